What follows belongs to an exercise in optimizing a design on an open flow for small area and a short achievable clock period; a production flow would make more cautious choices.
At most, simulation tests tie the RTL to the original design; equivalence was not proved.
The runs stand in the order in which they began. Some may have run side by side, so a run need not build on the results above it, and the first need not be the original design.
The series may have gaps, and a smaller design here may also do less where the tests do not look.
The RTL of runs 2 to 5, 8 to 11, 17, 25 and 30 was laid out without a check of its function.
Power is estimated from default activity; no workload was simulated.

$ cat config.mk
export PLATFORM = sky130hd
export DESIGN_NAME = pu_net
export DESIGN_NICKNAME = pu_net
export VERILOG_FILES = /design/flow/design.v
export SDC_FILE = /design/flow/constraint.sdc
export NUM_CORES = 4
export LEC_CHECK = 0
export CAP_MARGIN = 20
export CORE_MARGIN = 2
export CORE_UTILIZATION = 40
export SLEW_MARGIN = 20
$ cat constraint.sdc
create_clock -name core_clock -period 10.0 [get_ports {clk}]
set_input_delay 2.0000 -clock core_clock [delete_from_list [all_inputs] [get_ports {clk}]]
set_output_delay 2.0000 -clock core_clock [all_outputs]
set_load 0.01 [all_outputs]
$ cat design.v
`default_nettype none
package pu_bus_pkg;
    localparam int attr_width       = 4;  
    localparam int attr_invalid_bit = 0;  
    typedef logic [attr_width-1:0] attr_t;
endpackage
`default_nettype wire
`default_nettype none
package pu_ctrl_pkg;
    typedef enum logic [2:0] {
        src_none  = 3'd0,  
        src_ext   = 3'd1,  
        src_mult  = 3'd2,
        src_accum = 3'd3,
        src_fram  = 3'd4
    } src_e;
    typedef enum logic [2:0] {
        dst_none  = 3'd0,  
        dst_mult  = 3'd1,
        dst_accum = 3'd2,
        dst_fram  = 3'd3,
        dst_ext   = 3'd4   
    } dst_e;
    typedef struct packed {
        src_e       src;
        dst_e       dst;
        logic       sel;   
        logic [1:0] addr;  
        logic       last;  
    } instr_t;
    localparam logic [2:0] SRC_NONE  = 3'd0;
    localparam logic [2:0] SRC_EXT   = 3'd1;
    localparam logic [2:0] SRC_MULT  = 3'd2;
    localparam logic [2:0] SRC_ACCUM = 3'd3;
    localparam logic [2:0] SRC_FRAM  = 3'd4;
    localparam logic [2:0] DST_NONE  = 3'd0;
    localparam logic [2:0] DST_MULT  = 3'd1;
    localparam logic [2:0] DST_ACCUM = 3'd2;
    localparam logic [2:0] DST_FRAM  = 3'd3;
    localparam logic [2:0] DST_EXT   = 3'd4;
    localparam int instr_width = 10;  
endpackage
`default_nettype wire
`timescale 1ns/1ps
`default_nettype none
import pu_bus_pkg::*;
module pu_multiplier
#(
    parameter int DATA_WIDTH = 32
) (
    input  wire logic                  clk,
    input  wire logic                  rst,
    input  wire logic                  signal_wr,
    input  wire logic                  signal_sel,
    input  wire logic [DATA_WIDTH-1:0] data_in,
    input  wire logic [attr_width-1:0] attr_in,
    input  wire logic                  signal_oe,
    output logic      [DATA_WIDTH-1:0] data_out,
    output logic [attr_width-1:0]                      attr_out
);
    localparam int HALF = DATA_WIDTH / 2;
    logic [DATA_WIDTH-1:0] arg [2];
    logic                  arg_inv [2];
    logic                  sel_q;            
    logic                  capture;          
    logic [DATA_WIDTH-1:0] product;
    logic                  product_inv;
    logic [DATA_WIDTH-1:0] result;
    logic                  result_inv;
    logic [attr_width-1:0]                 result_attr;
    function automatic logic fits_half(input logic [DATA_WIDTH-1:0] value);
        logic [HALF:0] top;
        top = value[DATA_WIDTH-1:HALF-1];
        fits_half = (&top) || !(|top);
    endfunction
    always_ff @(posedge clk) begin
        if (rst) begin
            arg[0]     <= '0;
            arg[1]     <= '0;
            arg_inv[0] <= 1'b0;
            arg_inv[1] <= 1'b0;
        end else if (signal_wr) begin
            arg[signal_sel]     <= data_in;
            arg_inv[signal_sel] <= attr_in[attr_invalid_bit];
        end
    end
    assign product = $signed(arg[0][HALF-1:0]) * $signed(arg[1][HALF-1:0]);
    assign product_inv = !fits_half(arg[0]) || !fits_half(arg[1])
                         || arg_inv[0] || arg_inv[1];
    always_ff @(posedge clk) begin
        if (rst) begin
            sel_q   <= 1'b0;
            capture <= 1'b0;
        end else begin
            sel_q   <= signal_sel;
            capture <= sel_q && !signal_sel;  
        end
    end
    always_ff @(posedge clk) begin
        if (rst) begin
            result     <= '0;
            result_inv <= 1'b0;
        end else if (capture) begin
            result     <= product;
            result_inv <= product_inv;
        end
    end
    always_comb begin
        result_attr                   = '0;
        result_attr[attr_invalid_bit] = result_inv;
    end
    assign data_out = signal_oe ? result : '0;
    assign attr_out = signal_oe ? result_attr : '0;
endmodule
`default_nettype wire
`timescale 1ns/1ps
`default_nettype none
import pu_bus_pkg::*;
module pu_accum
#(
    parameter int DATA_WIDTH = 32
) (
    input  wire logic                  clk,
    input  wire logic                  rst,
    input  wire logic                  signal_wr,
    input  wire logic                  signal_sel,
    input  wire logic [DATA_WIDTH-1:0] data_in,
    input  wire logic [attr_width-1:0] attr_in,
    input  wire logic                  signal_oe,
    output logic      [DATA_WIDTH-1:0] data_out,
    output logic [attr_width-1:0]                      attr_out
);
    logic [DATA_WIDTH-1:0] acc;
    logic                  acc_inv;
    logic [DATA_WIDTH-1:0] sum;
    logic                  overflow;
    logic [attr_width-1:0]                 acc_attr;
    assign sum = acc + data_in;
    assign overflow = (acc[DATA_WIDTH-1] == data_in[DATA_WIDTH-1])
                      && (sum[DATA_WIDTH-1] != acc[DATA_WIDTH-1]);
    always_ff @(posedge clk) begin
        if (rst) begin
            acc     <= '0;
            acc_inv <= 1'b0;
        end else if (signal_wr) begin
            if (signal_sel) begin
                acc     <= sum;
                acc_inv <= acc_inv || overflow || attr_in[attr_invalid_bit];  
            end else begin
                acc     <= data_in;
                acc_inv <= attr_in[attr_invalid_bit];
            end
        end
    end
    always_comb begin
        acc_attr                   = '0;
        acc_attr[attr_invalid_bit] = acc_inv;
    end
    assign data_out = signal_oe ? acc : '0;
    assign attr_out = signal_oe ? acc_attr : '0;
endmodule
`default_nettype wire
`timescale 1ns/1ps
`default_nettype none
import pu_bus_pkg::*;
module pu_fram
#(
    parameter int DATA_WIDTH = 32
) (
    input  wire logic                  clk,
    input  wire logic                  rst,
    input  wire logic                  signal_wr,
    input  wire logic [1:0]            signal_addr,
    input  wire logic [DATA_WIDTH-1:0] data_in,
    input  wire logic [attr_width-1:0] attr_in,
    input  wire logic                  signal_oe,
    output logic      [DATA_WIDTH-1:0] data_out,
    output logic [attr_width-1:0]                      attr_out
);
    logic [DATA_WIDTH-1:0] words [4];
    logic [attr_width-1:0]                 attrs [4];
    for (genvar i = 0; i < 4; i++) begin : g_word
        always_ff @(posedge clk) begin
            if (rst) begin
                words[i] <= '0;
                attrs[i] <= '0;
            end else if (signal_wr && (signal_addr == 2'(i))) begin
                words[i] <= data_in;
                attrs[i] <= attr_in;  
            end
        end
    end
    assign data_out = signal_oe ? words[signal_addr] : '0;
    assign attr_out = signal_oe ? attrs[signal_addr] : '0;
endmodule
`default_nettype wire
`timescale 1ns/1ps
`default_nettype none
import pu_ctrl_pkg::*;
module pu_sequencer
#(
    parameter int PROG_DEPTH = 16
) (
    input  wire logic                          clk,
    input  wire logic                          rst,
    input  wire logic                          prog_we,
    input  wire logic [$clog2(PROG_DEPTH)-1:0] prog_addr,
    input  wire logic [instr_width-1:0]        prog_data,
    input  wire logic                          start,
    output logic                               in_take,
    output logic                               ext_oe,
    output logic                               mult_oe,
    output logic                               accum_oe,
    output logic                               fram_oe,
    output logic                               mult_wr,
    output logic                               mult_sel,
    output logic                               accum_wr,
    output logic                               accum_sel,
    output logic                               fram_wr,
    output logic [1:0]                         fram_addr,
    output logic                               out_capture,
    output logic                               busy,
    output logic                               done
);
    localparam int PC_WIDTH = $clog2(PROG_DEPTH);
    logic   [instr_width-1:0] prog_mem [PROG_DEPTH];
    logic   [instr_width-1:0] cur;
    logic   [2:0]          cur_src;
    logic   [2:0]          cur_dst;
    logic                  cur_sel;
    logic   [1:0]          cur_addr;
    logic                  cur_last;
    logic   [PC_WIDTH-1:0] pc;
    logic                  mult_sel_q;
    logic                  accum_sel_q;
    logic   [1:0]          fram_addr_q;
    always_ff @(posedge clk) begin
        if (prog_we && !busy) begin
            prog_mem[prog_addr] <= prog_data;
        end
    end
    assign cur = prog_mem[pc];
    assign {cur_src, cur_dst, cur_sel, cur_addr, cur_last} = cur;  
    always_ff @(posedge clk) begin
        if (rst) begin
            pc   <= '0;
            busy <= 1'b0;
            done <= 1'b0;
        end else begin
            done <= busy && cur_last;
            if (!busy) begin
                if (start) begin
                    pc   <= '0;
                    busy <= 1'b1;
                end
            end else if (cur_last) begin
                busy <= 1'b0;
            end else begin
                pc <= pc + 1'b1;
            end
        end
    end
    assign ext_oe   = busy && (cur_src == pu_ctrl_pkg::SRC_EXT);
    assign mult_oe  = busy && (cur_src == pu_ctrl_pkg::SRC_MULT);
    assign accum_oe = busy && (cur_src == pu_ctrl_pkg::SRC_ACCUM);
    assign fram_oe  = busy && (cur_src == pu_ctrl_pkg::SRC_FRAM);
    assign in_take  = ext_oe;
    assign mult_wr     = busy && (cur_dst == pu_ctrl_pkg::DST_MULT);
    assign accum_wr    = busy && (cur_dst == pu_ctrl_pkg::DST_ACCUM);
    assign fram_wr     = busy && (cur_dst == pu_ctrl_pkg::DST_FRAM);
    assign out_capture = busy && (cur_dst == pu_ctrl_pkg::DST_EXT);
    assign mult_sel  = mult_wr ? cur_sel : mult_sel_q;
    assign accum_sel = accum_wr ? cur_sel : accum_sel_q;
    assign fram_addr = (fram_wr || fram_oe) ? cur_addr : fram_addr_q;
    always_ff @(posedge clk) begin
        if (rst) begin
            mult_sel_q  <= 1'b0;
            accum_sel_q <= 1'b0;
            fram_addr_q <= '0;
        end else begin
            mult_sel_q  <= mult_sel;
            accum_sel_q <= accum_sel;
            fram_addr_q <= fram_addr;
        end
    end
endmodule
`default_nettype wire
`timescale 1ns/1ps
`default_nettype none
import pu_bus_pkg::*;
import pu_ctrl_pkg::*;
module pu_net
#(
    parameter int DATA_WIDTH = 32,
    parameter int PROG_DEPTH = 16
) (
    input  wire logic                          clk,
    input  wire logic                          rst,
    input  wire logic                          prog_we,
    input  wire logic [$clog2(PROG_DEPTH)-1:0] prog_addr,
    input  wire logic [instr_width-1:0]        prog_data,
    input  wire logic                          start,
    input  wire logic [DATA_WIDTH-1:0]         in_data,
    input  wire logic [attr_width-1:0]         in_attr,
    output logic                               in_take,
    output logic                               out_valid,
    output logic      [DATA_WIDTH-1:0]         out_data,
    output logic [attr_width-1:0]                              out_attr,
    output logic                               busy,
    output logic                               done
);
    logic                  ext_oe, mult_oe, accum_oe, fram_oe;
    logic                  mult_wr, mult_sel, accum_wr, accum_sel, fram_wr;
    logic [1:0]            fram_addr;
    logic                  out_capture;
    logic [DATA_WIDTH-1:0] mult_data, accum_data, fram_data, bus_data;
    logic [attr_width-1:0]                 mult_attr, accum_attr, fram_attr, bus_attr;
    pu_sequencer #(
        .PROG_DEPTH(PROG_DEPTH)
    ) i_pu_sequencer (
        .clk, .rst, .prog_we, .prog_addr, .prog_data, .start, .in_take,
        .ext_oe, .mult_oe, .accum_oe, .fram_oe,
        .mult_wr, .mult_sel, .accum_wr, .accum_sel, .fram_wr, .fram_addr,
        .out_capture, .busy, .done
    );
    assign bus_data = (ext_oe ? in_data : '0) | mult_data | accum_data | fram_data;
    assign bus_attr = (ext_oe ? in_attr : '0) | mult_attr | accum_attr | fram_attr;
    pu_multiplier #(.DATA_WIDTH(DATA_WIDTH)) i_pu_multiplier (
        .clk, .rst, .signal_wr(mult_wr), .signal_sel(mult_sel),
        .data_in(bus_data), .attr_in(bus_attr), .signal_oe(mult_oe),
        .data_out(mult_data), .attr_out(mult_attr)
    );
    pu_accum #(.DATA_WIDTH(DATA_WIDTH)) i_pu_accum (
        .clk, .rst, .signal_wr(accum_wr), .signal_sel(accum_sel),
        .data_in(bus_data), .attr_in(bus_attr), .signal_oe(accum_oe),
        .data_out(accum_data), .attr_out(accum_attr)
    );
    pu_fram #(.DATA_WIDTH(DATA_WIDTH)) i_pu_fram (
        .clk, .rst, .signal_wr(fram_wr), .signal_addr(fram_addr),
        .data_in(bus_data), .attr_in(bus_attr), .signal_oe(fram_oe),
        .data_out(fram_data), .attr_out(fram_attr)
    );
    always_ff @(posedge clk) begin
        if (rst) begin
            out_valid <= 1'b0;
        end else begin
            out_valid <= out_capture;
        end
    end
    always_ff @(posedge clk) begin
        if (out_capture) begin
            out_data <= bus_data;
            out_attr <= bus_attr;
        end
    end
endmodule
`default_nettype wire
$ cat run.sh
#!/bin/bash
# synth_recipe.tcl (not shown) runs the flow's synth.tcl, then flattens the netlist and writes it again
# the make line also repeats each setting of config.mk as NAME=value (left out here)
make -C /OpenROAD-flow-scripts/flow DESIGN_CONFIG=/design/flow/config.mk WORK_HOME=/design/flow/orfs CLKGATE_MAP_FILE= SYNTH_SCRIPT=/design/flow/synth_recipe.tcl finish
==> reports/results.tsv, run 1 <==
stage	metric	value	unit
timing	# setup viols final	0	
die	CORE AREA	77100	µm²
cts	CTS Buffer Depth	3	
cts	cts bufs inserted	52	
timing	Final Hold Fails	0	
timing	RSZ-0062 raised after global routing	false	
detailed_routing	remaining antenna violation count	0	
worst_setup_path	arrival time worst endpoint	8.32	ns
cts	Clock Latency Late Sink	0.62	ns
logic_synthesis	Async SR Flop Fraction	0	%
worst_setup_path	critical path capture point type	register	
place	RD Place Congestion	0.877	
timing	Total Neg Setup Slack	0	ns
status	status	complete, no violations	
logic_synthesis	syn_area_per_cell	10.6	µm²
flow_run	MaxCap Viol Count	0	
die	Top Ports	94	
logic_synthesis	Cell Area, Synth	31000	µm²
place	IO buf count	93	
detailed_routing	Pre-antenna DRT Iters	5	
die	Die H	282	µm
worst_hold_path	Hold Crit Class	reg2reg	
die	Die X	282	µm
global_route	vias in the first global route	22700	
place	hpwl dp	59.3	mm
detailed_routing	drt total wl	84.0	mm
final_layout	sequential cell area	12400	µm²
cts	CTS resizes	0	
die	Die ar.	79800	µm²
cts	Setup Buffers After CTS	0	
logic_synthesis	Synth cell types	74	
timing	Slew @ Worst Pin	1.04	ns
cts	CTS tree	built	
power_and_ir_drop	power per cell area	167	nW/µm²
final_layout	most common cell after layout, fill and taps aside	inv_1	
die	Initial Utilization	40.2	%
final_layout	area used by multi-input combinational logic	16700	µm²
global_route	All-Layer GR Usage	21.6	%
logic_synthesis	top post-synthesis cells by area	edfxtp_1 (25%), fa_1 (17%), dfxtp_1 (15%)	
logic_synthesis	largest area contributor in the netlist	edfxtp_1	
cts	H-tree depth	2	
logic_synthesis	top-area cell type share of the netlist area	25.4	%
final_layout	Finished Layout Cells	4031	
die	row count	102	
worst_setup_path	critical path class	reg2reg	
global_route	global-route wire length before repair	132	mm
global_route	pin count of the biggest net entering global routing	78	
cts	Hold-fix buffers, CTS	0	
global_route	antenna violations before repair	3	
logic_synthesis	post-synthesis net count	3346	
logic_synthesis	gate count of the mapped netlist	2915	
detailed_routing	drt drc	0	
final_layout	share of layout cells above drive strength 1	8.99	%
timing	Rel. slew slack	30.8	%
logic_synthesis	post-synthesis register bit count	487	
logic_synthesis	number of flops mapped to enable cells by yosys	262	
timing	crit path time final	7.85	ns
detailed_routing	DRT iter0 DRCs	1667	
final_layout	nets@finish	3379	
worst_setup_path	Worst EP required	10.47	ns
timing	fin crit share	78.5	%
worst_setup_path	maximum fanout along the worst path	56	
detailed_routing	DR vias	21800	
logic_synthesis	Most used DFF post-synth	edfxtp_1	
timing	Max Slew Vio Count	0	
cts	Clock Tree Root	clkbuf_16	
place	Cell Count Post-Placement	3934	
power_and_ir_drop	Max VDD drop	143	µV
detailed_routing	Vias/cell	5.41	
final_layout	# diodes	0	
final_layout	fill count	7240	
timing	Clock Skews	0.0512	ns
power_and_ir_drop	P_leak	13.2	nW
final_layout	Area Overhead vs Synth	12.3	%
cts	clk sinks	487	
detailed_routing	routed len/inst	20.8	µm
worst_setup_path	CP startpoint kind	register	
logic_synthesis	sequential area share after synthesis	39.9	%
logic_synthesis	YS warnings	7	
final_layout	most frequent cells in the layout	inv_1 (350), nor2_1 (297), fa_1 (263)	
timing	Achievable Freq	0.127	GHz
cts	clk slew on worst S/H paths	0.07	ns
global_route	Overflow after GRT	0	
==> final cells by class <==
| type | count | area share (%) |
|---|---|---|
| tap | 1040 | 3.74 |
| inverter | 353 | 3.80 |
| sequential | 487 | 35.5 |
| timing repair buffer | 137 | 3.66 |
| multi-input combinational | 1917 | 47.9 |
| clock buffer | 64 | 4.07 |
| clock inverter | 33 | 1.29 |
==> state kept, by name (all words and copies together), names as in the netlist, 2 cells and up, named ones only <==
name	cells
i_pu_fram.attrs	16
out_data	32
i_pu_multiplier.result	32
i_pu_multiplier.arg	64
out_attr	4
i_pu_sequencer.pc	4
i_pu_sequencer.fram_addr_q	2
i_pu_sequencer.prog_mem	160
i_pu_accum.acc	32
i_pu_multiplier.arg_inv	2
i_pu_fram.words	128
==> cell families (layout without fill, tap and decap cells) <==
logic type | Yosys count | in the layout | synth area share [%]
flops | 487 | 487 | 39.9
compound gates | 526 | 526 | 11.9
fa+ha+maj | 377 | 377 | 21.6
mux | 149 | 149 | 6.64
simple gates | 810 | 810 | 12.0
buf+inv | 511 | 587 | 6.47
xor+xnor | 55 | 55 | 1.55
==> metal layers <==
layer	GRT usage, %	vias to the layer above	share of wire [%]
met5	0	-	0.037
li1	-	10000	-
met2	35.5	717	47
met4	7.29	4	3.3
met3	2.86	140	6.5
met1	29.4	10900	43
==> cell usage after synthesis (all sizes together) (3+ instances only) <==
| master | count |
|---|---|
| inv | 353 |
| nor2 | 302 |
| fa | 263 |
| edfxtp | 262 |
| nand2 | 226 |
| dfxtp | 225 |
| a211oi | 183 |
| o21ai | 124 |
| clkbuf | 118 |
| and2 | 115 |
| ha | 114 |
| mux2i | 97 |
| a21oi | 81 |
| nor3 | 56 |
| mux4 | 44 |
| xnor2 | 44 |
| buf | 40 |
| a21o | 32 |
| nand2b | 25 |
| a22oi | 21 |
| a31oi | 15 |
| nor4 | 15 |
| nand3 | 14 |
| nand4 | 14 |
| nor2b | 12 |
| and3 | 11 |
| xor2 | 11 |
| a32oi | 8 |
| mux2 | 8 |
| o21a | 8 |
| o211ai | 7 |
| a211o | 6 |
| or3 | 6 |
| o22ai | 5 |
| a221o | 4 |
| a31o | 4 |
| o21bai | 4 |
| or2 | 4 |
| a311oi | 3 |
| nand4b | 3 |
| o31ai | 3 |
| o41ai | 3 |
==> stage by stage <==
stage / area, µm² / total power, mW / setup slack (ns) / hold WS, ns / utilization [%]
2_1_floorplan: 31000 / 3.34 / 4.01 / 0.432 / -
3_3_place_gp: 33000 / 3.74 / 2.26 / 0.448 / 42.8
3_5_place_dp: 33000 / 3.76 / 2.08 / 0.462 / 42.8
4_1_cts: 34800 / 5.84 / 2.06 / 0.471 / 45.2
5_1_grt: 34800 / 6.14 / 1.34 / 0.475 / 45.2
6_report: 34800 / 5.81 / 2.15 / 0.470 / 45.2
==> final timing paths <==
kind	from	to	slack [ns]	cells past startpoint
max	register	i_pu_accum.acc[31]	2.15	22
max reg2reg	register	i_pu_accum.acc[31]	2.15	22
min reg2reg	i_pu_multiplier.sel_q	i_pu_multiplier.capture	0.47	1
min	i_pu_multiplier.sel_q	i_pu_multiplier.capture	0.47	1
==> worst max-delay path, cell delays in order (launching register included) <==
cell,delay [ns]
dfxtp_2,0.94
buf_4,0.42
mux4_2,0.53
mux2i_1,0.19
o2bb2ai_1,0.25
nand3_2,0.27
nand2_2,0.20
mux2_4,0.80
buf_4,0.42
mux2i_1,0.28
a211oi_2,0.10
a21oi_2,0.36
inv_1,0.12
ha_1,0.26
a211oi_1,0.30
o211ai_1,0.21
nand4_1,0.18
a2111oi_0,0.16
o31ai_1,0.36
o22ai_1,0.19
o41ai_1,0.72
mux2i_1,0.27
a31oi_1,0.10
==> power by group <==
group	leakage (nW)	internal (mW)	total, mW	switching (mW)
logic	8.04	0.641	1.57	0.925
registers	4.31	2.13	2.17	0.0390
clock network	0.896	1.23	2.08	0.847
==> run 2, diff against run 1 <==
==> design.v (replaced) <==
`default_nettype none
package pu_bus_pkg;
    localparam int attr_width       = 4;  
    localparam int attr_invalid_bit = 0;  
    typedef logic [attr_width-1:0] attr_t;
endpackage
`default_nettype wire
`default_nettype none
package pu_ctrl_pkg;
    typedef enum logic [2:0] {
        src_none  = 3'd0,  
        src_ext   = 3'd1,  
        src_mult  = 3'd2,
        src_accum = 3'd3,
        src_fram  = 3'd4
    } src_e;
    typedef enum logic [2:0] {
        dst_none  = 3'd0,  
        dst_mult  = 3'd1,
        dst_accum = 3'd2,
        dst_fram  = 3'd3,
        dst_ext   = 3'd4   
    } dst_e;
    typedef struct packed {
        src_e       src;
        dst_e       dst;
        logic       sel;   
        logic [1:0] addr;  
        logic       last;  
    } instr_t;
    localparam logic [2:0] SRC_NONE  = 3'd0;
    localparam logic [2:0] SRC_EXT   = 3'd1;
    localparam logic [2:0] SRC_MULT  = 3'd2;
    localparam logic [2:0] SRC_ACCUM = 3'd3;
    localparam logic [2:0] SRC_FRAM  = 3'd4;
    localparam logic [2:0] DST_NONE  = 3'd0;
    localparam logic [2:0] DST_MULT  = 3'd1;
    localparam logic [2:0] DST_ACCUM = 3'd2;
    localparam logic [2:0] DST_FRAM  = 3'd3;
    localparam logic [2:0] DST_EXT   = 3'd4;
    localparam int instr_width = 10;  
endpackage
`default_nettype wire
`timescale 1ns/1ps
`default_nettype none
import pu_bus_pkg::*;
module pu_multiplier
#(
    parameter int DATA_WIDTH = 32
) (
    input  wire logic                  clk,
    input  wire logic                  rst,
    input  wire logic                  signal_wr,
    input  wire logic                  signal_sel,
    input  wire logic [DATA_WIDTH-1:0] bus_q_data,    
    input  wire logic [attr_width-1:0] bus_q_attr,
    input  wire logic                  signal_oe,
    output logic      [DATA_WIDTH-1:0] data_out,
    output logic [attr_width-1:0]      attr_out
);
    localparam int HALF = DATA_WIDTH / 2;
    localparam int NPP  = HALF / 2;
    logic            sel_q;        
    logic            capture;      
    logic            arg1_pend;    
    logic [NPP-1:0]  b_one, b_two, b_neg;
    logic            arg1_bad;
    logic            arg0_bad;
    logic            has_result;
    logic [DATA_WIDTH-1:0] res_s, res_c;
    logic            result_inv;
    logic [DATA_WIDTH-1:0] pp_s, pp_c;
    function automatic logic fits_half(input logic [DATA_WIDTH-1:0] value);
        logic [HALF:0] top;
        top = value[DATA_WIDTH-1:HALF-1];
        fits_half = (&top) || !(|top);
    endfunction
    always_ff @(posedge clk) begin
        if (rst) begin
            sel_q     <= 1'b0;
            capture   <= 1'b0;
            arg1_pend <= 1'b0;
        end else begin
            if (signal_wr) sel_q <= signal_sel;
            capture   <= signal_wr && !signal_sel && sel_q;  
            arg1_pend <= signal_wr && signal_sel;
        end
    end
    always_ff @(posedge clk) begin
        if (arg1_pend) begin
            for (int i = 0; i < NPP; i++) begin
                logic b2, b1, b0;
                b2 = bus_q_data[2*i+1];
                b1 = bus_q_data[2*i];
                b0 = (i == 0) ? 1'b0 : bus_q_data[2*i-1];
                b_one[i] <= b1 ^ b0;
                b_two[i] <= (b2 & !b1 & !b0) | (!b2 & b1 & b0);
                b_neg[i] <= b2;
            end
            arg1_bad <= bus_q_attr[attr_invalid_bit] || !fits_half(bus_q_data);
        end
    end
    assign arg0_bad = bus_q_attr[attr_invalid_bit] || !fits_half(bus_q_data);
    always_comb begin
        logic [DATA_WIDTH-1:0] row [NPP+1];
        logic [HALF-1:0]       a;
        logic [HALF:0]         m, x;
        logic [DATA_WIDTH-1:0] s1, c1, s2, c2, s3, c3, s4, c4, s5, c5, s6, c6;
        a = bus_q_data[HALF-1:0];
        row[NPP] = 32'haaab_0000;
        for (int i = 0; i < NPP; i++) begin
            m = ({(HALF+1){b_one[i]}} & {a[HALF-1], a}) | ({(HALF+1){b_two[i]}} & {a, 1'b0});
            x = m ^ {(HALF+1){b_neg[i]}};
            row[i] = DATA_WIDTH'({!x[HALF], x[HALF-1:0]}) << (2*i);
            row[NPP][2*i] = b_neg[i];
        end
        s1 = row[0] ^ row[1] ^ row[2];
        c1 = ((row[0] & row[1]) | (row[0] & row[2]) | (row[1] & row[2])) << 1;
        s2 = row[3] ^ row[4] ^ row[5];
        c2 = ((row[3] & row[4]) | (row[3] & row[5]) | (row[4] & row[5])) << 1;
        s3 = row[6] ^ row[7] ^ row[8];
        c3 = ((row[6] & row[7]) | (row[6] & row[8]) | (row[7] & row[8])) << 1;
        s4 = s1 ^ c1 ^ s2;
        c4 = ((s1 & c1) | (s1 & s2) | (c1 & s2)) << 1;
        s5 = c2 ^ s3 ^ c3;
        c5 = ((c2 & s3) | (c2 & c3) | (s3 & c3)) << 1;
        s6 = s4 ^ c4 ^ s5;
        c6 = ((s4 & c4) | (s4 & s5) | (c4 & s5)) << 1;
        pp_s = s6 ^ c6 ^ c5;
        pp_c = ((s6 & c6) | (s6 & c5) | (c6 & c5)) << 1;
    end
    always_ff @(posedge clk) begin
        if (rst) begin
            has_result <= 1'b0;
        end else if (capture) begin
            has_result <= 1'b1;
        end
    end
    always_ff @(posedge clk) begin
        if (capture) begin
            res_s      <= pp_s;
            res_c      <= pp_c;
            result_inv <= arg0_bad || arg1_bad;
        end
    end
    logic rd;
    assign rd       = signal_oe && has_result;
    assign data_out = rd ? res_s + res_c : '0;
    assign attr_out = rd ? {{(attr_width-1){1'b0}}, result_inv} : '0;
endmodule
`default_nettype wire
`timescale 1ns/1ps
`default_nettype none
import pu_bus_pkg::*;
module pu_accum
#(
    parameter int DATA_WIDTH = 32
) (
    input  wire logic                  clk,
    input  wire logic                  rst,
    input  wire logic                  signal_wr,
    input  wire logic                  signal_sel,
    input  wire logic [DATA_WIDTH-1:0] bus_q_data,    
    input  wire logic [attr_width-1:0] bus_q_attr,
    input  wire logic                  signal_oe,
    output logic      [DATA_WIDTH-1:0] data_out,
    output logic [attr_width-1:0]      attr_out
);
    logic [DATA_WIDTH-1:0] acc;
    logic                  acc_inv;
    logic                  pend_load, pend_add;
    logic [DATA_WIDTH-1:0] sum, acc_now;
    logic                  overflow, inv_now;
    assign sum = acc + bus_q_data;
    assign overflow = (acc[DATA_WIDTH-1] == bus_q_data[DATA_WIDTH-1])
                      && (sum[DATA_WIDTH-1] != acc[DATA_WIDTH-1]);
    always_comb begin
        if (pend_add) begin
            acc_now = sum;
            inv_now = acc_inv || overflow || bus_q_attr[attr_invalid_bit];
        end else if (pend_load) begin
            acc_now = bus_q_data;
            inv_now = bus_q_attr[attr_invalid_bit];
        end else begin
            acc_now = acc;
            inv_now = acc_inv;
        end
    end
    always_ff @(posedge clk) begin
        if (rst) begin
            acc       <= '0;
            acc_inv   <= 1'b0;
            pend_load <= 1'b0;
            pend_add  <= 1'b0;
        end else begin
            acc       <= acc_now;
            acc_inv   <= inv_now;
            pend_load <= signal_wr && !signal_sel;
            pend_add  <= signal_wr && signal_sel;
        end
    end
    assign data_out = signal_oe ? acc_now : '0;
    assign attr_out = signal_oe ? {{(attr_width-1){1'b0}}, inv_now} : '0;
endmodule
`default_nettype wire
`timescale 1ns/1ps
`default_nettype none
import pu_bus_pkg::*;
module pu_fram
#(
    parameter int DATA_WIDTH = 32
) (
    input  wire logic                  clk,
    input  wire logic                  rst,
    input  wire logic                  signal_wr,
    input  wire logic [1:0]            signal_addr,
    input  wire logic [DATA_WIDTH-1:0] data_in,
    input  wire logic [attr_width-1:0] attr_in,
    input  wire logic                  signal_oe,
    output logic      [DATA_WIDTH-1:0] data_out,
    output logic [attr_width-1:0]      attr_out
);
    logic [DATA_WIDTH-1:0] words [4];
    logic [attr_width-1:0] attrs [4];
    logic [3:0]            full;
    logic                  rd;
    for (genvar i = 0; i < 4; i++) begin : g_word
        always_ff @(posedge clk) begin
            if (signal_wr && (signal_addr == 2'(i))) begin
                words[i] <= data_in;
                attrs[i] <= attr_in;  
            end
        end
    end
    always_ff @(posedge clk) begin
        if (rst) begin
            full <= '0;
        end else if (signal_wr) begin
            full[signal_addr] <= 1'b1;
        end
    end
    assign rd       = signal_oe && full[signal_addr];
    assign data_out = rd ? words[signal_addr] : '0;
    assign attr_out = rd ? attrs[signal_addr] : '0;
endmodule
`default_nettype wire
`timescale 1ns/1ps
`default_nettype none
import pu_ctrl_pkg::*;
module pu_sequencer
#(
    parameter int PROG_DEPTH = 16
) (
    input  wire logic                          clk,
    input  wire logic                          rst,
    input  wire logic                          prog_we,
    input  wire logic [$clog2(PROG_DEPTH)-1:0] prog_addr,
    input  wire logic [instr_width-1:0]        prog_data,
    input  wire logic                          start,
    output logic                               s_ext,    
    output logic                               s_mult,
    output logic                               s_accum,
    output logic                               s_fram,
    output logic                               d_mult,
    output logic                               d_accum,
    output logic                               d_fram,
    output logic                               d_out,
    output logic                               sel,
    output logic [1:0]                         addr,
    output logic                               busy,
    output logic                               done
);
    localparam int PC_WIDTH = $clog2(PROG_DEPTH);
    logic [instr_width-1:0] prog_mem [PROG_DEPTH];
    logic [PC_WIDTH-1:0]    fa;       
    logic                   last;
    logic                   we_ok;
    logic                   fwd;
    logic                   go;
    logic [instr_width-1:0] fw;
    logic [11:0]            dec_mem, dec_new, dec;
    assign we_ok = prog_we && !busy;
    always_ff @(posedge clk) begin
        if (we_ok) begin
            prog_mem[prog_addr] <= prog_data;
        end
    end
    function automatic logic [11:0] decode(input logic [instr_width-1:0] w);
        logic [2:0] src, dst;
        src = w[9:7];
        dst = w[6:4];
        decode = {src == SRC_EXT, src == SRC_MULT, src == SRC_ACCUM, src == SRC_FRAM,
                  dst == DST_MULT, dst == DST_ACCUM, dst == DST_FRAM, dst == DST_EXT,
                  w[3], w[2:1], w[0]};
    endfunction
    assign fwd     = we_ok && (prog_addr == '0);
    assign dec_mem = decode(prog_mem[fa]);
    assign dec_new = decode(prog_data);
    assign go      = busy ? !last : start;
    assign dec     = go ? (fwd ? dec_new : dec_mem) : '0;
    always_ff @(posedge clk) begin
        if (rst) begin
            busy <= 1'b0;
            done <= 1'b0;
            fa   <= '0;
            {s_ext, s_mult, s_accum, s_fram, d_mult, d_accum, d_fram, d_out,
             sel, addr, last} <= '0;
        end else begin
            busy <= go;
            done <= last;
            fa   <= go ? fa + 1'b1 : '0;
            {s_ext, s_mult, s_accum, s_fram, d_mult, d_accum, d_fram, d_out,
             sel, addr, last} <= dec;
        end
    end
endmodule
`default_nettype wire
`timescale 1ns/1ps
`default_nettype none
import pu_bus_pkg::*;
import pu_ctrl_pkg::*;
module pu_net
#(
    parameter int DATA_WIDTH = 32,
    parameter int PROG_DEPTH = 16
) (
    input  wire logic                          clk,
    input  wire logic                          rst,
    input  wire logic                          prog_we,
    input  wire logic [$clog2(PROG_DEPTH)-1:0] prog_addr,
    input  wire logic [instr_width-1:0]        prog_data,
    input  wire logic                          start,
    input  wire logic [DATA_WIDTH-1:0]         in_data,
    input  wire logic [attr_width-1:0]         in_attr,
    output logic                               in_take,
    output logic                               out_valid,
    output logic      [DATA_WIDTH-1:0]         out_data,
    output logic [attr_width-1:0]              out_attr,
    output logic                               busy,
    output logic                               done
);
    logic                  s_ext, s_mult, s_accum, s_fram;
    logic                  d_mult, d_accum, d_fram, d_out;
    logic                  sel;
    logic [1:0]            addr;
    logic [DATA_WIDTH-1:0] mult_data, accum_data, fram_data, bus_data;
    logic [attr_width-1:0] mult_attr, accum_attr, fram_attr, bus_attr;
    logic [DATA_WIDTH-1:0] bus_q_data;
    logic [attr_width-1:0] bus_q_attr;
    pu_sequencer #(
        .PROG_DEPTH(PROG_DEPTH)
    ) i_pu_sequencer (
        .clk, .rst, .prog_we, .prog_addr, .prog_data, .start,
        .s_ext, .s_mult, .s_accum, .s_fram, .d_mult, .d_accum, .d_fram, .d_out,
        .sel, .addr, .busy, .done
    );
    assign in_take = s_ext;
    assign bus_data = (s_ext ? in_data : '0) | mult_data | accum_data | fram_data;
    assign bus_attr = (s_ext ? in_attr : '0) | mult_attr | accum_attr | fram_attr;
    always_ff @(posedge clk) begin
        bus_q_data <= bus_data;
        bus_q_attr <= bus_attr;
    end
    assign out_data = bus_q_data;
    assign out_attr = bus_q_attr;
    always_ff @(posedge clk) begin
        if (rst) begin
            out_valid <= 1'b0;
        end else begin
            out_valid <= d_out;
        end
    end
    pu_multiplier #(.DATA_WIDTH(DATA_WIDTH)) i_pu_multiplier (
        .clk, .rst, .signal_wr(d_mult), .signal_sel(sel),
        .bus_q_data, .bus_q_attr, .signal_oe(s_mult),
        .data_out(mult_data), .attr_out(mult_attr)
    );
    pu_accum #(.DATA_WIDTH(DATA_WIDTH)) i_pu_accum (
        .clk, .rst, .signal_wr(d_accum), .signal_sel(sel),
        .bus_q_data, .bus_q_attr, .signal_oe(s_accum),
        .data_out(accum_data), .attr_out(accum_attr)
    );
    pu_fram #(.DATA_WIDTH(DATA_WIDTH)) i_pu_fram (
        .clk, .rst, .signal_wr(d_fram), .signal_addr(addr),
        .data_in(bus_data), .attr_in(bus_attr), .signal_oe(s_fram),
        .data_out(fram_data), .attr_out(fram_attr)
    );
endmodule
`default_nettype wire
--- a/config.mk
+++ b/config.mk
@@ -5,7 +5,9 @@
 export SDC_FILE = /design/flow/constraint.sdc
 export NUM_CORES = 4
 export LEC_CHECK = 0
+export ABC_CLOCK_PERIOD_IN_PS = 2500
 export CAP_MARGIN = 20
 export CORE_MARGIN = 2
 export CORE_UTILIZATION = 40
+export SETUP_SLACK_MARGIN = 5
 export SLEW_MARGIN = 20
==> run 2 against run 1 <==
Effect of this change: final cell count shrank 26%; combinational power shrank 79%; largest cell class is now flip-flops and latches; critical path type is now reg2out; non-clock buffer count shrank 8; worst setup slack gained 3.4 ns; fmax grew 78%; first-iteration DRC count grew 0.72%; die area shrank 14%; area after synthesis shrank 14%; global-route usage shrank 1.2 points; via count shrank 21%.
==> reports/results.tsv, run 2 <==
stage	metric	value	unit	change
final_layout	Area Overhead vs Synth	12.8	%	
logic_synthesis	Cell Area, Synth	26600	µm²	-14%
logic_synthesis	largest area contributor in the netlist	edfxtp_1		
die	CORE AREA	65700	µm²	-15%
power_and_ir_drop	Flop pwr share	50.6	%	+13 points
detailed_routing	DR vias	17200		-21%
timing	Slew @ Worst Pin	1.23	ns	+0.190 ns
worst_setup_path	CP startpoint kind	register		
logic_synthesis	syn_area_per_cell	13.1	µm²	+23%
cts	clk sinks	488		+0.21%
power_and_ir_drop	Max VDD drop	132	µV	-7.7%
final_layout	Reg with most FFs	i_pu_sequencer.prog_mem		
cts	cts bufs inserted	52		unchanged
timing	Max Slew Vio Count	0		unchanged
worst_setup_path	reg2reg start	bus_q_data[12]		
power_and_ir_drop	clock share of power	41.8	%	+6.0 points
worst_setup_path	maximum fanout along the worst path	22		-61%
place	IO buf count	93		unchanged
final_layout	most frequent cells in the layout	edfxtp_1 (390), a22oi_1 (122), nand2_1 (116), ha_1 (116), xor2_1 (108)		
worst_setup_path	FF-to-FF path depth	8		-64%
cts	Setup Buffers After CTS	0		unchanged
die	row count	94		-7.8%
final_layout	most common cell after layout, fill and taps aside	edfxtp_1		
timing	Total Neg Setup Slack	0	ns	unchanged
power_and_ir_drop	Overall Power	4.41	mW	-24%
power_and_ir_drop	P_leak	10.4	nW	-21%
power_and_ir_drop	NetSw	1.03	mW	-43%
worst_setup_path	setup slack, reg-to-reg	6.04	ns	+3.89 ns
cts	clk slew on worst S/H paths	0.06	ns	about the same
final_layout	Finished Layout Cells	2978		-26%
final_layout	Largest regs	i_pu_sequencer.prog_mem (160), i_pu_fram.words (128)		
power_and_ir_drop	Int Power	3.37	mW	-16%
logic_synthesis	sequential area share after synthesis	51.4	%	+12 points
logic_synthesis	gate count of the mapped netlist	2033		-30%
detailed_routing	Pre-antenna DRT Iters	8		+3
worst_hold_path	Worst Hold Depth	2		+1
cts	Clock Latency Late Sink	0.63	ns	about the same
logic_synthesis	most frequent cell after synthesis	edfxtp_1		
logic_synthesis	top-area cell type share of the netlist area	44.1	%	+19 points
worst_setup_path	Worst EP required	8.00	ns	-2.47 ns
worst_setup_path	CP delay by family, top	flip-flops		
worst_setup_path	arrival time worst endpoint	2.41	ns	-5.91 ns
worst_setup_path	Worst path slowest cell	dfxtp_1		
logic_synthesis	Most used DFF post-synth	edfxtp_1		
logic_synthesis	Synth top cells by count	edfxtp_1 (390), a22oi_1 (122), ha_1 (116), nand2_1 (116)		
timing	fin crit share	44.1	%	-34 points
detailed_routing	drt drc	0		unchanged
timing	# setup viols final	0		unchanged
timing	crit path time final	4.41	ns	-3.44 ns
cts	H-tree depth	2		unchanged
place	Cell Count Post-Placement	2879		-27%
place	RD Place Congestion	0.906		+3.3%
logic_synthesis	YS warnings	8		+1
global_route	antenna violations before repair	0		-3
worst_setup_path	slowest stage delay, CP	1.07	ns	+0.13 ns
flow_run	MaxCap Viol Count	0		unchanged
logic_synthesis	top post-synthesis cells by area	edfxtp_1 (44%), dfxtp_1 (7.4%), mux4_2 (7.4%)		
power_and_ir_drop	power per cell area	147	nW/µm²	-12%
final_layout	share of layout cells above drive strength 1	11.7	%	+2.7 points
detailed_routing	DRT iter0 DRCs	1679		+0.72%
worst_hold_path	Hold Crit Class	reg2reg		
timing	Final Hold Fails	0		unchanged
global_route	Overflow after GRT	0		unchanged
logic_synthesis	Async SR Flop Fraction	0	%	unchanged
logic_synthesis	post-synthesis register bit count	488		+0.21%
final_layout	max reg flops	160		unchanged
timing	Clock Skews	0.0380	ns	-0.0132 ns
cts	CTS Buffer Depth	3		unchanged
global_route	All-Layer GR Usage	20.3	%	-1.2 points
timing	Achievable Freq	0.227	GHz	+78%
die	Top Ports	94		unchanged
die	Initial Utilization	40.4	%	+0.18 points
status	status	complete, no violations		
worst_hold_path	hold path start	i_pu_multiplier.sel_q		
final_layout	post-route design area	30000	µm²	-14%
die	Die H	262	µm	-7.3%
cts	Hold-fix buffers, CTS	0		unchanged
global_route	vias in the first global route	17400		-23%
cts	CTS tree	built		
die	Die ar.	68500	µm²	-14%
detailed_routing	drt total wl	69.5	mm	-17%
detailed_routing	remaining antenna violation count	0		unchanged
worst_setup_path	RR Endpoint	i_pu_fram.words[1][29]		
place	hpwl dp	46.4	mm	-22%
global_route	global-route wire length before repair	106	mm	-20%
worst_setup_path	Bufs and invs on worst path	1		-2
timing	RSZ-0062 raised after global routing	false		
timing	Rel. slew slack	18.0	%	-13 points
worst_setup_path	crit path cell chain	clkdlybuf4s50_1		
final_layout	# diodes	0		unchanged
power_and_ir_drop	Combinational Power Share	7.6	%	-19 points
global_route	pin count of the biggest net entering global routing	63		-19%
logic_synthesis	Synth cell types	74		unchanged
final_layout	nets@finish	2326		-31%
worst_setup_path	critical path class	reg2out		
detailed_routing	Vias/cell	5.79		+7.0%
worst_setup_path	critical path capture point type	output port		
cts	CTS resizes	0		unchanged
power_and_ir_drop	Sw Share	23.4	%	-7.7 points
worst_hold_path	Hold EP	i_pu_multiplier.capture		
die	Die X	262	µm	-7.3%
logic_synthesis	number of flops mapped to enable cells by yosys	390		+49%
logic_synthesis	post-synthesis net count	2288		-32%
cts	Clock Tree Root	clkbuf_16		
detailed_routing	routed len/inst	23.3	µm	+12%
place	Post-DP Area	28300	µm²	-14%
## run 2: changes by cell type after synthesis, sizes merged, moves of 67 or more
cell,change
a211oi,-170
and2,-97
dfxtp,-127
nor2,-199
xor2,+97
nand2,-110
mux2i,-67
fa,-178
a22oi,+101
inv,-259
edfxtp,+128
## run 2: worst max-delay path by stage
stage | start | end | slack, ns | depth (start not counted)
2_1_floorplan | i_pu_sequencer.addr[0] | i_pu_fram.attrs[0][0] | 5.73 | 4
3_3_place_gp | prog_we | i_pu_sequencer.d_fram | 5.65 | 9
3_5_place_dp | prog_we | i_pu_sequencer.s_fram | 5.56 | 8
4_1_cts | bus_q_data[10] | out_data[10] | 5.45 | 1
5_1_grt | bus_q_data[12] | out_data[12] | 5.53 | 1
6_report | bus_q_data[12] | out_data[12] | 5.59 | 1
## run 2: logic make-up (layout without fill, tap and decap cells)
kind of cell / Yosys count / after routing / share of synthesized area (%)
flops: 488 / 488 / 51.4
compound gates: 422 / 422 / 11.4
simple gates: 353 / 353 / 6.19
buf+inv: 241 / 322 / 3.51
fa+ha+maj: 201 / 201 / 11.9
xor+xnor: 198 / 198 / 6.53
mux: 130 / 130 / 9.05
## run 2: through the flow
step	util [%]	hold slack, ns	setup slack, ns
2_1_floorplan	-	0.414	5.73
3_3_place_gp	43.0	0.414	5.65
3_5_place_dp	43.0	0.424	5.56
4_1_cts	45.5	0.434	5.45
5_1_grt	45.6	0.466	5.53
6_report	45.6	0.432	5.59
## run 2: power groups by stage
stage	logic (mW)	clock network, mW	registers, mW
final	0.336	1.84	2.23
after global routing	0.375	1.96	2.23
after CTS	0.340	1.88	2.23
after detailed placement	0.339	0	2.27
after global placement	0.329	0	2.27
after floorplan	0.213	0	2.27
## run 2: metal layers
layer  share of wire (%)  track usage [%]
met5                   0                0
met4                 2.2             5.82
met3                 7.6             3.80
met2                  45             31.6
met1                  45             29.2
## run 2: worst reg2reg max path, delay by kind of cell (launching register included)
family,cells,cell delay [ns]
mux,1,0.32
simple gates,2,0.72
flops,1,1.07
fa+ha+maj,1,0.41
compound gates,4,1.16
## run 2: area by class of cell
class | count | area, µm²
fillers | 5769 | 35800
flip-flops and latches | 488 | 13700
repair buffers | 129 | 1200
multi-input cells | 1304 | 12000
well taps | 864 | 1080
inverters | 96 | 360
clock inverters | 25 | 219
clock buffers | 72 | 1430
==> run 3, diff against run 2 <==
--- a/config.mk
+++ b/config.mk
@@ -5,9 +5,7 @@
 export SDC_FILE = /design/flow/constraint.sdc
 export NUM_CORES = 4
 export LEC_CHECK = 0
-export ABC_CLOCK_PERIOD_IN_PS = 2500
 export CAP_MARGIN = 20
 export CORE_MARGIN = 2
 export CORE_UTILIZATION = 40
-export SETUP_SLACK_MARGIN = 5
 export SLEW_MARGIN = 20
==> run 3 against run 2 <==
Effect of this change: first-iteration DRC count did not move; area after synthesis did not move; global-route usage did not move; highest routed layer unchanged; synthesized cell count did not move; still clean; clock power barely moved.
==> reports/results.tsv, run 3 <==
stage	metric	value	unit	change
worst_setup_path	slowest stage delay, CP	1.07	ns	about the same
cts	clk sinks	488		unchanged
detailed_routing	drt total wl	69.5	mm	unchanged
worst_hold_path	hold path start	i_pu_multiplier.sel_q		
detailed_routing	Vias/cell	5.79		unchanged
worst_setup_path	CP startpoint kind	register		
logic_synthesis	post-synthesis register bit count	488		unchanged
die	CORE AREA	65700	µm²	unchanged
status	status	complete, no violations		
timing	Clock Skews	0.0380	ns	unchanged
final_layout	nets@finish	2326		unchanged
logic_synthesis	Synth cell types	74		unchanged
timing	fin crit share	44.1	%	unchanged
logic_synthesis	Cell Area, Synth	26600	µm²	unchanged
worst_setup_path	arrival time worst endpoint	2.41	ns	about the same
logic_synthesis	top post-synthesis cells by area	edfxtp_1 (44%), dfxtp_1 (7.4%), mux4_2 (7.4%)		
final_layout	most frequent cells in the layout	edfxtp_1 (390), a22oi_1 (122), nand2_1 (116), ha_1 (116), xor2_1 (108)		
logic_synthesis	Most used DFF post-synth	edfxtp_1		
worst_setup_path	critical path capture point type	output port		
final_layout	max reg flops	160		unchanged
timing	Max Slew Vio Count	0		unchanged
cts	Setup Buffers After CTS	0		unchanged
die	row count	94		unchanged
final_layout	Area Overhead vs Synth	12.8	%	unchanged
global_route	global-route wire length before repair	106	mm	unchanged
worst_setup_path	maximum fanout along the worst path	22		unchanged
timing	Setup WS post-layout	5.59	ns	unchanged
timing	Slew @ Worst Pin	1.23	ns	unchanged
logic_synthesis	Async SR Flop Fraction	0	%	unchanged
worst_setup_path	setup slack, reg-to-reg	6.04	ns	about the same
global_route	vias in the first global route	17400		unchanged
worst_hold_path	Hold Crit Class	reg2reg		
place	IO buf count	93		unchanged
global_route	met2 usage	31.6	%	unchanged
logic_synthesis	most frequent cell after synthesis	edfxtp_1		
worst_setup_path	Bufs and invs on worst path	1		unchanged
power_and_ir_drop	Int Power	3.37	mW	unchanged
logic_synthesis	largest area contributor in the netlist	edfxtp_1		
place	hpwl dp	46.4	mm	unchanged
die	Die ar.	68500	µm²	unchanged
final_layout	most common cell after layout, fill and taps aside	edfxtp_1		
power_and_ir_drop	Combinational Power Share	7.6	%	about the same
worst_setup_path	Crit. Startpoint	bus_q_data[12]		
global_route	met1 GRT Util	29.2	%	unchanged
detailed_routing	Pre-antenna DRT Iters	8		unchanged
logic_synthesis	top-area cell type share of the netlist area	44.1	%	unchanged
cts	Hold-fix buffers, CTS	0		unchanged
die	Die X	262	µm	unchanged
place	Placement Setup Slack	5.56	ns	unchanged
timing	RSZ-0062 raised after global routing	false		
cts	H-tree depth	2		unchanged
worst_setup_path	critical path class	reg2out		
logic_synthesis	number of flops mapped to enable cells by yosys	390		unchanged
timing	Rel. slew slack	18.0	%	unchanged
timing	crit path time final	4.41	ns	unchanged
cts	Clock Tree Root	clkbuf_16		
place	RD Place Congestion	0.906		unchanged
power_and_ir_drop	clock share of power	41.8	%	about the same
cts	CTS Buffer Depth	3		unchanged
final_layout	Largest regs	i_pu_sequencer.prog_mem (160), i_pu_fram.words (128)		
worst_setup_path	crit path cell chain	clkdlybuf4s50_1		
final_layout	Reg with most FFs	i_pu_sequencer.prog_mem		
final_layout	# diodes	0		unchanged
global_route	All-Layer GR Usage	20.3	%	unchanged
global_route	GR Layer Usage met3	3.80	%	unchanged
power_and_ir_drop	P_leak	10.4	nW	unchanged
worst_setup_path	reg2reg start	bus_q_data[12]		
worst_setup_path	FF-to-FF path depth	8		unchanged
flow_run	MaxCap Viol Count	0		unchanged
die	Initial Utilization	40.4	%	unchanged
power_and_ir_drop	Flop pwr share	50.6	%	about the same
worst_setup_path	Critical Path Stages	1		unchanged
cts	Clock Latency Late Sink	0.63	ns	about the same
detailed_routing	remaining antenna violation count	0		unchanged
logic_synthesis	Synth top cells by count	edfxtp_1 (390), a22oi_1 (122), ha_1 (116), nand2_1 (116)		
final_layout	share of layout cells above drive strength 1	11.7	%	unchanged
timing	Achievable Freq	0.227	GHz	unchanged
logic_synthesis	syn_area_per_cell	13.1	µm²	unchanged
worst_setup_path	Worst path slowest cell	dfxtp_1		
die	Top Ports	94		unchanged
logic_synthesis	YS warnings	8		unchanged
logic_synthesis	sequential area share after synthesis	51.4	%	unchanged
worst_setup_path	CP delay by family, top	flip-flops		
detailed_routing	routed len/inst	23.3	µm	unchanged
power_and_ir_drop	NetSw	1.03	mW	unchanged
global_route	Most Used Layer, Global Route	met2		
global_route	Overflow after GRT	0		unchanged
cts	clk slew on worst S/H paths	0.06	ns	about the same
cts	CTS tree	built		
detailed_routing	drt drc	0		unchanged
global_route	antenna violations before repair	0		unchanged
timing	# setup viols final	0		unchanged
power_and_ir_drop	Overall Power	4.41	mW	unchanged
cts	cts bufs inserted	52		unchanged
die	Die H	262	µm	unchanged
power_and_ir_drop	Sw Share	23.4	%	unchanged
global_route	pin count of the biggest net entering global routing	63		unchanged
cts	CTS resizes	0		unchanged
logic_synthesis	gate count of the mapped netlist	2033		unchanged
power_and_ir_drop	power per cell area	147	nW/µm²	unchanged
detailed_routing	DRT iter0 DRCs	1679		unchanged
worst_setup_path	Worst EP required	8.00	ns	about the same
worst_hold_path	Worst Hold Depth	2		unchanged
power_and_ir_drop	Max VDD drop	132	µV	unchanged
timing	Final Hold Fails	0		unchanged
logic_synthesis	post-synthesis net count	2288		unchanged
timing	Total Neg Setup Slack	0	ns	unchanged
detailed_routing	DR vias	17200		unchanged
-- run 3: cell counts after synthesis --
Identical to the previous run, type by type.
-- run 3: worst paths after layout --
kind	endpoint
max reg2reg	i_pu_fram.words[1][29]
min	i_pu_multiplier.capture
min reg2reg	i_pu_multiplier.capture
max	out_data[12]
-- run 3: final cells by class --
class | instances | area (µm²)
Fill cell | 5769 | 35800
Sequential cell | 488 | 13700
Multi-Input combinational cell | 1304 | 12000
Clock buffer | 72 | 1430
Timing Repair Buffer | 129 | 1200
Tap cell | 864 | 1080
Inverter | 96 | 360
Clock inverter | 25 | 219
-- run 3: power by group through the flow --
stage / clock network, mW / registers (mW) / logic, mW
final: 1.84 / 2.23 / 0.336
after global placement: 0 / 2.27 / 0.329
after CTS: 1.88 / 2.23 / 0.340
after global routing: 1.96 / 2.23 / 0.375
after detailed placement: 0 / 2.27 / 0.339
after floorplan: 0 / 2.27 / 0.213
-- run 3: logic make-up (layout without fill, tap and decap cells) --
family                     Yosys count  in the layout  synth area share (%)
buffers and inverters              241            322                  3.51
muxes                              130            130                  9.05
adders and majority gates          201            201                  11.9
DFF                                488            488                  51.4
xor gates and xnor gates           198            198                  6.53
and+or+nand+nor                    353            353                  6.19
AOI/OAI and AO/OA                  422            422                  11.4
-- run 3: metal layers --
| layer | share of wire, % | vias to the layer above |
|---|---|---|
| li1 | - | 7720 |
| met1 | 45 | 8788 |
| met2 | 45 | 639 |
| met3 | 7.6 | 97 |
| met4 | 2.2 | 0 |
| met5 | 0 | - |
-- run 3: per-stage QoR --
step / instances / area, µm² / utilization (%) / hold WS [ns]
floorplan: 2033 / 26600 / - / 0.414
global route: 2978 / 30000 / 45.6 / 0.466
CTS: 2976 / 29900 / 45.5 / 0.434
detailed placement: 2879 / 28300 / 43.0 / 0.424
finish: 2978 / 30000 / 45.6 / 0.432
global placement: 2879 / 28300 / 43.0 / 0.414
==> run 4, diff against run 3 <==
==> flow/run.sh (new file) <==
#!/bin/bash
# Standard layout, with repair_timing aiming for a larger setup slack margin.
set -euo pipefail
bash standard.sh finish SETUP_SLACK_MARGIN=6.5 > standard_flow.log 2>&1
==> standard.sh (new file) <==
#!/bin/bash
# synth_recipe.tcl (not shown) runs the flow's synth.tcl, then flattens the netlist and writes it again
# the make line also repeats each setting of config.mk as NAME=value (left out here)
make -C /OpenROAD-flow-scripts/flow DESIGN_CONFIG=/design/flow/config.mk WORK_HOME=/design/flow/orfs CLKGATE_MAP_FILE= SYNTH_SCRIPT=/design/flow/synth_recipe.tcl "${@:-finish}"
removed: run.sh
==> run 4 against run 3 <==
Effect of this change: largest cell class unchanged; critical path depth increased by 3; wire length grew 7.2%; register-to-register slack better by 0.53 ns; global-route usage up 1.2 points; non-clock buffer count grew 85; first-iteration DRC count fell by 6.4%; combinational power is 6.3% higher; fmax grew 25%; sequential share of layout area down 2.0 points; utilization rose by 2.3 points; clock power increased by 7%.
==> reports/results.tsv, run 4 <==
stage	metric	value	unit	change
final_layout	most common cell after layout, fill and taps aside	edfxtp_1		
die	Die X	262	µm	unchanged
detailed_routing	routed len/inst	24.3	µm	+4.3%
timing	Final Hold Fails	0		unchanged
timing	fin crit share	35.4	%	-8.7 points
place	IO buf count	93		unchanged
timing	Rel. slew slack	27.6	%	+9.6 points
timing	Total Neg Setup Slack	0	ns	unchanged
cts	H-tree depth	2		unchanged
cts	Hold-fix buffers, CTS	0		unchanged
global_route	antenna violations before repair	0		unchanged
logic_synthesis	Most used DFF post-synth	edfxtp_1		
cts	CTS tree	built		
worst_setup_path	arrival time worst endpoint	3.78	ns	+1.37 ns
detailed_routing	DR vias	17900		+3.9%
final_layout	Largest regs	i_pu_sequencer.prog_mem (160), i_pu_fram.words (128)		
logic_synthesis	Synth top cells by count	edfxtp_1 (390), a22oi_1 (122), ha_1 (116), nand2_1 (116)		
logic_synthesis	post-synthesis register bit count	488		unchanged
timing	Slew @ Worst Pin	1.09	ns	-0.140 ns
cts	CTS Buffer Depth	3		unchanged
timing	crit path time final	3.54	ns	-0.870 ns
die	row count	94		unchanged
final_layout	nets@finish	2410		+3.6%
detailed_routing	DRT iter0 DRCs	1571		-6.4%
global_route	Overflow after GRT	0		unchanged
worst_setup_path	Worst path slowest cell	nor3_2		
final_layout	sequential cell area	13800	µm²	+0.56%
logic_synthesis	top post-synthesis cells by area	edfxtp_1 (44%), dfxtp_1 (7.4%), mux4_2 (7.4%)		
logic_synthesis	number of flops mapped to enable cells by yosys	390		unchanged
logic_synthesis	largest area contributor in the netlist	edfxtp_1		
logic_synthesis	sequential area share after synthesis	51.4	%	unchanged
detailed_routing	Pre-antenna DRT Iters	7		-1
detailed_routing	drt drc	0		unchanged
timing	# setup viols final	0		unchanged
worst_setup_path	Worst EP required	10.24	ns	+2.24 ns
logic_synthesis	gate count of the mapped netlist	2033		unchanged
logic_synthesis	most frequent cell after synthesis	edfxtp_1		
logic_synthesis	syn_area_per_cell	13.1	µm²	unchanged
detailed_routing	remaining antenna violation count	0		unchanged
place	RD Place Congestion	0.919		+1.5%
logic_synthesis	top-area cell type share of the netlist area	44.1	%	unchanged
logic_synthesis	Cell Area, Synth	26600	µm²	unchanged
logic_synthesis	Async SR Flop Fraction	0	%	unchanged
worst_setup_path	slowest stage delay, CP	0.68	ns	-0.39 ns
global_route	All-Layer GR Usage	21.5	%	+1.2 points
final_layout	most frequent cells in the layout	edfxtp_1 (390), a22oi_1 (121), ha_1 (115)		
global_route	global-route wire length before repair	111	mm	+5.0%
cts	clk sinks	488		unchanged
worst_setup_path	CP startpoint kind	input pin		
detailed_routing	Vias/cell	5.85		+1.1%
power_and_ir_drop	P_leak	11.2	nW	+7.9%
logic_synthesis	post-synthesis net count	2288		unchanged
worst_setup_path	maximum fanout along the worst path	10		-55%
final_layout	share of layout cells above drive strength 1	18.4	%	+6.7 points
cts	Clock Latency Late Sink	0.62	ns	about the same
timing	Achievable Freq	0.283	GHz	+25%
flow_run	MaxCap Viol Count	0		unchanged
die	Top Ports	94		unchanged
die	Die H	262	µm	unchanged
final_layout	Reg with most FFs	i_pu_sequencer.prog_mem		
detailed_routing	drt total wl	74.5	mm	+7.2%
timing	Max Slew Vio Count	0		unchanged
logic_synthesis	Synth cell types	74		unchanged
global_route	pin count of the biggest net entering global routing	62		-1.6%
status	status	complete, no violations		
worst_setup_path	critical path class	in2reg		
place	Post-DP Area	28300	µm²	about the same
worst_setup_path	crit path cell chain	clkdlybuf4s50_1 > nand2b_1 > or3b_2 > nor3_2		
global_route	vias in the first global route	18000		+3.5%
power_and_ir_drop	power per cell area	144	nW/µm²	-1.9%
timing	Clock Skews	0.0362	ns	-0.00183 ns
place	hpwl dp	47.0	mm	+1.1%
die	CORE AREA	65700	µm²	unchanged
final_layout	area used by multi-input combinational logic	12200	µm²	+1.6%
cts	Clock Tree Root	clkbuf_16		
die	Initial Utilization	40.4	%	unchanged
logic_synthesis	YS warnings	8		unchanged
timing	RSZ-0062 raised after global routing	true		
cts	clk slew on worst S/H paths	0.06	ns	about the same
final_layout	Area Overhead vs Synth	18.5	%	
final_layout	max reg flops	160		unchanged
cts	cts bufs inserted	51		-1.9%
power_and_ir_drop	Max VDD drop	131	µV	-0.84%
worst_hold_path	Hold Crit Class	reg2reg		
final_layout	fill count	5731		-0.66%
worst_setup_path	critical path capture point type	register		
die	Die ar.	68500	µm²	unchanged
final_layout	post-route design area	31500	µm²	+5.1%
run 4: cell counts after synthesis:
No cell type changed its count.
run 4: metal layers:
metal / global-route usage [%] / share of wire [%]
met1: 30.6 / 44
met5: 0 / 0
met4: 7.51 / 3.3
met3: 3.23 / 7.5
met2: 33.7 / 45
run 4: power by group:
group / internal [mW] / switching (mW)
Combinational: 0.159 / 0.198
Sequential: 2.21 / 0.0120
Clock: 1.15 / 0.817
Total: 3.52 / 1.03
run 4: worst paths after layout:
check                         from                            end  slack, ns  depth (start not counted)
max                        prog_we  i_pu_sequencer.prog_mem[8][0]       6.46                          4
min          i_pu_multiplier.sel_q        i_pu_multiplier.capture       0.44                          2
max reg2reg          bus_q_data[0]         i_pu_fram.words[3][30]       6.57                         11
min reg2reg  i_pu_multiplier.sel_q        i_pu_multiplier.capture       0.44                          2
run 4: what timing repair did:
| action | CTS | global route |
|---|---|---|
| gates cloned | 5 | 2 |
| pin swaps | 1 | 9 |
| endpoints found under the setup margin | 220 | 159 |
| setup buffers | 46 | 38 |
| gates resized for setup | 144 | 42 |
run 4: cells by family after synthesis:
group	after synthesis	share of synthesized area, %
mux	130	9.05
simple gates	353	6.19
flops	488	51.4
fa+ha+maj	201	11.9
compound gates	422	11.4
buf+inv	241	3.51
xor+xnor	198	6.53
run 4: layout make-up:
cell class,count,area share [%]
repair buffers,214,7.41
inverters,96,1.21
diodes,1,0.00794
flip-flops and latches,488,43.7
well taps,864,3.43
multi-input cells,1304,38.7
clock inverters,26,0.997
clock buffers,70,4.57
run 4: stage by stage:
step | hold WS (ns) | total power [mW] | setup WS [ns] | utilization [%] | std cells
finish | 0.442 | 4.55 | 6.46 | 47.9 | 3063
global route | 0.459 | 4.70 | 6.41 | 47.9 | 3062
CTS | 0.444 | 4.58 | 6.49 | 47.1 | 3022
detailed placement | 0.433 | 2.61 | 5.55 | 43.0 | 2875
global placement | 0.431 | 2.60 | 5.64 | 43.0 | 2875
floorplan | 0.414 | 2.48 | 6.50 | - | 2033
run 4: worst max-delay path, delay by kind of cell:
family	cells	cell delay [ns]
buf+inv	1	0.48
simple gates	3	1.29
==> run 5, diff against run 4 <==
==> flow/run.sh (replaced) <==
#!/bin/bash
# Standard layout, with repair_timing aiming for a larger setup slack margin.
set -euo pipefail
bash standard.sh finish SETUP_SLACK_MARGIN=7.3 > standard_flow.log 2>&1
==> run 5 against run 4 <==
Effect of this change: still clean on timing, DRC and antenna; via count increased by 4.1%; sequential share of layout area decreased by 4.6 points; worst setup slack improved by 0.18 ns; clock power increased by 2%; power increased by 2.2%; design area increased by 12%; clock skew increased by 0.0052 ns; die area unchanged; critical endpoint is now i_pu_multiplier.res_s[19].
==> reports/results.tsv, run 5 <==
stage	metric	value	unit	change
final_layout	Largest regs	i_pu_sequencer.prog_mem (160), i_pu_fram.words (128)		
final_layout	Finished Layout Cells	3207		+4.7%
detailed_routing	DR vias	18700		+4.1%
global_route	met1 GRT Util	32.2	%	+1.6 points
status	status	complete, no violations		
final_layout	Area Overhead vs Synth	32.9	%	
detailed_routing	Pre-antenna DRT Iters	6		-1
timing	Final Hold Fails	0		unchanged
worst_setup_path	crit path cell chain	buf_12 > buf_4 > a22oi_2 > xor2_1 > fa_2 > fa_2 > fa_1 > inv_1 > fa_2		
die	CORE AREA	65700	µm²	unchanged
die	Die X	262	µm	unchanged
die	Die ar.	68500	µm²	unchanged
logic_synthesis	post-synthesis register bit count	488		unchanged
power_and_ir_drop	Int Power	3.57	mW	+1.3%
cts	Hold-fix buffers, CTS	0		unchanged
worst_setup_path	Crit. Startpoint	i_pu_multiplier.b_one[5]		
timing	Clock Skews	0.0414	ns	+0.00519 ns
final_layout	fill count	5275		-8.0%
worst_setup_path	Worst EP required	10.33	ns	+0.09 ns
cts	CTS tree	built		
power_and_ir_drop	Max VDD drop	153	µV	+17%
power_and_ir_drop	power per cell area	132	nW/µm²	-8.8%
worst_setup_path	maximum fanout along the worst path	9		-1
timing	Rel. slew slack	19.5	%	-8.1 points
place	hpwl dp	47.8	mm	+1.9%
die	row count	94		unchanged
timing	Total Neg Setup Slack	0	ns	unchanged
logic_synthesis	largest area contributor in the netlist	edfxtp_1		
worst_setup_path	RR Endpoint	i_pu_multiplier.res_s[19]		
global_route	met2 usage	36.7	%	+2.9 points
power_and_ir_drop	Combinational Power Share	9.1	%	+1.2 points
logic_synthesis	sequential area share after synthesis	51.4	%	unchanged
power_and_ir_drop	Overall Power	4.65	mW	+2.2%
detailed_routing	drt total wl	80.6	mm	+8.2%
logic_synthesis	Synth cell types	74		unchanged
logic_synthesis	top post-synthesis cells by area	edfxtp_1 (44%), dfxtp_1 (7.4%), mux4_2 (7.4%)		
cts	clk sinks	488		unchanged
detailed_routing	routed len/inst	25.1	µm	+3.3%
worst_hold_path	hold path start	i_pu_multiplier.sel_q		
detailed_routing	remaining antenna violation count	0		unchanged
detailed_routing	DRT iter0 DRCs	1753		+12%
worst_setup_path	critical path capture point type	register		
detailed_routing	drt drc	0		unchanged
timing	fin crit share	33.5	%	-1.8 points
timing	RSZ-0062 raised after global routing	true		
worst_setup_path	reg2reg start	i_pu_multiplier.b_one[5]		
worst_setup_path	Worst path slowest cell	fa_2		
timing	Slew @ Worst Pin	1.21	ns	+0.122 ns
worst_setup_path	critical path class	reg2reg		
worst_hold_path	Hold Crit Class	reg2reg		
die	Top Ports	94		unchanged
worst_setup_path	FF-to-FF path depth	9		-2
logic_synthesis	YS warnings	8		unchanged
final_layout	most frequent cells in the layout	edfxtp_1 (390), buf_4 (154), xor2_1 (97)		
timing	# setup viols final	0		unchanged
global_route	GR Layer Usage met3	4.21	%	+0.97 points
logic_synthesis	top-area cell type share of the netlist area	44.1	%	unchanged
power_and_ir_drop	clock share of power	43.2	%	about the same
power_and_ir_drop	Flop pwr share	47.7	%	-1.2 points
global_route	global-route wire length before repair	119	mm	+7.0%
logic_synthesis	syn_area_per_cell	13.1	µm²	unchanged
global_route	All-Layer GR Usage	23.3	%	+1.8 points
die	Die H	262	µm	unchanged
final_layout	most common cell after layout, fill and taps aside	edfxtp_1		
place	Post-DP Area	28800	µm²	+2.0%
cts	H-tree depth	2		unchanged
final_layout	nets@finish	2555		+6.0%
logic_synthesis	number of flops mapped to enable cells by yosys	390		unchanged
place	RD Place Congestion	0.877		-4.6%
final_layout	share of layout cells above drive strength 1	38.4	%	+20 points
timing	Achievable Freq	0.298	GHz	+5.5%
final_layout	max reg flops	160		unchanged
worst_setup_path	arrival time worst endpoint	3.68	ns	-0.10 ns
worst_setup_path	CP dominant cell by count	fa_2		
global_route	pin count of the biggest net entering global routing	63		+1.6%
global_route	vias in the first global route	19100		+6.0%
logic_synthesis	Cell Area, Synth	26600	µm²	unchanged
global_route	Overflow after GRT	0		unchanged
cts	clk slew on worst S/H paths	0.06	ns	about the same
cts	CTS Buffer Depth	3		unchanged
timing	crit path time final	3.35	ns	-0.184 ns
die	Initial Utilization	40.4	%	unchanged
logic_synthesis	post-synthesis net count	2288		unchanged
logic_synthesis	gate count of the mapped netlist	2033		unchanged
final_layout	post-route design area	35300	µm²	+12%
global_route	antenna violations before repair	1		+1
place	IO buf count	93		unchanged
final_layout	Reg with most FFs	i_pu_sequencer.prog_mem		
worst_setup_path	slowest stage delay, CP	0.56	ns	-0.12 ns
logic_synthesis	Synth top cells by count	edfxtp_1 (390), a22oi_1 (122), ha_1 (116), nand2_1 (116)		
power_and_ir_drop	Sw Share	23.3	%	+0.72 points
worst_setup_path	crit path to	i_pu_multiplier.res_s[19]		
logic_synthesis	Most used DFF post-synth	edfxtp_1		
flow_run	MaxCap Viol Count	0		unchanged
timing	worst hold slack	0.441	ns	-0.000801 ns
worst_setup_path	CP startpoint kind	register		
power_and_ir_drop	NetSw	1.08	mW	+5.5%
cts	Clock Tree Root	clkbuf_16		
global_route	Most Used Layer, Global Route	met2		
detailed_routing	Vias/cell	5.82		-0.55%
cts	cts bufs inserted	50		-2.0%
logic_synthesis	most frequent cell after synthesis	edfxtp_1		
cts	Clock Latency Late Sink	0.63	ns	about the same
power_and_ir_drop	P_leak	12.5	nW	+11%
place	Cell Count Post-Placement	2866		-0.31%
logic_synthesis	Async SR Flop Fraction	0	%	unchanged
worst_setup_path	setup slack, reg-to-reg	6.65	ns	+0.08 ns
timing	Max Slew Vio Count	0		unchanged
## run 5: changes by cell type in the layout (fill, tap and decap cells not counted), moves of 27 or more
| cell | previous run | this run |
|---|---|---|
| a22oi_1 | 121 | 49 |
| a22oi_2 | 1 | 73 |
| buf_12 | 29 | 59 |
| buf_4 | 79 | 154 |
| buf_6 | 4 | 76 |
| fa_1 | 85 | 57 |
| fa_2 | 0 | 28 |
| ha_1 | 115 | 88 |
## run 5: kinds of logic (layout without fill, tap and decap cells)
| kind of cell | after synthesis | count (layout) | share of synthesized area [%] |
|---|---|---|---|
| multiplexers | 130 | 130 | 9.05 |
| XOR/XNOR | 198 | 198 | 6.53 |
| buffers and inverters | 241 | 550 | 3.51 |
| AO/OA/AOI/OAI | 422 | 422 | 11.4 |
| flip-flops | 488 | 488 | 51.4 |
| adder cells (fa/ha/maj) | 201 | 201 | 11.9 |
| other | 0 | 1 | 0 |
| AND/OR/NAND/NOR | 353 | 353 | 6.19 |
## run 5: stage by stage
step | utilization (%) | setup slack, ns
2_1_floorplan | - | 6.67
3_3_place_gp | 43.9 | 5.89
3_5_place_dp | 43.9 | 5.79
4_1_cts | 52.3 | 6.67
5_1_grt | 53.7 | 6.56
6_report | 53.7 | 6.65
## run 5: critical path: cells and delay by family (launching register included)
kind	cells	cell delay, ns
XOR/XNOR	1	0.21
adder cells (fa/ha/maj)	4	1.88
buffers and inverters	3	0.40
flip-flops	1	0.41
AO/OA/AOI/OAI	1	0.16
## run 5: cell type report
type	instances	area, µm²	share of cell area, %
Multi-Input combinational cell	1304	14200	40.2
Sequential cell	488	13800	39.1
Timing Repair Buffer	360	4050	11.5
Clock buffer	60	1320	3.73
Tap cell	864	1080	3.06
Clock inverter	34	454	1.29
Inverter	96	397	1.12
Antenna cell	1	2.50	0.00708
## run 5: power groups by stage
stage                     logic [mW]  registers, mW  clock network [mW]
after global placement         0.342           2.28                   0
after global routing           0.459           2.22                2.11
after CTS                      0.407           2.22                2.03
after floorplan                0.231           2.27                   0
final                          0.422           2.22                2.01
after detailed placement       0.349           2.28                   0
## run 5: how the worst min path moves through the flow
stage                                         end  slack [ns]  cells past startpoint
after global routing      i_pu_multiplier.capture        0.46                      2
after global placement    i_pu_multiplier.capture        0.42                      2
after detailed placement  i_pu_multiplier.capture        0.42                      2
after CTS                 i_pu_multiplier.capture        0.44                      2
after floorplan           i_pu_multiplier.capture        0.41                      2
final                     i_pu_multiplier.capture        0.44                      2
## run 5: what timing repair did
| action | 4_1_cts | 5_1_grt |
|---|---|---|
| endpoints found under the setup margin | 462 | 405 |
| resized for setup | 552 | 148 |
| gates cloned | 5 | 0 |
| endpoints found under the hold margin | 0 | 0 |
| pin swaps | 147 | 121 |
| setup buffers | 210 | 31 |
## run 5: routing by layer
metal | up-vias | share of wire [%]
li1 | 8197 | -
met1 | 9661 | 43
met2 | 673 | 46
met3 | 134 | 7.3
met4 | 0 | 3.7
met5 | - | 0
==> run 6, diff against run 5 <==
--- a/design.v
+++ b/design.v
@@ -271,20 +271,45 @@
     output logic                               done
 );
     localparam int PC_WIDTH = $clog2(PROG_DEPTH);
-    logic [instr_width-1:0] prog_mem [PROG_DEPTH];
+    logic [7:0]             prog_mem [PROG_DEPTH];
     logic [PC_WIDTH-1:0]    fa;       
     logic                   last;
     logic                   we_ok;
     logic                   fwd;
     logic                   go;
-    logic [instr_width-1:0] fw;
     logic [11:0]            dec_mem, dec_new, dec;
     assign we_ok = prog_we && !busy;
     always_ff @(posedge clk) begin
         if (we_ok) begin
-            prog_mem[prog_addr] <= prog_data;
+            prog_mem[prog_addr] <= pack(prog_data);
         end
     end
+    function automatic logic [7:0] pack(input logic [instr_width-1:0] w);
+        logic [2:0] src, dst;
+        logic       src_f, dst_f;
+        logic [1:0] s2, d2, u, v;
+        src   = w[9:7];
+        dst   = w[6:4];
+        src_f = (src == SRC_FRAM);
+        dst_f = (dst == DST_FRAM);
+        s2    = src[2] ? 2'd0 : src[1:0];
+        d2    = {(dst == DST_ACCUM) || (dst == DST_EXT), (dst == DST_MULT) || (dst == DST_EXT)};
+        u     = src_f ? d2 : s2;
+        v     = (src_f || dst_f) ? w[2:1] : d2;
+        pack  = {w[0], w[3], src_f, dst_f, u, v};
+    endfunction
+    function automatic logic [11:0] unpack(input logic [7:0] c);
+        logic       src_f, dst_f;
+        logic [1:0] u, v, d2;
+        src_f  = c[5];
+        dst_f  = c[4];
+        u      = c[3:2];
+        v      = c[1:0];
+        d2     = src_f ? u : v;
+        unpack = {!src_f && (u == 2'd1), !src_f && (u == 2'd2), !src_f && (u == 2'd3), src_f,
+                  !dst_f && (d2 == 2'd1), !dst_f && (d2 == 2'd2), dst_f, !dst_f && (d2 == 2'd3),
+                  c[6], v, c[7]};
+    endfunction
     function automatic logic [11:0] decode(input logic [instr_width-1:0] w);
         logic [2:0] src, dst;
         src = w[9:7];
@@ -294,7 +319,7 @@
                   w[3], w[2:1], w[0]};
     endfunction
     assign fwd     = we_ok && (prog_addr == '0);
-    assign dec_mem = decode(prog_mem[fa]);
+    assign dec_mem = unpack(prog_mem[fa]);
     assign dec_new = decode(prog_data);
     assign go      = busy ? !last : start;
     assign dec     = go ? (fwd ? dec_new : dec_mem) : '0;
==> flow/run.sh (replaced) <==
#!/bin/bash
# Standard layout; port buffers are buf_2 cells and repair_timing aims for a
# larger setup slack margin.
set -euo pipefail
bash standard.sh finish SETUP_SLACK_MARGIN=6.5 "BUFFER_PORTS_ARGS=-buffer_cell sky130_fd_sc_hd__buf_2" > standard_flow.log 2>&1
==> run 6 against run 5 <==
Effect of this change: still clean on timing, DRC and antenna; flip-flop and latch count is 32 lower; clock skew up 0.0050 ns; critical path type is now reg2out; critical path depth fell by 7.
==> reports/results.tsv, run 6 <==
stage	metric	value	unit	change
timing	crit path time final	3.43	ns	+0.0781 ns
detailed_routing	drt total wl	67.8	mm	-16%
worst_setup_path	crit path cell chain	buf_8 > buf_2		
timing	Slew @ Worst Pin	1.07	ns	-0.137 ns
final_layout	# diodes	0		-1
logic_synthesis	top-area cell type share of the netlist area	42.2	%	-1.9 points
power_and_ir_drop	NetSw	1.04	mW	-3.8%
worst_setup_path	maximum fanout along the worst path	18		+9
cts	H-tree depth	2		unchanged
final_layout	most common cell after layout, fill and taps aside	edfxtp_1		
logic_synthesis	mux cell area share after synthesis	8.37	%	-0.69 points
final_layout	Largest regs	i_pu_fram.words (128), i_pu_sequencer.prog_mem (128)		
timing	Clock Skews	0.0464	ns	+0.00501 ns
worst_setup_path	CP delay by family, top	flip-flops		
detailed_routing	Pre-antenna DRT Iters	6		unchanged
final_layout	share of layout cells above drive strength 1	19.5	%	-19 points
global_route	All-Layer GR Usage	20.3	%	-3.0 points
worst_hold_path	Worst Hold Depth	2		unchanged
logic_synthesis	main combinational cell family by area after synthesis	compound AO/OA/AOI/OAI gates		
logic_synthesis	gate count of the mapped netlist	2000		-1.6%
power_and_ir_drop	Flop pwr share	47.8	%	about the same
timing	RSZ-0062 raised after global routing	false		
logic_synthesis	YS warnings	8		unchanged
power_and_ir_drop	Overall Power	4.39	mW	-5.5%
logic_synthesis	post-synthesis compound-gate area fraction	12.5	%	+1.1 points
worst_setup_path	Worst path slowest cell	dfxtp_4		
power_and_ir_drop	Sw Share	23.7	%	+0.41 points
flow_run	MaxCap Viol Count	0		unchanged
logic_synthesis	Synth top cells by count	edfxtp_1 (358), a22oi_1 (123), xor2_1 (117)		
worst_setup_path	FF-to-FF path depth	9		unchanged
logic_synthesis	Cell Area, Synth	25500	µm²	-4.1%
cts	Hold-fix buffers, CTS	0		unchanged
die	Die H	256	µm	-2.0%
timing	Total Neg Setup Slack	0	ns	unchanged
power_and_ir_drop	Max VDD drop	196	µV	+28%
detailed_routing	drt drc	0		unchanged
timing	# setup viols final	0		unchanged
timing	Max Slew Vio Count	0		unchanged
die	Initial Utilization	40.4	%	about the same
cts	CTS tree	built		
logic_synthesis	Async SR Flop Fraction	0	%	unchanged
worst_setup_path	critical path capture point type	output port		
timing	fin crit share	34.3	%	+0.78 points
cts	cts bufs inserted	50		unchanged
detailed_routing	DRT iter0 DRCs	1624		-7.4%
cts	clk sinks	456		-6.6%
global_route	vias in the first global route	17400		-8.9%
timing	Achievable Freq	0.292	GHz	-2.3%
detailed_routing	remaining antenna violation count	0		unchanged
logic_synthesis	syn_area_per_cell	12.7	µm²	-2.5%
logic_synthesis	top post-synthesis cells by area	edfxtp_1 (42%), dfxtp_1 (7.7%), fa_1 (6.7%)		
logic_synthesis	post-synthesis net count	2255		-1.4%
logic_synthesis	most frequent cell after synthesis	edfxtp_1		
die	row count	92		-2.1%
die	Die X	256	µm	-2.0%
status	status	complete, no violations		
final_layout	most frequent cells in the layout	edfxtp_1 (358), a22oi_1 (123), ha_1 (115)		
final_layout	share of the core filled with cells	46.6	%	-7.1 points
logic_synthesis	Simple-Gate Fraction of Synth Area	6.53	%	+0.35 points
place	RD Place Congestion	0.887		+1.1%
detailed_routing	WL met1	29.7	mm	-13%
cts	Clock Tree Root	clkbuf_16		
die	Top Ports	94		unchanged
worst_setup_path	critical path class	reg2out		
worst_hold_path	Hold Crit Class	reg2reg		
detailed_routing	met3 routed WL	4.87	mm	-18%
final_layout	fill count	5710		+8.2%
cts	Clock Latency Late Sink	0.62	ns	about the same
place	Placement Setup Slack	5.69	ns	-0.0993 ns
cts	clk slew on worst S/H paths	0.06	ns	about the same
logic_synthesis	XOR/XNOR share of the synthesized area	6.74	%	+0.21 points
detailed_routing	DR top layer	met4		
final_layout	sequential cell area	12800	µm²	-7.7%
logic_synthesis	post-synthesis register bit count	456		-6.6%
global_route	pin count of the biggest net entering global routing	60		-4.8%
final_layout	nets@finish	2368		-7.3%
detailed_routing	metal2 WL	31.8	mm	-15%
worst_setup_path	Bufs and invs on worst path	2		-1
logic_synthesis	sequential area share after synthesis	49.9	%	-1.6 points
final_layout	area used by multi-input combinational logic	12000	µm²	-15%
place	IO buf count	93		unchanged
logic_synthesis	number of flops mapped to enable cells by yosys	358		-8.2%
cts	CTS Buffer Depth	3		unchanged
logic_synthesis	Synth cell types	81		+9.5%
worst_setup_path	slowest stage delay, CP	0.45	ns	-0.11 ns
worst_setup_path	arrival time worst endpoint	1.43	ns	-2.25 ns
logic_synthesis	largest area contributor in the netlist	edfxtp_1		
detailed_routing	DR vias	17100		-8.5%
power_and_ir_drop	P_leak	10.8	nW	-13%
global_route	global-route wire length before repair	104	mm	-13%
final_layout	Area Overhead vs Synth	15.3	%	
detailed_routing	routed len/inst	22.6	µm	-10%
power_and_ir_drop	power per cell area	150	nW/µm²	+14%
global_route	Overflow after GRT	0		unchanged
detailed_routing	Vias/cell	5.69		-2.2%
logic_synthesis	post-synthesis adder-cell area fraction	12.4	%	+0.51 points
worst_setup_path	Critical Path Stages	2		-7
power_and_ir_drop	clock share of power	43.4	%	+0.2 points
die	Die ar.	65700	µm²	-4.0%
worst_setup_path	CP startpoint kind	register		
global_route	antenna violations before repair	0		-1
logic_synthesis	Most used DFF post-synth	edfxtp_1		
worst_setup_path	Worst EP required	8.00	ns	-2.33 ns
timing	Final Hold Fails	0		unchanged
place	hpwl dp	44.8	mm	-6.4%
power_and_ir_drop	Combinational Power Share	8.9	%	-0.2 points
power_and_ir_drop	Int Power	3.35	mW	-6.0%
timing	Rel. slew slack	28.4	%	+8.9 points
timing	Setup WS post-layout	6.57	ns	-0.0781 ns
die	CORE AREA	63100	µm²	-4.1%
[run 6: cell count changes in the layout (fill, tap and decap cells not counted), sizes merged, moves of 11 or more]
cell	change
buf	-110
clkdlybuf4s50	-37
edfxtp	-32
a21oi	+17
nand2	-14
nor2b	+14
a21o	+13
mux4	-13
nand3	-12
xnor2	-11
[run 6: power by group through the flow]
stage               logic (mW)  clock network, mW  registers, mW
floorplan                0.265                  0           2.13
global placement         0.378                  0           2.14
detailed placement       0.387                  0           2.14
CTS                      0.392               1.94           2.10
global route             0.439               2.02           2.10
finish                   0.389               1.91           2.10
[run 6: what timing repair did]
item,4_1_cts,5_1_grt
setup endpoints to repair,133,112
gates cloned,0,1
resized for setup,28,25
pin swaps,2,8
setup buffers,37,37
[run 6: cell families (layout without fill, tap and decap cells)]
kind of cell             count (synthesis)  after routing
flip-flops                             456            456
AO/OA/AOI/OAI                          444            444
AND/OR/NAND/NOR                        345            346
buffers and inverters                  239            392
adder cells (fa/ha/maj)                201            201
XOR/XNOR                               196            196
multiplexers                           119            119
[run 6: metal layers]
metal | up-vias | track usage (%)
met5 | - | 0
met4 | 0 | 5.20
met3 | 100 | 3.83
met2 | 633 | 33.0
met1 | 8593 | 28.1
li1 | 7757 | -
[run 6: worst paths after layout]
kind	slack, ns	startpoint	end
hold / removal	0.43	i_pu_multiplier.sel_q	i_pu_multiplier.capture
setup / recovery	6.57	bus_q_data[1]	out_data[1]
hold reg to reg	0.43	i_pu_multiplier.sel_q	i_pu_multiplier.capture
setup reg to reg	6.62	i_pu_multiplier.res_c[12]	i_pu_fram.words[0][31]
[run 6: worst register-to-register path: stages, from the launching register on]
cell	delay [ns]
edfxtp_1	0.42
ha_1	0.41
nand4_1	0.16
o22ai_1	0.17
or4_2	0.70
o2111a_1	0.18
o21ai_0	0.26
o31ai_1	0.17
xnor2_2	0.33
o211ai_1	0.25
[run 6: stage by stage]
step | instances | hold slack, ns | instance area, µm²
final | 3000 | 0.431 | 29400
after global routing | 3000 | 0.454 | 29400
after CTS | 2962 | 0.433 | 28900
after detailed placement | 2832 | 0.421 | 26700
after global placement | 2832 | 0.416 | 26700
after floorplan | 2000 | 0.414 | 25500
[run 6: area by class of cell]
type | instances | share of cell area, %
clock inverters | 33 | 1.36
clock buffers | 60 | 4.45
inverters | 102 | 1.33
well taps | 846 | 3.60
repair buffers | 197 | 4.97
flip-flops and latches | 456 | 43.4
multi-input cells | 1306 | 40.9
==> run 7, diff against run 6 <==
==> flow/run.sh (replaced) <==
#!/bin/bash
# Standard layout; port buffers are buf_2 cells and repair_timing aims for a
# larger setup slack margin.
set -euo pipefail
bash standard.sh finish SETUP_SLACK_MARGIN=7.0 "BUFFER_PORTS_ARGS=-buffer_cell sky130_fd_sc_hd__buf_2" > standard_flow.log 2>&1
==> run 7 against run 6 <==
Effect of this change: register-to-register slack barely moved; clock power fell by 6%; global-route usage rose by 2.4 points; non-clock buffer count rose by 136; fmax rose by 1.7%; via count rose by 6.4%; power fell by 1.1%; first-iteration DRC count rose by 16%.
==> reports/results.tsv, run 7 <==
stage	metric	value	unit	change
die	Die X	256	µm	unchanged
die	row count	92		unchanged
timing	Achievable Freq	0.297	GHz	+1.7%
detailed_routing	Vias/cell	5.80		+1.9%
logic_synthesis	post-synthesis compound-gate area fraction	12.5	%	unchanged
worst_setup_path	critical path class	reg2reg		
power_and_ir_drop	Overall Power	4.35	mW	-1.1%
worst_setup_path	arrival time worst endpoint	3.70	ns	+2.27 ns
cts	cts bufs inserted	48		-4.0%
power_and_ir_drop	NetSw	1.04	mW	+0.12%
detailed_routing	drt drc	0		unchanged
global_route	All-Layer GR Usage	22.7	%	+2.4 points
power_and_ir_drop	P_leak	11.8	nW	+9.5%
logic_synthesis	Synth top cells by count	edfxtp_1 (358), a22oi_1 (123), xor2_1 (117)		
worst_setup_path	maximum fanout along the worst path	8		-10
logic_synthesis	top post-synthesis cells by area	edfxtp_1 (42%), dfxtp_1 (7.7%), fa_1 (6.7%)		
final_layout	most frequent cells in the layout	edfxtp_1 (358), buf_4 (161), nand2_1 (98)		
global_route	Overflow after GRT	0		unchanged
timing	Total Neg Setup Slack	0	ns	unchanged
power_and_ir_drop	Combinational Power Share	10.7	%	+1.8 points
logic_synthesis	XOR/XNOR share of the synthesized area	6.74	%	unchanged
final_layout	Largest regs	i_pu_fram.words (128), i_pu_sequencer.prog_mem (128)		
global_route	pin count of the biggest net entering global routing	61		+1.7%
logic_synthesis	post-synthesis adder-cell area fraction	12.4	%	unchanged
timing	Final Hold Fails	0		unchanged
logic_synthesis	largest area contributor in the netlist	edfxtp_1		
global_route	antenna violations before repair	1		+1
final_layout	fill count	5409		-5.3%
worst_setup_path	critical path capture point type	register		
logic_synthesis	syn_area_per_cell	12.7	µm²	unchanged
power_and_ir_drop	power per cell area	133	nW/µm²	-11%
cts	CTS tree	built		
timing	RSZ-0062 raised after global routing	true		
cts	H-tree depth	2		unchanged
status	status	complete, no violations		
final_layout	most common cell after layout, fill and taps aside	edfxtp_1		
logic_synthesis	mux cell area share after synthesis	8.37	%	unchanged
die	Die ar.	65700	µm²	unchanged
cts	Clock Tree Root	clkbuf_16		
timing	# setup viols final	0		unchanged
place	Placement Setup Slack	5.99	ns	+0.301 ns
logic_synthesis	gate count of the mapped netlist	2000		unchanged
power_and_ir_drop	clock share of power	41.1	%	-2.3 points
logic_synthesis	Most used DFF post-synth	edfxtp_1		
place	IO buf count	93		unchanged
cts	CTS Buffer Depth	3		unchanged
detailed_routing	routed len/inst	24.2	µm	+7.2%
timing	fin crit share	33.7	%	-0.58 points
detailed_routing	DR vias	18200		+6.4%
place	RD Place Congestion	0.935		+5.4%
place	hpwl dp	46.1	mm	+3.1%
timing	Setup WS post-layout	6.63	ns	+0.0577 ns
detailed_routing	DRT iter0 DRCs	1888		+16%
cts	Clock Latency Late Sink	0.62	ns	about the same
logic_synthesis	most frequent cell after synthesis	edfxtp_1		
power_and_ir_drop	Flop pwr share	48.2	%	+0.4 points
cts	clk sinks	456		unchanged
die	CORE AREA	63100	µm²	unchanged
global_route	vias in the first global route	18500		+6.3%
logic_synthesis	post-synthesis net count	2255		unchanged
logic_synthesis	Synth cell types	81		unchanged
logic_synthesis	Async SR Flop Fraction	0	%	unchanged
logic_synthesis	YS warnings	8		unchanged
timing	Max Slew Vio Count	0		unchanged
global_route	global-route wire length before repair	114	mm	+10%
die	Die H	256	µm	unchanged
power_and_ir_drop	Sw Share	24.0	%	+0.29 points
logic_synthesis	main combinational cell family by area after synthesis	compound AO/OA/AOI/OAI gates		
detailed_routing	Pre-antenna DRT Iters	7		+1
logic_synthesis	top-area cell type share of the netlist area	42.2	%	unchanged
final_layout	nets@finish	2502		+5.7%
power_and_ir_drop	Int Power	3.30	mW	-1.5%
logic_synthesis	Simple-Gate Fraction of Synth Area	6.53	%	unchanged
die	Top Ports	94		unchanged
die	Initial Utilization	40.4	%	unchanged
logic_synthesis	Cell Area, Synth	25500	µm²	unchanged
cts	clk slew on worst S/H paths	0.06	ns	about the same
flow_run	MaxCap Viol Count	0		unchanged
logic_synthesis	post-synthesis register bit count	456		unchanged
detailed_routing	drt total wl	76.0	mm	+12%
worst_setup_path	CP startpoint kind	register		
final_layout	share of layout cells above drive strength 1	35.4	%	+16 points
timing	crit path time final	3.37	ns	-0.0577 ns
cts	Hold-fix buffers, CTS	0		unchanged
detailed_routing	remaining antenna violation count	0		unchanged
worst_setup_path	Worst EP required	10.33	ns	+2.33 ns
timing	Rel. slew slack	13.7	%	-15 points
timing	Clock Skews	0.0394	ns	-0.00697 ns
final_layout	Area Overhead vs Synth	28.1	%	
worst_hold_path	Hold Crit Class	reg2reg		
power_and_ir_drop	Max VDD drop	158	µV	-20%
logic_synthesis	number of flops mapped to enable cells by yosys	358		unchanged
logic_synthesis	sequential area share after synthesis	49.9	%	unchanged
timing	Slew @ Worst Pin	1.29	ns	+0.220 ns
[run 7: cell counts after synthesis]
No cell type changed its count.
[run 7: power groups by stage]
stage          combinational, mW  sequential [mW]  clock [mW]
2_1_floorplan              0.278             2.13           0
4_1_cts                    0.449             2.10        1.82
3_5_place_dp               0.390             2.15           0
6_report                   0.466             2.09        1.79
5_1_grt                    0.516             2.10        1.90
3_3_place_gp               0.384             2.15           0
[run 7: final cells by class]
type / instances / area (µm²) / share of cell area (%)
multi-input cells: 1306 / 13400 / 41.1
flip-flops and latches: 456 / 12900 / 39.4
repair buffers: 333 / 3320 / 10.2
clock buffers: 70 / 1410 / 4.31
well taps: 846 / 1060 / 3.24
inverters: 102 / 395 / 1.21
clock inverters: 20 / 201 / 0.617
diodes: 1 / 2.50 / 0.00767
[run 7: path summary, 6_finish.rpt]
kind                       startpoint                         to  slack, ns  cells after the start
max          i_pu_multiplier.b_one[5]  i_pu_multiplier.res_s[19]       6.63                      9
min              i_pu_sequencer.d_out                  out_valid       0.45                      1
max reg2reg  i_pu_multiplier.b_one[5]  i_pu_multiplier.res_s[19]       6.63                      9
min reg2reg      i_pu_sequencer.d_out                  out_valid       0.45                      1
[run 7: routing by layer]
metal	track usage, %	routed length [µm]
met1	31.5	32300
met2	36.8	35800
met3	3.11	5240
met4	7.74	2650
met5	0	0
[run 7: stage by stage]
stage                     instances  area [µm²]  utilization (%)  hold slack (ns)
after floorplan                2000       26200                -            0.414
after global placement         2829       27000             42.8            0.415
after detailed placement       2829       27000             42.8            0.420
after CTS                      3106       31700             50.3            0.455
after global routing           3134       32600             51.7            0.474
final                          3134       32600             51.7            0.450
[run 7: cell families (layout without fill, tap and decap cells)]
logic type / Yosys count / after routing
DFF: 456 / 456
AOI/OAI and AO/OA: 444 / 444
and+or+nand+nor: 345 / 346
buffers and inverters: 239 / 525
adders and majority gates: 201 / 201
xor gates and xnor gates: 196 / 196
muxes: 119 / 119
other: 0 / 1
[run 7: worst max-delay path: stages (launching register included)]
cell	delay, ns
edfxtp_1	0.41
buf_12	0.17
buf_12	0.13
a22oi_2	0.15
xor2_1	0.23
fa_2	0.51
fa_2	0.55
fa_1	0.41
inv_1	0.09
fa_2	0.42
[run 7: timing repair]
action	in CTS	in global routing
gates resized for setup	260	139
pin swaps	96	99
setup buffers	180	26
hold endpoints to repair	0	0
gates cloned	7	0
endpoints found under the setup margin	274	226
==> run 8, diff against run 7 <==
--- a/design.v
+++ b/design.v
@@ -52,6 +52,7 @@
     input  wire logic                  rst,
     input  wire logic                  signal_wr,
     input  wire logic                  signal_sel,
+    input  wire logic [DATA_WIDTH-1:0] bus_data,      
     input  wire logic [DATA_WIDTH-1:0] bus_q_data,    
     input  wire logic [attr_width-1:0] bus_q_attr,
     input  wire logic                  signal_oe,
@@ -63,7 +64,8 @@
     logic            sel_q;        
     logic            capture;      
     logic            arg1_pend;    
-    logic [NPP-1:0]  b_one, b_two, b_neg;
+    logic [NPP-1:0]  a_one, a_two, a_neg;
+    logic [HALF-1:0] arg1;
     logic            arg1_bad;
     logic            arg0_bad;
     logic            has_result;
@@ -87,32 +89,34 @@
         end
     end
     always_ff @(posedge clk) begin
+        for (int i = 0; i < NPP; i++) begin
+            logic b2, b1, b0;
+            b2 = bus_data[2*i+1];
+            b1 = bus_data[2*i];
+            b0 = (i == 0) ? 1'b0 : bus_data[2*i-1];
+            a_one[i] <= b1 ^ b0;
+            a_two[i] <= (b2 & !b1 & !b0) | (!b2 & b1 & b0);
+            a_neg[i] <= b2;
+        end
+    end
+    always_ff @(posedge clk) begin
         if (arg1_pend) begin
-            for (int i = 0; i < NPP; i++) begin
-                logic b2, b1, b0;
-                b2 = bus_q_data[2*i+1];
-                b1 = bus_q_data[2*i];
-                b0 = (i == 0) ? 1'b0 : bus_q_data[2*i-1];
-                b_one[i] <= b1 ^ b0;
-                b_two[i] <= (b2 & !b1 & !b0) | (!b2 & b1 & b0);
-                b_neg[i] <= b2;
-            end
+            arg1     <= bus_q_data[HALF-1:0];
             arg1_bad <= bus_q_attr[attr_invalid_bit] || !fits_half(bus_q_data);
         end
     end
     assign arg0_bad = bus_q_attr[attr_invalid_bit] || !fits_half(bus_q_data);
     always_comb begin
         logic [DATA_WIDTH-1:0] row [NPP+1];
-        logic [HALF-1:0]       a;
         logic [HALF:0]         m, x;
         logic [DATA_WIDTH-1:0] s1, c1, s2, c2, s3, c3, s4, c4, s5, c5, s6, c6;
-        a = bus_q_data[HALF-1:0];
         row[NPP] = 32'haaab_0000;
         for (int i = 0; i < NPP; i++) begin
-            m = ({(HALF+1){b_one[i]}} & {a[HALF-1], a}) | ({(HALF+1){b_two[i]}} & {a, 1'b0});
-            x = m ^ {(HALF+1){b_neg[i]}};
+            m = ({(HALF+1){a_one[i]}} & {arg1[HALF-1], arg1})
+              | ({(HALF+1){a_two[i]}} & {arg1, 1'b0});
+            x = m ^ {(HALF+1){a_neg[i]}};
             row[i] = DATA_WIDTH'({!x[HALF], x[HALF-1:0]}) << (2*i);
-            row[NPP][2*i] = b_neg[i];
+            row[NPP][2*i] = a_neg[i];
         end
         s1 = row[0] ^ row[1] ^ row[2];
         c1 = ((row[0] & row[1]) | (row[0] & row[2]) | (row[1] & row[2])) << 1;
@@ -397,7 +401,7 @@
     end
     pu_multiplier #(.DATA_WIDTH(DATA_WIDTH)) i_pu_multiplier (
         .clk, .rst, .signal_wr(d_mult), .signal_sel(sel),
-        .bus_q_data, .bus_q_attr, .signal_oe(s_mult),
+        .bus_data, .bus_q_data, .bus_q_attr, .signal_oe(s_mult),
         .data_out(mult_data), .attr_out(mult_attr)
     );
     pu_accum #(.DATA_WIDTH(DATA_WIDTH)) i_pu_accum (
==> flow/run.sh (replaced) <==
#!/bin/bash
# Standard layout run through standard.sh with extra ORFS settings; make output goes to standard_flow.log.
set -euo pipefail
bash standard.sh finish "SETUP_SLACK_MARGIN=6.5" "BUFFER_PORTS_ARGS=-buffer_cell sky130_fd_sc_hd__buf_2" > standard_flow.log 2>&1
==> run 8 against run 7 <==
Effect of this change: critical path type unchanged; worst setup slack got worse by 0.26 ns; power increased by 2.6%; clock skew increased by 0.012 ns; critical path depth increased by 3; non-clock buffer count decreased by 154; sequential share of layout area increased by 4.3 points; synthesized cell count increased by 1.7%; register-to-register slack got worse by 0.26 ns; fmax decreased by 7.1%; combinational power increased by 6.0%; still clean; clock power about the same; largest cell class is now flip-flops and latches; critical endpoint is now i_pu_fram.words[1][26]; sequential power increased by 3%.
==> reports/results.tsv, run 8 <==
stage	metric	value	unit	change
status	status	complete, no violations		
logic_synthesis	syn_area_per_cell	12.5	µm²	-1.6%
logic_synthesis	top-area cell type share of the netlist area	41.2	%	-0.99 points
timing	crit path time final	3.63	ns	+0.257 ns
logic_synthesis	YS warnings	8		unchanged
global_route	pin count of the biggest net entering global routing	63		+3.3%
logic_synthesis	most frequent cell after synthesis	edfxtp_1		
final_layout	nets@finish	2387		-4.6%
logic_synthesis	Async SR Flop Fraction	0	%	unchanged
worst_setup_path	RR Endpoint	i_pu_fram.words[1][26]		
global_route	Overflow after GRT	0		unchanged
logic_synthesis	gate count of the mapped netlist	2034		+1.7%
flow_run	MaxCap Viol Count	0		unchanged
timing	# setup viols final	0		unchanged
global_route	GR Layer Usage met3	3.60	%	+0.48 points
logic_synthesis	largest area contributor in the netlist	edfxtp_1		
timing	Rel. slew slack	32.6	%	+19 points
die	CORE AREA	63100	µm²	unchanged
timing	Achievable Freq	0.276	GHz	-7.1%
logic_synthesis	Cell Area, Synth	25500	µm²	+0.10%
logic_synthesis	Synth cell types	81		unchanged
die	Die ar.	65800	µm²	+0.10%
cts	CTS tree	built		
timing	Total Neg Setup Slack	0	ns	unchanged
global_route	antenna violations before repair	4		+3
timing	Max Slew Vio Count	0		unchanged
die	row count	92		unchanged
die	Die X	257	µm	about the same
worst_hold_path	Hold Crit Class	reg2reg		
worst_setup_path	maximum fanout along the worst path	5		-3
die	Die H	257	µm	about the same
detailed_routing	routed len/inst	23.4	µm	-3.6%
final_layout	Largest regs	i_pu_fram.words (128), i_pu_sequencer.prog_mem (128)		
global_route	All-Layer GR Usage	21.1	%	-1.6 points
global_route	met1 GRT Util	29.8	%	-1.7 points
worst_setup_path	critical path capture point type	register		
power_and_ir_drop	P_leak	10.8	nW	-8.7%
logic_synthesis	sequential area share after synthesis	50.1	%	+0.18 points
global_route	Most Used Layer, Global Route	met2		
logic_synthesis	post-synthesis register bit count	463		+1.5%
detailed_routing	drt drc	0		unchanged
logic_synthesis	number of flops mapped to enable cells by yosys	350		-2.2%
cts	Clock Tree Root	clkbuf_16		
power_and_ir_drop	Int Power	3.36	mW	+1.7%
power_and_ir_drop	NetSw	1.10	mW	+5.5%
global_route	vias in the first global route	17500		-5.6%
power_and_ir_drop	Max VDD drop	113	µV	-29%
worst_setup_path	CP startpoint kind	register		
global_route	global-route wire length before repair	107	mm	-6.4%
timing	Setup WS post-layout	6.37	ns	-0.257 ns
final_layout	share of layout cells above drive strength 1	18.8	%	-17 points
detailed_routing	Vias/cell	5.78		-0.34%
timing	Slew @ Worst Pin	1.01	ns	-0.283 ns
logic_synthesis	Most used DFF post-synth	edfxtp_1		
logic_synthesis	Synth top cells by count	edfxtp_1 (350), a22oi_1 (128), ha_1 (116)		
final_layout	most frequent cells in the layout	edfxtp_1 (350), a22oi_1 (128), ha_1 (113)		
logic_synthesis	post-synthesis net count	2289		+1.5%
final_layout	Area Overhead vs Synth	14.9	%	
worst_setup_path	critical path class	reg2reg		
power_and_ir_drop	power per cell area	152	nW/µm²	+14%
power_and_ir_drop	clock share of power	40.8	%	-0.3 points
timing	Clock Skews	0.0513	ns	+0.0119 ns
worst_setup_path	arrival time worst endpoint	3.98	ns	+0.28 ns
place	hpwl dp	46.9	mm	+1.7%
cts	H-tree depth	2		unchanged
detailed_routing	drt total wl	70.7	mm	-7.0%
logic_synthesis	top post-synthesis cells by area	edfxtp_1 (41%), dfxtp_1 (8.9%), fa_1 (6.7%)		
worst_hold_path	Worst Hold Depth	2		+1
timing	RSZ-0062 raised after global routing	true		
place	IO buf count	93		unchanged
power_and_ir_drop	Flop pwr share	48.1	%	about the same
timing	Final Hold Fails	0		unchanged
worst_setup_path	FF-to-FF path depth	12		+3
place	Placement Setup Slack	5.70	ns	-0.296 ns
cts	Hold-fix buffers, CTS	0		unchanged
timing	fin crit share	36.3	%	+2.6 points
cts	clk slew on worst S/H paths	0.06	ns	about the same
power_and_ir_drop	Combinational Power Share	11.1	%	+0.4 points
cts	Clock Latency Late Sink	0.64	ns	+0.02 ns
global_route	met2 usage	33.3	%	-3.6 points
detailed_routing	remaining antenna violation count	0		unchanged
final_layout	most common cell after layout, fill and taps aside	edfxtp_1		
die	Top Ports	94		unchanged
place	RD Place Congestion	0.882		-5.7%
power_and_ir_drop	Sw Share	24.7	%	+0.67 points
detailed_routing	Pre-antenna DRT Iters	8		+1
detailed_routing	DR vias	17500		-3.8%
worst_hold_path	hold path start	i_pu_multiplier.sel_q		
worst_setup_path	Worst EP required	10.36	ns	+0.03 ns
worst_setup_path	reg2reg start	i_pu_multiplier.a_one[0]		
cts	cts bufs inserted	50		+4.2%
detailed_routing	DRT iter0 DRCs	1544		-18%
cts	CTS Buffer Depth	3		unchanged
worst_hold_path	Hold EP	i_pu_multiplier.capture		
die	Initial Utilization	40.4	%	+0.042 points
worst_setup_path	setup slack, reg-to-reg	6.37	ns	-0.26 ns
cts	clk sinks	463		+1.5%
timing	worst hold slack	0.433	ns	-0.0170 ns
==> run 8: cell types whose count changed in the layout (fill, tap and decap cells not counted), sizes merged, moves of 10 or more <==
cell,delta
a221oi,+15
xnor2,+12
nor2,+18
buf,-149
nor2b,-10
clkbuf,+10
mux2i,+20
dfxtp,+15
mux4,-12
xor2,-16
==> run 8: area by class of cell <==
type,count,area [µm²]
antenna,4,10.0
fill,5735,33800
multi-input combinational,1333,12100
clock inverter,15,183
timing repair buffer,179,1280
tap,846,1060
sequential,463,12800
inverter,104,403
timing repair inverter,1,5.00
clock buffer,79,1450
==> run 8: logic make-up (layout without fill, tap and decap cells) <==
| group | Yosys count | after routing | share of synthesized area, % |
|---|---|---|---|
| compound gates | 447 | 447 | 12.5 |
| xor+xnor | 192 | 192 | 6.59 |
| fa+ha+maj | 201 | 201 | 12.4 |
| buf+inv | 239 | 378 | 3.62 |
| flops | 463 | 463 | 50.1 |
| mux | 127 | 127 | 8.08 |
| other cells | 0 | 4 | 0 |
| simple gates | 365 | 366 | 6.81 |
==> run 8: worst max path at each step <==
| stage | start | endpoint | slack [ns] | depth (start not counted) |
|---|---|---|---|---|
| after global routing | i_pu_multiplier.a_one[0] | i_pu_fram.words[1][26] | 6.30 | 12 |
| after global placement | rst | i_pu_sequencer.fa[1] | 5.75 | 5 |
| final | i_pu_multiplier.a_one[0] | i_pu_fram.words[1][26] | 6.37 | 12 |
| after detailed placement | rst | i_pu_sequencer.fa[1] | 5.70 | 5 |
| after floorplan | i_pu_multiplier.a_neg[3] | i_pu_multiplier.res_s[13] | 6.51 | 9 |
| after CTS | i_pu_multiplier.a_neg[5] | out_data[11] | 6.51 | 2 |
==> run 8: layer usage <==
layer  vias to the layer above  routed length (µm)
met2                       700               32500
li1                       7821                   -
met1                      8846               30900
met4                         2                1860
met5                         -                  13
met3                       112                5350
==> run 8: what timing repair did <==
item,CTS,global route
resized for setup,39,48
setup buffers,44,13
setup endpoints to repair,143,108
pin swaps,11,23
cloned,1,2
==> run 8: metrics by stage <==
stage          instance area, µm²  total power [mW]  instances  util [%]
2_1_floorplan               25600              2.52       2034         -
3_3_place_gp                26800              2.66       2866      42.4
3_5_place_dp                26800              2.68       2866      42.4
4_1_cts                     28900              4.49       3005      45.9
5_1_grt                     29300              4.63       3022      46.5
6_report                    29300              4.46       3024      46.5
==> run 8: power by group through the flow <==
stage	Sequential (mW)	Clock [mW]	Combinational [mW]
5_1_grt	2.15	1.92	0.561
3_5_place_dp	2.19	0	0.488
4_1_cts	2.15	1.85	0.497
3_3_place_gp	2.19	0	0.470
2_1_floorplan	2.17	0	0.350
6_report	2.15	1.82	0.494
==> run 8: worst max-delay path, stage by stage, from the launching register on <==
cell,delay [ns]
dfxtp_4,0.36
ha_4,0.16
fa_2,0.35
a21o_1,0.20
a311o_1,0.41
a2111oi_4,0.53
o41ai_4,0.17
a31o_2,0.31
a22oi_2,0.26
a21oi_2,0.10
xnor2_1,0.23
o211ai_1,0.13
buf_4,0.17
==> run 9, diff against run 8 <==
==> flow/run.sh (replaced) <==
#!/bin/bash
# Standard layout run through standard.sh with extra ORFS settings; make output goes to standard_flow.log.
set -euo pipefail
bash standard.sh finish "SETUP_SLACK_MARGIN=6.5" "BUFFER_PORTS_ARGS=-buffer_cell sky130_fd_sc_hd__buf_2" "CTS_BUF_LIST=sky130_fd_sc_hd__clkbuf_4 sky130_fd_sc_hd__clkbuf_8" "CTS_CLUSTER_SIZE=20" > standard_flow.log 2>&1
==> run 9 against run 8 <==
Effect of this change: power grew 1.3%; largest power group unchanged; flip-flop and latch count did not move; global-route usage grew 0.73 points; still clean on timing, DRC and antenna; largest cell class unchanged.
==> reports/results.tsv, run 9 <==
stage	metric	value	unit	change
logic_synthesis	Async SR Flop Fraction	0	%	unchanged
worst_setup_path	CP startpoint kind	register		
detailed_routing	remaining antenna violation count	0		unchanged
logic_synthesis	Cell Area, Synth	25500	µm²	unchanged
worst_setup_path	CP dominant cell by count	buf_4		
logic_synthesis	post-synthesis register bit count	463		unchanged
logic_synthesis	Most used DFF post-synth	edfxtp_1		
worst_setup_path	slowest stage delay, CP	0.42	ns	-0.11 ns
die	Die X	257	µm	unchanged
cts	Clock Tree Root	clkbuf_8		
cts	H-tree depth	3		+1
detailed_routing	DRT iter0 DRCs	1631		+5.6%
global_route	vias in the first global route	17900		+2.3%
logic_synthesis	number of flops mapped to enable cells by yosys	350		unchanged
global_route	Overflow after GRT	0		unchanged
place	IO buf count	93		unchanged
final_layout	share of layout cells above drive strength 1	22.6	%	+3.8 points
detailed_routing	routed len/inst	23.5	µm	+0.68%
timing	worst hold slack	0.425	ns	-0.00764 ns
worst_setup_path	Bufs and invs on worst path	2		+1
logic_synthesis	top-area cell type share of the netlist area	41.2	%	unchanged
detailed_routing	drt drc	0		unchanged
worst_setup_path	CP delay by family, top	compound AO/OA/AOI/OAI gates		
timing	Total Neg Setup Slack	0	ns	unchanged
timing	crit path time final	3.57	ns	-0.0604 ns
power_and_ir_drop	P_leak	11.1	nW	+2.6%
die	CORE AREA	63100	µm²	unchanged
place	RD Place Congestion	0.882		unchanged
worst_setup_path	Worst path slowest cell	a311o_1		
logic_synthesis	Synth top cells by count	edfxtp_1 (350), a22oi_1 (128), ha_1 (116)		
die	Die H	257	µm	unchanged
die	Top Ports	94		unchanged
logic_synthesis	largest area contributor in the netlist	edfxtp_1		
die	Initial Utilization	40.4	%	unchanged
timing	Max Slew Vio Count	0		unchanged
cts	clk sinks	463		unchanged
worst_setup_path	critical path class	reg2reg		
worst_setup_path	crit path cell chain	ha_4 > fa_2 > a21o_1 > a311o_1 > a2111oi_4 > buf_4 > o41ai_4 > a31o_2 > a22oi_2 > a21oi_2 > xnor2_1 > o211ai_1 > buf_4		
cts	CTS Buffer Depth	3		unchanged
detailed_routing	Vias/cell	5.78		about the same
logic_synthesis	top post-synthesis cells by area	edfxtp_1 (41%), dfxtp_1 (8.9%), fa_1 (6.7%)		
cts	cts bufs inserted	80		+60%
global_route	global-route wire length before repair	110	mm	+2.5%
die	Die ar.	65800	µm²	unchanged
worst_hold_path	Hold Crit Class	reg2reg		
global_route	antenna violations before repair	4		unchanged
flow_run	MaxCap Viol Count	0		unchanged
detailed_routing	DR vias	17900		+2.2%
worst_setup_path	Worst EP required	10.44	ns	+0.08 ns
final_layout	Largest regs	i_pu_fram.words (128), i_pu_sequencer.prog_mem (128)		
power_and_ir_drop	power per cell area	152	nW/µm²	-0.22%
global_route	All-Layer GR Usage	21.8	%	+0.73 points
logic_synthesis	sequential area share after synthesis	50.1	%	unchanged
global_route	pin count of the biggest net entering global routing	63		unchanged
logic_synthesis	gate count of the mapped netlist	2034		unchanged
logic_synthesis	post-synthesis net count	2289		unchanged
power_and_ir_drop	Max VDD drop	95.0	µV	-16%
worst_setup_path	critical path capture point type	register		
timing	Final Hold Fails	0		unchanged
timing	Clock Skews	0.0476	ns	-0.00375 ns
status	status	complete, no violations		
logic_synthesis	syn_area_per_cell	12.5	µm²	unchanged
worst_setup_path	maximum fanout along the worst path	5		unchanged
logic_synthesis	most frequent cell after synthesis	edfxtp_1		
detailed_routing	drt total wl	72.7	mm	+2.9%
timing	RSZ-0062 raised after global routing	true		
timing	Slew @ Worst Pin	1.04	ns	+0.0292 ns
logic_synthesis	Synth cell types	81		unchanged
die	row count	92		unchanged
cts	Clock Latency Late Sink	0.71	ns	+0.07 ns
final_layout	most common cell after layout, fill and taps aside	edfxtp_1		
final_layout	most frequent cells in the layout	edfxtp_1 (350), a22oi_1 (128), nor2_1 (110)		
cts	Hold-fix buffers, CTS	0		unchanged
timing	fin crit share	35.7	%	-0.60 points
worst_setup_path	arrival time worst endpoint	4.01	ns	+0.03 ns
logic_synthesis	YS warnings	8		unchanged
timing	Rel. slew slack	30.6	%	-2.0 points
place	hpwl dp	46.9	mm	unchanged
final_layout	Area Overhead vs Synth	16.7	%	
cts	clk slew on worst S/H paths	0.06	ns	about the same
timing	Achievable Freq	0.280	GHz	+1.7%
final_layout	nets@finish	2432		+1.9%
timing	# setup viols final	0		unchanged
cts	CTS tree	built		
detailed_routing	Pre-antenna DRT Iters	5		-3
## run 9: cell counts after synthesis
No cell type changed its count.
## run 9: power by group
| group | internal, mW | leakage (nW) | total (mW) | switching [mW] |
|---|---|---|---|---|
| clock network | 1.03 | 0.936 | 1.87 | 0.837 |
| logic | 0.214 | 5.96 | 0.501 | 0.287 |
| registers | 2.12 | 4.19 | 2.15 | 0.0328 |
## run 9: path summary, 6_finish.rpt
| check | start | end | slack [ns] | cells past startpoint |
|---|---|---|---|---|
| worst max-delay path | i_pu_multiplier.a_one[0] | i_pu_fram.words[0][26] | 6.43 | 13 |
| worst min-delay path | i_pu_multiplier.sel_q | i_pu_multiplier.capture | 0.43 | 2 |
| worst max register to register | i_pu_multiplier.a_one[0] | i_pu_fram.words[0][26] | 6.43 | 13 |
| worst min register to register | i_pu_multiplier.sel_q | i_pu_multiplier.capture | 0.43 | 2 |
## run 9: layout make-up
cell class              count  area (µm²)
flip-flops and latches    463       12800
repair inverters            1        7.51
well taps                 846        1060
multi-input cells        1332       12100
repair buffers            195        1580
clock buffers             117        1450
fillers                  5741       33300
clock inverters            29         297
inverters                 104         403
diodes                      5        12.5
## run 9: cell families after synthesis
logic type               share of synthesized area (%)
adder cells (fa/ha/maj)                           12.4
AND/OR/NAND/NOR                                   6.81
AO/OA/AOI/OAI                                     12.5
flip-flops                                        50.1
multiplexers                                      8.08
buffers and inverters                             3.62
XOR/XNOR                                          6.59
## run 9: repair_timing
item                                    CTS  global route
setup buffers                            48            21
pin swaps                                10            28
resized for setup                        53            59
cloned                                    5             1
endpoints found under the setup margin  139            87
## run 9: per-stage QoR
step | setup slack, ns | power [mW] | util (%) | cells | area [µm²]
global route | 6.38 | 4.71 | 47.2 | 3089 | 29800
floorplan | 6.51 | 2.52 | - | 2034 | 25600
finish | 6.43 | 4.52 | 47.2 | 3092 | 29800
detailed placement | 5.70 | 2.68 | 42.4 | 2866 | 26800
CTS | 6.49 | 4.56 | 46.4 | 3065 | 29300
global placement | 5.75 | 2.66 | 42.4 | 2866 | 26800
## run 9: worst register-to-register path, cell delays in order (launching register included)
cell	delay [ns]
dfxtp_4	0.36
ha_4	0.17
fa_2	0.35
a21o_1	0.21
a311o_1	0.42
a2111oi_4	0.32
buf_4	0.19
o41ai_4	0.10
a31o_2	0.32
a22oi_2	0.27
a21oi_2	0.10
xnor2_1	0.23
o211ai_1	0.14
buf_4	0.17
## run 9: layer usage
| metal | wire [µm] | global-route usage, % | vias up |
|---|---|---|---|
| li1 | - | - | 7925 |
| met3 | 6120 | 3.87 | 153 |
| met2 | 33100 | 34.0 | 794 |
| met1 | 31100 | 30.6 | 8987 |
| met5 | 13 | 0 | - |
| met4 | 2370 | 7.91 | 2 |
==> run 10, diff against run 9 <==
--- a/design.v
+++ b/design.v
@@ -52,7 +52,6 @@
     input  wire logic                  rst,
     input  wire logic                  signal_wr,
     input  wire logic                  signal_sel,
-    input  wire logic [DATA_WIDTH-1:0] bus_data,      
     input  wire logic [DATA_WIDTH-1:0] bus_q_data,    
     input  wire logic [attr_width-1:0] bus_q_attr,
     input  wire logic                  signal_oe,
@@ -64,8 +63,7 @@
     logic            sel_q;        
     logic            capture;      
     logic            arg1_pend;    
-    logic [NPP-1:0]  a_one, a_two, a_neg;
-    logic [HALF-1:0] arg1;
+    logic [NPP-1:0]  b_one, b_two, b_neg;
     logic            arg1_bad;
     logic            arg0_bad;
     logic            has_result;
@@ -89,34 +87,32 @@
         end
     end
     always_ff @(posedge clk) begin
-        for (int i = 0; i < NPP; i++) begin
-            logic b2, b1, b0;
-            b2 = bus_data[2*i+1];
-            b1 = bus_data[2*i];
-            b0 = (i == 0) ? 1'b0 : bus_data[2*i-1];
-            a_one[i] <= b1 ^ b0;
-            a_two[i] <= (b2 & !b1 & !b0) | (!b2 & b1 & b0);
-            a_neg[i] <= b2;
-        end
-    end
-    always_ff @(posedge clk) begin
         if (arg1_pend) begin
-            arg1     <= bus_q_data[HALF-1:0];
+            for (int i = 0; i < NPP; i++) begin
+                logic b2, b1, b0;
+                b2 = bus_q_data[2*i+1];
+                b1 = bus_q_data[2*i];
+                b0 = (i == 0) ? 1'b0 : bus_q_data[2*i-1];
+                b_one[i] <= b1 ^ b0;
+                b_two[i] <= (b2 & !b1 & !b0) | (!b2 & b1 & b0);
+                b_neg[i] <= b2;
+            end
             arg1_bad <= bus_q_attr[attr_invalid_bit] || !fits_half(bus_q_data);
         end
     end
     assign arg0_bad = bus_q_attr[attr_invalid_bit] || !fits_half(bus_q_data);
     always_comb begin
         logic [DATA_WIDTH-1:0] row [NPP+1];
+        logic [HALF-1:0]       a;
         logic [HALF:0]         m, x;
         logic [DATA_WIDTH-1:0] s1, c1, s2, c2, s3, c3, s4, c4, s5, c5, s6, c6;
+        a = bus_q_data[HALF-1:0];
         row[NPP] = 32'haaab_0000;
         for (int i = 0; i < NPP; i++) begin
-            m = ({(HALF+1){a_one[i]}} & {arg1[HALF-1], arg1})
-              | ({(HALF+1){a_two[i]}} & {arg1, 1'b0});
-            x = m ^ {(HALF+1){a_neg[i]}};
+            m = ({(HALF+1){b_one[i]}} & {a[HALF-1], a}) | ({(HALF+1){b_two[i]}} & {a, 1'b0});
+            x = m ^ {(HALF+1){b_neg[i]}};
             row[i] = DATA_WIDTH'({!x[HALF], x[HALF-1:0]}) << (2*i);
-            row[NPP][2*i] = a_neg[i];
+            row[NPP][2*i] = b_neg[i];
         end
         s1 = row[0] ^ row[1] ^ row[2];
         c1 = ((row[0] & row[1]) | (row[0] & row[2]) | (row[1] & row[2])) << 1;
@@ -218,8 +214,8 @@
     input  wire logic                  rst,
     input  wire logic                  signal_wr,
     input  wire logic [1:0]            signal_addr,
-    input  wire logic [DATA_WIDTH-1:0] data_in,
-    input  wire logic [attr_width-1:0] attr_in,
+    input  wire logic [DATA_WIDTH-1:0] bus_q_data,    
+    input  wire logic [attr_width-1:0] bus_q_attr,
     input  wire logic                  signal_oe,
     output logic      [DATA_WIDTH-1:0] data_out,
     output logic [attr_width-1:0]      attr_out
@@ -227,25 +223,39 @@
     logic [DATA_WIDTH-1:0] words [4];
     logic [attr_width-1:0] attrs [4];
     logic [3:0]            full;
-    logic                  rd;
+    logic                  pend_wr;
+    logic [1:0]            pend_addr;
+    logic                  hit, rd_word, rd_pend;
+    always_ff @(posedge clk) begin
+        if (rst) begin
+            pend_wr <= 1'b0;
+        end else begin
+            pend_wr <= signal_wr;
+        end
+        if (signal_wr) begin
+            pend_addr <= signal_addr;
+        end
+    end
     for (genvar i = 0; i < 4; i++) begin : g_word
         always_ff @(posedge clk) begin
-            if (signal_wr && (signal_addr == 2'(i))) begin
-                words[i] <= data_in;
-                attrs[i] <= attr_in;  
+            if (pend_wr && (pend_addr == 2'(i))) begin
+                words[i] <= bus_q_data;
+                attrs[i] <= bus_q_attr;  
             end
         end
     end
     always_ff @(posedge clk) begin
         if (rst) begin
             full <= '0;
-        end else if (signal_wr) begin
-            full[signal_addr] <= 1'b1;
+        end else if (pend_wr) begin
+            full[pend_addr] <= 1'b1;
         end
     end
-    assign rd       = signal_oe && full[signal_addr];
-    assign data_out = rd ? words[signal_addr] : '0;
-    assign attr_out = rd ? attrs[signal_addr] : '0;
+    assign hit      = pend_wr && (pend_addr == signal_addr);
+    assign rd_word  = signal_oe && full[signal_addr] && !hit;
+    assign rd_pend  = signal_oe && hit;
+    assign data_out = (rd_word ? words[signal_addr] : '0) | (rd_pend ? bus_q_data : '0);
+    assign attr_out = (rd_word ? attrs[signal_addr] : '0) | (rd_pend ? bus_q_attr : '0);
 endmodule
 `default_nettype wire
 `timescale 1ns/1ps
@@ -390,8 +400,12 @@
         bus_q_data <= bus_data;
         bus_q_attr <= bus_attr;
     end
-    assign out_data = bus_q_data;
-    assign out_attr = bus_q_attr;
+    always_ff @(posedge clk) begin
+        if (d_out) begin
+            out_data <= bus_data;
+            out_attr <= bus_attr;
+        end
+    end
     always_ff @(posedge clk) begin
         if (rst) begin
             out_valid <= 1'b0;
@@ -401,7 +415,7 @@
     end
     pu_multiplier #(.DATA_WIDTH(DATA_WIDTH)) i_pu_multiplier (
         .clk, .rst, .signal_wr(d_mult), .signal_sel(sel),
-        .bus_data, .bus_q_data, .bus_q_attr, .signal_oe(s_mult),
+        .bus_q_data, .bus_q_attr, .signal_oe(s_mult),
         .data_out(mult_data), .attr_out(mult_attr)
     );
     pu_accum #(.DATA_WIDTH(DATA_WIDTH)) i_pu_accum (
@@ -411,7 +425,7 @@
     );
     pu_fram #(.DATA_WIDTH(DATA_WIDTH)) i_pu_fram (
         .clk, .rst, .signal_wr(d_fram), .signal_addr(addr),
-        .data_in(bus_data), .attr_in(bus_attr), .signal_oe(s_fram),
+        .bus_q_data, .bus_q_attr, .signal_oe(s_fram),
         .data_out(fram_data), .attr_out(fram_attr)
     );
 endmodule
==> flow/run.sh (replaced) <==
#!/bin/bash
# Standard layout run through standard.sh with extra ORFS settings; make output goes to standard_flow.log.
set -euo pipefail
bash standard.sh finish "SETUP_SLACK_MARGIN=6.5" "BUFFER_PORTS_ARGS=-buffer_cell sky130_fd_sc_hd__buf_2" > standard_flow.log 2>&1
==> run 10 against run 9 <==
Effect of this change: still clean; flip-flop and latch count up 32; die area up 5.3%; clock skew down 0.016 ns; sequential share of layout area grew 2.3 points; synthesized cell count is 2.6% higher.
==> reports/results.tsv, run 10 <==
stage	metric	value	unit	change
status	status	complete, no violations		
worst_setup_path	CP delay by family, top	compound AO/OA/AOI/OAI gates		
worst_setup_path	Worst EP required	10.30	ns	-0.14 ns
power_and_ir_drop	Max VDD drop	128	µV	+35%
global_route	antenna violations before repair	0		-4
logic_synthesis	top post-synthesis cells by area	edfxtp_1 (44%), dfxtp_1 (7.4%), mux4_2 (6.5%)		
worst_setup_path	slowest stage delay, CP	0.44	ns	+0.02 ns
logic_synthesis	YS warnings	8		unchanged
logic_synthesis	post-synthesis adder-cell area fraction	11.7	%	-0.63 points
timing	Setup WS post-layout	6.60	ns	+0.166 ns
logic_synthesis	XOR/XNOR share of the synthesized area	6.32	%	-0.27 points
final_layout	Area Overhead vs Synth	14.0	%	
global_route	pin count of the biggest net entering global routing	63		unchanged
logic_synthesis	Synth cell types	79		-2.5%
die	Die ar.	69300	µm²	+5.3%
timing	RSZ-0062 raised after global routing	true		
die	CORE AREA	66800	µm²	+5.9%
final_layout	most common cell after layout, fill and taps aside	edfxtp_1		
worst_setup_path	arrival time worst endpoint	3.70	ns	-0.31 ns
logic_synthesis	number of flops mapped to enable cells by yosys	396		+13%
cts	H-tree depth	2		-1
logic_synthesis	Most used DFF post-synth	edfxtp_1		
worst_setup_path	Bufs and invs on worst path	1		-1
logic_synthesis	Simple-Gate Fraction of Synth Area	6.63	%	-0.18 points
timing	Rel. slew slack	24.5	%	-6.2 points
final_layout	Largest regs	i_pu_fram.words (128), i_pu_sequencer.prog_mem (128)		
detailed_routing	DRT iter0 DRCs	1677		+2.8%
die	Die X	263	µm	+2.6%
timing	Achievable Freq	0.294	GHz	+4.9%
power_and_ir_drop	power per cell area	146	nW/µm²	-3.9%
logic_synthesis	sequential area share after synthesis	51.6	%	+1.6 points
place	Placement Setup Slack	6.01	ns	+0.317 ns
worst_setup_path	maximum fanout along the worst path	25		+20
timing	# setup viols final	0		unchanged
worst_setup_path	setup slack, reg-to-reg	6.60	ns	+0.17 ns
timing	Clock Skews	0.0317	ns	-0.0159 ns
detailed_routing	drt drc	0		unchanged
die	row count	95		+3.3%
die	Top Ports	94		unchanged
timing	Total Neg Setup Slack	0	ns	unchanged
logic_synthesis	Async SR Flop Fraction	0	%	unchanged
global_route	global-route wire length before repair	107	mm	-2.7%
detailed_routing	routed len/inst	22.3	µm	-5.0%
place	IO buf count	93		unchanged
detailed_routing	DR vias	17800		-0.42%
logic_synthesis	top-area cell type share of the netlist area	44.2	%	+3.1 points
logic_synthesis	largest area contributor in the netlist	edfxtp_1		
detailed_routing	drt total wl	69.1	mm	-5.0%
final_layout	share of layout cells above drive strength 1	17.8	%	-4.8 points
final_layout	most frequent cells in the layout	edfxtp_1 (396), a22oi_1 (123), ha_1 (115)		
timing	fin crit share	34.0	%	-1.7 points
logic_synthesis	post-synthesis net count	2342		+2.3%
worst_setup_path	critical path class	reg2reg		
die	Die H	263	µm	+2.6%
worst_setup_path	Worst path slowest cell	fa_1		
detailed_routing	Pre-antenna DRT Iters	8		+3
logic_synthesis	syn_area_per_cell	12.9	µm²	+2.7%
worst_hold_path	Hold Crit Class	reg2reg		
worst_setup_path	CP startpoint kind	register		
timing	crit path time final	3.40	ns	-0.166 ns
logic_synthesis	mux cell area share after synthesis	7.75	%	-0.34 points
logic_synthesis	Cell Area, Synth	26900	µm²	+5.3%
logic_synthesis	most frequent cell after synthesis	edfxtp_1		
global_route	Overflow after GRT	0		unchanged
global_route	All-Layer GR Usage	19.7	%	-2.1 points
die	Initial Utilization	40.2	%	-0.21 points
final_layout	# diodes	0		-5
timing	Max Slew Vio Count	0		unchanged
cts	cts bufs inserted	53		-34%
timing	Slew @ Worst Pin	1.13	ns	+0.0920 ns
cts	CTS Buffer Depth	3		unchanged
worst_setup_path	critical path capture point type	register		
flow_run	MaxCap Viol Count	0		unchanged
cts	clk sinks	495		+6.9%
timing	Final Hold Fails	0		unchanged
worst_setup_path	crit path cell chain	buf_4 > ha_2 > fa_1 > a21oi_2 > o22ai_2 > a31o_2 > a211oi_4 > o21ai_2 > a221oi_2 > or3_1 > nand4_1		
logic_synthesis	gate count of the mapped netlist	2087		+2.6%
logic_synthesis	main combinational cell family by area after synthesis	compound AO/OA/AOI/OAI gates		
logic_synthesis	post-synthesis compound-gate area fraction	12.3	%	-0.19 points
cts	clk slew on worst S/H paths	0.06	ns	about the same
final_layout	share of the core filled with cells	45.9	%	-1.3 points
logic_synthesis	Synth top cells by count	edfxtp_1 (396), a22oi_1 (123), clkbuf_1 (120)		
cts	Clock Latency Late Sink	0.62	ns	-0.09 ns
detailed_routing	remaining antenna violation count	0		unchanged
global_route	vias in the first global route	18100		+1.5%
power_and_ir_drop	P_leak	11.0	nW	-0.86%
detailed_routing	Vias/cell	5.75		-0.42%
cts	CTS tree	built		
place	RD Place Congestion	0.890		+0.88%
final_layout	nets@finish	2433		+0.041%
place	hpwl dp	45.0	mm	-4.0%
logic_synthesis	post-synthesis register bit count	495		+6.9%
cts	Clock Tree Root	clkbuf_16		
==> run 10: layout make-up <==
type,count,area [µm²]
clock inverter,27,272
tap,873,1090
inverter,107,408
multi-input combinational,1338,12100
clock buffer,69,1420
fill,5898,36200
sequential,495,13900
timing repair buffer,183,1420
==> run 10: logic make-up (layout without fill, tap and decap cells) <==
kind of cell | Yosys count | in the layout
adders and majority gates | 201 | 201
buffers and inverters | 254 | 386
AOI/OAI and AO/OA | 458 | 458
DFF | 495 | 495
xor gates and xnor gates | 194 | 194
and+or+nand+nor | 374 | 374
muxes | 111 | 111
==> run 10: metal layers <==
layer  vias to the layer above  share of wire (%)  GRT usage (%)
li1                       8053                  -              -
met1                      8976                 43           26.3
met2                       628                 48           33.0
met3                       129                6.1           3.20
met4                         0                2.5           5.93
met5                         -                  0              0
==> run 10: worst register-to-register path, delay by kind of cell (launching register included) <==
kind	cells	cell delay [ns]
AND/OR/NAND/NOR	2	0.35
adder cells (fa/ha/maj)	2	0.72
buffers and inverters	1	0.23
AO/OA/AOI/OAI	6	1.51
flip-flops	1	0.30
==> run 10: what timing repair did <==
| item | 4_1_cts | 5_1_grt |
|---|---|---|
| resized for setup | 9 | 21 |
| pin swaps | 2 | 4 |
| endpoints found under the setup margin | 51 | 36 |
| hold buffers | 0 | 0 |
| setup buffers | 31 | 22 |
==> run 10: final timing paths <==
check / startpoint / to / cells after the start
min reg2reg: i_pu_multiplier.sel_q / i_pu_multiplier.capture / 2
max: bus_q_data[0] / out_data[30] / 11
max reg2reg: bus_q_data[0] / out_data[30] / 11
min: i_pu_multiplier.sel_q / i_pu_multiplier.capture / 2
==> run 10: through the flow <==
stage	hold slack (ns)	instance area, µm²	total power, mW	std cells
after detailed placement	0.419	28200	2.59	2942
after global routing	0.463	30600	4.63	3092
final	0.441	30600	4.47	3092
after CTS	0.447	30200	4.51	3069
after floorplan	0.414	26900	2.49	2087
after global placement	0.422	28200	2.59	2941
==> run 10: report_power, final <==
group	total, mW	leakage [nW]	switching, mW	internal [mW]
combinational	0.285	5.74	0.166	0.119
sequential	2.26	4.43	0.0150	2.25
clock	1.92	0.821	0.837	1.08
total	4.47	11.0	1.02	3.45
==> run 11, diff against run 10 <==
==> flow/run.sh (replaced) <==
#!/bin/bash
# Standard layout run through standard.sh with extra ORFS settings; make output goes to standard_flow.log.
set -euo pipefail
bash standard.sh finish "SETUP_SLACK_MARGIN=6.9" "BUFFER_PORTS_ARGS=-buffer_cell sky130_fd_sc_hd__buf_2" > standard_flow.log 2>&1
==> run 11 against run 10 <==
Effect of this change: wire length grew 7.9%; highest routed layer unchanged; die area stayed put; still clean; utilization rose by 2.2 points; first-iteration DRC count increased by 13%.
==> reports/results.tsv, run 11 <==
stage	metric	value	unit	change
status	status	complete, no violations		
final_layout	share of layout cells above drive strength 1	26.1	%	+8.3 points
power_and_ir_drop	P_leak	11.4	nW	+3.6%
global_route	vias in the first global route	18400		+1.4%
logic_synthesis	Async SR Flop Fraction	0	%	unchanged
logic_synthesis	post-synthesis net count	2342		unchanged
cts	H-tree depth	2		unchanged
logic_synthesis	top post-synthesis cells by area	edfxtp_1 (44%), dfxtp_1 (7.4%), mux4_2 (6.5%)		
logic_synthesis	post-synthesis compound-gate area fraction	12.3	%	unchanged
timing	crit path time final	3.35	ns	-0.0534 ns
logic_synthesis	mux cell area share after synthesis	7.75	%	unchanged
logic_synthesis	Simple-Gate Fraction of Synth Area	6.63	%	unchanged
power_and_ir_drop	Max VDD drop	141	µV	+10%
die	Die H	263	µm	unchanged
cts	clk sinks	495		unchanged
place	RD Place Congestion	0.889		-0.18%
final_layout	Area Overhead vs Synth	19.4	%	
power_and_ir_drop	power per cell area	142	nW/µm²	-2.7%
detailed_routing	drt total wl	74.5	mm	+7.9%
worst_hold_path	Hold EP	i_pu_multiplier.capture		
die	row count	95		unchanged
die	Die ar.	69300	µm²	unchanged
cts	Hold-fix buffers, CTS	0		unchanged
timing	fin crit share	33.5	%	-0.53 points
logic_synthesis	XOR/XNOR share of the synthesized area	6.32	%	unchanged
worst_setup_path	maximum fanout along the worst path	10		-60%
detailed_routing	routed len/inst	23.7	µm	+6.2%
place	IO buf count	93		unchanged
detailed_routing	DRT iter0 DRCs	1898		+13%
cts	CTS Buffer Depth	3		unchanged
logic_synthesis	post-synthesis register bit count	495		unchanged
detailed_routing	Vias/cell	5.83		+1.3%
final_layout	most common cell after layout, fill and taps aside	edfxtp_1		
worst_hold_path	hold path start	i_pu_multiplier.sel_q		
final_layout	fill count	5836		-1.1%
worst_setup_path	reg2reg start	i_pu_multiplier.b_one[3]		
timing	Slew @ Worst Pin	1.10	ns	-0.0321 ns
worst_setup_path	FF-to-FF path depth	9		-2
global_route	Overflow after GRT	0		unchanged
global_route	pin count of the biggest net entering global routing	77		+22%
global_route	antenna violations before repair	0		unchanged
timing	Final Hold Fails	0		unchanged
timing	Max Slew Vio Count	0		unchanged
die	Die X	263	µm	unchanged
logic_synthesis	number of flops mapped to enable cells by yosys	396		unchanged
logic_synthesis	Synth top cells by count	edfxtp_1 (396), a22oi_1 (123), clkbuf_1 (120)		
logic_synthesis	Most used DFF post-synth	edfxtp_1		
logic_synthesis	most frequent cell after synthesis	edfxtp_1		
worst_hold_path	Worst Hold Depth	2		unchanged
logic_synthesis	post-synthesis adder-cell area fraction	11.7	%	unchanged
logic_synthesis	YS warnings	8		unchanged
cts	CTS tree	built		
timing	RSZ-0062 raised after global routing	true		
worst_hold_path	Hold Crit Class	reg2reg		
final_layout	Largest regs	i_pu_fram.words (128), i_pu_sequencer.prog_mem (128)		
cts	Clock Latency Late Sink	0.63	ns	about the same
logic_synthesis	gate count of the mapped netlist	2087		unchanged
global_route	global-route wire length before repair	113	mm	+5.8%
worst_setup_path	RR Endpoint	i_pu_multiplier.res_s[17]		
worst_setup_path	critical path class	reg2reg		
die	Top Ports	94		unchanged
global_route	All-Layer GR Usage	21.3	%	+1.6 points
logic_synthesis	syn_area_per_cell	12.9	µm²	unchanged
worst_setup_path	CP startpoint kind	register		
timing	Clock Skews	0.0391	ns	+0.00734 ns
cts	clk slew on worst S/H paths	0.06	ns	about the same
logic_synthesis	largest area contributor in the netlist	edfxtp_1		
timing	Total Neg Setup Slack	0	ns	unchanged
die	Initial Utilization	40.2	%	unchanged
detailed_routing	Pre-antenna DRT Iters	7		-1
logic_synthesis	main combinational cell family by area after synthesis	compound AO/OA/AOI/OAI gates		
worst_setup_path	Worst EP required	10.34	ns	+0.04 ns
timing	Rel. slew slack	26.6	%	+2.1 points
logic_synthesis	Cell Area, Synth	26900	µm²	unchanged
detailed_routing	DR vias	18300		+3.0%
timing	# setup viols final	0		unchanged
cts	Clock Tree Root	clkbuf_16		
detailed_routing	drt drc	0		unchanged
worst_setup_path	arrival time worst endpoint	3.69	ns	about the same
die	CORE AREA	66800	µm²	unchanged
flow_run	MaxCap Viol Count	0		unchanged
worst_setup_path	critical path capture point type	register		
final_layout	nets@finish	2481		+2.0%
worst_setup_path	setup slack, reg-to-reg	6.65	ns	+0.05 ns
logic_synthesis	Synth cell types	79		unchanged
timing	Achievable Freq	0.299	GHz	+1.6%
cts	cts bufs inserted	53		unchanged
timing	worst hold slack	0.439	ns	-0.00288 ns
logic_synthesis	sequential area share after synthesis	51.6	%	unchanged
detailed_routing	remaining antenna violation count	0		unchanged
final_layout	most frequent cells in the layout	edfxtp_1 (396), nand2_1 (108), xor2_1 (107)		
logic_synthesis	top-area cell type share of the netlist area	44.2	%	unchanged
place	hpwl dp	47.3	mm	+5.1%
run 11: final cells by class:
class                           instances  area (µm²)  share of cell area [%]
Sequential cell                       495       13900                    43.4
Clock inverter                         25         307                   0.955
Antenna cell                            1        2.50                 0.00780
Multi-Input combinational cell       1339       13000                    40.4
Timing Repair Buffer                  230        1950                    6.07
Clock buffer                           73        1440                    4.49
Inverter                              107         412                    1.28
Tap cell                              873        1090                    3.40
run 11: metrics by stage:
stage               area, µm²  util (%)  total power, mW  cells  setup slack, ns
global route            32100      48.0             4.71   3142             6.59
floorplan               27400         -             2.50   2087             6.65
global placement        28400      42.5             2.59   2940             5.81
CTS                     31600      47.4             4.59   3134             6.68
detailed placement      28400      42.5             2.60   2941             6.09
finish                  32100      48.0             4.55   3143             6.65
run 11: worst max-delay path by stage:
| stage | start | endpoint | slack [ns] | cells after the start |
|---|---|---|---|---|
| floorplan | prog_addr[3] | i_pu_sequencer.prog_mem[0][0] | 6.65 | 5 |
| global placement | prog_data[9] | i_pu_sequencer.prog_mem[8][2] | 5.81 | 5 |
| detailed placement | prog_data[9] | i_pu_sequencer.prog_mem[15][2] | 6.09 | 5 |
| CTS | i_pu_multiplier.b_one[5] | i_pu_multiplier.res_s[19] | 6.68 | 9 |
| global route | i_pu_multiplier.b_two[3] | i_pu_multiplier.res_s[19] | 6.59 | 9 |
| finish | i_pu_multiplier.b_one[3] | i_pu_multiplier.res_s[17] | 6.65 | 9 |
run 11: power by group:
part	switching [mW]	internal [mW]	leakage (nW)
sequential	0.0170	2.25	4.45
clock	0.833	1.15	0.849
combinational	0.177	0.132	6.09
run 11: worst max-delay path: stages (launching register included):
cell	delay, ns
edfxtp_1	0.41
buf_12	0.17
buf_4	0.14
a22oi_2	0.18
xor2_1	0.26
fa_1	0.45
fa_1	0.46
fa_1	0.49
inv_1	0.05
fa_1	0.44
run 11: repair_timing:
action                     in CTS  in global routing
pin swaps                      39                 46
cloned                          0                  2
hold endpoints to repair        0                  0
setup buffers                  95                  6
resized for setup             111                 75
setup endpoints to repair     200                154
run 11: kinds of logic (layout without fill, tap and decap cells):
group	Yosys count	in the layout
buf+inv	254	435
simple gates	374	375
compound gates	458	458
fa+ha+maj	201	201
xor+xnor	194	194
mux	111	111
other cells	0	1
flops	495	495
run 11: per-layer routing:
layer,up-vias,part of all wire (%),GRT usage (%)
li1,8169,-,-
met1,9314,43,29.9
met2,720,48,34.8
met3,114,6.8,2.89
met4,0,2.2,5.90
met5,-,0,0
==> run 12, diff against run 11 <==
==> design.v: back to that of run 6 <==
==> flow/run.sh (replaced) <==
#!/bin/bash
# Standard layout run through standard.sh with extra ORFS settings; make output goes to standard_flow.log.
set -euo pipefail
bash standard.sh finish "SETUP_SLACK_MARGIN=6.5" "BUFFER_PORTS_ARGS=-buffer_cell sky130_fd_sc_hd__buf_2" "ABC_AREA=1" > standard_flow.log 2>&1
==> run 12 against run 11 <==
Effect of this change: sequential power fell by 6%; register-to-register slack got worse by 0.13 ns; final cell count rose by 24%; worst setup slack got worse by 0.13 ns; via count rose by 18%; utilization fell by 1.6 points; global-route usage rose by 2.8 points; clock skew fell by 0.0057 ns; first-iteration DRC count rose by 6.4%.
==> reports/results.tsv, run 12 <==
stage	metric	value	unit	change
status	status	complete, no violations		
timing	Achievable Freq	0.287	GHz	-3.8%
timing	Slew @ Worst Pin	1.11	ns	+0.0105 ns
worst_setup_path	setup slack, reg-to-reg	6.52	ns	-0.13 ns
timing	Clock Skews	0.0334	ns	-0.00568 ns
logic_synthesis	syn_area_per_cell	9.26	µm²	-28%
global_route	antenna violations before repair	1		+1
cts	Hold-fix buffers, CTS	0		unchanged
final_layout	share of the core filled with cells	46.4	%	-1.6 points
timing	RSZ-0062 raised after global routing	true		
detailed_routing	DR vias	21500		+18%
worst_setup_path	arrival time worst endpoint	3.82	ns	+0.13 ns
worst_setup_path	critical path capture point type	register		
place	hpwl dp	58.6	mm	+24%
power_and_ir_drop	NetSw	1.17	mW	+14%
die	Die H	261	µm	-0.84%
die	Die ar.	68100	µm²	-1.7%
power_and_ir_drop	P_leak	12.5	nW	+9.7%
logic_synthesis	number of flops mapped to enable cells by yosys	358		-9.6%
worst_hold_path	Hold Crit Class	reg2reg		
cts	Clock Latency Late Sink	0.63	ns	about the same
detailed_routing	Vias/cell	5.53		-5.1%
power_and_ir_drop	clock share of power	42.6	%	-0.9 points
place	RD Place Congestion	0.925		+4.1%
global_route	pin count of the biggest net entering global routing	74		-3.9%
final_layout	nets@finish	3241		+31%
worst_setup_path	Worst EP required	10.34	ns	about the same
logic_synthesis	Cell Area, Synth	26400	µm²	-1.7%
final_layout	# diodes	0		-1
detailed_routing	drt total wl	84.4	mm	+13%
cts	clk sinks	456		-7.9%
final_layout	most common cell after layout, fill and taps aside	nand2_1		
logic_synthesis	post-synthesis register bit count	456		-7.9%
logic_synthesis	Async SR Flop Fraction	0	%	unchanged
logic_synthesis	YS warnings	8		unchanged
logic_synthesis	Synth top cells by count	nand2_1 (583), edfxtp_1 (358), nor2_1 (301)		
final_layout	most frequent cells in the layout	nand2_1 (583), edfxtp_1 (358), nor2_1 (296)		
die	CORE AREA	65600	µm²	-1.8%
place	IO buf count	93		unchanged
detailed_routing	DRT iter0 DRCs	2019		+6.4%
cts	clk slew on worst S/H paths	0.06	ns	about the same
power_and_ir_drop	Flop pwr share	46.1	%	-3.6 points
cts	cts bufs inserted	49		-7.5%
timing	Total Neg Setup Slack	0	ns	unchanged
cts	CTS Buffer Depth	3		unchanged
logic_synthesis	top-area cell type share of the netlist area	40.7	%	-3.6 points
final_layout	Area Overhead vs Synth	15.3	%	
detailed_routing	routed len/inst	21.7	µm	-8.5%
logic_synthesis	sequential area share after synthesis	48.1	%	-3.5 points
die	Initial Utilization	40.3	%	about the same
global_route	All-Layer GR Usage	24.1	%	+2.8 points
power_and_ir_drop	Max VDD drop	155	µV	+9.5%
detailed_routing	remaining antenna violation count	0		unchanged
timing	Rel. slew slack	25.9	%	-0.70 points
die	row count	94		-1.1%
timing	worst hold slack	0.428	ns	-0.0108 ns
cts	H-tree depth	2		unchanged
global_route	global-route wire length before repair	124	mm	+10%
timing	crit path time final	3.48	ns	+0.132 ns
power_and_ir_drop	Combinational Power Share	11.3	%	+4.5 points
cts	Clock Tree Root	clkbuf_16		
logic_synthesis	post-synthesis net count	3107		+33%
power_and_ir_drop	Int Power	3.43	mW	-2.8%
worst_setup_path	CP startpoint kind	register		
detailed_routing	drt drc	0		unchanged
global_route	Overflow after GRT	0		unchanged
global_route	vias in the first global route	20700		+13%
logic_synthesis	Synth cell types	47		-41%
final_layout	Largest regs	i_pu_fram.words (128), i_pu_sequencer.prog_mem (128)		
power_and_ir_drop	Sw Share	25.5	%	+2.9 points
timing	fin crit share	34.8	%	+1.3 points
logic_synthesis	Most used DFF post-synth	edfxtp_1		
timing	Max Slew Vio Count	0		unchanged
detailed_routing	Pre-antenna DRT Iters	6		-1
logic_synthesis	top post-synthesis cells by area	edfxtp_1 (41%), nand2_1 (8.3%), dfxtp_1 (7.4%)		
logic_synthesis	most frequent cell after synthesis	nand2_1		
power_and_ir_drop	power per cell area	151	nW/µm²	+6.5%
worst_setup_path	maximum fanout along the worst path	7		-3
die	Top Ports	94		unchanged
cts	CTS tree	built		
logic_synthesis	gate count of the mapped netlist	2852		+37%
timing	# setup viols final	0		unchanged
logic_synthesis	largest area contributor in the netlist	edfxtp_1		
worst_setup_path	critical path class	reg2reg		
flow_run	MaxCap Viol Count	0		unchanged
die	Die X	261	µm	-0.84%
final_layout	share of layout cells above drive strength 1	12.5	%	-14 points
timing	Final Hold Fails	0		unchanged
-- run 12: changes by cell type in the layout (fill, tap and decap cells not counted), moves of 67 or more --
cell     delta
a21oi_1    +67
inv_1     +170
mux4_2     -77
nor2_1    +199
nand2_1   +475
nand3_1   +120
o22ai_1   +109
o21ai_0    +72
-- run 12: logic make-up after synthesis --
group / Yosys count / synth area share [%]
adders and majority gates: 201 / 11.9
buffers and inverters: 436 / 6.46
AOI/OAI and AO/OA: 507 / 11.5
xor gates and xnor gates: 150 / 4.97
DFF: 456 / 48.1
and+or+nand+nor: 1102 / 17.0
-- run 12: metal layers --
metal  track usage [%]  part of all wire [%]  vias up
li1                  -                     -     9973
met1              32.1                    42    10500
met2              40.2                    47      936
met3              3.84                   7.7      157
met4              8.05                   3.4        2
met5                 0                 0.012        -
-- run 12: timing repair --
item,in CTS,in global routing
pin swaps,0,15
setup endpoints to repair,43,27
resized for setup,49,39
setup buffers,30,40
cloned,0,5
-- run 12: area by class of cell --
class | instances | area (µm²)
clock inverter | 24 | 334
clock buffer | 68 | 1430
inverter | 322 | 1360
tap | 864 | 1080
sequential | 456 | 12700
timing repair buffer | 193 | 1340
fill | 6135 | 35200
timing repair inverter | 4 | 27.5
multi-input combinational | 1960 | 12200
-- run 12: path summary, 6_finish.rpt --
| check | startpoint | end | depth (start not counted) |
|---|---|---|---|
| setup / recovery | i_pu_multiplier.b_one[3] | i_pu_multiplier.res_s[11] | 11 |
| hold / removal | i_pu_sequencer.d_out | out_valid | 2 |
| setup reg to reg | i_pu_multiplier.b_one[3] | i_pu_multiplier.res_s[11] | 11 |
| hold reg to reg | i_pu_sequencer.d_out | out_valid | 2 |
-- run 12: critical path, stage by stage (launching register included) --
cell        delay, ns
edfxtp_1         0.47
clkinvlp_4       0.20
buf_12           0.18
o22ai_1          0.17
xor2_1           0.11
fa_1             0.50
inv_1            0.06
fa_1             0.53
inv_1            0.06
fa_1             0.48
inv_1            0.05
fa_1             0.42
-- run 12: power groups by stage --
stage | clock (mW) | sequential, mW | combinational, mW
final | 1.96 | 2.12 | 0.522
after global routing | 2.05 | 2.12 | 0.589
after CTS | 1.98 | 2.12 | 0.514
after detailed placement | 0 | 2.16 | 0.510
after global placement | 0 | 2.16 | 0.487
after floorplan | 0 | 2.15 | 0.332
-- run 12: through the flow --
stage / worst slack (ns) / std cells / total power [mW] / cell area [µm²]
floorplan: 6.51 / 2852 / 2.49 / 26400
global placement: 5.95 / 3722 / 2.64 / 27700
detailed placement: 5.86 / 3724 / 2.67 / 27700
CTS: 6.50 / 3846 / 4.62 / 29900
global route: 6.45 / 3891 / 4.76 / 30500
finish: 6.52 / 3891 / 4.60 / 30500
==> run 13, diff against run 12 <==
==> flow/run.sh (replaced) <==
#!/bin/bash
# Standard layout run through standard.sh with extra ORFS settings; make output goes to standard_flow.log.
set -euo pipefail
bash standard.sh finish "SETUP_SLACK_MARGIN=6.2" "BUFFER_PORTS_ARGS=-buffer_cell sky130_fd_sc_hd__buf_2" > standard_flow.log 2>&1
==> run 13 against run 12 <==
Effect of this change: final cell count decreased by 24%; worst setup slack worse by 0.21 ns; hold slack gained 0.0043 ns; area after synthesis is 3.5% lower; critical path type is now in2reg; utilization shrank 0.92 points; combinational power is 28% lower; via count shrank 21%; highest routed layer is now met4; clock skew grew 0.032 ns; largest power group unchanged; die area down 3.5%; still clean.
==> reports/results.tsv, run 13 <==
stage	metric	value	unit	change
final_layout	share of layout cells above drive strength 1	16.7	%	+4.1 points
power_and_ir_drop	Overall Power	4.38	mW	-4.8%
worst_setup_path	slowest stage delay, CP	0.57	ns	+0.04 ns
detailed_routing	Pre-antenna DRT Iters	6		unchanged
cts	cts bufs inserted	51		+4.1%
worst_setup_path	FF-to-FF path depth	9		-2
die	Die X	256	µm	-1.8%
logic_synthesis	Async SR Flop Fraction	0	%	unchanged
timing	RSZ-0062 raised after global routing	false		
worst_setup_path	Worst path slowest cell	inv_1		
logic_synthesis	Cell Area, Synth	25500	µm²	-3.5%
worst_setup_path	crit path to	i_pu_sequencer.d_out		
logic_synthesis	gate count of the mapped netlist	2000		-30%
worst_setup_path	CP delay by family, top	simple AND/OR/NAND/NOR gates		
detailed_routing	drt drc	0		unchanged
power_and_ir_drop	Sw Share	23.7	%	-1.8 points
worst_setup_path	Crit. Startpoint	prog_we		
die	Die ar.	65700	µm²	-3.5%
final_layout	most frequent cells in the layout	edfxtp_1 (358), a22oi_1 (123), xor2_1 (117)		
die	row count	92		-2.1%
logic_synthesis	Synth cell types	81		+72%
power_and_ir_drop	P_leak	10.5	nW	-16%
logic_synthesis	top post-synthesis cells by area	edfxtp_1 (42%), dfxtp_1 (7.7%), fa_1 (6.7%)		
worst_setup_path	Critical Path Stages	8		-3
worst_setup_path	setup slack, reg-to-reg	6.34	ns	-0.18 ns
timing	Rel. slew slack	27.8	%	+1.9 points
cts	CTS tree	built		
final_layout	post-route design area	28700	µm²	-5.8%
timing	# setup viols final	0		unchanged
detailed_routing	WL met1	29.8	mm	-16%
timing	crit path time final	3.69	ns	+0.213 ns
final_layout	# diodes	0		unchanged
detailed_routing	metal2 WL	31.9	mm	-19%
worst_setup_path	Bufs and invs on worst path	2		-3
global_route	global-route wire length before repair	104	mm	-17%
logic_synthesis	syn_area_per_cell	12.7	µm²	+38%
place	hpwl dp	45.1	mm	-23%
cts	CTS Buffer Depth	3		unchanged
final_layout	sequential cell area	12700	µm²	about the same
final_layout	fill count	5727		-6.7%
final_layout	nets@finish	2315		-29%
timing	Slew @ Worst Pin	1.08	ns	-0.0239 ns
timing	Achievable Freq	0.271	GHz	-5.8%
logic_synthesis	largest area contributor in the netlist	edfxtp_1		
logic_synthesis	YS warnings	8		unchanged
logic_synthesis	number of flops mapped to enable cells by yosys	358		unchanged
detailed_routing	DRT iter0 DRCs	1782		-12%
detailed_routing	DR vias	16900		-21%
detailed_routing	DR top layer	met4		
cts	clk sinks	456		unchanged
timing	fin crit share	36.9	%	+2.1 points
final_layout	Area Overhead vs Synth	12.6	%	
die	Top Ports	94		unchanged
die	CORE AREA	63100	µm²	-3.9%
global_route	pin count of the biggest net entering global routing	60		-19%
cts	H-tree depth	2		unchanged
global_route	Overflow after GRT	0		unchanged
power_and_ir_drop	Max VDD drop	139	µV	-10%
worst_setup_path	reg2reg start	i_pu_multiplier.b_one[3]		
timing	Final Hold Fails	0		unchanged
die	Die H	256	µm	-1.8%
cts	Clock Latency Late Sink	0.65	ns	+0.02 ns
worst_setup_path	CP startpoint kind	input pin		
die	Initial Utilization	40.4	%	+0.14 points
cts	Hold-fix buffers, CTS	0		unchanged
cts	Clock Tree Root	clkbuf_16		
logic_synthesis	most frequent cell after synthesis	edfxtp_1		
status	status	complete, no violations		
timing	Total Neg Setup Slack	0	ns	unchanged
detailed_routing	Vias/cell	5.75		+3.8%
place	Post-DP Area	26700	µm²	-3.7%
detailed_routing	drt total wl	68.1	mm	-19%
worst_setup_path	Worst EP required	10.53	ns	+0.19 ns
logic_synthesis	top-area cell type share of the netlist area	42.2	%	+1.5 points
global_route	antenna violations before repair	0		-1
power_and_ir_drop	NetSw	1.04	mW	-11%
power_and_ir_drop	Flop pwr share	48.1	%	+2.0 points
cts	clk slew on worst S/H paths	0.07	ns	about the same
power_and_ir_drop	Int Power	3.34	mW	-2.6%
worst_setup_path	CP dominant cell by count	or3_1		
worst_setup_path	crit path cell chain	buf_2 > nand2b_1 > or3_1 > or3_1 > inv_1 > nor3_1 > nor2b_1 > a32o_1		
logic_synthesis	Most used DFF post-synth	edfxtp_1		
flow_run	MaxCap Viol Count	0		unchanged
final_layout	Largest regs	i_pu_fram.words (128), i_pu_sequencer.prog_mem (128)		
global_route	All-Layer GR Usage	20.5	%	-3.7 points
logic_synthesis	post-synthesis net count	2255		-27%
worst_setup_path	RR Endpoint	i_pu_multiplier.res_s[11]		
final_layout	area used by multi-input combinational logic	11900	µm²	-2.0%
detailed_routing	remaining antenna violation count	0		unchanged
detailed_routing	met3 routed WL	4.77	mm	-27%
logic_synthesis	sequential area share after synthesis	49.9	%	+1.8 points
global_route	vias in the first global route	17000		-18%
timing	Clock Skews	0.0658	ns	+0.0324 ns
power_and_ir_drop	Combinational Power Share	8.6	%	-2.7 points
worst_setup_path	critical path class	in2reg		
place	IO buf count	93		unchanged
logic_synthesis	post-synthesis register bit count	456		unchanged
worst_setup_path	arrival time worst endpoint	4.23	ns	+0.41 ns
timing	Max Slew Vio Count	0		unchanged
place	RD Place Congestion	0.868		-6.1%
detailed_routing	routed len/inst	23.1	µm	+6.5%
power_and_ir_drop	power per cell area	153	nW/µm²	+1.1%
power_and_ir_drop	clock share of power	43.2	%	+0.6 points
worst_hold_path	Hold Crit Class	reg2reg		
logic_synthesis	Synth top cells by count	edfxtp_1 (358), a22oi_1 (123), xor2_1 (117)		
worst_setup_path	critical path capture point type	register		
final_layout	most common cell after layout, fill and taps aside	edfxtp_1		
worst_setup_path	maximum fanout along the worst path	18		+11
==> run 13: per-stage QoR <==
stage          cells  hold slack, ns  util (%)  setup slack (ns)
5_1_grt         2947           0.451      45.5              6.16
4_1_cts         2922           0.440      45.1              6.24
2_1_floorplan   2000           0.414         -              6.23
6_report        2947           0.432      45.5              6.31
3_3_place_gp    2828           0.415      42.3              5.74
3_5_place_dp    2828           0.437      42.4              5.67
==> run 13: final cells by class <==
cell class / instances / share of cell area (%)
tap: 846 / 3.69
clock inverter: 25 / 0.990
sequential: 456 / 44.4
timing repair buffer: 144 / 3.09
clock buffer: 69 / 5.01
inverter: 102 / 1.34
multi-input combinational: 1305 / 41.5
==> run 13: power groups by stage <==
| stage | Sequential [mW] | Combinational, mW | Clock, mW |
|---|---|---|---|
| finish | 2.11 | 0.378 | 1.89 |
| global route | 2.11 | 0.427 | 2.01 |
| CTS | 2.11 | 0.383 | 1.93 |
| detailed placement | 2.15 | 0.378 | 0 |
| global placement | 2.15 | 0.372 | 0 |
| floorplan | 2.13 | 0.265 | 0 |
==> run 13: tightest hold or removal path: stages, from the launching register on <==
cell     delay [ns]
dfxtp_1        0.31
nand2_1        0.06
nor3_1         0.04
==> run 13: layer usage <==
layer	global-route usage, %	vias to the layer above
met5	0	-
met4	5.99	0
met3	3.49	114
met2	32.7	652
met1	28.7	8528
li1	-	7639
==> run 13: how the worst min path moves through the flow <==
stage          cells past startpoint                   from                       to  slack (ns)
2_1_floorplan                      2  i_pu_multiplier.sel_q  i_pu_multiplier.capture        0.41
3_3_place_gp                       2  i_pu_multiplier.sel_q  i_pu_multiplier.capture        0.41
3_5_place_dp                       2  i_pu_multiplier.sel_q  i_pu_multiplier.capture        0.44
4_1_cts                            2  i_pu_multiplier.sel_q  i_pu_multiplier.capture        0.44
5_1_grt                            2  i_pu_multiplier.sel_q  i_pu_multiplier.capture        0.45
6_report                           2  i_pu_multiplier.sel_q  i_pu_multiplier.capture        0.43
==> run 13: cell families (layout without fill, tap and decap cells) <==
| family | after synthesis | in the layout | share of synthesized area [%] |
|---|---|---|---|
| AO/OA/AOI/OAI | 444 | 444 | 12.5 |
| XOR/XNOR | 196 | 196 | 6.74 |
| flip-flops | 456 | 456 | 49.9 |
| buffers and inverters | 239 | 340 | 3.63 |
| adder cells (fa/ha/maj) | 201 | 201 | 12.4 |
| AND/OR/NAND/NOR | 345 | 345 | 6.53 |
| multiplexers | 119 | 119 | 8.37 |
==> run 13: what timing repair did <==
action                                  CTS  global route
resized for setup                        10             3
setup buffers                             0            25
endpoints found under the setup margin   39            21
pin swaps                                 0             1
==> run 14, diff against run 13 <==
==> flow/run.sh (replaced) <==
#!/bin/bash
# Standard layout run through standard.sh with extra ORFS settings; make output goes to standard_flow.log.
set -euo pipefail
bash standard.sh finish "SETUP_SLACK_MARGIN=6.8" "BUFFER_PORTS_ARGS=-buffer_cell sky130_fd_sc_hd__buf_2" "TNS_END_PERCENT=0" > standard_flow.log 2>&1
==> run 14 against run 13 <==
Effect of this change: still clean; final cell count increased by 1.7%; first-iteration DRC count decreased by 5.4%; clock skew decreased by 0.028 ns; global-route usage increased by 0.76 points; die area unchanged; hold slack improved by 0.025 ns; flip-flop and latch count unchanged; sequential share of layout area decreased by 1.4 points; utilization increased by 1.6 points; count of clock-buffer cells in the layout decreased by 3; fmax increased by 9.5%; critical endpoint is now i_pu_multiplier.res_s[13]; largest cell class unchanged; largest power group unchanged; highest routed layer unchanged.
==> reports/results.tsv, run 14 <==
stage	metric	value	unit	change
status	status	complete, no violations		
logic_synthesis	gate count of the mapped netlist	2000		unchanged
worst_hold_path	Hold EP	i_pu_multiplier.capture		
final_layout	nets@finish	2363		+2.1%
die	Die ar.	65700	µm²	unchanged
logic_synthesis	largest area contributor in the netlist	edfxtp_1		
worst_setup_path	critical path capture point type	register		
die	CORE AREA	63100	µm²	unchanged
cts	Clock Latency Late Sink	0.62	ns	-0.03 ns
final_layout	most common cell after layout, fill and taps aside	edfxtp_1		
global_route	global-route wire length before repair	107	mm	+3.7%
logic_synthesis	Synth cell types	81		unchanged
final_layout	# diodes	0		unchanged
detailed_routing	Vias/cell	5.85		+1.8%
die	Die X	256	µm	unchanged
logic_synthesis	top post-synthesis cells by area	edfxtp_1 (42%), dfxtp_1 (7.7%), fa_1 (6.7%)		
worst_hold_path	Worst Hold Depth	2		unchanged
logic_synthesis	Async SR Flop Fraction	0	%	unchanged
logic_synthesis	sequential area share after synthesis	49.9	%	unchanged
place	RD Place Congestion	0.935		+7.7%
timing	Achievable Freq	0.296	GHz	+9.5%
worst_setup_path	slowest stage delay, CP	0.55	ns	-0.02 ns
final_layout	Largest regs	i_pu_fram.words (128), i_pu_sequencer.prog_mem (128)		
logic_synthesis	most frequent cell after synthesis	edfxtp_1		
detailed_routing	Pre-antenna DRT Iters	6		unchanged
cts	clk sinks	456		unchanged
cts	clk slew on worst S/H paths	0.06	ns	about the same
worst_setup_path	CP dominant cell by count	fa_1		
worst_setup_path	reg2reg start	i_pu_multiplier.b_one[5]		
worst_setup_path	Worst EP required	10.35	ns	-0.18 ns
worst_setup_path	maximum fanout along the worst path	4		-14
timing	Total Neg Setup Slack	0	ns	unchanged
timing	Max Slew Vio Count	0		unchanged
global_route	vias in the first global route	18000		+5.5%
detailed_routing	drt total wl	70.5	mm	+3.6%
final_layout	share of layout cells above drive strength 1	20.1	%	+3.4 points
cts	CTS Buffer Depth	3		unchanged
final_layout	fill count	5670		-1.0%
global_route	All-Layer GR Usage	21.2	%	+0.76 points
logic_synthesis	number of flops mapped to enable cells by yosys	358		unchanged
power_and_ir_drop	P_leak	10.9	nW	+3.8%
detailed_routing	DRT iter0 DRCs	1686		-5.4%
place	hpwl dp	44.8	mm	-0.80%
worst_setup_path	arrival time worst endpoint	3.73	ns	-0.50 ns
detailed_routing	routed len/inst	23.5	µm	+1.9%
timing	Rel. slew slack	27.6	%	-0.12 points
timing	Slew @ Worst Pin	1.08	ns	-0.00216 ns
logic_synthesis	YS warnings	8		unchanged
logic_synthesis	top-area cell type share of the netlist area	42.2	%	unchanged
power_and_ir_drop	power per cell area	149	nW/µm²	-2.4%
worst_hold_path	hold path start	i_pu_multiplier.sel_q		
worst_setup_path	RR Endpoint	i_pu_multiplier.res_s[13]		
detailed_routing	DR vias	17500		+3.5%
timing	crit path time final	3.37	ns	-0.321 ns
worst_hold_path	Hold Crit Class	reg2reg		
power_and_ir_drop	Overall Power	4.42	mW	+0.99%
power_and_ir_drop	Max VDD drop	140	µV	+0.46%
place	IO buf count	93		unchanged
logic_synthesis	Most used DFF post-synth	edfxtp_1		
worst_setup_path	critical path class	reg2reg		
cts	cts bufs inserted	50		-2.0%
flow_run	MaxCap Viol Count	0		unchanged
cts	Clock Tree Root	clkbuf_16		
cts	H-tree depth	2		unchanged
logic_synthesis	Synth top cells by count	edfxtp_1 (358), a22oi_1 (123), xor2_1 (117)		
global_route	antenna violations before repair	1		+1
final_layout	most frequent cells in the layout	edfxtp_1 (358), a22oi_1 (117), xor2_1 (115)		
worst_setup_path	crit path cell chain	buf_6 > a22oi_2 > xnor2_2 > fa_1 > inv_1 > fa_1 > inv_1 > fa_1 > fa_1		
die	Die H	256	µm	unchanged
logic_synthesis	post-synthesis register bit count	456		unchanged
timing	RSZ-0062 raised after global routing	true		
cts	CTS tree	built		
logic_synthesis	post-synthesis net count	2255		unchanged
worst_setup_path	Worst path slowest cell	fa_1		
worst_setup_path	setup slack, reg-to-reg	6.63	ns	+0.29 ns
global_route	Overflow after GRT	0		unchanged
worst_setup_path	CP startpoint kind	register		
detailed_routing	remaining antenna violation count	0		unchanged
detailed_routing	drt drc	0		unchanged
timing	Final Hold Fails	0		unchanged
die	row count	92		unchanged
global_route	pin count of the biggest net entering global routing	61		+1.7%
final_layout	Area Overhead vs Synth	16.5	%	
worst_setup_path	FF-to-FF path depth	9		unchanged
logic_synthesis	syn_area_per_cell	12.7	µm²	unchanged
logic_synthesis	Cell Area, Synth	25500	µm²	unchanged
timing	fin crit share	33.7	%	-3.2 points
timing	Clock Skews	0.0382	ns	-0.0276 ns
die	Initial Utilization	40.4	%	unchanged
die	Top Ports	94		unchanged
timing	# setup viols final	0		unchanged
## run 14: routing by layer
layer,track usage [%],routed length (µm),vias to the layer above
li1,-,-,7758
met1,28.7,29900,8892
met2,34.6,33200,744
met3,3.57,5210,131
met4,7.43,2290,0
met5,0,0,-
## run 14: cells by family after synthesis
group           synth area share [%]
compound gates                  12.5
xor+xnor                        6.74
fa+ha+maj                       12.4
buf+inv                         3.63
flops                           49.9
mux                             8.37
simple gates                    6.53
## run 14: where the power goes
part	leakage, nW	internal [mW]	switching (mW)
combinational	5.91	0.171	0.223
clock	0.832	1.14	0.784
sequential	4.14	2.08	0.0235
## run 14: worst max-delay path: cells and delay by family, from the launching register on
family	cells	cell delay [ns]
adders and majority gates	4	2.02
DFF	1	0.50
buffers and inverters	3	0.30
AOI/OAI and AO/OA	1	0.19
xor gates and xnor gates	1	0.10
## run 14: timing repair
action / 4_1_cts / 5_1_grt
endpoints found under the hold margin: 0 / 0
gates resized for setup: 54 / 30
gates cloned: 2 / 0
pin swaps: 3 / 28
setup endpoints to repair: 232 / 208
setup buffers: 64 / 7
hold buffers: 0 / 0
## run 14: layout make-up
class | instances | area (µm²) | share of cell area [%]
flip-flops and latches | 456 | 12800 | 43.0
clock buffers | 66 | 1340 | 4.52
well taps | 846 | 1060 | 3.56
multi-input cells | 1305 | 12100 | 40.7
inverters | 102 | 392 | 1.32
clock inverters | 28 | 407 | 1.37
repair buffers | 193 | 1650 | 5.56
## run 14: stage by stage
stage / cells / hold WS (ns) / util [%] / setup slack [ns] / area, µm²
2_1_floorplan: 2000 / 0.414 / - / 5.95 / 25500
3_3_place_gp: 2827 / 0.419 / 42.3 / 5.77 / 26700
3_5_place_dp: 2827 / 0.422 / 42.3 / 5.70 / 26700
4_1_cts: 2987 / 0.466 / 46.7 / 6.62 / 29400
5_1_grt: 2996 / 0.480 / 47.1 / 6.56 / 29700
6_report: 2996 / 0.457 / 47.1 / 6.63 / 29700
## run 14: worst max-delay path by stage
| stage | start | to | slack (ns) | depth (start not counted) |
|---|---|---|---|---|
| 2_1_floorplan | prog_data[8] | i_pu_sequencer.prog_mem[0][1] | 5.95 | 5 |
| 3_3_place_gp | prog_addr[3] | i_pu_sequencer.d_out | 5.77 | 7 |
| 3_5_place_dp | prog_addr[3] | i_pu_sequencer.d_out | 5.70 | 7 |
| 4_1_cts | bus_q_data[13] | out_data[13] | 6.62 | 2 |
| 5_1_grt | i_pu_multiplier.b_one[5] | i_pu_multiplier.res_s[16] | 6.56 | 8 |
| 6_report | i_pu_multiplier.b_one[5] | i_pu_multiplier.res_s[13] | 6.63 | 9 |
==> run 15, diff against run 14 <==
==> flow/run.sh (replaced) <==
#!/bin/bash
# Standard layout run through standard.sh with extra ORFS settings; make output goes to standard_flow.log.
set -euo pipefail
bash standard.sh finish "SETUP_SLACK_MARGIN=6.5" "BUFFER_PORTS_ARGS=-buffer_cell sky130_fd_sc_hd__buf_2" "CTS_CLUSTER_DIAMETER=100" "CTS_CLUSTER_SIZE=30" > standard_flow.log 2>&1
==> run 15 against run 14 <==
Effect of this change: non-clock buffer count down 2; power decreased by 17%; hold slack got worse by 0.018 ns; fmax decreased by 2.2%; sequential power barely moved; count of clock-buffer cells in the layout decreased by 37; die area did not move; critical path type is now reg2out; highest routed layer unchanged.
==> reports/results.tsv, run 15 <==
stage	metric	value	unit	change
worst_setup_path	critical path capture point type	output port		
place	hpwl dp	44.8	mm	about the same
worst_setup_path	crit path cell chain	buf_2		
worst_setup_path	Worst EP required	8.00	ns	-2.35 ns
detailed_routing	Pre-antenna DRT Iters	8		+2
place	RD Place Congestion	0.887		-5.1%
final_layout	most common cell after layout, fill and taps aside	edfxtp_1		
timing	Max Slew Vio Count	0		unchanged
worst_setup_path	CP delay by family, top	flip-flops		
final_layout	Area Overhead vs Synth	11.6	%	
logic_synthesis	number of flops mapped to enable cells by yosys	358		unchanged
worst_setup_path	Crit. Startpoint	bus_q_data[9]		
place	Cell Count Post-Placement	2832		+0.18%
timing	Total Neg Setup Slack	0	ns	unchanged
timing	Slew @ Worst Pin	1.17	ns	+0.0891 ns
die	Initial Utilization	40.4	%	unchanged
power_and_ir_drop	Max VDD drop	149	µV	+6.8%
logic_synthesis	Async SR Flop Fraction	0	%	unchanged
global_route	Overflow after GRT	0		unchanged
detailed_routing	DR vias	16800		-4.0%
place	IO buf count	93		unchanged
worst_hold_path	hold path start	i_pu_multiplier.sel_q		
timing	RSZ-0062 raised after global routing	false		
cts	cts bufs inserted	23		-54%
detailed_routing	remaining antenna violation count	0		unchanged
detailed_routing	routed len/inst	22.9	µm	-2.6%
power_and_ir_drop	P_leak	10.4	nW	-4.8%
power_and_ir_drop	power per cell area	128	nW/µm²	-14%
global_route	antenna violations before repair	0		-1
logic_synthesis	post-synthesis net count	2255		unchanged
worst_hold_path	Hold Crit Class	reg2reg		
die	Top Ports	94		unchanged
timing	fin crit share	34.5	%	+0.74 points
logic_synthesis	top-area cell type share of the netlist area	42.2	%	unchanged
logic_synthesis	post-synthesis register bit count	456		unchanged
logic_synthesis	Synth top cells by count	edfxtp_1 (358), a22oi_1 (123), xor2_1 (117)		
cts	H-tree depth	1		-1
timing	Rel. slew slack	21.8	%	-5.9 points
logic_synthesis	most frequent cell after synthesis	edfxtp_1		
power_and_ir_drop	Overall Power	3.65	mW	-17%
final_layout	most frequent cells in the layout	edfxtp_1 (358), a22oi_1 (123), ha_1 (115)		
global_route	vias in the first global route	17100		-4.9%
final_layout	Largest regs	i_pu_fram.words (128), i_pu_sequencer.prog_mem (128)		
logic_synthesis	Synth cell types	81		unchanged
global_route	global-route wire length before repair	103	mm	-4.3%
timing	Final Hold Fails	0		unchanged
die	Die H	256	µm	unchanged
logic_synthesis	Cell Area, Synth	25500	µm²	unchanged
cts	Clock Latency Late Sink	0.61	ns	about the same
cts	clk sinks	456		unchanged
detailed_routing	drt total wl	67.5	mm	-4.4%
logic_synthesis	syn_area_per_cell	12.7	µm²	unchanged
final_layout	# diodes	0		unchanged
final_layout	Finished Layout Cells	2943		-1.8%
worst_setup_path	Bufs and invs on worst path	1		-2
final_layout	share of the core filled with cells	45.1	%	-2.0 points
timing	crit path time final	3.45	ns	+0.0742 ns
cts	Clock Tree Root	clkbuf_16		
worst_setup_path	Worst path slowest cell	dfxtp_4		
logic_synthesis	sequential area share after synthesis	49.9	%	unchanged
die	Die ar.	65700	µm²	unchanged
worst_setup_path	reg2reg start	i_pu_multiplier.res_c[12]		
final_layout	share of layout cells above drive strength 1	17.8	%	-2.3 points
flow_run	MaxCap Viol Count	0		unchanged
final_layout	sequential cell area	12800	µm²	about the same
logic_synthesis	Most used DFF post-synth	edfxtp_1		
detailed_routing	Vias/cell	5.72		-2.3%
die	CORE AREA	63100	µm²	unchanged
cts	clk slew on worst S/H paths	0.12	ns	+0.06 ns
logic_synthesis	gate count of the mapped netlist	2000		unchanged
final_layout	area used by multi-input combinational logic	12000	µm²	-0.66%
timing	# setup viols final	0		unchanged
timing	Achievable Freq	0.290	GHz	-2.2%
worst_setup_path	maximum fanout along the worst path	25		+21
worst_setup_path	arrival time worst endpoint	1.45	ns	-2.28 ns
worst_setup_path	critical path class	reg2out		
final_layout	fill count	5772		+1.8%
global_route	All-Layer GR Usage	20.0	%	-1.2 points
timing	Clock Skews	0.0387	ns	+0.000581 ns
cts	CTS tree	built		
logic_synthesis	largest area contributor in the netlist	edfxtp_1		
die	row count	92		unchanged
worst_setup_path	CP startpoint kind	register		
logic_synthesis	top post-synthesis cells by area	edfxtp_1 (42%), dfxtp_1 (7.7%), fa_1 (6.7%)		
cts	CTS Buffer Depth	3		unchanged
final_layout	nets@finish	2335		-1.2%
global_route	pin count of the biggest net entering global routing	60		-1.6%
die	Die X	256	µm	unchanged
detailed_routing	DRT iter0 DRCs	1731		+2.7%
worst_setup_path	slowest stage delay, CP	0.60	ns	+0.05 ns
detailed_routing	drt drc	0		unchanged
status	status	complete, no violations		
logic_synthesis	YS warnings	8		unchanged
## run 15: layout make-up
type,count,share of cell area [%]
flip-flops and latches,456,44.8
multi-input cells,1306,42.2
repair buffers,191,5.04
well taps,846,3.72
clock buffers,29,2.18
inverters,102,1.38
clock inverters,13,0.664
## run 15: power by group
| part | switching, mW | internal [mW] |
|---|---|---|
| logic | 0.223 | 0.166 |
| registers | 0.0187 | 2.08 |
| clock network | 0.683 | 0.482 |
## run 15: worst register-to-register path: stages, from the launching register on
cell      delay, ns
edfxtp_1       0.43
ha_1           0.41
nand4_1        0.16
o22ai_1        0.17
or4_2          0.70
o2111a_1       0.18
o21ai_0        0.29
o31ai_1        0.18
xnor2_2        0.34
o211ai_1       0.16
buf_4          0.17
## run 15: routing by layer
layer,wire length (µm),track usage [%]
met1,29800,28.1
met2,31800,32.6
met3,4340,3.09
met4,1490,4.52
met5,0,0
## run 15: path summary, 6_finish.rpt
kind,endpoint,slack (ns),depth (start not counted)
setup / recovery,out_data[9],6.55,1
hold / removal,i_pu_multiplier.capture,0.44,2
setup reg to reg,i_pu_fram.words[1][31],6.58,10
hold reg to reg,i_pu_multiplier.capture,0.44,2
## run 15: cell families after synthesis
family                   after synthesis  share of synthesized area [%]
adder cells (fa/ha/maj)              201                           12.4
flip-flops                           456                           49.9
buffers and inverters                239                           3.63
multiplexers                         119                           8.37
AO/OA/AOI/OAI                        444                           12.5
AND/OR/NAND/NOR                      345                           6.53
XOR/XNOR                             196                           6.74
## run 15: timing repair
item	4_1_cts	5_1_grt
setup buffers	33	35
pin swaps	2	10
setup endpoints to repair	135	117
resized for setup	34	19
cloned	0	1
hold buffers	0	0
## run 15: per-stage QoR
stage               worst slack (ns)  hold slack [ns]  instance area, µm²
finish                          6.55            0.439               28400
detailed placement              5.69            0.421               26700
global route                    6.48            0.462               28400
CTS                             6.50            0.440               28000
global placement                5.72            0.416               26700
floorplan                       6.51            0.414               25500
==> run 16, diff against run 15 <==
==> flow/run.sh (replaced) <==
#!/bin/bash
# Standard layout run through standard.sh with extra ORFS settings; make output goes to standard_flow.log.
set -euo pipefail
bash standard.sh finish "SETUP_SLACK_MARGIN=7.1" "BUFFER_PORTS_ARGS=-buffer_cell sky130_fd_sc_hd__buf_2" "TNS_END_PERCENT=0" "CTS_CLUSTER_DIAMETER=100" "CTS_CLUSTER_SIZE=30" > standard_flow.log 2>&1
==> run 16 against run 15 <==
Effect of this change: critical path depth up 7; register-to-register slack better by 0.13 ns; sequential share of layout area down 1.5 points; synthesized cell count unchanged; clock power down 4%; first-iteration DRC count down 6.8%; die area unchanged; critical endpoint is now i_pu_sequencer.d_out; design area up 3.7%; area after synthesis unchanged; via count up 3.6%; power down 0.74%; still clean.
==> reports/results.tsv, run 16 <==
stage	metric	value	unit	change
status	status	complete, no violations		
timing	Final Hold Fails	0		unchanged
die	row count	92		unchanged
detailed_routing	DR vias	17400		+3.6%
global_route	met2 usage	34.3	%	+1.6 points
logic_synthesis	mux cell area share after synthesis	8.37	%	unchanged
final_layout	# diodes	0		unchanged
cts	H-tree depth	1		unchanged
logic_synthesis	Async SR Flop Fraction	0	%	unchanged
place	RD Place Congestion	0.897		+1.1%
power_and_ir_drop	Flop pwr share	57.7	%	+0.3 points
final_layout	most common cell after layout, fill and taps aside	edfxtp_1		
final_layout	Largest regs	i_pu_fram.words (128), i_pu_sequencer.prog_mem (128)		
final_layout	Finished Layout Cells	3001		+2.0%
final_layout	nets@finish	2394		+2.5%
power_and_ir_drop	P_leak	10.8	nW	+4.2%
power_and_ir_drop	Max VDD drop	153	µV	+2.3%
detailed_routing	routed len/inst	23.6	µm	+2.8%
worst_hold_path	Hold Crit Class	reg2reg		
power_and_ir_drop	clock share of power	30.8	%	-1.1 points
logic_synthesis	main combinational cell family by area after synthesis	compound AO/OA/AOI/OAI gates		
final_layout	most frequent cells in the layout	edfxtp_1 (358), ha_1 (113), buf_4 (112)		
flow_run	MaxCap Viol Count	0		unchanged
global_route	met1 GRT Util	29.9	%	+1.7 points
timing	Slew @ Worst Pin	1.02	ns	-0.151 ns
timing	Total Neg Setup Slack	0	ns	unchanged
cts	CTS Buffer Depth	3		unchanged
power_and_ir_drop	NetSw	900	µW	-2.8%
worst_setup_path	arrival time worst endpoint	3.78	ns	+2.33 ns
global_route	global-route wire length before repair	107	mm	+4.2%
die	Top Ports	94		unchanged
power_and_ir_drop	Overall Power	3.63	mW	-0.74%
worst_setup_path	critical path capture point type	register		
cts	Clock Latency Late Sink	0.60	ns	about the same
final_layout	fill count	5701		-1.2%
timing	Clock Skews	0.0428	ns	+0.00405 ns
global_route	antenna violations before repair	0		unchanged
timing	Rel. slew slack	31.9	%	+10 points
place	hpwl dp	44.9	mm	+0.37%
global_route	GR Layer Usage met3	2.77	%	-0.33 points
logic_synthesis	post-synthesis net count	2255		unchanged
cts	CTS tree	built		
logic_synthesis	Synth cell types	81		unchanged
detailed_routing	drt drc	0		unchanged
logic_synthesis	post-synthesis adder-cell area fraction	12.4	%	unchanged
global_route	All-Layer GR Usage	21.1	%	+1.1 points
logic_synthesis	syn_area_per_cell	12.7	µm²	unchanged
timing	Achievable Freq	0.304	GHz	+4.7%
logic_synthesis	post-synthesis register bit count	456		unchanged
logic_synthesis	most frequent cell after synthesis	edfxtp_1		
worst_setup_path	CP startpoint kind	input pin		
logic_synthesis	XOR/XNOR share of the synthesized area	6.74	%	unchanged
detailed_routing	Pre-antenna DRT Iters	6		-2
logic_synthesis	gate count of the mapped netlist	2000		unchanged
place	Cell Count Post-Placement	2832		unchanged
power_and_ir_drop	power per cell area	123	nW/µm²	-4.3%
logic_synthesis	top post-synthesis cells by area	edfxtp_1 (42%), dfxtp_1 (7.7%), fa_1 (6.7%)		
global_route	Most Used Layer, Global Route	met2		
logic_synthesis	top-area cell type share of the netlist area	42.2	%	unchanged
power_and_ir_drop	Combinational Power Share	11.5	%	+0.8 points
global_route	vias in the first global route	17400		+2.0%
place	IO buf count	93		unchanged
cts	clk sinks	456		unchanged
die	Die X	256	µm	unchanged
global_route	Overflow after GRT	0		unchanged
timing	RSZ-0062 raised after global routing	true		
die	Initial Utilization	40.4	%	unchanged
timing	crit path time final	3.29	ns	-0.156 ns
cts	cts bufs inserted	22		-4.3%
cts	Clock Tree Root	clkbuf_16		
logic_synthesis	sequential area share after synthesis	49.9	%	unchanged
timing	Max Slew Vio Count	0		unchanged
detailed_routing	DRT iter0 DRCs	1614		-6.8%
power_and_ir_drop	Int Power	2.73	mW	about the same
logic_synthesis	largest area contributor in the netlist	edfxtp_1		
timing	fin crit share	32.9	%	-1.6 points
worst_setup_path	critical path class	in2reg		
logic_synthesis	YS warnings	8		unchanged
die	Die H	256	µm	unchanged
logic_synthesis	Most used DFF post-synth	edfxtp_1		
final_layout	Area Overhead vs Synth	15.7	%	
worst_setup_path	Worst EP required	10.49	ns	+2.49 ns
cts	clk slew on worst S/H paths	0.11	ns	about the same
die	Die ar.	65700	µm²	unchanged
logic_synthesis	Cell Area, Synth	25500	µm²	unchanged
worst_setup_path	maximum fanout along the worst path	11		-56%
logic_synthesis	Synth top cells by count	edfxtp_1 (358), a22oi_1 (123), xor2_1 (117)		
global_route	pin count of the biggest net entering global routing	63		+5.0%
detailed_routing	drt total wl	70.8	mm	+4.9%
logic_synthesis	number of flops mapped to enable cells by yosys	358		unchanged
detailed_routing	remaining antenna violation count	0		unchanged
die	CORE AREA	63100	µm²	unchanged
final_layout	share of layout cells above drive strength 1	22.3	%	+4.5 points
power_and_ir_drop	Sw Share	24.8	%	-0.51 points
detailed_routing	Vias/cell	5.81		+1.6%
timing	# setup viols final	0		unchanged
logic_synthesis	Simple-Gate Fraction of Synth Area	6.53	%	unchanged
logic_synthesis	post-synthesis compound-gate area fraction	12.5	%	unchanged
-- run 16: cell counts after synthesis --
Identical to the previous run, type by type.
-- run 16: path summary, 6_finish.rpt --
check	startpoint	to	slack [ns]	depth (start not counted)
hold reg to reg	i_pu_multiplier.sel_q	i_pu_multiplier.capture	0.46	2
setup reg to reg	i_pu_multiplier.b_one[4]	i_pu_multiplier.res_s[11]	6.71	10
setup / recovery	prog_we	i_pu_sequencer.d_out	6.71	8
hold / removal	i_pu_multiplier.sel_q	i_pu_multiplier.capture	0.46	2
-- run 16: stage by stage --
step                utilization (%)  worst slack, ns  area, µm²  hold WS [ns]
floorplan                         -             6.61      25500         0.414
global placement               42.4             5.76      26700         0.419
detailed placement             42.4             5.73      26700         0.420
CTS                            46.3             6.71      29200         0.462
global route                   46.8             6.62      29500         0.487
finish                         46.8             6.71      29500         0.459
-- run 16: final cells by class --
cell class / instances / area, µm² / area share (%)
multi-input combinational: 1306 / 12200 / 41.5
clock inverter: 9 / 139 / 0.471
clock buffer: 31 / 614 / 2.08
tap: 846 / 1060 / 3.59
inverter: 102 / 392 / 1.33
timing repair buffer: 251 / 2260 / 7.67
sequential: 456 / 12800 / 43.3
-- run 16: cell families after synthesis --
| kind of cell | count (synthesis) |
|---|---|
| compound gates | 444 |
| fa+ha+maj | 201 |
| simple gates | 345 |
| flops | 456 |
| mux | 119 |
| xor+xnor | 196 |
| buf+inv | 239 |
-- run 16: critical path, cell delays in order --
cell	delay (ns)
buf_2	0.11
nand2b_1	0.09
or3_4	0.35
or3_1	0.56
clkinvlp_4	0.21
nor3_1	0.07
nor2b_1	0.17
a32o_1	0.21
-- run 16: routing by layer --
layer	wire length (µm)	vias to the layer above
met5	0	-
met4	1900	0
met3	4760	108
met2	33500	633
met1	30600	8887
li1	-	7795
-- run 16: power groups by stage --
| stage | registers [mW] | clock network (mW) | logic, mW |
|---|---|---|---|
| after floorplan | 2.13 | 0 | 0.266 |
| after global placement | 2.14 | 0 | 0.375 |
| after detailed placement | 2.14 | 0 | 0.382 |
| after CTS | 2.09 | 1.14 | 0.417 |
| after global routing | 2.10 | 1.21 | 0.467 |
| final | 2.09 | 1.12 | 0.416 |
-- run 16: repair_timing --
action	4_1_cts	5_1_grt
setup endpoints to repair	401	420
setup buffers	111	9
resized for setup	99	43
pin swaps	24	47
gates cloned	9	0
hold buffers	0	0
==> run 17, diff against run 16 <==
--- a/design.v
+++ b/design.v
@@ -52,6 +52,7 @@
     input  wire logic                  rst,
     input  wire logic                  signal_wr,
     input  wire logic                  signal_sel,
+    input  wire logic [DATA_WIDTH-1:0] bus_data,      
     input  wire logic [DATA_WIDTH-1:0] bus_q_data,    
     input  wire logic [attr_width-1:0] bus_q_attr,
     input  wire logic                  signal_oe,
@@ -63,6 +64,7 @@
     logic            sel_q;        
     logic            capture;      
     logic            arg1_pend;    
+    logic [HALF-1:0] arg0;
     logic [NPP-1:0]  b_one, b_two, b_neg;
     logic            arg1_bad;
     logic            arg0_bad;
@@ -87,6 +89,11 @@
         end
     end
     always_ff @(posedge clk) begin
+        if (signal_wr) begin
+            arg0 <= bus_data[HALF-1:0];
+        end
+    end
+    always_ff @(posedge clk) begin
         if (arg1_pend) begin
             for (int i = 0; i < NPP; i++) begin
                 logic b2, b1, b0;
@@ -106,7 +113,7 @@
         logic [HALF-1:0]       a;
         logic [HALF:0]         m, x;
         logic [DATA_WIDTH-1:0] s1, c1, s2, c2, s3, c3, s4, c4, s5, c5, s6, c6;
-        a = bus_q_data[HALF-1:0];
+        a = arg0;
         row[NPP] = 32'haaab_0000;
         for (int i = 0; i < NPP; i++) begin
             m = ({(HALF+1){b_one[i]}} & {a[HALF-1], a}) | ({(HALF+1){b_two[i]}} & {a, 1'b0});
@@ -397,7 +404,7 @@
     end
     pu_multiplier #(.DATA_WIDTH(DATA_WIDTH)) i_pu_multiplier (
         .clk, .rst, .signal_wr(d_mult), .signal_sel(sel),
-        .bus_q_data, .bus_q_attr, .signal_oe(s_mult),
+        .bus_data, .bus_q_data, .bus_q_attr, .signal_oe(s_mult),
         .data_out(mult_data), .attr_out(mult_attr)
     );
     pu_accum #(.DATA_WIDTH(DATA_WIDTH)) i_pu_accum (
==> flow/run.sh (replaced) <==
#!/bin/bash
# Standard layout run through standard.sh with extra ORFS settings; make output goes to standard_flow.log.
set -euo pipefail
bash standard.sh finish "SETUP_SLACK_MARGIN=6.8" "BUFFER_PORTS_ARGS=-buffer_cell sky130_fd_sc_hd__buf_2" "TNS_END_PERCENT=0" "CTS_CLUSTER_DIAMETER=100" "CTS_CLUSTER_SIZE=30" > standard_flow.log 2>&1
==> run 17 against run 16 <==
Effect of this change: final cell count rose by 0.63%; still clean; design area fell by 0.34%; synthesized cell count rose by 1.7%; largest power group unchanged; power fell by 0.78%; largest cell class unchanged.
==> reports/results.tsv, run 17 <==
stage	metric	value	unit	change
worst_setup_path	slowest stage delay, CP	0.43	ns	-0.13 ns
timing	# setup viols final	0		unchanged
logic_synthesis	number of flops mapped to enable cells by yosys	374		+4.5%
timing	Rel. slew slack	25.4	%	-6.5 points
worst_setup_path	crit path cell chain	ha_1 > ha_1 > a21oi_1 > o21ai_1 > o221ai_2 > nor4_1 > or2_1 > o41ai_2 > xor2_2 > o221ai_2		
timing	Achievable Freq	0.298	GHz	-1.9%
place	IO buf count	93		unchanged
timing	Final Hold Fails	0		unchanged
die	Initial Utilization	40.3	%	-0.063 points
worst_hold_path	Hold Crit Class	reg2reg		
die	row count	93		+1.1%
final_layout	post-route design area	29400	µm²	-0.34%
timing	Slew @ Worst Pin	1.11	ns	+0.0946 ns
logic_synthesis	Synth cell types	78		-3.7%
logic_synthesis	Most used DFF post-synth	edfxtp_1		
detailed_routing	Vias/cell	5.77		-0.63%
worst_setup_path	critical path capture point type	register		
logic_synthesis	top-area cell type share of the netlist area	43.3	%	+1.1 points
cts	clk slew on worst S/H paths	0.11	ns	about the same
logic_synthesis	Async SR Flop Fraction	0	%	unchanged
logic_synthesis	post-synthesis net count	2288		+1.5%
cts	Clock Tree Root	clkbuf_16		
die	Die H	259	µm	+0.91%
power_and_ir_drop	clock share of power	29.5	%	-1.3 points
timing	crit path time final	3.35	ns	+0.0631 ns
logic_synthesis	post-synthesis register bit count	472		+3.5%
place	hpwl dp	47.4	mm	+5.6%
cts	H-tree depth	1		unchanged
logic_synthesis	gate count of the mapped netlist	2033		+1.7%
timing	RSZ-0062 raised after global routing	true		
global_route	pin count of the biggest net entering global routing	61		-3.2%
logic_synthesis	sequential area share after synthesis	50.8	%	+0.94 points
global_route	Overflow after GRT	0		unchanged
logic_synthesis	main combinational cell family by area after synthesis	adder cells		
timing	Clock Skews	0.0301	ns	-0.0127 ns
global_route	vias in the first global route	17900		+2.5%
die	Die X	259	µm	+0.91%
final_layout	nets@finish	2404		+0.42%
power_and_ir_drop	power per cell area	122	nW/µm²	-0.44%
worst_setup_path	reg2reg start	i_pu_multiplier.res_c[2]		
logic_synthesis	XOR/XNOR share of the synthesized area	6.71	%	-0.021 points
logic_synthesis	top post-synthesis cells by area	edfxtp_1 (43%), dfxtp_1 (7.6%), mux4_2 (6.7%)		
die	Die ar.	66900	µm²	+1.8%
worst_setup_path	Worst EP required	10.27	ns	-0.22 ns
timing	fin crit share	33.5	%	+0.63 points
final_layout	most common cell after layout, fill and taps aside	edfxtp_1		
logic_synthesis	syn_area_per_cell	12.8	µm²	+0.20%
detailed_routing	routed len/inst	23.9	µm	+1.2%
final_layout	share of the core filled with cells	45.7	%	-1.1 points
cts	Hold-fix buffers, CTS	0		unchanged
final_layout	Area Overhead vs Synth	13.2	%	
worst_setup_path	FF-to-FF path depth	10		unchanged
die	CORE AREA	64300	µm²	+2.0%
cts	CTS tree	built		
global_route	All-Layer GR Usage	21.3	%	+0.18 points
final_layout	fill count	5808		+1.9%
power_and_ir_drop	P_leak	10.9	nW	+0.62%
logic_synthesis	Simple-Gate Fraction of Synth Area	6.28	%	-0.25 points
logic_synthesis	YS warnings	8		unchanged
global_route	GR Layer Usage met3	2.33	%	-0.44 points
detailed_routing	DRT iter0 DRCs	1788		+11%
worst_setup_path	Worst path slowest cell	o41ai_2		
detailed_routing	drt total wl	72.1	mm	+1.9%
logic_synthesis	post-synthesis adder-cell area fraction	12.1	%	-0.22 points
logic_synthesis	post-synthesis compound-gate area fraction	12.1	%	-0.42 points
global_route	met1 GRT Util	29.0	%	-0.90 points
detailed_routing	drt drc	0		unchanged
cts	clk sinks	472		+3.5%
cts	Clock Latency Late Sink	0.58	ns	-0.02 ns
cts	cts bufs inserted	21		-4.5%
power_and_ir_drop	Int Power	2.72	mW	about the same
global_route	met2 usage	36.3	%	+2.0 points
worst_setup_path	RR Endpoint	i_pu_fram.words[0][28]		
logic_synthesis	largest area contributor in the netlist	edfxtp_1		
power_and_ir_drop	Sw Share	24.2	%	-0.58 points
power_and_ir_drop	Flop pwr share	60.6	%	+2.9 points
place	Post-DP Area	27100	µm²	+1.3%
cts	CTS Buffer Depth	3		unchanged
worst_hold_path	Worst Hold Depth	1		-1
logic_synthesis	Synth top cells by count	edfxtp_1 (374), a22oi_1 (121), clkbuf_1 (118)		
final_layout	Largest regs	i_pu_fram.words (128), i_pu_sequencer.prog_mem (128)		
power_and_ir_drop	Combinational Power Share	9.8	%	-1.7 points
status	status	complete, no violations		
worst_hold_path	hold path start	i_pu_multiplier.sel_q		
timing	Total Neg Setup Slack	0	ns	unchanged
detailed_routing	Pre-antenna DRT Iters	8		+2
logic_synthesis	mux cell area share after synthesis	8.02	%	-0.35 points
global_route	Most Used Layer, Global Route	met2		
final_layout	most frequent cells in the layout	edfxtp_1 (374), ha_1 (116), nand2_1 (112)		
worst_setup_path	CP startpoint kind	register		
power_and_ir_drop	NetSw	872	µW	-3.1%
flow_run	MaxCap Viol Count	0		unchanged
power_and_ir_drop	Max VDD drop	179	µV	+17%
global_route	antenna violations before repair	0		unchanged
final_layout	share of layout cells above drive strength 1	20.8	%	-1.5 points
worst_setup_path	setup slack, reg-to-reg	6.65	ns	-0.06 ns
worst_hold_path	Hold EP	i_pu_multiplier.capture		
worst_setup_path	maximum fanout along the worst path	5		-6
logic_synthesis	Cell Area, Synth	26000	µm²	+1.9%
timing	Max Slew Vio Count	0		unchanged
global_route	global-route wire length before repair	109	mm	+2.0%
logic_synthesis	most frequent cell after synthesis	edfxtp_1		
worst_setup_path	arrival time worst endpoint	3.62	ns	-0.16 ns
detailed_routing	DR vias	17400		-0.0057%
worst_setup_path	critical path class	reg2reg		
detailed_routing	remaining antenna violation count	0		unchanged
die	Top Ports	94		unchanged
place	RD Place Congestion	0.885		-1.3%
[run 17: layout make-up]
| cell class | count | area, µm² | share of cell area [%] |
|---|---|---|---|
| multi-input combinational | 1307 | 12000 | 41.0 |
| clock inverter | 7 | 92.6 | 0.315 |
| timing repair buffer | 238 | 1970 | 6.72 |
| clock buffer | 31 | 563 | 1.92 |
| inverter | 109 | 418 | 1.42 |
| antenna | 1 | 2.50 | 0.00851 |
| tap | 855 | 1070 | 3.64 |
| sequential | 472 | 13200 | 45.0 |
[run 17: what timing repair did]
item,CTS,global route
pin swaps,17,19
gates cloned,1,1
setup endpoints to repair,193,183
resized for setup,59,21
setup buffers,118,1
[run 17: power groups by stage]
stage / Combinational [mW] / Sequential (mW) / Clock [mW]
6_report: 0.354 / 2.18 / 1.06
2_1_floorplan: 0.237 / 2.21 / 0
5_1_grt: 0.396 / 2.19 / 1.15
3_5_place_dp: 0.328 / 2.24 / 0
3_3_place_gp: 0.317 / 2.23 / 0
4_1_cts: 0.357 / 2.18 / 1.09
[run 17: worst max-delay path by stage]
| stage | to | startpoint | slack, ns |
|---|---|---|---|
| finish | i_pu_fram.words[0][28] | i_pu_multiplier.res_c[2] | 6.65 |
| CTS | out_data[14] | bus_q_data[14] | 6.70 |
| detailed placement | i_pu_sequencer.s_accum | prog_addr[3] | 5.74 |
| global placement | i_pu_sequencer.s_accum | prog_addr[3] | 5.81 |
| global route | i_pu_multiplier.res_s[16] | i_pu_multiplier.b_one[5] | 6.53 |
| floorplan | i_pu_sequencer.prog_mem[0][1] | prog_data[8] | 5.84 |
[run 17: metal layers]
layer	routed length (µm)	up-vias
met3	4390	114
met5	0	-
li1	-	7806
met1	30500	8871
met4	2210	0
met2	35000	631
[run 17: metrics by stage]
step	std cells	power, mW	hold WS [ns]	worst slack, ns
floorplan	2033	2.44	0.414	5.84
global placement	2859	2.55	0.446	5.81
detailed placement	2859	2.56	0.446	5.74
CTS	3016	3.63	0.463	6.70
global route	3019	3.73	0.477	6.53
finish	3020	3.60	0.466	6.65
[run 17: logic make-up (layout without fill, tap and decap cells)]
group	after synthesis	count (layout)
AO/OA/AOI/OAI	452	452
XOR/XNOR	199	199
adder cells (fa/ha/maj)	201	201
buffers and inverters	254	385
flip-flops	472	472
multiplexers	110	110
other	0	1
AND/OR/NAND/NOR	345	345
[run 17: worst max-delay path, delay by kind of cell, from the launching register on]
family,cells,cell delay [ns]
simple gates,2,0.42
compound gates,5,1.43
flops,1,0.38
xor+xnor,1,0.34
fa+ha+maj,2,0.49
==> run 18, diff against run 17 <==
--- a/design.v
+++ b/design.v
@@ -52,7 +52,6 @@
     input  wire logic                  rst,
     input  wire logic                  signal_wr,
     input  wire logic                  signal_sel,
-    input  wire logic [DATA_WIDTH-1:0] bus_data,      
     input  wire logic [DATA_WIDTH-1:0] bus_q_data,    
     input  wire logic [attr_width-1:0] bus_q_attr,
     input  wire logic                  signal_oe,
@@ -64,7 +63,6 @@
     logic            sel_q;        
     logic            capture;      
     logic            arg1_pend;    
-    logic [HALF-1:0] arg0;
     logic [NPP-1:0]  b_one, b_two, b_neg;
     logic            arg1_bad;
     logic            arg0_bad;
@@ -89,11 +87,6 @@
         end
     end
     always_ff @(posedge clk) begin
-        if (signal_wr) begin
-            arg0 <= bus_data[HALF-1:0];
-        end
-    end
-    always_ff @(posedge clk) begin
         if (arg1_pend) begin
             for (int i = 0; i < NPP; i++) begin
                 logic b2, b1, b0;
@@ -113,7 +106,7 @@
         logic [HALF-1:0]       a;
         logic [HALF:0]         m, x;
         logic [DATA_WIDTH-1:0] s1, c1, s2, c2, s3, c3, s4, c4, s5, c5, s6, c6;
-        a = arg0;
+        a = bus_q_data[HALF-1:0];
         row[NPP] = 32'haaab_0000;
         for (int i = 0; i < NPP; i++) begin
             m = ({(HALF+1){b_one[i]}} & {a[HALF-1], a}) | ({(HALF+1){b_two[i]}} & {a, 1'b0});
@@ -404,7 +397,7 @@
     end
     pu_multiplier #(.DATA_WIDTH(DATA_WIDTH)) i_pu_multiplier (
         .clk, .rst, .signal_wr(d_mult), .signal_sel(sel),
-        .bus_data, .bus_q_data, .bus_q_attr, .signal_oe(s_mult),
+        .bus_q_data, .bus_q_attr, .signal_oe(s_mult),
         .data_out(mult_data), .attr_out(mult_attr)
     );
     pu_accum #(.DATA_WIDTH(DATA_WIDTH)) i_pu_accum (
==> run 18 against run 17 <==
Effect of this change: still clean; via count is 0.76% lower; fmax is 0.10% lower; area after synthesis is 1.8% lower; critical path depth is 9 lower; non-clock buffer count is 42 lower; highest routed layer unchanged.
==> reports/results.tsv, run 18 <==
stage	metric	value	unit	change
worst_setup_path	slowest stage delay, CP	0.54	ns	+0.11 ns
timing	crit path time final	3.36	ns	+0.00343 ns
global_route	All-Layer GR Usage	20.8	%	-0.45 points
place	IO buf count	93		unchanged
worst_setup_path	setup slack, reg-to-reg	6.64	ns	about the same
power_and_ir_drop	power per cell area	127	nW/µm²	+3.8%
die	row count	92		-1.1%
worst_setup_path	reg2reg start	i_pu_multiplier.res_c[12]		
detailed_routing	routed len/inst	23.8	µm	-0.39%
timing	# setup viols final	0		unchanged
timing	Achievable Freq	0.298	GHz	-0.10%
status	status	complete, no violations		
flow_run	MaxCap Viol Count	0		unchanged
final_layout	Area Overhead vs Synth	12.9	%	
cts	Clock Tree Root	clkbuf_16		
logic_synthesis	Most used DFF post-synth	edfxtp_1		
detailed_routing	drt drc	0		unchanged
place	hpwl dp	44.8	mm	-5.7%
logic_synthesis	most frequent cell after synthesis	edfxtp_1		
worst_hold_path	hold path start	i_pu_multiplier.sel_q		
final_layout	Largest regs	i_pu_fram.words (128), i_pu_sequencer.prog_mem (128)		
timing	Final Hold Fails	0		unchanged
worst_setup_path	critical path capture point type	output port		
worst_setup_path	Worst EP required	8.00	ns	-2.27 ns
global_route	global-route wire length before repair	106	mm	-3.2%
timing	Max Slew Vio Count	0		unchanged
final_layout	most frequent cells in the layout	edfxtp_1 (358), xor2_1 (114), ha_1 (114)		
logic_synthesis	gate count of the mapped netlist	2000		-1.6%
logic_synthesis	largest area contributor in the netlist	edfxtp_1		
logic_synthesis	post-synthesis register bit count	456		-3.4%
worst_setup_path	arrival time worst endpoint	1.36	ns	-2.26 ns
logic_synthesis	top-area cell type share of the netlist area	42.2	%	-1.1 points
worst_setup_path	Bufs and invs on worst path	1		+1
global_route	Overflow after GRT	0		unchanged
logic_synthesis	Async SR Flop Fraction	0	%	unchanged
worst_setup_path	maximum fanout along the worst path	14		+9
global_route	vias in the first global route	17600		-1.5%
final_layout	share of the core filled with cells	45.6	%	-0.062 points
worst_hold_path	Hold Crit Class	reg2reg		
die	Top Ports	94		unchanged
detailed_routing	drt total wl	70.1	mm	-2.8%
timing	Setup WS post-layout	6.64	ns	-0.00343 ns
detailed_routing	Pre-antenna DRT Iters	8		unchanged
cts	Hold-fix buffers, CTS	0		unchanged
worst_setup_path	crit path cell chain	buf_2		
timing	Slew @ Worst Pin	1.14	ns	+0.0246 ns
final_layout	most common cell after layout, fill and taps aside	edfxtp_1		
worst_hold_path	Worst Hold Depth	2		+1
logic_synthesis	post-synthesis net count	2255		-1.4%
cts	H-tree depth	1		unchanged
die	Initial Utilization	40.4	%	+0.063 points
cts	clk sinks	456		-3.4%
global_route	antenna violations before repair	1		+1
global_route	pin count of the biggest net entering global routing	61		unchanged
logic_synthesis	Synth cell types	81		+3.8%
worst_setup_path	CP startpoint kind	register		
worst_setup_path	Worst path slowest cell	dfxtp_4		
cts	Clock Latency Late Sink	0.60	ns	+0.02 ns
timing	fin crit share	33.6	%	+0.034 points
detailed_routing	remaining antenna violation count	0		unchanged
final_layout	nets@finish	2339		-2.7%
detailed_routing	DRT iter0 DRCs	1814		+1.5%
cts	CTS Buffer Depth	3		unchanged
logic_synthesis	YS warnings	8		unchanged
timing	Total Neg Setup Slack	0	ns	unchanged
place	RD Place Congestion	0.935		+5.7%
logic_synthesis	number of flops mapped to enable cells by yosys	358		-4.3%
cts	cts bufs inserted	23		+9.5%
timing	RSZ-0062 raised after global routing	true		
final_layout	share of layout cells above drive strength 1	19.2	%	-1.6 points
power_and_ir_drop	Max VDD drop	130	µV	-27%
worst_setup_path	CP delay by family, top	flip-flops		
logic_synthesis	Synth top cells by count	edfxtp_1 (358), a22oi_1 (123), xor2_1 (117)		
final_layout	fill count	5737		-1.2%
place	Placement Setup Slack	5.70	ns	-0.0413 ns
final_layout	# diodes	0		-1
die	Die H	256	µm	-0.90%
power_and_ir_drop	P_leak	10.4	nW	-4.0%
worst_setup_path	FF-to-FF path depth	10		unchanged
logic_synthesis	Cell Area, Synth	25500	µm²	-1.8%
logic_synthesis	top post-synthesis cells by area	edfxtp_1 (42%), dfxtp_1 (7.7%), fa_1 (6.7%)		
die	CORE AREA	63100	µm²	-2.0%
detailed_routing	DR vias	17300		-0.76%
cts	clk slew on worst S/H paths	0.12	ns	about the same
detailed_routing	Vias/cell	5.87		+1.7%
die	Die ar.	65700	µm²	-1.8%
worst_setup_path	critical path class	reg2out		
logic_synthesis	syn_area_per_cell	12.7	µm²	-0.20%
logic_synthesis	sequential area share after synthesis	49.9	%	-0.94 points
timing	Rel. slew slack	23.8	%	-1.5 points
timing	Clock Skews	0.0495	ns	+0.0193 ns
worst_hold_path	Hold EP	i_pu_multiplier.capture		
die	Die X	256	µm	-0.90%
worst_setup_path	RR Endpoint	i_pu_fram.words[0][31]		
cts	CTS tree	built		
run 18: cell count changes after synthesis, moves of 8 or more:
cell / previous run / this run
xnor2_1: 91 / 79
a211oi_1: 23 / 14
o21ai_1: 17 / 3
clkbuf_1: 118 / 100
edfxtp_1: 374 / 358
nor2b_1: 13 / 24
inv_1: 108 / 100
a21o_1: 22 / 38
a21oi_1: 92 / 80
nand2_1: 113 / 102
xor2_1: 108 / 117
buf_1: 11 / 26
mux2i_1: 20 / 33
run 18: worst max-delay path by stage:
stage                              start  slack [ns]  depth (start not counted)                             to
2_1_floorplan               prog_data[8]        5.95                          5  i_pu_sequencer.prog_mem[0][1]
3_3_place_gp                prog_addr[3]        5.77                          7           i_pu_sequencer.d_out
3_5_place_dp                prog_addr[3]        5.70                          7           i_pu_sequencer.d_out
4_1_cts                    bus_q_data[1]        6.63                          2                    out_data[1]
5_1_grt        i_pu_multiplier.res_c[12]        6.57                         10         i_pu_fram.words[0][31]
6_report                   bus_q_data[5]        6.64                          1                    out_data[5]
run 18: stage by stage:
stage               area [µm²]  total power, mW  cells  hold slack (ns)
floorplan                25500             2.40   2000            0.414
global placement         26700             2.51   2827            0.419
detailed placement       26700             2.53   2827            0.422
CTS                      28500             3.69   2937            0.476
global route             28800             3.80   2947            0.482
finish                   28800             3.65   2947            0.465
run 18: routing by layer:
layer  track usage, %  vias to the layer above  wire, µm
met4             6.15                        0      2200
li1                 -                     7686         -
met5                0                        -         0
met3             3.50                      116      5740
met1             28.3                     8768     29300
met2             34.3                      719     32900
run 18: logic make-up after synthesis:
family          Yosys count  share of synthesized area [%]
flops                   456                           49.9
xor+xnor                196                           6.74
simple gates            345                           6.53
compound gates          444                           12.5
fa+ha+maj               201                           12.4
buf+inv                 239                           3.63
mux                     119                           8.37
run 18: area by class of cell:
| class | instances | area, µm² | area share (%) |
|---|---|---|---|
| Tap cell | 846 | 1060 | 3.68 |
| Sequential cell | 456 | 12800 | 44.4 |
| Timing Repair Buffer | 196 | 1630 | 5.68 |
| Clock buffer | 31 | 627 | 2.18 |
| Inverter | 102 | 392 | 1.36 |
| Multi-Input combinational cell | 1305 | 12100 | 42.2 |
| Clock inverter | 11 | 165 | 0.574 |
run 18: power breakdown:
group / switching (mW) / internal [mW]
registers: 0.0235 / 2.08
logic: 0.224 / 0.170
clock network: 0.671 / 0.487
run 18: what timing repair did:
| action | CTS | global route |
|---|---|---|
| cloned | 1 | 1 |
| setup endpoints to repair | 233 | 214 |
| resized for setup | 54 | 39 |
| pin swaps | 3 | 38 |
| setup buffers | 67 | 9 |
| endpoints found under the hold margin | 0 | 0 |
==> run 19, diff against run 18 <==
==> flow/run.sh (replaced) <==
#!/bin/bash
# Standard layout run through standard.sh with extra ORFS settings; make output goes to standard_flow.log.
set -euo pipefail
bash standard.sh finish "SETUP_SLACK_MARGIN=6.8" "BUFFER_PORTS_ARGS=-buffer_cell sky130_fd_sc_hd__buf_2" "TNS_END_PERCENT=0" "CTS_CLUSTER_DIAMETER=100" "CTS_CLUSTER_SIZE=30" "CORE_UTILIZATION=60" > standard_flow.log 2>&1
==> run 19 against run 18 <==
Effect of this change: area after synthesis did not move; largest cell class unchanged; first-iteration DRC count rose by 4.1%; worst setup slack got worse by 0.0090 ns; fmax fell by 0.27%; highest routed layer unchanged; critical path type is now reg2reg; sequential power barely moved; sequential share of layout area fell by 0.077 points.
==> reports/results.tsv, run 19 <==
stage	metric	value	unit	change
worst_setup_path	reg2reg start	bus_q_data[0]		
status	status	complete, no violations		
power_and_ir_drop	Sw Share	24.7	%	-0.46 points
logic_synthesis	Simple-Gate Fraction of Synth Area	6.53	%	unchanged
timing	Achievable Freq	0.297	GHz	-0.27%
final_layout	Largest regs	i_pu_fram.words (128), i_pu_sequencer.prog_mem (128)		
timing	Clock Skews	0.0333	ns	-0.0161 ns
detailed_routing	drt total wl	72.3	mm	+3.1%
logic_synthesis	Synth top cells by count	edfxtp_1 (358), a22oi_1 (123), xor2_1 (117)		
detailed_routing	Pre-antenna DRT Iters	8		unchanged
detailed_routing	routed len/inst	26.9	µm	+13%
power_and_ir_drop	Combinational Power Share	12.0	%	+1.2 points
worst_setup_path	setup slack, reg-to-reg	6.63	ns	about the same
worst_hold_path	Hold Crit Class	reg2reg		
timing	RSZ-0062 raised after global routing	true		
timing	Rel. slew slack	23.1	%	-0.75 points
die	CORE AREA	41900	µm²	-34%
cts	CTS Buffer Depth	3		unchanged
logic_synthesis	sequential area share after synthesis	49.9	%	unchanged
global_route	pin count of the biggest net entering global routing	61		unchanged
final_layout	most frequent cells in the layout	edfxtp_1 (358), xor2_1 (116), ha_1 (114)		
detailed_routing	remaining antenna violation count	0		unchanged
place	hpwl dp	46.0	mm	+2.9%
logic_synthesis	post-synthesis net count	2255		unchanged
detailed_routing	drt drc	0		unchanged
timing	crit path time final	3.37	ns	+0.00904 ns
worst_setup_path	critical path class	reg2reg		
logic_synthesis	post-synthesis register bit count	456		unchanged
logic_synthesis	Synth cell types	81		unchanged
flow_run	MaxCap Viol Count	0		unchanged
logic_synthesis	top post-synthesis cells by area	edfxtp_1 (42%), dfxtp_1 (7.7%), fa_1 (6.7%)		
logic_synthesis	gate count of the mapped netlist	2000		unchanged
timing	Setup WS post-layout	6.63	ns	-0.00904 ns
timing	# setup viols final	0		unchanged
detailed_routing	Vias/cell	6.56		+12%
cts	clk sinks	456		unchanged
final_layout	fill count	3026		-47%
worst_setup_path	FF-to-FF path depth	11		+1
global_route	global-route wire length before repair	103	mm	-3.1%
power_and_ir_drop	power per cell area	122	nW/µm²	-3.6%
worst_setup_path	RR Endpoint	i_pu_fram.words[1][30]		
logic_synthesis	largest area contributor in the netlist	edfxtp_1		
cts	Clock Latency Late Sink	0.59	ns	about the same
cts	H-tree depth	1		unchanged
power_and_ir_drop	clock share of power	28.7	%	-3.0 points
die	Initial Utilization	60.8	%	+20 points
logic_synthesis	post-synthesis adder-cell area fraction	12.4	%	unchanged
logic_synthesis	top-area cell type share of the netlist area	42.2	%	unchanged
die	Die H	210	µm	-18%
timing	Total Neg Setup Slack	0	ns	unchanged
final_layout	most common cell after layout, fill and taps aside	edfxtp_1		
power_and_ir_drop	Max VDD drop	200	µV	+54%
power_and_ir_drop	Flop pwr share	59.3	%	+1.8 points
power_and_ir_drop	P_leak	10.6	nW	+2.0%
logic_synthesis	Async SR Flop Fraction	0	%	unchanged
worst_setup_path	maximum fanout along the worst path	11		-3
die	Die ar.	44100	µm²	-33%
cts	clk slew on worst S/H paths	0.11	ns	about the same
global_route	All-Layer GR Usage	30.8	%	+10 points
global_route	vias in the first global route	16900		-4.0%
die	Top Ports	94		unchanged
worst_setup_path	critical path capture point type	register		
logic_synthesis	Cell Area, Synth	25500	µm²	unchanged
worst_hold_path	hold path start	i_pu_multiplier.sel_q		
detailed_routing	DRT iter0 DRCs	1888		+4.1%
logic_synthesis	XOR/XNOR share of the synthesized area	6.74	%	unchanged
place	RD Place Congestion	0.911		-2.6%
worst_setup_path	arrival time worst endpoint	3.63	ns	+2.27 ns
place	Placement Setup Slack	5.71	ns	+0.0129 ns
cts	CTS tree	built		
global_route	Overflow after GRT	0		unchanged
logic_synthesis	syn_area_per_cell	12.7	µm²	unchanged
detailed_routing	DR vias	17600		+1.8%
logic_synthesis	Most used DFF post-synth	edfxtp_1		
final_layout	share of layout cells above drive strength 1	21.3	%	+2.1 points
cts	cts bufs inserted	20		-13%
logic_synthesis	most frequent cell after synthesis	edfxtp_1		
worst_hold_path	Worst Hold Depth	2		unchanged
logic_synthesis	main combinational cell family by area after synthesis	compound AO/OA/AOI/OAI gates		
place	IO buf count	93		unchanged
cts	Clock Tree Root	clkbuf_16		
logic_synthesis	YS warnings	8		unchanged
worst_setup_path	Worst EP required	10.27	ns	+2.27 ns
timing	Slew @ Worst Pin	1.15	ns	+0.00916 ns
logic_synthesis	mux cell area share after synthesis	8.37	%	unchanged
worst_hold_path	Hold EP	i_pu_multiplier.capture		
timing	Max Slew Vio Count	0		unchanged
power_and_ir_drop	NetSw	872	µW	-5.1%
logic_synthesis	number of flops mapped to enable cells by yosys	358		unchanged
worst_setup_path	CP startpoint kind	register		
timing	fin crit share	33.7	%	+0.090 points
global_route	antenna violations before repair	3		+2
die	row count	75		-18%
final_layout	Area Overhead vs Synth	13.2	%	
final_layout	nets@finish	2384		+1.9%
power_and_ir_drop	Int Power	2.66	mW	-2.8%
timing	Final Hold Fails	0		unchanged
die	Die X	210	µm	-18%
logic_synthesis	post-synthesis compound-gate area fraction	12.5	%	unchanged
[run 19: cell counts after synthesis]
Identical to the previous run, type by type.
[run 19: worst max-delay path, stage by stage (launching register included)]
cell and delay [ns]:
dfxtp_4 0.37, buf_12 0.15, ha_2 0.22, fa_2 0.42
a21oi_2 0.17, o21ai_1 0.12, a21oi_2 0.26, o211ai_1 0.24
a211o_1 0.41, a31oi_2 0.21, xor2_1 0.23, o221ai_2 0.24
[run 19: kinds of logic after synthesis]
| logic type | after synthesis |
|---|---|
| muxes | 119 |
| buffers and inverters | 239 |
| DFF | 456 |
| AOI/OAI and AO/OA | 444 |
| adders and majority gates | 201 |
| and+or+nand+nor | 345 |
| xor gates and xnor gates | 196 |
[run 19: layout make-up]
cell class                 instances  area [µm²]  area share, %
timing repair buffer             244        2200           7.62
clock inverter                     5        93.8          0.325
antenna                            1        2.50        0.00867
clock buffer                      31         542           1.88
tap                              539         674           2.34
sequential                       456       12800           44.3
inverter                         102         392           1.36
multi-input combinational       1305       12200           42.2
[run 19: metal layers]
| layer | track usage [%] | vias up | wire [µm] |
|---|---|---|---|
| li1 | - | 7762 | - |
| met1 | 43.5 | 8880 | 29100 |
| met2 | 49.8 | 843 | 34000 |
| met3 | 3.99 | 121 | 6210 |
| met4 | 11.0 | 0 | 3020 |
| met5 | 0 | - | 0 |
[run 19: worst max-delay path by stage]
stage | from | end | slack, ns | depth (start not counted)
2_1_floorplan | prog_data[8] | i_pu_sequencer.prog_mem[0][1] | 5.95 | 5
3_3_place_gp | prog_addr[3] | i_pu_sequencer.d_out | 5.80 | 7
3_5_place_dp | prog_addr[3] | i_pu_sequencer.d_out | 5.71 | 7
4_1_cts | bus_q_data[1] | out_data[1] | 6.58 | 2
5_1_grt | bus_q_data[0] | i_pu_fram.words[2][30] | 6.57 | 11
6_report | bus_q_data[0] | i_pu_fram.words[1][30] | 6.63 | 11
[run 19: through the flow]
stage	std cells	total power [mW]	instance area (µm²)	util [%]	hold WS, ns
global route	2682	3.66	28800	68.8	0.457
detailed placement	2528	2.53	26400	62.9	0.418
global placement	2528	2.52	26400	62.9	0.416
floorplan	2000	2.40	25500	-	0.414
finish	2683	3.53	28800	68.8	0.445
CTS	2622	3.53	27700	66.0	0.437
[run 19: what timing repair did]
action                     CTS  global route
pin swaps                    4            49
hold buffers                 0             0
setup buffers               58            48
setup endpoints to repair  216           233
gates cloned                 0            12
gates resized for setup     36           111
[run 19: power by group through the flow]
stage / Sequential [mW] / Clock [mW] / Combinational, mW
3_5_place_dp: 2.14 / 0 / 0.392
4_1_cts: 2.10 / 1.03 / 0.400
3_3_place_gp: 2.14 / 0 / 0.379
5_1_grt: 2.10 / 1.09 / 0.469
2_1_floorplan: 2.13 / 0 / 0.265
6_report: 2.10 / 1.01 / 0.423
==> run 20, diff against run 19 <==
==> flow/run.sh (replaced) <==
#!/bin/bash
# Standard layout run through standard.sh with extra ORFS settings; make output goes to standard_flow.log.
set -euo pipefail
bash standard.sh finish "SETUP_SLACK_MARGIN=6.8" "BUFFER_PORTS_ARGS=-buffer_cell sky130_fd_sc_hd__buf_2" "TNS_END_PERCENT=0" "CTS_CLUSTER_DIAMETER=100" "CTS_CLUSTER_SIZE=30" "CAP_MARGIN=5" "SLEW_MARGIN=5" > standard_flow.log 2>&1
==> run 20 against run 19 <==
Effect of this change: non-clock buffer count fell by 41; hold slack worse by 0.0034 ns; first-iteration DRC count down 13%; via count is 1.3% lower; count of clock-buffer cells in the layout fell by 1; sequential share of layout area up 0.19 points; largest power group unchanged; still clean.
==> reports/results.tsv, run 20 <==
stage	metric	value	unit	change
global_route	All-Layer GR Usage	20.8	%	-10 points
detailed_routing	drt total wl	70.0	mm	-3.2%
final_layout	most common cell after layout, fill and taps aside	edfxtp_1		
logic_synthesis	sequential area share after synthesis	49.9	%	unchanged
final_layout	# diodes	0		-1
global_route	Overflow after GRT	0		unchanged
logic_synthesis	Synth top cells by count	edfxtp_1 (358), a22oi_1 (123), xor2_1 (117)		
power_and_ir_drop	clock share of power	31.7	%	+3.0 points
logic_synthesis	number of flops mapped to enable cells by yosys	358		unchanged
global_route	antenna violations before repair	1		-2
timing	Max Slew Vio Count	0		unchanged
cts	Clock Tree Root	clkbuf_16		
logic_synthesis	Most used DFF post-synth	edfxtp_1		
worst_hold_path	Hold Crit Class	reg2reg		
timing	RSZ-0062 raised after global routing	true		
die	row count	92		+23%
worst_setup_path	arrival time worst endpoint	3.71	ns	+0.08 ns
logic_synthesis	largest area contributor in the netlist	edfxtp_1		
worst_setup_path	critical path class	reg2reg		
timing	Setup WS post-layout	6.63	ns	-0.00396 ns
logic_synthesis	post-synthesis net count	2255		unchanged
worst_setup_path	CP dominant cell by count	fa_1		
logic_synthesis	Async SR Flop Fraction	0	%	unchanged
final_layout	Area Overhead vs Synth	12.6	%	
flow_run	MaxCap Viol Count	0		unchanged
die	Die H	256	µm	+22%
timing	fin crit share	33.7	%	+0.040 points
power_and_ir_drop	Int Power	2.72	mW	+2.4%
timing	# setup viols final	0		unchanged
global_route	global-route wire length before repair	106	mm	+3.6%
cts	H-tree depth	1		unchanged
cts	clk slew on worst S/H paths	0.12	ns	about the same
die	Die X	256	µm	+22%
worst_setup_path	Crit. Startpoint	i_pu_multiplier.b_two[5]		
final_layout	fill count	5794		+91%
global_route	vias in the first global route	17600		+4.5%
timing	Rel. slew slack	20.4	%	-2.7 points
cts	CTS Buffer Depth	3		unchanged
cts	Clock Latency Late Sink	0.61	ns	+0.02 ns
final_layout	Largest regs	i_pu_fram.words (128), i_pu_sequencer.prog_mem (128)		
logic_synthesis	post-synthesis compound-gate area fraction	12.5	%	unchanged
power_and_ir_drop	Sw Share	25.4	%	+0.74 points
power_and_ir_drop	P_leak	10.4	nW	-1.9%
place	IO buf count	93		unchanged
place	RD Place Congestion	0.935		+2.6%
cts	clk sinks	456		unchanged
detailed_routing	Vias/cell	5.88		-10%
worst_setup_path	reg2reg start	i_pu_multiplier.b_two[5]		
logic_synthesis	Cell Area, Synth	25500	µm²	unchanged
logic_synthesis	post-synthesis register bit count	456		unchanged
detailed_routing	remaining antenna violation count	0		unchanged
final_layout	most frequent cells in the layout	edfxtp_1 (358), xor2_1 (114), ha_1 (114)		
cts	CTS tree	built		
die	CORE AREA	63100	µm²	+50%
place	hpwl dp	44.8	mm	-2.8%
logic_synthesis	Simple-Gate Fraction of Synth Area	6.53	%	unchanged
timing	crit path time final	3.37	ns	+0.00396 ns
timing	Total Neg Setup Slack	0	ns	unchanged
die	Top Ports	94		unchanged
timing	Slew @ Worst Pin	1.19	ns	+0.0419 ns
worst_setup_path	setup slack, reg-to-reg	6.63	ns	about the same
place	Placement Setup Slack	5.71	ns	-0.00143 ns
logic_synthesis	top-area cell type share of the netlist area	42.2	%	unchanged
final_layout	share of layout cells above drive strength 1	19.2	%	-2.1 points
logic_synthesis	YS warnings	8		unchanged
worst_setup_path	slowest stage delay, CP	0.52	ns	+0.10 ns
cts	cts bufs inserted	23		+15%
logic_synthesis	XOR/XNOR share of the synthesized area	6.74	%	unchanged
final_layout	nets@finish	2346		-1.6%
logic_synthesis	post-synthesis adder-cell area fraction	12.4	%	unchanged
worst_setup_path	critical path capture point type	register		
logic_synthesis	syn_area_per_cell	12.7	µm²	unchanged
power_and_ir_drop	power per cell area	127	nW/µm²	+3.9%
worst_setup_path	Worst path slowest cell	edfxtp_1		
logic_synthesis	main combinational cell family by area after synthesis	compound AO/OA/AOI/OAI gates		
worst_setup_path	CP startpoint kind	register		
power_and_ir_drop	Max VDD drop	139	µV	-30%
logic_synthesis	most frequent cell after synthesis	edfxtp_1		
logic_synthesis	top post-synthesis cells by area	edfxtp_1 (42%), dfxtp_1 (7.7%), fa_1 (6.7%)		
detailed_routing	drt drc	0		unchanged
final_layout	share of the core filled with cells	45.5	%	-23 points
power_and_ir_drop	NetSw	928	µW	+6.5%
detailed_routing	routed len/inst	23.7	µm	-12%
detailed_routing	DR vias	17400		-1.3%
die	Initial Utilization	40.4	%	-20 points
timing	Clock Skews	0.0458	ns	+0.0124 ns
status	status	complete, no violations		
logic_synthesis	Synth cell types	81		unchanged
logic_synthesis	gate count of the mapped netlist	2000		unchanged
global_route	pin count of the biggest net entering global routing	61		unchanged
worst_hold_path	hold path start	i_pu_multiplier.sel_q		
worst_setup_path	Worst EP required	10.33	ns	+0.06 ns
die	Die ar.	65700	µm²	+49%
detailed_routing	DRT iter0 DRCs	1648		-13%
worst_setup_path	maximum fanout along the worst path	7		-4
worst_setup_path	crit path cell chain	buf_12 > a22oi_1 > xor2_1 > fa_1 > fa_1 > fa_1 > inv_1 > fa_1		
cts	Hold-fix buffers, CTS	0		unchanged
power_and_ir_drop	Combinational Power Share	10.8	%	-1.2 points
power_and_ir_drop	Flop pwr share	57.6	%	-1.7 points
logic_synthesis	mux cell area share after synthesis	8.37	%	unchanged
detailed_routing	Pre-antenna DRT Iters	7		-1
timing	Achievable Freq	0.297	GHz	-0.12%
timing	Final Hold Fails	0		unchanged
[run 20: cell counts after synthesis]
Identical to the previous run, type by type.
[run 20: kinds of logic after synthesis]
logic type / Yosys count
AND/OR/NAND/NOR: 345
adder cells (fa/ha/maj): 201
flip-flops: 456
AO/OA/AOI/OAI: 444
buffers and inverters: 239
multiplexers: 119
XOR/XNOR: 196
[run 20: per-layer routing]
metal	wire, µm	global-route usage [%]	share of wire (%)	up-vias
met2	33000	34.2	47	742
met3	5520	3.28	7.9	113
li1	-	-	-	7692
met1	29400	28.6	42	8822
met5	0	0	0	-
met4	2070	5.94	3.0	0
[run 20: layout make-up]
class	count	area [µm²]	share of cell area, %
flip-flops and latches	456	12800	44.5
clock buffers	30	612	2.13
inverters	102	392	1.36
well taps	846	1060	3.69
repair buffers	203	1610	5.59
clock inverters	12	168	0.584
multi-input cells	1305	12100	42.2
[run 20: power by group through the flow]
stage	Sequential, mW	Combinational, mW	Clock (mW)
after floorplan	2.13	0.265	0
after global placement	2.15	0.363	0
after detailed placement	2.15	0.375	0
after CTS	2.10	0.394	1.18
after global routing	2.10	0.441	1.24
final	2.10	0.393	1.16
[run 20: worst max-delay path, delay by kind of cell (launching register included)]
family / cells / cell delay (ns)
compound gates: 1 / 0.18
xor+xnor: 1 / 0.23
fa+ha+maj: 4 / 1.93
buf+inv: 2 / 0.25
flops: 1 / 0.52
[run 20: final timing paths]
path / cells after the start / endpoint
worst max-delay path: 8 / i_pu_multiplier.res_s[17]
worst min-delay path: 2 / i_pu_multiplier.capture
worst max register to register: 8 / i_pu_multiplier.res_s[17]
worst min register to register: 2 / i_pu_multiplier.capture
[run 20: per-stage QoR]
| stage | cell area (µm²) | std cells | hold WS, ns | power, mW |
|---|---|---|---|---|
| 6_report | 28700 | 2954 | 0.442 | 3.65 |
| 5_1_grt | 28700 | 2954 | 0.457 | 3.79 |
| 4_1_cts | 28300 | 2940 | 0.442 | 3.68 |
| 3_5_place_dp | 26700 | 2827 | 0.422 | 2.53 |
| 3_3_place_gp | 26700 | 2827 | 0.419 | 2.51 |
| 2_1_floorplan | 25500 | 2000 | 0.414 | 2.40 |
[run 20: repair_timing]
action	CTS	global route
setup endpoints to repair	235	213
setup buffers	71	13
gates resized for setup	44	45
cloned	0	1
endpoints found under the hold margin	0	0
pin swaps	2	34
==> run 21, diff against run 20 <==
==> flow/run.sh (replaced) <==
#!/bin/bash
# Standard layout run through standard.sh with extra ORFS settings; make output goes to standard_flow.log.
set -euo pipefail
bash standard.sh finish "SETUP_SLACK_MARGIN=6.8" "BUFFER_PORTS_ARGS=-buffer_cell sky130_fd_sc_hd__buf_2" "TNS_END_PERCENT=0" "CTS_CLUSTER_DIAMETER=100" "CTS_CLUSTER_SIZE=30" "PLACE_DENSITY=0.65" > standard_flow.log 2>&1
==> run 21 against run 20 <==
Effect of this change: non-clock buffer count up 43; first-iteration DRC count increased by 1.2%; power grew 0.77%; design area is 2.8% higher; die area is the same; still clean on timing, DRC and antenna; critical path depth increased by 1; global-route usage increased by 0.24 points; critical endpoint is now i_pu_multiplier.res_s[11]; sequential share of layout area fell by 1.2 points; combinational power increased by 6.9%; sequential power about the same; critical path type unchanged; register-to-register slack better by 0.04 ns.
==> reports/results.tsv, run 21 <==
stage	metric	value	unit	change
status	status	complete, no violations		
detailed_routing	Vias/cell	5.82		-1.0%
power_and_ir_drop	Flop pwr share	56.9	%	-0.7 points
cts	cts bufs inserted	23		unchanged
final_layout	area used by multi-input combinational logic	12200	µm²	+0.98%
detailed_routing	Pre-antenna DRT Iters	8		+1
power_and_ir_drop	Combinational Power Share	11.4	%	+0.6 points
die	Die X	256	µm	unchanged
timing	# setup viols final	0		unchanged
timing	Clock Skews	0.0445	ns	-0.00123 ns
logic_synthesis	most frequent cell after synthesis	edfxtp_1		
place	Cell Count Post-Placement	2833		+0.21%
worst_setup_path	Worst EP required	10.35	ns	+0.02 ns
worst_setup_path	reg2reg start	bus_q_data[9]		
logic_synthesis	largest area contributor in the netlist	edfxtp_1		
detailed_routing	DRT iter0 DRCs	1668		+1.2%
place	IO buf count	93		unchanged
global_route	antenna violations before repair	0		-1
worst_setup_path	critical path capture point type	register		
cts	Hold-fix buffers, CTS	0		unchanged
logic_synthesis	sequential area share after synthesis	49.9	%	unchanged
power_and_ir_drop	power per cell area	125	nW/µm²	-2.0%
final_layout	most frequent cells in the layout	edfxtp_1 (358), ha_1 (114), xor2_1 (113)		
final_layout	Finished Layout Cells	2997		+1.5%
cts	CTS Buffer Depth	3		unchanged
logic_synthesis	YS warnings	8		unchanged
global_route	pin count of the biggest net entering global routing	51		-16%
worst_setup_path	crit path cell chain	buf_4 > bufbuf_16 > a22oi_1 > xor2_1 > fa_1 > fa_2 > inv_1 > fa_2 > fa_1		
final_layout	# diodes	0		unchanged
logic_synthesis	Async SR Flop Fraction	0	%	unchanged
logic_synthesis	top post-synthesis cells by area	edfxtp_1 (42%), dfxtp_1 (7.7%), fa_1 (6.7%)		
die	Initial Utilization	40.4	%	unchanged
logic_synthesis	Synth cell types	81		unchanged
final_layout	nets@finish	2389		+1.8%
logic_synthesis	Cell Area, Synth	25500	µm²	unchanged
power_and_ir_drop	P_leak	10.8	nW	+3.3%
timing	Achievable Freq	0.300	GHz	+1.2%
power_and_ir_drop	Int Power	2.74	mW	+0.65%
logic_synthesis	number of flops mapped to enable cells by yosys	358		unchanged
detailed_routing	remaining antenna violation count	0		unchanged
worst_setup_path	critical path class	reg2reg		
worst_setup_path	Crit. Startpoint	bus_q_data[9]		
worst_setup_path	setup slack, reg-to-reg	6.67	ns	+0.04 ns
worst_setup_path	Worst path slowest cell	fa_2		
logic_synthesis	gate count of the mapped netlist	2000		unchanged
detailed_routing	DR vias	17400		+0.40%
worst_hold_path	Hold Crit Class	reg2reg		
cts	CTS tree	built		
die	Die H	256	µm	unchanged
final_layout	sequential cell area	12800	µm²	+0.11%
cts	clk sinks	456		unchanged
cts	H-tree depth	1		unchanged
final_layout	fill count	5675		-2.1%
global_route	All-Layer GR Usage	21.1	%	+0.24 points
power_and_ir_drop	Sw Share	25.5	%	+0.088 points
die	row count	92		unchanged
timing	fin crit share	33.3	%	-0.39 points
timing	Slew @ Worst Pin	1.12	ns	-0.0688 ns
cts	Clock Tree Root	clkbuf_16		
worst_setup_path	arrival time worst endpoint	3.68	ns	-0.03 ns
logic_synthesis	post-synthesis net count	2255		unchanged
global_route	global-route wire length before repair	107	mm	+0.73%
timing	Total Neg Setup Slack	0	ns	unchanged
logic_synthesis	top-area cell type share of the netlist area	42.2	%	unchanged
detailed_routing	drt drc	0		unchanged
logic_synthesis	Most used DFF post-synth	edfxtp_1		
global_route	Overflow after GRT	0		unchanged
logic_synthesis	post-synthesis register bit count	456		unchanged
worst_setup_path	CP startpoint kind	register		
logic_synthesis	syn_area_per_cell	12.7	µm²	unchanged
global_route	vias in the first global route	17500		-0.98%
logic_synthesis	Synth top cells by count	edfxtp_1 (358), a22oi_1 (123), xor2_1 (117)		
worst_setup_path	crit path to	i_pu_multiplier.res_s[11]		
die	Top Ports	94		unchanged
timing	Final Hold Fails	0		unchanged
final_layout	most common cell after layout, fill and taps aside	edfxtp_1		
place	RD Place Congestion	0.870		-6.9%
final_layout	share of layout cells above drive strength 1	22.1	%	+2.9 points
die	Die ar.	65700	µm²	unchanged
worst_setup_path	RR Endpoint	i_pu_multiplier.res_s[11]		
timing	Max Slew Vio Count	0		unchanged
worst_setup_path	maximum fanout along the worst path	12		+5
worst_setup_path	CP delay by family, top	adder cells		
final_layout	Area Overhead vs Synth	15.8	%	
power_and_ir_drop	NetSw	939	µW	+1.1%
worst_setup_path	slowest stage delay, CP	0.53	ns	about the same
final_layout	Largest regs	i_pu_fram.words (128), i_pu_sequencer.prog_mem (128)		
timing	RSZ-0062 raised after global routing	true		
timing	Rel. slew slack	25.1	%	+4.7 points
cts	Clock Latency Late Sink	0.62	ns	about the same
worst_setup_path	Bufs and invs on worst path	3		+1
die	CORE AREA	63100	µm²	unchanged
power_and_ir_drop	clock share of power	31.7	%	about the same
detailed_routing	routed len/inst	23.7	µm	about the same
timing	crit path time final	3.33	ns	-0.0393 ns
worst_setup_path	Critical Path Stages	9		+1
flow_run	MaxCap Viol Count	0		unchanged
detailed_routing	drt total wl	70.9	mm	+1.4%
cts	clk slew on worst S/H paths	0.12	ns	about the same
power_and_ir_drop	Max VDD drop	139	µV	about the same
place	hpwl dp	44.9	mm	+0.22%
worst_setup_path	FF-to-FF path depth	9		+1
run 21: cell count changes in the layout (fill, tap and decap cells not counted), moves of 4 or more:
cell       previous run  this run
buf_8                 4         0
buf_2                93        87
buf_12               18        26
buf_4                76       110
a22oi_1             112       102
bufbuf_16             0        10
dfxtp_4              11        15
a22oi_2              11        21
run 21: layout make-up:
class / count / area share (%)
sequential: 456 / 43.3
multi-input combinational: 1305 / 41.4
clock buffer: 32 / 2.10
inverter: 102 / 1.34
tap: 846 / 3.59
clock inverter: 10 / 0.636
timing repair buffer: 246 / 7.61
run 21: stage by stage:
step | area (µm²) | worst slack, ns | util (%) | hold WS, ns | power, mW
floorplan | 25500 | 5.95 | - | 0.414 | 2.40
global placement | 26700 | 5.74 | 42.4 | 0.414 | 2.52
detailed placement | 26700 | 5.71 | 42.4 | 0.422 | 2.53
CTS | 29100 | 6.69 | 46.1 | 0.436 | 3.69
global route | 29500 | 6.60 | 46.8 | 0.455 | 3.81
finish | 29500 | 6.67 | 46.8 | 0.438 | 3.68
run 21: worst min-delay path: cells and delay by family, from the launching register on:
kind,cells,cell delay [ns]
and+or+nand+nor,2,0.08
DFF,1,0.33
run 21: power groups by stage:
stage | logic, mW | registers (mW) | clock network [mW]
final | 0.420 | 2.09 | 1.17
after detailed placement | 0.383 | 2.14 | 0
after CTS | 0.414 | 2.09 | 1.18
after global routing | 0.464 | 2.10 | 1.25
after global placement | 0.374 | 2.14 | 0
after floorplan | 0.265 | 2.13 | 0
run 21: cells by family (layout without fill, tap and decap cells):
| family | Yosys count | in the layout | share of synthesized area (%) |
|---|---|---|---|
| flops | 456 | 456 | 49.9 |
| simple gates | 345 | 345 | 6.53 |
| xor+xnor | 196 | 196 | 6.74 |
| fa+ha+maj | 201 | 201 | 12.4 |
| buf+inv | 239 | 390 | 3.63 |
| mux | 119 | 119 | 8.37 |
| compound gates | 444 | 444 | 12.5 |
run 21: routing by layer:
layer	wire length, µm	track usage (%)	share of wire, %	vias up
li1	-	-	-	7779
met1	30100	29.0	42	8783
met2	33100	33.8	47	736
met3	4960	3.20	7.0	140
met4	2720	7.75	3.8	0
met5	0	0	0	-
run 21: worst min-delay path by stage:
stage                                startpoint                      end  cells after the start
after global placement    i_pu_multiplier.sel_q  i_pu_multiplier.capture                      2
after detailed placement  i_pu_multiplier.sel_q  i_pu_multiplier.capture                      2
after CTS                 i_pu_multiplier.sel_q  i_pu_multiplier.capture                      2
after floorplan           i_pu_multiplier.sel_q  i_pu_multiplier.capture                      2
after global routing      i_pu_multiplier.sel_q  i_pu_multiplier.capture                      2
final                     i_pu_multiplier.sel_q  i_pu_multiplier.capture                      2
run 21: repair_timing:
| item | CTS | global route |
|---|---|---|
| gates resized for setup | 91 | 56 |
| gates cloned | 10 | 0 |
| endpoints found under the setup margin | 226 | 186 |
| setup buffers | 97 | 15 |
| pin swaps | 8 | 44 |
==> run 22, diff against run 21 <==
==> flow/run.sh (replaced) <==
#!/bin/bash
# Standard layout run through standard.sh with extra ORFS settings; make output goes to standard_flow.log.
set -euo pipefail
bash standard.sh finish "SETUP_SLACK_MARGIN=6.8" "BUFFER_PORTS_ARGS=-buffer_cell sky130_fd_sc_hd__buf_2" "TNS_END_PERCENT=0" "CTS_CLUSTER_DIAMETER=100" "CTS_CLUSTER_SIZE=30" "PLACE_DENSITY=0.80" > standard_flow.log 2>&1
==> run 22 against run 21 <==
Effect of this change: still clean on timing, DRC and antenna; sequential power hardly changed; wire length down 3.8%; worst setup slack improved by 0.013 ns; non-clock buffer count fell by 38; combinational power fell by 3%; die area did not move; design area is 2.8% lower; highest routed layer is now met5.
==> reports/results.tsv, run 22 <==
stage	metric	value	unit	change
detailed_routing	drt total wl	68.2	mm	-3.8%
place	RD Place Congestion	0.873		+0.28%
logic_synthesis	Most used DFF post-synth	edfxtp_1		
global_route	Overflow after GRT	0		unchanged
logic_synthesis	Cell Area, Synth	25500	µm²	unchanged
global_route	Most Used Layer, Global Route	met2		
timing	# setup viols final	0		unchanged
die	row count	92		unchanged
worst_hold_path	hold path start	i_pu_multiplier.sel_q		
worst_setup_path	CP startpoint kind	register		
timing	Slew @ Worst Pin	1.06	ns	-0.0642 ns
final_layout	fill count	5603		-1.3%
global_route	pin count of the biggest net entering global routing	62		+22%
power_and_ir_drop	P_leak	10.4	nW	-3.3%
global_route	global-route wire length before repair	103	mm	-3.9%
timing	Rel. slew slack	29.3	%	+4.2 points
die	Initial Utilization	40.4	%	unchanged
final_layout	nets@finish	2348		-1.7%
timing	Final Hold Fails	0		unchanged
detailed_routing	Vias/cell	5.95		+2.3%
detailed_routing	drt drc	0		unchanged
final_layout	most common cell after layout, fill and taps aside	edfxtp_1		
logic_synthesis	largest area contributor in the netlist	edfxtp_1		
cts	H-tree depth	1		unchanged
cts	CTS Buffer Depth	3		unchanged
worst_setup_path	reg2reg start	bus_q_data[0]		
die	Die X	256	µm	unchanged
logic_synthesis	gate count of the mapped netlist	2000		unchanged
timing	Max Slew Vio Count	0		unchanged
die	CORE AREA	63100	µm²	unchanged
logic_synthesis	Async SR Flop Fraction	0	%	unchanged
place	Cell Count Post-Placement	2829		-0.14%
timing	fin crit share	33.2	%	-0.13 points
cts	cts bufs inserted	20		-13%
flow_run	MaxCap Viol Count	0		unchanged
logic_synthesis	post-synthesis net count	2255		unchanged
power_and_ir_drop	power per cell area	123	nW/µm²	-1.6%
detailed_routing	DRT iter0 DRCs	1796		+7.7%
status	status	complete, no violations		
global_route	All-Layer GR Usage	20.0	%	-1.1 points
timing	Total Neg Setup Slack	0	ns	unchanged
detailed_routing	DR vias	17600		+0.86%
global_route	vias in the first global route	17700		+1.5%
global_route	met2 usage	32.8	%	-1.0 points
final_layout	Finished Layout Cells	2954		-1.4%
worst_hold_path	Hold Crit Class	reg2reg		
power_and_ir_drop	Max VDD drop	105	µV	-25%
timing	Clock Skews	0.0321	ns	-0.0125 ns
timing	crit path time final	3.32	ns	-0.0129 ns
final_layout	share of layout cells above drive strength 1	18.6	%	-3.6 points
final_layout	most frequent cells in the layout	edfxtp_1 (358), a22oi_1 (115), xor2_1 (115), ha_1 (115), nand2_1 (102)		
detailed_routing	routed len/inst	23.1	µm	-2.4%
cts	Clock Tree Root	clkbuf_16		
logic_synthesis	most frequent cell after synthesis	edfxtp_1		
logic_synthesis	Synth cell types	81		unchanged
global_route	met1 GRT Util	26.7	%	-2.3 points
worst_setup_path	maximum fanout along the worst path	22		+10
timing	RSZ-0062 raised after global routing	true		
worst_setup_path	critical path capture point type	output port		
logic_synthesis	top-area cell type share of the netlist area	42.2	%	unchanged
worst_setup_path	Worst EP required	8.00	ns	-2.35 ns
detailed_routing	remaining antenna violation count	0		unchanged
global_route	GR Layer Usage met3	2.98	%	-0.23 points
place	IO buf count	93		unchanged
power_and_ir_drop	Overall Power	3.52	mW	-4.3%
logic_synthesis	YS warnings	8		unchanged
die	Die ar.	65700	µm²	unchanged
logic_synthesis	syn_area_per_cell	12.7	µm²	unchanged
logic_synthesis	post-synthesis register bit count	456		unchanged
final_layout	Largest regs	i_pu_fram.words (128), i_pu_sequencer.prog_mem (128)		
detailed_routing	Pre-antenna DRT Iters	6		-2
cts	CTS tree	built		
logic_synthesis	top post-synthesis cells by area	edfxtp_1 (42%), dfxtp_1 (7.7%), fa_1 (6.7%)		
timing	Achievable Freq	0.301	GHz	+0.39%
final_layout	Area Overhead vs Synth	12.5	%	
worst_setup_path	critical path class	reg2out		
cts	Clock Latency Late Sink	0.58	ns	-0.04 ns
global_route	antenna violations before repair	2		+2
worst_setup_path	arrival time worst endpoint	1.32	ns	-2.36 ns
logic_synthesis	number of flops mapped to enable cells by yosys	358		unchanged
place	hpwl dp	44.1	mm	-1.7%
die	Top Ports	94		unchanged
cts	clk slew on worst S/H paths	0.11	ns	about the same
logic_synthesis	sequential area share after synthesis	49.9	%	unchanged
die	Die H	256	µm	unchanged
cts	clk sinks	456		unchanged
logic_synthesis	Synth top cells by count	edfxtp_1 (358), a22oi_1 (123), xor2_1 (117)		
worst_setup_path	Crit. Startpoint	bus_q_data[2]		
## run 22: cell counts after synthesis
Identical to the previous run, type by type.
## run 22: metrics by stage
stage                     hold WS [ns]  area [µm²]  utilization, %  worst slack, ns
final                            0.438       28700            45.5             6.68
after global routing             0.476       28700            45.5             6.62
after CTS                        0.441       28300            44.9             6.66
after detailed placement         0.423       26700            42.3             5.71
after global placement           0.411       26700            42.3             5.80
after floorplan                  0.414       25500               -             5.95
## run 22: cell type report
| type | instances | area, µm² | area share [%] |
|---|---|---|---|
| antenna | 1 | 2.50 | 0.00873 |
| clock buffer | 31 | 563 | 1.96 |
| clock inverter | 5 | 66.3 | 0.231 |
| inverter | 102 | 392 | 1.37 |
| multi-input combinational | 1305 | 12000 | 42.0 |
| sequential | 456 | 12800 | 44.5 |
| tap | 846 | 1060 | 3.69 |
| timing repair buffer | 208 | 1780 | 6.20 |
## run 22: repair_timing
item | in CTS | in global routing
setup endpoints to repair | 227 | 189
hold endpoints to repair | 0 | 0
cloned | 2 | 3
pin swaps | 1 | 20
setup buffers | 68 | 15
gates resized for setup | 59 | 32
hold buffers | 0 | 0
## run 22: logic make-up (layout without fill, tap and decap cells)
logic type,after synthesis,in the layout,share of synthesized area (%)
other,0,1,0
muxes,119,119,8.37
DFF,456,456,49.9
buffers and inverters,239,346,3.63
AOI/OAI and AO/OA,444,444,12.5
xor gates and xnor gates,196,196,6.74
adders and majority gates,201,201,12.4
and+or+nand+nor,345,345,6.53
## run 22: metal layers
layer | wire (µm) | share of wire (%)
met2 | 32400 | 48
met4 | 2930 | 4.3
met5 | 12 | 0.018
met1 | 26700 | 39
met3 | 6140 | 9.0
## run 22: critical path, cell delays in order (launching register included)
cell     delay, ns
dfxtp_1       0.38
buf_12        0.20
buf_2         0.16
## run 22: path summary, 6_finish.rpt
path / end / slack (ns) / depth (start not counted)
setup / recovery: out_data[2] / 6.68 / 2
hold / removal: i_pu_multiplier.capture / 0.44 / 2
setup reg to reg: i_pu_fram.words[3][30] / 6.69 / 10
hold reg to reg: i_pu_multiplier.capture / 0.44 / 2
## run 22: power by group
part           leakage, nW  switching [mW]  internal, mW
registers             4.14          0.0195          2.08
clock network        0.303           0.606         0.410
logic                 5.98           0.231         0.175
total                 10.4           0.856          2.66
==> run 23, diff against run 22 <==
==> flow/run.sh (replaced) <==
#!/bin/bash
# Standard layout run through standard.sh with extra ORFS settings; make output goes to standard_flow.log.
set -euo pipefail
bash standard.sh finish "SETUP_SLACK_MARGIN=6.8" "BUFFER_PORTS_ARGS=-buffer_cell sky130_fd_sc_hd__buf_2" "TNS_END_PERCENT=0" "CTS_CLUSTER_DIAMETER=100" "CTS_CLUSTER_SIZE=30" "PLACE_DENSITY=0.75" > standard_flow.log 2>&1
==> run 23 against run 22 <==
Effect of this change: area after synthesis stayed put; flip-flop and latch count stayed put; critical path depth is 1 lower; die area stayed put; sequential share of layout area is 0.21 points higher; fmax is 1.3% lower; synthesized cell count stayed put; still clean; clock skew is 0.0065 ns higher; count of clock-buffer cells in the layout is 1 lower; worst setup slack worse by 0.044 ns; global-route usage is 0.69 points lower; power is 2.0% lower.
==> reports/results.tsv, run 23 <==
stage	metric	value	unit	change
power_and_ir_drop	P_leak	10.4	nW	-0.56%
logic_synthesis	XOR/XNOR share of the synthesized area	6.74	%	unchanged
timing	Final Hold Fails	0		unchanged
detailed_routing	DR vias	17300		-1.7%
die	row count	92		unchanged
worst_setup_path	reg2reg start	i_pu_multiplier.b_one[5]		
global_route	global-route wire length before repair	100	mm	-2.5%
cts	cts bufs inserted	19		-5.0%
logic_synthesis	post-synthesis net count	2255		unchanged
final_layout	Area Overhead vs Synth	11.8	%	
timing	Setup WS post-layout	6.64	ns	-0.0440 ns
logic_synthesis	post-synthesis compound-gate area fraction	12.5	%	unchanged
timing	worst hold slack	0.468	ns	+0.0304 ns
final_layout	most common cell after layout, fill and taps aside	edfxtp_1		
worst_setup_path	Bufs and invs on worst path	1		-1
cts	clk sinks	456		unchanged
global_route	Overflow after GRT	0		unchanged
die	Die ar.	65700	µm²	unchanged
logic_synthesis	largest area contributor in the netlist	edfxtp_1		
timing	Achievable Freq	0.297	GHz	-1.3%
logic_synthesis	Synth top cells by count	edfxtp_1 (358), a22oi_1 (123), xor2_1 (117)		
detailed_routing	drt total wl	66.3	mm	-2.8%
timing	# setup viols final	0		unchanged
final_layout	nets@finish	2353		+0.21%
timing	Max Slew Vio Count	0		unchanged
place	Post-DP Area	26700	µm²	about the same
logic_synthesis	top-area cell type share of the netlist area	42.2	%	unchanged
detailed_routing	routed len/inst	22.4	µm	-2.9%
power_and_ir_drop	power per cell area	121	nW/µm²	-1.3%
global_route	pin count of the biggest net entering global routing	61		-1.6%
die	Top Ports	94		unchanged
timing	RSZ-0062 raised after global routing	true		
status	status	complete, no violations		
power_and_ir_drop	Overall Power	3.45	mW	-2.0%
logic_synthesis	sequential area share after synthesis	49.9	%	unchanged
final_layout	area used by multi-input combinational logic	12100	µm²	about the same
die	CORE AREA	63100	µm²	unchanged
worst_hold_path	Hold Crit Class	reg2reg		
flow_run	MaxCap Viol Count	0		unchanged
place	RD Place Congestion	0.878		+0.66%
timing	fin crit share	33.6	%	+0.44 points
worst_setup_path	CP delay by family, top	flip-flops		
worst_setup_path	setup slack, reg-to-reg	6.67	ns	-0.02 ns
logic_synthesis	Most used DFF post-synth	edfxtp_1		
worst_setup_path	Crit. Startpoint	bus_q_data[7]		
logic_synthesis	post-synthesis register bit count	456		unchanged
detailed_routing	WL met1	27.4	mm	+2.5%
place	IO buf count	93		unchanged
global_route	vias in the first global route	17600		-0.60%
timing	crit path time final	3.36	ns	+0.0440 ns
final_layout	fill count	5721		+2.1%
timing	Clock Skews	0.0385	ns	+0.00646 ns
logic_synthesis	post-synthesis adder-cell area fraction	12.4	%	unchanged
worst_setup_path	crit path cell chain	buf_2		
place	Placement Setup Slack	5.68	ns	-0.0290 ns
worst_setup_path	arrival time worst endpoint	1.36	ns	+0.04 ns
logic_synthesis	Cell Area, Synth	25500	µm²	unchanged
detailed_routing	Vias/cell	5.85		-1.8%
timing	Rel. slew slack	28.8	%	-0.53 points
timing	Total Neg Setup Slack	0	ns	unchanged
final_layout	sequential cell area	12800	µm²	-0.18%
die	Die X	256	µm	unchanged
worst_setup_path	Critical Path Stages	1		-1
logic_synthesis	mux cell area share after synthesis	8.37	%	unchanged
detailed_routing	DR top layer	met5		
die	Die H	256	µm	unchanged
timing	Slew @ Worst Pin	1.06	ns	+0.00788 ns
detailed_routing	drt drc	0		unchanged
worst_setup_path	Worst path slowest cell	dfxtp_4		
cts	H-tree depth	1		unchanged
cts	Clock Latency Late Sink	0.57	ns	about the same
worst_setup_path	crit path to	out_data[7]		
detailed_routing	Pre-antenna DRT Iters	7		+1
global_route	All-Layer GR Usage	19.3	%	-0.69 points
logic_synthesis	top post-synthesis cells by area	edfxtp_1 (42%), dfxtp_1 (7.7%), fa_1 (6.7%)		
cts	Clock Tree Root	clkbuf_16		
detailed_routing	met3 routed WL	4.75	mm	-23%
logic_synthesis	most frequent cell after synthesis	edfxtp_1		
logic_synthesis	syn_area_per_cell	12.7	µm²	unchanged
die	Initial Utilization	40.4	%	unchanged
final_layout	share of layout cells above drive strength 1	18.5	%	-0.035 points
detailed_routing	DRT iter0 DRCs	1517		-16%
worst_setup_path	critical path capture point type	output port		
logic_synthesis	main combinational cell family by area after synthesis	compound AO/OA/AOI/OAI gates		
worst_setup_path	Worst EP required	8.00	ns	about the same
logic_synthesis	number of flops mapped to enable cells by yosys	358		unchanged
cts	CTS Buffer Depth	3		unchanged
logic_synthesis	YS warnings	8		unchanged
global_route	antenna violations before repair	1		-1
worst_setup_path	CP startpoint kind	register		
detailed_routing	metal2 WL	31.8	mm	-1.8%
final_layout	Largest regs	i_pu_fram.words (128), i_pu_sequencer.prog_mem (128)		
worst_setup_path	critical path class	reg2out		
power_and_ir_drop	Max VDD drop	144	µV	+38%
place	hpwl dp	44.3	mm	+0.50%
final_layout	most frequent cells in the layout	edfxtp_1 (358), ha_1 (116), a22oi_1 (114)		
worst_setup_path	slowest stage delay, CP	0.58	ns	+0.20 ns
worst_setup_path	FF-to-FF path depth	10		unchanged
logic_synthesis	gate count of the mapped netlist	2000		unchanged
worst_setup_path	maximum fanout along the worst path	25		+14%
worst_setup_path	RR Endpoint	i_pu_multiplier.res_s[11]		
logic_synthesis	Synth cell types	81		unchanged
final_layout	# diodes	0		-1
logic_synthesis	Simple-Gate Fraction of Synth Area	6.53	%	unchanged
detailed_routing	remaining antenna violation count	0		unchanged
final_layout	post-route design area	28500	µm²	-0.65%
logic_synthesis	Async SR Flop Fraction	0	%	unchanged
cts	CTS tree	built		
cts	clk slew on worst S/H paths	0.11	ns	about the same
==> run 23: logic make-up after synthesis <==
group,after synthesis
DFF,456
AOI/OAI and AO/OA,444
and+or+nand+nor,345
buffers and inverters,239
adders and majority gates,201
xor gates and xnor gates,196
muxes,119
==> run 23: stage by stage <==
stage                     cells  utilization (%)
after floorplan            2000                -
after global placement     2830             42.3
after detailed placement   2830             42.3
after CTS                  2920             44.2
after global routing       2957             45.2
final                      2957             45.2
==> run 23: how the worst min path moves through the flow <==
| stage | startpoint | endpoint | slack, ns | cells past startpoint |
|---|---|---|---|---|
| 5_1_grt | i_pu_multiplier.capture | i_pu_multiplier.result_inv | 0.49 | 0 |
| 2_1_floorplan | i_pu_multiplier.sel_q | i_pu_multiplier.capture | 0.41 | 2 |
| 3_5_place_dp | i_pu_multiplier.capture | i_pu_multiplier.result_inv | 0.45 | 0 |
| 4_1_cts | i_pu_multiplier.sel_q | i_pu_multiplier.capture | 0.47 | 2 |
| 6_report | i_pu_multiplier.sel_q | i_pu_multiplier.capture | 0.47 | 2 |
| 3_3_place_gp | i_pu_multiplier.sel_q | i_pu_multiplier.capture | 0.41 | 2 |
==> run 23: report_power, final <==
group          total [mW]  internal, mW  switching (mW)
logic               0.399         0.171           0.228
registers            2.10          2.08          0.0205
clock network       0.951         0.371           0.580
==> run 23: what timing repair did <==
item | in CTS | in global routing
resized for setup | 20 | 56
gates cloned | 0 | 1
setup buffers | 56 | 36
pin swaps | 0 | 25
hold buffers | 0 | 0
setup endpoints to repair | 231 | 188
==> run 23: metal layers <==
| metal | global-route usage (%) | up-vias |
|---|---|---|
| met5 | 0 | - |
| met3 | 2.92 | 129 |
| met1 | 25.8 | 8715 |
| met2 | 31.7 | 751 |
| li1 | - | 7692 |
| met4 | 7.53 | 2 |
==> run 23: cell type report <==
| cell class | count | share of cell area (%) |
|---|---|---|
| Sequential cell | 456 | 44.8 |
| Multi-Input combinational cell | 1305 | 42.3 |
| Timing Repair Buffer | 214 | 5.89 |
| Tap cell | 846 | 3.72 |
| Clock buffer | 30 | 1.81 |
| Inverter | 102 | 1.37 |
| Clock inverter | 4 | 0.132 |
==> run 24, diff against run 23 <==
==> flow/run.sh (replaced) <==
#!/bin/bash
# Standard layout run through standard.sh with extra ORFS settings; make output goes to standard_flow.log.
set -euo pipefail
bash standard.sh finish "SETUP_SLACK_MARGIN=7.0" "BUFFER_PORTS_ARGS=-buffer_cell sky130_fd_sc_hd__buf_2" "TNS_END_PERCENT=0" "CTS_CLUSTER_DIAMETER=100" "CTS_CLUSTER_SIZE=24" "PLACE_DENSITY=0.75" > standard_flow.log 2>&1
==> run 24 against run 23 <==
Effect of this change: still clean on timing, DRC and antenna; via count rose by 2.1%; die area is the same; register-to-register slack about the same; worst setup slack better by 0.044 ns; utilization increased by 1.0 points; sequential power barely moved; critical path type is now reg2reg.
==> reports/results.tsv, run 24 <==
stage	metric	value	unit	change
status	status	complete, no violations		
power_and_ir_drop	Overall Power	3.57	mW	+3.6%
place	Cell Count Post-Placement	2830		unchanged
global_route	pin count of the biggest net entering global routing	61		unchanged
cts	H-tree depth	1		unchanged
worst_setup_path	CP dominant cell by count	fa_1		
logic_synthesis	XOR/XNOR share of the synthesized area	6.74	%	unchanged
timing	Achievable Freq	0.301	GHz	+1.3%
timing	fin crit share	33.2	%	-0.44 points
logic_synthesis	post-synthesis net count	2255		unchanged
detailed_routing	routed len/inst	23.3	µm	+3.9%
final_layout	share of the core filled with cells	46.2	%	+1.0 points
global_route	All-Layer GR Usage	21.0	%	+1.7 points
detailed_routing	drt total wl	69.6	mm	+5.1%
logic_synthesis	largest area contributor in the netlist	edfxtp_1		
global_route	antenna violations before repair	1		unchanged
logic_synthesis	syn_area_per_cell	12.7	µm²	unchanged
timing	RSZ-0062 raised after global routing	true		
cts	Clock Latency Late Sink	0.59	ns	+0.02 ns
detailed_routing	drt drc	0		unchanged
flow_run	MaxCap Viol Count	0		unchanged
logic_synthesis	most frequent cell after synthesis	edfxtp_1		
detailed_routing	Pre-antenna DRT Iters	5		-2
worst_setup_path	arrival time worst endpoint	3.67	ns	+2.31 ns
die	Die X	256	µm	unchanged
worst_setup_path	Worst path slowest cell	fa_1		
timing	Total Neg Setup Slack	0	ns	unchanged
detailed_routing	DRT iter0 DRCs	1717		+13%
cts	clk sinks	456		unchanged
logic_synthesis	top-area cell type share of the netlist area	42.2	%	unchanged
final_layout	most common cell after layout, fill and taps aside	edfxtp_1		
timing	worst hold slack	0.458	ns	-0.0104 ns
final_layout	most frequent cells in the layout	edfxtp_1 (358), ha_1 (116), a22oi_1 (115)		
global_route	Overflow after GRT	0		unchanged
die	Top Ports	94		unchanged
logic_synthesis	Synth cell types	81		unchanged
timing	crit path time final	3.32	ns	-0.0440 ns
final_layout	post-route design area	29100	µm²	+2.2%
final_layout	share of layout cells above drive strength 1	20.2	%	+1.7 points
worst_setup_path	slowest stage delay, CP	0.54	ns	-0.04 ns
logic_synthesis	gate count of the mapped netlist	2000		unchanged
logic_synthesis	Async SR Flop Fraction	0	%	unchanged
timing	Setup WS post-layout	6.68	ns	+0.0440 ns
final_layout	area used by multi-input combinational logic	12000	µm²	-0.10%
worst_hold_path	Hold Crit Class	reg2reg		
logic_synthesis	Simple-Gate Fraction of Synth Area	6.53	%	unchanged
worst_setup_path	Worst EP required	10.35	ns	+2.35 ns
worst_setup_path	CP startpoint kind	register		
power_and_ir_drop	power per cell area	123	nW/µm²	+1.3%
worst_setup_path	CP delay by family, top	adder cells		
die	Die ar.	65700	µm²	unchanged
logic_synthesis	sequential area share after synthesis	49.9	%	unchanged
timing	Rel. slew slack	26.4	%	-2.4 points
logic_synthesis	main combinational cell family by area after synthesis	compound AO/OA/AOI/OAI gates		
logic_synthesis	mux cell area share after synthesis	8.37	%	unchanged
final_layout	Finished Layout Cells	2991		+1.1%
logic_synthesis	Most used DFF post-synth	edfxtp_1		
final_layout	fill count	5643		-1.4%
final_layout	# diodes	0		unchanged
die	CORE AREA	63100	µm²	unchanged
logic_synthesis	number of flops mapped to enable cells by yosys	358		unchanged
cts	cts bufs inserted	23		+4
logic_synthesis	post-synthesis compound-gate area fraction	12.5	%	unchanged
cts	CTS tree	built		
place	Post-DP Area	26700	µm²	unchanged
cts	Hold-fix buffers, CTS	0		unchanged
worst_setup_path	Bufs and invs on worst path	2		+1
place	Placement Setup Slack	5.68	ns	unchanged
place	hpwl dp	44.3	mm	unchanged
timing	Max Slew Vio Count	0		unchanged
detailed_routing	remaining antenna violation count	0		unchanged
worst_setup_path	critical path class	reg2reg		
power_and_ir_drop	P_leak	10.7	nW	+2.9%
die	Die H	256	µm	unchanged
worst_setup_path	maximum fanout along the worst path	6		-76%
worst_setup_path	crit path cell chain	buf_4 > a22oi_1 > xor2_1 > fa_1 > fa_1 > inv_1 > fa_1 > fa_1		
place	RD Place Congestion	0.878		unchanged
cts	Clock Tree Root	clkbuf_16		
logic_synthesis	post-synthesis adder-cell area fraction	12.4	%	unchanged
timing	# setup viols final	0		unchanged
final_layout	Area Overhead vs Synth	14.3	%	
worst_setup_path	critical path capture point type	register		
logic_synthesis	Cell Area, Synth	25500	µm²	unchanged
die	Initial Utilization	40.4	%	unchanged
detailed_routing	DR vias	17700		+2.1%
final_layout	Largest regs	i_pu_fram.words (128), i_pu_sequencer.prog_mem (128)		
timing	Slew @ Worst Pin	1.10	ns	+0.0358 ns
final_layout	sequential cell area	12800	µm²	+0.28%
logic_synthesis	YS warnings	8		unchanged
detailed_routing	Vias/cell	5.90		+0.98%
global_route	global-route wire length before repair	108	mm	+7.2%
timing	Clock Skews	0.0212	ns	-0.0173 ns
logic_synthesis	post-synthesis register bit count	456		unchanged
die	row count	92		unchanged
logic_synthesis	Synth top cells by count	edfxtp_1 (358), a22oi_1 (123), xor2_1 (117)		
place	IO buf count	93		unchanged
final_layout	nets@finish	2384		+1.3%
timing	Final Hold Fails	0		unchanged
cts	clk slew on worst S/H paths	0.11	ns	about the same
logic_synthesis	top post-synthesis cells by area	edfxtp_1 (42%), dfxtp_1 (7.7%), fa_1 (6.7%)		
global_route	vias in the first global route	18200		+3.5%
power_and_ir_drop	Max VDD drop	140	µV	-3.1%
cts	CTS Buffer Depth	3		unchanged
-- run 24: cell counts after synthesis --
Identical to the previous run, type by type.
-- run 24: layout make-up --
class	count	share of cell area, %
Inverter	102	1.34
Clock buffer	37	2.16
Tap cell	846	3.64
Multi-Input combinational cell	1305	41.4
Timing Repair Buffer	241	7.42
Clock inverter	4	0.176
Sequential cell	456	43.9
-- run 24: layer usage --
metal	wire length (µm)	up-vias	part of all wire, %	global-route usage, %
met1	27900	8909	40	27.2
met4	3110	2	4.5	9.50
met3	5340	165	7.7	3.25
met2	33300	821	48	34.7
li1	-	7762	-	-
met5	12	-	0.017	0
-- run 24: repair_timing --
item / 4_1_cts / 5_1_grt
pin swaps: 15 / 11
setup endpoints to repair: 325 / 326
resized for setup: 98 / 17
setup buffers: 105 / 4
gates cloned: 10 / 0
-- run 24: worst paths after layout --
check,startpoint,endpoint,slack [ns],cells past startpoint
min,i_pu_multiplier.sel_q,i_pu_multiplier.capture,0.46,2
max reg2reg,i_pu_multiplier.b_one[2],i_pu_multiplier.res_s[13],6.68,8
min reg2reg,i_pu_multiplier.sel_q,i_pu_multiplier.capture,0.46,2
max,i_pu_multiplier.b_one[2],i_pu_multiplier.res_s[13],6.68,8
-- run 24: tightest hold or removal path, delay by kind of cell, from the launching register on --
kind | cells | cell delay, ns
DFF | 1 | 0.33
and+or+nand+nor | 2 | 0.10
-- run 24: power by group --
group | switching [mW] | internal [mW] | leakage [nW]
logic | 0.234 | 0.185 | 6.19
clock network | 0.612 | 0.445 | 0.326
registers | 0.0201 | 2.08 | 4.14
total | 0.866 | 2.71 | 10.7
-- run 24: logic make-up (layout without fill, tap and decap cells) --
group                    count (synthesis)  after routing
XOR/XNOR                               196            196
multiplexers                           119            119
flip-flops                             456            456
AND/OR/NAND/NOR                        345            345
buffers and inverters                  239            384
adder cells (fa/ha/maj)                201            201
AO/OA/AOI/OAI                          444            444
==> run 25, diff against run 24 <==
--- a/design.v
+++ b/design.v
@@ -52,6 +52,7 @@
     input  wire logic                  rst,
     input  wire logic                  signal_wr,
     input  wire logic                  signal_sel,
+    input  wire logic [DATA_WIDTH-1:0] bus_data,      
     input  wire logic [DATA_WIDTH-1:0] bus_q_data,    
     input  wire logic [attr_width-1:0] bus_q_attr,
     input  wire logic                  signal_oe,
@@ -63,6 +64,7 @@
     logic            sel_q;        
     logic            capture;      
     logic            arg1_pend;    
+    logic [HALF-1:0] arg0;
     logic [NPP-1:0]  b_one, b_two, b_neg;
     logic            arg1_bad;
     logic            arg0_bad;
@@ -87,6 +89,11 @@
         end
     end
     always_ff @(posedge clk) begin
+        if (signal_wr) begin
+            arg0 <= bus_data[HALF-1:0];
+        end
+    end
+    always_ff @(posedge clk) begin
         if (arg1_pend) begin
             for (int i = 0; i < NPP; i++) begin
                 logic b2, b1, b0;
@@ -106,7 +113,7 @@
         logic [HALF-1:0]       a;
         logic [HALF:0]         m, x;
         logic [DATA_WIDTH-1:0] s1, c1, s2, c2, s3, c3, s4, c4, s5, c5, s6, c6;
-        a = bus_q_data[HALF-1:0];
+        a = arg0;
         row[NPP] = 32'haaab_0000;
         for (int i = 0; i < NPP; i++) begin
             m = ({(HALF+1){b_one[i]}} & {a[HALF-1], a}) | ({(HALF+1){b_two[i]}} & {a, 1'b0});
@@ -397,7 +404,7 @@
     end
     pu_multiplier #(.DATA_WIDTH(DATA_WIDTH)) i_pu_multiplier (
         .clk, .rst, .signal_wr(d_mult), .signal_sel(sel),
-        .bus_q_data, .bus_q_attr, .signal_oe(s_mult),
+        .bus_data, .bus_q_data, .bus_q_attr, .signal_oe(s_mult),
         .data_out(mult_data), .attr_out(mult_attr)
     );
     pu_accum #(.DATA_WIDTH(DATA_WIDTH)) i_pu_accum (
==> flow/run.sh (replaced) <==
#!/bin/bash
# Standard layout run through standard.sh with extra ORFS settings; make output goes to standard_flow.log.
set -euo pipefail
bash standard.sh finish "SETUP_SLACK_MARGIN=6.8" "BUFFER_PORTS_ARGS=-buffer_cell sky130_fd_sc_hd__buf_2" "TNS_END_PERCENT=0" "CTS_CLUSTER_DIAMETER=100" "CTS_CLUSTER_SIZE=24" "PLACE_DENSITY=0.75" > standard_flow.log 2>&1
==> run 25 against run 24 <==
Effect of this change: register-to-register slack got worse by 0.12 ns; sequential share of layout area is 1.2 points higher; hold slack better by 0.00074 ns; global-route usage rose by 0.19 points; final cell count increased by 0.90%; critical endpoint is now i_pu_fram.words[2][29]; still clean; critical path type unchanged; non-clock buffer count is 15 lower; die area is 1.8% higher; wire length increased by 2.9%; count of clock-buffer cells in the layout up 2.
==> reports/results.tsv, run 25 <==
stage	metric	value	unit	change
flow_run	MaxCap Viol Count	0		unchanged
final_layout	most frequent cells in the layout	edfxtp_1 (374), ha_1 (114), nand2_1 (113), a22oi_1 (113), inv_1 (107)		
logic_synthesis	gate count of the mapped netlist	2033		+1.7%
timing	Total Neg Setup Slack	0	ns	unchanged
place	RD Place Congestion	1.03		+17%
global_route	vias in the first global route	18600		+2.1%
logic_synthesis	Most used DFF post-synth	edfxtp_1		
logic_synthesis	post-synthesis register bit count	472		+3.5%
die	Die H	259	µm	+0.91%
logic_synthesis	largest area contributor in the netlist	edfxtp_1		
logic_synthesis	Synth cell types	78		-3.7%
worst_setup_path	critical path class	reg2reg		
cts	clk sinks	472		+3.5%
die	Top Ports	94		unchanged
timing	Final Hold Fails	0		unchanged
logic_synthesis	sequential area share after synthesis	50.8	%	+0.94 points
worst_setup_path	RR Endpoint	i_pu_fram.words[2][29]		
power_and_ir_drop	power per cell area	127	nW/µm²	+3.5%
worst_setup_path	crit path cell chain	ha_1 > nand3_1 > nor4b_4 > o21ai_1 > a32oi_2 > a31oi_1 > o31ai_1 > xnor2_1 > o221ai_2		
global_route	Overflow after GRT	0		unchanged
status	status	complete, no violations		
worst_setup_path	CP startpoint kind	register		
worst_setup_path	slowest stage delay, CP	0.44	ns	-0.10 ns
logic_synthesis	number of flops mapped to enable cells by yosys	374		+4.5%
detailed_routing	Vias/cell	5.99		+1.5%
die	CORE AREA	64300	µm²	+2.0%
die	Die ar.	66900	µm²	+1.8%
final_layout	nets@finish	2398		+0.59%
final_layout	# diodes	0		unchanged
global_route	All-Layer GR Usage	21.2	%	+0.19 points
detailed_routing	routed len/inst	23.7	µm	+2.0%
timing	Achievable Freq	0.291	GHz	-3.6%
timing	fin crit share	34.4	%	+1.2 points
timing	# setup viols final	0		unchanged
place	hpwl dp	46.6	mm	+5.0%
worst_setup_path	arrival time worst endpoint	3.74	ns	+0.07 ns
detailed_routing	DR vias	18100		+2.4%
timing	Setup WS post-layout	6.56	ns	-0.122 ns
cts	Hold-fix buffers, CTS	0		unchanged
global_route	global-route wire length before repair	109	mm	+1.6%
timing	RSZ-0062 raised after global routing	true		
cts	CTS tree	built		
cts	CTS Buffer Depth	3		unchanged
worst_setup_path	maximum fanout along the worst path	6		unchanged
power_and_ir_drop	P_leak	10.8	nW	+1.6%
detailed_routing	DRT iter0 DRCs	2474		+44%
worst_setup_path	setup slack, reg-to-reg	6.56	ns	-0.12 ns
timing	Rel. slew slack	23.8	%	-2.6 points
detailed_routing	remaining antenna violation count	0		unchanged
cts	cts bufs inserted	26		+13%
worst_setup_path	Worst EP required	10.30	ns	-0.05 ns
final_layout	post-route design area	29300	µm²	+0.64%
place	Placement Setup Slack	5.75	ns	+0.0703 ns
timing	Max Slew Vio Count	0		unchanged
global_route	pin count of the biggest net entering global routing	73		+20%
worst_setup_path	reg2reg start	i_pu_multiplier.res_c[8]		
detailed_routing	drt drc	0		unchanged
worst_setup_path	Worst path slowest cell	a32oi_2		
worst_hold_path	Worst Hold Depth	1		-1
die	Initial Utilization	40.3	%	-0.063 points
cts	Clock Tree Root	clkbuf_16		
detailed_routing	drt total wl	71.6	mm	+2.9%
logic_synthesis	Async SR Flop Fraction	0	%	unchanged
worst_setup_path	Bufs and invs on worst path	0		-2
timing	Clock Skews	0.0200	ns	-0.00123 ns
worst_hold_path	Hold EP	i_pu_multiplier.capture		
worst_setup_path	FF-to-FF path depth	9		+1
worst_hold_path	Hold Crit Class	reg2reg		
cts	H-tree depth	1		unchanged
global_route	antenna violations before repair	3		+2
cts	clk slew on worst S/H paths	0.09	ns	-0.02 ns
cts	Clock Latency Late Sink	0.60	ns	about the same
die	row count	93		+1.1%
worst_setup_path	CP delay by family, top	compound AO/OA/AOI/OAI gates		
logic_synthesis	top post-synthesis cells by area	edfxtp_1 (43%), dfxtp_1 (7.6%), mux4_2 (6.7%)		
final_layout	most common cell after layout, fill and taps aside	edfxtp_1		
final_layout	Largest regs	i_pu_fram.words (128), i_pu_sequencer.prog_mem (128)		
detailed_routing	Pre-antenna DRT Iters	8		+3
final_layout	share of layout cells above drive strength 1	19.7	%	-0.49 points
power_and_ir_drop	Max VDD drop	125	µV	-11%
logic_synthesis	syn_area_per_cell	12.8	µm²	+0.20%
logic_synthesis	YS warnings	8		unchanged
place	IO buf count	93		unchanged
final_layout	Area Overhead vs Synth	12.9	%	
logic_synthesis	most frequent cell after synthesis	edfxtp_1		
timing	crit path time final	3.44	ns	+0.122 ns
worst_hold_path	hold path start	i_pu_multiplier.sel_q		
logic_synthesis	top-area cell type share of the netlist area	43.3	%	+1.1 points
logic_synthesis	post-synthesis net count	2288		+1.5%
logic_synthesis	Synth top cells by count	edfxtp_1 (374), a22oi_1 (121), clkbuf_1 (118)		
worst_setup_path	critical path capture point type	register		
place	Post-DP Area	27000	µm²	+1.2%
timing	Slew @ Worst Pin	1.14	ns	+0.0432 ns
logic_synthesis	Cell Area, Synth	26000	µm²	+1.9%
die	Die X	259	µm	+0.91%
-- run 25: worst reg2reg max path, delay by kind of cell, from the launching register on --
family,cells,cell delay [ns]
flops,1,0.40
simple gates,2,0.57
xor+xnor,1,0.31
compound gates,5,1.47
fa+ha+maj,1,0.41
-- run 25: repair_timing --
action,in CTS,in global routing
cloned,2,0
setup buffers,111,6
pin swaps,8,13
gates resized for setup,31,20
hold endpoints to repair,0,0
setup endpoints to repair,188,210
-- run 25: power breakdown --
group,leakage (nW),total (mW),internal (mW),switching [mW]
Combinational,6.14,0.362,0.156,0.206
Clock,0.397,1.19,0.522,0.664
Sequential,4.29,2.17,2.15,0.0227
-- run 25: metrics by stage --
| stage | hold WS, ns | util [%] | instances | total power, mW |
|---|---|---|---|---|
| 5_1_grt | 0.468 | 45.5 | 3018 | 3.84 |
| 3_3_place_gp | 0.444 | 42.0 | 2851 | 2.54 |
| 6_report | 0.458 | 45.5 | 3018 | 3.72 |
| 2_1_floorplan | 0.414 | - | 2033 | 2.44 |
| 4_1_cts | 0.460 | 45.3 | 3012 | 3.74 |
| 3_5_place_dp | 0.447 | 42.0 | 2851 | 2.56 |
-- run 25: area by class of cell --
class                           count  area [µm²]
Inverter                          109         422
Timing Repair Buffer              226        1810
Multi-Input combinational cell   1308       12000
Sequential cell                   472       13200
Fill cell                        5534       35000
Clock inverter                      9         100
Tap cell                          855        1070
Clock buffer                       39         721
-- run 25: how the worst max path moves through the flow --
stage / from / endpoint / slack [ns] / cells after the start
after floorplan: prog_data[8] / i_pu_sequencer.prog_mem[0][1] / 5.84 / 4
after global placement: prog_data[8] / i_pu_sequencer.prog_mem[12][1] / 5.75 / 5
after detailed placement: prog_we / i_pu_sequencer.s_accum / 5.75 / 8
after CTS: i_pu_multiplier.b_one[5] / i_pu_multiplier.res_s[14] / 6.65 / 8
after global routing: i_pu_multiplier.b_one[5] / i_pu_multiplier.res_s[14] / 6.51 / 8
final: i_pu_multiplier.res_c[8] / i_pu_fram.words[2][29] / 6.56 / 9
-- run 25: cell families (layout without fill, tap and decap cells) --
group / Yosys count / count (layout) / synth area share [%]
flops: 472 / 472 / 50.8
buf+inv: 254 / 383 / 3.96
xor+xnor: 199 / 199 / 6.71
compound gates: 452 / 452 / 12.1
mux: 110 / 110 / 8.02
simple gates: 345 / 346 / 6.28
fa+ha+maj: 201 / 201 / 12.1
-- run 25: per-layer routing --
metal	routed length, µm	vias up	global-route usage (%)
met5	37	-	0
met4	3590	6	9.23
met3	7190	241	4.58
met2	34200	1047	34.9
met1	26700	8968	26.8
li1	-	7821	-
==> run 26, diff against run 25 <==
--- a/design.v
+++ b/design.v
@@ -52,7 +52,6 @@
     input  wire logic                  rst,
     input  wire logic                  signal_wr,
     input  wire logic                  signal_sel,
-    input  wire logic [DATA_WIDTH-1:0] bus_data,      
     input  wire logic [DATA_WIDTH-1:0] bus_q_data,    
     input  wire logic [attr_width-1:0] bus_q_attr,
     input  wire logic                  signal_oe,
@@ -64,7 +63,6 @@
     logic            sel_q;        
     logic            capture;      
     logic            arg1_pend;    
-    logic [HALF-1:0] arg0;
     logic [NPP-1:0]  b_one, b_two, b_neg;
     logic            arg1_bad;
     logic            arg0_bad;
@@ -89,11 +87,6 @@
         end
     end
     always_ff @(posedge clk) begin
-        if (signal_wr) begin
-            arg0 <= bus_data[HALF-1:0];
-        end
-    end
-    always_ff @(posedge clk) begin
         if (arg1_pend) begin
             for (int i = 0; i < NPP; i++) begin
                 logic b2, b1, b0;
@@ -113,7 +106,7 @@
         logic [HALF-1:0]       a;
         logic [HALF:0]         m, x;
         logic [DATA_WIDTH-1:0] s1, c1, s2, c2, s3, c3, s4, c4, s5, c5, s6, c6;
-        a = arg0;
+        a = bus_q_data[HALF-1:0];
         row[NPP] = 32'haaab_0000;
         for (int i = 0; i < NPP; i++) begin
             m = ({(HALF+1){b_one[i]}} & {a[HALF-1], a}) | ({(HALF+1){b_two[i]}} & {a, 1'b0});
@@ -404,7 +397,7 @@
     end
     pu_multiplier #(.DATA_WIDTH(DATA_WIDTH)) i_pu_multiplier (
         .clk, .rst, .signal_wr(d_mult), .signal_sel(sel),
-        .bus_data, .bus_q_data, .bus_q_attr, .signal_oe(s_mult),
+        .bus_q_data, .bus_q_attr, .signal_oe(s_mult),
         .data_out(mult_data), .attr_out(mult_attr)
     );
     pu_accum #(.DATA_WIDTH(DATA_WIDTH)) i_pu_accum (
==> flow/run.sh (replaced) <==
#!/bin/bash
# Standard layout run through standard.sh with extra ORFS settings; make output goes to standard_flow.log.
set -euo pipefail
bash standard.sh finish "SETUP_SLACK_MARGIN=6.8" "BUFFER_PORTS_ARGS=-buffer_cell sky130_fd_sc_hd__buf_2" "TNS_END_PERCENT=0" "CTS_CLUSTER_DIAMETER=100" "CTS_CLUSTER_SIZE=24" "PLACE_DENSITY=0.75" "GPL_ROUTABILITY_DRIVEN=0" > standard_flow.log 2>&1
==> run 26 against run 25 <==
Effect of this change: sequential share of layout area decreased by 1.4 points; highest routed layer is now met4; sequential power down 4%; power shrank 2.3%; fmax grew 3.5%; non-clock buffer count increased by 7; die area fell by 1.8%; hold slack worse by 0.030 ns; still clean; register-to-register slack gained 0.13 ns.
==> reports/results.tsv, run 26 <==
stage	metric	value	unit	change
status	status	complete, no violations		
logic_synthesis	gate count of the mapped netlist	2000		-1.6%
die	CORE AREA	63100	µm²	-2.0%
power_and_ir_drop	P_leak	10.6	nW	-1.7%
logic_synthesis	syn_area_per_cell	12.7	µm²	-0.20%
timing	Clock Skews	0.0271	ns	+0.00709 ns
power_and_ir_drop	power per cell area	124	nW/µm²	-2.1%
detailed_routing	drt drc	0		unchanged
logic_synthesis	top-area cell type share of the netlist area	42.2	%	-1.1 points
detailed_routing	Vias/cell	5.99		about the same
timing	# setup viols final	0		unchanged
worst_setup_path	CP delay by family, top	flip-flops		
worst_hold_path	hold path start	i_pu_multiplier.sel_q		
global_route	All-Layer GR Usage	20.0	%	-1.2 points
die	Die ar.	65700	µm²	-1.8%
worst_hold_path	Hold Crit Class	reg2reg		
cts	Clock Latency Late Sink	0.60	ns	about the same
cts	CTS tree	built		
timing	Achievable Freq	0.301	GHz	+3.5%
place	hpwl dp	44.0	mm	-5.6%
logic_synthesis	most frequent cell after synthesis	edfxtp_1		
worst_setup_path	Critical Path Stages	1		-8
detailed_routing	routed len/inst	23.5	µm	-1.1%
worst_setup_path	critical path class	reg2out		
final_layout	Area Overhead vs Synth	14.8	%	
die	Top Ports	94		unchanged
detailed_routing	drt total wl	70.1	mm	-2.1%
cts	cts bufs inserted	24		-7.7%
logic_synthesis	Cell Area, Synth	25500	µm²	-1.8%
logic_synthesis	post-synthesis net count	2255		-1.4%
worst_setup_path	Worst path slowest cell	dfxtp_4		
timing	Slew @ Worst Pin	1.14	ns	-0.00444 ns
die	row count	92		-1.1%
logic_synthesis	largest area contributor in the netlist	edfxtp_1		
logic_synthesis	top post-synthesis cells by area	edfxtp_1 (42%), dfxtp_1 (7.7%), fa_1 (6.7%)		
worst_hold_path	Hold EP	i_pu_multiplier.capture		
worst_setup_path	slowest stage delay, CP	0.53	ns	+0.09 ns
cts	CTS Buffer Depth	3		unchanged
worst_setup_path	FF-to-FF path depth	8		-1
global_route	antenna violations before repair	0		-3
logic_synthesis	Most used DFF post-synth	edfxtp_1		
detailed_routing	remaining antenna violation count	0		unchanged
final_layout	most common cell after layout, fill and taps aside	edfxtp_1		
global_route	global-route wire length before repair	103	mm	-6.1%
logic_synthesis	number of flops mapped to enable cells by yosys	358		-4.3%
die	Die X	256	µm	-0.90%
worst_setup_path	arrival time worst endpoint	1.33	ns	-2.41 ns
final_layout	most frequent cells in the layout	edfxtp_1 (358), xor2_1 (114), ha_1 (112)		
logic_synthesis	YS warnings	8		unchanged
worst_setup_path	crit path cell chain	buf_2		
worst_setup_path	setup slack, reg-to-reg	6.69	ns	+0.13 ns
cts	H-tree depth	1		unchanged
place	Placement Setup Slack	5.74	ns	-0.0133 ns
final_layout	nets@finish	2378		-0.83%
logic_synthesis	Async SR Flop Fraction	0	%	unchanged
detailed_routing	Pre-antenna DRT Iters	11		+3
power_and_ir_drop	Max VDD drop	150	µV	+21%
global_route	pin count of the biggest net entering global routing	63		-14%
worst_setup_path	RR Endpoint	i_pu_multiplier.res_s[16]		
timing	RSZ-0062 raised after global routing	true		
timing	Max Slew Vio Count	0		unchanged
timing	crit path time final	3.33	ns	-0.116 ns
timing	Rel. slew slack	23.8	%	about the same
worst_setup_path	critical path capture point type	output port		
worst_setup_path	Worst EP required	8.00	ns	-2.30 ns
logic_synthesis	Synth cell types	81		+3.8%
worst_setup_path	CP startpoint kind	register		
detailed_routing	DR vias	17900		-1.0%
timing	Total Neg Setup Slack	0	ns	unchanged
timing	fin crit share	33.3	%	-1.2 points
worst_setup_path	reg2reg start	i_pu_multiplier.b_one[5]		
logic_synthesis	sequential area share after synthesis	49.9	%	-0.94 points
cts	Clock Tree Root	clkbuf_16		
final_layout	fill count	5577		+0.78%
global_route	Overflow after GRT	0		unchanged
worst_setup_path	maximum fanout along the worst path	12		+6
flow_run	MaxCap Viol Count	0		unchanged
place	IO buf count	93		unchanged
global_route	vias in the first global route	17700		-4.8%
worst_setup_path	Bufs and invs on worst path	1		+1
logic_synthesis	Synth top cells by count	edfxtp_1 (358), a22oi_1 (123), xor2_1 (117)		
die	Die H	256	µm	-0.90%
final_layout	# diodes	0		unchanged
worst_hold_path	Worst Hold Depth	2		+1
final_layout	Largest regs	i_pu_fram.words (128), i_pu_sequencer.prog_mem (128)		
logic_synthesis	post-synthesis register bit count	456		-3.4%
final_layout	share of layout cells above drive strength 1	20.8	%	+1.1 points
cts	clk slew on worst S/H paths	0.09	ns	about the same
cts	clk sinks	456		-3.4%
die	Initial Utilization	40.4	%	+0.063 points
worst_setup_path	Crit. Startpoint	bus_q_data[6]		
timing	Setup WS post-layout	6.67	ns	+0.116 ns
timing	Final Hold Fails	0		unchanged
detailed_routing	DRT iter0 DRCs	1958		-21%
-- run 26: how the worst max path moves through the flow --
stage / slack [ns] / endpoint
floorplan: 5.95 / i_pu_sequencer.prog_mem[0][1]
global placement: 5.80 / i_pu_sequencer.d_out
detailed placement: 5.74 / i_pu_sequencer.d_out
CTS: 6.62 / out_data[0]
global route: 6.58 / i_pu_multiplier.res_s[16]
finish: 6.67 / out_data[6]
-- run 26: final cells by class --
type	count	area, µm²	area share [%]
clock buffer	39	667	2.28
clock inverter	5	85.1	0.291
inverter	102	392	1.34
multi-input combinational	1306	12200	41.7
sequential	456	12800	43.7
tap	846	1060	3.62
timing repair buffer	233	2070	7.08
-- run 26: metrics by stage --
step / area (µm²) / power [mW] / instances / utilization, % / hold slack (ns)
2_1_floorplan: 25500 / 2.40 / 2000 / - / 0.414
3_3_place_gp: 26700 / 2.52 / 2830 / 42.3 / 0.415
3_5_place_dp: 26700 / 2.53 / 2830 / 42.4 / 0.415
4_1_cts: 28200 / 3.63 / 2932 / 44.7 / 0.428
5_1_grt: 29200 / 3.76 / 2987 / 46.4 / 0.450
6_report: 29200 / 3.64 / 2987 / 46.4 / 0.428
-- run 26: cell families (layout without fill, tap and decap cells) --
logic type | count (synthesis) | in the layout | share of synthesized area, %
AO/OA/AOI/OAI | 444 | 444 | 12.5
XOR/XNOR | 196 | 196 | 6.74
adder cells (fa/ha/maj) | 201 | 201 | 12.4
buffers and inverters | 239 | 379 | 3.63
flip-flops | 456 | 456 | 49.9
multiplexers | 119 | 119 | 8.37
AND/OR/NAND/NOR | 345 | 346 | 6.53
-- run 26: routing by layer --
layer  share of wire [%]  wire (µm)  global-route usage [%]  vias to the layer above
li1                    -          -                       -                     7755
met1                  38      26900                    26.5                     8956
met2                  48      33400                    33.1                     1020
met3                 9.4       6620                    3.03                      172
met4                 4.6       3200                    7.86                        0
met5                   0          0                       0                        -
-- run 26: where the power goes --
group | internal [mW] | leakage (nW) | switching, mW | total [mW]
clock network | 0.478 | 0.357 | 0.635 | 1.11
logic | 0.185 | 6.15 | 0.244 | 0.429
registers | 2.08 | 4.14 | 0.0168 | 2.09
-- run 26: timing repair --
| item | 4_1_cts | 5_1_grt |
|---|---|---|
| setup endpoints to repair | 295 | 247 |
| hold buffers | 0 | 0 |
| resized for setup | 44 | 84 |
| pin swaps | 0 | 43 |
| setup buffers | 57 | 47 |
| cloned | 1 | 8 |
==> run 27, diff against run 26 <==
==> flow/run.sh (replaced) <==
#!/bin/bash
# Standard layout run through standard.sh with extra ORFS settings; make output goes to standard_flow.log.
set -euo pipefail
bash standard.sh finish "SETUP_SLACK_MARGIN=6.7" "BUFFER_PORTS_ARGS=-buffer_cell sky130_fd_sc_hd__buf_2" "TNS_END_PERCENT=0" "CTS_CLUSTER_DIAMETER=100" "CTS_CLUSTER_SIZE=24" "PLACE_DENSITY=0.75" > standard_flow.log 2>&1
==> run 27 against run 26 <==
Effect of this change: final cell count fell by 1.0%; register-to-register slack got worse by 0.10 ns; area after synthesis did not move; fmax fell by 2.7%; combinational power fell by 9.6%; global-route usage fell by 0.63 points; die area did not move; sequential share of layout area rose by 1.3 points; largest cell class unchanged; largest power group unchanged; highest routed layer is now met5.
==> reports/results.tsv, run 27 <==
stage	metric	value	unit	change
status	status	complete, no violations		
detailed_routing	drt total wl	64.6	mm	-7.8%
worst_setup_path	RR Endpoint	i_pu_fram.words[3][27]		
detailed_routing	DRT iter0 DRCs	1491		-24%
worst_setup_path	arrival time worst endpoint	1.42	ns	+0.09 ns
worst_setup_path	maximum fanout along the worst path	22		+10
global_route	pin count of the biggest net entering global routing	61		-3.2%
final_layout	share of layout cells above drive strength 1	17.5	%	-3.3 points
worst_hold_path	Worst Hold Depth	2		unchanged
worst_hold_path	hold path start	i_pu_multiplier.sel_q		
logic_synthesis	post-synthesis net count	2255		unchanged
logic_synthesis	most frequent cell after synthesis	edfxtp_1		
die	Die ar.	65700	µm²	unchanged
detailed_routing	DR top layer	met5		
global_route	All-Layer GR Usage	19.4	%	-0.63 points
detailed_routing	routed len/inst	21.9	µm	-6.9%
die	Top Ports	94		unchanged
final_layout	most frequent cells in the layout	edfxtp_1 (358), a22oi_1 (121), ha_1 (116)		
final_layout	Largest regs	i_pu_fram.words (128), i_pu_sequencer.prog_mem (128)		
die	Die X	256	µm	unchanged
detailed_routing	remaining antenna violation count	0		unchanged
power_and_ir_drop	Overall Power	3.54	mW	-2.6%
worst_setup_path	critical path capture point type	output port		
global_route	antenna violations before repair	1		+1
detailed_routing	Pre-antenna DRT Iters	7		-4
global_route	vias in the first global route	17700		-0.26%
place	IO buf count	93		unchanged
cts	H-tree depth	1		unchanged
timing	Max Slew Vio Count	0		unchanged
power_and_ir_drop	power per cell area	125	nW/µm²	+0.49%
logic_synthesis	Synth top cells by count	edfxtp_1 (358), a22oi_1 (123), xor2_1 (117)		
detailed_routing	met3 routed WL	4.73	mm	-29%
detailed_routing	DR vias	17100		-4.3%
die	Initial Utilization	40.4	%	unchanged
worst_setup_path	Worst EP required	8.00	ns	about the same
flow_run	MaxCap Viol Count	0		unchanged
logic_synthesis	sequential area share after synthesis	49.9	%	unchanged
timing	Slew @ Worst Pin	1.12	ns	-0.0214 ns
timing	Total Neg Setup Slack	0	ns	unchanged
global_route	Overflow after GRT	0		unchanged
final_layout	share of the core filled with cells	44.9	%	-1.4 points
cts	Clock Latency Late Sink	0.59	ns	about the same
worst_setup_path	Crit. Startpoint	bus_q_data[8]		
detailed_routing	WL met1	26.7	mm	-0.95%
logic_synthesis	top-area cell type share of the netlist area	42.2	%	unchanged
logic_synthesis	top post-synthesis cells by area	edfxtp_1 (42%), dfxtp_1 (7.7%), fa_1 (6.7%)		
logic_synthesis	syn_area_per_cell	12.7	µm²	unchanged
final_layout	nets@finish	2350		-1.2%
global_route	global-route wire length before repair	101	mm	-1.9%
logic_synthesis	largest area contributor in the netlist	edfxtp_1		
timing	fin crit share	34.2	%	+0.93 points
cts	Clock Tree Root	clkbuf_16		
cts	CTS tree	built		
worst_setup_path	setup slack, reg-to-reg	6.59	ns	-0.10 ns
detailed_routing	drt drc	0		unchanged
cts	cts bufs inserted	23		-4.2%
timing	Final Hold Fails	0		unchanged
logic_synthesis	gate count of the mapped netlist	2000		unchanged
logic_synthesis	YS warnings	8		unchanged
logic_synthesis	number of flops mapped to enable cells by yosys	358		unchanged
cts	clk slew on worst S/H paths	0.09	ns	about the same
logic_synthesis	Synth cell types	81		unchanged
worst_setup_path	critical path class	reg2out		
cts	clk sinks	456		unchanged
worst_setup_path	reg2reg start	i_pu_multiplier.res_c[4]		
place	hpwl dp	44.3	mm	+0.86%
logic_synthesis	Async SR Flop Fraction	0	%	unchanged
cts	CTS Buffer Depth	3		unchanged
timing	Rel. slew slack	25.2	%	+1.4 points
detailed_routing	Vias/cell	5.80		-3.3%
worst_setup_path	CP startpoint kind	register		
logic_synthesis	Most used DFF post-synth	edfxtp_1		
final_layout	# diodes	0		unchanged
timing	RSZ-0062 raised after global routing	true		
detailed_routing	metal2 WL	30.9	mm	-7.3%
timing	# setup viols final	0		unchanged
logic_synthesis	post-synthesis register bit count	456		unchanged
logic_synthesis	Cell Area, Synth	25500	µm²	unchanged
die	row count	92		unchanged
cts	Hold-fix buffers, CTS	0		unchanged
final_layout	most common cell after layout, fill and taps aside	edfxtp_1		
die	CORE AREA	63100	µm²	unchanged
place	RD Place Congestion	0.878		
timing	Clock Skews	0.0181	ns	-0.00898 ns
timing	crit path time final	3.42	ns	+0.0935 ns
worst_hold_path	Hold Crit Class	reg2reg		
power_and_ir_drop	P_leak	10.3	nW	-2.8%
power_and_ir_drop	Max VDD drop	139	µV	-7.6%
worst_setup_path	FF-to-FF path depth	9		+1
worst_hold_path	Hold EP	i_pu_multiplier.capture		
die	Die H	256	µm	unchanged
final_layout	Area Overhead vs Synth	11.2	%	
timing	Achievable Freq	0.292	GHz	-2.7%
[run 27: changes by cell type in the layout (fill, tap and decap cells not counted), moves of 3 or more]
cell / before / now
dfxtp_1: 74 / 85
clkbuf_16: 31 / 23
o21ai_1: 6 / 3
buf_12: 28 / 13
a22oi_2: 22 / 2
o21ai_0: 54 / 57
ha_1: 112 / 116
a22oi_1: 101 / 121
dfxtp_4: 16 / 7
[run 27: where the power goes]
group          internal (mW)  switching [mW]
Combinational          0.167           0.221
Sequential              2.08          0.0216
Clock                  0.445           0.608
[run 27: cell families (layout without fill, tap and decap cells)]
group	count (synthesis)	count (layout)	share of synthesized area, %
XOR/XNOR	196	196	6.74
multiplexers	119	119	8.37
buffers and inverters	239	350	3.63
AND/OR/NAND/NOR	345	345	6.53
flip-flops	456	456	49.9
AO/OA/AOI/OAI	444	444	12.5
adder cells (fa/ha/maj)	201	201	12.4
[run 27: what timing repair did]
item	CTS	global route
setup endpoints to repair	191	124
setup buffers	60	25
resized for setup	24	20
pin swaps	0	8
[run 27: how the worst max path moves through the flow]
stage | endpoint | slack [ns]
finish | out_data[8] | 6.58
global route | i_pu_fram.words[0][30] | 6.53
CTS | i_pu_multiplier.res_s[11] | 6.55
detailed placement | i_pu_sequencer.d_out | 5.68
global placement | i_pu_sequencer.d_out | 5.79
floorplan | i_pu_sequencer.prog_mem[0][1] | 5.95
[run 27: area by class of cell]
cell class | count | area (µm²)
Clock buffer | 37 | 628
Clock inverter | 4 | 51.3
Fill cell | 5727 | 34700
Inverter | 102 | 392
Multi-Input combinational cell | 1305 | 12000
Sequential cell | 456 | 12700
Tap cell | 846 | 1060
Timing Repair Buffer | 207 | 1520
[run 27: stage by stage]
step	cells	hold WS (ns)	cell area [µm²]	setup slack, ns
final	2957	0.457	28300	6.58
after global routing	2957	0.474	28300	6.53
after CTS	2931	0.467	28000	6.55
after detailed placement	2830	0.453	26700	5.68
after global placement	2830	0.415	26700	5.79
after floorplan	2000	0.414	25500	5.95
[run 27: layer usage]
metal  vias up  global-route usage [%]
met4         2                    7.66
met3       142                    2.99
li1       7696                       -
met5         -                       0
met2       684                    31.8
met1      8613                    25.9
[run 27: critical path, stage by stage, from the launching register on]
cell	delay, ns
dfxtp_1	0.32
buf_4	0.32
buf_2	0.21
==> run 28, diff against run 27 <==
==> flow/run.sh (replaced) <==
#!/bin/bash
# Standard layout run through standard.sh with extra ORFS settings; make output goes to standard_flow.log.
set -euo pipefail
bash standard.sh finish "SETUP_SLACK_MARGIN=6.8" "BUFFER_PORTS_ARGS=-buffer_cell sky130_fd_sc_hd__buf_2" "TNS_END_PERCENT=10" "CTS_CLUSTER_DIAMETER=100" "CTS_CLUSTER_SIZE=24" "PLACE_DENSITY=0.75" > standard_flow.log 2>&1
==> run 28 against run 27 <==
Effect of this change: final cell count up 0.98%; design area up 2.0%; combinational power up 5.2%; largest cell class unchanged; critical endpoint is now out_data[12]; synthesized cell count unchanged; wire length up 5.4%; fmax up 1.3%; worst setup slack better by 0.043 ns; register-to-register slack better by 0.04 ns; sequential share of layout area down 0.86 points.
==> reports/results.tsv, run 28 <==
stage	metric	value	unit	change
logic_synthesis	post-synthesis net count	2255		unchanged
place	hpwl dp	44.3	mm	unchanged
logic_synthesis	Async SR Flop Fraction	0	%	unchanged
timing	fin crit share	33.8	%	-0.43 points
detailed_routing	Pre-antenna DRT Iters	9		+2
place	IO buf count	93		unchanged
die	Die X	256	µm	unchanged
global_route	met1 GRT Util	26.4	%	+0.59 points
logic_synthesis	Synth cell types	81		unchanged
final_layout	Largest regs	i_pu_fram.words (128), i_pu_sequencer.prog_mem (128)		
place	Post-DP Area	26700	µm²	unchanged
detailed_routing	remaining antenna violation count	0		unchanged
global_route	Most Used Layer, Global Route	met2		
cts	Clock Latency Late Sink	0.59	ns	about the same
timing	Achievable Freq	0.296	GHz	+1.3%
global_route	pin count of the biggest net entering global routing	61		unchanged
final_layout	Area Overhead vs Synth	13.5	%	
power_and_ir_drop	clock share of power	29.6	%	about the same
detailed_routing	DRT iter0 DRCs	1668		+12%
final_layout	nets@finish	2379		+1.2%
cts	CTS tree	built		
logic_synthesis	syn_area_per_cell	12.7	µm²	unchanged
timing	Max Slew Vio Count	0		unchanged
worst_setup_path	CP startpoint kind	register		
global_route	antenna violations before repair	1		unchanged
flow_run	MaxCap Viol Count	0		unchanged
power_and_ir_drop	power per cell area	123	nW/µm²	-1.5%
detailed_routing	routed len/inst	22.8	µm	+4.3%
power_and_ir_drop	NetSw	860	µW	+1.1%
cts	H-tree depth	1		unchanged
cts	clk sinks	456		unchanged
global_route	All-Layer GR Usage	20.1	%	+0.72 points
logic_synthesis	post-synthesis register bit count	456		unchanged
timing	crit path time final	3.38	ns	-0.0428 ns
logic_synthesis	Cell Area, Synth	25500	µm²	unchanged
timing	Total Neg Setup Slack	0	ns	unchanged
worst_setup_path	Worst EP required	8.00	ns	about the same
detailed_routing	DR vias	17500		+2.3%
timing	Clock Skews	0.0223	ns	+0.00422 ns
power_and_ir_drop	P_leak	10.5	nW	+1.8%
die	CORE AREA	63100	µm²	unchanged
die	Die H	256	µm	unchanged
timing	Rel. slew slack	24.2	%	-1.1 points
cts	CTS Buffer Depth	3		unchanged
global_route	met2 usage	33.6	%	+1.8 points
logic_synthesis	Synth top cells by count	edfxtp_1 (358), a22oi_1 (123), xor2_1 (117)		
final_layout	most frequent cells in the layout	edfxtp_1 (358), xor2_1 (114), ha_1 (110), buf_4 (110), a22oi_1 (109)		
worst_hold_path	Hold Crit Class	reg2reg		
timing	Slew @ Worst Pin	1.13	ns	+0.0161 ns
global_route	Overflow after GRT	0		unchanged
power_and_ir_drop	Int Power	2.70	mW	+0.32%
final_layout	share of layout cells above drive strength 1	20.8	%	+3.3 points
final_layout	most common cell after layout, fill and taps aside	edfxtp_1		
die	Die ar.	65700	µm²	unchanged
final_layout	post-route design area	28900	µm²	+2.0%
detailed_routing	drt total wl	68.1	mm	+5.4%
logic_synthesis	Most used DFF post-synth	edfxtp_1		
power_and_ir_drop	Max VDD drop	139	µV	+0.37%
worst_setup_path	arrival time worst endpoint	1.38	ns	-0.04 ns
die	row count	92		unchanged
status	status	complete, no violations		
final_layout	Finished Layout Cells	2986		+0.98%
logic_synthesis	top post-synthesis cells by area	edfxtp_1 (42%), dfxtp_1 (7.7%), fa_1 (6.7%)		
power_and_ir_drop	Sw Share	24.2	%	+0.15 points
logic_synthesis	gate count of the mapped netlist	2000		unchanged
timing	# setup viols final	0		unchanged
place	Cell Count Post-Placement	2830		unchanged
detailed_routing	drt drc	0		unchanged
cts	Clock Tree Root	clkbuf_16		
power_and_ir_drop	Flop pwr share	58.9	%	-0.4 points
timing	Final Hold Fails	0		unchanged
power_and_ir_drop	Combinational Power Share	11.5	%	+0.6 points
global_route	vias in the first global route	17900		+1.7%
global_route	GR Layer Usage met3	2.88	%	-0.11 points
worst_setup_path	maximum fanout along the worst path	22		unchanged
die	Initial Utilization	40.4	%	unchanged
logic_synthesis	number of flops mapped to enable cells by yosys	358		unchanged
cts	cts bufs inserted	23		unchanged
timing	RSZ-0062 raised after global routing	true		
logic_synthesis	top-area cell type share of the netlist area	42.2	%	unchanged
worst_setup_path	setup slack, reg-to-reg	6.63	ns	+0.04 ns
logic_synthesis	sequential area share after synthesis	49.9	%	unchanged
logic_synthesis	largest area contributor in the netlist	edfxtp_1		
final_layout	# diodes	0		unchanged
place	RD Place Congestion	0.878		unchanged
cts	clk slew on worst S/H paths	0.09	ns	about the same
detailed_routing	Vias/cell	5.87		+1.3%
cts	Hold-fix buffers, CTS	0		unchanged
global_route	global-route wire length before repair	104	mm	+3.3%
worst_setup_path	critical path capture point type	output port		
logic_synthesis	most frequent cell after synthesis	edfxtp_1		
die	Top Ports	94		unchanged
worst_setup_path	critical path class	reg2out		
logic_synthesis	YS warnings	8		unchanged
run 28: metal layers:
metal / part of all wire (%) / wire (µm)
met2: 48 / 32700
met4: 3.9 / 2640
met3: 7.4 / 5030
met1: 41 / 27700
met5: 0.018 / 12
run 28: final timing paths:
check	endpoint	startpoint	cells after the start
setup reg to reg	i_pu_multiplier.res_s[13]	i_pu_multiplier.b_one[5]	9
setup / recovery	out_data[12]	bus_q_data[12]	2
hold reg to reg	i_pu_multiplier.capture	i_pu_multiplier.sel_q	2
hold / removal	i_pu_multiplier.capture	i_pu_multiplier.sel_q	2
run 28: metrics by stage:
step                      hold slack, ns  util (%)  worst slack, ns  total power [mW]
after global routing               0.474      45.8             6.53              3.70
after floorplan                    0.414         -             5.95              2.40
after global placement             0.415      42.3             5.79              2.52
after CTS                          0.467      45.2             6.55              3.58
after detailed placement           0.453      42.3             5.68              2.53
final                              0.456      45.8             6.62              3.56
run 28: cell type report:
cell class / instances / area (µm²)
clock inverter: 4 / 51.3
fill: 5654 / 34200
clock buffer: 37 / 628
timing repair buffer: 236 / 1810
multi-input combinational: 1305 / 12200
inverter: 102 / 392
tap: 846 / 1060
sequential: 456 / 12800
run 28: logic make-up after synthesis:
| logic type | synth area share, % |
|---|---|
| compound gates | 12.5 |
| xor+xnor | 6.74 |
| fa+ha+maj | 12.4 |
| buf+inv | 3.63 |
| flops | 49.9 |
| mux | 8.37 |
| simple gates | 6.53 |
run 28: power groups by stage:
stage | Combinational [mW] | Sequential [mW] | Clock (mW)
5_1_grt | 0.454 | 2.10 | 1.14
3_3_place_gp | 0.372 | 2.14 | 0
3_5_place_dp | 0.385 | 2.15 | 0
6_report | 0.408 | 2.10 | 1.05
2_1_floorplan | 0.265 | 2.13 | 0
4_1_cts | 0.406 | 2.10 | 1.08
run 28: repair_timing:
action / 4_1_cts / 5_1_grt
pin swaps: 37 / 17
hold endpoints to repair: 0 / 0
endpoints found under the setup margin: 229 / 173
setup buffers: 102 / 10
gates cloned: 0 / 2
resized for setup: 60 / 57
run 28: worst max-delay path, cell delays in order, from the launching register on:
cell and delay, ns:
dfxtp_1 0.34, buf_6 0.26, buf_2 0.19
==> run 29, diff against run 28 <==
==> flow/run.sh (replaced) <==
#!/bin/bash
# Standard layout run through standard.sh with extra ORFS settings; make output goes to standard_flow.log.
set -euo pipefail
bash standard.sh finish "SETUP_SLACK_MARGIN=6.8" "BUFFER_PORTS_ARGS=-buffer_cell sky130_fd_sc_hd__buf_2" "TNS_END_PERCENT=0" "CTS_CLUSTER_DIAMETER=150" "CTS_CLUSTER_SIZE=26" "PLACE_DENSITY=0.75" > standard_flow.log 2>&1
==> run 29 against run 28 <==
Effect of this change: still clean on timing, DRC and antenna; synthesized cell count stayed put; power decreased by 1.9%; critical path depth rose by 7; register-to-register slack got worse by 0.03 ns; wire length decreased by 3.2%; first-iteration DRC count fell by 3.3%; sequential power about the same; non-clock buffer count down 21; final cell count is 0.80% lower; critical path type is now reg2reg.
==> reports/results.tsv, run 29 <==
stage	metric	value	unit	change
status	status	complete, no violations		
logic_synthesis	top post-synthesis cells by area	edfxtp_1 (42%), dfxtp_1 (7.7%), fa_1 (6.7%)		
logic_synthesis	largest area contributor in the netlist	edfxtp_1		
timing	Total Neg Setup Slack	0	ns	unchanged
logic_synthesis	post-synthesis adder-cell area fraction	12.4	%	unchanged
logic_synthesis	XOR/XNOR share of the synthesized area	6.74	%	unchanged
logic_synthesis	Cell Area, Synth	25500	µm²	unchanged
power_and_ir_drop	Flop pwr share	60.2	%	+1.3 points
logic_synthesis	Simple-Gate Fraction of Synth Area	6.53	%	unchanged
worst_setup_path	CP startpoint kind	register		
timing	Max Slew Vio Count	0		unchanged
final_layout	share of layout cells above drive strength 1	18.3	%	-2.6 points
timing	Slew @ Worst Pin	1.09	ns	-0.0411 ns
cts	CTS tree	built		
die	row count	92		unchanged
worst_setup_path	arrival time worst endpoint	3.68	ns	+2.30 ns
detailed_routing	remaining antenna violation count	0		unchanged
logic_synthesis	Synth cell types	81		unchanged
die	CORE AREA	63100	µm²	unchanged
logic_synthesis	mux cell area share after synthesis	8.37	%	unchanged
power_and_ir_drop	Max VDD drop	145	µV	+4.1%
die	Top Ports	94		unchanged
timing	Rel. slew slack	26.9	%	+2.8 points
worst_setup_path	crit path cell chain	ha_1 > a311oi_1 > nor4_1 > nor3_2 > o21ai_2 > a2111o_4 > a41oi_2 > xor2_1 > o211ai_1		
final_layout	# diodes	0		unchanged
power_and_ir_drop	clock share of power	28.5	%	-1.1 points
power_and_ir_drop	NetSw	836	µW	-2.9%
detailed_routing	drt total wl	65.9	mm	-3.2%
power_and_ir_drop	Combinational Power Share	11.3	%	-0.2 points
global_route	All-Layer GR Usage	19.4	%	-0.75 points
timing	Clock Skews	0.0290	ns	+0.00670 ns
worst_setup_path	Worst EP required	10.28	ns	+2.28 ns
global_route	pin count of the biggest net entering global routing	61		unchanged
die	Die ar.	65700	µm²	unchanged
die	Die X	256	µm	unchanged
logic_synthesis	gate count of the mapped netlist	2000		unchanged
logic_synthesis	number of flops mapped to enable cells by yosys	358		unchanged
place	hpwl dp	44.3	mm	unchanged
final_layout	nets@finish	2356		-0.97%
cts	Hold-fix buffers, CTS	0		unchanged
cts	clk sinks	456		unchanged
logic_synthesis	main combinational cell family by area after synthesis	compound AO/OA/AOI/OAI gates		
logic_synthesis	YS warnings	8		unchanged
worst_setup_path	slowest stage delay, CP	0.59	ns	+0.25 ns
logic_synthesis	Most used DFF post-synth	edfxtp_1		
cts	CTS Buffer Depth	3		unchanged
timing	Final Hold Fails	0		unchanged
detailed_routing	drt drc	0		unchanged
global_route	vias in the first global route	17600		-1.9%
detailed_routing	routed len/inst	22.2	µm	-2.4%
final_layout	most common cell after layout, fill and taps aside	edfxtp_1		
power_and_ir_drop	power per cell area	122	nW/µm²	-0.52%
worst_setup_path	critical path class	reg2reg		
global_route	antenna violations before repair	1		unchanged
final_layout	most frequent cells in the layout	edfxtp_1 (358), ha_1 (116), xor2_1 (115)		
flow_run	MaxCap Viol Count	0		unchanged
power_and_ir_drop	P_leak	10.4	nW	-1.4%
power_and_ir_drop	Int Power	2.65	mW	-1.7%
power_and_ir_drop	Sw Share	23.9	%	-0.23 points
cts	H-tree depth	1		unchanged
logic_synthesis	Async SR Flop Fraction	0	%	unchanged
worst_setup_path	maximum fanout along the worst path	6		-73%
timing	Achievable Freq	0.294	GHz	-0.68%
place	RD Place Congestion	0.878		unchanged
worst_hold_path	Hold Crit Class	reg2reg		
detailed_routing	Pre-antenna DRT Iters	9		unchanged
timing	RSZ-0062 raised after global routing	true		
place	IO buf count	93		unchanged
logic_synthesis	Synth top cells by count	edfxtp_1 (358), a22oi_1 (123), xor2_1 (117)		
global_route	global-route wire length before repair	101	mm	-3.4%
detailed_routing	DR vias	17300		-1.5%
logic_synthesis	top-area cell type share of the netlist area	42.2	%	unchanged
logic_synthesis	most frequent cell after synthesis	edfxtp_1		
detailed_routing	DRT iter0 DRCs	1613		-3.3%
logic_synthesis	post-synthesis net count	2255		unchanged
cts	Clock Tree Root	clkbuf_16		
worst_setup_path	critical path capture point type	register		
worst_setup_path	Bufs and invs on worst path	0		-2
cts	cts bufs inserted	21		-8.7%
logic_synthesis	post-synthesis compound-gate area fraction	12.5	%	unchanged
final_layout	Area Overhead vs Synth	11.8	%	
final_layout	Largest regs	i_pu_fram.words (128), i_pu_sequencer.prog_mem (128)		
final_layout	fill count	5704		+0.88%
die	Die H	256	µm	unchanged
global_route	Overflow after GRT	0		unchanged
power_and_ir_drop	Overall Power	3.49	mW	-1.9%
timing	# setup viols final	0		unchanged
timing	crit path time final	3.40	ns	+0.0231 ns
cts	Clock Latency Late Sink	0.58	ns	about the same
logic_synthesis	sequential area share after synthesis	49.9	%	unchanged
logic_synthesis	post-synthesis register bit count	456		unchanged
worst_setup_path	Worst path slowest cell	a2111o_4		
logic_synthesis	syn_area_per_cell	12.7	µm²	unchanged
worst_setup_path	CP delay by family, top	compound AO/OA/AOI/OAI gates		
cts	clk slew on worst S/H paths	0.10	ns	about the same
detailed_routing	Vias/cell	5.83		-0.69%
die	Initial Utilization	40.4	%	unchanged
timing	fin crit share	34.0	%	+0.23 points
run 29: power groups by stage:
stage / registers, mW / clock network, mW / logic, mW
finish: 2.10 / 0.996 / 0.394
global route: 2.10 / 1.08 / 0.440
CTS: 2.10 / 1.02 / 0.391
detailed placement: 2.15 / 0 / 0.385
global placement: 2.14 / 0 / 0.372
floorplan: 2.13 / 0 / 0.265
run 29: cells by family after synthesis:
| kind of cell | Yosys count |
|---|---|
| AO/OA/AOI/OAI | 444 |
| XOR/XNOR | 196 |
| adder cells (fa/ha/maj) | 201 |
| buffers and inverters | 239 |
| flip-flops | 456 |
| multiplexers | 119 |
| AND/OR/NAND/NOR | 345 |
run 29: worst register-to-register path, delay by kind of cell, from the launching register on:
kind | cells | cell delay (ns)
AOI/OAI and AO/OA | 5 | 1.57
xor gates and xnor gates | 1 | 0.42
DFF | 1 | 0.38
and+or+nand+nor | 2 | 0.38
adders and majority gates | 1 | 0.36
run 29: layout make-up:
type | count | area [µm²] | share of cell area (%)
clock buffers | 36 | 582 | 2.04
clock inverters | 2 | 25.0 | 0.0878
inverters | 102 | 392 | 1.37
multi-input cells | 1305 | 12000 | 42.2
flip-flops and latches | 456 | 12700 | 44.7
well taps | 846 | 1060 | 3.71
repair buffers | 215 | 1670 | 5.87
run 29: final timing paths:
| path | from | cells after the start | endpoint | slack, ns |
|---|---|---|---|---|
| hold / removal | i_pu_multiplier.sel_q | 2 | i_pu_multiplier.capture | 0.45 |
| hold reg to reg | i_pu_multiplier.sel_q | 2 | i_pu_multiplier.capture | 0.45 |
| setup / recovery | i_pu_multiplier.res_c[4] | 9 | i_pu_fram.words[1][27] | 6.60 |
| setup reg to reg | i_pu_multiplier.res_c[4] | 9 | i_pu_fram.words[1][27] | 6.60 |
run 29: what timing repair did:
action | in CTS | in global routing
endpoints found under the setup margin | 232 | 184
setup buffers | 55 | 37
hold endpoints to repair | 0 | 0
gates cloned | 0 | 1
resized for setup | 21 | 45
pin swaps | 0 | 27
run 29: through the flow:
step	setup WS, ns	utilization [%]	cells	hold slack (ns)	area (µm²)
final	6.60	45.2	2962	0.448	28500
after global routing	6.50	45.2	2962	0.450	28500
after detailed placement	5.68	42.3	2830	0.453	26700
after CTS	6.54	44.2	2923	0.445	27900
after floorplan	5.95	-	2000	0.414	25500
after global placement	5.79	42.3	2830	0.415	26700
run 29: routing by layer:
| metal | part of all wire [%] | routed length, µm | vias up | global-route usage [%] |
|---|---|---|---|---|
| met2 | 48 | 31500 | 766 | 31.4 |
| met1 | 41 | 26900 | 8657 | 26.0 |
| li1 | - | - | 7697 | - |
| met3 | 7.8 | 5140 | 147 | 3.01 |
| met5 | 0.018 | 12 | - | 0 |
| met4 | 3.6 | 2370 | 2 | 7.95 |
==> run 30, diff against run 29 <==
--- a/design.v
+++ b/design.v
@@ -101,34 +101,371 @@
         end
     end
     assign arg0_bad = bus_q_attr[attr_invalid_bit] || !fits_half(bus_q_data);
-    always_comb begin
-        logic [DATA_WIDTH-1:0] row [NPP+1];
-        logic [HALF-1:0]       a;
-        logic [HALF:0]         m, x;
-        logic [DATA_WIDTH-1:0] s1, c1, s2, c2, s3, c3, s4, c4, s5, c5, s6, c6;
-        a = bus_q_data[HALF-1:0];
-        row[NPP] = 32'haaab_0000;
-        for (int i = 0; i < NPP; i++) begin
-            m = ({(HALF+1){b_one[i]}} & {a[HALF-1], a}) | ({(HALF+1){b_two[i]}} & {a, 1'b0});
-            x = m ^ {(HALF+1){b_neg[i]}};
-            row[i] = DATA_WIDTH'({!x[HALF], x[HALF-1:0]}) << (2*i);
-            row[NPP][2*i] = b_neg[i];
-        end
-        s1 = row[0] ^ row[1] ^ row[2];
-        c1 = ((row[0] & row[1]) | (row[0] & row[2]) | (row[1] & row[2])) << 1;
-        s2 = row[3] ^ row[4] ^ row[5];
-        c2 = ((row[3] & row[4]) | (row[3] & row[5]) | (row[4] & row[5])) << 1;
-        s3 = row[6] ^ row[7] ^ row[8];
-        c3 = ((row[6] & row[7]) | (row[6] & row[8]) | (row[7] & row[8])) << 1;
-        s4 = s1 ^ c1 ^ s2;
-        c4 = ((s1 & c1) | (s1 & s2) | (c1 & s2)) << 1;
-        s5 = c2 ^ s3 ^ c3;
-        c5 = ((c2 & s3) | (c2 & c3) | (s3 & c3)) << 1;
-        s6 = s4 ^ c4 ^ s5;
-        c6 = ((s4 & c4) | (s4 & s5) | (c4 & s5)) << 1;
-        pp_s = s6 ^ c6 ^ c5;
-        pp_c = ((s6 & c6) | (s6 & c5) | (c6 & c5)) << 1;
-    end
+    logic [HALF-1:0] a;
+    assign a = bus_q_data[HALF-1:0];
+    logic pp0_0, pp0_1, pp0_2, pp1_0, pp0_3, pp1_1, pp0_4, pp1_2, pp2_0, pp0_5, pp1_3, pp2_1, pp0_6, pp1_4, pp2_2, pp3_0, pp0_7, pp1_5, pp2_3, pp3_1, pp0_8, pp1_6, pp2_4, pp3_2, pp4_0, pp0_9, pp1_7, pp2_5, pp3_3, pp4_1, pp0_10, pp1_8, pp2_6, pp3_4, pp4_2, pp5_0, pp0_11, pp1_9, pp2_7, pp3_5, pp4_3, pp5_1, pp0_12, pp1_10, pp2_8, pp3_6, pp4_4, pp5_2, pp6_0, pp0_13, pp1_11, pp2_9, pp3_7, pp4_5, pp5_3, pp6_1, pp0_14, pp1_12, pp2_10, pp3_8, pp4_6, pp5_4, pp6_2, pp7_0, pp0_15, pp1_13, pp2_11, pp3_9, pp4_7, pp5_5, pp6_3, pp7_1, pp0_16, pp1_14, pp2_12, pp3_10, pp4_8, pp5_6, pp6_4, pp7_2, pp1_15, pp2_13, pp3_11, pp4_9, pp5_7, pp6_5, pp7_3, pp1_16, pp2_14, pp3_12, pp4_10, pp5_8, pp6_6, pp7_4, pp2_15, pp3_13, pp4_11, pp5_9, pp6_7, pp7_5, pp2_16, pp3_14, pp4_12, pp5_10, pp6_8, pp7_6, pp3_15, pp4_13, pp5_11, pp6_9, pp7_7, pp3_16, pp4_14, pp5_12, pp6_10, pp7_8, pp4_15, pp5_13, pp6_11, pp7_9, pp4_16, pp5_14, pp6_12, pp7_10, pp5_15, pp6_13, pp7_11, pp5_16, pp6_14, pp7_12, pp6_15, pp7_13, pp6_16, pp7_14, pp7_15, pp7_16, s1, c2, s3, c4, s5, c6, s7, c8, s9, c10, s11, c12, s13, c14, s15, c16, s17, c18, s19, c20, s21, c22, s23, c24, s25, c26, s27, c28, s29, c30, s31, c32, s33, c34, s35, c36, s37, c38, s39, c40, s41, c42, s43, c44, s45, c46, s47, c48, s49, c50, s51, c52, s53, c54, s55, c56, s57, c58, s59, c60, s61, c62, s63, c64, s65, c66, s67, c68, s69, c70, s71, c72, s73, c74, s75, c76, s77, c78, s79, c80, s81, c82, s83, c84, s85, c86, s87, c88, s89, c90, s91, c92, s93, c94, s95, c96, s97, c98, s99, c100, s101, c102, s103, c104, s105, c106, s107, c108, s109, c110, s111, c112, s113, c114, s115, c116, s117, c118, s119, c120, s121, c122, s123, c124, s125, c126, s127, c128, s129, c130, s131, c132, s133, c134, s135, c136, s137, c138, s139, c140, s141, c142, s143, c144, s145, c146, s147, c148, s149, c150, s151, c152, s153, c154, s155, c156, s157, c158, s159, c160, s161, c162, s163, c164, s165, c166, s167, c168, s169, c170, s171, c172, s173, c174, s175, c176, s177, c178, s179, c180, s181, c182, s183, c184, s185, c186, s187, c188, s189, c190, s191, c192, s193, c194, s195, c196, s197, c198, s199, c200, s201, c202, s203, c204, s205, c206, s207, c208, s209, c210, s211, c212, s213, c214, s215, c216, s217, c218, s219, c220, s221, c222, s223, c224;
+    assign pp0_0 = ((b_one[0] & a[0])) ^ b_neg[0];
+    assign pp0_1 = ((b_one[0] & a[1]) | (b_two[0] & a[0])) ^ b_neg[0];
+    assign pp0_2 = ((b_one[0] & a[2]) | (b_two[0] & a[1])) ^ b_neg[0];
+    assign pp0_3 = ((b_one[0] & a[3]) | (b_two[0] & a[2])) ^ b_neg[0];
+    assign pp0_4 = ((b_one[0] & a[4]) | (b_two[0] & a[3])) ^ b_neg[0];
+    assign pp0_5 = ((b_one[0] & a[5]) | (b_two[0] & a[4])) ^ b_neg[0];
+    assign pp0_6 = ((b_one[0] & a[6]) | (b_two[0] & a[5])) ^ b_neg[0];
+    assign pp0_7 = ((b_one[0] & a[7]) | (b_two[0] & a[6])) ^ b_neg[0];
+    assign pp0_8 = ((b_one[0] & a[8]) | (b_two[0] & a[7])) ^ b_neg[0];
+    assign pp0_9 = ((b_one[0] & a[9]) | (b_two[0] & a[8])) ^ b_neg[0];
+    assign pp0_10 = ((b_one[0] & a[10]) | (b_two[0] & a[9])) ^ b_neg[0];
+    assign pp0_11 = ((b_one[0] & a[11]) | (b_two[0] & a[10])) ^ b_neg[0];
+    assign pp0_12 = ((b_one[0] & a[12]) | (b_two[0] & a[11])) ^ b_neg[0];
+    assign pp0_13 = ((b_one[0] & a[13]) | (b_two[0] & a[12])) ^ b_neg[0];
+    assign pp0_14 = ((b_one[0] & a[14]) | (b_two[0] & a[13])) ^ b_neg[0];
+    assign pp0_15 = ((b_one[0] & a[15]) | (b_two[0] & a[14])) ^ b_neg[0];
+    assign pp0_16 = !(((b_one[0] & a[15]) | (b_two[0] & a[15])) ^ b_neg[0]);
+    assign pp1_0 = ((b_one[1] & a[0])) ^ b_neg[1];
+    assign pp1_1 = ((b_one[1] & a[1]) | (b_two[1] & a[0])) ^ b_neg[1];
+    assign pp1_2 = ((b_one[1] & a[2]) | (b_two[1] & a[1])) ^ b_neg[1];
+    assign pp1_3 = ((b_one[1] & a[3]) | (b_two[1] & a[2])) ^ b_neg[1];
+    assign pp1_4 = ((b_one[1] & a[4]) | (b_two[1] & a[3])) ^ b_neg[1];
+    assign pp1_5 = ((b_one[1] & a[5]) | (b_two[1] & a[4])) ^ b_neg[1];
+    assign pp1_6 = ((b_one[1] & a[6]) | (b_two[1] & a[5])) ^ b_neg[1];
+    assign pp1_7 = ((b_one[1] & a[7]) | (b_two[1] & a[6])) ^ b_neg[1];
+    assign pp1_8 = ((b_one[1] & a[8]) | (b_two[1] & a[7])) ^ b_neg[1];
+    assign pp1_9 = ((b_one[1] & a[9]) | (b_two[1] & a[8])) ^ b_neg[1];
+    assign pp1_10 = ((b_one[1] & a[10]) | (b_two[1] & a[9])) ^ b_neg[1];
+    assign pp1_11 = ((b_one[1] & a[11]) | (b_two[1] & a[10])) ^ b_neg[1];
+    assign pp1_12 = ((b_one[1] & a[12]) | (b_two[1] & a[11])) ^ b_neg[1];
+    assign pp1_13 = ((b_one[1] & a[13]) | (b_two[1] & a[12])) ^ b_neg[1];
+    assign pp1_14 = ((b_one[1] & a[14]) | (b_two[1] & a[13])) ^ b_neg[1];
+    assign pp1_15 = ((b_one[1] & a[15]) | (b_two[1] & a[14])) ^ b_neg[1];
+    assign pp1_16 = !(((b_one[1] & a[15]) | (b_two[1] & a[15])) ^ b_neg[1]);
+    assign pp2_0 = ((b_one[2] & a[0])) ^ b_neg[2];
+    assign pp2_1 = ((b_one[2] & a[1]) | (b_two[2] & a[0])) ^ b_neg[2];
+    assign pp2_2 = ((b_one[2] & a[2]) | (b_two[2] & a[1])) ^ b_neg[2];
+    assign pp2_3 = ((b_one[2] & a[3]) | (b_two[2] & a[2])) ^ b_neg[2];
+    assign pp2_4 = ((b_one[2] & a[4]) | (b_two[2] & a[3])) ^ b_neg[2];
+    assign pp2_5 = ((b_one[2] & a[5]) | (b_two[2] & a[4])) ^ b_neg[2];
+    assign pp2_6 = ((b_one[2] & a[6]) | (b_two[2] & a[5])) ^ b_neg[2];
+    assign pp2_7 = ((b_one[2] & a[7]) | (b_two[2] & a[6])) ^ b_neg[2];
+    assign pp2_8 = ((b_one[2] & a[8]) | (b_two[2] & a[7])) ^ b_neg[2];
+    assign pp2_9 = ((b_one[2] & a[9]) | (b_two[2] & a[8])) ^ b_neg[2];
+    assign pp2_10 = ((b_one[2] & a[10]) | (b_two[2] & a[9])) ^ b_neg[2];
+    assign pp2_11 = ((b_one[2] & a[11]) | (b_two[2] & a[10])) ^ b_neg[2];
+    assign pp2_12 = ((b_one[2] & a[12]) | (b_two[2] & a[11])) ^ b_neg[2];
+    assign pp2_13 = ((b_one[2] & a[13]) | (b_two[2] & a[12])) ^ b_neg[2];
+    assign pp2_14 = ((b_one[2] & a[14]) | (b_two[2] & a[13])) ^ b_neg[2];
+    assign pp2_15 = ((b_one[2] & a[15]) | (b_two[2] & a[14])) ^ b_neg[2];
+    assign pp2_16 = !(((b_one[2] & a[15]) | (b_two[2] & a[15])) ^ b_neg[2]);
+    assign pp3_0 = ((b_one[3] & a[0])) ^ b_neg[3];
+    assign pp3_1 = ((b_one[3] & a[1]) | (b_two[3] & a[0])) ^ b_neg[3];
+    assign pp3_2 = ((b_one[3] & a[2]) | (b_two[3] & a[1])) ^ b_neg[3];
+    assign pp3_3 = ((b_one[3] & a[3]) | (b_two[3] & a[2])) ^ b_neg[3];
+    assign pp3_4 = ((b_one[3] & a[4]) | (b_two[3] & a[3])) ^ b_neg[3];
+    assign pp3_5 = ((b_one[3] & a[5]) | (b_two[3] & a[4])) ^ b_neg[3];
+    assign pp3_6 = ((b_one[3] & a[6]) | (b_two[3] & a[5])) ^ b_neg[3];
+    assign pp3_7 = ((b_one[3] & a[7]) | (b_two[3] & a[6])) ^ b_neg[3];
+    assign pp3_8 = ((b_one[3] & a[8]) | (b_two[3] & a[7])) ^ b_neg[3];
+    assign pp3_9 = ((b_one[3] & a[9]) | (b_two[3] & a[8])) ^ b_neg[3];
+    assign pp3_10 = ((b_one[3] & a[10]) | (b_two[3] & a[9])) ^ b_neg[3];
+    assign pp3_11 = ((b_one[3] & a[11]) | (b_two[3] & a[10])) ^ b_neg[3];
+    assign pp3_12 = ((b_one[3] & a[12]) | (b_two[3] & a[11])) ^ b_neg[3];
+    assign pp3_13 = ((b_one[3] & a[13]) | (b_two[3] & a[12])) ^ b_neg[3];
+    assign pp3_14 = ((b_one[3] & a[14]) | (b_two[3] & a[13])) ^ b_neg[3];
+    assign pp3_15 = ((b_one[3] & a[15]) | (b_two[3] & a[14])) ^ b_neg[3];
+    assign pp3_16 = !(((b_one[3] & a[15]) | (b_two[3] & a[15])) ^ b_neg[3]);
+    assign pp4_0 = ((b_one[4] & a[0])) ^ b_neg[4];
+    assign pp4_1 = ((b_one[4] & a[1]) | (b_two[4] & a[0])) ^ b_neg[4];
+    assign pp4_2 = ((b_one[4] & a[2]) | (b_two[4] & a[1])) ^ b_neg[4];
+    assign pp4_3 = ((b_one[4] & a[3]) | (b_two[4] & a[2])) ^ b_neg[4];
+    assign pp4_4 = ((b_one[4] & a[4]) | (b_two[4] & a[3])) ^ b_neg[4];
+    assign pp4_5 = ((b_one[4] & a[5]) | (b_two[4] & a[4])) ^ b_neg[4];
+    assign pp4_6 = ((b_one[4] & a[6]) | (b_two[4] & a[5])) ^ b_neg[4];
+    assign pp4_7 = ((b_one[4] & a[7]) | (b_two[4] & a[6])) ^ b_neg[4];
+    assign pp4_8 = ((b_one[4] & a[8]) | (b_two[4] & a[7])) ^ b_neg[4];
+    assign pp4_9 = ((b_one[4] & a[9]) | (b_two[4] & a[8])) ^ b_neg[4];
+    assign pp4_10 = ((b_one[4] & a[10]) | (b_two[4] & a[9])) ^ b_neg[4];
+    assign pp4_11 = ((b_one[4] & a[11]) | (b_two[4] & a[10])) ^ b_neg[4];
+    assign pp4_12 = ((b_one[4] & a[12]) | (b_two[4] & a[11])) ^ b_neg[4];
+    assign pp4_13 = ((b_one[4] & a[13]) | (b_two[4] & a[12])) ^ b_neg[4];
+    assign pp4_14 = ((b_one[4] & a[14]) | (b_two[4] & a[13])) ^ b_neg[4];
+    assign pp4_15 = ((b_one[4] & a[15]) | (b_two[4] & a[14])) ^ b_neg[4];
+    assign pp4_16 = !(((b_one[4] & a[15]) | (b_two[4] & a[15])) ^ b_neg[4]);
+    assign pp5_0 = ((b_one[5] & a[0])) ^ b_neg[5];
+    assign pp5_1 = ((b_one[5] & a[1]) | (b_two[5] & a[0])) ^ b_neg[5];
+    assign pp5_2 = ((b_one[5] & a[2]) | (b_two[5] & a[1])) ^ b_neg[5];
+    assign pp5_3 = ((b_one[5] & a[3]) | (b_two[5] & a[2])) ^ b_neg[5];
+    assign pp5_4 = ((b_one[5] & a[4]) | (b_two[5] & a[3])) ^ b_neg[5];
+    assign pp5_5 = ((b_one[5] & a[5]) | (b_two[5] & a[4])) ^ b_neg[5];
+    assign pp5_6 = ((b_one[5] & a[6]) | (b_two[5] & a[5])) ^ b_neg[5];
+    assign pp5_7 = ((b_one[5] & a[7]) | (b_two[5] & a[6])) ^ b_neg[5];
+    assign pp5_8 = ((b_one[5] & a[8]) | (b_two[5] & a[7])) ^ b_neg[5];
+    assign pp5_9 = ((b_one[5] & a[9]) | (b_two[5] & a[8])) ^ b_neg[5];
+    assign pp5_10 = ((b_one[5] & a[10]) | (b_two[5] & a[9])) ^ b_neg[5];
+    assign pp5_11 = ((b_one[5] & a[11]) | (b_two[5] & a[10])) ^ b_neg[5];
+    assign pp5_12 = ((b_one[5] & a[12]) | (b_two[5] & a[11])) ^ b_neg[5];
+    assign pp5_13 = ((b_one[5] & a[13]) | (b_two[5] & a[12])) ^ b_neg[5];
+    assign pp5_14 = ((b_one[5] & a[14]) | (b_two[5] & a[13])) ^ b_neg[5];
+    assign pp5_15 = ((b_one[5] & a[15]) | (b_two[5] & a[14])) ^ b_neg[5];
+    assign pp5_16 = !(((b_one[5] & a[15]) | (b_two[5] & a[15])) ^ b_neg[5]);
+    assign pp6_0 = ((b_one[6] & a[0])) ^ b_neg[6];
+    assign pp6_1 = ((b_one[6] & a[1]) | (b_two[6] & a[0])) ^ b_neg[6];
+    assign pp6_2 = ((b_one[6] & a[2]) | (b_two[6] & a[1])) ^ b_neg[6];
+    assign pp6_3 = ((b_one[6] & a[3]) | (b_two[6] & a[2])) ^ b_neg[6];
+    assign pp6_4 = ((b_one[6] & a[4]) | (b_two[6] & a[3])) ^ b_neg[6];
+    assign pp6_5 = ((b_one[6] & a[5]) | (b_two[6] & a[4])) ^ b_neg[6];
+    assign pp6_6 = ((b_one[6] & a[6]) | (b_two[6] & a[5])) ^ b_neg[6];
+    assign pp6_7 = ((b_one[6] & a[7]) | (b_two[6] & a[6])) ^ b_neg[6];
+    assign pp6_8 = ((b_one[6] & a[8]) | (b_two[6] & a[7])) ^ b_neg[6];
+    assign pp6_9 = ((b_one[6] & a[9]) | (b_two[6] & a[8])) ^ b_neg[6];
+    assign pp6_10 = ((b_one[6] & a[10]) | (b_two[6] & a[9])) ^ b_neg[6];
+    assign pp6_11 = ((b_one[6] & a[11]) | (b_two[6] & a[10])) ^ b_neg[6];
+    assign pp6_12 = ((b_one[6] & a[12]) | (b_two[6] & a[11])) ^ b_neg[6];
+    assign pp6_13 = ((b_one[6] & a[13]) | (b_two[6] & a[12])) ^ b_neg[6];
+    assign pp6_14 = ((b_one[6] & a[14]) | (b_two[6] & a[13])) ^ b_neg[6];
+    assign pp6_15 = ((b_one[6] & a[15]) | (b_two[6] & a[14])) ^ b_neg[6];
+    assign pp6_16 = !(((b_one[6] & a[15]) | (b_two[6] & a[15])) ^ b_neg[6]);
+    assign pp7_0 = ((b_one[7] & a[0])) ^ b_neg[7];
+    assign pp7_1 = ((b_one[7] & a[1]) | (b_two[7] & a[0])) ^ b_neg[7];
+    assign pp7_2 = ((b_one[7] & a[2]) | (b_two[7] & a[1])) ^ b_neg[7];
+    assign pp7_3 = ((b_one[7] & a[3]) | (b_two[7] & a[2])) ^ b_neg[7];
+    assign pp7_4 = ((b_one[7] & a[4]) | (b_two[7] & a[3])) ^ b_neg[7];
+    assign pp7_5 = ((b_one[7] & a[5]) | (b_two[7] & a[4])) ^ b_neg[7];
+    assign pp7_6 = ((b_one[7] & a[6]) | (b_two[7] & a[5])) ^ b_neg[7];
+    assign pp7_7 = ((b_one[7] & a[7]) | (b_two[7] & a[6])) ^ b_neg[7];
+    assign pp7_8 = ((b_one[7] & a[8]) | (b_two[7] & a[7])) ^ b_neg[7];
+    assign pp7_9 = ((b_one[7] & a[9]) | (b_two[7] & a[8])) ^ b_neg[7];
+    assign pp7_10 = ((b_one[7] & a[10]) | (b_two[7] & a[9])) ^ b_neg[7];
+    assign pp7_11 = ((b_one[7] & a[11]) | (b_two[7] & a[10])) ^ b_neg[7];
+    assign pp7_12 = ((b_one[7] & a[12]) | (b_two[7] & a[11])) ^ b_neg[7];
+    assign pp7_13 = ((b_one[7] & a[13]) | (b_two[7] & a[12])) ^ b_neg[7];
+    assign pp7_14 = ((b_one[7] & a[14]) | (b_two[7] & a[13])) ^ b_neg[7];
+    assign pp7_15 = ((b_one[7] & a[15]) | (b_two[7] & a[14])) ^ b_neg[7];
+    assign pp7_16 = !(((b_one[7] & a[15]) | (b_two[7] & a[15])) ^ b_neg[7]);
+    assign s1 = pp0_10 ^ pp1_8;
+    assign c2 = pp0_10 & pp1_8;
+    assign s3 = pp0_11 ^ pp1_9;
+    assign c4 = pp0_11 & pp1_9;
+    assign s5 = pp0_12 ^ pp1_10 ^ pp2_8;
+    assign c6 = (pp0_12 & pp1_10) | (pp0_12 & pp2_8) | (pp1_10 & pp2_8);
+    assign s7 = pp3_6 ^ pp4_4;
+    assign c8 = pp3_6 & pp4_4;
+    assign s9 = pp0_13 ^ pp1_11 ^ pp2_9;
+    assign c10 = (pp0_13 & pp1_11) | (pp0_13 & pp2_9) | (pp1_11 & pp2_9);
+    assign s11 = pp3_7 ^ pp4_5;
+    assign c12 = pp3_7 & pp4_5;
+    assign s13 = pp0_14 ^ pp1_12 ^ pp2_10;
+    assign c14 = (pp0_14 & pp1_12) | (pp0_14 & pp2_10) | (pp1_12 & pp2_10);
+    assign s15 = pp3_8 ^ pp4_6 ^ pp5_4;
+    assign c16 = (pp3_8 & pp4_6) | (pp3_8 & pp5_4) | (pp4_6 & pp5_4);
+    assign s17 = pp6_2 ^ pp7_0;
+    assign c18 = pp6_2 & pp7_0;
+    assign s19 = pp0_15 ^ pp1_13 ^ pp2_11;
+    assign c20 = (pp0_15 & pp1_13) | (pp0_15 & pp2_11) | (pp1_13 & pp2_11);
+    assign s21 = pp3_9 ^ pp4_7 ^ pp5_5;
+    assign c22 = (pp3_9 & pp4_7) | (pp3_9 & pp5_5) | (pp4_7 & pp5_5);
+    assign s23 = pp6_3 ^ pp7_1;
+    assign c24 = pp6_3 & pp7_1;
+    assign s25 = !(pp0_16 ^ pp1_14);
+    assign c26 = pp0_16 | pp1_14;
+    assign s27 = pp2_12 ^ pp3_10 ^ pp4_8;
+    assign c28 = (pp2_12 & pp3_10) | (pp2_12 & pp4_8) | (pp3_10 & pp4_8);
+    assign s29 = pp5_6 ^ pp6_4 ^ pp7_2;
+    assign c30 = (pp5_6 & pp6_4) | (pp5_6 & pp7_2) | (pp6_4 & pp7_2);
+    assign s31 = !(pp1_15 ^ pp2_13);
+    assign c32 = pp1_15 | pp2_13;
+    assign s33 = pp3_11 ^ pp4_9 ^ pp5_7;
+    assign c34 = (pp3_11 & pp4_9) | (pp3_11 & pp5_7) | (pp4_9 & pp5_7);
+    assign s35 = pp6_5 ^ pp7_3;
+    assign c36 = pp6_5 & pp7_3;
+    assign s37 = pp1_16 ^ pp2_14 ^ pp3_12;
+    assign c38 = (pp1_16 & pp2_14) | (pp1_16 & pp3_12) | (pp2_14 & pp3_12);
+    assign s39 = pp4_10 ^ pp5_8 ^ pp6_6;
+    assign c40 = (pp4_10 & pp5_8) | (pp4_10 & pp6_6) | (pp5_8 & pp6_6);
+    assign s41 = !(pp2_15 ^ pp3_13);
+    assign c42 = pp2_15 | pp3_13;
+    assign s43 = pp4_11 ^ pp5_9;
+    assign c44 = pp4_11 & pp5_9;
+    assign s45 = pp2_16 ^ pp3_14 ^ pp4_12;
+    assign c46 = (pp2_16 & pp3_14) | (pp2_16 & pp4_12) | (pp3_14 & pp4_12);
+    assign s47 = !pp3_15;
+    assign c48 = pp3_15;
+    assign s49 = pp0_6 ^ pp1_4;
+    assign c50 = pp0_6 & pp1_4;
+    assign s51 = pp0_7 ^ pp1_5;
+    assign c52 = pp0_7 & pp1_5;
+    assign s53 = pp0_8 ^ pp1_6 ^ pp2_4;
+    assign c54 = (pp0_8 & pp1_6) | (pp0_8 & pp2_4) | (pp1_6 & pp2_4);
+    assign s55 = pp3_2 ^ pp4_0;
+    assign c56 = pp3_2 & pp4_0;
+    assign s57 = pp0_9 ^ pp1_7 ^ pp2_5;
+    assign c58 = (pp0_9 & pp1_7) | (pp0_9 & pp2_5) | (pp1_7 & pp2_5);
+    assign s59 = pp3_3 ^ pp4_1;
+    assign c60 = pp3_3 & pp4_1;
+    assign s61 = s1 ^ pp2_6 ^ pp3_4;
+    assign c62 = (s1 & pp2_6) | (s1 & pp3_4) | (pp2_6 & pp3_4);
+    assign s63 = pp4_2 ^ pp5_0 ^ b_neg[5];
+    assign c64 = (pp4_2 & pp5_0) | (pp4_2 & b_neg[5]) | (pp5_0 & b_neg[5]);
+    assign s65 = c2 ^ s3 ^ pp2_7;
+    assign c66 = (c2 & s3) | (c2 & pp2_7) | (s3 & pp2_7);
+    assign s67 = pp3_5 ^ pp4_3 ^ pp5_1;
+    assign c68 = (pp3_5 & pp4_3) | (pp3_5 & pp5_1) | (pp4_3 & pp5_1);
+    assign s69 = c4 ^ s5 ^ s7;
+    assign c70 = (c4 & s5) | (c4 & s7) | (s5 & s7);
+    assign s71 = pp5_2 ^ pp6_0 ^ b_neg[6];
+    assign c72 = (pp5_2 & pp6_0) | (pp5_2 & b_neg[6]) | (pp6_0 & b_neg[6]);
+    assign s73 = c6 ^ c8 ^ s9;
+    assign c74 = (c6 & c8) | (c6 & s9) | (c8 & s9);
+    assign s75 = s11 ^ pp5_3 ^ pp6_1;
+    assign c76 = (s11 & pp5_3) | (s11 & pp6_1) | (pp5_3 & pp6_1);
+    assign s77 = c10 ^ c12 ^ s13;
+    assign c78 = (c10 & c12) | (c10 & s13) | (c12 & s13);
+    assign s79 = s15 ^ s17 ^ b_neg[7];
+    assign c80 = (s15 & s17) | (s15 & b_neg[7]) | (s17 & b_neg[7]);
+    assign s81 = c14 ^ c16 ^ c18;
+    assign c82 = (c14 & c16) | (c14 & c18) | (c16 & c18);
+    assign s83 = s19 ^ s21 ^ s23;
+    assign c84 = (s19 & s21) | (s19 & s23) | (s21 & s23);
+    assign s85 = c20 ^ c22 ^ c24;
+    assign c86 = (c20 & c22) | (c20 & c24) | (c22 & c24);
+    assign s87 = s25 ^ s27 ^ s29;
+    assign c88 = (s25 & s27) | (s25 & s29) | (s27 & s29);
+    assign s89 = c26 ^ c28 ^ c30;
+    assign c90 = (c26 & c28) | (c26 & c30) | (c28 & c30);
+    assign s91 = s31 ^ s33 ^ s35;
+    assign c92 = (s31 & s33) | (s31 & s35) | (s33 & s35);
+    assign s93 = c32 ^ c34 ^ c36;
+    assign c94 = (c32 & c34) | (c32 & c36) | (c34 & c36);
+    assign s95 = s37 ^ s39 ^ pp7_4;
+    assign c96 = (s37 & s39) | (s37 & pp7_4) | (s39 & pp7_4);
+    assign s97 = c38 ^ c40 ^ s41;
+    assign c98 = (c38 & c40) | (c38 & s41) | (c40 & s41);
+    assign s99 = s43 ^ pp6_7 ^ pp7_5;
+    assign c100 = (s43 & pp6_7) | (s43 & pp7_5) | (pp6_7 & pp7_5);
+    assign s101 = c42 ^ c44 ^ s45;
+    assign c102 = (c42 & c44) | (c42 & s45) | (c44 & s45);
+    assign s103 = pp5_10 ^ pp6_8 ^ pp7_6;
+    assign c104 = (pp5_10 & pp6_8) | (pp5_10 & pp7_6) | (pp6_8 & pp7_6);
+    assign s105 = c46 ^ s47 ^ pp4_13;
+    assign c106 = (c46 & s47) | (c46 & pp4_13) | (s47 & pp4_13);
+    assign s107 = pp5_11 ^ pp6_9 ^ pp7_7;
+    assign c108 = (pp5_11 & pp6_9) | (pp5_11 & pp7_7) | (pp6_9 & pp7_7);
+    assign s109 = c48 ^ pp3_16 ^ pp4_14;
+    assign c110 = (c48 & pp3_16) | (c48 & pp4_14) | (pp3_16 & pp4_14);
+    assign s111 = pp5_12 ^ pp6_10 ^ pp7_8;
+    assign c112 = (pp5_12 & pp6_10) | (pp5_12 & pp7_8) | (pp6_10 & pp7_8);
+    assign s113 = !(pp4_15 ^ pp5_13);
+    assign c114 = pp4_15 | pp5_13;
+    assign s115 = pp6_11 ^ pp7_9;
+    assign c116 = pp6_11 & pp7_9;
+    assign s117 = pp4_16 ^ pp5_14 ^ pp6_12;
+    assign c118 = (pp4_16 & pp5_14) | (pp4_16 & pp6_12) | (pp5_14 & pp6_12);
+    assign s119 = !pp5_15;
+    assign c120 = pp5_15;
+    assign s121 = pp0_4 ^ pp1_2;
+    assign c122 = pp0_4 & pp1_2;
+    assign s123 = pp0_5 ^ pp1_3;
+    assign c124 = pp0_5 & pp1_3;
+    assign s125 = s49 ^ pp2_2 ^ pp3_0;
+    assign c126 = (s49 & pp2_2) | (s49 & pp3_0) | (pp2_2 & pp3_0);
+    assign s127 = c50 ^ s51 ^ pp2_3;
+    assign c128 = (c50 & s51) | (c50 & pp2_3) | (s51 & pp2_3);
+    assign s129 = c52 ^ s53 ^ s55;
+    assign c130 = (c52 & s53) | (c52 & s55) | (s53 & s55);
+    assign s131 = c54 ^ c56 ^ s57;
+    assign c132 = (c54 & c56) | (c54 & s57) | (c56 & s57);
+    assign s133 = c58 ^ c60 ^ s61;
+    assign c134 = (c58 & c60) | (c58 & s61) | (c60 & s61);
+    assign s135 = c62 ^ c64 ^ s65;
+    assign c136 = (c62 & c64) | (c62 & s65) | (c64 & s65);
+    assign s137 = c66 ^ c68 ^ s69;
+    assign c138 = (c66 & c68) | (c66 & s69) | (c68 & s69);
+    assign s139 = c70 ^ c72 ^ s73;
+    assign c140 = (c70 & c72) | (c70 & s73) | (c72 & s73);
+    assign s141 = c74 ^ c76 ^ s77;
+    assign c142 = (c74 & c76) | (c74 & s77) | (c76 & s77);
+    assign s143 = c78 ^ c80 ^ s81;
+    assign c144 = (c78 & c80) | (c78 & s81) | (c80 & s81);
+    assign s145 = c82 ^ c84 ^ s85;
+    assign c146 = (c82 & c84) | (c82 & s85) | (c84 & s85);
+    assign s147 = c86 ^ c88 ^ s89;
+    assign c148 = (c86 & c88) | (c86 & s89) | (c88 & s89);
+    assign s149 = c90 ^ c92 ^ s93;
+    assign c150 = (c90 & c92) | (c90 & s93) | (c92 & s93);
+    assign s151 = c94 ^ c96 ^ s97;
+    assign c152 = (c94 & c96) | (c94 & s97) | (c96 & s97);
+    assign s153 = c98 ^ c100 ^ s101;
+    assign c154 = (c98 & c100) | (c98 & s101) | (c100 & s101);
+    assign s155 = c102 ^ c104 ^ s105;
+    assign c156 = (c102 & c104) | (c102 & s105) | (c104 & s105);
+    assign s157 = c106 ^ c108 ^ s109;
+    assign c158 = (c106 & c108) | (c106 & s109) | (c108 & s109);
+    assign s159 = c110 ^ c112 ^ s113;
+    assign c160 = (c110 & c112) | (c110 & s113) | (c112 & s113);
+    assign s161 = c114 ^ c116 ^ s117;
+    assign c162 = (c114 & c116) | (c114 & s117) | (c116 & s117);
+    assign s163 = c118 ^ s119 ^ pp6_13;
+    assign c164 = (c118 & s119) | (c118 & pp6_13) | (s119 & pp6_13);
+    assign s165 = c120 ^ pp5_16 ^ pp6_14;
+    assign c166 = (c120 & pp5_16) | (c120 & pp6_14) | (pp5_16 & pp6_14);
+    assign s167 = !pp6_15;
+    assign c168 = pp6_15;
+    assign s169 = pp0_2 ^ pp1_0;
+    assign c170 = pp0_2 & pp1_0;
+    assign s171 = pp0_3 ^ pp1_1;
+    assign c172 = pp0_3 & pp1_1;
+    assign s173 = s121 ^ pp2_0 ^ b_neg[2];
+    assign c174 = (s121 & pp2_0) | (s121 & b_neg[2]) | (pp2_0 & b_neg[2]);
+    assign s175 = c122 ^ s123 ^ pp2_1;
+    assign c176 = (c122 & s123) | (c122 & pp2_1) | (s123 & pp2_1);
+    assign s177 = c124 ^ s125 ^ b_neg[3];
+    assign c178 = (c124 & s125) | (c124 & b_neg[3]) | (s125 & b_neg[3]);
+    assign s179 = c126 ^ s127 ^ pp3_1;
+    assign c180 = (c126 & s127) | (c126 & pp3_1) | (s127 & pp3_1);
+    assign s181 = c128 ^ s129 ^ b_neg[4];
+    assign c182 = (c128 & s129) | (c128 & b_neg[4]) | (s129 & b_neg[4]);
+    assign s183 = c130 ^ s131 ^ s59;
+    assign c184 = (c130 & s131) | (c130 & s59) | (s131 & s59);
+    assign s185 = c132 ^ s133 ^ s63;
+    assign c186 = (c132 & s133) | (c132 & s63) | (s133 & s63);
+    assign s187 = c134 ^ s135 ^ s67;
+    assign c188 = (c134 & s135) | (c134 & s67) | (s135 & s67);
+    assign s189 = c136 ^ s137 ^ s71;
+    assign c190 = (c136 & s137) | (c136 & s71) | (s137 & s71);
+    assign s191 = c138 ^ s139 ^ s75;
+    assign c192 = (c138 & s139) | (c138 & s75) | (s139 & s75);
+    assign s193 = c140 ^ s141 ^ s79;
+    assign c194 = (c140 & s141) | (c140 & s79) | (s141 & s79);
+    assign s195 = c142 ^ s143 ^ s83;
+    assign c196 = (c142 & s143) | (c142 & s83) | (s143 & s83);
+    assign s197 = c144 ^ s145 ^ s87;
+    assign c198 = (c144 & s145) | (c144 & s87) | (s145 & s87);
+    assign s199 = c146 ^ s147 ^ s91;
+    assign c200 = (c146 & s147) | (c146 & s91) | (s147 & s91);
+    assign s201 = c148 ^ s149 ^ s95;
+    assign c202 = (c148 & s149) | (c148 & s95) | (s149 & s95);
+    assign s203 = c150 ^ s151 ^ s99;
+    assign c204 = (c150 & s151) | (c150 & s99) | (s151 & s99);
+    assign s205 = c152 ^ s153 ^ s103;
+    assign c206 = (c152 & s153) | (c152 & s103) | (s153 & s103);
+    assign s207 = c154 ^ s155 ^ s107;
+    assign c208 = (c154 & s155) | (c154 & s107) | (s155 & s107);
+    assign s209 = c156 ^ s157 ^ s111;
+    assign c210 = (c156 & s157) | (c156 & s111) | (s157 & s111);
+    assign s211 = c158 ^ s159 ^ s115;
+    assign c212 = (c158 & s159) | (c158 & s115) | (s159 & s115);
+    assign s213 = c160 ^ s161 ^ pp7_10;
+    assign c214 = (c160 & s161) | (c160 & pp7_10) | (s161 & pp7_10);
+    assign s215 = c162 ^ s163 ^ pp7_11;
+    assign c216 = (c162 & s163) | (c162 & pp7_11) | (s163 & pp7_11);
+    assign s217 = c164 ^ s165 ^ pp7_12;
+    assign c218 = (c164 & s165) | (c164 & pp7_12) | (s165 & pp7_12);
+    assign s219 = c166 ^ s167 ^ pp7_13;
+    assign c220 = (c166 & s167) | (c166 & pp7_13) | (s167 & pp7_13);
+    assign s221 = c168 ^ pp6_16 ^ pp7_14;
+    assign c222 = (c168 & pp6_16) | (c168 & pp7_14) | (pp6_16 & pp7_14);
+    assign s223 = !pp7_15;
+    assign c224 = pp7_15;
+    assign pp_s = {1'b1, c224, c222, c220, c218, c216, c214, c212, c210, c208, c206, c204, c202, c200, c198, c196, c194, c192, c190, c188, c186, c184, c182, c180, c178, c176, c174, c172, c170, s169, pp0_1, pp0_0};
+    assign pp_c = {1'b0, pp7_16, s223, s221, s219, s217, s215, s213, s211, s209, s207, s205, s203, s201, s199, s197, s195, s193, s191, s189, s187, s185, s183, s181, s179, s177, s175, s173, s171, b_neg[1], 1'b0, b_neg[0]};
     always_ff @(posedge clk) begin
         if (rst) begin
             has_result <= 1'b0;
==> flow/run.sh (replaced) <==
#!/bin/bash
# Standard layout run through standard.sh with extra ORFS settings; make output goes to standard_flow.log.
set -euo pipefail
bash standard.sh finish "SETUP_SLACK_MARGIN=6.8" "BUFFER_PORTS_ARGS=-buffer_cell sky130_fd_sc_hd__buf_2" "TNS_END_PERCENT=0" "CTS_CLUSTER_DIAMETER=100" "CTS_CLUSTER_SIZE=24" "PLACE_DENSITY=0.75" > standard_flow.log 2>&1
==> run 30 against run 29 <==
Effect of this change: area after synthesis up 0.44%; first-iteration DRC count grew 36%; via count up 4.9%; register-to-register slack better by 0.11 ns; die area is 0.44% higher; highest routed layer unchanged; worst setup slack better by 0.076 ns; flip-flop and latch count up 1.
==> reports/results.tsv, run 30 <==
stage	metric	value	unit	change
cts	cts bufs inserted	26		+24%
global_route	pin count of the biggest net entering global routing	64		+4.9%
logic_synthesis	Async SR Flop Fraction	0	%	unchanged
timing	RSZ-0062 raised after global routing	true		
logic_synthesis	most frequent cell after synthesis	edfxtp_1		
power_and_ir_drop	Flop pwr share	57.1	%	-3.1 points
die	Top Ports	94		unchanged
logic_synthesis	post-synthesis register bit count	457		+0.22%
global_route	antenna violations before repair	4		+3
timing	fin crit share	33.2	%	-0.76 points
logic_synthesis	post-synthesis net count	2285		+1.3%
worst_setup_path	crit path cell chain	buf_2		
power_and_ir_drop	power per cell area	127	nW/µm²	+3.8%
logic_synthesis	Most used DFF post-synth	edfxtp_1		
cts	clk sinks	457		+0.22%
power_and_ir_drop	Int Power	2.77	mW	+4.3%
timing	worst hold slack	0.460	ns	+0.0118 ns
global_route	GR Layer Usage met3	3.62	%	+0.62 points
die	Die ar.	66000	µm²	+0.44%
power_and_ir_drop	NetSw	904	µW	+8.1%
logic_synthesis	number of flops mapped to enable cells by yosys	359		+0.28%
logic_synthesis	Cell Area, Synth	25600	µm²	+0.44%
detailed_routing	routed len/inst	23.6	µm	+6.3%
detailed_routing	drt drc	0		unchanged
cts	CTS tree	built		
logic_synthesis	top-area cell type share of the netlist area	42.1	%	-0.068 points
global_route	met1 GRT Util	26.7	%	+0.71 points
cts	Clock Tree Root	clkbuf_16		
place	RD Place Congestion	0.978		+11%
die	Die X	257	µm	+0.22%
worst_setup_path	slowest stage delay, CP	0.52	ns	-0.07 ns
timing	Total Neg Setup Slack	0	ns	unchanged
worst_setup_path	Bufs and invs on worst path	1		+1
worst_setup_path	Worst EP required	8.00	ns	-2.28 ns
place	hpwl dp	44.9	mm	+1.3%
logic_synthesis	top post-synthesis cells by area	edfxtp_1 (42%), dfxtp_1 (7.7%), fa_1 (6.6%)		
global_route	vias in the first global route	18300		+3.8%
worst_setup_path	CP startpoint kind	register		
timing	Rel. slew slack	28.9	%	+2.0 points
power_and_ir_drop	Combinational Power Share	10.6	%	-0.7 points
power_and_ir_drop	Max VDD drop	131	µV	-9.8%
detailed_routing	Pre-antenna DRT Iters	7		-2
worst_setup_path	critical path class	reg2out		
timing	Final Hold Fails	0		unchanged
logic_synthesis	largest area contributor in the netlist	edfxtp_1		
final_layout	share of layout cells above drive strength 1	18.6	%	+0.28 points
logic_synthesis	YS warnings	7		-1
place	Post-DP Area	26700	µm²	+0.11%
worst_setup_path	maximum fanout along the worst path	14		+8
final_layout	post-route design area	28900	µm²	+1.3%
power_and_ir_drop	clock share of power	32.4	%	+3.9 points
global_route	Most Used Layer, Global Route	met2		
place	IO buf count	93		unchanged
cts	clk slew on worst S/H paths	0.10	ns	about the same
timing	Max Slew Vio Count	0		unchanged
timing	# setup viols final	0		unchanged
worst_setup_path	CP delay by family, top	flip-flops		
detailed_routing	Vias/cell	5.97		+2.4%
detailed_routing	drt total wl	71.7	mm	+8.9%
die	Initial Utilization	40.5	%	+0.10 points
final_layout	Largest regs	i_pu_fram.words (128), i_pu_sequencer.prog_mem (128)		
worst_setup_path	critical path capture point type	output port		
timing	Achievable Freq	0.301	GHz	+2.3%
global_route	All-Layer GR Usage	21.3	%	+2.0 points
logic_synthesis	gate count of the mapped netlist	2062		+3.1%
final_layout	nets@finish	2390		+1.4%
timing	Slew @ Worst Pin	1.06	ns	-0.0298 ns
global_route	global-route wire length before repair	109	mm	+8.6%
cts	Hold-fix buffers, CTS	0		unchanged
status	status	complete, no violations		
logic_synthesis	syn_area_per_cell	12.4	µm²	-2.6%
detailed_routing	DR vias	18100		+4.9%
cts	Clock Latency Late Sink	0.60	ns	+0.02 ns
detailed_routing	DRT iter0 DRCs	2198		+36%
cts	H-tree depth	1		unchanged
global_route	Overflow after GRT	0		unchanged
power_and_ir_drop	Sw Share	24.6	%	+0.66 points
detailed_routing	remaining antenna violation count	0		unchanged
worst_hold_path	Hold Crit Class	reg2reg		
die	CORE AREA	63200	µm²	+0.18%
logic_synthesis	Synth top cells by count	edfxtp_1 (359), a22oi_1 (134), nand2_1 (123)		
worst_setup_path	arrival time worst endpoint	1.32	ns	-2.36 ns
worst_setup_path	Worst path slowest cell	dfxtp_4		
power_and_ir_drop	P_leak	10.4	nW	+0.46%
logic_synthesis	Synth cell types	88		+8.6%
die	Die H	257	µm	+0.22%
global_route	met2 usage	35.6	%	+4.1 points
final_layout	most frequent cells in the layout	edfxtp_1 (359), a22oi_1 (134), nand2_1 (123)		
flow_run	MaxCap Viol Count	0		unchanged
logic_synthesis	sequential area share after synthesis	49.8	%	-0.10 points
die	row count	92		unchanged
final_layout	Area Overhead vs Synth	12.8	%	
timing	Clock Skews	0.0251	ns	-0.00391 ns
cts	CTS Buffer Depth	3		unchanged
final_layout	most common cell after layout, fill and taps aside	edfxtp_1		
timing	crit path time final	3.32	ns	-0.0764 ns
[run 30: per-stage QoR]
stage                     total power, mW  std cells  util, %  setup slack (ns)
after floorplan                      2.38       2062        -              5.83
after global placement               2.49       2894     42.3              6.07
after detailed placement             2.51       2894     42.3              6.04
after CTS                            3.68       3029     45.6              6.69
after global routing                 3.80       3033     45.7              6.52
final                                3.67       3034     45.7              6.68
[run 30: tightest hold or removal path, delay by kind of cell (launching register included)]
family | cells | cell delay [ns]
flip-flops | 1 | 0.32
AND/OR/NAND/NOR | 2 | 0.11
[run 30: cell families (layout without fill, tap and decap cells)]
group,after synthesis,in the layout,synth area share [%]
XOR/XNOR,194,194,6.64
buffers and inverters,259,384,4.32
other,0,1,0
AND/OR/NAND/NOR,379,379,7.15
AO/OA/AOI/OAI,487,487,13.7
adder cells (fa/ha/maj),169,169,10.8
flip-flops,457,457,49.8
multiplexers,117,117,7.65
[run 30: final timing paths]
kind                                                from                 endpoint  slack (ns)  cells past startpoint
worst min register to register     i_pu_multiplier.sel_q  i_pu_multiplier.capture        0.46                      2
worst max register to register  i_pu_multiplier.res_c[3]   i_pu_fram.words[1][27]        6.71                      9
worst max-delay path                       bus_q_data[7]              out_data[7]        6.68                      1
worst min-delay path               i_pu_multiplier.sel_q  i_pu_multiplier.capture        0.46                      2
[run 30: area by class of cell]
class,count,area [µm²]
inverter,122,460
sequential,457,12800
clock buffer,38,717
antenna,1,2.50
clock inverter,10,114
tap,846,1060
timing repair buffer,214,1850
multi-input combinational,1346,11900
fill,5581,34300
[run 30: what timing repair did]
| action | 4_1_cts | 5_1_grt |
|---|---|---|
| endpoints found under the setup margin | 194 | 169 |
| setup buffers | 78 | 3 |
| cloned | 9 | 0 |
| pin swaps | 0 | 1 |
| gates resized for setup | 77 | 11 |
[run 30: power groups by stage]
stage	Sequential, mW	Combinational (mW)	Clock [mW]
final	2.09	0.389	1.19
after global routing	2.10	0.431	1.27
after CTS	2.09	0.388	1.20
after detailed placement	2.14	0.363	0
after global placement	2.14	0.349	0
after floorplan	2.13	0.249	0
[run 30: per-layer routing]
layer | up-vias | share of wire [%]
li1 | 7881 | -
met1 | 9083 | 38
met2 | 916 | 47
met3 | 222 | 8.5
met4 | 6 | 5.6
met5 | - | 0.063
==> run 31, diff against run 30 <==
==> design.v: back to that of run 6 <==
==> flow/run.sh (replaced) <==
#!/bin/bash
# Standard layout run through standard.sh with extra ORFS settings; make output goes to standard_flow.log.
set -euo pipefail
bash standard.sh finish "SETUP_SLACK_MARGIN=6.9" "BUFFER_PORTS_ARGS=-buffer_cell sky130_fd_sc_hd__buf_2" "TNS_END_PERCENT=0" "CTS_CLUSTER_DIAMETER=100" "CTS_CLUSTER_SIZE=24" "PLACE_DENSITY=0.75" > standard_flow.log 2>&1
==> run 31 against run 30 <==
Effect of this change: clock skew hardly changed; global-route usage is 2.0 points lower; die area is 0.44% lower; non-clock buffer count is 4 higher; largest cell class unchanged; critical path depth is 1 higher; count of clock-buffer cells in the layout is 1 lower; final cell count is 2.2% lower.
==> reports/results.tsv, run 31 <==
stage	metric	value	unit	change
worst_setup_path	CP delay by family, top	buffers and inverters		
flow_run	MaxCap Viol Count	0		unchanged
global_route	Most Used Layer, Global Route	met2		
power_and_ir_drop	Sw Share	24.1	%	-0.55 points
cts	CTS tree	built		
worst_setup_path	Worst EP required	8.00	ns	about the same
detailed_routing	DRT iter0 DRCs	1620		-26%
worst_setup_path	critical path capture point type	output port		
worst_setup_path	Worst path slowest cell	dfxtp_1		
detailed_routing	Vias/cell	5.84		-2.2%
worst_setup_path	slowest stage delay, CP	0.34	ns	-0.18 ns
detailed_routing	drt drc	0		unchanged
place	IO buf count	93		unchanged
die	CORE AREA	63100	µm²	-0.18%
timing	Clock Skews	0.0253	ns	+0.000184 ns
logic_synthesis	gate count of the mapped netlist	2000		-3.0%
detailed_routing	Pre-antenna DRT Iters	8		+1
worst_hold_path	Hold Crit Class	reg2reg		
global_route	pin count of the biggest net entering global routing	61		-4.7%
global_route	global-route wire length before repair	101	mm	-7.8%
die	Die X	256	µm	-0.22%
worst_setup_path	CP startpoint kind	register		
worst_setup_path	arrival time worst endpoint	1.36	ns	+0.04 ns
cts	Hold-fix buffers, CTS	0		unchanged
final_layout	share of layout cells above drive strength 1	18.9	%	+0.38 points
cts	H-tree depth	1		unchanged
place	RD Place Congestion	0.878		-10%
die	row count	92		unchanged
logic_synthesis	largest area contributor in the netlist	edfxtp_1		
power_and_ir_drop	P_leak	10.4	nW	+0.17%
final_layout	Area Overhead vs Synth	12.5	%	
final_layout	most common cell after layout, fill and taps aside	edfxtp_1		
timing	Final Hold Fails	0		unchanged
timing	Slew @ Worst Pin	1.11	ns	+0.0464 ns
status	status	complete, no violations		
worst_setup_path	RR Endpoint	i_pu_multiplier.res_s[13]		
place	hpwl dp	44.3	mm	-1.3%
global_route	GR Layer Usage met3	2.99	%	-0.64 points
logic_synthesis	syn_area_per_cell	12.7	µm²	+2.6%
cts	cts bufs inserted	23		-12%
global_route	met2 usage	31.8	%	-3.8 points
worst_setup_path	Bufs and invs on worst path	2		+1
logic_synthesis	most frequent cell after synthesis	edfxtp_1		
detailed_routing	DR vias	17300		-4.3%
global_route	All-Layer GR Usage	19.4	%	-2.0 points
logic_synthesis	post-synthesis register bit count	456		-0.22%
final_layout	Largest regs	i_pu_fram.words (128), i_pu_sequencer.prog_mem (128)		
cts	CTS Buffer Depth	3		unchanged
final_layout	Finished Layout Cells	2968		-2.2%
detailed_routing	drt total wl	66.7	mm	-7.1%
cts	clk sinks	456		-0.22%
power_and_ir_drop	Combinational Power Share	11.3	%	+0.7 points
worst_hold_path	Hold EP	i_pu_multiplier.capture		
logic_synthesis	top post-synthesis cells by area	edfxtp_1 (42%), dfxtp_1 (7.7%), fa_1 (6.7%)		
worst_hold_path	hold path start	i_pu_multiplier.sel_q		
die	Top Ports	94		unchanged
place	Post-DP Area	26700	µm²	-0.11%
logic_synthesis	YS warnings	8		+1
power_and_ir_drop	NetSw	854	µW	-5.5%
die	Initial Utilization	40.4	%	-0.10 points
worst_setup_path	maximum fanout along the worst path	22		+8
cts	Clock Latency Late Sink	0.59	ns	about the same
logic_synthesis	Synth cell types	81		-8.0%
die	Die H	256	µm	-0.22%
logic_synthesis	sequential area share after synthesis	49.9	%	+0.10 points
final_layout	sequential cell area	12800	µm²	-0.47%
logic_synthesis	top-area cell type share of the netlist area	42.2	%	+0.068 points
cts	Clock Tree Root	clkbuf_16		
global_route	antenna violations before repair	1		-3
timing	# setup viols final	0		unchanged
worst_setup_path	critical path class	reg2out		
worst_setup_path	crit path cell chain	buf_6 > buf_2		
final_layout	nets@finish	2361		-1.2%
logic_synthesis	Cell Area, Synth	25500	µm²	-0.44%
power_and_ir_drop	Max VDD drop	139	µV	+6.1%
power_and_ir_drop	power per cell area	124	nW/µm²	-2.6%
power_and_ir_drop	clock share of power	29.6	%	-2.8 points
timing	RSZ-0062 raised after global routing	true		
final_layout	most frequent cells in the layout	edfxtp_1 (358), ha_1 (116), xor2_1 (114)		
logic_synthesis	Most used DFF post-synth	edfxtp_1		
detailed_routing	routed len/inst	22.5	µm	-5.0%
place	Cell Count Post-Placement	2830		-2.2%
worst_setup_path	reg2reg start	i_pu_multiplier.b_one[2]		
detailed_routing	remaining antenna violation count	0		unchanged
logic_synthesis	Async SR Flop Fraction	0	%	unchanged
logic_synthesis	number of flops mapped to enable cells by yosys	358		-0.28%
power_and_ir_drop	Int Power	2.69	mW	-2.6%
global_route	vias in the first global route	17700		-3.4%
timing	Setup WS post-layout	6.64	ns	-0.0339 ns
die	Die ar.	65700	µm²	-0.44%
final_layout	# diodes	0		-1
worst_setup_path	FF-to-FF path depth	8		-1
final_layout	post-route design area	28700	µm²	-0.73%
timing	Achievable Freq	0.298	GHz	-1.0%
power_and_ir_drop	Flop pwr share	59.1	%	+2.0 points
timing	worst hold slack	0.456	ns	-0.00349 ns
logic_synthesis	post-synthesis net count	2255		-1.3%
global_route	met1 GRT Util	25.9	%	-0.82 points
worst_hold_path	Worst Hold Depth	2		unchanged
timing	Total Neg Setup Slack	0	ns	unchanged
cts	clk slew on worst S/H paths	0.09	ns	about the same
timing	crit path time final	3.36	ns	+0.0339 ns
logic_synthesis	Synth top cells by count	edfxtp_1 (358), a22oi_1 (123), xor2_1 (117)		
global_route	Overflow after GRT	0		unchanged
final_layout	area used by multi-input combinational logic	12100	µm²	+1.7%
place	Placement Setup Slack	5.68	ns	-0.355 ns
timing	Max Slew Vio Count	0		unchanged
timing	Rel. slew slack	25.8	%	-3.1 points
timing	fin crit share	33.6	%	+0.34 points
final_layout	fill count	5687		+1.9%
worst_setup_path	setup slack, reg-to-reg	6.69	ns	-0.02 ns
run 31: changes by cell type after synthesis, sizes merged, moves of 21 or more:
cell / before / now
xnor2: 121 / 79
and2: 31 / 10
xor2: 73 / 117
ha: 84 / 116
nand2: 123 / 102
inv: 122 / 100
run 31: what timing repair did:
action                                  4_1_cts  5_1_grt
endpoints found under the setup margin      264      264
cloned                                        0        1
pin swaps                                     0       29
setup buffers                                60       35
gates resized for setup                      24       62
run 31: cell type report:
cell class | instances | area share (%)
Multi-Input combinational cell | 1305 | 42.1
Timing Repair Buffer | 218 | 6.01
Tap cell | 846 | 3.69
Sequential cell | 456 | 44.5
Clock buffer | 37 | 2.19
Clock inverter | 4 | 0.179
Inverter | 102 | 1.37
run 31: routing by layer:
layer / vias to the layer above / wire length, µm
met5: - / 12
met4: 2 / 2540
met3: 153 / 5000
met2: 747 / 31900
met1: 8713 / 27200
li1: 7717 / -
run 31: tightest hold or removal path: stages, from the launching register on:
cell	delay [ns]
dfxtp_1	0.33
nand2_1	0.06
nor3_1	0.04
run 31: worst max-delay path by stage:
| stage | start | endpoint | cells past startpoint |
|---|---|---|---|
| 6_report | bus_q_data[14] | out_data[14] | 2 |
| 5_1_grt | bus_q_data[0] | i_pu_fram.words[0][30] | 10 |
| 4_1_cts | i_pu_multiplier.b_one[0] | i_pu_multiplier.res_s[11] | 9 |
| 3_5_place_dp | prog_we | i_pu_sequencer.d_out | 8 |
| 3_3_place_gp | prog_addr[3] | i_pu_sequencer.d_out | 7 |
| 2_1_floorplan | prog_data[8] | i_pu_sequencer.prog_mem[0][1] | 5 |
run 31: per-stage QoR:
stage | util (%) | power [mW]
2_1_floorplan | - | 2.40
3_3_place_gp | 42.3 | 2.52
3_5_place_dp | 42.3 | 2.53
4_1_cts | 44.4 | 3.57
5_1_grt | 45.5 | 3.69
6_report | 45.5 | 3.55
run 31: power by group through the flow:
stage	Combinational, mW	Clock [mW]	Sequential (mW)
2_1_floorplan	0.265	0	2.13
3_3_place_gp	0.372	0	2.14
3_5_place_dp	0.385	0	2.15
4_1_cts	0.391	1.08	2.10
5_1_grt	0.444	1.14	2.10
6_report	0.400	1.05	2.10
run 31: cells by family after synthesis:
group | count (synthesis) | synth area share (%)
adders and majority gates | 201 | 12.4
muxes | 119 | 8.37
and+or+nand+nor | 345 | 6.53
xor gates and xnor gates | 196 | 6.74
buffers and inverters | 239 | 3.63
AOI/OAI and AO/OA | 444 | 12.5
DFF | 456 | 49.9
==> run 32, diff against run 31 <==
==> flow/run.sh (replaced) <==
#!/bin/bash
# Standard layout run through standard.sh with extra ORFS settings; make output goes to standard_flow.log.
set -euo pipefail
bash standard.sh finish "SETUP_SLACK_MARGIN=6.8" "BUFFER_PORTS_ARGS=-buffer_cell sky130_fd_sc_hd__buf_2" "TNS_END_PERCENT=0" "CTS_CLUSTER_DIAMETER=100" "CTS_CLUSTER_SIZE=24" "PLACE_DENSITY=0.75" > standard_flow.log 2>&1
==> run 32 against run 31 <==
Effect of this change: power did not move; first-iteration DRC count did not move; die area did not move; sequential power barely moved; area after synthesis did not move; non-clock buffer count did not move; hold slack did not move; worst setup slack did not move; critical endpoint unchanged; largest cell class unchanged; largest power group unchanged.
==> reports/results.tsv, run 32 <==
stage	metric	value	unit	change
status	status	complete, no violations		
power_and_ir_drop	clock share of power	29.6	%	about the same
logic_synthesis	Simple-Gate Fraction of Synth Area	6.53	%	unchanged
worst_setup_path	CP startpoint kind	register		
flow_run	MaxCap Viol Count	0		unchanged
final_layout	nets@finish	2361		unchanged
logic_synthesis	main combinational cell family by area after synthesis	compound AO/OA/AOI/OAI gates		
logic_synthesis	post-synthesis net count	2255		unchanged
final_layout	most frequent cells in the layout	edfxtp_1 (358), ha_1 (116), xor2_1 (114)		
timing	RSZ-0062 raised after global routing	true		
final_layout	Largest regs	i_pu_fram.words (128), i_pu_sequencer.prog_mem (128)		
cts	clk slew on worst S/H paths	0.09	ns	about the same
power_and_ir_drop	Sw Share	24.1	%	unchanged
logic_synthesis	post-synthesis adder-cell area fraction	12.4	%	unchanged
final_layout	share of the core filled with cells	45.5	%	unchanged
global_route	GR Layer Usage met3	2.99	%	unchanged
worst_setup_path	Bufs and invs on worst path	2		unchanged
cts	H-tree depth	1		unchanged
logic_synthesis	syn_area_per_cell	12.7	µm²	unchanged
die	CORE AREA	63100	µm²	unchanged
detailed_routing	routed len/inst	22.5	µm	unchanged
worst_setup_path	critical path capture point type	output port		
worst_setup_path	RR Endpoint	i_pu_multiplier.res_s[13]		
worst_setup_path	arrival time worst endpoint	1.36	ns	about the same
final_layout	share of layout cells above drive strength 1	18.9	%	unchanged
global_route	met2 usage	31.8	%	unchanged
logic_synthesis	gate count of the mapped netlist	2000		unchanged
cts	cts bufs inserted	23		unchanged
timing	crit path time final	3.36	ns	unchanged
final_layout	Area Overhead vs Synth	12.5	%	unchanged
global_route	All-Layer GR Usage	19.4	%	unchanged
worst_setup_path	setup slack, reg-to-reg	6.69	ns	about the same
detailed_routing	drt drc	0		unchanged
timing	Total Neg Setup Slack	0	ns	unchanged
logic_synthesis	mux cell area share after synthesis	8.37	%	unchanged
worst_hold_path	hold path start	i_pu_multiplier.sel_q		
die	Die H	256	µm	unchanged
power_and_ir_drop	NetSw	854	µW	unchanged
final_layout	fill count	5687		unchanged
timing	# setup viols final	0		unchanged
power_and_ir_drop	power per cell area	124	nW/µm²	unchanged
global_route	pin count of the biggest net entering global routing	61		unchanged
global_route	vias in the first global route	17700		unchanged
timing	Clock Skews	0.0253	ns	unchanged
logic_synthesis	largest area contributor in the netlist	edfxtp_1		
detailed_routing	DRT iter0 DRCs	1620		unchanged
power_and_ir_drop	Int Power	2.69	mW	unchanged
final_layout	post-route design area	28700	µm²	unchanged
final_layout	# diodes	0		unchanged
logic_synthesis	most frequent cell after synthesis	edfxtp_1		
power_and_ir_drop	Flop pwr share	59.1	%	about the same
die	Initial Utilization	40.4	%	unchanged
logic_synthesis	Synth top cells by count	edfxtp_1 (358), a22oi_1 (123), xor2_1 (117)		
worst_setup_path	crit path cell chain	buf_6 > buf_2		
logic_synthesis	post-synthesis compound-gate area fraction	12.5	%	unchanged
timing	Slew @ Worst Pin	1.11	ns	unchanged
final_layout	most common cell after layout, fill and taps aside	edfxtp_1		
logic_synthesis	sequential area share after synthesis	49.9	%	unchanged
global_route	antenna violations before repair	1		unchanged
place	IO buf count	93		unchanged
place	hpwl dp	44.3	mm	unchanged
detailed_routing	remaining antenna violation count	0		unchanged
worst_hold_path	Hold Crit Class	reg2reg		
logic_synthesis	Cell Area, Synth	25500	µm²	unchanged
detailed_routing	drt total wl	66.7	mm	unchanged
worst_setup_path	Worst path slowest cell	dfxtp_1		
die	row count	92		unchanged
power_and_ir_drop	P_leak	10.4	nW	unchanged
cts	CTS tree	built		
global_route	global-route wire length before repair	101	mm	unchanged
logic_synthesis	top post-synthesis cells by area	edfxtp_1 (42%), dfxtp_1 (7.7%), fa_1 (6.7%)		
worst_hold_path	Worst Hold Depth	2		unchanged
worst_setup_path	slowest stage delay, CP	0.34	ns	about the same
global_route	Most Used Layer, Global Route	met2		
cts	Clock Latency Late Sink	0.59	ns	about the same
worst_setup_path	reg2reg start	i_pu_multiplier.b_one[2]		
die	Die ar.	65700	µm²	unchanged
timing	Final Hold Fails	0		unchanged
detailed_routing	Vias/cell	5.84		unchanged
worst_setup_path	FF-to-FF path depth	8		unchanged
worst_setup_path	maximum fanout along the worst path	22		unchanged
timing	Rel. slew slack	25.8	%	unchanged
worst_setup_path	Worst EP required	8.00	ns	about the same
worst_setup_path	critical path class	reg2out		
timing	Max Slew Vio Count	0		unchanged
logic_synthesis	post-synthesis register bit count	456		unchanged
cts	clk sinks	456		unchanged
worst_setup_path	CP delay by family, top	buffers and inverters		
logic_synthesis	YS warnings	8		unchanged
logic_synthesis	Most used DFF post-synth	edfxtp_1		
cts	CTS Buffer Depth	3		unchanged
detailed_routing	DR vias	17300		unchanged
timing	fin crit share	33.6	%	unchanged
cts	Clock Tree Root	clkbuf_16		
detailed_routing	Pre-antenna DRT Iters	8		unchanged
logic_synthesis	Synth cell types	81		unchanged
power_and_ir_drop	Combinational Power Share	11.3	%	about the same
global_route	Overflow after GRT	0		unchanged
logic_synthesis	Async SR Flop Fraction	0	%	unchanged
logic_synthesis	top-area cell type share of the netlist area	42.2	%	unchanged
power_and_ir_drop	Max VDD drop	139	µV	unchanged
timing	Achievable Freq	0.298	GHz	unchanged
logic_synthesis	XOR/XNOR share of the synthesized area	6.74	%	unchanged
die	Die X	256	µm	unchanged
logic_synthesis	number of flops mapped to enable cells by yosys	358		unchanged
die	Top Ports	94		unchanged
global_route	met1 GRT Util	25.9	%	unchanged
worst_hold_path	Hold EP	i_pu_multiplier.capture		
place	RD Place Congestion	0.878		unchanged
place	Post-DP Area	26700	µm²	unchanged
==> run 32: worst reg2reg max path, delay by kind of cell (launching register included) <==
| kind | cells | cell delay [ns] |
|---|---|---|
| compound gates | 1 | 0.18 |
| xor+xnor | 1 | 0.20 |
| fa+ha+maj | 4 | 1.91 |
| buf+inv | 2 | 0.25 |
| flops | 1 | 0.54 |
==> run 32: cell type report <==
| cell class | count | area (µm²) | area share, % |
|---|---|---|---|
| well taps | 846 | 1060 | 3.69 |
| repair buffers | 218 | 1720 | 6.01 |
| clock inverters | 4 | 51.3 | 0.179 |
| clock buffers | 37 | 628 | 2.19 |
| flip-flops and latches | 456 | 12800 | 44.5 |
| inverters | 102 | 392 | 1.37 |
| multi-input cells | 1305 | 12100 | 42.1 |
==> run 32: how the worst max path moves through the flow <==
stage / startpoint / to / slack [ns] / cells past startpoint
6_report: bus_q_data[14] / out_data[14] / 6.64 / 2
3_3_place_gp: prog_addr[3] / i_pu_sequencer.d_out / 5.79 / 7
5_1_grt: bus_q_data[0] / i_pu_fram.words[0][30] / 6.56 / 10
4_1_cts: i_pu_multiplier.b_one[0] / i_pu_multiplier.res_s[11] / 6.55 / 9
3_5_place_dp: prog_we / i_pu_sequencer.d_out / 5.68 / 8
2_1_floorplan: prog_data[8] / i_pu_sequencer.prog_mem[0][1] / 5.95 / 5
==> run 32: stage by stage <==
stage	hold slack (ns)	setup slack [ns]	total power [mW]	instances
after floorplan	0.414	5.95	2.40	2000
after global placement	0.415	5.79	2.52	2830
after detailed placement	0.453	5.68	2.53	2830
after CTS	0.467	6.55	3.57	2931
after global routing	0.474	6.56	3.69	2968
final	0.456	6.64	3.55	2968
==> run 32: cells by family after synthesis <==
group,after synthesis
fa+ha+maj,201
flops,456
mux,119
buf+inv,239
simple gates,345
xor+xnor,196
compound gates,444
==> run 32: timing repair <==
item | 4_1_cts | 5_1_grt
pin swaps | 0 | 29
resized for setup | 24 | 62
endpoints found under the setup margin | 229 | 178
endpoints found under the hold margin | 0 | 0
setup buffers | 60 | 35
gates cloned | 0 | 1
hold buffers | 0 | 0
==> run 32: per-layer routing <==
| metal | share of wire (%) | up-vias |
|---|---|---|
| met2 | 48 | 747 |
| met5 | 0.018 | - |
| met3 | 7.5 | 153 |
| li1 | - | 7717 |
| met4 | 3.8 | 2 |
| met1 | 41 | 8713 |
==> run 32: power by group through the flow <==
| stage | sequential, mW | clock, mW | combinational (mW) |
|---|---|---|---|
| final | 2.10 | 1.05 | 0.400 |
| after global routing | 2.10 | 1.14 | 0.444 |
| after CTS | 2.10 | 1.08 | 0.391 |
| after detailed placement | 2.15 | 0 | 0.385 |
| after global placement | 2.14 | 0 | 0.372 |
| after floorplan | 2.13 | 0 | 0.265 |
==> run 33, diff against run 32 <==
==> flow/run.sh (replaced) <==
#!/bin/bash
# Standard layout run through standard.sh with extra ORFS settings; make output goes to standard_flow.log.
set -euo pipefail
bash standard.sh finish "SETUP_SLACK_MARGIN=6.8" "BUFFER_PORTS_ARGS=-buffer_cell sky130_fd_sc_hd__buf_4" "TNS_END_PERCENT=0" "CTS_CLUSTER_DIAMETER=100" "CTS_CLUSTER_SIZE=24" "PLACE_DENSITY=0.75" > standard_flow.log 2>&1
==> run 33 against run 32 <==
Effect of this change: largest cell class unchanged; critical endpoint is now out_data[13]; flip-flop and latch count is the same; clock power is essentially flat; worst setup slack gained 0.0033 ns; still clean on timing, DRC and antenna.
==> reports/results.tsv, run 33 <==
stage	metric	value	unit	change
status	status	complete, no violations		
place	hpwl dp	44.2	mm	-0.41%
worst_setup_path	arrival time worst endpoint	1.35	ns	about the same
logic_synthesis	Synth top cells by count	edfxtp_1 (358), a22oi_1 (123), xor2_1 (117)		
timing	Clock Skews	0.0184	ns	-0.00693 ns
timing	Achievable Freq	0.298	GHz	about the same
power_and_ir_drop	power per cell area	124	nW/µm²	about the same
logic_synthesis	largest area contributor in the netlist	edfxtp_1		
global_route	All-Layer GR Usage	19.7	%	+0.37 points
power_and_ir_drop	Sw Share	24.0	%	-0.088 points
power_and_ir_drop	Max VDD drop	133	µV	-4.2%
worst_setup_path	crit path cell chain	buf_8 > buf_4		
die	CORE AREA	63100	µm²	unchanged
detailed_routing	drt total wl	66.0	mm	-1.0%
timing	crit path time final	3.35	ns	-0.00331 ns
timing	# setup viols final	0		unchanged
worst_setup_path	setup slack, reg-to-reg	6.66	ns	-0.03 ns
worst_setup_path	critical path capture point type	output port		
worst_setup_path	slowest stage delay, CP	0.37	ns	+0.03 ns
power_and_ir_drop	NetSw	855	µW	+0.11%
worst_setup_path	CP delay by family, top	buffers and inverters		
timing	Rel. slew slack	25.3	%	-0.53 points
global_route	vias in the first global route	17400		-1.3%
worst_setup_path	Worst path slowest cell	dfxtp_1		
logic_synthesis	Cell Area, Synth	25500	µm²	unchanged
logic_synthesis	post-synthesis register bit count	456		unchanged
final_layout	most frequent cells in the layout	edfxtp_1 (358), buf_4 (164), a22oi_1 (117)		
timing	RSZ-0062 raised after global routing	true		
worst_setup_path	critical path class	reg2out		
place	Cell Count Post-Placement	2828		-0.071%
cts	Clock Tree Root	clkbuf_16		
power_and_ir_drop	clock share of power	29.8	%	+0.2 points
die	Initial Utilization	40.4	%	unchanged
cts	CTS Buffer Depth	3		unchanged
detailed_routing	remaining antenna violation count	0		unchanged
global_route	pin count of the biggest net entering global routing	62		+1.6%
timing	Max Slew Vio Count	0		unchanged
logic_synthesis	Synth cell types	81		unchanged
logic_synthesis	top-area cell type share of the netlist area	42.2	%	unchanged
cts	clk slew on worst S/H paths	0.09	ns	about the same
worst_setup_path	maximum fanout along the worst path	25		+14%
logic_synthesis	top post-synthesis cells by area	edfxtp_1 (42%), dfxtp_1 (7.7%), fa_1 (6.7%)		
final_layout	share of layout cells above drive strength 1	17.8	%	-1.1 points
cts	CTS tree	built		
worst_hold_path	Hold Crit Class	reg2reg		
detailed_routing	DR vias	17300		-0.39%
timing	fin crit share	33.5	%	about the same
global_route	Overflow after GRT	0		unchanged
global_route	global-route wire length before repair	102	mm	+0.95%
cts	cts bufs inserted	23		unchanged
logic_synthesis	sequential area share after synthesis	49.9	%	unchanged
logic_synthesis	number of flops mapped to enable cells by yosys	358		unchanged
cts	Clock Latency Late Sink	0.58	ns	about the same
final_layout	most common cell after layout, fill and taps aside	edfxtp_1		
die	Die H	256	µm	unchanged
final_layout	Largest regs	i_pu_fram.words (128), i_pu_sequencer.prog_mem (128)		
final_layout	fill count	5628		-1.0%
detailed_routing	routed len/inst	22.4	µm	-0.47%
logic_synthesis	Most used DFF post-synth	edfxtp_1		
power_and_ir_drop	P_leak	10.4	nW	-0.11%
global_route	antenna violations before repair	0		-1
die	Top Ports	94		unchanged
worst_setup_path	Worst EP required	8.00	ns	about the same
flow_run	MaxCap Viol Count	0		unchanged
worst_setup_path	FF-to-FF path depth	7		-1
worst_setup_path	Bufs and invs on worst path	2		unchanged
detailed_routing	DRT iter0 DRCs	1631		+0.68%
worst_setup_path	RR Endpoint	i_pu_multiplier.res_s[13]		
worst_setup_path	CP startpoint kind	register		
place	RD Place Congestion	0.920		+4.7%
cts	Hold-fix buffers, CTS	0		unchanged
detailed_routing	Pre-antenna DRT Iters	7		-1
timing	Final Hold Fails	0		unchanged
logic_synthesis	post-synthesis net count	2255		unchanged
logic_synthesis	most frequent cell after synthesis	edfxtp_1		
logic_synthesis	Async SR Flop Fraction	0	%	unchanged
power_and_ir_drop	Int Power	2.71	mW	+0.60%
place	IO buf count	93		unchanged
power_and_ir_drop	Combinational Power Share	11.5	%	+0.2 points
logic_synthesis	syn_area_per_cell	12.7	µm²	unchanged
die	Die ar.	65700	µm²	unchanged
timing	Slew @ Worst Pin	1.12	ns	+0.0121 ns
worst_setup_path	Critical Path Stages	2		unchanged
cts	H-tree depth	1		unchanged
worst_setup_path	reg2reg start	i_pu_multiplier.b_two[1]		
worst_hold_path	hold path start	i_pu_multiplier.sel_q		
detailed_routing	Vias/cell	5.85		+0.15%
final_layout	nets@finish	2344		-0.72%
worst_hold_path	Hold EP	i_pu_multiplier.capture		
detailed_routing	drt drc	0		unchanged
final_layout	Area Overhead vs Synth	12.9	%	
logic_synthesis	YS warnings	8		unchanged
cts	clk sinks	456		unchanged
power_and_ir_drop	Flop pwr share	58.8	%	-0.3 points
timing	Total Neg Setup Slack	0	ns	unchanged
final_layout	Finished Layout Cells	2952		-0.54%
die	Die X	256	µm	unchanged
worst_hold_path	Worst Hold Depth	2		unchanged
final_layout	# diodes	0		unchanged
logic_synthesis	gate count of the mapped netlist	2000		unchanged
die	row count	92		unchanged
## run 33: cell counts after synthesis
Identical to the previous run, type by type.
## run 33: cell families (layout without fill, tap and decap cells)
family / count (synthesis) / in the layout / share of synthesized area, %
AOI/OAI and AO/OA: 444 / 444 / 12.5
xor gates and xnor gates: 196 / 196 / 6.74
adders and majority gates: 201 / 201 / 12.4
buffers and inverters: 239 / 345 / 3.63
DFF: 456 / 456 / 49.9
muxes: 119 / 119 / 8.37
and+or+nand+nor: 345 / 345 / 6.53
## run 33: final cells by class
cell class / count / area, µm² / area share [%]
Inverter: 102 / 392 / 1.36
Multi-Input combinational cell: 1305 / 12000 / 41.8
Timing Repair Buffer: 201 / 1870 / 6.49
Clock buffer: 38 / 642 / 2.23
Clock inverter: 4 / 48.8 / 0.170
Tap cell: 846 / 1060 / 3.68
Sequential cell: 456 / 12700 / 44.3
## run 33: what timing repair did
action,4_1_cts,5_1_grt
setup endpoints to repair,233,210
pin swaps,1,13
setup buffers,62,19
cloned,1,0
gates resized for setup,46,25
## run 33: stage by stage
step                setup slack, ns  power [mW]  util (%)  hold WS, ns  cell area [µm²]
floorplan                      5.95        2.40         -        0.414            25500
global placement               5.76        2.52      42.7        0.415            26900
detailed placement             5.68        2.54      42.7        0.432            26900
CTS                            6.64        3.59      45.1        0.449            28500
global route                   6.58        3.71      45.6        0.462            28800
finish                         6.65        3.57      45.6        0.451            28800
## run 33: how the worst max path moves through the flow
stage	start	end	slack, ns
final	bus_q_data[13]	out_data[13]	6.65
after global routing	bus_q_data[0]	i_pu_fram.words[2][30]	6.58
after CTS	bus_q_data[0]	i_pu_fram.words[0][26]	6.64
after detailed placement	prog_addr[3]	i_pu_sequencer.d_out	5.68
after global placement	prog_addr[3]	i_pu_sequencer.d_out	5.76
after floorplan	prog_data[8]	i_pu_sequencer.prog_mem[0][1]	5.95
## run 33: routing by layer
metal | global-route usage [%] | up-vias | wire length (µm)
met5 | 0 | - | 0
met4 | 7.72 | 0 | 2690
met3 | 2.84 | 125 | 4650
met2 | 32.2 | 751 | 31300
met1 | 26.7 | 8709 | 27400
li1 | - | 7679 | -
## run 33: power by group through the flow
stage          logic, mW  clock network [mW]  registers [mW]
6_report           0.409                1.06            2.10
5_1_grt            0.456                1.15            2.10
4_1_cts            0.413                1.09            2.09
3_5_place_dp       0.398                   0            2.14
3_3_place_gp       0.383                   0            2.14
2_1_floorplan      0.265                   0            2.13
## run 33: worst register-to-register path, stage by stage, from the launching register on
cell and delay (ns):
edfxtp_1 0.59, a22oi_1 0.25, xor2_1 0.22, fa_1 0.48
fa_1 0.50, inv_1 0.06, fa_1 0.54, fa_1 0.45

-- what the ideal ports hide --
No port has a modelled driver above. Below, the same layouts with a new extraction and two added sets of constraints. Step 1 sets driving cells, clkbuf_16 on the clock port and buf_2 on the other inputs (assumed; they add their load-dependent delay and slew). Step 2, shift: input delay + t, output delay - t, t = (earliest + latest rising clock arrival at the registers) / 2. This alone moves slack from input paths to output paths. Three values: ideal, step 1, step 2; two values: the first two.
run	t (ns)	setup slack, ns	worst setup path after step 2	slew at the worst register clock pin (ns)	worst data-port slew with drivers (ns)
run 1	0.659	2.150 / 2.150 / 2.150	register to register	0.07 / 0.07	0.10
run 2	0.673	5.594 / 5.533 / 5.523	input to register	0.06 / 0.06	0.06
run 3	0.673	5.594 / 5.533 / 5.523	input to register	0.06 / 0.06	0.06
run 4	0.663	6.464 / 6.464 / 5.828	input to register	0.07 / 0.07	0.05
run 5	0.670	6.648 / 6.648 / 6.212	input to register	0.07 / 0.07	0.10
run 6	0.654	6.570 / 6.511 / 6.143	input to register	0.07 / 0.07	0.07
run 7	0.665	6.628 / 6.628 / 6.392	input to register	0.06 / 0.06	0.09
run 8	0.676	6.371 / 6.371 / 6.019	input to register	0.07 / 0.07	0.07
run 9	0.751	6.431 / 6.399 / 5.834	input to register	0.07 / 0.07	0.07
run 10	0.661	6.597 / 6.597 / 6.057	input to register	0.07 / 0.07	0.05
run 11	0.668	6.651 / 6.644 / 6.311	input to register	0.07 / 0.07	0.04
run 12	0.671	6.518 / 6.518 / 6.095	input to register	0.07 / 0.07	0.07
run 13	0.677	6.306 / 6.272 / 5.664	input to register	0.07 / 0.07	0.04
run 14	0.661	6.627 / 6.571 / 6.046	input to register	0.07 / 0.07	0.06
run 15	0.653	6.553 / 6.491 / 6.137	input to register	0.12 / 0.12	0.08
run 16	0.639	6.708 / 6.672 / 6.083	input to register	0.12 / 0.12	0.05
run 17	0.625	6.645 / 6.645 / 6.156	input to register	0.12 / 0.12	0.05
run 18	0.638	6.642 / 6.582 / 6.085	input to register	0.12 / 0.12	0.05
run 19	0.632	6.633 / 6.603 / 6.153	input to register	0.12 / 0.12	0.12
run 20	0.645	6.629 / 6.579 / 6.193	input to register	0.12 / 0.12	0.06
run 21	0.659	6.668 / 6.619 / 6.224	input to register	0.12 / 0.12	0.08
run 22	0.621	6.681 / 6.622 / 6.233	input to register	0.12 / 0.12	0.11
run 23	0.615	6.637 / 6.575 / 6.231	input to register	0.12 / 0.12	0.08
run 24	0.641	6.681 / 6.632 / 6.212	input to register	0.11 / 0.11	0.08
run 25	0.645	6.559 / 6.559 / 6.013	input to register	0.10 / 0.10	0.12
run 26	0.645	6.674 / 6.613 / 6.096	input to register	0.10 / 0.10	0.05
run 27	0.635	6.581 / 6.522 / 6.205	input to register	0.11 / 0.11	0.11
run 28	0.637	6.624 / 6.565 / 6.200	input to register	0.11 / 0.11	0.08
run 29	0.625	6.601 / 6.548 / 6.225	input to register	0.12 / 0.12	0.08
run 30	0.642	6.677 / 6.618 / 6.093	input to register	0.10 / 0.10	0.13
run 31	0.635	6.643 / 6.585 / 6.201	input to register	0.11 / 0.11	0.08
run 32	0.635	6.643 / 6.585 / 6.201	input to register	0.11 / 0.11	0.08
run 33	0.635	6.646 / 6.585 / 6.250	input to register	0.10 / 0.10	0.05
After both steps setup and hold are still met in every run listed. The setup slack of run 13, which loses most, moves by -0.034 ns with the drivers and by -0.642 ns with both steps.
